Background: an optimization exercise with open tools, aiming at small area, a short achievable clock period and few clock cycles per item. Do not read the settings as production practice. RTL that was checked went through simulation tests only; none was proved equivalent to the original. Order is by start time. A run may have started before the one above it ended, and the first run may already hold edits. Not every run is shown, and edits may drop behaviour that the tests do not exercise. The RTL of run 7 was laid out without a check of its function.

**flow/run.sh**
```bash
#!/bin/bash
# synth_recipe.tcl (not shown) runs the flow's synth.tcl, then flattens the netlist and writes it again
# the make line also repeats each setting of config.mk as NAME=value (left out here)
make -C /OpenROAD-flow-scripts/flow DESIGN_CONFIG=/design/flow/config.mk WORK_HOME=/design/flow/orfs CLKGATE_MAP_FILE= SYNTH_SCRIPT=/design/flow/synth_recipe.tcl finish
```
**flow/config.mk**
```make
export PLATFORM = sky130hd
export DESIGN_NAME = iteration_palette_gradient_top
export DESIGN_NICKNAME = iteration_palette_gradient_top
export VERILOG_FILES = /design/flow/design.v
export SDC_FILE = /design/flow/constraint.sdc
export NUM_CORES = 4
export LEC_CHECK = 0
export CAP_MARGIN = 20
export CORE_MARGIN = 2
export CORE_UTILIZATION = 40
export SLEW_MARGIN = 20
```
**flow/constraint.sdc**
```tcl
create_clock -name core_clock -period 9.5 [get_ports {clock}]
set_input_delay 1.9000 -clock core_clock [delete_from_list [all_inputs] [get_ports {clock}]]
set_output_delay 1.9000 -clock core_clock [all_outputs]
set_load 0.01 [all_outputs]
```
**flow/design.v**
```verilog
package ipg_pkg;
   localparam int CNT_W = 16;
   localparam int CH_W  = 8;
   localparam int CH_N  = 3;
   localparam int CH_RED   = 0;
   localparam int CH_GREEN = 1;
   localparam int CH_BLUE  = 2;
   localparam int PAL_SIZE = 24;
   localparam int IDX_W    = $clog2(PAL_SIZE);
   localparam logic [IDX_W-1:0] PAL_LAST = IDX_W'(PAL_SIZE - 1);
   localparam int Q_BITS = IDX_W;
   localparam int N_W    = CNT_W + IDX_W;
   localparam int NUM_W  = CH_W + CNT_W;
   localparam int PROD_W = NUM_W + 2;
   localparam int CD_BITS = CH_W;
   localparam int ST_LOOKUP = Q_BITS + 1;
   localparam int ST_SUM    = ST_LOOKUP + 1;
   localparam int NS        = ST_SUM + 1 + CD_BITS;
   localparam logic [CNT_W-1:0] MAX_ITER_RESET = CNT_W'(256);
endpackage
import ipg_pkg::*;
module ipg_chan_div (
   input  logic                                  clock,
   input  logic [CD_BITS-1:0]           stage_en,
   input  logic [CH_N*NUM_W-1:0] num_in,
   input  logic [CNT_W-1:0]             mx_in,
   output logic [CH_N*CH_W-1:0]  color_out
);
   logic [CH_N*NUM_W-1:0] rem_ff [0:CD_BITS-1];
   logic [CNT_W-1:0]      mx_ff  [0:CD_BITS-1];
   logic [CH_N*CH_W-1:0]  quo_ff [0:CD_BITS-1];
   genvar s;
   generate
      for (s = 0; s < CD_BITS; s = s + 1) begin : g_step
         localparam integer BIT = CD_BITS - 1 - s;
         logic [CH_N*NUM_W-1:0] rem_src;
         logic [CH_N*CH_W-1:0]  quo_src;
         logic [CNT_W-1:0]      mx_src;
         logic [CH_N*NUM_W-1:0] rem_in;
         logic [CH_N*CH_W-1:0]  quo_in;
         logic [NUM_W:0]        sub;
         if (s == 0) begin : g_first
            assign rem_src = num_in;
            assign quo_src = '0;
            assign mx_src  = mx_in;
         end else begin : g_next
            assign rem_src = rem_ff[s-1];
            assign quo_src = quo_ff[s-1];
            assign mx_src  = mx_ff[s-1];
         end
         assign sub = {{(NUM_W + 1 - CNT_W){1'b0}}, mx_src} << BIT;
         genvar ch;
         for (ch = 0; ch < CH_N; ch = ch + 1) begin : g_ch
            logic [NUM_W:0] trial;
            assign trial = {1'b0, rem_src[ch*NUM_W +: NUM_W]} - sub;
            assign rem_in[ch*NUM_W +: NUM_W] = trial[NUM_W] ? rem_src[ch*NUM_W +: NUM_W]
                                                                 : trial[NUM_W-1:0];
            assign quo_in[ch*CH_W +: CH_W] = quo_src[ch*CH_W +: CH_W] |
                                             ({{(CH_W-1){1'b0}}, !trial[NUM_W]} << BIT);
         end
         always_ff @(posedge clock) begin
            if (stage_en[s]) begin
               quo_ff[s] <= quo_in;
            end
         end
         if (s < CD_BITS - 1) begin : g_carry
            always_ff @(posedge clock) begin
               if (stage_en[s]) begin
                  rem_ff[s] <= rem_in;
                  mx_ff[s]  <= mx_src;
               end
            end
         end
      end
   endgenerate
   assign color_out = quo_ff[CD_BITS-1];
endmodule
import ipg_pkg::*;
module iteration_palette_gradient_top (
   input  logic             clock,
   input  logic             reset,
   input  logic             req_valid,
   output logic             req_ready,
   input  logic [15:0]      req_iteration_count,
   output logic             rsp_valid,
   input  logic             rsp_ready,
   output logic [7:0]       rsp_red,
   output logic [7:0]       rsp_green,
   output logic [7:0]       rsp_blue,
   input  logic             csr_wr_en,
   input  logic [15:0]      csr_wr_data
);
   function automatic logic [CH_N*CH_W-1:0] pal_color(input logic [IDX_W-1:0] idx);
      logic [CH_N*CH_W-1:0] c;
      case (idx)
         5'd0:    c = {8'd25, 8'd10, 8'd8};
         5'd1:    c = {8'd45, 8'd20, 8'd15};
         5'd2:    c = {8'd70, 8'd35, 8'd25};
         5'd3:    c = {8'd100, 8'd55, 8'd35};
         5'd4:    c = {8'd130, 8'd80, 8'd50};
         5'd5:    c = {8'd160, 8'd105, 8'd70};
         5'd6:    c = {8'd185, 8'd130, 8'd95};
         5'd7:    c = {8'd205, 8'd155, 8'd120};
         5'd8:    c = {8'd220, 8'd180, 8'd145};
         5'd9:    c = {8'd230, 8'd200, 8'd170};
         5'd10:   c = {8'd235, 8'd215, 8'd190};
         5'd11:   c = {8'd230, 8'd225, 8'd210};
         5'd12:   c = {8'd180, 8'd210, 8'd235};
         5'd13:   c = {8'd130, 8'd180, 8'd245};
         5'd14:   c = {8'd90, 8'd145, 8'd250};
         5'd15:   c = {8'd60, 8'd110, 8'd250};
         5'd16:   c = {8'd45, 8'd80, 8'd245};
         5'd17:   c = {8'd40, 8'd55, 8'd235};
         5'd18:   c = {8'd40, 8'd40, 8'd210};
         5'd19:   c = {8'd45, 8'd30, 8'd170};
         5'd20:   c = {8'd42, 8'd22, 8'd120};
         5'd21:   c = {8'd35, 8'd15, 8'd70};
         5'd22:   c = {8'd25, 8'd8, 8'd30};
         default: c = {8'd0, 8'd0, 8'd0};
      endcase
      pal_color = c;
   endfunction
   logic [CNT_W-1:0] max_iter_ff;
   logic [NS-1:0]    vld_ff;
   logic [NS-1:0]    vld_in;
   logic [NS-1:0]    stage_en;
   logic [NS-1:0]    interior_ff;
   logic [CNT_W-1:0] mx_ff       [0:ST_SUM];
   logic [N_W-1:0]   qrem_ff [0:Q_BITS];
   logic [IDX_W-1:0] qquo_ff [0:Q_BITS];
   logic [CH_N*NUM_W-1:0]  pa_ff;
   logic [CH_N*PROD_W-1:0] pd_ff;
   logic [CH_N*NUM_W-1:0]  pa_in;
   logic [CH_N*PROD_W-1:0] pd_in;
   logic [CH_N*NUM_W-1:0]  num_ff;
   logic [CH_N*NUM_W-1:0]  num_in;
   logic [CH_N*CH_W-1:0]   div_color;
   logic [CH_N*CH_W-1:0]   rsp_color;
   always_ff @(posedge clock) begin
      if (reset) begin
         max_iter_ff <= MAX_ITER_RESET;
      end else if (csr_wr_en) begin
         max_iter_ff <= csr_wr_data;
      end
   end
   assign stage_en[NS-1] = !vld_ff[NS-1] || rsp_ready;
   assign vld_in[0]      = stage_en[0] ? req_valid : vld_ff[0];
   genvar k;
   generate
      for (k = 0; k < NS - 1; k = k + 1) begin : g_en
         assign stage_en[k]  = !vld_ff[k] || stage_en[k+1];
         assign vld_in[k+1]  = stage_en[k+1] ? vld_ff[k] : vld_ff[k+1];
      end
   endgenerate
   always_ff @(posedge clock) begin
      if (reset) begin
         vld_ff <= '0;
      end else begin
         vld_ff <= vld_in;
      end
   end
   assign req_ready = stage_en[0];
   always_ff @(posedge clock) begin
      if (stage_en[0]) begin
         interior_ff[0] <= (req_iteration_count >= max_iter_ff);
      end
   end
   generate
      for (k = 1; k < NS; k = k + 1) begin : g_int
         always_ff @(posedge clock) begin
            if (stage_en[k]) begin
               interior_ff[k] <= interior_ff[k-1];
            end
         end
      end
   endgenerate
   always_ff @(posedge clock) begin
      if (stage_en[0]) begin
         mx_ff[0] <= max_iter_ff;
      end
   end
   generate
      for (k = 1; k <= ST_SUM; k = k + 1) begin : g_mx
         always_ff @(posedge clock) begin
            if (stage_en[k]) begin
               mx_ff[k] <= mx_ff[k-1];
            end
         end
      end
   endgenerate
   always_ff @(posedge clock) begin
      if (stage_en[0]) begin
         qrem_ff[0] <= {{(N_W - CNT_W){1'b0}}, req_iteration_count} *
                       {{(N_W - IDX_W){1'b0}}, PAL_LAST};
         qquo_ff[0] <= '0;
      end
   end
   generate
      for (k = 1; k <= Q_BITS; k = k + 1) begin : g_qstep
         localparam integer BIT = Q_BITS - k;
         logic [N_W:0]     trial;
         logic [N_W-1:0]   qrem_in;
         logic [IDX_W-1:0] qquo_in;
         assign trial   = {1'b0, qrem_ff[k-1]} -
                          ({{(N_W + 1 - CNT_W){1'b0}}, mx_ff[k-1]} << BIT);
         assign qrem_in = trial[N_W] ? qrem_ff[k-1] : trial[N_W-1:0];
         assign qquo_in = qquo_ff[k-1] | ({{(IDX_W-1){1'b0}}, !trial[N_W]} << BIT);
         always_ff @(posedge clock) begin
            if (stage_en[k]) begin
               qrem_ff[k] <= qrem_in;
               qquo_ff[k] <= qquo_in;
            end
         end
      end
   endgenerate
   logic [IDX_W:0]         idx_inc;
   logic [IDX_W-1:0]       idx_j;
   logic [CH_N*CH_W-1:0]   col_a;
   logic [CH_N*CH_W-1:0]   col_b;
   logic [CNT_W:0]         rem_s;
   assign idx_inc = {1'b0, qquo_ff[Q_BITS]} + 1'b1;
   assign idx_j   = (idx_inc < {1'b0, PAL_LAST}) ? idx_inc[IDX_W-1:0] : PAL_LAST;
   assign col_a   = pal_color(qquo_ff[Q_BITS]);
   assign col_b   = pal_color(idx_j);
   assign rem_s   = {1'b0, qrem_ff[Q_BITS][CNT_W-1:0]};
   genvar ch;
   generate
      for (ch = 0; ch < CH_N; ch = ch + 1) begin : g_prod
         logic signed [CH_W:0]     delta;
         logic signed [PROD_W-1:0] prod;
         assign delta = $signed({1'b0, col_b[ch*CH_W +: CH_W]}) -
                        $signed({1'b0, col_a[ch*CH_W +: CH_W]});
         assign prod  = delta * $signed(rem_s);
         assign pa_in[ch*NUM_W +: NUM_W] = {{(NUM_W - CH_W){1'b0}}, col_a[ch*CH_W +: CH_W]} *
                                           {{(NUM_W - CNT_W){1'b0}}, mx_ff[Q_BITS]};
         assign pd_in[ch*PROD_W +: PROD_W] = prod;
      end
   endgenerate
   always_ff @(posedge clock) begin
      if (stage_en[ST_LOOKUP]) begin
         pa_ff <= pa_in;
         pd_ff <= pd_in;
      end
   end
   generate
      for (ch = 0; ch < CH_N; ch = ch + 1) begin : g_sum
         logic [PROD_W-1:0] sum;
         assign sum = {2'b00, pa_ff[ch*NUM_W +: NUM_W]} + pd_ff[ch*PROD_W +: PROD_W];
         assign num_in[ch*NUM_W +: NUM_W] = sum[NUM_W-1:0];
      end
   endgenerate
   always_ff @(posedge clock) begin
      if (stage_en[ST_SUM]) begin
         num_ff <= num_in;
      end
   end
   ipg_chan_div u_chan_div (
      .clock     (clock),
      .stage_en  (stage_en[NS-1:ST_SUM+1]),
      .num_in    (num_ff),
      .mx_in     (mx_ff[ST_SUM]),
      .color_out (div_color)
   );
   assign rsp_color = interior_ff[NS-1] ? pal_color(PAL_LAST) : div_color;
   assign rsp_valid = vld_ff[NS-1];
   assign rsp_red   = rsp_color[CH_RED*CH_W +: CH_W];
   assign rsp_green = rsp_color[CH_GREEN*CH_W +: CH_W];
   assign rsp_blue  = rsp_color[CH_BLUE*CH_W +: CH_W];
endmodule
```
==> results of run 1 <==
-- worst paths after layout --
| kind | endpoint |
|---|---|
| worst max-delay path | pd_ff[49]$_DFFE_PP_ |
| worst min-delay path | u_chan_div.rem_ff[5][25]$_DFFE_PP_ |
| worst max register to register | pd_ff[49]$_DFFE_PP_ |
| worst min register to register | u_chan_div.rem_ff[5][25]$_DFFE_PP_ |
-- layout by cell type, fill, tap and decap left out, types with 46 or more instances in the layout --
cell type        count
and3_1              52
dfxtp_1             55
and2_1             395
clkbuf_16          150
edfxtp_1          1220
nor3_1             152
nand2b_1           189
o21ai_0            387
a211oi_1            46
fa_1               607
a31oi_1             48
o31ai_1             55
nor2_1             632
mux2_2              98
xor2_1             194
a21oi_1            556
xnor2_1            352
buf_4              144
nand2_1            746
clkdlybuf4s50_1     60
nand3_1            121
ha_1               948
o21a_1             126
a21o_1             177
nor2b_1            150
inv_1              993
-- synthesized netlist by cell type, drive strengths merged, types with 151 or more instances --
cell type	instances	area (um2)
edfxtp	1220	36600
inv	1000	3750
ha	949	11900
nand2	752	2820
nor2	639	2410
fa	607	12200
a21oi	561	2830
o21ai	401	2010
and2	395	2470
xnor2	352	3080
clkbuf	200	751
xor2	194	1700
nand2b	189	1180
a21o	177	1330
nor3	155	797
nor2b	151	945
-- worst max-delay path, delay by kind of cell, from the launching register on --
family	cells	cell delay (ns)
mux	1	0.20
buf+inv	8	0.85
fa+ha+maj	9	3.36
compound gates	15	2.53
flops	1	0.43
simple gates	8	1.14
xor+xnor	1	0.15
-- timing repair --
item / in CTS / in global routing
endpoints found under the setup margin: 0 / 10
resized for setup: 0 / 15
hold buffers: 0 / 0
-- logic make-up after synthesis --
group,after synthesis,synth area share (%)
AO/OA/AOI/OAI,1794,11.8
XOR/XNOR,546,4.91
adder cells (fa/ha/maj),1556,24.7
buffers and inverters,1236,4.84
flip-flops,1276,38.8
multiplexers,152,1.79
AND/OR/NAND/NOR,2648,13.2
-- state kept, by name, indices dropped and copies added, names as in the netlist --
name               cells
col_a                 24
interior_ff           16
max_iter_ff           16
mx_ff                128
num_ff                72
pa_ff                 72
pd_ff                 72
qquo_ff               15
qrem_ff              121
u_chan_div.mx_ff     112
u_chan_div.quo_ff    108
u_chan_div.rem_ff    504
vld_ff                16
-- metal layers --
metal,wire [um],global-route usage [%],up-vias
li1,-,-,32400
met1,103000,24.0,32900
met2,118000,33.7,1246
met3,7850,2.24,427
met4,12800,9.56,0
met5,0,0,-
-- metrics by stage --
step | worst slack, ns | setup TNS (ns)
2_1_floorplan | 0.212 | 0
3_3_place_gp | 0.308 | 0
3_5_place_dp | 0.160 | 0
4_1_cts | 0.124 | 0
5_1_grt | -0.0267 | -0.0267
6_report | 0.522 | 0
-- layout make-up --
| type | count | area, um2 | area share (%) |
|---|---|---|---|
| multi-input combinational | 6696 | 55100 | 51.2 |
| sequential | 1276 | 37800 | 35.1 |
| tap | 3202 | 4010 | 3.72 |
| clock buffer | 174 | 3850 | 3.58 |
| inverter | 1002 | 3770 | 3.51 |
| timing repair buffer | 210 | 1760 | 1.63 |
| clock inverter | 98 | 1360 | 1.26 |
| antenna | 5 | 12.5 | 0.0116 |
==> impl_metrics.toml, run 1 <==
[floorplanning]
chipWidth_um = 497
ios = 63
core_area_um2 = 243000
dieArea_um2 = 248000
die_y_um = 497
num_rows = 181
start_util_pct = 40.1

[routing]
wl_um = 241000
num_vias = 66900
vias_per_cell = 5.28
drc = 0
first_pass_iters = 5
wl_per_cell_um = 19.0
drtIter0Drc = 3690
ant_nets = 0

[layout]
syn2layout_area_growth_pct = 10.5
post-route-util_pct = 44.3
final_area_um2 = 108000
fin_cells = 12700
fillers = 22600
drive_gt1_share_pct = 6.39
nets = 10900

[job]
drv_cap = 0

[synth]
syn_inst = 9208
syn-cell-area_um2 = 97400
async_reset_ff_share_pct = 0
synth-edff-count = 1220
syn_avg_cell_area_um2 = 10.6
yosysWarnings = 11
seq_area_frac_synth_pct = 38.8
synth.distinct_cells = 108
synth-seq-cells = 1276
synth.net_count = 10800
synth_ff_type = "edfxtp_1"

[global_route]
grt_pass1_wl_um = 383000
grt_max_degree = 125
grt_pass1_vias = 69600
overflow = 0
groute.usage.overall_pct = 19.4
grt_antenna_before_repair = 7

[clocking]
cts_root_buf = "clkbuf_16"
postCtsSetupBuffers = 0
cts_buffers = 149
clk_latency_ns = 0.82
clkSinkCount = 1276
clkSlewWorstSetupHoldPaths_ns = 0.06
htree_levels = 4
cts_tree = "done"
clock_path_buffers = 3

[place]
dp.cells = 12400
portBuffers = 62
place_congestion = 0.870
place_area_um2 = 102000
hpwl_um = 189000

[worst_setup_path]
rr_startpoint = "qquo_ff[5][0]$_DFFE_PN_"
crit_start = "qquo_ff[5][0]$_DFFE_PN_"
path_class = "reg2reg"
worstRegToRegCells = 42
cp-start-kind = "flip-flop"
critPathMostFrequentCell = "fa_1"
crit_path_end_kind = "flip-flop"
cp_slowest_cell = "fa_1"
path_max_fanout = 5
r2r_slack_ns = 0.52
cp_slowest_stage_delay_ns = 0.54
cp.arrival_ns = 9.49
worstPathRequired_ns = 10.01

[min_path]
hold_path_class = "reg2reg"
min_from = "u_chan_div.rem_ff[4][25]$_DFFE_PP_"
whs_path_depth = 0

[timing]
setup_viol = 0
drv_slew = 0
fmax_ghz = 0.111
hold_viol_final = 0
whs_ns = 0.390
slew_headroom_pct = 22.7
fin_crit_sh_pct = 94.5
skew_ns = 0.0554
worstMarginPinSlew_ns = 1.16
min_period_ns = 8.98

[run_status]
outcome = "timing/DRC/antenna clean"
Testbench counts, summed over its fixed seeds: cycles 4,928, items 4,800.
Power of run 1 is not shown: default switching activity piles up to over one toggle a cycle in this logic, so the estimate is an artifact.
==> run 2, diff against run 1 <==
==> flow/design.v (replaced) <==
package ipg_pkg;
   localparam logic [15:0] MAX_ITER_RESET = 16'd256;
endpackage
module iteration_palette_gradient_top (
   input  logic             clock,
   input  logic             reset,
   input  logic             req_valid,
   output logic             req_ready,
   input  logic [15:0]      req_iteration_count,
   output logic             rsp_valid,
   input  logic             rsp_ready,
   output logic [7:0]       rsp_red,
   output logic [7:0]       rsp_green,
   output logic [7:0]       rsp_blue,
   input  logic             csr_wr_en,
   input  logic [15:0]      csr_wr_data
);
   function automatic logic [23:0] pal_base(input logic [4:0] s);
      logic [23:0] c;
      case (s)
         5'd0: c = {8'd25, 8'd10, 8'd8};
         5'd1: c = {8'd45, 8'd20, 8'd15};
         5'd2: c = {8'd70, 8'd35, 8'd25};
         5'd3: c = {8'd100, 8'd55, 8'd35};
         5'd4: c = {8'd130, 8'd80, 8'd50};
         5'd5: c = {8'd160, 8'd105, 8'd70};
         5'd6: c = {8'd185, 8'd130, 8'd95};
         5'd7: c = {8'd205, 8'd155, 8'd120};
         5'd8: c = {8'd220, 8'd180, 8'd145};
         5'd9: c = {8'd230, 8'd200, 8'd170};
         5'd10: c = {8'd235, 8'd215, 8'd190};
         5'd11: c = {8'd230, 8'd225, 8'd210};
         5'd12: c = {8'd180, 8'd210, 8'd235};
         5'd13: c = {8'd130, 8'd180, 8'd245};
         5'd14: c = {8'd90, 8'd145, 8'd250};
         5'd15: c = {8'd60, 8'd110, 8'd250};
         5'd16: c = {8'd45, 8'd80, 8'd245};
         5'd17: c = {8'd40, 8'd55, 8'd235};
         5'd18: c = {8'd40, 8'd40, 8'd210};
         5'd19: c = {8'd45, 8'd30, 8'd170};
         5'd20: c = {8'd42, 8'd22, 8'd120};
         5'd21: c = {8'd35, 8'd15, 8'd70};
         5'd22: c = {8'd25, 8'd8, 8'd30};
         default: c = 24'd0;
      endcase
      pal_base = c;
   endfunction
   function automatic logic [20:0] pal_step(input logic [4:0] s);
      logic [20:0] c;
      case (s)
         5'd0: c = {1'b0, 6'd20, 1'b0, 6'd10, 1'b0, 6'd7};
         5'd1: c = {1'b0, 6'd25, 1'b0, 6'd15, 1'b0, 6'd10};
         5'd2: c = {1'b0, 6'd30, 1'b0, 6'd20, 1'b0, 6'd10};
         5'd3: c = {1'b0, 6'd30, 1'b0, 6'd25, 1'b0, 6'd15};
         5'd4: c = {1'b0, 6'd30, 1'b0, 6'd25, 1'b0, 6'd20};
         5'd5: c = {1'b0, 6'd25, 1'b0, 6'd25, 1'b0, 6'd25};
         5'd6: c = {1'b0, 6'd20, 1'b0, 6'd25, 1'b0, 6'd25};
         5'd7: c = {1'b0, 6'd15, 1'b0, 6'd25, 1'b0, 6'd25};
         5'd8: c = {1'b0, 6'd10, 1'b0, 6'd20, 1'b0, 6'd25};
         5'd9: c = {1'b0, 6'd5, 1'b0, 6'd15, 1'b0, 6'd20};
         5'd10: c = {1'b1, 6'd5, 1'b0, 6'd10, 1'b0, 6'd20};
         5'd11: c = {1'b1, 6'd50, 1'b1, 6'd15, 1'b0, 6'd25};
         5'd12: c = {1'b1, 6'd50, 1'b1, 6'd30, 1'b0, 6'd10};
         5'd13: c = {1'b1, 6'd40, 1'b1, 6'd35, 1'b0, 6'd5};
         5'd14: c = {1'b1, 6'd30, 1'b1, 6'd35, 1'b0, 6'd0};
         5'd15: c = {1'b1, 6'd15, 1'b1, 6'd30, 1'b1, 6'd5};
         5'd16: c = {1'b1, 6'd5, 1'b1, 6'd25, 1'b1, 6'd10};
         5'd17: c = {1'b0, 6'd0, 1'b1, 6'd15, 1'b1, 6'd25};
         5'd18: c = {1'b0, 6'd5, 1'b1, 6'd10, 1'b1, 6'd40};
         5'd19: c = {1'b1, 6'd3, 1'b1, 6'd8, 1'b1, 6'd50};
         5'd20: c = {1'b1, 6'd7, 1'b1, 6'd7, 1'b1, 6'd50};
         5'd21: c = {1'b1, 6'd10, 1'b1, 6'd7, 1'b1, 6'd40};
         5'd22: c = {1'b1, 6'd25, 1'b1, 6'd8, 1'b1, 6'd30};
         default: c = 21'd0;
      endcase
      pal_step = c;
   endfunction
   logic [15:0] lim;
   logic        lz;
   logic [15:0] limd;
   logic        en;
   logic [12:0] vld;
   logic [15:0] c_in;
   logic        out_v, skid_v;
   logic [23:0] out_c, skid_c;
   logic [20:0] n_1;
   logic [0:0] int_2;
   logic [0:0] int_p1;
   logic [20:0] rem_p1;
   logic [17:0] t_3;
   logic [19:0] rem_4;
   logic [0:0] q_5;
   logic [0:0] int_p2;
   logic [19:0] rem_p2;
   logic [0:0] q_p2;
   logic [17:0] t_6;
   logic [18:0] rem_7;
   logic [1:0] q_8;
   logic [0:0] int_p3;
   logic [18:0] rem_p3;
   logic [1:0] q_p3;
   logic [17:0] t_9;
   logic [17:0] rem_10;
   logic [2:0] q_11;
   logic [0:0] int_p4;
   logic [17:0] rem_p4;
   logic [2:0] q_p4;
   logic [17:0] t_12;
   logic [16:0] rem_13;
   logic [3:0] q_14;
   logic [0:0] int_p5;
   logic [16:0] rem_p5;
   logic [3:0] q_p5;
   logic [17:0] t_15;
   logic [15:0] rem_16;
   logic [4:0] q_17;
   logic [4:0] s_18;
   logic [4:0] s_p6;
   logic [15:0] r_p6;
   logic [20:0] stp_19;
   logic [21:0] x0_20;
   logic [21:0] x1_21;
   logic [21:0] x2_22;
   logic [4:0] s_p7;
   logic [21:0] x0_p7;
   logic [21:0] x1_p7;
   logic [21:0] x2_p7;
   logic [17:0] t0_23;
   logic [20:0] x0_24;
   logic [0:0] cq0_25;
   logic [17:0] t1_26;
   logic [20:0] x1_27;
   logic [0:0] cq1_28;
   logic [17:0] t2_29;
   logic [20:0] x2_30;
   logic [0:0] cq2_31;
   logic [4:0] s_p8;
   logic [20:0] x0_p8;
   logic [20:0] x1_p8;
   logic [20:0] x2_p8;
   logic [0:0] cq0_p8;
   logic [0:0] cq1_p8;
   logic [0:0] cq2_p8;
   logic [17:0] t0_32;
   logic [19:0] x0_33;
   logic [1:0] cq0_34;
   logic [17:0] t1_35;
   logic [19:0] x1_36;
   logic [1:0] cq1_37;
   logic [17:0] t2_38;
   logic [19:0] x2_39;
   logic [1:0] cq2_40;
   logic [4:0] s_p9;
   logic [19:0] x0_p9;
   logic [19:0] x1_p9;
   logic [19:0] x2_p9;
   logic [1:0] cq0_p9;
   logic [1:0] cq1_p9;
   logic [1:0] cq2_p9;
   logic [17:0] t0_41;
   logic [18:0] x0_42;
   logic [2:0] cq0_43;
   logic [17:0] t1_44;
   logic [18:0] x1_45;
   logic [2:0] cq1_46;
   logic [17:0] t2_47;
   logic [18:0] x2_48;
   logic [2:0] cq2_49;
   logic [4:0] s_p10;
   logic [18:0] x0_p10;
   logic [18:0] x1_p10;
   logic [18:0] x2_p10;
   logic [2:0] cq0_p10;
   logic [2:0] cq1_p10;
   logic [2:0] cq2_p10;
   logic [17:0] t0_50;
   logic [17:0] x0_51;
   logic [3:0] cq0_52;
   logic [17:0] t1_53;
   logic [17:0] x1_54;
   logic [3:0] cq1_55;
   logic [17:0] t2_56;
   logic [17:0] x2_57;
   logic [3:0] cq2_58;
   logic [4:0] s_p11;
   logic [17:0] x0_p11;
   logic [17:0] x1_p11;
   logic [17:0] x2_p11;
   logic [3:0] cq0_p11;
   logic [3:0] cq1_p11;
   logic [3:0] cq2_p11;
   logic [17:0] t0_59;
   logic [16:0] x0_60;
   logic [4:0] cq0_61;
   logic [17:0] t1_62;
   logic [16:0] x1_63;
   logic [4:0] cq1_64;
   logic [17:0] t2_65;
   logic [16:0] x2_66;
   logic [4:0] cq2_67;
   logic [4:0] s_p12;
   logic [16:0] x0_p12;
   logic [16:0] x1_p12;
   logic [16:0] x2_p12;
   logic [4:0] cq0_p12;
   logic [4:0] cq1_p12;
   logic [4:0] cq2_p12;
   logic [17:0] t0_68;
   logic [0:0] z0_69;
   logic [5:0] cq0_70;
   logic [17:0] t1_71;
   logic [0:0] z1_72;
   logic [5:0] cq1_73;
   logic [17:0] t2_74;
   logic [0:0] z2_75;
   logic [5:0] cq2_76;
   logic [23:0] base_77;
   logic [20:0] stp_78;
   logic [23:0] col_79;
   always_ff @(posedge clock) begin
      if (reset) begin
         lim <= 16'd256;
         lz  <= 1'b0;
      end else if (csr_wr_en) begin
         lim <= csr_wr_data;
         lz  <= (csr_wr_data == 16'd0);
      end
   end
   assign limd = {lim[15:1], lim[0] | lz};
   assign en        = !skid_v;
   assign req_ready = en;
   always_ff @(posedge clock) begin
      if (reset) begin
         vld <= '0;
      end else if (en) begin
         vld <= {vld[11:0], req_valid};
      end
   end
   always_ff @(posedge clock) begin
      if (en) begin
         c_in <= req_iteration_count;
      end
   end
   assign n_1 = ({5'd0, c_in} << 4) + ({5'd0, c_in} << 3) - {5'd0, c_in};
   assign int_2 = (c_in >= lim);
   assign t_3 = {1'b0, rem_p1[20:4]} - {2'd0, limd};
   assign rem_4 = t_3[17] ? rem_p1[19:0] : {t_3[15:0], rem_p1[3:0]};
   assign q_5 = !t_3[17];
   assign t_6 = {1'b0, rem_p2[19:3]} - {2'd0, limd};
   assign rem_7 = t_6[17] ? rem_p2[18:0] : {t_6[15:0], rem_p2[2:0]};
   assign q_8 = {q_p2, !t_6[17]};
   assign t_9 = {1'b0, rem_p3[18:2]} - {2'd0, limd};
   assign rem_10 = t_9[17] ? rem_p3[17:0] : {t_9[15:0], rem_p3[1:0]};
   assign q_11 = {q_p3, !t_9[17]};
   assign t_12 = {1'b0, rem_p4[17:1]} - {2'd0, limd};
   assign rem_13 = t_12[17] ? rem_p4[16:0] : {t_12[15:0], rem_p4[0:0]};
   assign q_14 = {q_p4, !t_12[17]};
   assign t_15 = {1'b0, rem_p5[16:0]} - {2'd0, limd};
   assign rem_16 = t_15[17] ? rem_p5[15:0] : t_15[15:0];
   assign q_17 = {q_p5, !t_15[17]};
   assign s_18 = int_p5 ? 5'd23 : q_17;
   assign stp_19 = pal_step(s_p6);
   assign x0_20 = {16'd0, stp_19[0+:6]} * {6'd0, r_p6};
   assign x1_21 = {16'd0, stp_19[7+:6]} * {6'd0, r_p6};
   assign x2_22 = {16'd0, stp_19[14+:6]} * {6'd0, r_p6};
   assign t0_23 = {1'b0, x0_p7[21:5]} - {2'd0, limd};
   assign x0_24 = t0_23[17] ? x0_p7[20:0] : {t0_23[15:0], x0_p7[4:0]};
   assign cq0_25 = !t0_23[17];
   assign t1_26 = {1'b0, x1_p7[21:5]} - {2'd0, limd};
   assign x1_27 = t1_26[17] ? x1_p7[20:0] : {t1_26[15:0], x1_p7[4:0]};
   assign cq1_28 = !t1_26[17];
   assign t2_29 = {1'b0, x2_p7[21:5]} - {2'd0, limd};
   assign x2_30 = t2_29[17] ? x2_p7[20:0] : {t2_29[15:0], x2_p7[4:0]};
   assign cq2_31 = !t2_29[17];
   assign t0_32 = {1'b0, x0_p8[20:4]} - {2'd0, limd};
   assign x0_33 = t0_32[17] ? x0_p8[19:0] : {t0_32[15:0], x0_p8[3:0]};
   assign cq0_34 = {cq0_p8, !t0_32[17]};
   assign t1_35 = {1'b0, x1_p8[20:4]} - {2'd0, limd};
   assign x1_36 = t1_35[17] ? x1_p8[19:0] : {t1_35[15:0], x1_p8[3:0]};
   assign cq1_37 = {cq1_p8, !t1_35[17]};
   assign t2_38 = {1'b0, x2_p8[20:4]} - {2'd0, limd};
   assign x2_39 = t2_38[17] ? x2_p8[19:0] : {t2_38[15:0], x2_p8[3:0]};
   assign cq2_40 = {cq2_p8, !t2_38[17]};
   assign t0_41 = {1'b0, x0_p9[19:3]} - {2'd0, limd};
   assign x0_42 = t0_41[17] ? x0_p9[18:0] : {t0_41[15:0], x0_p9[2:0]};
   assign cq0_43 = {cq0_p9, !t0_41[17]};
   assign t1_44 = {1'b0, x1_p9[19:3]} - {2'd0, limd};
   assign x1_45 = t1_44[17] ? x1_p9[18:0] : {t1_44[15:0], x1_p9[2:0]};
   assign cq1_46 = {cq1_p9, !t1_44[17]};
   assign t2_47 = {1'b0, x2_p9[19:3]} - {2'd0, limd};
   assign x2_48 = t2_47[17] ? x2_p9[18:0] : {t2_47[15:0], x2_p9[2:0]};
   assign cq2_49 = {cq2_p9, !t2_47[17]};
   assign t0_50 = {1'b0, x0_p10[18:2]} - {2'd0, limd};
   assign x0_51 = t0_50[17] ? x0_p10[17:0] : {t0_50[15:0], x0_p10[1:0]};
   assign cq0_52 = {cq0_p10, !t0_50[17]};
   assign t1_53 = {1'b0, x1_p10[18:2]} - {2'd0, limd};
   assign x1_54 = t1_53[17] ? x1_p10[17:0] : {t1_53[15:0], x1_p10[1:0]};
   assign cq1_55 = {cq1_p10, !t1_53[17]};
   assign t2_56 = {1'b0, x2_p10[18:2]} - {2'd0, limd};
   assign x2_57 = t2_56[17] ? x2_p10[17:0] : {t2_56[15:0], x2_p10[1:0]};
   assign cq2_58 = {cq2_p10, !t2_56[17]};
   assign t0_59 = {1'b0, x0_p11[17:1]} - {2'd0, limd};
   assign x0_60 = t0_59[17] ? x0_p11[16:0] : {t0_59[15:0], x0_p11[0:0]};
   assign cq0_61 = {cq0_p11, !t0_59[17]};
   assign t1_62 = {1'b0, x1_p11[17:1]} - {2'd0, limd};
   assign x1_63 = t1_62[17] ? x1_p11[16:0] : {t1_62[15:0], x1_p11[0:0]};
   assign cq1_64 = {cq1_p11, !t1_62[17]};
   assign t2_65 = {1'b0, x2_p11[17:1]} - {2'd0, limd};
   assign x2_66 = t2_65[17] ? x2_p11[16:0] : {t2_65[15:0], x2_p11[0:0]};
   assign cq2_67 = {cq2_p11, !t2_65[17]};
   assign t0_68 = {1'b0, x0_p12[16:0]} - {2'd0, limd};
   assign z0_69 = t0_68[17] ? (x0_p12[15:0] == 16'd0) : (t0_68[15:0] == 16'd0);
   assign cq0_70 = {cq0_p12, !t0_68[17]};
   assign t1_71 = {1'b0, x1_p12[16:0]} - {2'd0, limd};
   assign z1_72 = t1_71[17] ? (x1_p12[15:0] == 16'd0) : (t1_71[15:0] == 16'd0);
   assign cq1_73 = {cq1_p12, !t1_71[17]};
   assign t2_74 = {1'b0, x2_p12[16:0]} - {2'd0, limd};
   assign z2_75 = t2_74[17] ? (x2_p12[15:0] == 16'd0) : (t2_74[15:0] == 16'd0);
   assign cq2_76 = {cq2_p12, !t2_74[17]};
   assign base_77 = pal_base(s_p12);
   assign stp_78 = pal_step(s_p12);
   assign col_79[0+:8] = base_77[0+:8] + ({2'b00, cq0_70} ^ {8{stp_78[6]}}) + {7'd0, stp_78[6] & z0_69};
   assign col_79[8+:8] = base_77[8+:8] + ({2'b00, cq1_73} ^ {8{stp_78[13]}}) + {7'd0, stp_78[13] & z1_72};
   assign col_79[16+:8] = base_77[16+:8] + ({2'b00, cq2_76} ^ {8{stp_78[20]}}) + {7'd0, stp_78[20] & z2_75};
   always_ff @(posedge clock) begin
      if (en) begin
         int_p1 <= int_2;
         rem_p1 <= n_1;
      end
   end
   always_ff @(posedge clock) begin
      if (en) begin
         int_p2 <= int_p1;
         rem_p2 <= rem_4;
         q_p2 <= q_5;
      end
   end
   always_ff @(posedge clock) begin
      if (en) begin
         int_p3 <= int_p2;
         rem_p3 <= rem_7;
         q_p3 <= q_8;
      end
   end
   always_ff @(posedge clock) begin
      if (en) begin
         int_p4 <= int_p3;
         rem_p4 <= rem_10;
         q_p4 <= q_11;
      end
   end
   always_ff @(posedge clock) begin
      if (en) begin
         int_p5 <= int_p4;
         rem_p5 <= rem_13;
         q_p5 <= q_14;
      end
   end
   always_ff @(posedge clock) begin
      if (en) begin
         s_p6 <= s_18;
         r_p6 <= rem_16;
      end
   end
   always_ff @(posedge clock) begin
      if (en) begin
         s_p7 <= s_p6;
         x0_p7 <= x0_20;
         x1_p7 <= x1_21;
         x2_p7 <= x2_22;
      end
   end
   always_ff @(posedge clock) begin
      if (en) begin
         s_p8 <= s_p7;
         x0_p8 <= x0_24;
         x1_p8 <= x1_27;
         x2_p8 <= x2_30;
         cq0_p8 <= cq0_25;
         cq1_p8 <= cq1_28;
         cq2_p8 <= cq2_31;
      end
   end
   always_ff @(posedge clock) begin
      if (en) begin
         s_p9 <= s_p8;
         x0_p9 <= x0_33;
         x1_p9 <= x1_36;
         x2_p9 <= x2_39;
         cq0_p9 <= cq0_34;
         cq1_p9 <= cq1_37;
         cq2_p9 <= cq2_40;
      end
   end
   always_ff @(posedge clock) begin
      if (en) begin
         s_p10 <= s_p9;
         x0_p10 <= x0_42;
         x1_p10 <= x1_45;
         x2_p10 <= x2_48;
         cq0_p10 <= cq0_43;
         cq1_p10 <= cq1_46;
         cq2_p10 <= cq2_49;
      end
   end
   always_ff @(posedge clock) begin
      if (en) begin
         s_p11 <= s_p10;
         x0_p11 <= x0_51;
         x1_p11 <= x1_54;
         x2_p11 <= x2_57;
         cq0_p11 <= cq0_52;
         cq1_p11 <= cq1_55;
         cq2_p11 <= cq2_58;
      end
   end
   always_ff @(posedge clock) begin
      if (en) begin
         s_p12 <= s_p11;
         x0_p12 <= x0_60;
         x1_p12 <= x1_63;
         x2_p12 <= x2_66;
         cq0_p12 <= cq0_61;
         cq1_p12 <= cq1_64;
         cq2_p12 <= cq2_67;
      end
   end
   always_ff @(posedge clock) begin
      if (reset) begin
         out_v  <= 1'b0;
         skid_v <= 1'b0;
      end else if (skid_v) begin
         if (rsp_ready) begin
            out_v  <= 1'b1;
            skid_v <= 1'b0;
         end
      end else if (out_v && !rsp_ready) begin
         skid_v <= vld[12];
      end else begin
         out_v  <= vld[12];
      end
   end
   always_ff @(posedge clock) begin
      if (skid_v) begin
         if (rsp_ready) begin
            out_c <= skid_c;
         end
      end else if (out_v && !rsp_ready) begin
         skid_c <= col_79;
      end else begin
         out_c <= col_79;
      end
   end
   assign rsp_valid = out_v;
   assign rsp_red   = out_c[7:0];
   assign rsp_green = out_c[15:8];
   assign rsp_blue  = out_c[23:16];
endmodule
==> run 2 against run 1 <==
Clock-buffer cell count shrank 76. First-iteration DRC count decreased by 35%. Final area decreased by 45%. Critical path type unchanged. Area after synthesis decreased by 45%. Highest routed layer unchanged. Still clean. Cell count down 44%. Sequential share of layout area is 0.79 points lower. Worst setup slack better by 3.4 ns. Via count is 43% lower. Core utilization fell by 0.16 points. Synthesized cell count shrank 44%. Wire length is 48% lower. Fmax grew 60%.
==> impl_metrics.toml, run 2 <==
[routing]
drc = 0
wl_um = 125000
drtIter0Drc = 2407
first_pass_iters = 5
num_vias = 38000
vias_per_cell = 5.36
wl_per_cell_um = 17.7
ant_nets = 0

[synth]
synthMostInstantiatedCell = "edfxtp_1"
synth_largest_area_cell = "edfxtp_1"
seq_area_frac_synth_pct = 37.7
synth-seq-cells = 698
syn-cell-area_um2 = 53600
synth_common_cells = "edfxtp_1 (621), ha_1 (537), inv_1 (439), nand2_1 (438), nor2_1 (396)"
synth.net_count = 5977
synth.area.top_cells = "edfxtp_1 (35%), ha_1 (13%), fa_1 (8.0%)"
yosys.area.top_type_share_pct = 34.8
synth_ff_type = "edfxtp_1"
synth.distinct_cells = 89
yosysWarnings = 1
syn_inst = 5190
async_reset_ff_share_pct = 0
syn_avg_cell_area_um2 = 10.3
synth-edff-count = 621

[global_route]
grt_antenna_before_repair = 4
groute.usage.overall_pct = 18.3
grt_pass1_vias = 37200
overflow = 0
grt_pass1_wl_um = 201000
grt_max_degree = 185

[floorplanning]
chipWidth_um = 370
dieArea_um2 = 137000
core_area_um2 = 133000
die_y_um = 370
ios = 63
num_rows = 134
start_util_pct = 40.2

[clocking]
cts.repair.resized = 0
cts_tree = "done"
clock_path_buffers = 3
holdBufCountCts = 0
clkSinkCount = 698
clk_latency_ns = 0.66
cts_buffers = 82
postCtsSetupBuffers = 0
clkSlewWorstSetupHoldPaths_ns = 0.06
cts_root_buf = "clkbuf_16"
htree_levels = 3

[min_path]
hold_path_class = "reg2reg"

[worst_setup_path]
cp_cell_sequence = "buf_4 -> inv_2 -> buf_4 -> ha_1 -> nor2b_1 -> o31ai_2 -> a21oi_1 -> o21a_1 -> a21o_1 -> o41ai_2 -> o21ai_0 -> nand3b_1 -> a31oi_1 -> fa_1 -> nor2b_1 -> o21ai_0 -> nand2b_1 -> a21o_1 -> a21o_1 -> a21o_1 -> a21oi_1 -> xnor2_1 -> mux2_2"
crit_path_end_kind = "flip-flop"
path_class = "reg2reg"
cp_slowest_cell = "buf_4"
cp_top_family = "compound AO/OA/AOI/OAI gates"
critPathBufInv = 3
path_max_fanout = 25
cp_slowest_stage_delay_ns = 0.49
worstPathRequired_ns = 9.91
critPathMostFrequentCell = "a21o_1"
cp.arrival_ns = 6.01
cp-start-kind = "flip-flop"

[layout]
most-common-layout-cells = "edfxtp_1 (621), ha_1 (537), nand2_1 (438)"
nets = 6037
fin_cells = 7084
diodes = 0
syn2layout_area_growth_pct = 9.80
layout_commonest_cell = "edfxtp_1"
fillers = 12600
drive_gt1_share_pct = 9.63

[timing]
slew_headroom_pct = 29.3
skew_ns = 0.0252
fmax_ghz = 0.178
rsz0062_at_grt = "false"
hold_viol_final = 0
drv_slew = 0
setup_viol = 0
fin_crit_sh_pct = 59.0
min_period_ns = 5.60
finalSetupTns_ns = 0
worstMarginPinSlew_ns = 1.06

[place]
place_congestion = 0.863
portBuffers = 62
dp.cells = 6934
hpwl_um = 90300

[job]
drv_cap = 0

[run_status]
outcome = "timing/DRC/antenna clean"
run 2: layout make-up:
class | count | area, um2 | share of cell area [%]
Clock buffer | 98 | 2150 | 3.66
Clock inverter | 52 | 532 | 0.903
Inverter | 440 | 1660 | 2.82
Multi-Input combinational cell | 3928 | 31200 | 53.0
Sequential cell | 698 | 20200 | 34.3
Tap cell | 1768 | 2210 | 3.76
Timing Repair Buffer | 100 | 913 | 1.55
run 2: per-stage QoR:
stage | instance area [um2] | worst slack, ns | hold WS, ns | util, %
CTS | 58900 | 3.85 | 0.402 | 44.2
floorplan | 53600 | 2.51 | 0.400 | -
finish | 58900 | 3.90 | 0.399 | 44.2
global route | 58900 | 3.41 | 0.410 | 44.2
global placement | 56200 | 3.95 | 0.401 | 42.1
detailed placement | 56200 | 3.88 | 0.405 | 42.1
run 2: layer usage:
layer	share of wire, %	global-route usage, %	wire length [um]
met1	48	25.9	60700
met2	45	29.3	55800
met3	4.3	2.27	5430
met4	2.7	5.39	3450
met5	0	0	0
run 2: final timing paths:
path,slack [ns],depth (start not counted),start,end
setup reg to reg,3.90,23,lim[1]$_SDFFE_PP0P_,out_c[23]$_DFFE_PP_
hold reg to reg,0.40,0,int_p4$_DFFE_PN_,int_p5$_DFFE_PN_
setup / recovery,3.90,23,lim[1]$_SDFFE_PP0P_,out_c[23]$_DFFE_PP_
hold / removal,0.40,0,int_p4$_DFFE_PN_,int_p5$_DFFE_PN_
run 2: kinds of logic (layout without fill, tap and decap cells):
family,count (synthesis),count (layout),synth area share (%)
DFF,698,698,37.7
buffers and inverters,564,690,4.16
xor gates and xnor gates,325,325,5.31
AOI/OAI and AO/OA,1004,1004,12.2
adders and majority gates,750,750,20.5
and+or+nand+nor,1521,1521,13.4
muxes,328,328,6.74
Testbench counts for the RTL of run 2, summed over its fixed seeds: cycles 4,912, items 4,800.
Power of run 2 is not shown: the default activity estimate is doubtful for this run.
==> run 3, diff against run 2 <==
==> flow/design.v (replaced) <==
package ipg_pkg;
   localparam logic [15:0] MAX_ITER_RESET = 16'd256;
endpackage
module iteration_palette_gradient_top (
   input  logic             clock,
   input  logic             reset,
   input  logic             req_valid,
   output logic             req_ready,
   input  logic [15:0]      req_iteration_count,
   output logic             rsp_valid,
   input  logic             rsp_ready,
   output logic [7:0]       rsp_red,
   output logic [7:0]       rsp_green,
   output logic [7:0]       rsp_blue,
   input  logic             csr_wr_en,
   input  logic [15:0]      csr_wr_data
);
   function automatic logic [35:0] pal_booth(input logic [4:0] s);
      logic [35:0] c;
      case (s)
         5'd0: c = 36'h04806e015;
         5'd1: c = 36'h0b104506e;
         5'd2: c = 36'h08604806e;
         5'd3: c = 36'h0860b1045;
         5'd4: c = 36'h0860b1048;
         5'd5: c = 36'h0b10b10b1;
         5'd6: c = 36'h0480b10b1;
         5'd7: c = 36'h0450b10b1;
         5'd8: c = 36'h06e0480b1;
         5'd9: c = 36'h009045048;
         5'd10: c = 36'h02d06e048;
         5'd11: c = 36'ha461410b1;
         5'd12: c = 36'ha4618e06e;
         5'd13: c = 36'hab0aa9009;
         5'd14: c = 36'h18eaa9000;
         5'd15: c = 36'h14118e02d;
         5'd16: c = 36'h02d195156;
         5'd17: c = 36'h000141195;
         5'd18: c = 36'h009156ab0;
         5'd19: c = 36'h029030a46;
         5'd20: c = 36'h031031a46;
         5'd21: c = 36'h156031ab0;
         5'd22: c = 36'h19503018e;
         default: c = 36'h0;
      endcase
      pal_booth = c;
   endfunction
   function automatic logic [23:0] pal_blend(input logic [5:0] ix);
      logic [23:0] c;
      case (ix)
         6'd0: c = 24'h190a08;
         6'd1: c = 24'h2d140f;
         6'd2: c = 24'h2d140f;
         6'd3: c = 24'h462319;
         6'd4: c = 24'h462319;
         6'd5: c = 24'h643723;
         6'd6: c = 24'h643723;
         6'd7: c = 24'h825032;
         6'd8: c = 24'h825032;
         6'd9: c = 24'ha06946;
         6'd10: c = 24'ha06946;
         6'd11: c = 24'hb9825f;
         6'd12: c = 24'hb9825f;
         6'd13: c = 24'hcd9b78;
         6'd14: c = 24'hcd9b78;
         6'd15: c = 24'hdcb491;
         6'd16: c = 24'hdcb491;
         6'd17: c = 24'he6c8aa;
         6'd18: c = 24'he6c8aa;
         6'd19: c = 24'hebd7be;
         6'd20: c = 24'hebd7be;
         6'd21: c = 24'he6e1d2;
         6'd22: c = 24'he6e1d2;
         6'd23: c = 24'hb4d2eb;
         6'd24: c = 24'hb4d2eb;
         6'd25: c = 24'h82b4f5;
         6'd26: c = 24'h82b4f5;
         6'd27: c = 24'h5a91fa;
         6'd28: c = 24'h5a91fa;
         6'd29: c = 24'h3c6efa;
         6'd30: c = 24'h3c6efa;
         6'd31: c = 24'h2d50f5;
         6'd32: c = 24'h2d50f5;
         6'd33: c = 24'h2837eb;
         6'd34: c = 24'h2837eb;
         6'd35: c = 24'h2828d2;
         6'd36: c = 24'h2828d2;
         6'd37: c = 24'h2d1eaa;
         6'd38: c = 24'h2d1eaa;
         6'd39: c = 24'h2a1678;
         6'd40: c = 24'h2a1678;
         6'd41: c = 24'h230f46;
         6'd42: c = 24'h230f46;
         6'd43: c = 24'h19081e;
         6'd44: c = 24'h19081e;
         6'd45: c = 24'h000000;
         default: c = 24'h0;
      endcase
      pal_blend = c;
   endfunction
   logic [15:0] lim;
   logic        lz;
   logic [16:0] dv;
   logic        en;
   logic        rdy;
   logic [13:0] vld;
   logic [15:0] c_in;
   logic        out_v, skid_v, skid_v_n;
   logic [23:0] out_c, skid_c;
   logic [20:0] n_1;
   logic [0:0] int_2;
   logic [20:0] n_p1;
   logic [0:0] int_p1;
   logic [17:0] t_3;
   logic [16:0] h_4;
   logic [3:0] lo_5;
   logic [0:0] q_6;
   logic [0:0] int_p2;
   logic [16:0] h_p2;
   logic [3:0] lo_p2;
   logic [0:0] q_p2;
   logic [17:0] t_7;
   logic [16:0] h_8;
   logic [2:0] lo_9;
   logic [1:0] q_10;
   logic [0:0] int_p3;
   logic [16:0] h_p3;
   logic [2:0] lo_p3;
   logic [1:0] q_p3;
   logic [17:0] t_11;
   logic [16:0] h_12;
   logic [1:0] lo_13;
   logic [2:0] q_14;
   logic [0:0] int_p4;
   logic [16:0] h_p4;
   logic [1:0] lo_p4;
   logic [2:0] q_p4;
   logic [17:0] t_15;
   logic [16:0] h_16;
   logic [0:0] lo_17;
   logic [3:0] q_18;
   logic [0:0] int_p5;
   logic [16:0] h_p5;
   logic [0:0] lo_p5;
   logic [3:0] q_p5;
   logic [17:0] t_19;
   logic [16:0] h_20;
   logic [4:0] q_21;
   logic [0:0] int_p6;
   logic [16:0] h_p6;
   logic [4:0] q_p6;
   logic [4:0] s_22;
   logic [35:0] bd_23;
   logic [5:0] ix_24;
   logic [17:0] v00_25;
   logic [22:0] e00_26;
   logic [17:0] v01_27;
   logic [22:0] e01_28;
   logic [17:0] v02_29;
   logic [22:0] e02_30;
   logic [17:0] v03_31;
   logic [22:0] e03_32;
   logic [22:0] x0_33;
   logic [17:0] v10_34;
   logic [22:0] e10_35;
   logic [17:0] v11_36;
   logic [22:0] e11_37;
   logic [17:0] v12_38;
   logic [22:0] e12_39;
   logic [17:0] v13_40;
   logic [22:0] e13_41;
   logic [22:0] x1_42;
   logic [17:0] v20_43;
   logic [22:0] e20_44;
   logic [17:0] v21_45;
   logic [22:0] e21_46;
   logic [17:0] v22_47;
   logic [22:0] e22_48;
   logic [17:0] v23_49;
   logic [22:0] e23_50;
   logic [22:0] x2_51;
   logic [5:0] ix_p7;
   logic [22:0] x0_p7;
   logic [22:0] x1_p7;
   logic [22:0] x2_p7;
   logic [17:0] t_52;
   logic [16:0] ch0_53;
   logic [4:0] cl0_54;
   logic [1:0] cq0_55;
   logic [17:0] t_56;
   logic [16:0] ch1_57;
   logic [4:0] cl1_58;
   logic [1:0] cq1_59;
   logic [17:0] t_60;
   logic [16:0] ch2_61;
   logic [4:0] cl2_62;
   logic [1:0] cq2_63;
   logic [5:0] ix_p8;
   logic [16:0] ch0_p8;
   logic [4:0] cl0_p8;
   logic [1:0] cq0_p8;
   logic [16:0] ch1_p8;
   logic [4:0] cl1_p8;
   logic [1:0] cq1_p8;
   logic [16:0] ch2_p8;
   logic [4:0] cl2_p8;
   logic [1:0] cq2_p8;
   logic [17:0] t_64;
   logic [16:0] ch0_65;
   logic [3:0] cl0_66;
   logic [2:0] cq0_67;
   logic [17:0] t_68;
   logic [16:0] ch1_69;
   logic [3:0] cl1_70;
   logic [2:0] cq1_71;
   logic [17:0] t_72;
   logic [16:0] ch2_73;
   logic [3:0] cl2_74;
   logic [2:0] cq2_75;
   logic [5:0] ix_p9;
   logic [16:0] ch0_p9;
   logic [3:0] cl0_p9;
   logic [2:0] cq0_p9;
   logic [16:0] ch1_p9;
   logic [3:0] cl1_p9;
   logic [2:0] cq1_p9;
   logic [16:0] ch2_p9;
   logic [3:0] cl2_p9;
   logic [2:0] cq2_p9;
   logic [17:0] t_76;
   logic [16:0] ch0_77;
   logic [2:0] cl0_78;
   logic [3:0] cq0_79;
   logic [17:0] t_80;
   logic [16:0] ch1_81;
   logic [2:0] cl1_82;
   logic [3:0] cq1_83;
   logic [17:0] t_84;
   logic [16:0] ch2_85;
   logic [2:0] cl2_86;
   logic [3:0] cq2_87;
   logic [5:0] ix_p10;
   logic [16:0] ch0_p10;
   logic [2:0] cl0_p10;
   logic [3:0] cq0_p10;
   logic [16:0] ch1_p10;
   logic [2:0] cl1_p10;
   logic [3:0] cq1_p10;
   logic [16:0] ch2_p10;
   logic [2:0] cl2_p10;
   logic [3:0] cq2_p10;
   logic [17:0] t_88;
   logic [16:0] ch0_89;
   logic [1:0] cl0_90;
   logic [4:0] cq0_91;
   logic [17:0] t_92;
   logic [16:0] ch1_93;
   logic [1:0] cl1_94;
   logic [4:0] cq1_95;
   logic [17:0] t_96;
   logic [16:0] ch2_97;
   logic [1:0] cl2_98;
   logic [4:0] cq2_99;
   logic [5:0] ix_p11;
   logic [16:0] ch0_p11;
   logic [1:0] cl0_p11;
   logic [4:0] cq0_p11;
   logic [16:0] ch1_p11;
   logic [1:0] cl1_p11;
   logic [4:0] cq1_p11;
   logic [16:0] ch2_p11;
   logic [1:0] cl2_p11;
   logic [4:0] cq2_p11;
   logic [17:0] t_100;
   logic [16:0] ch0_101;
   logic [0:0] cl0_102;
   logic [5:0] cq0_103;
   logic [17:0] t_104;
   logic [16:0] ch1_105;
   logic [0:0] cl1_106;
   logic [5:0] cq1_107;
   logic [17:0] t_108;
   logic [16:0] ch2_109;
   logic [0:0] cl2_110;
   logic [5:0] cq2_111;
   logic [5:0] ix_p12;
   logic [16:0] ch0_p12;
   logic [0:0] cl0_p12;
   logic [5:0] cq0_p12;
   logic [16:0] ch1_p12;
   logic [0:0] cl1_p12;
   logic [5:0] cq1_p12;
   logic [16:0] ch2_p12;
   logic [0:0] cl2_p12;
   logic [5:0] cq2_p12;
   logic [17:0] t_112;
   logic [6:0] cq0_113;
   logic [17:0] t_114;
   logic [6:0] cq1_115;
   logic [17:0] t_116;
   logic [6:0] cq2_117;
   logic [5:0] ix_p13;
   logic [6:0] cq0_p13;
   logic [6:0] cq1_p13;
   logic [6:0] cq2_p13;
   logic [23:0] kb_118;
   logic [23:0] col_119;
   always_ff @(posedge clock) begin
      if (reset) begin
         lim <= 16'd256;
         lz  <= 1'b0;
      end else if (csr_wr_en) begin
         lim <= csr_wr_data;
         lz  <= (csr_wr_data == 16'd0);
      end
   end
   assign dv = {1'b0, lim[15:1], lim[0] | lz};
   assign en = !skid_v;
   always_ff @(posedge clock) begin
      if (reset) begin
         vld <= '0;
      end else if (en) begin
         vld <= {vld[12:0], req_valid};
      end
   end
   always_ff @(posedge clock) begin
      if (en) begin
         c_in <= req_iteration_count;
      end
   end
   assign n_1 = ({5'd0, c_in} << 4) + ({5'd0, c_in} << 3) - {5'd0, c_in};
   assign int_2 = (c_in >= lim);
   assign t_3 = {1'b0, n_p1[20:4]} + ({1'b0, dv} ^ {18{1'b1}}) + {17'd0, 1'b1};
   assign h_4 = t_3[16:0];
   assign lo_5 = n_p1[3:0];
   assign q_6 = !t_3[16];
   assign t_7 = {h_p2, lo_p2[3]} + ({1'b0, dv} ^ {18{!h_p2[16]}}) + {17'd0, !h_p2[16]};
   assign h_8 = t_7[16:0];
   assign lo_9 = lo_p2[2:0];
   assign q_10 = {q_p2, !t_7[16]};
   assign t_11 = {h_p3, lo_p3[2]} + ({1'b0, dv} ^ {18{!h_p3[16]}}) + {17'd0, !h_p3[16]};
   assign h_12 = t_11[16:0];
   assign lo_13 = lo_p3[1:0];
   assign q_14 = {q_p3, !t_11[16]};
   assign t_15 = {h_p4, lo_p4[1]} + ({1'b0, dv} ^ {18{!h_p4[16]}}) + {17'd0, !h_p4[16]};
   assign h_16 = t_15[16:0];
   assign lo_17 = lo_p4[0:0];
   assign q_18 = {q_p4, !t_15[16]};
   assign t_19 = {h_p5, lo_p5[0]} + ({1'b0, dv} ^ {18{!h_p5[16]}}) + {17'd0, !h_p5[16]};
   assign h_20 = t_19[16:0];
   assign q_21 = {q_p5, !t_19[16]};
   assign s_22 = int_p6 ? 5'd23 : q_p6;
   assign bd_23 = pal_booth(s_22);
   assign ix_24 = {s_22, h_p6[16]};
   assign v00_25 = (bd_23[1] ? {h_p6, 1'b0} : (bd_23[0] ? {h_p6[16], h_p6} : 18'd0)) ^ {18{bd_23[2]}};
   assign e00_26 = {{5{v00_25[17]}}, v00_25} << 0;
   assign v01_27 = (bd_23[4] ? {h_p6, 1'b0} : (bd_23[3] ? {h_p6[16], h_p6} : 18'd0)) ^ {18{bd_23[5]}};
   assign e01_28 = {{5{v01_27[17]}}, v01_27} << 2;
   assign v02_29 = (bd_23[7] ? {h_p6, 1'b0} : (bd_23[6] ? {h_p6[16], h_p6} : 18'd0)) ^ {18{bd_23[8]}};
   assign e02_30 = {{5{v02_29[17]}}, v02_29} << 4;
   assign v03_31 = (bd_23[10] ? {h_p6, 1'b0} : (bd_23[9] ? {h_p6[16], h_p6} : 18'd0)) ^ {18{bd_23[11]}};
   assign e03_32 = {{5{v03_31[17]}}, v03_31} << 6;
   assign x0_33 = e00_26 + e01_28 + e02_30 + e03_32 + {16'd0, bd_23[11], 1'b0, bd_23[8], 1'b0, bd_23[5], 1'b0, bd_23[2]};
   assign v10_34 = (bd_23[13] ? {h_p6, 1'b0} : (bd_23[12] ? {h_p6[16], h_p6} : 18'd0)) ^ {18{bd_23[14]}};
   assign e10_35 = {{5{v10_34[17]}}, v10_34} << 0;
   assign v11_36 = (bd_23[16] ? {h_p6, 1'b0} : (bd_23[15] ? {h_p6[16], h_p6} : 18'd0)) ^ {18{bd_23[17]}};
   assign e11_37 = {{5{v11_36[17]}}, v11_36} << 2;
   assign v12_38 = (bd_23[19] ? {h_p6, 1'b0} : (bd_23[18] ? {h_p6[16], h_p6} : 18'd0)) ^ {18{bd_23[20]}};
   assign e12_39 = {{5{v12_38[17]}}, v12_38} << 4;
   assign v13_40 = (bd_23[22] ? {h_p6, 1'b0} : (bd_23[21] ? {h_p6[16], h_p6} : 18'd0)) ^ {18{bd_23[23]}};
   assign e13_41 = {{5{v13_40[17]}}, v13_40} << 6;
   assign x1_42 = e10_35 + e11_37 + e12_39 + e13_41 + {16'd0, bd_23[23], 1'b0, bd_23[20], 1'b0, bd_23[17], 1'b0, bd_23[14]};
   assign v20_43 = (bd_23[25] ? {h_p6, 1'b0} : (bd_23[24] ? {h_p6[16], h_p6} : 18'd0)) ^ {18{bd_23[26]}};
   assign e20_44 = {{5{v20_43[17]}}, v20_43} << 0;
   assign v21_45 = (bd_23[28] ? {h_p6, 1'b0} : (bd_23[27] ? {h_p6[16], h_p6} : 18'd0)) ^ {18{bd_23[29]}};
   assign e21_46 = {{5{v21_45[17]}}, v21_45} << 2;
   assign v22_47 = (bd_23[31] ? {h_p6, 1'b0} : (bd_23[30] ? {h_p6[16], h_p6} : 18'd0)) ^ {18{bd_23[32]}};
   assign e22_48 = {{5{v22_47[17]}}, v22_47} << 4;
   assign v23_49 = (bd_23[34] ? {h_p6, 1'b0} : (bd_23[33] ? {h_p6[16], h_p6} : 18'd0)) ^ {18{bd_23[35]}};
   assign e23_50 = {{5{v23_49[17]}}, v23_49} << 6;
   assign x2_51 = e20_44 + e21_46 + e22_48 + e23_50 + {16'd0, bd_23[35], 1'b0, bd_23[32], 1'b0, bd_23[29], 1'b0, bd_23[26]};
   assign t_52 = x0_p7[22:5] + ({1'b0, dv} ^ {18{!x0_p7[22]}}) + {17'd0, !x0_p7[22]};
   assign ch0_53 = t_52[16:0];
   assign cl0_54 = x0_p7[4:0];
   assign cq0_55 = {!x0_p7[22], !t_52[16]};
   assign t_56 = x1_p7[22:5] + ({1'b0, dv} ^ {18{!x1_p7[22]}}) + {17'd0, !x1_p7[22]};
   assign ch1_57 = t_56[16:0];
   assign cl1_58 = x1_p7[4:0];
   assign cq1_59 = {!x1_p7[22], !t_56[16]};
   assign t_60 = x2_p7[22:5] + ({1'b0, dv} ^ {18{!x2_p7[22]}}) + {17'd0, !x2_p7[22]};
   assign ch2_61 = t_60[16:0];
   assign cl2_62 = x2_p7[4:0];
   assign cq2_63 = {!x2_p7[22], !t_60[16]};
   assign t_64 = {ch0_p8, cl0_p8[4]} + ({1'b0, dv} ^ {18{!ch0_p8[16]}}) + {17'd0, !ch0_p8[16]};
   assign ch0_65 = t_64[16:0];
   assign cl0_66 = cl0_p8[3:0];
   assign cq0_67 = {cq0_p8, !t_64[16]};
   assign t_68 = {ch1_p8, cl1_p8[4]} + ({1'b0, dv} ^ {18{!ch1_p8[16]}}) + {17'd0, !ch1_p8[16]};
   assign ch1_69 = t_68[16:0];
   assign cl1_70 = cl1_p8[3:0];
   assign cq1_71 = {cq1_p8, !t_68[16]};
   assign t_72 = {ch2_p8, cl2_p8[4]} + ({1'b0, dv} ^ {18{!ch2_p8[16]}}) + {17'd0, !ch2_p8[16]};
   assign ch2_73 = t_72[16:0];
   assign cl2_74 = cl2_p8[3:0];
   assign cq2_75 = {cq2_p8, !t_72[16]};
   assign t_76 = {ch0_p9, cl0_p9[3]} + ({1'b0, dv} ^ {18{!ch0_p9[16]}}) + {17'd0, !ch0_p9[16]};
   assign ch0_77 = t_76[16:0];
   assign cl0_78 = cl0_p9[2:0];
   assign cq0_79 = {cq0_p9, !t_76[16]};
   assign t_80 = {ch1_p9, cl1_p9[3]} + ({1'b0, dv} ^ {18{!ch1_p9[16]}}) + {17'd0, !ch1_p9[16]};
   assign ch1_81 = t_80[16:0];
   assign cl1_82 = cl1_p9[2:0];
   assign cq1_83 = {cq1_p9, !t_80[16]};
   assign t_84 = {ch2_p9, cl2_p9[3]} + ({1'b0, dv} ^ {18{!ch2_p9[16]}}) + {17'd0, !ch2_p9[16]};
   assign ch2_85 = t_84[16:0];
   assign cl2_86 = cl2_p9[2:0];
   assign cq2_87 = {cq2_p9, !t_84[16]};
   assign t_88 = {ch0_p10, cl0_p10[2]} + ({1'b0, dv} ^ {18{!ch0_p10[16]}}) + {17'd0, !ch0_p10[16]};
   assign ch0_89 = t_88[16:0];
   assign cl0_90 = cl0_p10[1:0];
   assign cq0_91 = {cq0_p10, !t_88[16]};
   assign t_92 = {ch1_p10, cl1_p10[2]} + ({1'b0, dv} ^ {18{!ch1_p10[16]}}) + {17'd0, !ch1_p10[16]};
   assign ch1_93 = t_92[16:0];
   assign cl1_94 = cl1_p10[1:0];
   assign cq1_95 = {cq1_p10, !t_92[16]};
   assign t_96 = {ch2_p10, cl2_p10[2]} + ({1'b0, dv} ^ {18{!ch2_p10[16]}}) + {17'd0, !ch2_p10[16]};
   assign ch2_97 = t_96[16:0];
   assign cl2_98 = cl2_p10[1:0];
   assign cq2_99 = {cq2_p10, !t_96[16]};
   assign t_100 = {ch0_p11, cl0_p11[1]} + ({1'b0, dv} ^ {18{!ch0_p11[16]}}) + {17'd0, !ch0_p11[16]};
   assign ch0_101 = t_100[16:0];
   assign cl0_102 = cl0_p11[0:0];
   assign cq0_103 = {cq0_p11, !t_100[16]};
   assign t_104 = {ch1_p11, cl1_p11[1]} + ({1'b0, dv} ^ {18{!ch1_p11[16]}}) + {17'd0, !ch1_p11[16]};
   assign ch1_105 = t_104[16:0];
   assign cl1_106 = cl1_p11[0:0];
   assign cq1_107 = {cq1_p11, !t_104[16]};
   assign t_108 = {ch2_p11, cl2_p11[1]} + ({1'b0, dv} ^ {18{!ch2_p11[16]}}) + {17'd0, !ch2_p11[16]};
   assign ch2_109 = t_108[16:0];
   assign cl2_110 = cl2_p11[0:0];
   assign cq2_111 = {cq2_p11, !t_108[16]};
   assign t_112 = {ch0_p12, cl0_p12[0]} + ({1'b0, dv} ^ {18{!ch0_p12[16]}}) + {17'd0, !ch0_p12[16]};
   assign cq0_113 = {cq0_p12, !t_112[16]};
   assign t_114 = {ch1_p12, cl1_p12[0]} + ({1'b0, dv} ^ {18{!ch1_p12[16]}}) + {17'd0, !ch1_p12[16]};
   assign cq1_115 = {cq1_p12, !t_114[16]};
   assign t_116 = {ch2_p12, cl2_p12[0]} + ({1'b0, dv} ^ {18{!ch2_p12[16]}}) + {17'd0, !ch2_p12[16]};
   assign cq2_117 = {cq2_p12, !t_116[16]};
   assign kb_118 = pal_blend(ix_p13);
   assign col_119[0+:8] = kb_118[0+:8] + {{2{!cq0_p13[6]}}, cq0_p13[5:0]};
   assign col_119[8+:8] = kb_118[8+:8] + {{2{!cq1_p13[6]}}, cq1_p13[5:0]};
   assign col_119[16+:8] = kb_118[16+:8] + {{2{!cq2_p13[6]}}, cq2_p13[5:0]};
   always_ff @(posedge clock) begin
      if (en) begin
         n_p1 <= n_1;
         int_p1 <= int_2;
      end
   end
   always_ff @(posedge clock) begin
      if (en) begin
         int_p2 <= int_p1;
         h_p2 <= h_4;
         lo_p2 <= lo_5;
         q_p2 <= q_6;
      end
   end
   always_ff @(posedge clock) begin
      if (en) begin
         int_p3 <= int_p2;
         h_p3 <= h_8;
         lo_p3 <= lo_9;
         q_p3 <= q_10;
      end
   end
   always_ff @(posedge clock) begin
      if (en) begin
         int_p4 <= int_p3;
         h_p4 <= h_12;
         lo_p4 <= lo_13;
         q_p4 <= q_14;
      end
   end
   always_ff @(posedge clock) begin
      if (en) begin
         int_p5 <= int_p4;
         h_p5 <= h_16;
         lo_p5 <= lo_17;
         q_p5 <= q_18;
      end
   end
   always_ff @(posedge clock) begin
      if (en) begin
         int_p6 <= int_p5;
         h_p6 <= h_20;
         q_p6 <= q_21;
      end
   end
   always_ff @(posedge clock) begin
      if (en) begin
         ix_p7 <= ix_24;
         x0_p7 <= x0_33;
         x1_p7 <= x1_42;
         x2_p7 <= x2_51;
      end
   end
   always_ff @(posedge clock) begin
      if (en) begin
         ix_p8 <= ix_p7;
         ch0_p8 <= ch0_53;
         cl0_p8 <= cl0_54;
         cq0_p8 <= cq0_55;
         ch1_p8 <= ch1_57;
         cl1_p8 <= cl1_58;
         cq1_p8 <= cq1_59;
         ch2_p8 <= ch2_61;
         cl2_p8 <= cl2_62;
         cq2_p8 <= cq2_63;
      end
   end
   always_ff @(posedge clock) begin
      if (en) begin
         ix_p9 <= ix_p8;
         ch0_p9 <= ch0_65;
         cl0_p9 <= cl0_66;
         cq0_p9 <= cq0_67;
         ch1_p9 <= ch1_69;
         cl1_p9 <= cl1_70;
         cq1_p9 <= cq1_71;
         ch2_p9 <= ch2_73;
         cl2_p9 <= cl2_74;
         cq2_p9 <= cq2_75;
      end
   end
   always_ff @(posedge clock) begin
      if (en) begin
         ix_p10 <= ix_p9;
         ch0_p10 <= ch0_77;
         cl0_p10 <= cl0_78;
         cq0_p10 <= cq0_79;
         ch1_p10 <= ch1_81;
         cl1_p10 <= cl1_82;
         cq1_p10 <= cq1_83;
         ch2_p10 <= ch2_85;
         cl2_p10 <= cl2_86;
         cq2_p10 <= cq2_87;
      end
   end
   always_ff @(posedge clock) begin
      if (en) begin
         ix_p11 <= ix_p10;
         ch0_p11 <= ch0_89;
         cl0_p11 <= cl0_90;
         cq0_p11 <= cq0_91;
         ch1_p11 <= ch1_93;
         cl1_p11 <= cl1_94;
         cq1_p11 <= cq1_95;
         ch2_p11 <= ch2_97;
         cl2_p11 <= cl2_98;
         cq2_p11 <= cq2_99;
      end
   end
   always_ff @(posedge clock) begin
      if (en) begin
         ix_p12 <= ix_p11;
         ch0_p12 <= ch0_101;
         cl0_p12 <= cl0_102;
         cq0_p12 <= cq0_103;
         ch1_p12 <= ch1_105;
         cl1_p12 <= cl1_106;
         cq1_p12 <= cq1_107;
         ch2_p12 <= ch2_109;
         cl2_p12 <= cl2_110;
         cq2_p12 <= cq2_111;
      end
   end
   always_ff @(posedge clock) begin
      if (en) begin
         ix_p13 <= ix_p12;
         cq0_p13 <= cq0_113;
         cq1_p13 <= cq1_115;
         cq2_p13 <= cq2_117;
      end
   end
   always_comb begin
      if (skid_v) begin
         skid_v_n = !rsp_ready;
      end else if (out_v && !rsp_ready) begin
         skid_v_n = vld[13];
      end else begin
         skid_v_n = 1'b0;
      end
   end
   always_ff @(posedge clock) begin
      if (reset) begin
         out_v  <= 1'b0;
         skid_v <= 1'b0;
         rdy    <= 1'b1;
      end else begin
         skid_v <= skid_v_n;
         rdy    <= !skid_v_n;
         if (skid_v) begin
            if (rsp_ready) begin
               out_v <= 1'b1;
            end
         end else if (!(out_v && !rsp_ready)) begin
            out_v <= vld[13];
         end
      end
   end
   always_ff @(posedge clock) begin
      if (skid_v) begin
         if (rsp_ready) begin
            out_c <= skid_c;
         end
      end else if (out_v && !rsp_ready) begin
         skid_c <= col_119;
      end else begin
         out_c <= col_119;
      end
   end
   assign req_ready = rdy;
   assign rsp_valid = out_v;
   assign rsp_red   = out_c[7:0];
   assign rsp_green = out_c[15:8];
   assign rsp_blue  = out_c[23:16];
endmodule
==> run 3 against run 2 <==
First-iteration DRC count increased by 22%. Synthesized cell count increased by 4.3%. Highest routed layer is now met5. Sequential share of layout area is 0.99 points higher. Wire length increased by 0.46%. Worst setup slack got worse by 1.9 ns. Still clean on timing, DRC and antenna. Sequential cell count up 53. Final area up 5.9%. Largest cell class unchanged. Clock skew decreased by 0.0047 ns. Hold slack better by 0.013 ns. Fmax is 25% lower.
==> impl_metrics.toml, run 3 <==
[floorplanning]
core_area_um2 = 141000
dieArea_um2 = 145000
start_util_pct = 40.2
die_y_um = 381
chipWidth_um = 381
num_rows = 138
ios = 63

[layout]
nets = 6116
layout_commonest_cell = "xnor2_1"
most-common-layout-cells = "xnor2_1 (749), edfxtp_1 (693), ha_1 (548)"
fin_cells = 7347
drive_gt1_share_pct = 7.02
diodes = 0
syn2layout_area_growth_pct = 9.52
post-route-util_pct = 44.1

[synth]
synth-edff-count = 693
yosys.area.top_type_share_pct = 36.6
yosysWarnings = 1
synthMostInstantiatedCell = "xnor2_1"
synth_common_cells = "xnor2_1 (749), edfxtp_1 (693), ha_1 (548), inv_1 (399), nor2_1 (354)"
seq_area_frac_synth_pct = 38.6
syn-cell-area_um2 = 56900
synth.net_count = 6142
synth.area.top_cells = "edfxtp_1 (37%), ha_1 (12%), xnor2_1 (12%)"
synth_ff_type = "edfxtp_1"
syn_avg_cell_area_um2 = 10.5
synth_largest_area_cell = "edfxtp_1"
async_reset_ff_share_pct = 0
synth.distinct_cells = 98
synth-seq-cells = 751
syn_inst = 5413

[clocking]
cts.repair.resized = 0
htree_levels = 3
clock_path_buffers = 3
cts_tree = "done"
clkSlewWorstSetupHoldPaths_ns = 0.06
holdBufCountCts = 0
clk_latency_ns = 0.69
clkSinkCount = 751
postCtsSetupBuffers = 0
cts_buffers = 86
cts_root_buf = "clkbuf_16"

[worst_setup_path]
rr_startpoint = "int_p6$_DFFE_PN_"
cp_cell_sequence = "inv_1 -> nand2_1 -> ha_1 -> nand2_1 -> a21boi_0 -> o311ai_4 -> a21oi_2 -> a22oi_1 -> xnor2_1 -> fa_1 -> inv_1 -> fa_1 -> fa_1 -> inv_1 -> ha_1 -> a21oi_1 -> a21oi_1 -> a211o_1 -> o31ai_1 -> a2bb2oi_1 -> a21oi_1 -> xor2_1"
r2r_slack_ns = 1.99
worstRegToRegCells = 22
crit_start = "int_p6$_DFFE_PN_"
cp.arrival_ns = 7.94
cp_slowest_stage_delay_ns = 0.93
worstPathRequired_ns = 9.92
reg2reg_to = "x2_p7[20]$_DFFE_PN_"
path_max_fanout = 20
crit_path_end_kind = "flip-flop"
cp-start-kind = "flip-flop"
cp_slowest_cell = "edfxtp_1"
path_class = "reg2reg"
endpoint = "x2_p7[20]$_DFFE_PN_"

[place]
place_congestion = 0.845
portBuffers = 62
dp.cells = 7188
hpwl_um = 89800

[run_status]
outcome = "timing/DRC/antenna clean"

[timing]
finalSetupTns_ns = 0
worstMarginPinSlew_ns = 1.14
whs_ns = 0.412
rsz0062_at_grt = "false"
slew_headroom_pct = 24.3
fin_crit_sh_pct = 79.1
drv_slew = 0
fmax_ghz = 0.133
min_period_ns = 7.51
hold_viol_final = 0
setup_viol = 0
skew_ns = 0.0205

[job]
drv_cap = 0

[routing]
drc = 0
wl_per_cell_um = 17.1
first_pass_iters = 6
drtIter0Drc = 2948
vias_per_cell = 5.28
wl_um = 126000
ant_nets = 0
num_vias = 38800

[global_route]
overflow = 0
grt_pass1_wl_um = 202000
grt_antenna_before_repair = 4
grt_pass1_vias = 37500
groute.usage.overall_pct = 17.1
grt_max_degree = 165

[min_path]
hold_path_class = "reg2reg"
run 3: cell count changes in the layout (fill, tap and decap cells not counted), moves of 87 or more:
| cell | before | now |
|---|---|---|
| and2_1 | 129 | 20 |
| nand2_1 | 438 | 255 |
| xnor2_1 | 245 | 749 |
| a21o_1 | 71 | 191 |
| and3_1 | 21 | 108 |
| mux2_2 | 235 | 22 |
run 3: worst max-delay path: cells and delay by family, from the launching register on:
kind            cells  cell delay, ns
simple gates        2            0.48
buf+inv             3            0.34
fa+ha+maj           5            2.25
compound gates     10            2.91
flops               1            0.93
xor+xnor            2            0.35
run 3: worst min path at each step:
stage / slack (ns) / start / depth (start not counted) / end
3_3_place_gp: 0.40 / cq2_p11[3]$_DFFE_PN_ / 0 / cq2_p12[4]$_DFFE_PN_
6_report: 0.41 / n_p1[2]$_DFFE_PN_ / 0 / lo_p2[2]$_DFFE_PN_
3_5_place_dp: 0.40 / cl1_p8[3]$_DFFE_PN_ / 0 / cl1_p9[3]$_DFFE_PN_
2_1_floorplan: 0.40 / cl0_p9[0]$_DFFE_PN_ / 0 / cl0_p10[0]$_DFFE_PN_
5_1_grt: 0.42 / cq2_p10[1]$_DFFE_PN_ / 0 / cq2_p11[2]$_DFFE_PN_
4_1_cts: 0.41 / cq2_p10[0]$_DFFE_PN_ / 0 / cq2_p11[1]$_DFFE_PN_
run 3: final cells by class:
type / count / area [um2]
fill: 13200 / 79100
multi-input combinational: 4027 / 32500
inverter: 406 / 1530
clock inverter: 66 / 724
clock buffer: 92 / 2170
sequential: 751 / 22000
timing repair buffer: 115 / 1060
tap: 1890 / 2360
run 3: cell families (layout without fill, tap and decap cells):
kind of cell | Yosys count | after routing | share of synthesized area [%]
xor gates and xnor gates | 903 | 903 | 13.9
and+or+nand+nor | 1154 | 1154 | 9.91
muxes | 64 | 64 | 1.20
DFF | 751 | 751 | 38.6
buffers and inverters | 635 | 679 | 4.39
adders and majority gates | 692 | 692 | 17.1
AOI/OAI and AO/OA | 1214 | 1214 | 14.9
run 3: metal layers:
layer  share of wire (%)  track usage (%)  vias to the layer above
met1                  48             24.4                    18600
met5               0.010                0                        -
met4                 2.3             4.36                        2
met2                  45             27.4                      788
met3                 4.2             2.25                      170
li1                    -                -                    19200
run 3: metrics by stage:
step	instance area [um2]	setup WS, ns
floorplan	56900	3.30
global placement	59400	2.22
CTS	62300	2.07
global route	62300	1.40
finish	62300	1.99
detailed placement	59400	2.10
Testbench counts for the RTL of run 3, summed over its fixed seeds: cycles 4,920, items 4,800.
Power of run 3 is left out: the tool's default activity adds up to more than one toggle a clock period on the data nets, which glitch-free logic cannot reach.
==> run 4, diff against run 3 <==
--- a/flow/config.mk
+++ b/flow/config.mk
@@ -7,2 +7,3 @@
 export LEC_CHECK = 0
+export ABC_CLOCK_PERIOD_IN_PS = 3000
 export CAP_MARGIN = 20
@@ -10,2 +11,3 @@
 export CORE_UTILIZATION = 40
+export SETUP_SLACK_MARGIN = 5
 export SLEW_MARGIN = 20
==> run 4 against run 3 <==
Area after synthesis unchanged. Hold slack worse by 0.035 ns. Synthesized cell count unchanged. Non-clock buffer count rose by 164. Global-route usage is 0.74 points higher. Critical path depth increased by 3. Clock skew grew 0.023 ns. Register-to-register slack better by 1.7 ns. Final area increased by 5.0%. Fmax increased by 30%. Core utilization rose by 2.2 points. Largest cell class unchanged. Highest routed layer unchanged.
==> impl_metrics.toml, run 4 <==
[floorplanning]
chipWidth_um = 381
start_util_pct = 40.2
core_area_um2 = 141000
die_y_um = 381
dieArea_um2 = 145000
num_rows = 138
ios = 63

[global_route]
grt_pass1_vias = 38800
grt_max_degree = 149
overflow = 0
grt_antenna_before_repair = 4
groute.usage.overall_pct = 17.9
grt_pass1_wl_um = 211000

[synth]
synth-edff-count = 693
syn_avg_cell_area_um2 = 10.5
async_reset_ff_share_pct = 0
syn-cell-area_um2 = 56900
synth.area.top_cells = "edfxtp_1 (37%), ha_1 (12%), xnor2_1 (12%)"
synth_common_cells = "xnor2_1 (749), edfxtp_1 (693), ha_1 (548), inv_1 (399), nor2_1 (354)"
seq_area_frac_synth_pct = 38.6
synth-seq-cells = 751
yosys.area.top_type_share_pct = 36.6
synth.net_count = 6142
synth_largest_area_cell = "edfxtp_1"
syn_inst = 5413
synthMostInstantiatedCell = "xnor2_1"
synth.distinct_cells = 98
synth_ff_type = "edfxtp_1"
yosysWarnings = 1

[clocking]
clkSinkCount = 751
cts_tree = "done"
cts_buffers = 87
clkSlewWorstSetupHoldPaths_ns = 0.06
clk_latency_ns = 0.71
clock_path_buffers = 3
cts_root_buf = "clkbuf_16"
htree_levels = 3

[layout]
fillers = 12900
syn2layout_area_growth_pct = 15.0
fin_cells = 7511
drive_gt1_share_pct = 13.3
most-common-layout-cells = "xnor2_1 (733), edfxtp_1 (693), ha_1 (493)"
diodes = 0
nets = 6281
seq_area_um2 = 22000
layout_commonest_cell = "xnor2_1"
multi_input_area_um2 = 34100

[timing]
worstMarginPinSlew_ns = 1.02
min_period_ns = 5.76
rsz0062_at_grt = "true"
whs_ns = 0.377
fmax_ghz = 0.173
hold_viol_final = 0
finalSetupTns_ns = 0
fin_crit_sh_pct = 60.7
layout_setup_ws_ns = 3.74
drv_slew = 0
setup_viol = 0
slew_headroom_pct = 31.8
skew_ns = 0.0433

[routing]
drtIter0Drc = 2866
wl_per_cell_um = 17.6
first_pass_iters = 6
wl_um = 132000
vias_per_cell = 5.31
drc = 0
ant_nets = 0
num_vias = 39900

[place]
dp.cells = 7196
place_congestion = 0.849
portBuffers = 62
hpwl_um = 91000
post-place-ws_ns = 2.79

[min_path]
whs_path_depth = 0
hold_path_class = "reg2reg"

[worst_setup_path]
cp.arrival_ns = 6.19
path_max_fanout = 10
path_class = "reg2reg"
cp-start-kind = "flip-flop"
worstPathRequired_ns = 9.93
worstRegToRegCells = 25
crit_path_end_kind = "flip-flop"

[job]
drv_cap = 0

[run_status]
outcome = "timing/DRC/antenna clean"
==> run 4: cell count changes in the layout (fill, tap and decap cells not counted), moves of 18 or more <==
| cell | delta |
|---|---|
| a21oi_1 | -37 |
| a21oi_2 | +24 |
| buf_4 | +111 |
| buf_6 | +40 |
| ha_1 | -55 |
| ha_4 | +49 |
| inv_1 | -18 |
==> run 4: layout make-up <==
cell class	count	share of cell area, %
inverters	406	2.38
flip-flops and latches	751	33.6
clock inverters	47	0.889
clock buffers	111	3.53
repair buffers	279	3.96
multi-input cells	4027	52.0
well taps	1890	3.61
==> run 4: path summary, 6_finish.rpt <==
path,from,end,slack [ns]
max,int_p6$_DFFE_PN_,x1_p7[20]$_DFFE_PN_,3.74
min,cl0_p8[3]$_DFFE_PN_,cl0_p9[3]$_DFFE_PN_,0.38
max reg2reg,int_p6$_DFFE_PN_,x1_p7[20]$_DFFE_PN_,3.74
min reg2reg,cl0_p8[3]$_DFFE_PN_,cl0_p9[3]$_DFFE_PN_,0.38
==> run 4: kinds of logic after synthesis <==
| kind of cell | count (synthesis) | share of synthesized area, % |
|---|---|---|
| flops | 751 | 38.6 |
| compound gates | 1214 | 14.9 |
| fa+ha+maj | 692 | 17.1 |
| mux | 64 | 1.20 |
| xor+xnor | 903 | 13.9 |
| simple gates | 1154 | 9.91 |
| buf+inv | 635 | 4.39 |
==> run 4: per-stage QoR <==
step / util [%] / cell area, um2
after floorplan: - / 57600
after global placement: 42.4 / 60000
after detailed placement: 42.4 / 60000
after CTS: 45.8 / 64800
after global routing: 46.3 / 65500
final: 46.3 / 65500
==> run 4: timing repair <==
action / 4_1_cts / 5_1_grt
pin swaps: 88 / 76
setup buffers: 128 / 24
hold buffers: 0 / 0
gates cloned: 3 / 2
endpoints found under the setup margin: 59 / 55
resized for setup: 151 / 88
==> run 4: worst max-delay path, stage by stage (launching register included) <==
cell,delay [ns]
edfxtp_1,0.44
buf_6,0.15
nor2_4,0.18
buf_4,0.16
ha_4,0.19
mux2i_1,0.10
a211oi_2,0.29
buf_4,0.19
o21ai_4,0.07
buf_12,0.15
and3_1,0.15
a21oi_1,0.15
xnor2_1,0.11
fa_1,0.54
inv_1,0.05
fa_1,0.54
inv_2,0.05
ha_4,0.24
ha_4,0.24
a21o_1,0.20
a21o_1,0.18
a221o_1,0.34
a21oi_2,0.26
nor2b_2,0.08
o41ai_2,0.30
xnor2_1,0.11
==> run 4: metal layers <==
layer,GRT usage [%],vias to the layer above,wire (um)
met2,29.3,868,61000
li1,-,19600,-
met5,0,-,35
met4,4.79,2,3500
met3,2.41,228,5590
met1,24.7,19200,61800
Power of run 4 is left out for the same reason.
==> run 5, diff against run 4 <==
==> flow/design.v (replaced) <==
package ipg_pkg;
   localparam logic [15:0] MAX_ITER_RESET = 16'd256;
endpackage
module iteration_palette_gradient_top (
   input  logic             clock,
   input  logic             reset,
   input  logic             req_valid,
   output logic             req_ready,
   input  logic [15:0]      req_iteration_count,
   output logic             rsp_valid,
   input  logic             rsp_ready,
   output logic [7:0]       rsp_red,
   output logic [7:0]       rsp_green,
   output logic [7:0]       rsp_blue,
   input  logic             csr_wr_en,
   input  logic [15:0]      csr_wr_data
);
   function automatic logic [53:0] pal_booth3(input logic [4:0] s);
      logic [53:0] c;
      case (s)
         5'd0: c = 54'h00044000881029;
         5'd1: c = 54'h00121041240022;
         5'd2: c = 54'h0120a001100022;
         5'd3: c = 54'h0120a004841049;
         5'd4: c = 54'h0120a004840044;
         5'd5: c = 54'h00121004840121;
         5'd6: c = 54'h00044004840121;
         5'd7: c = 54'h01049004840121;
         5'd8: c = 54'h00022001100121;
         5'd9: c = 54'h00011041240044;
         5'd10: c = 54'h05099000880044;
         5'd11: c = 54'h11c4a103040121;
         5'd12: c = 54'h11c4a428080022;
         5'd13: c = 54'h14aa052a440011;
         5'd14: c = 54'h10a0252a440000;
         5'd15: c = 54'h040c1428085099;
         5'd16: c = 54'h05099468a450aa;
         5'd17: c = 54'h00000103051a29;
         5'd18: c = 54'h00011142a94aa0;
         5'd19: c = 54'h04091102811c4a;
         5'd20: c = 54'h040a1102851c4a;
         5'd21: c = 54'h050aa102854aa0;
         5'd22: c = 54'h11a29102810a02;
         default: c = 54'h0;
      endcase
      pal_booth3 = c;
   endfunction
   function automatic logic [35:0] pal_booth(input logic [4:0] s);
      logic [35:0] c;
      case (s)
         5'd0: c = 36'h04806e015;
         5'd1: c = 36'h0b104506e;
         5'd2: c = 36'h08604806e;
         5'd3: c = 36'h0860b1045;
         5'd4: c = 36'h0860b1048;
         5'd5: c = 36'h0b10b10b1;
         5'd6: c = 36'h0480b10b1;
         5'd7: c = 36'h0450b10b1;
         5'd8: c = 36'h06e0480b1;
         5'd9: c = 36'h009045048;
         5'd10: c = 36'h02d06e048;
         5'd11: c = 36'ha461410b1;
         5'd12: c = 36'ha4618e06e;
         5'd13: c = 36'hab0aa9009;
         5'd14: c = 36'h18eaa9000;
         5'd15: c = 36'h14118e02d;
         5'd16: c = 36'h02d195156;
         5'd17: c = 36'h000141195;
         5'd18: c = 36'h009156ab0;
         5'd19: c = 36'h029030a46;
         5'd20: c = 36'h031031a46;
         5'd21: c = 36'h156031ab0;
         5'd22: c = 36'h19503018e;
         default: c = 36'h0;
      endcase
      pal_booth = c;
   endfunction
   function automatic logic [23:0] pal_blend(input logic [5:0] ix);
      logic [23:0] c;
      case (ix)
         6'd0: c = 24'h190a08;
         6'd1: c = 24'h2d140f;
         6'd2: c = 24'h2d140f;
         6'd3: c = 24'h462319;
         6'd4: c = 24'h462319;
         6'd5: c = 24'h643723;
         6'd6: c = 24'h643723;
         6'd7: c = 24'h825032;
         6'd8: c = 24'h825032;
         6'd9: c = 24'ha06946;
         6'd10: c = 24'ha06946;
         6'd11: c = 24'hb9825f;
         6'd12: c = 24'hb9825f;
         6'd13: c = 24'hcd9b78;
         6'd14: c = 24'hcd9b78;
         6'd15: c = 24'hdcb491;
         6'd16: c = 24'hdcb491;
         6'd17: c = 24'he6c8aa;
         6'd18: c = 24'he6c8aa;
         6'd19: c = 24'hebd7be;
         6'd20: c = 24'hebd7be;
         6'd21: c = 24'he6e1d2;
         6'd22: c = 24'he6e1d2;
         6'd23: c = 24'hb4d2eb;
         6'd24: c = 24'hb4d2eb;
         6'd25: c = 24'h82b4f5;
         6'd26: c = 24'h82b4f5;
         6'd27: c = 24'h5a91fa;
         6'd28: c = 24'h5a91fa;
         6'd29: c = 24'h3c6efa;
         6'd30: c = 24'h3c6efa;
         6'd31: c = 24'h2d50f5;
         6'd32: c = 24'h2d50f5;
         6'd33: c = 24'h2837eb;
         6'd34: c = 24'h2837eb;
         6'd35: c = 24'h2828d2;
         6'd36: c = 24'h2828d2;
         6'd37: c = 24'h2d1eaa;
         6'd38: c = 24'h2d1eaa;
         6'd39: c = 24'h2a1678;
         6'd40: c = 24'h2a1678;
         6'd41: c = 24'h230f46;
         6'd42: c = 24'h230f46;
         6'd43: c = 24'h19081e;
         6'd44: c = 24'h19081e;
         6'd45: c = 24'h000000;
         default: c = 24'h0;
      endcase
      pal_blend = c;
   endfunction
   logic [15:0] lim;
   logic        lz;
   logic [16:0] dv;
   logic        en;
   logic        rdy;
   logic [13:0] vld;
   logic [15:0] c_in;
   logic        out_v, skid_v, skid_v_n;
   logic [23:0] out_c, skid_c;
   logic [20:0] n_1;
   logic [0:0] int_2;
   logic [20:0] n_p1;
   logic [0:0] int_p1;
   logic [17:0] t_3;
   logic [16:0] h_4;
   logic [3:0] lo_5;
   logic [0:0] q_6;
   logic [0:0] int_p2;
   logic [16:0] h_p2;
   logic [3:0] lo_p2;
   logic [0:0] q_p2;
   logic [17:0] t_7;
   logic [16:0] h_8;
   logic [2:0] lo_9;
   logic [1:0] q_10;
   logic [0:0] int_p3;
   logic [16:0] h_p3;
   logic [2:0] lo_p3;
   logic [1:0] q_p3;
   logic [17:0] t_11;
   logic [16:0] h_12;
   logic [1:0] lo_13;
   logic [2:0] q_14;
   logic [0:0] int_p4;
   logic [16:0] h_p4;
   logic [1:0] lo_p4;
   logic [2:0] q_p4;
   logic [17:0] t_15;
   logic [16:0] h_16;
   logic [0:0] lo_17;
   logic [3:0] q_18;
   logic [0:0] int_p5;
   logic [16:0] h_p5;
   logic [0:0] lo_p5;
   logic [3:0] q_p5;
   logic [17:0] t_19;
   logic [16:0] h_20;
   logic [53:0] bde_21;
   logic [53:0] bdo_22;
   logic [53:0] bd_23;
   logic [5:0] ix_24;
   logic [16:0] h_p6;
   logic [53:0] bd_p6;
   logic [5:0] ix_p6;
   logic [19:0] hx_25;
   logic [19:0] v00_26;
   logic [19:0] v01_27;
   logic [19:0] v02_28;
   logic [22:0] e00_29;
   logic [22:0] e01_30;
   logic [22:0] e02_31;
   logic [22:0] x0_32;
   logic [19:0] v10_33;
   logic [19:0] v11_34;
   logic [19:0] v12_35;
   logic [22:0] e10_36;
   logic [22:0] e11_37;
   logic [22:0] e12_38;
   logic [22:0] x1_39;
   logic [19:0] v20_40;
   logic [19:0] v21_41;
   logic [19:0] v22_42;
   logic [22:0] e20_43;
   logic [22:0] e21_44;
   logic [22:0] e22_45;
   logic [22:0] x2_46;
   logic [5:0] ix_p7;
   logic [22:0] x0_p7;
   logic [22:0] x1_p7;
   logic [22:0] x2_p7;
   logic [17:0] t_47;
   logic [16:0] ch0_48;
   logic [4:0] cl0_49;
   logic [1:0] cq0_50;
   logic [17:0] t_51;
   logic [16:0] ch1_52;
   logic [4:0] cl1_53;
   logic [1:0] cq1_54;
   logic [17:0] t_55;
   logic [16:0] ch2_56;
   logic [4:0] cl2_57;
   logic [1:0] cq2_58;
   logic [5:0] ix_p8;
   logic [16:0] ch0_p8;
   logic [4:0] cl0_p8;
   logic [1:0] cq0_p8;
   logic [16:0] ch1_p8;
   logic [4:0] cl1_p8;
   logic [1:0] cq1_p8;
   logic [16:0] ch2_p8;
   logic [4:0] cl2_p8;
   logic [1:0] cq2_p8;
   logic [17:0] t_59;
   logic [16:0] ch0_60;
   logic [3:0] cl0_61;
   logic [2:0] cq0_62;
   logic [17:0] t_63;
   logic [16:0] ch1_64;
   logic [3:0] cl1_65;
   logic [2:0] cq1_66;
   logic [17:0] t_67;
   logic [16:0] ch2_68;
   logic [3:0] cl2_69;
   logic [2:0] cq2_70;
   logic [5:0] ix_p9;
   logic [16:0] ch0_p9;
   logic [3:0] cl0_p9;
   logic [2:0] cq0_p9;
   logic [16:0] ch1_p9;
   logic [3:0] cl1_p9;
   logic [2:0] cq1_p9;
   logic [16:0] ch2_p9;
   logic [3:0] cl2_p9;
   logic [2:0] cq2_p9;
   logic [17:0] t_71;
   logic [16:0] ch0_72;
   logic [2:0] cl0_73;
   logic [3:0] cq0_74;
   logic [17:0] t_75;
   logic [16:0] ch1_76;
   logic [2:0] cl1_77;
   logic [3:0] cq1_78;
   logic [17:0] t_79;
   logic [16:0] ch2_80;
   logic [2:0] cl2_81;
   logic [3:0] cq2_82;
   logic [5:0] ix_p10;
   logic [16:0] ch0_p10;
   logic [2:0] cl0_p10;
   logic [3:0] cq0_p10;
   logic [16:0] ch1_p10;
   logic [2:0] cl1_p10;
   logic [3:0] cq1_p10;
   logic [16:0] ch2_p10;
   logic [2:0] cl2_p10;
   logic [3:0] cq2_p10;
   logic [17:0] t_83;
   logic [16:0] ch0_84;
   logic [1:0] cl0_85;
   logic [4:0] cq0_86;
   logic [17:0] t_87;
   logic [16:0] ch1_88;
   logic [1:0] cl1_89;
   logic [4:0] cq1_90;
   logic [17:0] t_91;
   logic [16:0] ch2_92;
   logic [1:0] cl2_93;
   logic [4:0] cq2_94;
   logic [5:0] ix_p11;
   logic [16:0] ch0_p11;
   logic [1:0] cl0_p11;
   logic [4:0] cq0_p11;
   logic [16:0] ch1_p11;
   logic [1:0] cl1_p11;
   logic [4:0] cq1_p11;
   logic [16:0] ch2_p11;
   logic [1:0] cl2_p11;
   logic [4:0] cq2_p11;
   logic [17:0] t_95;
   logic [16:0] ch0_96;
   logic [0:0] cl0_97;
   logic [5:0] cq0_98;
   logic [17:0] t_99;
   logic [16:0] ch1_100;
   logic [0:0] cl1_101;
   logic [5:0] cq1_102;
   logic [17:0] t_103;
   logic [16:0] ch2_104;
   logic [0:0] cl2_105;
   logic [5:0] cq2_106;
   logic [5:0] ix_p12;
   logic [16:0] ch0_p12;
   logic [0:0] cl0_p12;
   logic [5:0] cq0_p12;
   logic [16:0] ch1_p12;
   logic [0:0] cl1_p12;
   logic [5:0] cq1_p12;
   logic [16:0] ch2_p12;
   logic [0:0] cl2_p12;
   logic [5:0] cq2_p12;
   logic [17:0] t_107;
   logic [6:0] cq0_108;
   logic [17:0] t_109;
   logic [6:0] cq1_110;
   logic [17:0] t_111;
   logic [6:0] cq2_112;
   logic [5:0] ix_p13;
   logic [6:0] cq0_p13;
   logic [6:0] cq1_p13;
   logic [6:0] cq2_p13;
   logic [23:0] kb_113;
   logic [23:0] col_114;
   always_ff @(posedge clock) begin
      if (reset) begin
         lim <= 16'd256;
         lz  <= 1'b0;
      end else if (csr_wr_en) begin
         lim <= csr_wr_data;
         lz  <= (csr_wr_data == 16'd0);
      end
   end
   assign dv = {1'b0, lim[15:1], lim[0] | lz};
   assign en = !skid_v;
   always_ff @(posedge clock) begin
      if (reset) begin
         vld <= '0;
      end else if (en) begin
         vld <= {vld[12:0], req_valid};
      end
   end
   always_ff @(posedge clock) begin
      if (en) begin
         c_in <= req_iteration_count;
      end
   end
   assign n_1 = ({5'd0, c_in} << 4) + ({5'd0, c_in} << 3) - {5'd0, c_in};
   assign int_2 = (c_in >= lim);
   assign t_3 = {1'b0, n_p1[20:4]} + ({1'b0, dv} ^ {18{1'b1}}) + {17'd0, 1'b1};
   assign h_4 = t_3[16:0];
   assign lo_5 = n_p1[3:0];
   assign q_6 = !t_3[16];
   assign t_7 = {h_p2, lo_p2[3]} + ({1'b0, dv} ^ {18{!h_p2[16]}}) + {17'd0, !h_p2[16]};
   assign h_8 = t_7[16:0];
   assign lo_9 = lo_p2[2:0];
   assign q_10 = {q_p2, !t_7[16]};
   assign t_11 = {h_p3, lo_p3[2]} + ({1'b0, dv} ^ {18{!h_p3[16]}}) + {17'd0, !h_p3[16]};
   assign h_12 = t_11[16:0];
   assign lo_13 = lo_p3[1:0];
   assign q_14 = {q_p3, !t_11[16]};
   assign t_15 = {h_p4, lo_p4[1]} + ({1'b0, dv} ^ {18{!h_p4[16]}}) + {17'd0, !h_p4[16]};
   assign h_16 = t_15[16:0];
   assign lo_17 = lo_p4[0:0];
   assign q_18 = {q_p4, !t_15[16]};
   assign t_19 = {h_p5, lo_p5[0]} + ({1'b0, dv} ^ {18{!h_p5[16]}}) + {17'd0, !h_p5[16]};
   assign h_20 = t_19[16:0];
   assign bde_21 = pal_booth3({q_p5, 1'b0});
   assign bdo_22 = pal_booth3({q_p5, 1'b1});
   assign bd_23 = int_p5 ? 54'd0 : (t_19[16] ? bde_21 : bdo_22);
   assign ix_24 = {int_p5 ? 5'd23 : {q_p5, !t_19[16]}, t_19[16]};
   assign hx_25 = {{3{h_p6[16]}}, h_p6};
   assign v00_26 = (({20{bd_p6[0]}} & hx_25) | ({20{bd_p6[1]}} & {hx_25[18:0], 1'b0}) | ({20{bd_p6[2]}} & {hx_25[17:0], 2'b0})) ^ {20{bd_p6[3]}};
   assign v01_27 = (({20{bd_p6[4]}} & hx_25) | ({20{bd_p6[5]}} & {hx_25[18:0], 1'b0}) | ({20{bd_p6[6]}} & {hx_25[17:0], 2'b0})) ^ {20{bd_p6[7]}};
   assign v02_28 = (({20{bd_p6[8]}} & hx_25) | ({20{bd_p6[9]}} & {hx_25[18:0], 1'b0}) | ({20{bd_p6[10]}} & {hx_25[17:0], 2'b0})) ^ {20{bd_p6[11]}};
   assign e00_29 = {{3{v00_26[19]}}, v00_26};
   assign e01_30 = {{1{v01_27[19]}}, v01_27, 2'b00};
   assign e02_31 = {v02_28[18:0], 4'b0000};
   assign x0_32 = e00_29 + e01_30 + e02_31 + {17'd0, bd_p6[17:12]};
   assign v10_33 = (({20{bd_p6[18]}} & hx_25) | ({20{bd_p6[19]}} & {hx_25[18:0], 1'b0}) | ({20{bd_p6[20]}} & {hx_25[17:0], 2'b0})) ^ {20{bd_p6[21]}};
   assign v11_34 = (({20{bd_p6[22]}} & hx_25) | ({20{bd_p6[23]}} & {hx_25[18:0], 1'b0}) | ({20{bd_p6[24]}} & {hx_25[17:0], 2'b0})) ^ {20{bd_p6[25]}};
   assign v12_35 = (({20{bd_p6[26]}} & hx_25) | ({20{bd_p6[27]}} & {hx_25[18:0], 1'b0}) | ({20{bd_p6[28]}} & {hx_25[17:0], 2'b0})) ^ {20{bd_p6[29]}};
   assign e10_36 = {{3{v10_33[19]}}, v10_33};
   assign e11_37 = {{1{v11_34[19]}}, v11_34, 2'b00};
   assign e12_38 = {v12_35[18:0], 4'b0000};
   assign x1_39 = e10_36 + e11_37 + e12_38 + {17'd0, bd_p6[35:30]};
   assign v20_40 = (({20{bd_p6[36]}} & hx_25) | ({20{bd_p6[37]}} & {hx_25[18:0], 1'b0}) | ({20{bd_p6[38]}} & {hx_25[17:0], 2'b0})) ^ {20{bd_p6[39]}};
   assign v21_41 = (({20{bd_p6[40]}} & hx_25) | ({20{bd_p6[41]}} & {hx_25[18:0], 1'b0}) | ({20{bd_p6[42]}} & {hx_25[17:0], 2'b0})) ^ {20{bd_p6[43]}};
   assign v22_42 = (({20{bd_p6[44]}} & hx_25) | ({20{bd_p6[45]}} & {hx_25[18:0], 1'b0}) | ({20{bd_p6[46]}} & {hx_25[17:0], 2'b0})) ^ {20{bd_p6[47]}};
   assign e20_43 = {{3{v20_40[19]}}, v20_40};
   assign e21_44 = {{1{v21_41[19]}}, v21_41, 2'b00};
   assign e22_45 = {v22_42[18:0], 4'b0000};
   assign x2_46 = e20_43 + e21_44 + e22_45 + {17'd0, bd_p6[53:48]};
   assign t_47 = x0_p7[22:5] + ({1'b0, dv} ^ {18{!x0_p7[22]}}) + {17'd0, !x0_p7[22]};
   assign ch0_48 = t_47[16:0];
   assign cl0_49 = x0_p7[4:0];
   assign cq0_50 = {!x0_p7[22], !t_47[16]};
   assign t_51 = x1_p7[22:5] + ({1'b0, dv} ^ {18{!x1_p7[22]}}) + {17'd0, !x1_p7[22]};
   assign ch1_52 = t_51[16:0];
   assign cl1_53 = x1_p7[4:0];
   assign cq1_54 = {!x1_p7[22], !t_51[16]};
   assign t_55 = x2_p7[22:5] + ({1'b0, dv} ^ {18{!x2_p7[22]}}) + {17'd0, !x2_p7[22]};
   assign ch2_56 = t_55[16:0];
   assign cl2_57 = x2_p7[4:0];
   assign cq2_58 = {!x2_p7[22], !t_55[16]};
   assign t_59 = {ch0_p8, cl0_p8[4]} + ({1'b0, dv} ^ {18{!ch0_p8[16]}}) + {17'd0, !ch0_p8[16]};
   assign ch0_60 = t_59[16:0];
   assign cl0_61 = cl0_p8[3:0];
   assign cq0_62 = {cq0_p8, !t_59[16]};
   assign t_63 = {ch1_p8, cl1_p8[4]} + ({1'b0, dv} ^ {18{!ch1_p8[16]}}) + {17'd0, !ch1_p8[16]};
   assign ch1_64 = t_63[16:0];
   assign cl1_65 = cl1_p8[3:0];
   assign cq1_66 = {cq1_p8, !t_63[16]};
   assign t_67 = {ch2_p8, cl2_p8[4]} + ({1'b0, dv} ^ {18{!ch2_p8[16]}}) + {17'd0, !ch2_p8[16]};
   assign ch2_68 = t_67[16:0];
   assign cl2_69 = cl2_p8[3:0];
   assign cq2_70 = {cq2_p8, !t_67[16]};
   assign t_71 = {ch0_p9, cl0_p9[3]} + ({1'b0, dv} ^ {18{!ch0_p9[16]}}) + {17'd0, !ch0_p9[16]};
   assign ch0_72 = t_71[16:0];
   assign cl0_73 = cl0_p9[2:0];
   assign cq0_74 = {cq0_p9, !t_71[16]};
   assign t_75 = {ch1_p9, cl1_p9[3]} + ({1'b0, dv} ^ {18{!ch1_p9[16]}}) + {17'd0, !ch1_p9[16]};
   assign ch1_76 = t_75[16:0];
   assign cl1_77 = cl1_p9[2:0];
   assign cq1_78 = {cq1_p9, !t_75[16]};
   assign t_79 = {ch2_p9, cl2_p9[3]} + ({1'b0, dv} ^ {18{!ch2_p9[16]}}) + {17'd0, !ch2_p9[16]};
   assign ch2_80 = t_79[16:0];
   assign cl2_81 = cl2_p9[2:0];
   assign cq2_82 = {cq2_p9, !t_79[16]};
   assign t_83 = {ch0_p10, cl0_p10[2]} + ({1'b0, dv} ^ {18{!ch0_p10[16]}}) + {17'd0, !ch0_p10[16]};
   assign ch0_84 = t_83[16:0];
   assign cl0_85 = cl0_p10[1:0];
   assign cq0_86 = {cq0_p10, !t_83[16]};
   assign t_87 = {ch1_p10, cl1_p10[2]} + ({1'b0, dv} ^ {18{!ch1_p10[16]}}) + {17'd0, !ch1_p10[16]};
   assign ch1_88 = t_87[16:0];
   assign cl1_89 = cl1_p10[1:0];
   assign cq1_90 = {cq1_p10, !t_87[16]};
   assign t_91 = {ch2_p10, cl2_p10[2]} + ({1'b0, dv} ^ {18{!ch2_p10[16]}}) + {17'd0, !ch2_p10[16]};
   assign ch2_92 = t_91[16:0];
   assign cl2_93 = cl2_p10[1:0];
   assign cq2_94 = {cq2_p10, !t_91[16]};
   assign t_95 = {ch0_p11, cl0_p11[1]} + ({1'b0, dv} ^ {18{!ch0_p11[16]}}) + {17'd0, !ch0_p11[16]};
   assign ch0_96 = t_95[16:0];
   assign cl0_97 = cl0_p11[0:0];
   assign cq0_98 = {cq0_p11, !t_95[16]};
   assign t_99 = {ch1_p11, cl1_p11[1]} + ({1'b0, dv} ^ {18{!ch1_p11[16]}}) + {17'd0, !ch1_p11[16]};
   assign ch1_100 = t_99[16:0];
   assign cl1_101 = cl1_p11[0:0];
   assign cq1_102 = {cq1_p11, !t_99[16]};
   assign t_103 = {ch2_p11, cl2_p11[1]} + ({1'b0, dv} ^ {18{!ch2_p11[16]}}) + {17'd0, !ch2_p11[16]};
   assign ch2_104 = t_103[16:0];
   assign cl2_105 = cl2_p11[0:0];
   assign cq2_106 = {cq2_p11, !t_103[16]};
   assign t_107 = {ch0_p12, cl0_p12[0]} + ({1'b0, dv} ^ {18{!ch0_p12[16]}}) + {17'd0, !ch0_p12[16]};
   assign cq0_108 = {cq0_p12, !t_107[16]};
   assign t_109 = {ch1_p12, cl1_p12[0]} + ({1'b0, dv} ^ {18{!ch1_p12[16]}}) + {17'd0, !ch1_p12[16]};
   assign cq1_110 = {cq1_p12, !t_109[16]};
   assign t_111 = {ch2_p12, cl2_p12[0]} + ({1'b0, dv} ^ {18{!ch2_p12[16]}}) + {17'd0, !ch2_p12[16]};
   assign cq2_112 = {cq2_p12, !t_111[16]};
   assign kb_113 = pal_blend(ix_p13);
   assign col_114[0+:8] = kb_113[0+:8] + {{2{!cq0_p13[6]}}, cq0_p13[5:0]};
   assign col_114[8+:8] = kb_113[8+:8] + {{2{!cq1_p13[6]}}, cq1_p13[5:0]};
   assign col_114[16+:8] = kb_113[16+:8] + {{2{!cq2_p13[6]}}, cq2_p13[5:0]};
   always_ff @(posedge clock) begin
      if (en) begin
         n_p1 <= n_1;
         int_p1 <= int_2;
      end
   end
   always_ff @(posedge clock) begin
      if (en) begin
         int_p2 <= int_p1;
         h_p2 <= h_4;
         lo_p2 <= lo_5;
         q_p2 <= q_6;
      end
   end
   always_ff @(posedge clock) begin
      if (en) begin
         int_p3 <= int_p2;
         h_p3 <= h_8;
         lo_p3 <= lo_9;
         q_p3 <= q_10;
      end
   end
   always_ff @(posedge clock) begin
      if (en) begin
         int_p4 <= int_p3;
         h_p4 <= h_12;
         lo_p4 <= lo_13;
         q_p4 <= q_14;
      end
   end
   always_ff @(posedge clock) begin
      if (en) begin
         int_p5 <= int_p4;
         h_p5 <= h_16;
         lo_p5 <= lo_17;
         q_p5 <= q_18;
      end
   end
   always_ff @(posedge clock) begin
      if (en) begin
         h_p6 <= h_20;
         bd_p6 <= bd_23;
         ix_p6 <= ix_24;
      end
   end
   always_ff @(posedge clock) begin
      if (en) begin
         ix_p7 <= ix_p6;
         x0_p7 <= x0_32;
         x1_p7 <= x1_39;
         x2_p7 <= x2_46;
      end
   end
   always_ff @(posedge clock) begin
      if (en) begin
         ix_p8 <= ix_p7;
         ch0_p8 <= ch0_48;
         cl0_p8 <= cl0_49;
         cq0_p8 <= cq0_50;
         ch1_p8 <= ch1_52;
         cl1_p8 <= cl1_53;
         cq1_p8 <= cq1_54;
         ch2_p8 <= ch2_56;
         cl2_p8 <= cl2_57;
         cq2_p8 <= cq2_58;
      end
   end
   always_ff @(posedge clock) begin
      if (en) begin
         ix_p9 <= ix_p8;
         ch0_p9 <= ch0_60;
         cl0_p9 <= cl0_61;
         cq0_p9 <= cq0_62;
         ch1_p9 <= ch1_64;
         cl1_p9 <= cl1_65;
         cq1_p9 <= cq1_66;
         ch2_p9 <= ch2_68;
         cl2_p9 <= cl2_69;
         cq2_p9 <= cq2_70;
      end
   end
   always_ff @(posedge clock) begin
      if (en) begin
         ix_p10 <= ix_p9;
         ch0_p10 <= ch0_72;
         cl0_p10 <= cl0_73;
         cq0_p10 <= cq0_74;
         ch1_p10 <= ch1_76;
         cl1_p10 <= cl1_77;
         cq1_p10 <= cq1_78;
         ch2_p10 <= ch2_80;
         cl2_p10 <= cl2_81;
         cq2_p10 <= cq2_82;
      end
   end
   always_ff @(posedge clock) begin
      if (en) begin
         ix_p11 <= ix_p10;
         ch0_p11 <= ch0_84;
         cl0_p11 <= cl0_85;
         cq0_p11 <= cq0_86;
         ch1_p11 <= ch1_88;
         cl1_p11 <= cl1_89;
         cq1_p11 <= cq1_90;
         ch2_p11 <= ch2_92;
         cl2_p11 <= cl2_93;
         cq2_p11 <= cq2_94;
      end
   end
   always_ff @(posedge clock) begin
      if (en) begin
         ix_p12 <= ix_p11;
         ch0_p12 <= ch0_96;
         cl0_p12 <= cl0_97;
         cq0_p12 <= cq0_98;
         ch1_p12 <= ch1_100;
         cl1_p12 <= cl1_101;
         cq1_p12 <= cq1_102;
         ch2_p12 <= ch2_104;
         cl2_p12 <= cl2_105;
         cq2_p12 <= cq2_106;
      end
   end
   always_ff @(posedge clock) begin
      if (en) begin
         ix_p13 <= ix_p12;
         cq0_p13 <= cq0_108;
         cq1_p13 <= cq1_110;
         cq2_p13 <= cq2_112;
      end
   end
   always_comb begin
      if (skid_v) begin
         skid_v_n = !rsp_ready;
      end else if (out_v && !rsp_ready) begin
         skid_v_n = vld[13];
      end else begin
         skid_v_n = 1'b0;
      end
   end
   always_ff @(posedge clock) begin
      if (reset) begin
         out_v  <= 1'b0;
         skid_v <= 1'b0;
         rdy    <= 1'b1;
      end else begin
         skid_v <= skid_v_n;
         rdy    <= !skid_v_n;
         if (skid_v) begin
            if (rsp_ready) begin
               out_v <= 1'b1;
            end
         end else if (!(out_v && !rsp_ready)) begin
            out_v <= vld[13];
         end
      end
   end
   always_ff @(posedge clock) begin
      if (skid_v) begin
         if (rsp_ready) begin
            out_c <= skid_c;
         end
      end else if (out_v && !rsp_ready) begin
         skid_c <= col_114;
      end else begin
         out_c <= col_114;
      end
   end
   assign req_ready = rdy;
   assign rsp_valid = out_v;
   assign rsp_red   = out_c[7:0];
   assign rsp_green = out_c[15:8];
   assign rsp_blue  = out_c[23:16];
endmodule
--- a/flow/config.mk
+++ b/flow/config.mk
@@ -7,3 +7,2 @@
 export LEC_CHECK = 0
-export ABC_CLOCK_PERIOD_IN_PS = 3000
 export CAP_MARGIN = 20
@@ -11,3 +10,2 @@
 export CORE_UTILIZATION = 40
-export SETUP_SLACK_MARGIN = 5
 export SLEW_MARGIN = 20
==> run 5 against run 4 <==
First-iteration DRC count is 19% higher. Die area is 0.62% lower. Largest cell class unchanged. Final area shrank 4.8%. Synthesized cell count shrank 3.4%. Highest routed layer is now met4. Area after synthesis is 0.62% lower.
==> impl_metrics.toml, run 5 <==
[floorplanning]
die_y_um = 380
chipWidth_um = 380
core_area_um2 = 140000
start_util_pct = 40.4
dieArea_um2 = 144000
num_rows = 137
ios = 63

[clocking]
clkSlewWorstSetupHoldPaths_ns = 0.06
cts_root_buf = "clkbuf_16"
cts_tree = "done"
holdBufCountCts = 0
cts_buffers = 97
cts.repair.resized = 0
clkSinkCount = 843
postCtsSetupBuffers = 0
clk_latency_ns = 0.74
clock_path_buffers = 3
htree_levels = 3

[routing]
wl_per_cell_um = 18.4
drtIter0Drc = 3403
wl_um = 131000
ant_nets = 0
num_vias = 38000
vias_per_cell = 5.33
first_pass_iters = 17
drc = 0

[layout]
top_register = "bd_p6"
drive_gt1_share_pct = 5.15
syn2layout_area_growth_pct = 10.2
seq_area_um2 = 24200
nets = 5837
layout_commonest_cell = "xnor2_1"
multi_input_area_um2 = 30400
most-common-layout-cells = "xnor2_1 (735), edfxtp_1 (726), ha_1 (543)"
final_area_um2 = 62300
post-route-util_pct = 44.5
largest_register_ffs = 34
fillers = 13000
diodes = 0

[synth]
synth-edff-count = 726
seq_area_frac_synth_pct = 42.7
syn_inst = 5227
synth.area.top_cells = "edfxtp_1 (39%), ha_1 (12%), xnor2_1 (11%)"
yosysWarnings = 1
synth.distinct_cells = 81
synth_common_cells = "xnor2_1 (735), edfxtp_1 (726), ha_1 (543), a21oi_1 (335), nor2_1 (300)"
syn_avg_cell_area_um2 = 10.8
syn-cell-area_um2 = 56500
synth_largest_area_cell = "edfxtp_1"
synth_ff_type = "edfxtp_1"
synth-seq-cells = 843
async_reset_ff_share_pct = 0
synthMostInstantiatedCell = "xnor2_1"
synth.net_count = 5900
yosys.area.top_type_share_pct = 38.6

[worst_setup_path]
path_class = "reg2reg"
cp.arrival_ns = 6.00
crit_path_end_kind = "flip-flop"
rr_startpoint = "h_p4[16]$_DFFE_PN_"
cp-start-kind = "flip-flop"
path_max_fanout = 17
worstPathRequired_ns = 10.10
crit_start = "h_p4[16]$_DFFE_PN_"

[job]
drv_cap = 0

[min_path]
min_from = "cl0_p8[2]$_DFFE_PN_"
hold_path_class = "reg2reg"

[timing]
hold_viol_final = 0
fin_crit_sh_pct = 56.8
min_period_ns = 5.39
finalSetupTns_ns = 0
drv_slew = 0
setup_viol = 0
rsz0062_at_grt = "false"
skew_ns = 0.0398
slew_headroom_pct = 23.9
worstMarginPinSlew_ns = 1.14
fmax_ghz = 0.185

[global_route]
grt_antenna_before_repair = 3
grt_max_degree = 164
groute.usage.overall_pct = 18.0
grt_pass1_wl_um = 207000
grt_pass1_vias = 36900
overflow = 0

[place]
portBuffers = 62
hpwl_um = 93000
place_congestion = 0.864
place_area_um2 = 58900

[run_status]
outcome = "timing/DRC/antenna clean"
run 5: changes by cell type in the layout (fill, tap and decap cells not counted), moves of 49 or more:
| cell | change |
|---|---|
| o21ai_0 | +101 |
| buf_4 | -113 |
| a222oi_1 | +120 |
| fa_1 | -50 |
| ha_1 | +50 |
| inv_1 | -124 |
| dfxtp_1 | +59 |
| a21oi_1 | +70 |
| ha_4 | -49 |
run 5: final timing paths:
path	end	slack, ns	cells past startpoint
hold / removal	cl0_p9[2]$_DFFE_PN_	0.41	0
setup / recovery	bde_21[19]$_DFF_P_	4.11	15
hold reg to reg	cl0_p9[2]$_DFFE_PN_	0.41	0
setup reg to reg	bde_21[19]$_DFF_P_	4.11	15
run 5: cells by family (layout without fill, tap and decap cells):
group | Yosys count | count (layout) | synth area share (%)
adder cells (fa/ha/maj) | 636 | 636 | 15.3
AND/OR/NAND/NOR | 1045 | 1045 | 8.91
buffers and inverters | 531 | 549 | 3.59
multiplexers | 91 | 91 | 1.64
flip-flops | 843 | 843 | 42.7
AO/OA/AOI/OAI | 1204 | 1204 | 14.3
XOR/XNOR | 877 | 877 | 13.6
run 5: critical path: stages, from the launching register on:
cell and delay (ns):
edfxtp_1 0.97, xnor2_1 0.23, inv_1 0.09, fa_1 0.41
nor2b_1 0.13, o21ai_0 0.10, a21boi_0 0.40, o21ai_0 0.18
and4_1 0.20, o31ai_1 0.87, and2_1 0.58, inv_1 0.18
ha_1 0.37, nand2_1 0.14, a21oi_1 0.09, or2_2 0.30
run 5: stage by stage:
stage,setup WS [ns],hold WS [ns],instances
2_1_floorplan,3.33,0.400,5227
3_5_place_dp,4.23,0.405,6941
3_3_place_gp,4.31,0.402,6941
6_report,4.11,0.409,7121
5_1_grt,3.64,0.411,7121
4_1_cts,4.15,0.407,7121
run 5: layout make-up:
type                    count  share of cell area [%]
clock buffers             120                    4.15
well taps                1876                    3.77
inverters                 257                    1.56
clock inverters            60                    1.30
multi-input cells        3853                    48.8
repair buffers            112                    1.62
flip-flops and latches    843                    38.8
run 5: metal layers:
layer / GRT usage, % / vias to the layer above / routed length (um)
met5: 0 / - / 0
met4: 5.95 / 0 / 3730
met3: 2.56 / 187 / 5670
met2: 29.7 / 814 / 61200
met1: 24.2 / 18100 / 60700
li1: - / 18800 / -
Testbench counts for the RTL of run 5, summed over its fixed seeds: cycles 4,920, items 4,800.
Power of run 5 is left out for the same reason.
==> run 6, diff against run 5 <==
--- a/flow/config.mk
+++ b/flow/config.mk
@@ -7,2 +7,3 @@
 export LEC_CHECK = 0
+export ABC_CLOCK_PERIOD_IN_PS = 3000
 export CAP_MARGIN = 20
@@ -10,2 +11,3 @@
 export CORE_UTILIZATION = 40
+export SETUP_SLACK_MARGIN = 5
 export SLEW_MARGIN = 20
==> run 6 against run 5 <==
Still clean. Register-to-register slack better by 1.0 ns. Area after synthesis stayed put. Clock skew is 0.045 ns higher.
==> impl_metrics.toml, run 6 <==
[run_status]
outcome = "timing/DRC/antenna clean"

[floorplanning]
chipWidth_um = 380
dieArea_um2 = 144000
ios = 63
num_rows = 137
core_area_um2 = 140000
start_util_pct = 40.4
die_y_um = 380

[synth]
seq_area_frac_synth_pct = 42.7
yosysWarnings = 1
syn-cell-area_um2 = 56500
synth_common_cells = "xnor2_1 (735), edfxtp_1 (726), ha_1 (543), a21oi_1 (335), nor2_1 (300)"
synth.distinct_cells = 81
synth_largest_area_cell = "edfxtp_1"
synth-edff-count = 726
synth-seq-cells = 843
async_reset_ff_share_pct = 0
syn_avg_cell_area_um2 = 10.8
syn_inst = 5227
synth_ff_type = "edfxtp_1"
yosys.area.top_type_share_pct = 38.6
synth.net_count = 5900
synthMostInstantiatedCell = "xnor2_1"
synth.area.top_cells = "edfxtp_1 (39%), ha_1 (12%), xnor2_1 (11%)"

[layout]
top_register = "bd_p6"
most-common-layout-cells = "xnor2_1 (735), edfxtp_1 (726), ha_1 (543)"
drive_gt1_share_pct = 7.87
largest_register_ffs = 34
multi_input_area_um2 = 30500
seq_area_um2 = 24200
syn2layout_area_growth_pct = 12.1
nets = 5971
final_area_um2 = 63400
fillers = 13000
layout_commonest_cell = "xnor2_1"

[timing]
fin_crit_sh_pct = 46.1
fmax_ghz = 0.228
worstMarginPinSlew_ns = 1.04
drv_slew = 0
setup_viol = 0
slew_headroom_pct = 30.6
finalSetupTns_ns = 0
min_period_ns = 4.38
hold_viol_final = 0
rsz0062_at_grt = "true"
skew_ns = 0.0847

[global_route]
overflow = 0
grt_pass1_wl_um = 212000
groute.usage.overall_pct = 18.4
grt_pass1_vias = 37600
grt_antenna_before_repair = 3
grt_max_degree = 113

[clocking]
htree_levels = 3
clkSinkCount = 843
clkSlewWorstSetupHoldPaths_ns = 0.06
cts_tree = "done"
clk_latency_ns = 0.73
cts_root_buf = "clkbuf_16"
holdBufCountCts = 0
clock_path_buffers = 3
cts_buffers = 95

[worst_setup_path]
cp_slowest_stage_delay_ns = 0.53
critPathBufInv = 2
cp_top_family = "compound AO/OA/AOI/OAI gates"
cp_slowest_cell = "edfxtp_1"
crit_path_end_kind = "flip-flop"
path_class = "reg2reg"
cp_cell_sequence = "buf_4 -> buf_6 -> a222oi_1 -> xnor2_1 -> fa_1 -> ha_1 -> ha_1 -> a21o_1 -> a21o_1 -> a2111oi_0 -> o31a_1 -> nor3_4 -> a21o_1 -> a21oi_1 -> xnor2_1"
critPathMostFrequentCell = "a21o_1"
cp.arrival_ns = 4.84
path_max_fanout = 13
cp-start-kind = "flip-flop"
worstPathRequired_ns = 9.95

[min_path]
hold_path_class = "reg2reg"

[place]
hpwl_um = 93300
portBuffers = 62
place_area_um2 = 58900
place_congestion = 0.861

[routing]
vias_per_cell = 5.34
num_vias = 38800
drc = 0
wl_per_cell_um = 18.7
wl_um = 136000
ant_nets = 0
first_pass_iters = 16
drtIter0Drc = 3846

[job]
drv_cap = 0
## run 6: through the flow
| step | cells | utilization [%] | hold slack (ns) | setup slack [ns] |
|---|---|---|---|---|
| finish | 7255 | 45.3 | 0.399 | 5.12 |
| global route | 7255 | 45.3 | 0.412 | 4.97 |
| CTS | 7203 | 44.9 | 0.395 | 5.00 |
| detailed placement | 6939 | 42.1 | 0.405 | 4.33 |
| global placement | 6939 | 42.1 | 0.401 | 4.44 |
| floorplan | 5227 | - | 0.400 | 5.07 |
## run 6: layout make-up
type / instances / share of cell area [%]
Multi-Input combinational cell: 3853 / 48.1
Inverter: 257 / 1.53
Tap cell: 1876 / 3.70
Clock buffer: 132 / 4.27
Clock inverter: 45 / 0.792
Timing Repair Buffer: 248 / 3.41
Sequential cell: 843 / 38.1
Antenna cell: 1 / 0.00395
## run 6: repair_timing
| action | 4_1_cts | 5_1_grt |
|---|---|---|
| gates resized for setup | 4 | 24 |
| cloned | 0 | 0 |
| endpoints found under the setup margin | 72 | 45 |
| setup buffers | 87 | 50 |
| pin swaps | 0 | 12 |
## run 6: kinds of logic after synthesis
| kind of cell | count (synthesis) | synth area share (%) |
|---|---|---|
| AND/OR/NAND/NOR | 1045 | 8.91 |
| buffers and inverters | 531 | 3.59 |
| XOR/XNOR | 877 | 13.6 |
| flip-flops | 843 | 42.7 |
| AO/OA/AOI/OAI | 1204 | 14.3 |
| multiplexers | 91 | 1.64 |
| adder cells (fa/ha/maj) | 636 | 15.3 |
## run 6: final timing paths
path	from	endpoint	slack [ns]	cells past startpoint
setup / recovery	h_p6[6]$_DFFE_PN_	x1_p7[19]$_DFFE_PN_	5.12	15
hold reg to reg	cl1_p10[1]$_DFFE_PN_	cl1_p11[1]$_DFFE_PN_	0.40	0
hold / removal	cl1_p10[1]$_DFFE_PN_	cl1_p11[1]$_DFFE_PN_	0.40	0
setup reg to reg	h_p6[6]$_DFFE_PN_	x1_p7[19]$_DFFE_PN_	5.12	15
## run 6: layer usage
| metal | vias up | global-route usage [%] | wire, um | part of all wire, % |
|---|---|---|---|---|
| li1 | 19100 | - | - | - |
| met1 | 18500 | 24.9 | 61600 | 45 |
| met2 | 987 | 30.7 | 63900 | 47 |
| met3 | 203 | 2.43 | 6330 | 4.7 |
| met4 | 0 | 5.67 | 4000 | 2.9 |
| met5 | - | 0 | 0 | 0 |
Power of run 6 is left out for the same reason.
==> run 7, diff against run 6 <==
--- a/flow/design.v
+++ b/flow/design.v
@@ -131,3 +131,2 @@
    logic [15:0] lim;
-   logic        lz;
    logic [16:0] dv;
@@ -335,9 +334,8 @@
          lim <= 16'd256;
-         lz  <= 1'b0;
+         dv  <= 17'd256;
       end else if (csr_wr_en) begin
          lim <= csr_wr_data;
-         lz  <= (csr_wr_data == 16'd0);
+         dv  <= {1'b0, csr_wr_data[15:1], csr_wr_data[0] | (csr_wr_data == 16'd0)};
       end
    end
-   assign dv = {1'b0, lim[15:1], lim[0] | lz};
    assign en = !skid_v;
==> flow/flow/run.sh (new file) <==
#!/bin/bash
set -euo pipefail
MARGIN=$(cat flow/margin.txt)
bash standard.sh synth > synth.log 2>&1
bash standard.sh SETUP_SLACK_MARGIN=$MARGIN finish > layout.log 2>&1
==> flow/flow/margin.txt (new file) <==
6.0
==> flow/standard.sh (new file) <==
#!/bin/bash
# synth_recipe.tcl (not shown) runs the flow's synth.tcl, then flattens the netlist and writes it again
# the make line also repeats each setting of config.mk as NAME=value (left out here)
make -C /OpenROAD-flow-scripts/flow DESIGN_CONFIG=/design/flow/config.mk WORK_HOME=/design/flow/orfs CLKGATE_MAP_FILE= SYNTH_SCRIPT=/design/flow/synth_recipe.tcl "${@:-finish}"
--- a/flow/config.mk
+++ b/flow/config.mk
@@ -7,3 +7,2 @@
 export LEC_CHECK = 0
-export ABC_CLOCK_PERIOD_IN_PS = 3000
 export CAP_MARGIN = 20
removed: flow/run.sh
==> run 7 against run 6 <==
Sequential share of layout area fell by 2.3 points. Core utilization rose by 1.7 points. Non-clock buffer count rose by 150. Via count rose by 9.4%. Sequential cell count did not move. Global-route usage rose by 0.39 points. Area after synthesis rose by 2.5%. Die area rose by 2.5%. Cell count rose by 6.5%. Worst setup slack improved by 0.31 ns. Fmax rose by 7.6%.
==> impl_metrics.toml, run 7 <==
[synth]
synth_ff_type = "edfxtp_1"
synth_largest_area_cell = "edfxtp_1"
synth.area.top_cells = "edfxtp_1 (38%), ha_1 (12%), xnor2_1 (11%)"
async_reset_ff_share_pct = 0
synth_common_cells = "edfxtp_1 (726), xnor2_1 (703), ha_1 (543), a21oi_1 (353), nor2_1 (346)"
synth.distinct_cells = 78
yosysWarnings = 1
yosys.area.top_type_share_pct = 37.6
synth-edff-count = 726
synth.net_count = 6197
synthMostInstantiatedCell = "edfxtp_1"
syn-cell-area_um2 = 58000
seq_area_frac_synth_pct = 41.6
syn_inst = 5524
syn_avg_cell_area_um2 = 10.5
synth-seq-cells = 843

[worst_setup_path]
cp_slowest_cell = "fa_1"
cp-start-kind = "flip-flop"
path_max_fanout = 5
cp.arrival_ns = 4.53
crit_path_end_kind = "flip-flop"
worstPathRequired_ns = 9.96
cp_slowest_stage_delay_ns = 0.58
path_class = "reg2reg"
worstRegToRegCells = 14
cp_cell_sequence = "buf_6 -> a222oi_1 -> xor2_1 -> fa_1 -> inv_2 -> fa_1 -> ha_4 -> nand3_2 -> a221o_1 -> o221a_4 -> o21a_1 -> nor2_2 -> a221o_1 -> xor2_1"

[floorplanning]
die_y_um = 385
start_util_pct = 40.3
num_rows = 139
dieArea_um2 = 148000
ios = 63
core_area_um2 = 144000
chipWidth_um = 385

[timing]
fin_crit_sh_pct = 42.9
finalSetupTns_ns = 0
drv_slew = 0
slew_headroom_pct = 20.7
rsz0062_at_grt = "true"
fmax_ghz = 0.246
worstMarginPinSlew_ns = 1.16
hold_viol_final = 0
min_period_ns = 4.07
skew_ns = 0.0801
setup_viol = 0

[place]
hpwl_um = 95500
portBuffers = 62
place_congestion = 0.840

[routing]
vias_per_cell = 5.49
first_pass_iters = 13
wl_um = 143000
num_vias = 42400
ant_nets = 0
drtIter0Drc = 3557
drc = 0
wl_per_cell_um = 18.5

[layout]
fillers = 13100
nets = 6414
layout_commonest_cell = "edfxtp_1"
most-common-layout-cells = "edfxtp_1 (726), xnor2_1 (697), ha_1 (504)"
syn2layout_area_growth_pct = 16.5
largest_register_ffs = 34
drive_gt1_share_pct = 12.6
top_register = "bd_p6"

[clocking]
htree_levels = 3
cts_root_buf = "clkbuf_16"
clkSlewWorstSetupHoldPaths_ns = 0.06
cts_tree = "done"
cts_buffers = 98
clkSinkCount = 843
clock_path_buffers = 3
clk_latency_ns = 0.74

[job]
drv_cap = 0

[global_route]
overflow = 0
groute.usage.overall_pct = 18.8
grt_pass1_vias = 40500
grt_antenna_before_repair = 5
grt_max_degree = 172
grt_pass1_wl_um = 222000

[min_path]
hold_path_class = "reg2reg"
whs_path_depth = 0

[run_status]
outcome = "timing/DRC/antenna clean"
==> run 7: cell count changes after synthesis, sizes merged, moves of 15 or more <==
cell / change
nor2: +46
inv: +21
xnor2: -32
a31oi: +16
a21o: -40
o21a: +28
nand2: +67
o21ai: +38
o211ai: +37
nand3: +42
a21oi: +19
o21bai: -15
nor3: -16
mux2i: -34
==> run 7: timing repair <==
| action | 4_1_cts | 5_1_grt |
|---|---|---|
| resized for setup | 135 | 138 |
| endpoints found under the setup margin | 213 | 142 |
| pin swaps | 64 | 77 |
| cloned | 1 | 2 |
| setup buffers | 167 | 118 |
| hold buffers | 0 | 0 |
==> run 7: routing by layer <==
metal / share of wire (%) / global-route usage, %
met1: 44 / 25.0
met2: 47 / 31.5
met3: 4.8 / 2.54
met4: 3.5 / 6.55
met5: 0 / 0
==> run 7: final cells by class <==
type	count	area, um2	share of cell area [%]
Multi-Input combinational cell	4122	32900	48.7
Sequential cell	843	24200	35.8
Timing Repair Buffer	398	3730	5.52
Clock buffer	117	2570	3.81
Tap cell	1903	2380	3.53
Inverter	278	1060	1.57
Clock inverter	66	698	1.03
Antenna cell	1	2.50	0.00371
==> run 7: worst max-delay path: cells and delay by family, from the launching register on <==
family	cells	cell delay [ns]
XOR/XNOR	2	0.20
AND/OR/NAND/NOR	2	0.23
AO/OA/AOI/OAI	5	1.41
buffers and inverters	2	0.21
adder cells (fa/ha/maj)	3	1.38
flip-flops	1	0.42
==> run 7: path summary, 6_finish.rpt <==
kind / from / to / slack [ns]
setup / recovery: h_p6[4]$_DFFE_PN_ / x2_p7[21]$_DFFE_PN_ / 5.43
hold / removal: x0_p7[2]$_DFFE_PN_ / cl0_p8[2]$_DFFE_PN_ / 0.35
setup reg to reg: h_p6[4]$_DFFE_PN_ / x2_p7[21]$_DFFE_PN_ / 5.43
hold reg to reg: x0_p7[2]$_DFFE_PN_ / cl0_p8[2]$_DFFE_PN_ / 0.35
==> run 7: kinds of logic (layout without fill, tap and decap cells) <==
group	count (synthesis)	after routing	share of synthesized area [%]
simple gates	1209	1209	9.97
xor+xnor	833	833	12.6
compound gates	1376	1376	16.0
flops	843	843	41.6
buf+inv	559	859	3.65
mux	68	68	1.23
other cells	0	1	0
fa+ha+maj	636	636	14.9
==> run 7: per-stage QoR <==
| step | setup slack (ns) | hold slack [ns] | instance area, um2 | instances | utilization (%) |
|---|---|---|---|---|---|
| floorplan | 5.53 | 0.400 | 58500 | 5524 | - |
| global placement | 4.93 | 0.400 | 60600 | 7256 | 42.1 |
| detailed placement | 4.90 | 0.405 | 60600 | 7256 | 42.1 |
| CTS | 5.44 | 0.349 | 65900 | 7607 | 45.8 |
| global route | 5.27 | 0.369 | 67500 | 7727 | 47.0 |
| finish | 5.43 | 0.353 | 67500 | 7728 | 47.0 |
Power of run 7 is left out for the same reason.
==> run 8, diff against run 7 <==
==> flow/design.v (replaced) <==
package ipg_pkg;
   localparam logic [15:0] MAX_ITER_RESET = 16'd256;
endpackage
module iteration_palette_gradient_top (
   input  logic             clock,
   input  logic             reset,
   input  logic             req_valid,
   output logic             req_ready,
   input  logic [15:0]      req_iteration_count,
   output logic             rsp_valid,
   input  logic             rsp_ready,
   output logic [7:0]       rsp_red,
   output logic [7:0]       rsp_green,
   output logic [7:0]       rsp_blue,
   input  logic             csr_wr_en,
   input  logic [15:0]      csr_wr_data
);
   function automatic logic [59:0] pal_booth3x(input logic [4:0] s);
      logic [59:0] c;
      case (s)
         5'd0: c = 60'h800448002281029;
         5'd1: c = 60'h801218104980022;
         5'd2: c = 60'h8120a8004480022;
         5'd3: c = 60'h8120a8012181049;
         5'd4: c = 60'h8120a8012180044;
         5'd5: c = 60'h801218012180121;
         5'd6: c = 60'h800448012180121;
         5'd7: c = 60'h810498012180121;
         5'd8: c = 60'h800228004480121;
         5'd9: c = 60'h800118104980044;
         5'd10: c = 60'hc50998002280044;
         5'd11: c = 60'hd1c4ac40c180121;
         5'd12: c = 60'hd1c4ad0a0280022;
         5'd13: c = 60'hd4aa0d4a9180011;
         5'd14: c = 60'hd0a02d4a9100000;
         5'd15: c = 60'hc40c1d0a02c5099;
         5'd16: c = 60'hc5099d1a29c50aa;
         5'd17: c = 60'h00000c40c1d1a29;
         5'd18: c = 60'h80011c50aad4aa0;
         5'd19: c = 60'hc4091c40a0d1c4a;
         5'd20: c = 60'hc40a1c40a1d1c4a;
         5'd21: c = 60'hc50aac40a1d4aa0;
         5'd22: c = 60'hd1a29c40a0d0a02;
         default: c = 60'h0;
      endcase
      pal_booth3x = c;
   endfunction
   function automatic logic [53:0] pal_booth3(input logic [4:0] s);
      logic [53:0] c;
      case (s)
         5'd0: c = 54'h00044000881029;
         5'd1: c = 54'h00121041240022;
         5'd2: c = 54'h0120a001100022;
         5'd3: c = 54'h0120a004841049;
         5'd4: c = 54'h0120a004840044;
         5'd5: c = 54'h00121004840121;
         5'd6: c = 54'h00044004840121;
         5'd7: c = 54'h01049004840121;
         5'd8: c = 54'h00022001100121;
         5'd9: c = 54'h00011041240044;
         5'd10: c = 54'h05099000880044;
         5'd11: c = 54'h11c4a103040121;
         5'd12: c = 54'h11c4a428080022;
         5'd13: c = 54'h14aa052a440011;
         5'd14: c = 54'h10a0252a440000;
         5'd15: c = 54'h040c1428085099;
         5'd16: c = 54'h05099468a450aa;
         5'd17: c = 54'h00000103051a29;
         5'd18: c = 54'h00011142a94aa0;
         5'd19: c = 54'h04091102811c4a;
         5'd20: c = 54'h040a1102851c4a;
         5'd21: c = 54'h050aa102854aa0;
         5'd22: c = 54'h11a29102810a02;
         default: c = 54'h0;
      endcase
      pal_booth3 = c;
   endfunction
   function automatic logic [35:0] pal_booth(input logic [4:0] s);
      logic [35:0] c;
      case (s)
         5'd0: c = 36'h04806e015;
         5'd1: c = 36'h0b104506e;
         5'd2: c = 36'h08604806e;
         5'd3: c = 36'h0860b1045;
         5'd4: c = 36'h0860b1048;
         5'd5: c = 36'h0b10b10b1;
         5'd6: c = 36'h0480b10b1;
         5'd7: c = 36'h0450b10b1;
         5'd8: c = 36'h06e0480b1;
         5'd9: c = 36'h009045048;
         5'd10: c = 36'h02d06e048;
         5'd11: c = 36'ha461410b1;
         5'd12: c = 36'ha4618e06e;
         5'd13: c = 36'hab0aa9009;
         5'd14: c = 36'h18eaa9000;
         5'd15: c = 36'h14118e02d;
         5'd16: c = 36'h02d195156;
         5'd17: c = 36'h000141195;
         5'd18: c = 36'h009156ab0;
         5'd19: c = 36'h029030a46;
         5'd20: c = 36'h031031a46;
         5'd21: c = 36'h156031ab0;
         5'd22: c = 36'h19503018e;
         default: c = 36'h0;
      endcase
      pal_booth = c;
   endfunction
   function automatic logic [23:0] pal_blend(input logic [5:0] ix);
      logic [23:0] c;
      case (ix)
         6'd0: c = 24'h190a08;
         6'd1: c = 24'h2d140f;
         6'd2: c = 24'h2d140f;
         6'd3: c = 24'h462319;
         6'd4: c = 24'h462319;
         6'd5: c = 24'h643723;
         6'd6: c = 24'h643723;
         6'd7: c = 24'h825032;
         6'd8: c = 24'h825032;
         6'd9: c = 24'ha06946;
         6'd10: c = 24'ha06946;
         6'd11: c = 24'hb9825f;
         6'd12: c = 24'hb9825f;
         6'd13: c = 24'hcd9b78;
         6'd14: c = 24'hcd9b78;
         6'd15: c = 24'hdcb491;
         6'd16: c = 24'hdcb491;
         6'd17: c = 24'he6c8aa;
         6'd18: c = 24'he6c8aa;
         6'd19: c = 24'hebd7be;
         6'd20: c = 24'hebd7be;
         6'd21: c = 24'he6e1d2;
         6'd22: c = 24'he6e1d2;
         6'd23: c = 24'hb4d2eb;
         6'd24: c = 24'hb4d2eb;
         6'd25: c = 24'h82b4f5;
         6'd26: c = 24'h82b4f5;
         6'd27: c = 24'h5a91fa;
         6'd28: c = 24'h5a91fa;
         6'd29: c = 24'h3c6efa;
         6'd30: c = 24'h3c6efa;
         6'd31: c = 24'h2d50f5;
         6'd32: c = 24'h2d50f5;
         6'd33: c = 24'h2837eb;
         6'd34: c = 24'h2837eb;
         6'd35: c = 24'h2828d2;
         6'd36: c = 24'h2828d2;
         6'd37: c = 24'h2d1eaa;
         6'd38: c = 24'h2d1eaa;
         6'd39: c = 24'h2a1678;
         6'd40: c = 24'h2a1678;
         6'd41: c = 24'h230f46;
         6'd42: c = 24'h230f46;
         6'd43: c = 24'h19081e;
         6'd44: c = 24'h19081e;
         6'd45: c = 24'h000000;
         default: c = 24'h0;
      endcase
      pal_blend = c;
   endfunction
   logic [15:0] lim;
   logic [16:0] dv;
   logic        en;
   logic        rdy;
   logic [12:0] vld;
   logic [15:0] c_in;
   logic        out_v, skid_v, skid_v_n;
   logic [23:0] out_c, skid_c;
   logic [21:0] tt_1;
   logic [0:0] int_2;
   logic [16:0] h_3;
   logic [3:0] lo_4;
   logic [0:0] q_5;
   logic [0:0] int_p1;
   logic [16:0] h_p1;
   logic [3:0] lo_p1;
   logic [0:0] q_p1;
   logic [17:0] t_6;
   logic [16:0] h_7;
   logic [2:0] lo_8;
   logic [1:0] q_9;
   logic [0:0] int_p2;
   logic [16:0] h_p2;
   logic [2:0] lo_p2;
   logic [1:0] q_p2;
   logic [17:0] t_10;
   logic [16:0] h_11;
   logic [1:0] lo_12;
   logic [2:0] q_13;
   logic [0:0] int_p3;
   logic [16:0] h_p3;
   logic [1:0] lo_p3;
   logic [2:0] q_p3;
   logic [17:0] t_14;
   logic [16:0] h_15;
   logic [0:0] lo_16;
   logic [3:0] q_17;
   logic [0:0] int_p4;
   logic [16:0] h_p4;
   logic [0:0] lo_p4;
   logic [3:0] q_p4;
   logic [17:0] t_18;
   logic [16:0] h_19;
   logic [4:0] q_20;
   logic [0:0] int_p5;
   logic [16:0] h_p5;
   logic [4:0] q_p5;
   logic [4:0] s_21;
   logic [59:0] bdr_22;
   logic [0:0] hz_23;
   logic [53:0] bd_24;
   logic [2:0] sb_25;
   logic [5:0] ix_26;
   logic [16:0] h_p6;
   logic [53:0] bd_p6;
   logic [2:0] sb_p6;
   logic [5:0] ix_p6;
   logic [19:0] hx_27;
   logic [19:0] v00_28;
   logic [19:0] v01_29;
   logic [19:0] v02_30;
   logic [22:0] e00_31;
   logic [22:0] e01_32;
   logic [22:0] e02_33;
   logic [22:0] dm0_34;
   logic [22:0] tt0_35;
   logic [16:0] ch0_36;
   logic [4:0] cl0_37;
   logic [1:0] cq0_38;
   logic [19:0] v10_39;
   logic [19:0] v11_40;
   logic [19:0] v12_41;
   logic [22:0] e10_42;
   logic [22:0] e11_43;
   logic [22:0] e12_44;
   logic [22:0] dm1_45;
   logic [22:0] tt1_46;
   logic [16:0] ch1_47;
   logic [4:0] cl1_48;
   logic [1:0] cq1_49;
   logic [19:0] v20_50;
   logic [19:0] v21_51;
   logic [19:0] v22_52;
   logic [22:0] e20_53;
   logic [22:0] e21_54;
   logic [22:0] e22_55;
   logic [22:0] dm2_56;
   logic [22:0] tt2_57;
   logic [16:0] ch2_58;
   logic [4:0] cl2_59;
   logic [1:0] cq2_60;
   logic [5:0] ix_p7;
   logic [16:0] ch0_p7;
   logic [4:0] cl0_p7;
   logic [1:0] cq0_p7;
   logic [16:0] ch1_p7;
   logic [4:0] cl1_p7;
   logic [1:0] cq1_p7;
   logic [16:0] ch2_p7;
   logic [4:0] cl2_p7;
   logic [1:0] cq2_p7;
   logic [17:0] t_61;
   logic [16:0] ch0_62;
   logic [3:0] cl0_63;
   logic [2:0] cq0_64;
   logic [17:0] t_65;
   logic [16:0] ch1_66;
   logic [3:0] cl1_67;
   logic [2:0] cq1_68;
   logic [17:0] t_69;
   logic [16:0] ch2_70;
   logic [3:0] cl2_71;
   logic [2:0] cq2_72;
   logic [5:0] ix_p8;
   logic [16:0] ch0_p8;
   logic [3:0] cl0_p8;
   logic [2:0] cq0_p8;
   logic [16:0] ch1_p8;
   logic [3:0] cl1_p8;
   logic [2:0] cq1_p8;
   logic [16:0] ch2_p8;
   logic [3:0] cl2_p8;
   logic [2:0] cq2_p8;
   logic [17:0] t_73;
   logic [16:0] ch0_74;
   logic [2:0] cl0_75;
   logic [3:0] cq0_76;
   logic [17:0] t_77;
   logic [16:0] ch1_78;
   logic [2:0] cl1_79;
   logic [3:0] cq1_80;
   logic [17:0] t_81;
   logic [16:0] ch2_82;
   logic [2:0] cl2_83;
   logic [3:0] cq2_84;
   logic [5:0] ix_p9;
   logic [16:0] ch0_p9;
   logic [2:0] cl0_p9;
   logic [3:0] cq0_p9;
   logic [16:0] ch1_p9;
   logic [2:0] cl1_p9;
   logic [3:0] cq1_p9;
   logic [16:0] ch2_p9;
   logic [2:0] cl2_p9;
   logic [3:0] cq2_p9;
   logic [17:0] t_85;
   logic [16:0] ch0_86;
   logic [1:0] cl0_87;
   logic [4:0] cq0_88;
   logic [17:0] t_89;
   logic [16:0] ch1_90;
   logic [1:0] cl1_91;
   logic [4:0] cq1_92;
   logic [17:0] t_93;
   logic [16:0] ch2_94;
   logic [1:0] cl2_95;
   logic [4:0] cq2_96;
   logic [5:0] ix_p10;
   logic [16:0] ch0_p10;
   logic [1:0] cl0_p10;
   logic [4:0] cq0_p10;
   logic [16:0] ch1_p10;
   logic [1:0] cl1_p10;
   logic [4:0] cq1_p10;
   logic [16:0] ch2_p10;
   logic [1:0] cl2_p10;
   logic [4:0] cq2_p10;
   logic [17:0] t_97;
   logic [16:0] ch0_98;
   logic [0:0] cl0_99;
   logic [5:0] cq0_100;
   logic [17:0] t_101;
   logic [16:0] ch1_102;
   logic [0:0] cl1_103;
   logic [5:0] cq1_104;
   logic [17:0] t_105;
   logic [16:0] ch2_106;
   logic [0:0] cl2_107;
   logic [5:0] cq2_108;
   logic [5:0] ix_p11;
   logic [16:0] ch0_p11;
   logic [0:0] cl0_p11;
   logic [5:0] cq0_p11;
   logic [16:0] ch1_p11;
   logic [0:0] cl1_p11;
   logic [5:0] cq1_p11;
   logic [16:0] ch2_p11;
   logic [0:0] cl2_p11;
   logic [5:0] cq2_p11;
   logic [17:0] t_109;
   logic [6:0] cq0_110;
   logic [17:0] t_111;
   logic [6:0] cq1_112;
   logic [17:0] t_113;
   logic [6:0] cq2_114;
   logic [5:0] ix_p12;
   logic [6:0] cq0_p12;
   logic [6:0] cq1_p12;
   logic [6:0] cq2_p12;
   logic [23:0] kb_115;
   logic [23:0] col_116;
   always_ff @(posedge clock) begin
      if (reset) begin
         lim <= 16'd256;
         dv  <= 17'd256;
      end else if (csr_wr_en) begin
         lim <= csr_wr_data;
         dv  <= {1'b0, csr_wr_data[15:1], csr_wr_data[0] | (csr_wr_data == 16'd0)};
      end
   end
   assign en = !skid_v;
   always_ff @(posedge clock) begin
      if (reset) begin
         vld <= '0;
      end else if (en) begin
         vld <= {vld[11:0], req_valid};
      end
   end
   always_ff @(posedge clock) begin
      if (en) begin
         c_in <= req_iteration_count;
      end
   end
   assign tt_1 = ({6'd0, c_in} << 4) + ({6'd0, c_in} << 3) - {6'd0, c_in} - ({5'd0, dv} << 4);
   assign int_2 = (c_in >= lim);
   assign h_3 = tt_1[20:4];
   assign lo_4 = tt_1[3:0];
   assign q_5 = !tt_1[21];
   assign t_6 = {h_p1, lo_p1[3]} + ({1'b0, dv} ^ {18{!h_p1[16]}}) + {17'd0, !h_p1[16]};
   assign h_7 = t_6[16:0];
   assign lo_8 = lo_p1[2:0];
   assign q_9 = {q_p1, !t_6[16]};
   assign t_10 = {h_p2, lo_p2[2]} + ({1'b0, dv} ^ {18{!h_p2[16]}}) + {17'd0, !h_p2[16]};
   assign h_11 = t_10[16:0];
   assign lo_12 = lo_p2[1:0];
   assign q_13 = {q_p2, !t_10[16]};
   assign t_14 = {h_p3, lo_p3[1]} + ({1'b0, dv} ^ {18{!h_p3[16]}}) + {17'd0, !h_p3[16]};
   assign h_15 = t_14[16:0];
   assign lo_16 = lo_p3[0:0];
   assign q_17 = {q_p3, !t_14[16]};
   assign t_18 = {h_p4, lo_p4[0]} + ({1'b0, dv} ^ {18{!h_p4[16]}}) + {17'd0, !h_p4[16]};
   assign h_19 = t_18[16:0];
   assign q_20 = {q_p4, !t_18[16]};
   assign s_21 = int_p5 ? 5'd23 : q_p5;
   assign bdr_22 = pal_booth3x(s_21);
   assign hz_23 = (h_p5 == 17'd0);
   assign sb_25[0] = !bdr_22[19] | hz_23 | (bdr_22[18] == h_p5[16]);
   assign bd_24[0 +: 12] = bdr_22[0 +: 12];
   assign bd_24[12 +: 6] = bdr_22[12 +: 6] + {5'd0, sb_25[0]};
   assign sb_25[1] = !bdr_22[39] | hz_23 | (bdr_22[38] == h_p5[16]);
   assign bd_24[18 +: 12] = bdr_22[20 +: 12];
   assign bd_24[30 +: 6] = bdr_22[32 +: 6] + {5'd0, sb_25[1]};
   assign sb_25[2] = !bdr_22[59] | hz_23 | (bdr_22[58] == h_p5[16]);
   assign bd_24[36 +: 12] = bdr_22[40 +: 12];
   assign bd_24[48 +: 6] = bdr_22[52 +: 6] + {5'd0, sb_25[2]};
   assign ix_26 = {s_21, h_p5[16]};
   assign hx_27 = {{3{h_p6[16]}}, h_p6};
   assign v00_28 = (({20{bd_p6[0]}} & hx_27) | ({20{bd_p6[1]}} & {hx_27[18:0], 1'b0}) | ({20{bd_p6[2]}} & {hx_27[17:0], 2'b0})) ^ {20{bd_p6[3]}};
   assign v01_29 = (({20{bd_p6[4]}} & hx_27) | ({20{bd_p6[5]}} & {hx_27[18:0], 1'b0}) | ({20{bd_p6[6]}} & {hx_27[17:0], 2'b0})) ^ {20{bd_p6[7]}};
   assign v02_30 = (({20{bd_p6[8]}} & hx_27) | ({20{bd_p6[9]}} & {hx_27[18:0], 1'b0}) | ({20{bd_p6[10]}} & {hx_27[17:0], 2'b0})) ^ {20{bd_p6[11]}};
   assign e00_31 = {{3{v00_28[19]}}, v00_28};
   assign e01_32 = {{1{v01_29[19]}}, v01_29, 2'b00};
   assign e02_33 = {v02_30[18:0], 4'b0000};
   assign dm0_34 = {1'b0, dv, 5'd0} ^ {23{sb_p6[0]}};
   assign tt0_35 = e00_31 + e01_32 + e02_33 + dm0_34 + {17'd0, bd_p6[17:12]};
   assign ch0_36 = tt0_35[21:5];
   assign cl0_37 = tt0_35[4:0];
   assign cq0_38 = {sb_p6[0], !tt0_35[22]};
   assign v10_39 = (({20{bd_p6[18]}} & hx_27) | ({20{bd_p6[19]}} & {hx_27[18:0], 1'b0}) | ({20{bd_p6[20]}} & {hx_27[17:0], 2'b0})) ^ {20{bd_p6[21]}};
   assign v11_40 = (({20{bd_p6[22]}} & hx_27) | ({20{bd_p6[23]}} & {hx_27[18:0], 1'b0}) | ({20{bd_p6[24]}} & {hx_27[17:0], 2'b0})) ^ {20{bd_p6[25]}};
   assign v12_41 = (({20{bd_p6[26]}} & hx_27) | ({20{bd_p6[27]}} & {hx_27[18:0], 1'b0}) | ({20{bd_p6[28]}} & {hx_27[17:0], 2'b0})) ^ {20{bd_p6[29]}};
   assign e10_42 = {{3{v10_39[19]}}, v10_39};
   assign e11_43 = {{1{v11_40[19]}}, v11_40, 2'b00};
   assign e12_44 = {v12_41[18:0], 4'b0000};
   assign dm1_45 = {1'b0, dv, 5'd0} ^ {23{sb_p6[1]}};
   assign tt1_46 = e10_42 + e11_43 + e12_44 + dm1_45 + {17'd0, bd_p6[35:30]};
   assign ch1_47 = tt1_46[21:5];
   assign cl1_48 = tt1_46[4:0];
   assign cq1_49 = {sb_p6[1], !tt1_46[22]};
   assign v20_50 = (({20{bd_p6[36]}} & hx_27) | ({20{bd_p6[37]}} & {hx_27[18:0], 1'b0}) | ({20{bd_p6[38]}} & {hx_27[17:0], 2'b0})) ^ {20{bd_p6[39]}};
   assign v21_51 = (({20{bd_p6[40]}} & hx_27) | ({20{bd_p6[41]}} & {hx_27[18:0], 1'b0}) | ({20{bd_p6[42]}} & {hx_27[17:0], 2'b0})) ^ {20{bd_p6[43]}};
   assign v22_52 = (({20{bd_p6[44]}} & hx_27) | ({20{bd_p6[45]}} & {hx_27[18:0], 1'b0}) | ({20{bd_p6[46]}} & {hx_27[17:0], 2'b0})) ^ {20{bd_p6[47]}};
   assign e20_53 = {{3{v20_50[19]}}, v20_50};
   assign e21_54 = {{1{v21_51[19]}}, v21_51, 2'b00};
   assign e22_55 = {v22_52[18:0], 4'b0000};
   assign dm2_56 = {1'b0, dv, 5'd0} ^ {23{sb_p6[2]}};
   assign tt2_57 = e20_53 + e21_54 + e22_55 + dm2_56 + {17'd0, bd_p6[53:48]};
   assign ch2_58 = tt2_57[21:5];
   assign cl2_59 = tt2_57[4:0];
   assign cq2_60 = {sb_p6[2], !tt2_57[22]};
   assign t_61 = {ch0_p7, cl0_p7[4]} + ({1'b0, dv} ^ {18{!ch0_p7[16]}}) + {17'd0, !ch0_p7[16]};
   assign ch0_62 = t_61[16:0];
   assign cl0_63 = cl0_p7[3:0];
   assign cq0_64 = {cq0_p7, !t_61[16]};
   assign t_65 = {ch1_p7, cl1_p7[4]} + ({1'b0, dv} ^ {18{!ch1_p7[16]}}) + {17'd0, !ch1_p7[16]};
   assign ch1_66 = t_65[16:0];
   assign cl1_67 = cl1_p7[3:0];
   assign cq1_68 = {cq1_p7, !t_65[16]};
   assign t_69 = {ch2_p7, cl2_p7[4]} + ({1'b0, dv} ^ {18{!ch2_p7[16]}}) + {17'd0, !ch2_p7[16]};
   assign ch2_70 = t_69[16:0];
   assign cl2_71 = cl2_p7[3:0];
   assign cq2_72 = {cq2_p7, !t_69[16]};
   assign t_73 = {ch0_p8, cl0_p8[3]} + ({1'b0, dv} ^ {18{!ch0_p8[16]}}) + {17'd0, !ch0_p8[16]};
   assign ch0_74 = t_73[16:0];
   assign cl0_75 = cl0_p8[2:0];
   assign cq0_76 = {cq0_p8, !t_73[16]};
   assign t_77 = {ch1_p8, cl1_p8[3]} + ({1'b0, dv} ^ {18{!ch1_p8[16]}}) + {17'd0, !ch1_p8[16]};
   assign ch1_78 = t_77[16:0];
   assign cl1_79 = cl1_p8[2:0];
   assign cq1_80 = {cq1_p8, !t_77[16]};
   assign t_81 = {ch2_p8, cl2_p8[3]} + ({1'b0, dv} ^ {18{!ch2_p8[16]}}) + {17'd0, !ch2_p8[16]};
   assign ch2_82 = t_81[16:0];
   assign cl2_83 = cl2_p8[2:0];
   assign cq2_84 = {cq2_p8, !t_81[16]};
   assign t_85 = {ch0_p9, cl0_p9[2]} + ({1'b0, dv} ^ {18{!ch0_p9[16]}}) + {17'd0, !ch0_p9[16]};
   assign ch0_86 = t_85[16:0];
   assign cl0_87 = cl0_p9[1:0];
   assign cq0_88 = {cq0_p9, !t_85[16]};
   assign t_89 = {ch1_p9, cl1_p9[2]} + ({1'b0, dv} ^ {18{!ch1_p9[16]}}) + {17'd0, !ch1_p9[16]};
   assign ch1_90 = t_89[16:0];
   assign cl1_91 = cl1_p9[1:0];
   assign cq1_92 = {cq1_p9, !t_89[16]};
   assign t_93 = {ch2_p9, cl2_p9[2]} + ({1'b0, dv} ^ {18{!ch2_p9[16]}}) + {17'd0, !ch2_p9[16]};
   assign ch2_94 = t_93[16:0];
   assign cl2_95 = cl2_p9[1:0];
   assign cq2_96 = {cq2_p9, !t_93[16]};
   assign t_97 = {ch0_p10, cl0_p10[1]} + ({1'b0, dv} ^ {18{!ch0_p10[16]}}) + {17'd0, !ch0_p10[16]};
   assign ch0_98 = t_97[16:0];
   assign cl0_99 = cl0_p10[0:0];
   assign cq0_100 = {cq0_p10, !t_97[16]};
   assign t_101 = {ch1_p10, cl1_p10[1]} + ({1'b0, dv} ^ {18{!ch1_p10[16]}}) + {17'd0, !ch1_p10[16]};
   assign ch1_102 = t_101[16:0];
   assign cl1_103 = cl1_p10[0:0];
   assign cq1_104 = {cq1_p10, !t_101[16]};
   assign t_105 = {ch2_p10, cl2_p10[1]} + ({1'b0, dv} ^ {18{!ch2_p10[16]}}) + {17'd0, !ch2_p10[16]};
   assign ch2_106 = t_105[16:0];
   assign cl2_107 = cl2_p10[0:0];
   assign cq2_108 = {cq2_p10, !t_105[16]};
   assign t_109 = {ch0_p11, cl0_p11[0]} + ({1'b0, dv} ^ {18{!ch0_p11[16]}}) + {17'd0, !ch0_p11[16]};
   assign cq0_110 = {cq0_p11, !t_109[16]};
   assign t_111 = {ch1_p11, cl1_p11[0]} + ({1'b0, dv} ^ {18{!ch1_p11[16]}}) + {17'd0, !ch1_p11[16]};
   assign cq1_112 = {cq1_p11, !t_111[16]};
   assign t_113 = {ch2_p11, cl2_p11[0]} + ({1'b0, dv} ^ {18{!ch2_p11[16]}}) + {17'd0, !ch2_p11[16]};
   assign cq2_114 = {cq2_p11, !t_113[16]};
   assign kb_115 = pal_blend(ix_p12);
   assign col_116[0+:8] = kb_115[0+:8] + {{2{!cq0_p12[6]}}, cq0_p12[5:0]};
   assign col_116[8+:8] = kb_115[8+:8] + {{2{!cq1_p12[6]}}, cq1_p12[5:0]};
   assign col_116[16+:8] = kb_115[16+:8] + {{2{!cq2_p12[6]}}, cq2_p12[5:0]};
   always_ff @(posedge clock) begin
      if (en) begin
         int_p1 <= int_2;
         h_p1 <= h_3;
         lo_p1 <= lo_4;
         q_p1 <= q_5;
      end
   end
   always_ff @(posedge clock) begin
      if (en) begin
         int_p2 <= int_p1;
         h_p2 <= h_7;
         lo_p2 <= lo_8;
         q_p2 <= q_9;
      end
   end
   always_ff @(posedge clock) begin
      if (en) begin
         int_p3 <= int_p2;
         h_p3 <= h_11;
         lo_p3 <= lo_12;
         q_p3 <= q_13;
      end
   end
   always_ff @(posedge clock) begin
      if (en) begin
         int_p4 <= int_p3;
         h_p4 <= h_15;
         lo_p4 <= lo_16;
         q_p4 <= q_17;
      end
   end
   always_ff @(posedge clock) begin
      if (en) begin
         int_p5 <= int_p4;
         h_p5 <= h_19;
         q_p5 <= q_20;
      end
   end
   always_ff @(posedge clock) begin
      if (en) begin
         h_p6 <= h_p5;
         bd_p6 <= bd_24;
         sb_p6 <= sb_25;
         ix_p6 <= ix_26;
      end
   end
   always_ff @(posedge clock) begin
      if (en) begin
         ix_p7 <= ix_p6;
         ch0_p7 <= ch0_36;
         cl0_p7 <= cl0_37;
         cq0_p7 <= cq0_38;
         ch1_p7 <= ch1_47;
         cl1_p7 <= cl1_48;
         cq1_p7 <= cq1_49;
         ch2_p7 <= ch2_58;
         cl2_p7 <= cl2_59;
         cq2_p7 <= cq2_60;
      end
   end
   always_ff @(posedge clock) begin
      if (en) begin
         ix_p8 <= ix_p7;
         ch0_p8 <= ch0_62;
         cl0_p8 <= cl0_63;
         cq0_p8 <= cq0_64;
         ch1_p8 <= ch1_66;
         cl1_p8 <= cl1_67;
         cq1_p8 <= cq1_68;
         ch2_p8 <= ch2_70;
         cl2_p8 <= cl2_71;
         cq2_p8 <= cq2_72;
      end
   end
   always_ff @(posedge clock) begin
      if (en) begin
         ix_p9 <= ix_p8;
         ch0_p9 <= ch0_74;
         cl0_p9 <= cl0_75;
         cq0_p9 <= cq0_76;
         ch1_p9 <= ch1_78;
         cl1_p9 <= cl1_79;
         cq1_p9 <= cq1_80;
         ch2_p9 <= ch2_82;
         cl2_p9 <= cl2_83;
         cq2_p9 <= cq2_84;
      end
   end
   always_ff @(posedge clock) begin
      if (en) begin
         ix_p10 <= ix_p9;
         ch0_p10 <= ch0_86;
         cl0_p10 <= cl0_87;
         cq0_p10 <= cq0_88;
         ch1_p10 <= ch1_90;
         cl1_p10 <= cl1_91;
         cq1_p10 <= cq1_92;
         ch2_p10 <= ch2_94;
         cl2_p10 <= cl2_95;
         cq2_p10 <= cq2_96;
      end
   end
   always_ff @(posedge clock) begin
      if (en) begin
         ix_p11 <= ix_p10;
         ch0_p11 <= ch0_98;
         cl0_p11 <= cl0_99;
         cq0_p11 <= cq0_100;
         ch1_p11 <= ch1_102;
         cl1_p11 <= cl1_103;
         cq1_p11 <= cq1_104;
         ch2_p11 <= ch2_106;
         cl2_p11 <= cl2_107;
         cq2_p11 <= cq2_108;
      end
   end
   always_ff @(posedge clock) begin
      if (en) begin
         ix_p12 <= ix_p11;
         cq0_p12 <= cq0_110;
         cq1_p12 <= cq1_112;
         cq2_p12 <= cq2_114;
      end
   end
   always_comb begin
      if (skid_v) begin
         skid_v_n = !rsp_ready;
      end else if (out_v && !rsp_ready) begin
         skid_v_n = vld[12];
      end else begin
         skid_v_n = 1'b0;
      end
   end
   always_ff @(posedge clock) begin
      if (reset) begin
         out_v  <= 1'b0;
         skid_v <= 1'b0;
         rdy    <= 1'b1;
      end else begin
         skid_v <= skid_v_n;
         rdy    <= !skid_v_n;
         if (skid_v) begin
            if (rsp_ready) begin
               out_v <= 1'b1;
            end
         end else if (!(out_v && !rsp_ready)) begin
            out_v <= vld[12];
         end
      end
   end
   always_ff @(posedge clock) begin
      if (skid_v) begin
         if (rsp_ready) begin
            out_c <= skid_c;
         end
      end else if (out_v && !rsp_ready) begin
         skid_c <= col_116;
      end else begin
         out_c <= col_116;
      end
   end
   assign req_ready = rdy;
   assign rsp_valid = out_v;
   assign rsp_red   = out_c[7:0];
   assign rsp_green = out_c[15:8];
   assign rsp_blue  = out_c[23:16];
endmodule
==> flow/run.sh (new file) <==
#!/bin/bash
# synth_recipe.tcl (not shown) runs the flow's synth.tcl, then flattens the netlist and writes it again
# the make line also repeats each setting of config.mk as NAME=value (left out here)
make -C /OpenROAD-flow-scripts/flow DESIGN_CONFIG=/design/flow/config.mk WORK_HOME=/design/flow/orfs CLKGATE_MAP_FILE= SYNTH_SCRIPT=/design/flow/synth_recipe.tcl finish
removed: flow/flow/run.sh
removed: flow/flow/margin.txt
removed: flow/standard.sh
==> run 8 against run 7 <==
Non-clock buffer count decreased by 145. Via count decreased by 14%. Fmax decreased by 13%. Sequential cell count decreased by 125. First-iteration DRC count decreased by 16%. Final area decreased by 11%. Global-route usage decreased by 1.1 points. Synthesized cell count decreased by 11%. Clock skew decreased by 0.0018 ns. Cell count decreased by 12%. Critical endpoint is now ch1_p7[16]$_DFFE_PN_.
==> impl_metrics.toml, run 8 <==
[layout]
fillers = 12000
nets = 5682
most-common-layout-cells = "xnor2_1 (693), edfxtp_1 (661), ha_1 (460)"
largest_register_ffs = 40
drive_gt1_share_pct = 9.87
syn2layout_area_growth_pct = 13.4
layout_commonest_cell = "xnor2_1"
top_register = "bd_p6"

[global_route]
grt_max_degree = 188
grt_antenna_before_repair = 4
overflow = 0
grt_pass1_vias = 35500
groute.usage.overall_pct = 17.7
grt_pass1_wl_um = 193000

[routing]
vias_per_cell = 5.34
drtIter0Drc = 2984
first_pass_iters = 15
drc = 0
wl_per_cell_um = 17.8
num_vias = 36400
wl_um = 121000
ant_nets = 0

[run_status]
outcome = "timing/DRC/antenna clean"

[timing]
fin_crit_sh_pct = 49.5
skew_ns = 0.0783
setup_viol = 0
min_period_ns = 4.71
slew_headroom_pct = 30.5
fmax_ghz = 0.212
drv_slew = 0
finalSetupTns_ns = 0
worstMarginPinSlew_ns = 1.04
rsz0062_at_grt = "true"
hold_viol_final = 0

[synth]
yosys.area.top_type_share_pct = 37.6
synth-edff-count = 661
syn_avg_cell_area_um2 = 10.7
synth-seq-cells = 718
syn_inst = 4927
syn-cell-area_um2 = 52800
seq_area_frac_synth_pct = 39.7
synth.area.top_cells = "edfxtp_1 (38%), xnor2_1 (12%), ha_1 (11%)"
synth.net_count = 5622
synthMostInstantiatedCell = "xnor2_1"
synth_largest_area_cell = "edfxtp_1"
async_reset_ff_share_pct = 0
yosysWarnings = 1
synth_common_cells = "xnor2_1 (695), edfxtp_1 (661), ha_1 (483), inv_1 (391), nand2_1 (280)"
synth_ff_type = "edfxtp_1"
synth.distinct_cells = 84

[worst_setup_path]
critPathBufInv = 3
cp_cell_sequence = "buf_12 -> buf_4 -> a222oi_1 -> xor2_1 -> fa_1 -> fa_1 -> fa_1 -> inv_2 -> fa_2 -> a21o_1 -> a21oi_2 -> o21bai_2 -> a32oi_2 -> o21ai_2 -> o21ai_1 -> o21ai_1 -> xor2_1"
cp_slowest_cell = "fa_1"
cp.arrival_ns = 5.15
path_max_fanout = 11
critPathMostFrequentCell = "fa_1"
cp_slowest_stage_delay_ns = 0.51
worstPathRequired_ns = 9.95
crit_path_end_kind = "flip-flop"
path_class = "reg2reg"
r2r_slack_ns = 4.79
cp-start-kind = "flip-flop"
cp_top_family = "adder cells"

[clocking]
clkSinkCount = 718
cts_root_buf = "clkbuf_16"
htree_levels = 3
clk_latency_ns = 0.73
clkSlewWorstSetupHoldPaths_ns = 0.06
cts_buffers = 83
clock_path_buffers = 3
cts_tree = "done"

[min_path]
hold_path_class = "reg2reg"

[place]
portBuffers = 62
hpwl_um = 80900
place_congestion = 0.846

[floorplanning]
num_rows = 133
start_util_pct = 40.2
ios = 63
dieArea_um2 = 135000
die_y_um = 367
chipWidth_um = 367
core_area_um2 = 131000

[job]
drv_cap = 0
==> run 8: cell types whose count changed after synthesis, sizes merged, moves of 60 or more <==
cell,delta
a21oi,-68
dfxtp,-60
edfxtp,-65
fa,+82
ha,-60
inv,+114
nand3,-62
nor2,-95
o21ai,-74
==> run 8: stage by stage <==
stage	utilization [%]	std cells	instance area [um2]	hold WS, ns	worst slack, ns
after global placement	41.9	6516	55000	0.402	4.37
after global routing	45.6	6813	59900	0.406	4.61
after CTS	44.9	6761	59000	0.398	4.82
after floorplan	-	4927	52900	0.400	5.00
after detailed placement	41.9	6517	55000	0.405	4.34
final	45.6	6814	59900	0.401	4.79
==> run 8: cells by family (layout without fill, tap and decap cells) <==
| logic type | count (synthesis) | count (layout) | share of synthesized area [%] |
|---|---|---|---|
| simple gates | 882 | 882 | 7.90 |
| fa+ha+maj | 658 | 658 | 18.1 |
| other cells | 0 | 1 | 0 |
| compound gates | 1094 | 1094 | 14.3 |
| flops | 718 | 718 | 39.7 |
| mux | 62 | 62 | 1.22 |
| xor+xnor | 840 | 840 | 13.9 |
| buf+inv | 673 | 804 | 4.85 |
==> run 8: cell type report <==
cell class                 count  area (um2)  share of cell area [%]
inverter                     395        1490                    2.49
sequential                   718       21000                    35.1
antenna                        1        2.50                 0.00418
tap                         1755        2200                    3.66
clock buffer                 107        2220                    3.70
timing repair buffer         253        2360                    3.94
multi-input combinational   3536       29900                    49.9
clock inverter                49         703                    1.17
==> run 8: worst paths after layout <==
check / startpoint / endpoint / cells past startpoint
max: h_p6[3]$_DFFE_PN_ / ch1_p7[16]$_DFFE_PN_ / 17
min: cl0_p9[0]$_DFFE_PN_ / cl0_p10[0]$_DFFE_PN_ / 0
min reg2reg: cl0_p9[0]$_DFFE_PN_ / cl0_p10[0]$_DFFE_PN_ / 0
max reg2reg: h_p6[3]$_DFFE_PN_ / ch1_p7[16]$_DFFE_PN_ / 17
==> run 8: what timing repair did <==
item	CTS	global route
pin swaps	47	72
setup buffers	87	51
hold endpoints to repair	0	0
endpoints found under the setup margin	34	36
resized for setup	65	80
gates cloned	1	1
hold buffers	0	0
==> run 8: worst reg2reg max path, cell delays in order, from the launching register on <==
cell and delay [ns]:
edfxtp_1 0.44, buf_12 0.18, buf_4 0.14, a222oi_1 0.38
xor2_1 0.24, fa_1 0.46, fa_1 0.46, fa_1 0.51
inv_2 0.06, fa_2 0.34, a21o_1 0.18, a21oi_2 0.18
o21bai_2 0.10, a32oi_2 0.30, o21ai_2 0.13, o21ai_1 0.14
o21ai_1 0.08, xor2_1 0.14
==> run 8: layer usage <==
layer / GRT usage (%) / up-vias / wire (um)
met5: 0 / - / 33
met1: 23.5 / 17500 / 54500
li1: - / 17800 / -
met3: 2.72 / 207 / 6160
met2: 29.4 / 936 / 56800
met4: 5.90 / 4 / 3830
Testbench counts for the RTL of run 8, summed over its fixed seeds: cycles 4,912, items 4,800.
Power of run 8 is left out for the same reason.
==> run 9, diff against run 8 <==
--- a/flow/design.v
+++ b/flow/design.v
@@ -164,3 +164,3 @@
    logic        rdy;
-   logic [12:0] vld;
+   logic [13:0] vld;
    logic [15:0] c_in;
@@ -224,7 +224,7 @@
    logic [22:0] e02_33;
-   logic [22:0] dm0_34;
-   logic [22:0] tt0_35;
-   logic [16:0] ch0_36;
-   logic [4:0] cl0_37;
-   logic [1:0] cq0_38;
+   logic [22:0] e03_34;
+   logic [22:0] sa0_35;
+   logic [22:0] ca0_36;
+   logic [22:0] ps0_37;
+   logic [22:0] pc0_38;
    logic [19:0] v10_39;
@@ -235,7 +235,7 @@
    logic [22:0] e12_44;
-   logic [22:0] dm1_45;
-   logic [22:0] tt1_46;
-   logic [16:0] ch1_47;
-   logic [4:0] cl1_48;
-   logic [1:0] cq1_49;
+   logic [22:0] e13_45;
+   logic [22:0] sa1_46;
+   logic [22:0] ca1_47;
+   logic [22:0] ps1_48;
+   logic [22:0] pc1_49;
    logic [19:0] v20_50;
@@ -246,117 +246,140 @@
    logic [22:0] e22_55;
-   logic [22:0] dm2_56;
-   logic [22:0] tt2_57;
-   logic [16:0] ch2_58;
-   logic [4:0] cl2_59;
-   logic [1:0] cq2_60;
+   logic [22:0] e23_56;
+   logic [22:0] sa2_57;
+   logic [22:0] ca2_58;
+   logic [22:0] ps2_59;
+   logic [22:0] pc2_60;
+   logic [2:0] sb_p7;
    logic [5:0] ix_p7;
-   logic [16:0] ch0_p7;
-   logic [4:0] cl0_p7;
-   logic [1:0] cq0_p7;
-   logic [16:0] ch1_p7;
-   logic [4:0] cl1_p7;
-   logic [1:0] cq1_p7;
-   logic [16:0] ch2_p7;
-   logic [4:0] cl2_p7;
-   logic [1:0] cq2_p7;
-   logic [17:0] t_61;
-   logic [16:0] ch0_62;
-   logic [3:0] cl0_63;
-   logic [2:0] cq0_64;
-   logic [17:0] t_65;
-   logic [16:0] ch1_66;
-   logic [3:0] cl1_67;
-   logic [2:0] cq1_68;
-   logic [17:0] t_69;
-   logic [16:0] ch2_70;
-   logic [3:0] cl2_71;
-   logic [2:0] cq2_72;
+   logic [22:0] ps0_p7;
+   logic [22:0] pc0_p7;
+   logic [22:0] ps1_p7;
+   logic [22:0] pc1_p7;
+   logic [22:0] ps2_p7;
+   logic [22:0] pc2_p7;
+   logic [22:0] dm0_61;
+   logic [22:0] tt0_62;
+   logic [16:0] ch0_63;
+   logic [4:0] cl0_64;
+   logic [1:0] cq0_65;
+   logic [22:0] dm1_66;
+   logic [22:0] tt1_67;
+   logic [16:0] ch1_68;
+   logic [4:0] cl1_69;
+   logic [1:0] cq1_70;
+   logic [22:0] dm2_71;
+   logic [22:0] tt2_72;
+   logic [16:0] ch2_73;
+   logic [4:0] cl2_74;
+   logic [1:0] cq2_75;
    logic [5:0] ix_p8;
    logic [16:0] ch0_p8;
-   logic [3:0] cl0_p8;
-   logic [2:0] cq0_p8;
+   logic [4:0] cl0_p8;
+   logic [1:0] cq0_p8;
    logic [16:0] ch1_p8;
-   logic [3:0] cl1_p8;
-   logic [2:0] cq1_p8;
+   logic [4:0] cl1_p8;
+   logic [1:0] cq1_p8;
    logic [16:0] ch2_p8;
-   logic [3:0] cl2_p8;
-   logic [2:0] cq2_p8;
-   logic [17:0] t_73;
-   logic [16:0] ch0_74;
-   logic [2:0] cl0_75;
-   logic [3:0] cq0_76;
-   logic [17:0] t_77;
-   logic [16:0] ch1_78;
-   logic [2:0] cl1_79;
-   logic [3:0] cq1_80;
-   logic [17:0] t_81;
-   logic [16:0] ch2_82;
-   logic [2:0] cl2_83;
-   logic [3:0] cq2_84;
+   logic [4:0] cl2_p8;
+   logic [1:0] cq2_p8;
+   logic [17:0] t_76;
+   logic [16:0] ch0_77;
+   logic [3:0] cl0_78;
+   logic [2:0] cq0_79;
+   logic [17:0] t_80;
+   logic [16:0] ch1_81;
+   logic [3:0] cl1_82;
+   logic [2:0] cq1_83;
+   logic [17:0] t_84;
+   logic [16:0] ch2_85;
+   logic [3:0] cl2_86;
+   logic [2:0] cq2_87;
    logic [5:0] ix_p9;
    logic [16:0] ch0_p9;
-   logic [2:0] cl0_p9;
-   logic [3:0] cq0_p9;
+   logic [3:0] cl0_p9;
+   logic [2:0] cq0_p9;
    logic [16:0] ch1_p9;
-   logic [2:0] cl1_p9;
-   logic [3:0] cq1_p9;
+   logic [3:0] cl1_p9;
+   logic [2:0] cq1_p9;
    logic [16:0] ch2_p9;
-   logic [2:0] cl2_p9;
-   logic [3:0] cq2_p9;
-   logic [17:0] t_85;
-   logic [16:0] ch0_86;
-   logic [1:0] cl0_87;
-   logic [4:0] cq0_88;
-   logic [17:0] t_89;
-   logic [16:0] ch1_90;
-   logic [1:0] cl1_91;
-   logic [4:0] cq1_92;
-   logic [17:0] t_93;
-   logic [16:0] ch2_94;
-   logic [1:0] cl2_95;
-   logic [4:0] cq2_96;
+   logic [3:0] cl2_p9;
+   logic [2:0] cq2_p9;
+   logic [17:0] t_88;
+   logic [16:0] ch0_89;
+   logic [2:0] cl0_90;
+   logic [3:0] cq0_91;
+   logic [17:0] t_92;
+   logic [16:0] ch1_93;
+   logic [2:0] cl1_94;
+   logic [3:0] cq1_95;
+   logic [17:0] t_96;
+   logic [16:0] ch2_97;
+   logic [2:0] cl2_98;
+   logic [3:0] cq2_99;
    logic [5:0] ix_p10;
    logic [16:0] ch0_p10;
-   logic [1:0] cl0_p10;
-   logic [4:0] cq0_p10;
+   logic [2:0] cl0_p10;
+   logic [3:0] cq0_p10;
    logic [16:0] ch1_p10;
-   logic [1:0] cl1_p10;
-   logic [4:0] cq1_p10;
+   logic [2:0] cl1_p10;
+   logic [3:0] cq1_p10;
    logic [16:0] ch2_p10;
-   logic [1:0] cl2_p10;
-   logic [4:0] cq2_p10;
-   logic [17:0] t_97;
-   logic [16:0] ch0_98;
-   logic [0:0] cl0_99;
-   logic [5:0] cq0_100;
-   logic [17:0] t_101;
-   logic [16:0] ch1_102;
-   logic [0:0] cl1_103;
-   logic [5:0] cq1_104;
-   logic [17:0] t_105;
-   logic [16:0] ch2_106;
-   logic [0:0] cl2_107;
-   logic [5:0] cq2_108;
+   logic [2:0] cl2_p10;
+   logic [3:0] cq2_p10;
+   logic [17:0] t_100;
+   logic [16:0] ch0_101;
+   logic [1:0] cl0_102;
+   logic [4:0] cq0_103;
+   logic [17:0] t_104;
+   logic [16:0] ch1_105;
+   logic [1:0] cl1_106;
+   logic [4:0] cq1_107;
+   logic [17:0] t_108;
+   logic [16:0] ch2_109;
+   logic [1:0] cl2_110;
+   logic [4:0] cq2_111;
    logic [5:0] ix_p11;
    logic [16:0] ch0_p11;
-   logic [0:0] cl0_p11;
-   logic [5:0] cq0_p11;
+   logic [1:0] cl0_p11;
+   logic [4:0] cq0_p11;
    logic [16:0] ch1_p11;
-   logic [0:0] cl1_p11;
-   logic [5:0] cq1_p11;
+   logic [1:0] cl1_p11;
+   logic [4:0] cq1_p11;
    logic [16:0] ch2_p11;
-   logic [0:0] cl2_p11;
-   logic [5:0] cq2_p11;
-   logic [17:0] t_109;
-   logic [6:0] cq0_110;
-   logic [17:0] t_111;
-   logic [6:0] cq1_112;
-   logic [17:0] t_113;
-   logic [6:0] cq2_114;
+   logic [1:0] cl2_p11;
+   logic [4:0] cq2_p11;
+   logic [17:0] t_112;
+   logic [16:0] ch0_113;
+   logic [0:0] cl0_114;
+   logic [5:0] cq0_115;
+   logic [17:0] t_116;
+   logic [16:0] ch1_117;
+   logic [0:0] cl1_118;
+   logic [5:0] cq1_119;
+   logic [17:0] t_120;
+   logic [16:0] ch2_121;
+   logic [0:0] cl2_122;
+   logic [5:0] cq2_123;
    logic [5:0] ix_p12;
-   logic [6:0] cq0_p12;
-   logic [6:0] cq1_p12;
-   logic [6:0] cq2_p12;
-   logic [23:0] kb_115;
-   logic [23:0] col_116;
+   logic [16:0] ch0_p12;
+   logic [0:0] cl0_p12;
+   logic [5:0] cq0_p12;
+   logic [16:0] ch1_p12;
+   logic [0:0] cl1_p12;
+   logic [5:0] cq1_p12;
+   logic [16:0] ch2_p12;
+   logic [0:0] cl2_p12;
+   logic [5:0] cq2_p12;
+   logic [17:0] t_124;
+   logic [6:0] cq0_125;
+   logic [17:0] t_126;
+   logic [6:0] cq1_127;
+   logic [17:0] t_128;
+   logic [6:0] cq2_129;
+   logic [5:0] ix_p13;
+   logic [6:0] cq0_p13;
+   logic [6:0] cq1_p13;
+   logic [6:0] cq2_p13;
+   logic [23:0] kb_130;
+   logic [23:0] col_131;
    always_ff @(posedge clock) begin
@@ -375,3 +398,3 @@
       end else if (en) begin
-         vld <= {vld[11:0], req_valid};
+         vld <= {vld[12:0], req_valid};
       end
@@ -423,7 +446,7 @@
    assign e02_33 = {v02_30[18:0], 4'b0000};
-   assign dm0_34 = {1'b0, dv, 5'd0} ^ {23{sb_p6[0]}};
-   assign tt0_35 = e00_31 + e01_32 + e02_33 + dm0_34 + {17'd0, bd_p6[17:12]};
-   assign ch0_36 = tt0_35[21:5];
-   assign cl0_37 = tt0_35[4:0];
-   assign cq0_38 = {sb_p6[0], !tt0_35[22]};
+   assign e03_34 = {17'd0, bd_p6[17:12]};
+   assign sa0_35 = e00_31 ^ e01_32 ^ e02_33;
+   assign ca0_36 = {(e00_31[21:0] & e01_32[21:0]) | (e00_31[21:0] & e02_33[21:0]) | (e01_32[21:0] & e02_33[21:0]), 1'b0};
+   assign ps0_37 = sa0_35 ^ ca0_36 ^ e03_34;
+   assign pc0_38 = {(sa0_35[21:0] & ca0_36[21:0]) | (sa0_35[21:0] & e03_34[21:0]) | (ca0_36[21:0] & e03_34[21:0]), 1'b0};
    assign v10_39 = (({20{bd_p6[18]}} & hx_27) | ({20{bd_p6[19]}} & {hx_27[18:0], 1'b0}) | ({20{bd_p6[20]}} & {hx_27[17:0], 2'b0})) ^ {20{bd_p6[21]}};
@@ -434,7 +457,7 @@
    assign e12_44 = {v12_41[18:0], 4'b0000};
-   assign dm1_45 = {1'b0, dv, 5'd0} ^ {23{sb_p6[1]}};
-   assign tt1_46 = e10_42 + e11_43 + e12_44 + dm1_45 + {17'd0, bd_p6[35:30]};
-   assign ch1_47 = tt1_46[21:5];
-   assign cl1_48 = tt1_46[4:0];
-   assign cq1_49 = {sb_p6[1], !tt1_46[22]};
+   assign e13_45 = {17'd0, bd_p6[35:30]};
+   assign sa1_46 = e10_42 ^ e11_43 ^ e12_44;
+   assign ca1_47 = {(e10_42[21:0] & e11_43[21:0]) | (e10_42[21:0] & e12_44[21:0]) | (e11_43[21:0] & e12_44[21:0]), 1'b0};
+   assign ps1_48 = sa1_46 ^ ca1_47 ^ e13_45;
+   assign pc1_49 = {(sa1_46[21:0] & ca1_47[21:0]) | (sa1_46[21:0] & e13_45[21:0]) | (ca1_47[21:0] & e13_45[21:0]), 1'b0};
    assign v20_50 = (({20{bd_p6[36]}} & hx_27) | ({20{bd_p6[37]}} & {hx_27[18:0], 1'b0}) | ({20{bd_p6[38]}} & {hx_27[17:0], 2'b0})) ^ {20{bd_p6[39]}};
@@ -445,65 +468,80 @@
    assign e22_55 = {v22_52[18:0], 4'b0000};
-   assign dm2_56 = {1'b0, dv, 5'd0} ^ {23{sb_p6[2]}};
-   assign tt2_57 = e20_53 + e21_54 + e22_55 + dm2_56 + {17'd0, bd_p6[53:48]};
-   assign ch2_58 = tt2_57[21:5];
-   assign cl2_59 = tt2_57[4:0];
-   assign cq2_60 = {sb_p6[2], !tt2_57[22]};
-   assign t_61 = {ch0_p7, cl0_p7[4]} + ({1'b0, dv} ^ {18{!ch0_p7[16]}}) + {17'd0, !ch0_p7[16]};
-   assign ch0_62 = t_61[16:0];
-   assign cl0_63 = cl0_p7[3:0];
-   assign cq0_64 = {cq0_p7, !t_61[16]};
-   assign t_65 = {ch1_p7, cl1_p7[4]} + ({1'b0, dv} ^ {18{!ch1_p7[16]}}) + {17'd0, !ch1_p7[16]};
-   assign ch1_66 = t_65[16:0];
-   assign cl1_67 = cl1_p7[3:0];
-   assign cq1_68 = {cq1_p7, !t_65[16]};
-   assign t_69 = {ch2_p7, cl2_p7[4]} + ({1'b0, dv} ^ {18{!ch2_p7[16]}}) + {17'd0, !ch2_p7[16]};
-   assign ch2_70 = t_69[16:0];
-   assign cl2_71 = cl2_p7[3:0];
-   assign cq2_72 = {cq2_p7, !t_69[16]};
-   assign t_73 = {ch0_p8, cl0_p8[3]} + ({1'b0, dv} ^ {18{!ch0_p8[16]}}) + {17'd0, !ch0_p8[16]};
-   assign ch0_74 = t_73[16:0];
-   assign cl0_75 = cl0_p8[2:0];
-   assign cq0_76 = {cq0_p8, !t_73[16]};
-   assign t_77 = {ch1_p8, cl1_p8[3]} + ({1'b0, dv} ^ {18{!ch1_p8[16]}}) + {17'd0, !ch1_p8[16]};
-   assign ch1_78 = t_77[16:0];
-   assign cl1_79 = cl1_p8[2:0];
-   assign cq1_80 = {cq1_p8, !t_77[16]};
-   assign t_81 = {ch2_p8, cl2_p8[3]} + ({1'b0, dv} ^ {18{!ch2_p8[16]}}) + {17'd0, !ch2_p8[16]};
-   assign ch2_82 = t_81[16:0];
-   assign cl2_83 = cl2_p8[2:0];
-   assign cq2_84 = {cq2_p8, !t_81[16]};
-   assign t_85 = {ch0_p9, cl0_p9[2]} + ({1'b0, dv} ^ {18{!ch0_p9[16]}}) + {17'd0, !ch0_p9[16]};
-   assign ch0_86 = t_85[16:0];
-   assign cl0_87 = cl0_p9[1:0];
-   assign cq0_88 = {cq0_p9, !t_85[16]};
-   assign t_89 = {ch1_p9, cl1_p9[2]} + ({1'b0, dv} ^ {18{!ch1_p9[16]}}) + {17'd0, !ch1_p9[16]};
-   assign ch1_90 = t_89[16:0];
-   assign cl1_91 = cl1_p9[1:0];
-   assign cq1_92 = {cq1_p9, !t_89[16]};
-   assign t_93 = {ch2_p9, cl2_p9[2]} + ({1'b0, dv} ^ {18{!ch2_p9[16]}}) + {17'd0, !ch2_p9[16]};
-   assign ch2_94 = t_93[16:0];
-   assign cl2_95 = cl2_p9[1:0];
-   assign cq2_96 = {cq2_p9, !t_93[16]};
-   assign t_97 = {ch0_p10, cl0_p10[1]} + ({1'b0, dv} ^ {18{!ch0_p10[16]}}) + {17'd0, !ch0_p10[16]};
-   assign ch0_98 = t_97[16:0];
-   assign cl0_99 = cl0_p10[0:0];
-   assign cq0_100 = {cq0_p10, !t_97[16]};
-   assign t_101 = {ch1_p10, cl1_p10[1]} + ({1'b0, dv} ^ {18{!ch1_p10[16]}}) + {17'd0, !ch1_p10[16]};
-   assign ch1_102 = t_101[16:0];
-   assign cl1_103 = cl1_p10[0:0];
-   assign cq1_104 = {cq1_p10, !t_101[16]};
-   assign t_105 = {ch2_p10, cl2_p10[1]} + ({1'b0, dv} ^ {18{!ch2_p10[16]}}) + {17'd0, !ch2_p10[16]};
-   assign ch2_106 = t_105[16:0];
-   assign cl2_107 = cl2_p10[0:0];
-   assign cq2_108 = {cq2_p10, !t_105[16]};
-   assign t_109 = {ch0_p11, cl0_p11[0]} + ({1'b0, dv} ^ {18{!ch0_p11[16]}}) + {17'd0, !ch0_p11[16]};
-   assign cq0_110 = {cq0_p11, !t_109[16]};
-   assign t_111 = {ch1_p11, cl1_p11[0]} + ({1'b0, dv} ^ {18{!ch1_p11[16]}}) + {17'd0, !ch1_p11[16]};
-   assign cq1_112 = {cq1_p11, !t_111[16]};
-   assign t_113 = {ch2_p11, cl2_p11[0]} + ({1'b0, dv} ^ {18{!ch2_p11[16]}}) + {17'd0, !ch2_p11[16]};
-   assign cq2_114 = {cq2_p11, !t_113[16]};
-   assign kb_115 = pal_blend(ix_p12);
-   assign col_116[0+:8] = kb_115[0+:8] + {{2{!cq0_p12[6]}}, cq0_p12[5:0]};
-   assign col_116[8+:8] = kb_115[8+:8] + {{2{!cq1_p12[6]}}, cq1_p12[5:0]};
-   assign col_116[16+:8] = kb_115[16+:8] + {{2{!cq2_p12[6]}}, cq2_p12[5:0]};
+   assign e23_56 = {17'd0, bd_p6[53:48]};
+   assign sa2_57 = e20_53 ^ e21_54 ^ e22_55;
+   assign ca2_58 = {(e20_53[21:0] & e21_54[21:0]) | (e20_53[21:0] & e22_55[21:0]) | (e21_54[21:0] & e22_55[21:0]), 1'b0};
+   assign ps2_59 = sa2_57 ^ ca2_58 ^ e23_56;
+   assign pc2_60 = {(sa2_57[21:0] & ca2_58[21:0]) | (sa2_57[21:0] & e23_56[21:0]) | (ca2_58[21:0] & e23_56[21:0]), 1'b0};
+   assign dm0_61 = {1'b0, dv, 5'd0} ^ {23{sb_p7[0]}};
+   assign tt0_62 = ps0_p7 + pc0_p7 + dm0_61;
+   assign ch0_63 = tt0_62[21:5];
+   assign cl0_64 = tt0_62[4:0];
+   assign cq0_65 = {sb_p7[0], !tt0_62[22]};
+   assign dm1_66 = {1'b0, dv, 5'd0} ^ {23{sb_p7[1]}};
+   assign tt1_67 = ps1_p7 + pc1_p7 + dm1_66;
+   assign ch1_68 = tt1_67[21:5];
+   assign cl1_69 = tt1_67[4:0];
+   assign cq1_70 = {sb_p7[1], !tt1_67[22]};
+   assign dm2_71 = {1'b0, dv, 5'd0} ^ {23{sb_p7[2]}};
+   assign tt2_72 = ps2_p7 + pc2_p7 + dm2_71;
+   assign ch2_73 = tt2_72[21:5];
+   assign cl2_74 = tt2_72[4:0];
+   assign cq2_75 = {sb_p7[2], !tt2_72[22]};
+   assign t_76 = {ch0_p8, cl0_p8[4]} + ({1'b0, dv} ^ {18{!ch0_p8[16]}}) + {17'd0, !ch0_p8[16]};
+   assign ch0_77 = t_76[16:0];
+   assign cl0_78 = cl0_p8[3:0];
+   assign cq0_79 = {cq0_p8, !t_76[16]};
+   assign t_80 = {ch1_p8, cl1_p8[4]} + ({1'b0, dv} ^ {18{!ch1_p8[16]}}) + {17'd0, !ch1_p8[16]};
+   assign ch1_81 = t_80[16:0];
+   assign cl1_82 = cl1_p8[3:0];
+   assign cq1_83 = {cq1_p8, !t_80[16]};
+   assign t_84 = {ch2_p8, cl2_p8[4]} + ({1'b0, dv} ^ {18{!ch2_p8[16]}}) + {17'd0, !ch2_p8[16]};
+   assign ch2_85 = t_84[16:0];
+   assign cl2_86 = cl2_p8[3:0];
+   assign cq2_87 = {cq2_p8, !t_84[16]};
+   assign t_88 = {ch0_p9, cl0_p9[3]} + ({1'b0, dv} ^ {18{!ch0_p9[16]}}) + {17'd0, !ch0_p9[16]};
+   assign ch0_89 = t_88[16:0];
+   assign cl0_90 = cl0_p9[2:0];
+   assign cq0_91 = {cq0_p9, !t_88[16]};
+   assign t_92 = {ch1_p9, cl1_p9[3]} + ({1'b0, dv} ^ {18{!ch1_p9[16]}}) + {17'd0, !ch1_p9[16]};
+   assign ch1_93 = t_92[16:0];
+   assign cl1_94 = cl1_p9[2:0];
+   assign cq1_95 = {cq1_p9, !t_92[16]};
+   assign t_96 = {ch2_p9, cl2_p9[3]} + ({1'b0, dv} ^ {18{!ch2_p9[16]}}) + {17'd0, !ch2_p9[16]};
+   assign ch2_97 = t_96[16:0];
+   assign cl2_98 = cl2_p9[2:0];
+   assign cq2_99 = {cq2_p9, !t_96[16]};
+   assign t_100 = {ch0_p10, cl0_p10[2]} + ({1'b0, dv} ^ {18{!ch0_p10[16]}}) + {17'd0, !ch0_p10[16]};
+   assign ch0_101 = t_100[16:0];
+   assign cl0_102 = cl0_p10[1:0];
+   assign cq0_103 = {cq0_p10, !t_100[16]};
+   assign t_104 = {ch1_p10, cl1_p10[2]} + ({1'b0, dv} ^ {18{!ch1_p10[16]}}) + {17'd0, !ch1_p10[16]};
+   assign ch1_105 = t_104[16:0];
+   assign cl1_106 = cl1_p10[1:0];
+   assign cq1_107 = {cq1_p10, !t_104[16]};
+   assign t_108 = {ch2_p10, cl2_p10[2]} + ({1'b0, dv} ^ {18{!ch2_p10[16]}}) + {17'd0, !ch2_p10[16]};
+   assign ch2_109 = t_108[16:0];
+   assign cl2_110 = cl2_p10[1:0];
+   assign cq2_111 = {cq2_p10, !t_108[16]};
+   assign t_112 = {ch0_p11, cl0_p11[1]} + ({1'b0, dv} ^ {18{!ch0_p11[16]}}) + {17'd0, !ch0_p11[16]};
+   assign ch0_113 = t_112[16:0];
+   assign cl0_114 = cl0_p11[0:0];
+   assign cq0_115 = {cq0_p11, !t_112[16]};
+   assign t_116 = {ch1_p11, cl1_p11[1]} + ({1'b0, dv} ^ {18{!ch1_p11[16]}}) + {17'd0, !ch1_p11[16]};
+   assign ch1_117 = t_116[16:0];
+   assign cl1_118 = cl1_p11[0:0];
+   assign cq1_119 = {cq1_p11, !t_116[16]};
+   assign t_120 = {ch2_p11, cl2_p11[1]} + ({1'b0, dv} ^ {18{!ch2_p11[16]}}) + {17'd0, !ch2_p11[16]};
+   assign ch2_121 = t_120[16:0];
+   assign cl2_122 = cl2_p11[0:0];
+   assign cq2_123 = {cq2_p11, !t_120[16]};
+   assign t_124 = {ch0_p12, cl0_p12[0]} + ({1'b0, dv} ^ {18{!ch0_p12[16]}}) + {17'd0, !ch0_p12[16]};
+   assign cq0_125 = {cq0_p12, !t_124[16]};
+   assign t_126 = {ch1_p12, cl1_p12[0]} + ({1'b0, dv} ^ {18{!ch1_p12[16]}}) + {17'd0, !ch1_p12[16]};
+   assign cq1_127 = {cq1_p12, !t_126[16]};
+   assign t_128 = {ch2_p12, cl2_p12[0]} + ({1'b0, dv} ^ {18{!ch2_p12[16]}}) + {17'd0, !ch2_p12[16]};
+   assign cq2_129 = {cq2_p12, !t_128[16]};
+   assign kb_130 = pal_blend(ix_p13);
+   assign col_131[0+:8] = kb_130[0+:8] + {{2{!cq0_p13[6]}}, cq0_p13[5:0]};
+   assign col_131[8+:8] = kb_130[8+:8] + {{2{!cq1_p13[6]}}, cq1_p13[5:0]};
+   assign col_131[16+:8] = kb_130[16+:8] + {{2{!cq2_p13[6]}}, cq2_p13[5:0]};
    always_ff @(posedge clock) begin
@@ -557,12 +595,10 @@
       if (en) begin
+         sb_p7 <= sb_p6;
          ix_p7 <= ix_p6;
-         ch0_p7 <= ch0_36;
-         cl0_p7 <= cl0_37;
-         cq0_p7 <= cq0_38;
-         ch1_p7 <= ch1_47;
-         cl1_p7 <= cl1_48;
-         cq1_p7 <= cq1_49;
-         ch2_p7 <= ch2_58;
-         cl2_p7 <= cl2_59;
-         cq2_p7 <= cq2_60;
+         ps0_p7 <= ps0_37;
+         pc0_p7 <= pc0_38;
+         ps1_p7 <= ps1_48;
+         pc1_p7 <= pc1_49;
+         ps2_p7 <= ps2_59;
+         pc2_p7 <= pc2_60;
       end
@@ -572,11 +608,11 @@
          ix_p8 <= ix_p7;
-         ch0_p8 <= ch0_62;
-         cl0_p8 <= cl0_63;
-         cq0_p8 <= cq0_64;
-         ch1_p8 <= ch1_66;
-         cl1_p8 <= cl1_67;
-         cq1_p8 <= cq1_68;
-         ch2_p8 <= ch2_70;
-         cl2_p8 <= cl2_71;
-         cq2_p8 <= cq2_72;
+         ch0_p8 <= ch0_63;
+         cl0_p8 <= cl0_64;
+         cq0_p8 <= cq0_65;
+         ch1_p8 <= ch1_68;
+         cl1_p8 <= cl1_69;
+         cq1_p8 <= cq1_70;
+         ch2_p8 <= ch2_73;
+         cl2_p8 <= cl2_74;
+         cq2_p8 <= cq2_75;
       end
@@ -586,11 +622,11 @@
          ix_p9 <= ix_p8;
-         ch0_p9 <= ch0_74;
-         cl0_p9 <= cl0_75;
-         cq0_p9 <= cq0_76;
-         ch1_p9 <= ch1_78;
-         cl1_p9 <= cl1_79;
-         cq1_p9 <= cq1_80;
-         ch2_p9 <= ch2_82;
-         cl2_p9 <= cl2_83;
-         cq2_p9 <= cq2_84;
+         ch0_p9 <= ch0_77;
+         cl0_p9 <= cl0_78;
+         cq0_p9 <= cq0_79;
+         ch1_p9 <= ch1_81;
+         cl1_p9 <= cl1_82;
+         cq1_p9 <= cq1_83;
+         ch2_p9 <= ch2_85;
+         cl2_p9 <= cl2_86;
+         cq2_p9 <= cq2_87;
       end
@@ -600,11 +636,11 @@
          ix_p10 <= ix_p9;
-         ch0_p10 <= ch0_86;
-         cl0_p10 <= cl0_87;
-         cq0_p10 <= cq0_88;
-         ch1_p10 <= ch1_90;
-         cl1_p10 <= cl1_91;
-         cq1_p10 <= cq1_92;
-         ch2_p10 <= ch2_94;
-         cl2_p10 <= cl2_95;
-         cq2_p10 <= cq2_96;
+         ch0_p10 <= ch0_89;
+         cl0_p10 <= cl0_90;
+         cq0_p10 <= cq0_91;
+         ch1_p10 <= ch1_93;
+         cl1_p10 <= cl1_94;
+         cq1_p10 <= cq1_95;
+         ch2_p10 <= ch2_97;
+         cl2_p10 <= cl2_98;
+         cq2_p10 <= cq2_99;
       end
@@ -614,11 +650,11 @@
          ix_p11 <= ix_p10;
-         ch0_p11 <= ch0_98;
-         cl0_p11 <= cl0_99;
-         cq0_p11 <= cq0_100;
-         ch1_p11 <= ch1_102;
-         cl1_p11 <= cl1_103;
-         cq1_p11 <= cq1_104;
-         ch2_p11 <= ch2_106;
-         cl2_p11 <= cl2_107;
-         cq2_p11 <= cq2_108;
+         ch0_p11 <= ch0_101;
+         cl0_p11 <= cl0_102;
+         cq0_p11 <= cq0_103;
+         ch1_p11 <= ch1_105;
+         cl1_p11 <= cl1_106;
+         cq1_p11 <= cq1_107;
+         ch2_p11 <= ch2_109;
+         cl2_p11 <= cl2_110;
+         cq2_p11 <= cq2_111;
       end
@@ -628,5 +664,19 @@
          ix_p12 <= ix_p11;
-         cq0_p12 <= cq0_110;
-         cq1_p12 <= cq1_112;
-         cq2_p12 <= cq2_114;
+         ch0_p12 <= ch0_113;
+         cl0_p12 <= cl0_114;
+         cq0_p12 <= cq0_115;
+         ch1_p12 <= ch1_117;
+         cl1_p12 <= cl1_118;
+         cq1_p12 <= cq1_119;
+         ch2_p12 <= ch2_121;
+         cl2_p12 <= cl2_122;
+         cq2_p12 <= cq2_123;
+      end
+   end
+   always_ff @(posedge clock) begin
+      if (en) begin
+         ix_p13 <= ix_p12;
+         cq0_p13 <= cq0_125;
+         cq1_p13 <= cq1_127;
+         cq2_p13 <= cq2_129;
       end
@@ -637,3 +687,3 @@
       end else if (out_v && !rsp_ready) begin
-         skid_v_n = vld[12];
+         skid_v_n = vld[13];
       end else begin
@@ -655,3 +705,3 @@
          end else if (!(out_v && !rsp_ready)) begin
-            out_v <= vld[12];
+            out_v <= vld[13];
          end
@@ -665,5 +715,5 @@
       end else if (out_v && !rsp_ready) begin
-         skid_c <= col_116;
+         skid_c <= col_131;
       end else begin
-         out_c <= col_116;
+         out_c <= col_131;
       end
==> flow/flow/run.sh (new file) <==
#!/bin/bash
set -euo pipefail
MARGIN=$(cat flow/margin.txt)
bash standard.sh synth > synth.log 2>&1
bash standard.sh SETUP_SLACK_MARGIN=$MARGIN finish > layout.log 2>&1
==> flow/flow/margin.txt (new file) <==
6.0
==> flow/standard.sh (new file) <==
#!/bin/bash
# synth_recipe.tcl (not shown) runs the flow's synth.tcl, then flattens the netlist and writes it again
# the make line also repeats each setting of config.mk as NAME=value (left out here)
make -C /OpenROAD-flow-scripts/flow DESIGN_CONFIG=/design/flow/config.mk WORK_HOME=/design/flow/orfs CLKGATE_MAP_FILE= SYNTH_SCRIPT=/design/flow/synth_recipe.tcl "${@:-finish}"
removed: flow/run.sh
==> run 9 against run 8 <==
Non-clock buffer count grew 47. Clock skew down 0.0085 ns. Register-to-register slack improved by 1.2 ns.
==> impl_metrics.toml, run 9 <==
[worst_setup_path]
cp.arrival_ns = 4.03
r2r_slack_ns = 5.95
cp_cell_sequence = "inv_2 -> fa_1 -> fa_1 -> inv_2 -> ha_4 -> a2111o_1 -> o31ai_4 -> a31oi_4 -> a31o_2 -> o211ai_1 -> nand2_1 -> a21o_1"
cp-start-kind = "flip-flop"
worstPathRequired_ns = 9.98
cp_slowest_stage_delay_ns = 0.51
crit_start = "c_in[4]$_DFFE_PN_"
rr_startpoint = "c_in[4]$_DFFE_PN_"
cp_slowest_cell = "fa_1"
path_class = "reg2reg"
crit_path_end_kind = "flip-flop"
path_max_fanout = 6

[floorplanning]
ios = 63
die_y_um = 383
start_util_pct = 40.1
chipWidth_um = 383
dieArea_um2 = 147000
num_rows = 139
core_area_um2 = 143000

[min_path]
min_from = "ix_p11[2]$_DFFE_PN_"
hold_path_class = "reg2reg"

[synth]
synth.net_count = 5859
synth.distinct_cells = 83
synth-seq-cells = 863
yosys.area.top_type_share_pct = 42.1
syn-cell-area_um2 = 57500
synth_ff_type = "edfxtp_1"
synthMostInstantiatedCell = "edfxtp_1"
syn_avg_cell_area_um2 = 11.2
synth.area.top_cells = "edfxtp_1 (42%), ha_1 (11%), xnor2_1 (8.9%)"
synth-edff-count = 805
synth_largest_area_cell = "edfxtp_1"
synth_common_cells = "edfxtp_1 (805), xnor2_1 (587), ha_1 (500), inv_1 (337), nor2_1 (313)"
async_reset_ff_share_pct = 0
seq_area_frac_synth_pct = 44.1
yosysWarnings = 1
syn_inst = 5153

[layout]
most-common-layout-cells = "edfxtp_1 (805), xnor2_1 (587), ha_1 (486)"
nets = 5992
seq_area_um2 = 25400
top_register = "bd_p6"
multi_input_area_um2 = 30200
largest_register_ffs = 40
drive_gt1_share_pct = 9.91
syn2layout_area_growth_pct = 14.2
fin_cells = 7269
diodes = 0
fillers = 13000
post-route-util_pct = 45.8
layout_commonest_cell = "edfxtp_1"

[routing]
num_vias = 38500
drc = 0
met1_length_um = 59300
wl_um = 131000
ant_nets = 0
top_layer_used = "met4"
route.met2.wl_um = 62200
wl_met3_um = 5550
drtIter0Drc = 3101
wl_per_cell_um = 18.0
vias_per_cell = 5.29
first_pass_iters = 11

[place]
place_congestion = 0.837
post-place-ws_ns = 5.49
hpwl_um = 86500
dp.cells = 6910
portBuffers = 62

[global_route]
grt_antenna_before_repair = 5
groute.usage.overall_pct = 17.0
overflow = 0
grt_pass1_wl_um = 200000
grt_pass1_vias = 36700
grt_max_degree = 173

[clocking]
cts_buffers = 97
cts_tree = "done"
htree_levels = 3
clkSlewWorstSetupHoldPaths_ns = 0.06
clock_path_buffers = 3
clk_latency_ns = 0.73
clkSinkCount = 863
cts_root_buf = "clkbuf_16"

[timing]
fin_crit_sh_pct = 37.4
hold_viol_final = 0
setup_viol = 0
worstMarginPinSlew_ns = 1.25
fmax_ghz = 0.282
min_period_ns = 3.55
rsz0062_at_grt = "true"
finalSetupTns_ns = 0
slew_headroom_pct = 17.0
layout_setup_ws_ns = 5.95
skew_ns = 0.0698
drv_slew = 0

[run_status]
outcome = "timing/DRC/antenna clean"

[job]
drv_cap = 0
[run 9: cell count changes in the layout (fill, tap and decap cells not counted), sizes merged, moves of 28 or more]
cell / change
edfxtp: +144
xnor2: -108
xor2: +94
nor2: +62
inv: -49
or3: +44
and3: +43
buf: +41
nor3: +40
a21o: -33
nand3: +29
a211oi: +28
[run 9: path summary, 6_finish.rpt]
check | end | cells after the start
max | q_p1$_DFFE_PN_ | 12
min | ix_p12[2]$_DFFE_PN_ | 0
max reg2reg | q_p1$_DFFE_PN_ | 12
min reg2reg | ix_p12[2]$_DFFE_PN_ | 0
[run 9: per-stage QoR]
step	instance area [um2]	hold slack, ns
2_1_floorplan	57600	0.400
3_3_place_gp	59900	0.400
3_5_place_dp	60000	0.405
4_1_cts	63900	0.415
5_1_grt	65600	0.420
6_report	65600	0.414
[run 9: critical path, delay by kind of cell (launching register included)]
kind	cells	cell delay, ns
AOI/OAI and AO/OA	6	1.49
adders and majority gates	3	1.23
buffers and inverters	2	0.11
DFF	1	0.39
and+or+nand+nor	1	0.07
[run 9: layout make-up]
class | instances | area share (%)
Multi-Input combinational cell | 3681 | 46.0
Sequential cell | 863 | 38.7
Timing Repair Buffer | 300 | 4.71
Clock buffer | 121 | 3.96
Tap cell | 1903 | 3.63
Inverter | 343 | 1.97
Clock inverter | 58 | 1.04
[run 9: metal layers]
metal / GRT usage, % / vias up
li1: - / 18900
met2: 28.2 / 892
met1: 22.5 / 18500
met5: 0 / -
met4: 6.10 / 0
met3: 2.64 / 201
[run 9: repair_timing]
| action | 4_1_cts | 5_1_grt |
|---|---|---|
| pin swaps | 9 | 19 |
| cloned | 2 | 6 |
| resized for setup | 105 | 65 |
| hold buffers | 0 | 0 |
| setup buffers | 25 | 144 |
| endpoints found under the setup margin | 87 | 114 |
| endpoints found under the hold margin | 0 | 0 |
[run 9: kinds of logic (layout without fill, tap and decap cells)]
family                   count (synthesis)  count (layout)  share of synthesized area [%]
XOR/XNOR                               826             826                           12.6
flip-flops                             863             863                           44.1
buffers and inverters                  609             822                           4.04
AND/OR/NAND/NOR                       1072            1072                           8.92
adder cells (fa/ha/maj)                669             669                           16.8
multiplexers                            50              50                          0.919
AO/OA/AOI/OAI                         1064            1064                           12.7
Testbench counts for the RTL of run 9, summed over its fixed seeds: cycles 4,920, items 4,800.
Power of run 9 is not shown: the default activity estimate is doubtful for this run.
==> run 10, diff against run 9 <==
==> flow/design.v (replaced) <==
package ipg_pkg;
   localparam logic [15:0] MAX_ITER_RESET = 16'd256;
endpackage
module iteration_palette_gradient_top (
   input  logic             clock,
   input  logic             reset,
   input  logic             req_valid,
   output logic             req_ready,
   input  logic [15:0]      req_iteration_count,
   output logic             rsp_valid,
   input  logic             rsp_ready,
   output logic [7:0]       rsp_red,
   output logic [7:0]       rsp_green,
   output logic [7:0]       rsp_blue,
   input  logic             csr_wr_en,
   input  logic [15:0]      csr_wr_data
);
   function automatic logic [59:0] pal_booth3x(input logic [4:0] s);
      logic [59:0] c;
      case (s)
         5'd0: c = 60'h800448002281029;
         5'd1: c = 60'h801218104980022;
         5'd2: c = 60'h8120a8004480022;
         5'd3: c = 60'h8120a8012181049;
         5'd4: c = 60'h8120a8012180044;
         5'd5: c = 60'h801218012180121;
         5'd6: c = 60'h800448012180121;
         5'd7: c = 60'h810498012180121;
         5'd8: c = 60'h800228004480121;
         5'd9: c = 60'h800118104980044;
         5'd10: c = 60'hc50998002280044;
         5'd11: c = 60'hd1c4ac40c180121;
         5'd12: c = 60'hd1c4ad0a0280022;
         5'd13: c = 60'hd4aa0d4a9180011;
         5'd14: c = 60'hd0a02d4a9100000;
         5'd15: c = 60'hc40c1d0a02c5099;
         5'd16: c = 60'hc5099d1a29c50aa;
         5'd17: c = 60'h00000c40c1d1a29;
         5'd18: c = 60'h80011c50aad4aa0;
         5'd19: c = 60'hc4091c40a0d1c4a;
         5'd20: c = 60'hc40a1c40a1d1c4a;
         5'd21: c = 60'hc50aac40a1d4aa0;
         5'd22: c = 60'hd1a29c40a0d0a02;
         default: c = 60'h0;
      endcase
      pal_booth3x = c;
   endfunction
   function automatic logic [53:0] pal_booth3(input logic [4:0] s);
      logic [53:0] c;
      case (s)
         5'd0: c = 54'h00044000881029;
         5'd1: c = 54'h00121041240022;
         5'd2: c = 54'h0120a001100022;
         5'd3: c = 54'h0120a004841049;
         5'd4: c = 54'h0120a004840044;
         5'd5: c = 54'h00121004840121;
         5'd6: c = 54'h00044004840121;
         5'd7: c = 54'h01049004840121;
         5'd8: c = 54'h00022001100121;
         5'd9: c = 54'h00011041240044;
         5'd10: c = 54'h05099000880044;
         5'd11: c = 54'h11c4a103040121;
         5'd12: c = 54'h11c4a428080022;
         5'd13: c = 54'h14aa052a440011;
         5'd14: c = 54'h10a0252a440000;
         5'd15: c = 54'h040c1428085099;
         5'd16: c = 54'h05099468a450aa;
         5'd17: c = 54'h00000103051a29;
         5'd18: c = 54'h00011142a94aa0;
         5'd19: c = 54'h04091102811c4a;
         5'd20: c = 54'h040a1102851c4a;
         5'd21: c = 54'h050aa102854aa0;
         5'd22: c = 54'h11a29102810a02;
         default: c = 54'h0;
      endcase
      pal_booth3 = c;
   endfunction
   function automatic logic [35:0] pal_booth(input logic [4:0] s);
      logic [35:0] c;
      case (s)
         5'd0: c = 36'h04806e015;
         5'd1: c = 36'h0b104506e;
         5'd2: c = 36'h08604806e;
         5'd3: c = 36'h0860b1045;
         5'd4: c = 36'h0860b1048;
         5'd5: c = 36'h0b10b10b1;
         5'd6: c = 36'h0480b10b1;
         5'd7: c = 36'h0450b10b1;
         5'd8: c = 36'h06e0480b1;
         5'd9: c = 36'h009045048;
         5'd10: c = 36'h02d06e048;
         5'd11: c = 36'ha461410b1;
         5'd12: c = 36'ha4618e06e;
         5'd13: c = 36'hab0aa9009;
         5'd14: c = 36'h18eaa9000;
         5'd15: c = 36'h14118e02d;
         5'd16: c = 36'h02d195156;
         5'd17: c = 36'h000141195;
         5'd18: c = 36'h009156ab0;
         5'd19: c = 36'h029030a46;
         5'd20: c = 36'h031031a46;
         5'd21: c = 36'h156031ab0;
         5'd22: c = 36'h19503018e;
         default: c = 36'h0;
      endcase
      pal_booth = c;
   endfunction
   function automatic logic [23:0] pal_blend(input logic [5:0] ix);
      logic [23:0] c;
      case (ix)
         6'd0: c = 24'h190a08;
         6'd1: c = 24'h2d140f;
         6'd2: c = 24'h2d140f;
         6'd3: c = 24'h462319;
         6'd4: c = 24'h462319;
         6'd5: c = 24'h643723;
         6'd6: c = 24'h643723;
         6'd7: c = 24'h825032;
         6'd8: c = 24'h825032;
         6'd9: c = 24'ha06946;
         6'd10: c = 24'ha06946;
         6'd11: c = 24'hb9825f;
         6'd12: c = 24'hb9825f;
         6'd13: c = 24'hcd9b78;
         6'd14: c = 24'hcd9b78;
         6'd15: c = 24'hdcb491;
         6'd16: c = 24'hdcb491;
         6'd17: c = 24'he6c8aa;
         6'd18: c = 24'he6c8aa;
         6'd19: c = 24'hebd7be;
         6'd20: c = 24'hebd7be;
         6'd21: c = 24'he6e1d2;
         6'd22: c = 24'he6e1d2;
         6'd23: c = 24'hb4d2eb;
         6'd24: c = 24'hb4d2eb;
         6'd25: c = 24'h82b4f5;
         6'd26: c = 24'h82b4f5;
         6'd27: c = 24'h5a91fa;
         6'd28: c = 24'h5a91fa;
         6'd29: c = 24'h3c6efa;
         6'd30: c = 24'h3c6efa;
         6'd31: c = 24'h2d50f5;
         6'd32: c = 24'h2d50f5;
         6'd33: c = 24'h2837eb;
         6'd34: c = 24'h2837eb;
         6'd35: c = 24'h2828d2;
         6'd36: c = 24'h2828d2;
         6'd37: c = 24'h2d1eaa;
         6'd38: c = 24'h2d1eaa;
         6'd39: c = 24'h2a1678;
         6'd40: c = 24'h2a1678;
         6'd41: c = 24'h230f46;
         6'd42: c = 24'h230f46;
         6'd43: c = 24'h19081e;
         6'd44: c = 24'h19081e;
         6'd45: c = 24'h000000;
         default: c = 24'h0;
      endcase
      pal_blend = c;
   endfunction
   logic [15:0] lim;
   logic [16:0] dv;
   logic        en;
   logic        rdy;
   logic [14:0] vld;
   logic [15:0] c_in;
   logic        out_v, skid_v, skid_v_n;
   logic [23:0] out_c, skid_c;
   logic [20:0] n_1;
   logic [0:0] int_2;
   logic [20:0] n_p1;
   logic [0:0] int_p1;
   logic [17:0] t_3;
   logic [16:0] h_4;
   logic [3:0] lo_5;
   logic [0:0] q_6;
   logic [0:0] int_p2;
   logic [16:0] h_p2;
   logic [3:0] lo_p2;
   logic [0:0] q_p2;
   logic [17:0] t_7;
   logic [16:0] h_8;
   logic [2:0] lo_9;
   logic [1:0] q_10;
   logic [0:0] int_p3;
   logic [16:0] h_p3;
   logic [2:0] lo_p3;
   logic [1:0] q_p3;
   logic [17:0] t_11;
   logic [16:0] h_12;
   logic [1:0] lo_13;
   logic [2:0] q_14;
   logic [0:0] int_p4;
   logic [16:0] h_p4;
   logic [1:0] lo_p4;
   logic [2:0] q_p4;
   logic [17:0] t_15;
   logic [16:0] h_16;
   logic [0:0] lo_17;
   logic [3:0] q_18;
   logic [0:0] int_p5;
   logic [16:0] h_p5;
   logic [0:0] lo_p5;
   logic [3:0] q_p5;
   logic [17:0] t_19;
   logic [16:0] h_20;
   logic [4:0] q_21;
   logic [0:0] int_p6;
   logic [16:0] h_p6;
   logic [4:0] q_p6;
   logic [4:0] s_22;
   logic [59:0] bdr_23;
   logic [0:0] hz_24;
   logic [53:0] bd_25;
   logic [2:0] sb_26;
   logic [5:0] ix_27;
   logic [16:0] h_p7;
   logic [53:0] bd_p7;
   logic [2:0] sb_p7;
   logic [5:0] ix_p7;
   logic [19:0] hx_28;
   logic [19:0] v00_29;
   logic [19:0] v01_30;
   logic [19:0] v02_31;
   logic [22:0] e00_32;
   logic [22:0] e01_33;
   logic [22:0] e02_34;
   logic [22:0] e03_35;
   logic [22:0] dm0_36;
   logic [22:0] sa0_37;
   logic [22:0] ca0_38;
   logic [22:0] sb0_39;
   logic [22:0] cb0_40;
   logic [22:0] ps0_41;
   logic [22:0] pc0_42;
   logic [19:0] v10_43;
   logic [19:0] v11_44;
   logic [19:0] v12_45;
   logic [22:0] e10_46;
   logic [22:0] e11_47;
   logic [22:0] e12_48;
   logic [22:0] e13_49;
   logic [22:0] dm1_50;
   logic [22:0] sa1_51;
   logic [22:0] ca1_52;
   logic [22:0] sb1_53;
   logic [22:0] cb1_54;
   logic [22:0] ps1_55;
   logic [22:0] pc1_56;
   logic [19:0] v20_57;
   logic [19:0] v21_58;
   logic [19:0] v22_59;
   logic [22:0] e20_60;
   logic [22:0] e21_61;
   logic [22:0] e22_62;
   logic [22:0] e23_63;
   logic [22:0] dm2_64;
   logic [22:0] sa2_65;
   logic [22:0] ca2_66;
   logic [22:0] sb2_67;
   logic [22:0] cb2_68;
   logic [22:0] ps2_69;
   logic [22:0] pc2_70;
   logic [2:0] sb_p8;
   logic [5:0] ix_p8;
   logic [22:0] ps0_p8;
   logic [22:0] pc0_p8;
   logic [22:0] ps1_p8;
   logic [22:0] pc1_p8;
   logic [22:0] ps2_p8;
   logic [22:0] pc2_p8;
   logic [22:0] tt0_71;
   logic [16:0] ch0_72;
   logic [4:0] cl0_73;
   logic [1:0] cq0_74;
   logic [22:0] tt1_75;
   logic [16:0] ch1_76;
   logic [4:0] cl1_77;
   logic [1:0] cq1_78;
   logic [22:0] tt2_79;
   logic [16:0] ch2_80;
   logic [4:0] cl2_81;
   logic [1:0] cq2_82;
   logic [5:0] ix_p9;
   logic [16:0] ch0_p9;
   logic [4:0] cl0_p9;
   logic [1:0] cq0_p9;
   logic [16:0] ch1_p9;
   logic [4:0] cl1_p9;
   logic [1:0] cq1_p9;
   logic [16:0] ch2_p9;
   logic [4:0] cl2_p9;
   logic [1:0] cq2_p9;
   logic [17:0] t_83;
   logic [16:0] ch0_84;
   logic [3:0] cl0_85;
   logic [2:0] cq0_86;
   logic [17:0] t_87;
   logic [16:0] ch1_88;
   logic [3:0] cl1_89;
   logic [2:0] cq1_90;
   logic [17:0] t_91;
   logic [16:0] ch2_92;
   logic [3:0] cl2_93;
   logic [2:0] cq2_94;
   logic [5:0] ix_p10;
   logic [16:0] ch0_p10;
   logic [3:0] cl0_p10;
   logic [2:0] cq0_p10;
   logic [16:0] ch1_p10;
   logic [3:0] cl1_p10;
   logic [2:0] cq1_p10;
   logic [16:0] ch2_p10;
   logic [3:0] cl2_p10;
   logic [2:0] cq2_p10;
   logic [17:0] t_95;
   logic [16:0] ch0_96;
   logic [2:0] cl0_97;
   logic [3:0] cq0_98;
   logic [17:0] t_99;
   logic [16:0] ch1_100;
   logic [2:0] cl1_101;
   logic [3:0] cq1_102;
   logic [17:0] t_103;
   logic [16:0] ch2_104;
   logic [2:0] cl2_105;
   logic [3:0] cq2_106;
   logic [5:0] ix_p11;
   logic [16:0] ch0_p11;
   logic [2:0] cl0_p11;
   logic [3:0] cq0_p11;
   logic [16:0] ch1_p11;
   logic [2:0] cl1_p11;
   logic [3:0] cq1_p11;
   logic [16:0] ch2_p11;
   logic [2:0] cl2_p11;
   logic [3:0] cq2_p11;
   logic [17:0] t_107;
   logic [16:0] ch0_108;
   logic [1:0] cl0_109;
   logic [4:0] cq0_110;
   logic [17:0] t_111;
   logic [16:0] ch1_112;
   logic [1:0] cl1_113;
   logic [4:0] cq1_114;
   logic [17:0] t_115;
   logic [16:0] ch2_116;
   logic [1:0] cl2_117;
   logic [4:0] cq2_118;
   logic [5:0] ix_p12;
   logic [16:0] ch0_p12;
   logic [1:0] cl0_p12;
   logic [4:0] cq0_p12;
   logic [16:0] ch1_p12;
   logic [1:0] cl1_p12;
   logic [4:0] cq1_p12;
   logic [16:0] ch2_p12;
   logic [1:0] cl2_p12;
   logic [4:0] cq2_p12;
   logic [17:0] t_119;
   logic [16:0] ch0_120;
   logic [0:0] cl0_121;
   logic [5:0] cq0_122;
   logic [17:0] t_123;
   logic [16:0] ch1_124;
   logic [0:0] cl1_125;
   logic [5:0] cq1_126;
   logic [17:0] t_127;
   logic [16:0] ch2_128;
   logic [0:0] cl2_129;
   logic [5:0] cq2_130;
   logic [5:0] ix_p13;
   logic [16:0] ch0_p13;
   logic [0:0] cl0_p13;
   logic [5:0] cq0_p13;
   logic [16:0] ch1_p13;
   logic [0:0] cl1_p13;
   logic [5:0] cq1_p13;
   logic [16:0] ch2_p13;
   logic [0:0] cl2_p13;
   logic [5:0] cq2_p13;
   logic [17:0] t_131;
   logic [6:0] cq0_132;
   logic [17:0] t_133;
   logic [6:0] cq1_134;
   logic [17:0] t_135;
   logic [6:0] cq2_136;
   logic [5:0] ix_p14;
   logic [6:0] cq0_p14;
   logic [6:0] cq1_p14;
   logic [6:0] cq2_p14;
   logic [23:0] kb_137;
   logic [23:0] col_138;
   always_ff @(posedge clock) begin
      if (reset) begin
         lim <= 16'd256;
         dv  <= 17'd256;
      end else if (csr_wr_en) begin
         lim <= csr_wr_data;
         dv  <= {1'b0, csr_wr_data[15:1], csr_wr_data[0] | (csr_wr_data == 16'd0)};
      end
   end
   assign en = !skid_v;
   always_ff @(posedge clock) begin
      if (reset) begin
         vld <= '0;
      end else if (en) begin
         vld <= {vld[13:0], req_valid};
      end
   end
   always_ff @(posedge clock) begin
      if (en) begin
         c_in <= req_iteration_count;
      end
   end
   assign n_1 = ({5'd0, c_in} << 4) + ({5'd0, c_in} << 3) - {5'd0, c_in};
   assign int_2 = (c_in >= lim);
   assign t_3 = {1'b0, n_p1[20:4]} + ({1'b0, dv} ^ {18{1'b1}}) + {17'd0, 1'b1};
   assign h_4 = t_3[16:0];
   assign lo_5 = n_p1[3:0];
   assign q_6 = !t_3[16];
   assign t_7 = {h_p2, lo_p2[3]} + ({1'b0, dv} ^ {18{!h_p2[16]}}) + {17'd0, !h_p2[16]};
   assign h_8 = t_7[16:0];
   assign lo_9 = lo_p2[2:0];
   assign q_10 = {q_p2, !t_7[16]};
   assign t_11 = {h_p3, lo_p3[2]} + ({1'b0, dv} ^ {18{!h_p3[16]}}) + {17'd0, !h_p3[16]};
   assign h_12 = t_11[16:0];
   assign lo_13 = lo_p3[1:0];
   assign q_14 = {q_p3, !t_11[16]};
   assign t_15 = {h_p4, lo_p4[1]} + ({1'b0, dv} ^ {18{!h_p4[16]}}) + {17'd0, !h_p4[16]};
   assign h_16 = t_15[16:0];
   assign lo_17 = lo_p4[0:0];
   assign q_18 = {q_p4, !t_15[16]};
   assign t_19 = {h_p5, lo_p5[0]} + ({1'b0, dv} ^ {18{!h_p5[16]}}) + {17'd0, !h_p5[16]};
   assign h_20 = t_19[16:0];
   assign q_21 = {q_p5, !t_19[16]};
   assign s_22 = int_p6 ? 5'd23 : q_p6;
   assign bdr_23 = pal_booth3x(s_22);
   assign hz_24 = (h_p6 == 17'd0);
   assign sb_26[0] = !bdr_23[19] | hz_24 | (bdr_23[18] == h_p6[16]);
   assign bd_25[0 +: 12] = bdr_23[0 +: 12];
   assign bd_25[12 +: 6] = bdr_23[12 +: 6] + {5'd0, sb_26[0]};
   assign sb_26[1] = !bdr_23[39] | hz_24 | (bdr_23[38] == h_p6[16]);
   assign bd_25[18 +: 12] = bdr_23[20 +: 12];
   assign bd_25[30 +: 6] = bdr_23[32 +: 6] + {5'd0, sb_26[1]};
   assign sb_26[2] = !bdr_23[59] | hz_24 | (bdr_23[58] == h_p6[16]);
   assign bd_25[36 +: 12] = bdr_23[40 +: 12];
   assign bd_25[48 +: 6] = bdr_23[52 +: 6] + {5'd0, sb_26[2]};
   assign ix_27 = {s_22, h_p6[16]};
   assign hx_28 = {{3{h_p7[16]}}, h_p7};
   assign v00_29 = (({20{bd_p7[0]}} & hx_28) | ({20{bd_p7[1]}} & {hx_28[18:0], 1'b0}) | ({20{bd_p7[2]}} & {hx_28[17:0], 2'b0})) ^ {20{bd_p7[3]}};
   assign v01_30 = (({20{bd_p7[4]}} & hx_28) | ({20{bd_p7[5]}} & {hx_28[18:0], 1'b0}) | ({20{bd_p7[6]}} & {hx_28[17:0], 2'b0})) ^ {20{bd_p7[7]}};
   assign v02_31 = (({20{bd_p7[8]}} & hx_28) | ({20{bd_p7[9]}} & {hx_28[18:0], 1'b0}) | ({20{bd_p7[10]}} & {hx_28[17:0], 2'b0})) ^ {20{bd_p7[11]}};
   assign e00_32 = {{3{v00_29[19]}}, v00_29};
   assign e01_33 = {{1{v01_30[19]}}, v01_30, 2'b00};
   assign e02_34 = {v02_31[18:0], 4'b0000};
   assign e03_35 = {17'd0, bd_p7[17:12]};
   assign dm0_36 = {1'b0, dv, 5'd0} ^ {23{sb_p7[0]}};
   assign sa0_37 = e00_32 ^ e01_33 ^ e02_34;
   assign ca0_38 = {(e00_32[21:0] & e01_33[21:0]) | (e00_32[21:0] & e02_34[21:0]) | (e01_33[21:0] & e02_34[21:0]), 1'b0};
   assign sb0_39 = sa0_37 ^ ca0_38 ^ dm0_36;
   assign cb0_40 = {(sa0_37[21:0] & ca0_38[21:0]) | (sa0_37[21:0] & dm0_36[21:0]) | (ca0_38[21:0] & dm0_36[21:0]), 1'b0};
   assign ps0_41 = sb0_39 ^ cb0_40 ^ e03_35;
   assign pc0_42 = {(sb0_39[21:0] & cb0_40[21:0]) | (sb0_39[21:0] & e03_35[21:0]) | (cb0_40[21:0] & e03_35[21:0]), 1'b0};
   assign v10_43 = (({20{bd_p7[18]}} & hx_28) | ({20{bd_p7[19]}} & {hx_28[18:0], 1'b0}) | ({20{bd_p7[20]}} & {hx_28[17:0], 2'b0})) ^ {20{bd_p7[21]}};
   assign v11_44 = (({20{bd_p7[22]}} & hx_28) | ({20{bd_p7[23]}} & {hx_28[18:0], 1'b0}) | ({20{bd_p7[24]}} & {hx_28[17:0], 2'b0})) ^ {20{bd_p7[25]}};
   assign v12_45 = (({20{bd_p7[26]}} & hx_28) | ({20{bd_p7[27]}} & {hx_28[18:0], 1'b0}) | ({20{bd_p7[28]}} & {hx_28[17:0], 2'b0})) ^ {20{bd_p7[29]}};
   assign e10_46 = {{3{v10_43[19]}}, v10_43};
   assign e11_47 = {{1{v11_44[19]}}, v11_44, 2'b00};
   assign e12_48 = {v12_45[18:0], 4'b0000};
   assign e13_49 = {17'd0, bd_p7[35:30]};
   assign dm1_50 = {1'b0, dv, 5'd0} ^ {23{sb_p7[1]}};
   assign sa1_51 = e10_46 ^ e11_47 ^ e12_48;
   assign ca1_52 = {(e10_46[21:0] & e11_47[21:0]) | (e10_46[21:0] & e12_48[21:0]) | (e11_47[21:0] & e12_48[21:0]), 1'b0};
   assign sb1_53 = sa1_51 ^ ca1_52 ^ dm1_50;
   assign cb1_54 = {(sa1_51[21:0] & ca1_52[21:0]) | (sa1_51[21:0] & dm1_50[21:0]) | (ca1_52[21:0] & dm1_50[21:0]), 1'b0};
   assign ps1_55 = sb1_53 ^ cb1_54 ^ e13_49;
   assign pc1_56 = {(sb1_53[21:0] & cb1_54[21:0]) | (sb1_53[21:0] & e13_49[21:0]) | (cb1_54[21:0] & e13_49[21:0]), 1'b0};
   assign v20_57 = (({20{bd_p7[36]}} & hx_28) | ({20{bd_p7[37]}} & {hx_28[18:0], 1'b0}) | ({20{bd_p7[38]}} & {hx_28[17:0], 2'b0})) ^ {20{bd_p7[39]}};
   assign v21_58 = (({20{bd_p7[40]}} & hx_28) | ({20{bd_p7[41]}} & {hx_28[18:0], 1'b0}) | ({20{bd_p7[42]}} & {hx_28[17:0], 2'b0})) ^ {20{bd_p7[43]}};
   assign v22_59 = (({20{bd_p7[44]}} & hx_28) | ({20{bd_p7[45]}} & {hx_28[18:0], 1'b0}) | ({20{bd_p7[46]}} & {hx_28[17:0], 2'b0})) ^ {20{bd_p7[47]}};
   assign e20_60 = {{3{v20_57[19]}}, v20_57};
   assign e21_61 = {{1{v21_58[19]}}, v21_58, 2'b00};
   assign e22_62 = {v22_59[18:0], 4'b0000};
   assign e23_63 = {17'd0, bd_p7[53:48]};
   assign dm2_64 = {1'b0, dv, 5'd0} ^ {23{sb_p7[2]}};
   assign sa2_65 = e20_60 ^ e21_61 ^ e22_62;
   assign ca2_66 = {(e20_60[21:0] & e21_61[21:0]) | (e20_60[21:0] & e22_62[21:0]) | (e21_61[21:0] & e22_62[21:0]), 1'b0};
   assign sb2_67 = sa2_65 ^ ca2_66 ^ dm2_64;
   assign cb2_68 = {(sa2_65[21:0] & ca2_66[21:0]) | (sa2_65[21:0] & dm2_64[21:0]) | (ca2_66[21:0] & dm2_64[21:0]), 1'b0};
   assign ps2_69 = sb2_67 ^ cb2_68 ^ e23_63;
   assign pc2_70 = {(sb2_67[21:0] & cb2_68[21:0]) | (sb2_67[21:0] & e23_63[21:0]) | (cb2_68[21:0] & e23_63[21:0]), 1'b0};
   assign tt0_71 = ps0_p8 + pc0_p8;
   assign ch0_72 = tt0_71[21:5];
   assign cl0_73 = tt0_71[4:0];
   assign cq0_74 = {sb_p8[0], !tt0_71[22]};
   assign tt1_75 = ps1_p8 + pc1_p8;
   assign ch1_76 = tt1_75[21:5];
   assign cl1_77 = tt1_75[4:0];
   assign cq1_78 = {sb_p8[1], !tt1_75[22]};
   assign tt2_79 = ps2_p8 + pc2_p8;
   assign ch2_80 = tt2_79[21:5];
   assign cl2_81 = tt2_79[4:0];
   assign cq2_82 = {sb_p8[2], !tt2_79[22]};
   assign t_83 = {ch0_p9, cl0_p9[4]} + ({1'b0, dv} ^ {18{!ch0_p9[16]}}) + {17'd0, !ch0_p9[16]};
   assign ch0_84 = t_83[16:0];
   assign cl0_85 = cl0_p9[3:0];
   assign cq0_86 = {cq0_p9, !t_83[16]};
   assign t_87 = {ch1_p9, cl1_p9[4]} + ({1'b0, dv} ^ {18{!ch1_p9[16]}}) + {17'd0, !ch1_p9[16]};
   assign ch1_88 = t_87[16:0];
   assign cl1_89 = cl1_p9[3:0];
   assign cq1_90 = {cq1_p9, !t_87[16]};
   assign t_91 = {ch2_p9, cl2_p9[4]} + ({1'b0, dv} ^ {18{!ch2_p9[16]}}) + {17'd0, !ch2_p9[16]};
   assign ch2_92 = t_91[16:0];
   assign cl2_93 = cl2_p9[3:0];
   assign cq2_94 = {cq2_p9, !t_91[16]};
   assign t_95 = {ch0_p10, cl0_p10[3]} + ({1'b0, dv} ^ {18{!ch0_p10[16]}}) + {17'd0, !ch0_p10[16]};
   assign ch0_96 = t_95[16:0];
   assign cl0_97 = cl0_p10[2:0];
   assign cq0_98 = {cq0_p10, !t_95[16]};
   assign t_99 = {ch1_p10, cl1_p10[3]} + ({1'b0, dv} ^ {18{!ch1_p10[16]}}) + {17'd0, !ch1_p10[16]};
   assign ch1_100 = t_99[16:0];
   assign cl1_101 = cl1_p10[2:0];
   assign cq1_102 = {cq1_p10, !t_99[16]};
   assign t_103 = {ch2_p10, cl2_p10[3]} + ({1'b0, dv} ^ {18{!ch2_p10[16]}}) + {17'd0, !ch2_p10[16]};
   assign ch2_104 = t_103[16:0];
   assign cl2_105 = cl2_p10[2:0];
   assign cq2_106 = {cq2_p10, !t_103[16]};
   assign t_107 = {ch0_p11, cl0_p11[2]} + ({1'b0, dv} ^ {18{!ch0_p11[16]}}) + {17'd0, !ch0_p11[16]};
   assign ch0_108 = t_107[16:0];
   assign cl0_109 = cl0_p11[1:0];
   assign cq0_110 = {cq0_p11, !t_107[16]};
   assign t_111 = {ch1_p11, cl1_p11[2]} + ({1'b0, dv} ^ {18{!ch1_p11[16]}}) + {17'd0, !ch1_p11[16]};
   assign ch1_112 = t_111[16:0];
   assign cl1_113 = cl1_p11[1:0];
   assign cq1_114 = {cq1_p11, !t_111[16]};
   assign t_115 = {ch2_p11, cl2_p11[2]} + ({1'b0, dv} ^ {18{!ch2_p11[16]}}) + {17'd0, !ch2_p11[16]};
   assign ch2_116 = t_115[16:0];
   assign cl2_117 = cl2_p11[1:0];
   assign cq2_118 = {cq2_p11, !t_115[16]};
   assign t_119 = {ch0_p12, cl0_p12[1]} + ({1'b0, dv} ^ {18{!ch0_p12[16]}}) + {17'd0, !ch0_p12[16]};
   assign ch0_120 = t_119[16:0];
   assign cl0_121 = cl0_p12[0:0];
   assign cq0_122 = {cq0_p12, !t_119[16]};
   assign t_123 = {ch1_p12, cl1_p12[1]} + ({1'b0, dv} ^ {18{!ch1_p12[16]}}) + {17'd0, !ch1_p12[16]};
   assign ch1_124 = t_123[16:0];
   assign cl1_125 = cl1_p12[0:0];
   assign cq1_126 = {cq1_p12, !t_123[16]};
   assign t_127 = {ch2_p12, cl2_p12[1]} + ({1'b0, dv} ^ {18{!ch2_p12[16]}}) + {17'd0, !ch2_p12[16]};
   assign ch2_128 = t_127[16:0];
   assign cl2_129 = cl2_p12[0:0];
   assign cq2_130 = {cq2_p12, !t_127[16]};
   assign t_131 = {ch0_p13, cl0_p13[0]} + ({1'b0, dv} ^ {18{!ch0_p13[16]}}) + {17'd0, !ch0_p13[16]};
   assign cq0_132 = {cq0_p13, !t_131[16]};
   assign t_133 = {ch1_p13, cl1_p13[0]} + ({1'b0, dv} ^ {18{!ch1_p13[16]}}) + {17'd0, !ch1_p13[16]};
   assign cq1_134 = {cq1_p13, !t_133[16]};
   assign t_135 = {ch2_p13, cl2_p13[0]} + ({1'b0, dv} ^ {18{!ch2_p13[16]}}) + {17'd0, !ch2_p13[16]};
   assign cq2_136 = {cq2_p13, !t_135[16]};
   assign kb_137 = pal_blend(ix_p14);
   assign col_138[0+:8] = kb_137[0+:8] + {{2{!cq0_p14[6]}}, cq0_p14[5:0]};
   assign col_138[8+:8] = kb_137[8+:8] + {{2{!cq1_p14[6]}}, cq1_p14[5:0]};
   assign col_138[16+:8] = kb_137[16+:8] + {{2{!cq2_p14[6]}}, cq2_p14[5:0]};
   always_ff @(posedge clock) begin
      if (en) begin
         n_p1 <= n_1;
         int_p1 <= int_2;
      end
   end
   always_ff @(posedge clock) begin
      if (en) begin
         int_p2 <= int_p1;
         h_p2 <= h_4;
         lo_p2 <= lo_5;
         q_p2 <= q_6;
      end
   end
   always_ff @(posedge clock) begin
      if (en) begin
         int_p3 <= int_p2;
         h_p3 <= h_8;
         lo_p3 <= lo_9;
         q_p3 <= q_10;
      end
   end
   always_ff @(posedge clock) begin
      if (en) begin
         int_p4 <= int_p3;
         h_p4 <= h_12;
         lo_p4 <= lo_13;
         q_p4 <= q_14;
      end
   end
   always_ff @(posedge clock) begin
      if (en) begin
         int_p5 <= int_p4;
         h_p5 <= h_16;
         lo_p5 <= lo_17;
         q_p5 <= q_18;
      end
   end
   always_ff @(posedge clock) begin
      if (en) begin
         int_p6 <= int_p5;
         h_p6 <= h_20;
         q_p6 <= q_21;
      end
   end
   always_ff @(posedge clock) begin
      if (en) begin
         h_p7 <= h_p6;
         bd_p7 <= bd_25;
         sb_p7 <= sb_26;
         ix_p7 <= ix_27;
      end
   end
   always_ff @(posedge clock) begin
      if (en) begin
         sb_p8 <= sb_p7;
         ix_p8 <= ix_p7;
         ps0_p8 <= ps0_41;
         pc0_p8 <= pc0_42;
         ps1_p8 <= ps1_55;
         pc1_p8 <= pc1_56;
         ps2_p8 <= ps2_69;
         pc2_p8 <= pc2_70;
      end
   end
   always_ff @(posedge clock) begin
      if (en) begin
         ix_p9 <= ix_p8;
         ch0_p9 <= ch0_72;
         cl0_p9 <= cl0_73;
         cq0_p9 <= cq0_74;
         ch1_p9 <= ch1_76;
         cl1_p9 <= cl1_77;
         cq1_p9 <= cq1_78;
         ch2_p9 <= ch2_80;
         cl2_p9 <= cl2_81;
         cq2_p9 <= cq2_82;
      end
   end
   always_ff @(posedge clock) begin
      if (en) begin
         ix_p10 <= ix_p9;
         ch0_p10 <= ch0_84;
         cl0_p10 <= cl0_85;
         cq0_p10 <= cq0_86;
         ch1_p10 <= ch1_88;
         cl1_p10 <= cl1_89;
         cq1_p10 <= cq1_90;
         ch2_p10 <= ch2_92;
         cl2_p10 <= cl2_93;
         cq2_p10 <= cq2_94;
      end
   end
   always_ff @(posedge clock) begin
      if (en) begin
         ix_p11 <= ix_p10;
         ch0_p11 <= ch0_96;
         cl0_p11 <= cl0_97;
         cq0_p11 <= cq0_98;
         ch1_p11 <= ch1_100;
         cl1_p11 <= cl1_101;
         cq1_p11 <= cq1_102;
         ch2_p11 <= ch2_104;
         cl2_p11 <= cl2_105;
         cq2_p11 <= cq2_106;
      end
   end
   always_ff @(posedge clock) begin
      if (en) begin
         ix_p12 <= ix_p11;
         ch0_p12 <= ch0_108;
         cl0_p12 <= cl0_109;
         cq0_p12 <= cq0_110;
         ch1_p12 <= ch1_112;
         cl1_p12 <= cl1_113;
         cq1_p12 <= cq1_114;
         ch2_p12 <= ch2_116;
         cl2_p12 <= cl2_117;
         cq2_p12 <= cq2_118;
      end
   end
   always_ff @(posedge clock) begin
      if (en) begin
         ix_p13 <= ix_p12;
         ch0_p13 <= ch0_120;
         cl0_p13 <= cl0_121;
         cq0_p13 <= cq0_122;
         ch1_p13 <= ch1_124;
         cl1_p13 <= cl1_125;
         cq1_p13 <= cq1_126;
         ch2_p13 <= ch2_128;
         cl2_p13 <= cl2_129;
         cq2_p13 <= cq2_130;
      end
   end
   always_ff @(posedge clock) begin
      if (en) begin
         ix_p14 <= ix_p13;
         cq0_p14 <= cq0_132;
         cq1_p14 <= cq1_134;
         cq2_p14 <= cq2_136;
      end
   end
   always_comb begin
      if (skid_v) begin
         skid_v_n = !rsp_ready;
      end else if (out_v && !rsp_ready) begin
         skid_v_n = vld[14];
      end else begin
         skid_v_n = 1'b0;
      end
   end
   always_ff @(posedge clock) begin
      if (reset) begin
         out_v  <= 1'b0;
         skid_v <= 1'b0;
         rdy    <= 1'b1;
      end else begin
         skid_v <= skid_v_n;
         rdy    <= !skid_v_n;
         if (skid_v) begin
            if (rsp_ready) begin
               out_v <= 1'b1;
            end
         end else if (!(out_v && !rsp_ready)) begin
            out_v <= vld[14];
         end
      end
   end
   always_ff @(posedge clock) begin
      if (skid_v) begin
         if (rsp_ready) begin
            out_c <= skid_c;
         end
      end else if (out_v && !rsp_ready) begin
         skid_c <= col_138;
      end else begin
         out_c <= col_138;
      end
   end
   assign req_ready = rdy;
   assign rsp_valid = out_v;
   assign rsp_red   = out_c[7:0];
   assign rsp_green = out_c[15:8];
   assign rsp_blue  = out_c[23:16];
endmodule
==> run 10 against run 9 <==
Clock-buffer cell count increased by 2. Wire length increased by 3.0%. Fmax increased by 6.4%. Die area increased by 3.5%. Sequential share of layout area increased by 0.37 points. Area after synthesis increased by 3.6%. Synthesized cell count increased by 3.0%. Final area increased by 1.6%. Register-to-register slack improved by 0.21 ns. Hold slack got worse by 0.0093 ns.
==> impl_metrics.toml, run 10 <==
[run_status]
outcome = "timing/DRC/antenna clean"

[synth]
async_reset_ff_share_pct = 0
yosys.area.top_type_share_pct = 41.7
synth_largest_area_cell = "edfxtp_1"
seq_area_frac_synth_pct = 43.7
synth-seq-cells = 886
synth.distinct_cells = 86
yosysWarnings = 1
synth.net_count = 6011
synth.area.top_cells = "edfxtp_1 (42%), ha_1 (11%), xnor2_1 (9.8%)"
syn_avg_cell_area_um2 = 11.2
synth_ff_type = "edfxtp_1"
synth-edff-count = 827
synthMostInstantiatedCell = "edfxtp_1"
synth_common_cells = "edfxtp_1 (827), xnor2_1 (667), ha_1 (511), inv_1 (352), nor2_1 (309)"
syn-cell-area_um2 = 59500
syn_inst = 5307

[routing]
num_vias = 39800
first_pass_iters = 17
ant_nets = 0
drc = 0
drtIter0Drc = 3182
wl_per_cell_um = 18.3
vias_per_cell = 5.38
wl_um = 135000

[layout]
syn2layout_area_growth_pct = 12.1
top_register = "bd_p7"
seq_area_um2 = 26000
diodes = 0
largest_register_ffs = 40
multi_input_area_um2 = 31100
fillers = 13500
drive_gt1_share_pct = 8.57
layout_commonest_cell = "edfxtp_1"
nets = 6076
most-common-layout-cells = "edfxtp_1 (827), xnor2_1 (667), ha_1 (511)"

[place]
place_congestion = 0.847
hpwl_um = 90800
portBuffers = 62

[timing]
drv_slew = 0
hold_viol_final = 0
worstMarginPinSlew_ns = 1.16
fmax_ghz = 0.300
finalSetupTns_ns = 0
fin_crit_sh_pct = 35.1
rsz0062_at_grt = "true"
min_period_ns = 3.34
slew_headroom_pct = 22.9
skew_ns = 0.0416
setup_viol = 0

[floorplanning]
chipWidth_um = 390
ios = 63
core_area_um2 = 148000
dieArea_um2 = 152000
num_rows = 141
start_util_pct = 40.3
die_y_um = 390

[min_path]
hold_path_class = "reg2reg"

[worst_setup_path]
path_class = "reg2reg"
worstPathRequired_ns = 9.98
path_max_fanout = 27
cp.arrival_ns = 3.81
r2r_slack_ns = 6.16
crit_path_end_kind = "flip-flop"
cp-start-kind = "flip-flop"

[clocking]
clk_latency_ns = 0.72
cts_buffers = 103
clkSinkCount = 886
clock_path_buffers = 3
cts_root_buf = "clkbuf_16"
htree_levels = 3
clkSlewWorstSetupHoldPaths_ns = 0.06
holdBufCountCts = 0
cts_tree = "done"

[global_route]
grt_pass1_vias = 39000
grt_antenna_before_repair = 0
overflow = 0
groute.usage.overall_pct = 17.5
grt_pass1_wl_um = 212000
grt_max_degree = 157

[job]
drv_cap = 0
## run 10: routing by layer
metal  routed length (um)  vias to the layer above  track usage (%)
li1                     -                    19400                -
met1                61400                    19300             23.4
met2                63500                      890             28.8
met3                 5970                      223             2.43
met4                 4290                        0             6.30
met5                    0                        -                0
## run 10: worst max-delay path, cell delays in order (launching register included)
cell and delay, ns:
edfxtp_1 1.10, a222oi_1 0.24, xnor2_1 0.26, fa_1 0.47, fa_1 0.49, inv_1 0.05, fa_1 0.48, inv_1 0.04
## run 10: area by class of cell
type | instances | share of cell area [%]
multi-input combinational | 3794 | 46.7
sequential | 886 | 39.1
clock buffer | 123 | 4.10
tap | 1930 | 3.62
timing repair buffer | 227 | 3.33
inverter | 359 | 2.04
clock inverter | 70 | 1.14
timing repair inverter | 1 | 0.00751
## run 10: per-stage QoR
stage / cell area (um2) / utilization [%] / hold WS [ns] / setup WS, ns / cells
after CTS: 65300 / 44.2 / 0.408 / 6.00 / 7263
after global routing: 66700 / 45.2 / 0.422 / 5.96 / 7390
after floorplan: 59500 / - / 0.400 / 6.02 / 5307
final: 66700 / 45.2 / 0.404 / 6.16 / 7390
after detailed placement: 61900 / 41.9 / 0.405 / 5.78 / 7070
after global placement: 61800 / 41.9 / 0.401 / 5.66 / 7070
## run 10: logic make-up (layout without fill, tap and decap cells)
family / Yosys count / after routing / share of synthesized area [%]
simple gates: 986 / 986 / 7.89
mux: 62 / 63 / 1.11
flops: 886 / 886 / 43.7
fa+ha+maj: 667 / 667 / 16.0
buf+inv: 628 / 780 / 4.04
xor+xnor: 855 / 855 / 12.6
compound gates: 1223 / 1223 / 14.7
## run 10: path summary, 6_finish.rpt
kind                                    startpoint                  end  depth (start not counted)
worst max register to register   h_p7[3]$_DFFE_PN_  ps0_p8[4]$_DFFE_PN_                          7
worst min register to register  ix_p9[0]$_DFFE_PN_  ix_p10[0]$_DFFE_PN_                          0
worst max-delay path             h_p7[3]$_DFFE_PN_  ps0_p8[4]$_DFFE_PN_                          7
worst min-delay path            ix_p9[0]$_DFFE_PN_  ix_p10[0]$_DFFE_PN_                          0
## run 10: repair_timing
| item | in CTS | in global routing |
|---|---|---|
| resized for setup | 24 | 16 |
| gates cloned | 0 | 2 |
| setup endpoints to repair | 55 | 77 |
| setup buffers | 0 | 117 |
Testbench counts for the RTL of run 10, summed over its fixed seeds: cycles 4,928, items 4,800.
Power of run 10 is not shown: the default activity estimate is doubtful for this run.
==> run 11, diff against run 10 <==
--- a/flow/design.v
+++ b/flow/design.v
@@ -164,4 +164,3 @@
    logic        rdy;
-   logic [14:0] vld;
-   logic [15:0] c_in;
+   logic [13:0] vld;
    logic        out_v, skid_v, skid_v_n;
@@ -407,12 +406,7 @@
       end else if (en) begin
-         vld <= {vld[13:0], req_valid};
+         vld <= {vld[12:0], req_valid};
       end
    end
-   always_ff @(posedge clock) begin
-      if (en) begin
-         c_in <= req_iteration_count;
-      end
-   end
-   assign n_1 = ({5'd0, c_in} << 4) + ({5'd0, c_in} << 3) - {5'd0, c_in};
-   assign int_2 = (c_in >= lim);
+   assign n_1 = ({5'd0, req_iteration_count} << 4) + ({5'd0, req_iteration_count} << 3) - {5'd0, req_iteration_count};
+   assign int_2 = (req_iteration_count >= lim);
    assign t_3 = {1'b0, n_p1[20:4]} + ({1'b0, dv} ^ {18{1'b1}}) + {17'd0, 1'b1};
@@ -709,3 +703,3 @@
       end else if (out_v && !rsp_ready) begin
-         skid_v_n = vld[14];
+         skid_v_n = vld[13];
       end else begin
@@ -727,3 +721,3 @@
          end else if (!(out_v && !rsp_ready)) begin
-            out_v <= vld[14];
+            out_v <= vld[13];
          end
==> run 11 against run 10 <==
Still clean. Hold slack gained 0.0027 ns. Area after synthesis decreased by 0.79%. Clock skew down 0.013 ns. Global-route usage shrank 0.36 points. Synthesized cell count decreased by 0.73%. Core utilization down 0.47 points. Worst setup slack got worse by 0.45 ns. Cell count down 1.8%. Non-clock buffer count fell by 76. First-iteration DRC count up 6.0%.
==> impl_metrics.toml, run 11 <==
[clocking]
clkSlewWorstSetupHoldPaths_ns = 0.06
cts_buffers = 101
cts_root_buf = "clkbuf_16"
clk_latency_ns = 0.72
clkSinkCount = 869
cts_tree = "done"
clock_path_buffers = 3
htree_levels = 3

[place]
place_congestion = 0.841
portBuffers = 62
hpwl_um = 89700

[worst_setup_path]
crit_path_end_kind = "flip-flop"
worstPathRequired_ns = 9.95
worstRegToRegCells = 6
cp-start-kind = "input pin"
endpoint = "n_p1[20]$_DFFE_PN_"
rr_startpoint = "bd_p7[34]$_DFFE_PN_"
crit_start = "req_iteration_count[4]"
path_max_fanout = 2
r2r_slack_ns = 6.17
reg2reg_to = "ps1_p8[21]$_DFFE_PN_"
cp.arrival_ns = 4.24
path_class = "in2reg"

[routing]
drtIter0Drc = 3373
drc = 0
wl_per_cell_um = 18.0
num_vias = 38600
first_pass_iters = 13
vias_per_cell = 5.32
wl_um = 131000
ant_nets = 0

[synth]
async_reset_ff_share_pct = 0
synth.area.top_cells = "edfxtp_1 (41%), ha_1 (11%), xnor2_1 (10%)"
synth_ff_type = "edfxtp_1"
synth-seq-cells = 869
syn-cell-area_um2 = 59000
synth_common_cells = "edfxtp_1 (811), xnor2_1 (683), ha_1 (512), inv_1 (375), nor2_1 (316)"
seq_area_frac_synth_pct = 43.2
synthMostInstantiatedCell = "edfxtp_1"
synth.net_count = 5973
yosys.area.top_type_share_pct = 41.3
syn_inst = 5268
syn_avg_cell_area_um2 = 11.2
synth_largest_area_cell = "edfxtp_1"
synth-edff-count = 811
yosysWarnings = 1
synth.distinct_cells = 94

[layout]
diodes = 0
syn2layout_area_growth_pct = 10.6
most-common-layout-cells = "edfxtp_1 (811), xnor2_1 (682), ha_1 (502)"
nets = 5958
largest_register_ffs = 40
layout_commonest_cell = "edfxtp_1"
top_register = "bd_p7"
drive_gt1_share_pct = 8.39

[timing]
fin_crit_sh_pct = 39.9
rsz0062_at_grt = "true"
drv_slew = 0
fmax_ghz = 0.264
slew_headroom_pct = 19.0
worstMarginPinSlew_ns = 1.21
finalSetupTns_ns = 0
skew_ns = 0.0286
setup_viol = 0
min_period_ns = 3.79
hold_viol_final = 0

[run_status]
outcome = "timing/DRC/antenna clean"

[global_route]
groute.usage.overall_pct = 17.1
overflow = 0
grt_max_degree = 175
grt_antenna_before_repair = 1
grt_pass1_vias = 38200
grt_pass1_wl_um = 208000

[job]
drv_cap = 0

[floorplanning]
core_area_um2 = 146000
num_rows = 140
dieArea_um2 = 151000
start_util_pct = 40.4
chipWidth_um = 388
ios = 63
die_y_um = 388

[min_path]
hold_path_class = "reg2reg"
run 11: per-layer routing:
layer,vias to the layer above,GRT usage [%],share of wire [%]
met1,18500,23.3,47
met5,-,0,0
li1,19100,-,-
met4,0,5.43,2.8
met2,861,28.5,46
met3,190,1.94,4.1
run 11: worst max-delay path, stage by stage:
cell and delay, ns:
buf_8 0.08, clkinvlp_4 0.10, fa_1 0.55, ha_4 0.21
and4b_1 0.21, o311a_4 0.33, o31ai_4 0.26, o311ai_2 0.17
a21oi_2 0.20, o21bai_1 0.10, xnor2_1 0.13
run 11: cell families (layout without fill, tap and decap cells):
family                     after synthesis  count (layout)  share of synthesized area [%]
muxes                                   58              58                           1.03
buffers and inverters                  649             718                           4.23
DFF                                    869             869                           43.2
xor gates and xnor gates               861             861                           12.8
and+or+nand+nor                        942             942                           7.52
adders and majority gates              668             668                           16.1
AOI/OAI and AO/OA                     1221            1221                           15.1
run 11: what timing repair did:
item | 4_1_cts | 5_1_grt
endpoints found under the hold margin | 0 | 0
pin swaps | 14 | 10
setup endpoints to repair | 166 | 195
hold buffers | 0 | 0
resized for setup | 83 | 31
setup buffers | 12 | 26
run 11: layout make-up:
class | count | area, um2
Fill cell | 13500 | 80800
Multi-Input combinational cell | 3750 | 31200
Sequential cell | 869 | 25500
Clock buffer | 121 | 2630
Tap cell | 1917 | 2400
Inverter | 380 | 1450
Timing Repair Buffer | 151 | 1390
Clock inverter | 66 | 657
run 11: worst min-delay path by stage:
stage | start | endpoint | cells after the start
finish | cl0_p9[3]$_DFFE_PN_ | cl0_p10[3]$_DFFE_PN_ | 0
global route | cl0_p9[3]$_DFFE_PN_ | cl0_p10[3]$_DFFE_PN_ | 0
CTS | cl0_p9[3]$_DFFE_PN_ | cl0_p10[3]$_DFFE_PN_ | 0
detailed placement | cl1_p11[0]$_DFFE_PN_ | cl1_p12[0]$_DFFE_PN_ | 0
global placement | ix_p11[0]$_DFFE_PN_ | ix_p12[0]$_DFFE_PN_ | 0
floorplan | cl0_p9[0]$_DFFE_PN_ | cl0_p10[0]$_DFFE_PN_ | 0
run 11: stage by stage:
step	instances	hold WS (ns)	setup WS (ns)	instance area, um2	utilization, %
detailed placement	7027	0.405	4.32	61500	42.1
floorplan	5268	0.400	5.23	59200	-
finish	7254	0.407	5.71	65300	44.7
CTS	7226	0.407	5.63	64900	44.4
global route	7254	0.421	5.65	65300	44.7
global placement	7026	0.400	4.35	61500	42.1
Testbench counts for the RTL of run 11, summed over its fixed seeds: cycles 4,920, items 4,800.
Power of run 11 is not shown: the default activity estimate is doubtful for this run.
==> run 12, diff against run 11 <==
--- a/flow/design.v
+++ b/flow/design.v
@@ -164,3 +164,4 @@
    logic        rdy;
-   logic [13:0] vld;
+   logic [14:0] vld;
+   logic [15:0] c_in;
    logic        out_v, skid_v, skid_v_n;
@@ -406,7 +407,12 @@
       end else if (en) begin
-         vld <= {vld[12:0], req_valid};
+         vld <= {vld[13:0], req_valid};
       end
    end
-   assign n_1 = ({5'd0, req_iteration_count} << 4) + ({5'd0, req_iteration_count} << 3) - {5'd0, req_iteration_count};
-   assign int_2 = (req_iteration_count >= lim);
+   always_ff @(posedge clock) begin
+      if (en) begin
+         c_in <= req_iteration_count;
+      end
+   end
+   assign n_1 = ({5'd0, c_in} << 4) + ({5'd0, c_in} << 3) - {5'd0, c_in};
+   assign int_2 = (c_in >= lim);
    assign t_3 = {1'b0, n_p1[20:4]} + ({1'b0, dv} ^ {18{1'b1}}) + {17'd0, 1'b1};
@@ -703,3 +709,3 @@
       end else if (out_v && !rsp_ready) begin
-         skid_v_n = vld[13];
+         skid_v_n = vld[14];
       end else begin
@@ -721,3 +727,3 @@
          end else if (!(out_v && !rsp_ready)) begin
-            out_v <= vld[13];
+            out_v <= vld[14];
          end
==> flow/flow/margin.txt (replaced) <==
6.5
==> run 12 against run 11 <==
Clock skew increased by 0.031 ns. Clock-buffer cell count rose by 8. Area after synthesis rose by 0.80%. Via count is 5.6% higher. Die area is 0.79% higher. Hold slack better by 0.0045 ns. Sequential cell count increased by 17. Wire length grew 11%. Fmax increased by 21%. Critical path depth down 10. Register-to-register slack better by 0.34 ns. Cell count up 3.4%.
==> impl_metrics.toml, run 12 <==
[routing]
wl_per_cell_um = 19.5
drtIter0Drc = 3771
vias_per_cell = 5.44
ant_nets = 0
first_pass_iters = 13
num_vias = 40800
drc = 0
wl_um = 146000

[clocking]
clk_latency_ns = 0.73
clkSinkCount = 886
cts_tree = "done"
cts_buffers = 102
clkSlewWorstSetupHoldPaths_ns = 0.06
clock_path_buffers = 3
holdBufCountCts = 0
cts_root_buf = "clkbuf_16"
htree_levels = 3

[synth]
seq_area_frac_synth_pct = 43.7
synth_common_cells = "edfxtp_1 (827), xnor2_1 (667), ha_1 (511), inv_1 (352), nor2_1 (309)"
synth.area.top_cells = "edfxtp_1 (42%), ha_1 (11%), xnor2_1 (9.8%)"
synth-adder-area-share_pct = 16.0
synth_largest_area_cell = "edfxtp_1"
synth-edff-count = 827
syn_inst = 5307
synth_mux_area_share_pct = 1.11
yosysWarnings = 1
synth_ff_type = "edfxtp_1"
synthSimpleGateAreaFrac_pct = 7.89
yosys.area.top_type_share_pct = 41.7
synth_compound_area_share_pct = 14.7
synth.net_count = 6011
syn_avg_cell_area_um2 = 11.2
synthMostInstantiatedCell = "edfxtp_1"
syn-cell-area_um2 = 59500
synth.distinct_cells = 86
synth-xor-area-share_pct = 12.6
synth_comb_area_leader = "adder cells"
async_reset_ff_share_pct = 0
synth-seq-cells = 886

[timing]
slew_headroom_pct = 30.3
setup_viol = 0
skew_ns = 0.0594
rsz0062_at_grt = "true"
fin_crit_sh_pct = 32.9
drv_slew = 0
finalSetupTns_ns = 0
hold_viol_final = 0
fmax_ghz = 0.320
worstMarginPinSlew_ns = 1.04
min_period_ns = 3.13

[global_route]
grt.busiest_layer = "met2"
met2_usage_pct = 30.0
overflow = 0
grt_antenna_before_repair = 4
grt_pass1_wl_um = 221000
gr-usage-met1_pct = 24.6
grt_max_degree = 196
grt_pass1_vias = 39400
grtUsageMet3_pct = 2.50
groute.usage.overall_pct = 18.4

[floorplanning]
start_util_pct = 40.3
die_y_um = 390
dieArea_um2 = 152000
chipWidth_um = 390
ios = 63
core_area_um2 = 148000
num_rows = 141

[worst_setup_path]
cp.arrival_ns = 1.23
critical_path_depth = 1
cp_cell_sequence = "buf_2"
worstPathRequired_ns = 7.60
cp_slowest_stage_delay_ns = 0.37
worstRegToRegCells = 8
critPathBufInv = 1
crit_path_end_kind = "primary output"
cp_slowest_cell = "edfxtp_1"
path_class = "reg2out"
rr_startpoint = "h_p7[2]$_DFFE_PN_"
crit_start = "out_c[3]$_DFFE_PP_"
cp-start-kind = "flip-flop"
path_max_fanout = 1
cp_top_family = "flip-flops"

[layout]
fillers = 13400
syn2layout_area_growth_pct = 14.8
layout_commonest_cell = "edfxtp_1"
multi_input_area_um2 = 31600
post-route-util_pct = 46.2
top_register = "bd_p7"
most-common-layout-cells = "edfxtp_1 (827), xnor2_1 (663), ha_1 (505)"
largest_register_ffs = 40
nets = 6190
seq_area_um2 = 26100
drive_gt1_share_pct = 12.2
diodes = 0

[run_status]
outcome = "timing/DRC/antenna clean"

[job]
drv_cap = 0

[place]
place_congestion = 0.851
hpwl_um = 90600
portBuffers = 62

[min_path]
hold_path_class = "reg2reg"
min_from = "q_p3[0]$_DFFE_PN_"
whs_path_depth = 0
[run 12: changes by cell type in the layout (fill, tap and decap cells not counted), moves of 20 or more]
| cell | delta |
|---|---|
| buf_4 | +137 |
| dlygate4sd2_1 | -28 |
| buf_12 | +24 |
| buf_2 | +22 |
| and3_1 | +21 |
| inv_1 | -20 |
[run 12: worst paths after layout]
| check | to | slack, ns |
|---|---|---|
| min reg2reg | q_p4[1]$_DFFE_PN_ | 0.41 |
| max reg2reg | ps1_p8[4]$_DFFE_PN_ | 6.51 |
| min | q_p4[1]$_DFFE_PN_ | 0.41 |
| max | rsp_red[3] | 6.37 |
[run 12: layout make-up]
cell class	instances	share of cell area, %
Multi-Input combinational cell	3794	46.3
Sequential cell	886	38.2
Timing Repair Buffer	342	4.89
Clock buffer	129	4.04
Tap cell	1930	3.54
Inverter	359	2.00
Clock inverter	58	1.08
Timing Repair inverter	1	0.00733
[run 12: cells by family (layout without fill, tap and decap cells)]
family                     count (synthesis)  after routing
and+or+nand+nor                          986            986
AOI/OAI and AO/OA                       1223           1223
muxes                                     62             63
buffers and inverters                    628            889
DFF                                      886            886
xor gates and xnor gates                 855            855
adders and majority gates                667            667
[run 12: per-stage QoR]
step / area [um2] / hold slack [ns] / std cells / setup slack [ns]
6_report: 68300 / 0.412 / 7499 / 6.37
3_3_place_gp: 61900 / 0.401 / 7069 / 5.77
3_5_place_dp: 61900 / 0.405 / 7071 / 5.78
5_1_grt: 68300 / 0.420 / 7499 / 6.30
4_1_cts: 67000 / 0.409 / 7405 / 6.30
2_1_floorplan: 59600 / 0.400 / 5307 / 6.25
[run 12: repair_timing]
item	in CTS	in global routing
gates resized for setup	189	103
setup buffers	144	87
cloned	3	7
pin swaps	8	45
setup endpoints to repair	819	530
[run 12: metal layers]
| metal | vias to the layer above | wire length [um] |
|---|---|---|
| met5 | - | 0 |
| met2 | 1143 | 68100 |
| met4 | 0 | 5540 |
| met3 | 281 | 7860 |
| met1 | 19700 | 64400 |
| li1 | 19700 | - |
Testbench counts for the RTL of run 12, summed over its fixed seeds: cycles 4,928, items 4,800.
Power of run 12 is not shown: the default activity estimate is doubtful for this run.
==> run 13, diff against run 12 <==
==> flow/design.v (replaced) <==
package ipg_pkg;
   localparam logic [15:0] MAX_ITER_RESET = 16'd256;
endpackage
module iteration_palette_gradient_top (
   input  logic             clock,
   input  logic             reset,
   input  logic             req_valid,
   output logic             req_ready,
   input  logic [15:0]      req_iteration_count,
   output logic             rsp_valid,
   input  logic             rsp_ready,
   output logic [7:0]       rsp_red,
   output logic [7:0]       rsp_green,
   output logic [7:0]       rsp_blue,
   input  logic             csr_wr_en,
   input  logic [15:0]      csr_wr_data
);
   function automatic logic [59:0] pal_half(input logic [5:0] s2);
      logic [59:0] c;
      case (s2)
         6'd0: c = 60'h800448002281029;
         6'd1: c = 60'hc50ccc50aac40a1;
         6'd2: c = 60'h801218104980022;
         6'd3: c = 60'hd1a29c40c1c50aa;
         6'd4: c = 60'h8120a8004480022;
         6'd5: c = 60'hd0a02c50ccc50aa;
         6'd6: c = 60'h8120a8012181049;
         6'd7: c = 60'hd0a02d1a29c40c1;
         6'd8: c = 60'h8120a8012180044;
         6'd9: c = 60'hd0a02d1a29c50cc;
         6'd10: c = 60'h801218012180121;
         6'd11: c = 60'hd1a29d1a29d1a29;
         6'd12: c = 60'h800448012180121;
         6'd13: c = 60'hc50ccd1a29d1a29;
         6'd14: c = 60'h810498012180121;
         6'd15: c = 60'hc40c1d1a29d1a29;
         6'd16: c = 60'h800228004480121;
         6'd17: c = 60'hc50aac50ccd1a29;
         6'd18: c = 60'h800118104980044;
         6'd19: c = 60'hc5099c40c1c50cc;
         6'd20: c = 60'hc50998002280044;
         6'd21: c = 60'h80011c50aac50cc;
         6'd22: c = 60'hd1c4ac40c180121;
         6'd23: c = 60'h8024281049d1a29;
         6'd24: c = 60'hd1c4ad0a0280022;
         6'd25: c = 60'h802428120ac50aa;
         6'd26: c = 60'hd4aa0d4a9180011;
         6'd27: c = 60'h8022081219c5099;
         6'd28: c = 60'hd0a02d4a9100000;
         6'd29: c = 60'h8120a8121900000;
         6'd30: c = 60'hc40c1d0a02c5099;
         6'd31: c = 60'h810498120a80011;
         6'd32: c = 60'hc5099d1a29c50aa;
         6'd33: c = 60'h800118012180022;
         6'd34: c = 60'h00000c40c1d1a29;
         6'd35: c = 60'h000008104980121;
         6'd36: c = 60'h80011c50aad4aa0;
         6'd37: c = 60'hc50998002280220;
         6'd38: c = 60'hc4091c40a0d1c4a;
         6'd39: c = 60'h810198002080242;
         6'd40: c = 60'hc40a1c40a1d1c4a;
         6'd41: c = 60'h810298102980242;
         6'd42: c = 60'hc50aac40a1d4aa0;
         6'd43: c = 60'h800228102980220;
         6'd44: c = 60'hd1a29c40a0d0a02;
         6'd45: c = 60'h80121800208120a;
         default: c = 60'h0;
      endcase
      pal_half = c;
   endfunction
   function automatic logic [23:0] pal_halfk(input logic [5:0] s2);
      logic [23:0] c;
      case (s2)
         6'd0: c = 24'h190a08;
         6'd1: c = 24'h2d140f;
         6'd2: c = 24'h2d140f;
         6'd3: c = 24'h462319;
         6'd4: c = 24'h462319;
         6'd5: c = 24'h643723;
         6'd6: c = 24'h643723;
         6'd7: c = 24'h825032;
         6'd8: c = 24'h825032;
         6'd9: c = 24'ha06946;
         6'd10: c = 24'ha06946;
         6'd11: c = 24'hb9825f;
         6'd12: c = 24'hb9825f;
         6'd13: c = 24'hcd9b78;
         6'd14: c = 24'hcd9b78;
         6'd15: c = 24'hdcb491;
         6'd16: c = 24'hdcb491;
         6'd17: c = 24'he6c8aa;
         6'd18: c = 24'he6c8aa;
         6'd19: c = 24'hebd7be;
         6'd20: c = 24'hebd7be;
         6'd21: c = 24'he6e1d2;
         6'd22: c = 24'he6e1d2;
         6'd23: c = 24'hb4d2eb;
         6'd24: c = 24'hb4d2eb;
         6'd25: c = 24'h82b4f5;
         6'd26: c = 24'h82b4f5;
         6'd27: c = 24'h5a91fa;
         6'd28: c = 24'h5a91fa;
         6'd29: c = 24'h3c6efa;
         6'd30: c = 24'h3c6efa;
         6'd31: c = 24'h2d50f5;
         6'd32: c = 24'h2d50f5;
         6'd33: c = 24'h2837eb;
         6'd34: c = 24'h2837eb;
         6'd35: c = 24'h2828d2;
         6'd36: c = 24'h2828d2;
         6'd37: c = 24'h2d1eaa;
         6'd38: c = 24'h2d1eaa;
         6'd39: c = 24'h2a1678;
         6'd40: c = 24'h2a1678;
         6'd41: c = 24'h230f46;
         6'd42: c = 24'h230f46;
         6'd43: c = 24'h19081e;
         6'd44: c = 24'h19081e;
         6'd45: c = 24'h000000;
         default: c = 24'h0;
      endcase
      pal_halfk = c;
   endfunction
   function automatic logic [59:0] pal_booth3x(input logic [4:0] s);
      logic [59:0] c;
      case (s)
         5'd0: c = 60'h800448002281029;
         5'd1: c = 60'h801218104980022;
         5'd2: c = 60'h8120a8004480022;
         5'd3: c = 60'h8120a8012181049;
         5'd4: c = 60'h8120a8012180044;
         5'd5: c = 60'h801218012180121;
         5'd6: c = 60'h800448012180121;
         5'd7: c = 60'h810498012180121;
         5'd8: c = 60'h800228004480121;
         5'd9: c = 60'h800118104980044;
         5'd10: c = 60'hc50998002280044;
         5'd11: c = 60'hd1c4ac40c180121;
         5'd12: c = 60'hd1c4ad0a0280022;
         5'd13: c = 60'hd4aa0d4a9180011;
         5'd14: c = 60'hd0a02d4a9100000;
         5'd15: c = 60'hc40c1d0a02c5099;
         5'd16: c = 60'hc5099d1a29c50aa;
         5'd17: c = 60'h00000c40c1d1a29;
         5'd18: c = 60'h80011c50aad4aa0;
         5'd19: c = 60'hc4091c40a0d1c4a;
         5'd20: c = 60'hc40a1c40a1d1c4a;
         5'd21: c = 60'hc50aac40a1d4aa0;
         5'd22: c = 60'hd1a29c40a0d0a02;
         default: c = 60'h0;
      endcase
      pal_booth3x = c;
   endfunction
   function automatic logic [53:0] pal_booth3(input logic [4:0] s);
      logic [53:0] c;
      case (s)
         5'd0: c = 54'h00044000881029;
         5'd1: c = 54'h00121041240022;
         5'd2: c = 54'h0120a001100022;
         5'd3: c = 54'h0120a004841049;
         5'd4: c = 54'h0120a004840044;
         5'd5: c = 54'h00121004840121;
         5'd6: c = 54'h00044004840121;
         5'd7: c = 54'h01049004840121;
         5'd8: c = 54'h00022001100121;
         5'd9: c = 54'h00011041240044;
         5'd10: c = 54'h05099000880044;
         5'd11: c = 54'h11c4a103040121;
         5'd12: c = 54'h11c4a428080022;
         5'd13: c = 54'h14aa052a440011;
         5'd14: c = 54'h10a0252a440000;
         5'd15: c = 54'h040c1428085099;
         5'd16: c = 54'h05099468a450aa;
         5'd17: c = 54'h00000103051a29;
         5'd18: c = 54'h00011142a94aa0;
         5'd19: c = 54'h04091102811c4a;
         5'd20: c = 54'h040a1102851c4a;
         5'd21: c = 54'h050aa102854aa0;
         5'd22: c = 54'h11a29102810a02;
         default: c = 54'h0;
      endcase
      pal_booth3 = c;
   endfunction
   function automatic logic [35:0] pal_booth(input logic [4:0] s);
      logic [35:0] c;
      case (s)
         5'd0: c = 36'h04806e015;
         5'd1: c = 36'h0b104506e;
         5'd2: c = 36'h08604806e;
         5'd3: c = 36'h0860b1045;
         5'd4: c = 36'h0860b1048;
         5'd5: c = 36'h0b10b10b1;
         5'd6: c = 36'h0480b10b1;
         5'd7: c = 36'h0450b10b1;
         5'd8: c = 36'h06e0480b1;
         5'd9: c = 36'h009045048;
         5'd10: c = 36'h02d06e048;
         5'd11: c = 36'ha461410b1;
         5'd12: c = 36'ha4618e06e;
         5'd13: c = 36'hab0aa9009;
         5'd14: c = 36'h18eaa9000;
         5'd15: c = 36'h14118e02d;
         5'd16: c = 36'h02d195156;
         5'd17: c = 36'h000141195;
         5'd18: c = 36'h009156ab0;
         5'd19: c = 36'h029030a46;
         5'd20: c = 36'h031031a46;
         5'd21: c = 36'h156031ab0;
         5'd22: c = 36'h19503018e;
         default: c = 36'h0;
      endcase
      pal_booth = c;
   endfunction
   function automatic logic [23:0] pal_blend(input logic [5:0] ix);
      logic [23:0] c;
      case (ix)
         6'd0: c = 24'h190a08;
         6'd1: c = 24'h2d140f;
         6'd2: c = 24'h2d140f;
         6'd3: c = 24'h462319;
         6'd4: c = 24'h462319;
         6'd5: c = 24'h643723;
         6'd6: c = 24'h643723;
         6'd7: c = 24'h825032;
         6'd8: c = 24'h825032;
         6'd9: c = 24'ha06946;
         6'd10: c = 24'ha06946;
         6'd11: c = 24'hb9825f;
         6'd12: c = 24'hb9825f;
         6'd13: c = 24'hcd9b78;
         6'd14: c = 24'hcd9b78;
         6'd15: c = 24'hdcb491;
         6'd16: c = 24'hdcb491;
         6'd17: c = 24'he6c8aa;
         6'd18: c = 24'he6c8aa;
         6'd19: c = 24'hebd7be;
         6'd20: c = 24'hebd7be;
         6'd21: c = 24'he6e1d2;
         6'd22: c = 24'he6e1d2;
         6'd23: c = 24'hb4d2eb;
         6'd24: c = 24'hb4d2eb;
         6'd25: c = 24'h82b4f5;
         6'd26: c = 24'h82b4f5;
         6'd27: c = 24'h5a91fa;
         6'd28: c = 24'h5a91fa;
         6'd29: c = 24'h3c6efa;
         6'd30: c = 24'h3c6efa;
         6'd31: c = 24'h2d50f5;
         6'd32: c = 24'h2d50f5;
         6'd33: c = 24'h2837eb;
         6'd34: c = 24'h2837eb;
         6'd35: c = 24'h2828d2;
         6'd36: c = 24'h2828d2;
         6'd37: c = 24'h2d1eaa;
         6'd38: c = 24'h2d1eaa;
         6'd39: c = 24'h2a1678;
         6'd40: c = 24'h2a1678;
         6'd41: c = 24'h230f46;
         6'd42: c = 24'h230f46;
         6'd43: c = 24'h19081e;
         6'd44: c = 24'h19081e;
         6'd45: c = 24'h000000;
         default: c = 24'h0;
      endcase
      pal_blend = c;
   endfunction
   logic [15:0] lim;
   logic [16:0] dv;
   logic        en;
   logic        rdy;
   logic [14:0] vld;
   logic [15:0] c_in;
   logic        out_v, skid_v, skid_v_n;
   logic [23:0] out_c, skid_c;
   logic [21:0] n2_1;
   logic [0:0] int_2;
   logic [21:0] n2_p1;
   logic [0:0] int_p1;
   logic [17:0] t_3;
   logic [16:0] h_4;
   logic [4:0] lo_5;
   logic [0:0] q_6;
   logic [0:0] int_p2;
   logic [16:0] h_p2;
   logic [4:0] lo_p2;
   logic [0:0] q_p2;
   logic [17:0] t_7;
   logic [16:0] h_8;
   logic [3:0] lo_9;
   logic [1:0] q_10;
   logic [0:0] int_p3;
   logic [16:0] h_p3;
   logic [3:0] lo_p3;
   logic [1:0] q_p3;
   logic [17:0] t_11;
   logic [16:0] h_12;
   logic [2:0] lo_13;
   logic [2:0] q_14;
   logic [0:0] int_p4;
   logic [16:0] h_p4;
   logic [2:0] lo_p4;
   logic [2:0] q_p4;
   logic [17:0] t_15;
   logic [16:0] h_16;
   logic [1:0] lo_17;
   logic [3:0] q_18;
   logic [0:0] int_p5;
   logic [16:0] h_p5;
   logic [1:0] lo_p5;
   logic [3:0] q_p5;
   logic [17:0] t_19;
   logic [16:0] h_20;
   logic [0:0] lo_21;
   logic [4:0] q_22;
   logic [0:0] int_p6;
   logic [16:0] h_p6;
   logic [0:0] lo_p6;
   logic [4:0] q_p6;
   logic [17:0] t_23;
   logic [16:0] h_24;
   logic [5:0] q_25;
   logic [0:0] int_p7;
   logic [16:0] h_p7;
   logic [5:0] q_p7;
   logic [5:0] s2_26;
   logic [16:0] ut_27;
   logic [15:0] u_28;
   logic [59:0] bdr_29;
   logic [53:0] bd_30;
   logic [2:0] ng_31;
   logic [5:0] ix_32;
   logic [15:0] u_p8;
   logic [53:0] bd_p8;
   logic [2:0] ng_p8;
   logic [5:0] ix_p8;
   logic [2:0] sb_33;
   logic [19:0] hx_34;
   logic [19:0] v00_35;
   logic [19:0] v01_36;
   logic [19:0] v02_37;
   logic [22:0] e00_38;
   logic [22:0] e01_39;
   logic [22:0] e02_40;
   logic [22:0] e03_41;
   logic [22:0] dm0_42;
   logic [22:0] sa0_43;
   logic [22:0] ca0_44;
   logic [22:0] sb0_45;
   logic [22:0] cb0_46;
   logic [22:0] ps0_47;
   logic [22:0] pc0_48;
   logic [19:0] v10_49;
   logic [19:0] v11_50;
   logic [19:0] v12_51;
   logic [22:0] e10_52;
   logic [22:0] e11_53;
   logic [22:0] e12_54;
   logic [22:0] e13_55;
   logic [22:0] dm1_56;
   logic [22:0] sa1_57;
   logic [22:0] ca1_58;
   logic [22:0] sb1_59;
   logic [22:0] cb1_60;
   logic [22:0] ps1_61;
   logic [22:0] pc1_62;
   logic [19:0] v20_63;
   logic [19:0] v21_64;
   logic [19:0] v22_65;
   logic [22:0] e20_66;
   logic [22:0] e21_67;
   logic [22:0] e22_68;
   logic [22:0] e23_69;
   logic [22:0] dm2_70;
   logic [22:0] sa2_71;
   logic [22:0] ca2_72;
   logic [22:0] sb2_73;
   logic [22:0] cb2_74;
   logic [22:0] ps2_75;
   logic [22:0] pc2_76;
   logic [5:0] ix_p9;
   logic [2:0] sb_p9;
   logic [22:0] ps0_p9;
   logic [22:0] pc0_p9;
   logic [22:0] ps1_p9;
   logic [22:0] pc1_p9;
   logic [22:0] ps2_p9;
   logic [22:0] pc2_p9;
   logic [22:0] tt0_77;
   logic [16:0] ch0_78;
   logic [3:0] cl0_79;
   logic [1:0] cq0_80;
   logic [22:0] tt1_81;
   logic [16:0] ch1_82;
   logic [3:0] cl1_83;
   logic [1:0] cq1_84;
   logic [22:0] tt2_85;
   logic [16:0] ch2_86;
   logic [3:0] cl2_87;
   logic [1:0] cq2_88;
   logic [5:0] ix_p10;
   logic [16:0] ch0_p10;
   logic [3:0] cl0_p10;
   logic [1:0] cq0_p10;
   logic [16:0] ch1_p10;
   logic [3:0] cl1_p10;
   logic [1:0] cq1_p10;
   logic [16:0] ch2_p10;
   logic [3:0] cl2_p10;
   logic [1:0] cq2_p10;
   logic [17:0] t_89;
   logic [16:0] ch0_90;
   logic [2:0] cl0_91;
   logic [2:0] cq0_92;
   logic [17:0] t_93;
   logic [16:0] ch1_94;
   logic [2:0] cl1_95;
   logic [2:0] cq1_96;
   logic [17:0] t_97;
   logic [16:0] ch2_98;
   logic [2:0] cl2_99;
   logic [2:0] cq2_100;
   logic [5:0] ix_p11;
   logic [16:0] ch0_p11;
   logic [2:0] cl0_p11;
   logic [2:0] cq0_p11;
   logic [16:0] ch1_p11;
   logic [2:0] cl1_p11;
   logic [2:0] cq1_p11;
   logic [16:0] ch2_p11;
   logic [2:0] cl2_p11;
   logic [2:0] cq2_p11;
   logic [17:0] t_101;
   logic [16:0] ch0_102;
   logic [1:0] cl0_103;
   logic [3:0] cq0_104;
   logic [17:0] t_105;
   logic [16:0] ch1_106;
   logic [1:0] cl1_107;
   logic [3:0] cq1_108;
   logic [17:0] t_109;
   logic [16:0] ch2_110;
   logic [1:0] cl2_111;
   logic [3:0] cq2_112;
   logic [5:0] ix_p12;
   logic [16:0] ch0_p12;
   logic [1:0] cl0_p12;
   logic [3:0] cq0_p12;
   logic [16:0] ch1_p12;
   logic [1:0] cl1_p12;
   logic [3:0] cq1_p12;
   logic [16:0] ch2_p12;
   logic [1:0] cl2_p12;
   logic [3:0] cq2_p12;
   logic [17:0] t_113;
   logic [16:0] ch0_114;
   logic [0:0] cl0_115;
   logic [4:0] cq0_116;
   logic [17:0] t_117;
   logic [16:0] ch1_118;
   logic [0:0] cl1_119;
   logic [4:0] cq1_120;
   logic [17:0] t_121;
   logic [16:0] ch2_122;
   logic [0:0] cl2_123;
   logic [4:0] cq2_124;
   logic [5:0] ix_p13;
   logic [16:0] ch0_p13;
   logic [0:0] cl0_p13;
   logic [4:0] cq0_p13;
   logic [16:0] ch1_p13;
   logic [0:0] cl1_p13;
   logic [4:0] cq1_p13;
   logic [16:0] ch2_p13;
   logic [0:0] cl2_p13;
   logic [4:0] cq2_p13;
   logic [17:0] t_125;
   logic [5:0] cq0_126;
   logic [17:0] t_127;
   logic [5:0] cq1_128;
   logic [17:0] t_129;
   logic [5:0] cq2_130;
   logic [5:0] ix_p14;
   logic [5:0] cq0_p14;
   logic [5:0] cq1_p14;
   logic [5:0] cq2_p14;
   logic [23:0] kb_131;
   logic [23:0] col_132;
   always_ff @(posedge clock) begin
      if (reset) begin
         lim <= 16'd256;
         dv  <= 17'd256;
      end else if (csr_wr_en) begin
         lim <= csr_wr_data;
         dv  <= {1'b0, csr_wr_data[15:1], csr_wr_data[0] | (csr_wr_data == 16'd0)};
      end
   end
   assign en = !skid_v;
   always_ff @(posedge clock) begin
      if (reset) begin
         vld <= '0;
      end else if (en) begin
         vld <= {vld[13:0], req_valid};
      end
   end
   always_ff @(posedge clock) begin
      if (en) begin
         c_in <= req_iteration_count;
      end
   end
   assign n2_1 = {({5'd0, c_in} << 4) + ({5'd0, c_in} << 3) - {5'd0, c_in}, 1'b0};
   assign int_2 = (c_in >= lim);
   assign t_3 = {1'b0, n2_p1[21:5]} + ({1'b0, dv} ^ {18{1'b1}}) + {17'd0, 1'b1};
   assign h_4 = t_3[16:0];
   assign lo_5 = n2_p1[4:0];
   assign q_6 = !t_3[16];
   assign t_7 = {h_p2, lo_p2[4]} + ({1'b0, dv} ^ {18{q_p2[0]}}) + {17'd0, q_p2[0]};
   assign h_8 = t_7[16:0];
   assign lo_9 = lo_p2[3:0];
   assign q_10 = {q_p2, !t_7[16]};
   assign t_11 = {h_p3, lo_p3[3]} + ({1'b0, dv} ^ {18{q_p3[0]}}) + {17'd0, q_p3[0]};
   assign h_12 = t_11[16:0];
   assign lo_13 = lo_p3[2:0];
   assign q_14 = {q_p3, !t_11[16]};
   assign t_15 = {h_p4, lo_p4[2]} + ({1'b0, dv} ^ {18{q_p4[0]}}) + {17'd0, q_p4[0]};
   assign h_16 = t_15[16:0];
   assign lo_17 = lo_p4[1:0];
   assign q_18 = {q_p4, !t_15[16]};
   assign t_19 = {h_p5, lo_p5[1]} + ({1'b0, dv} ^ {18{q_p5[0]}}) + {17'd0, q_p5[0]};
   assign h_20 = t_19[16:0];
   assign lo_21 = lo_p5[0:0];
   assign q_22 = {q_p5, !t_19[16]};
   assign t_23 = {h_p6, lo_p6[0]} + ({1'b0, dv} ^ {18{q_p6[0]}}) + {17'd0, q_p6[0]};
   assign h_24 = t_23[16:0];
   assign q_25 = {q_p6, !t_23[16]};
   assign s2_26 = int_p7 ? 6'd46 : q_p7;
   assign ut_27 = dv + (h_p7 ^ {17{!h_p7[16]}}) + {16'd0, !h_p7[16]};
   assign u_28 = ut_27[15:0];
   assign bdr_29 = pal_half(s2_26);
   assign ng_31[0] = bdr_29[18];
   assign bd_30[0 +: 18] = bdr_29[0 +: 18];
   assign ng_31[1] = bdr_29[38];
   assign bd_30[18 +: 18] = bdr_29[20 +: 18];
   assign ng_31[2] = bdr_29[58];
   assign bd_30[36 +: 18] = bdr_29[40 +: 18];
   assign ix_32 = s2_26;
   assign sb_33 = ~ng_p8 | {3{u_p8 == 16'd0}};
   assign hx_34 = {4'd0, u_p8};
   assign v00_35 = (({20{bd_p8[0]}} & hx_34) | ({20{bd_p8[1]}} & {hx_34[18:0], 1'b0}) | ({20{bd_p8[2]}} & {hx_34[17:0], 2'b0})) ^ {20{bd_p8[3]}};
   assign v01_36 = (({20{bd_p8[4]}} & hx_34) | ({20{bd_p8[5]}} & {hx_34[18:0], 1'b0}) | ({20{bd_p8[6]}} & {hx_34[17:0], 2'b0})) ^ {20{bd_p8[7]}};
   assign v02_37 = (({20{bd_p8[8]}} & hx_34) | ({20{bd_p8[9]}} & {hx_34[18:0], 1'b0}) | ({20{bd_p8[10]}} & {hx_34[17:0], 2'b0})) ^ {20{bd_p8[11]}};
   assign e00_38 = {{3{v00_35[19]}}, v00_35};
   assign e01_39 = {{1{v01_36[19]}}, v01_36, 1'b0, sb_33[0]};
   assign e02_40 = {v02_37[18:0], 4'b0000};
   assign e03_41 = {17'd0, bd_p8[17:12]};
   assign dm0_42 = {1'b0, dv, 5'd0} ^ {23{sb_33[0]}};
   assign sa0_43 = e00_38 ^ e01_39 ^ e02_40;
   assign ca0_44 = {(e00_38[21:0] & e01_39[21:0]) | (e00_38[21:0] & e02_40[21:0]) | (e01_39[21:0] & e02_40[21:0]), 1'b0};
   assign sb0_45 = sa0_43 ^ ca0_44 ^ dm0_42;
   assign cb0_46 = {(sa0_43[21:0] & ca0_44[21:0]) | (sa0_43[21:0] & dm0_42[21:0]) | (ca0_44[21:0] & dm0_42[21:0]), 1'b0};
   assign ps0_47 = sb0_45 ^ cb0_46 ^ e03_41;
   assign pc0_48 = {(sb0_45[21:0] & cb0_46[21:0]) | (sb0_45[21:0] & e03_41[21:0]) | (cb0_46[21:0] & e03_41[21:0]), 1'b0};
   assign v10_49 = (({20{bd_p8[18]}} & hx_34) | ({20{bd_p8[19]}} & {hx_34[18:0], 1'b0}) | ({20{bd_p8[20]}} & {hx_34[17:0], 2'b0})) ^ {20{bd_p8[21]}};
   assign v11_50 = (({20{bd_p8[22]}} & hx_34) | ({20{bd_p8[23]}} & {hx_34[18:0], 1'b0}) | ({20{bd_p8[24]}} & {hx_34[17:0], 2'b0})) ^ {20{bd_p8[25]}};
   assign v12_51 = (({20{bd_p8[26]}} & hx_34) | ({20{bd_p8[27]}} & {hx_34[18:0], 1'b0}) | ({20{bd_p8[28]}} & {hx_34[17:0], 2'b0})) ^ {20{bd_p8[29]}};
   assign e10_52 = {{3{v10_49[19]}}, v10_49};
   assign e11_53 = {{1{v11_50[19]}}, v11_50, 1'b0, sb_33[1]};
   assign e12_54 = {v12_51[18:0], 4'b0000};
   assign e13_55 = {17'd0, bd_p8[35:30]};
   assign dm1_56 = {1'b0, dv, 5'd0} ^ {23{sb_33[1]}};
   assign sa1_57 = e10_52 ^ e11_53 ^ e12_54;
   assign ca1_58 = {(e10_52[21:0] & e11_53[21:0]) | (e10_52[21:0] & e12_54[21:0]) | (e11_53[21:0] & e12_54[21:0]), 1'b0};
   assign sb1_59 = sa1_57 ^ ca1_58 ^ dm1_56;
   assign cb1_60 = {(sa1_57[21:0] & ca1_58[21:0]) | (sa1_57[21:0] & dm1_56[21:0]) | (ca1_58[21:0] & dm1_56[21:0]), 1'b0};
   assign ps1_61 = sb1_59 ^ cb1_60 ^ e13_55;
   assign pc1_62 = {(sb1_59[21:0] & cb1_60[21:0]) | (sb1_59[21:0] & e13_55[21:0]) | (cb1_60[21:0] & e13_55[21:0]), 1'b0};
   assign v20_63 = (({20{bd_p8[36]}} & hx_34) | ({20{bd_p8[37]}} & {hx_34[18:0], 1'b0}) | ({20{bd_p8[38]}} & {hx_34[17:0], 2'b0})) ^ {20{bd_p8[39]}};
   assign v21_64 = (({20{bd_p8[40]}} & hx_34) | ({20{bd_p8[41]}} & {hx_34[18:0], 1'b0}) | ({20{bd_p8[42]}} & {hx_34[17:0], 2'b0})) ^ {20{bd_p8[43]}};
   assign v22_65 = (({20{bd_p8[44]}} & hx_34) | ({20{bd_p8[45]}} & {hx_34[18:0], 1'b0}) | ({20{bd_p8[46]}} & {hx_34[17:0], 2'b0})) ^ {20{bd_p8[47]}};
   assign e20_66 = {{3{v20_63[19]}}, v20_63};
   assign e21_67 = {{1{v21_64[19]}}, v21_64, 1'b0, sb_33[2]};
   assign e22_68 = {v22_65[18:0], 4'b0000};
   assign e23_69 = {17'd0, bd_p8[53:48]};
   assign dm2_70 = {1'b0, dv, 5'd0} ^ {23{sb_33[2]}};
   assign sa2_71 = e20_66 ^ e21_67 ^ e22_68;
   assign ca2_72 = {(e20_66[21:0] & e21_67[21:0]) | (e20_66[21:0] & e22_68[21:0]) | (e21_67[21:0] & e22_68[21:0]), 1'b0};
   assign sb2_73 = sa2_71 ^ ca2_72 ^ dm2_70;
   assign cb2_74 = {(sa2_71[21:0] & ca2_72[21:0]) | (sa2_71[21:0] & dm2_70[21:0]) | (ca2_72[21:0] & dm2_70[21:0]), 1'b0};
   assign ps2_75 = sb2_73 ^ cb2_74 ^ e23_69;
   assign pc2_76 = {(sb2_73[21:0] & cb2_74[21:0]) | (sb2_73[21:0] & e23_69[21:0]) | (cb2_74[21:0] & e23_69[21:0]), 1'b0};
   assign tt0_77 = ps0_p9 + pc0_p9;
   assign ch0_78 = tt0_77[21:5];
   assign cl0_79 = tt0_77[4:1];
   assign cq0_80 = {sb_p9[0], !tt0_77[22]};
   assign tt1_81 = ps1_p9 + pc1_p9;
   assign ch1_82 = tt1_81[21:5];
   assign cl1_83 = tt1_81[4:1];
   assign cq1_84 = {sb_p9[1], !tt1_81[22]};
   assign tt2_85 = ps2_p9 + pc2_p9;
   assign ch2_86 = tt2_85[21:5];
   assign cl2_87 = tt2_85[4:1];
   assign cq2_88 = {sb_p9[2], !tt2_85[22]};
   assign t_89 = {ch0_p10, cl0_p10[3]} + ({1'b0, dv} ^ {18{cq0_p10[0]}}) + {17'd0, cq0_p10[0]};
   assign ch0_90 = t_89[16:0];
   assign cl0_91 = cl0_p10[2:0];
   assign cq0_92 = {cq0_p10, !t_89[16]};
   assign t_93 = {ch1_p10, cl1_p10[3]} + ({1'b0, dv} ^ {18{cq1_p10[0]}}) + {17'd0, cq1_p10[0]};
   assign ch1_94 = t_93[16:0];
   assign cl1_95 = cl1_p10[2:0];
   assign cq1_96 = {cq1_p10, !t_93[16]};
   assign t_97 = {ch2_p10, cl2_p10[3]} + ({1'b0, dv} ^ {18{cq2_p10[0]}}) + {17'd0, cq2_p10[0]};
   assign ch2_98 = t_97[16:0];
   assign cl2_99 = cl2_p10[2:0];
   assign cq2_100 = {cq2_p10, !t_97[16]};
   assign t_101 = {ch0_p11, cl0_p11[2]} + ({1'b0, dv} ^ {18{cq0_p11[0]}}) + {17'd0, cq0_p11[0]};
   assign ch0_102 = t_101[16:0];
   assign cl0_103 = cl0_p11[1:0];
   assign cq0_104 = {cq0_p11, !t_101[16]};
   assign t_105 = {ch1_p11, cl1_p11[2]} + ({1'b0, dv} ^ {18{cq1_p11[0]}}) + {17'd0, cq1_p11[0]};
   assign ch1_106 = t_105[16:0];
   assign cl1_107 = cl1_p11[1:0];
   assign cq1_108 = {cq1_p11, !t_105[16]};
   assign t_109 = {ch2_p11, cl2_p11[2]} + ({1'b0, dv} ^ {18{cq2_p11[0]}}) + {17'd0, cq2_p11[0]};
   assign ch2_110 = t_109[16:0];
   assign cl2_111 = cl2_p11[1:0];
   assign cq2_112 = {cq2_p11, !t_109[16]};
   assign t_113 = {ch0_p12, cl0_p12[1]} + ({1'b0, dv} ^ {18{cq0_p12[0]}}) + {17'd0, cq0_p12[0]};
   assign ch0_114 = t_113[16:0];
   assign cl0_115 = cl0_p12[0:0];
   assign cq0_116 = {cq0_p12, !t_113[16]};
   assign t_117 = {ch1_p12, cl1_p12[1]} + ({1'b0, dv} ^ {18{cq1_p12[0]}}) + {17'd0, cq1_p12[0]};
   assign ch1_118 = t_117[16:0];
   assign cl1_119 = cl1_p12[0:0];
   assign cq1_120 = {cq1_p12, !t_117[16]};
   assign t_121 = {ch2_p12, cl2_p12[1]} + ({1'b0, dv} ^ {18{cq2_p12[0]}}) + {17'd0, cq2_p12[0]};
   assign ch2_122 = t_121[16:0];
   assign cl2_123 = cl2_p12[0:0];
   assign cq2_124 = {cq2_p12, !t_121[16]};
   assign t_125 = {ch0_p13, cl0_p13[0]} + ({1'b0, dv} ^ {18{cq0_p13[0]}}) + {17'd0, cq0_p13[0]};
   assign cq0_126 = {cq0_p13, !t_125[16]};
   assign t_127 = {ch1_p13, cl1_p13[0]} + ({1'b0, dv} ^ {18{cq1_p13[0]}}) + {17'd0, cq1_p13[0]};
   assign cq1_128 = {cq1_p13, !t_127[16]};
   assign t_129 = {ch2_p13, cl2_p13[0]} + ({1'b0, dv} ^ {18{cq2_p13[0]}}) + {17'd0, cq2_p13[0]};
   assign cq2_130 = {cq2_p13, !t_129[16]};
   assign kb_131 = pal_halfk(ix_p14);
   assign col_132[0+:8] = kb_131[0+:8] + {{3{!cq0_p14[5]}}, cq0_p14[4:0]};
   assign col_132[8+:8] = kb_131[8+:8] + {{3{!cq1_p14[5]}}, cq1_p14[4:0]};
   assign col_132[16+:8] = kb_131[16+:8] + {{3{!cq2_p14[5]}}, cq2_p14[4:0]};
   always_ff @(posedge clock) begin
      if (en) begin
         n2_p1 <= n2_1;
         int_p1 <= int_2;
      end
   end
   always_ff @(posedge clock) begin
      if (en) begin
         int_p2 <= int_p1;
         h_p2 <= h_4;
         lo_p2 <= lo_5;
         q_p2 <= q_6;
      end
   end
   always_ff @(posedge clock) begin
      if (en) begin
         int_p3 <= int_p2;
         h_p3 <= h_8;
         lo_p3 <= lo_9;
         q_p3 <= q_10;
      end
   end
   always_ff @(posedge clock) begin
      if (en) begin
         int_p4 <= int_p3;
         h_p4 <= h_12;
         lo_p4 <= lo_13;
         q_p4 <= q_14;
      end
   end
   always_ff @(posedge clock) begin
      if (en) begin
         int_p5 <= int_p4;
         h_p5 <= h_16;
         lo_p5 <= lo_17;
         q_p5 <= q_18;
      end
   end
   always_ff @(posedge clock) begin
      if (en) begin
         int_p6 <= int_p5;
         h_p6 <= h_20;
         lo_p6 <= lo_21;
         q_p6 <= q_22;
      end
   end
   always_ff @(posedge clock) begin
      if (en) begin
         int_p7 <= int_p6;
         h_p7 <= h_24;
         q_p7 <= q_25;
      end
   end
   always_ff @(posedge clock) begin
      if (en) begin
         u_p8 <= u_28;
         bd_p8 <= bd_30;
         ng_p8 <= ng_31;
         ix_p8 <= ix_32;
      end
   end
   always_ff @(posedge clock) begin
      if (en) begin
         ix_p9 <= ix_p8;
         sb_p9 <= sb_33;
         ps0_p9 <= ps0_47;
         pc0_p9 <= pc0_48;
         ps1_p9 <= ps1_61;
         pc1_p9 <= pc1_62;
         ps2_p9 <= ps2_75;
         pc2_p9 <= pc2_76;
      end
   end
   always_ff @(posedge clock) begin
      if (en) begin
         ix_p10 <= ix_p9;
         ch0_p10 <= ch0_78;
         cl0_p10 <= cl0_79;
         cq0_p10 <= cq0_80;
         ch1_p10 <= ch1_82;
         cl1_p10 <= cl1_83;
         cq1_p10 <= cq1_84;
         ch2_p10 <= ch2_86;
         cl2_p10 <= cl2_87;
         cq2_p10 <= cq2_88;
      end
   end
   always_ff @(posedge clock) begin
      if (en) begin
         ix_p11 <= ix_p10;
         ch0_p11 <= ch0_90;
         cl0_p11 <= cl0_91;
         cq0_p11 <= cq0_92;
         ch1_p11 <= ch1_94;
         cl1_p11 <= cl1_95;
         cq1_p11 <= cq1_96;
         ch2_p11 <= ch2_98;
         cl2_p11 <= cl2_99;
         cq2_p11 <= cq2_100;
      end
   end
   always_ff @(posedge clock) begin
      if (en) begin
         ix_p12 <= ix_p11;
         ch0_p12 <= ch0_102;
         cl0_p12 <= cl0_103;
         cq0_p12 <= cq0_104;
         ch1_p12 <= ch1_106;
         cl1_p12 <= cl1_107;
         cq1_p12 <= cq1_108;
         ch2_p12 <= ch2_110;
         cl2_p12 <= cl2_111;
         cq2_p12 <= cq2_112;
      end
   end
   always_ff @(posedge clock) begin
      if (en) begin
         ix_p13 <= ix_p12;
         ch0_p13 <= ch0_114;
         cl0_p13 <= cl0_115;
         cq0_p13 <= cq0_116;
         ch1_p13 <= ch1_118;
         cl1_p13 <= cl1_119;
         cq1_p13 <= cq1_120;
         ch2_p13 <= ch2_122;
         cl2_p13 <= cl2_123;
         cq2_p13 <= cq2_124;
      end
   end
   always_ff @(posedge clock) begin
      if (en) begin
         ix_p14 <= ix_p13;
         cq0_p14 <= cq0_126;
         cq1_p14 <= cq1_128;
         cq2_p14 <= cq2_130;
      end
   end
   always_comb begin
      if (skid_v) begin
         skid_v_n = !rsp_ready;
      end else if (out_v && !rsp_ready) begin
         skid_v_n = vld[14];
      end else begin
         skid_v_n = 1'b0;
      end
   end
   always_ff @(posedge clock) begin
      if (reset) begin
         out_v  <= 1'b0;
         skid_v <= 1'b0;
         rdy    <= 1'b1;
      end else begin
         skid_v <= skid_v_n;
         rdy    <= !skid_v_n;
         if (skid_v) begin
            if (rsp_ready) begin
               out_v <= 1'b1;
            end
         end else if (!(out_v && !rsp_ready)) begin
            out_v <= vld[14];
         end
      end
   end
   always_ff @(posedge clock) begin
      if (skid_v) begin
         if (rsp_ready) begin
            out_c <= skid_c;
         end
      end else if (out_v && !rsp_ready) begin
         skid_c <= col_132;
      end else begin
         out_c <= col_132;
      end
   end
   assign req_ready = rdy;
   assign rsp_valid = out_v;
   assign rsp_red   = out_c[7:0];
   assign rsp_green = out_c[15:8];
   assign rsp_blue  = out_c[23:16];
endmodule
==> run 13 against run 12 <==
Via count down 3.1%. Still clean on timing, DRC and antenna. Sequential share of layout area down 1.8 points. Die area down 6.6%. Wire length is 6.3% lower. Non-clock buffer count shrank 4. Global-route usage shrank 0.094 points. Clock-buffer cell count fell by 7.
==> impl_metrics.toml, run 13 <==
[global_route]
grt_pass1_wl_um = 208000
groute.usage.overall_pct = 18.3
gr-usage-met1_pct = 24.5
grt_max_degree = 166
grt_pass1_vias = 38200
grtUsageMet3_pct = 2.62
grt_antenna_before_repair = 0
grt.busiest_layer = "met2"
overflow = 0
met2_usage_pct = 30.2

[layout]
drive_gt1_share_pct = 12.0
fillers = 12500
nets = 5981
syn2layout_area_growth_pct = 15.2
seq_area_um2 = 23200
layout_commonest_cell = "edfxtp_1"
largest_register_ffs = 35
top_register = "bd_p8"
most-common-layout-cells = "edfxtp_1 (733), ha_1 (493), xnor2_1 (470)"
multi_input_area_um2 = 30800
diodes = 0

[clocking]
holdBufCountCts = 0
clkSinkCount = 792
clock_path_buffers = 3
htree_levels = 3
clk_latency_ns = 0.73
cts_root_buf = "clkbuf_16"
clkSlewWorstSetupHoldPaths_ns = 0.06
cts_buffers = 94
cts_tree = "done"

[floorplanning]
core_area_um2 = 138000
dieArea_um2 = 142000
die_y_um = 377
start_util_pct = 40.3
num_rows = 136
chipWidth_um = 377
ios = 63

[worst_setup_path]
cp_top_family = "flip-flops"
reg2reg_to = "ch2_p11[14]$_DFFE_PN_"
rr_startpoint = "lim[2]$_SDFFE_PP0P_"
path_max_fanout = 1
worstPathRequired_ns = 7.60
cp_cell_sequence = "buf_2"
worstRegToRegCells = 11
crit_path_end_kind = "primary output"
critPathBufInv = 1
r2r_slack_ns = 6.47
cp_slowest_stage_delay_ns = 0.37
cp.arrival_ns = 1.23
cp-start-kind = "flip-flop"
path_class = "reg2out"
cp_slowest_cell = "edfxtp_1"

[routing]
first_pass_iters = 13
drc = 0
ant_nets = 0
num_vias = 39500
wl_per_cell_um = 19.1
wl_um = 137000
drtIter0Drc = 3861
vias_per_cell = 5.52

[timing]
layout_setup_ws_ns = 6.37
slew_headroom_pct = 33.3
min_period_ns = 3.13
skew_ns = 0.0820
worstMarginPinSlew_ns = 0.999
finalSetupTns_ns = 0
fmax_ghz = 0.320
setup_viol = 0
drv_slew = 0
hold_viol_final = 0
rsz0062_at_grt = "true"
fin_crit_sh_pct = 32.9

[synth]
seq_area_frac_synth_pct = 41.8
async_reset_ff_share_pct = 0
yosys.area.top_type_share_pct = 39.7
synth_common_cells = "edfxtp_1 (733), ha_1 (501), xnor2_1 (474), inv_1 (333), xor2_1 (325)"
synth.area.top_cells = "edfxtp_1 (40%), ha_1 (11%), xnor2_1 (7.5%)"
syn-cell-area_um2 = 55500
synthMostInstantiatedCell = "edfxtp_1"
synth.net_count = 5799
synth_largest_area_cell = "edfxtp_1"
synth_ff_type = "edfxtp_1"
synth-edff-count = 733
syn_inst = 5109
synth-seq-cells = 792
syn_avg_cell_area_um2 = 10.9
yosysWarnings = 1
synth.distinct_cells = 85

[place]
place_congestion = 0.858
portBuffers = 62
post-place-ws_ns = 5.78
hpwl_um = 89200

[min_path]
hold_path_class = "reg2reg"
min_to = "ix_p12[3]$_DFFE_PN_"
min_from = "ix_p11[3]$_DFFE_PN_"
whs_path_depth = 0

[run_status]
outcome = "timing/DRC/antenna clean"

[job]
drv_cap = 0
-- run 13: cell types whose count changed after synthesis, moves of 28 or more --
cell	delta
xnor2_1	-193
edfxtp_1	-94
and2_1	-28
nand2b_1	-39
o211ai_1	+29
xor2_1	+137
o21bai_1	+28
-- run 13: repair_timing --
| item | in CTS | in global routing |
|---|---|---|
| pin swaps | 9 | 92 |
| endpoints found under the hold margin | 0 | 0 |
| setup endpoints to repair | 468 | 290 |
| gates resized for setup | 186 | 174 |
| setup buffers | 70 | 141 |
| gates cloned | 3 | 8 |
-- run 13: layout make-up --
| cell class | instances | share of cell area, % |
|---|---|---|
| clock buffer | 122 | 3.94 |
| clock inverter | 47 | 0.947 |
| inverter | 346 | 2.11 |
| multi-input combinational | 3719 | 48.1 |
| sequential | 792 | 36.3 |
| tap | 1794 | 3.51 |
| timing repair buffer | 338 | 5.06 |
-- run 13: kinds of logic after synthesis --
logic type / count (synthesis) / synth area share (%)
flops: 792 / 41.8
fa+ha+maj: 653 / 16.8
mux: 89 / 1.65
compound gates: 1200 / 14.7
simple gates: 978 / 8.35
buf+inv: 598 / 4.11
xor+xnor: 799 / 12.6
-- run 13: metal layers --
metal | share of wire (%) | wire, um | up-vias
met1 | 44 | 60200 | 19100
met2 | 47 | 64100 | 1229
met3 | 5.7 | 7830 | 262
li1 | - | - | 19000
met5 | 0 | 0 | -
met4 | 3.4 | 4690 | 0
-- run 13: worst max path at each step --
stage,start,end,slack [ns],depth (start not counted)
after floorplan,skid_v$_SDFF_PP0_,out_c[21]$_DFFE_PP_,6.46,5
after global placement,csr_wr_en,dv[0]$_SDFFE_PP0P_,5.80,4
after detailed placement,csr_wr_en,dv[0]$_SDFFE_PP0P_,5.78,4
after CTS,out_c[21]$_DFFE_PP_,rsp_blue[5],6.30,1
after global routing,out_c[21]$_DFFE_PP_,rsp_blue[5],6.29,1
final,out_c[21]$_DFFE_PP_,rsp_blue[5],6.37,1
-- run 13: per-stage QoR --
| stage | util (%) | cell area [um2] | cells | hold WS (ns) |
|---|---|---|---|---|
| floorplan | - | 55600 | 5109 | 0.400 |
| global placement | 42.0 | 57900 | 6767 | 0.401 |
| detailed placement | 42.0 | 57900 | 6767 | 0.405 |
| CTS | 45.0 | 61900 | 7009 | 0.336 |
| global route | 46.5 | 64000 | 7158 | 0.351 |
| finish | 46.5 | 64000 | 7158 | 0.348 |
Testbench counts for the RTL of run 13, summed over its fixed seeds: cycles 4,928, items 4,800.
Power of run 13 is not shown: the default activity estimate is doubtful for this run.
==> run 14, diff against run 13 <==
==> flow/flow/margin.txt (replaced) <==
7.0
==> run 14 against run 13 <==
First-iteration DRC count up 21%. Clock-buffer cell count down 1. Wire length up 16%. Cell count up 6.9%. Fmax down 0.83%. Critical endpoint is now rsp_blue[2]. Highest routed layer is now met5. Critical path depth unchanged. Critical path type unchanged. Clock skew down 0.028 ns. Synthesized cell count unchanged.
==> impl_metrics.toml, run 14 <==
[timing]
skew_ns = 0.0539
setup_viol = 0
worstMarginPinSlew_ns = 0.925
fin_crit_sh_pct = 33.2
finalSetupTns_ns = 0
hold_viol_final = 0
layout_setup_ws_ns = 6.34
rsz0062_at_grt = "true"
min_period_ns = 3.16
fmax_ghz = 0.317
drv_slew = 0
slew_headroom_pct = 38.3

[layout]
top_register = "bd_p8"
most-common-layout-cells = "edfxtp_1 (733), buf_4 (442), xnor2_1 (409)"
syn2layout_area_growth_pct = 32.0
multi_input_area_um2 = 34500
nets = 6475
drive_gt1_share_pct = 29.1
layout_commonest_cell = "edfxtp_1"
fillers = 11300
seq_area_um2 = 23200
largest_register_ffs = 35
diodes = 0

[worst_setup_path]
cp.arrival_ns = 1.26
cp_slowest_cell = "edfxtp_1"
cp_top_family = "flip-flops"
worstPathRequired_ns = 7.60
path_class = "reg2out"
cp_slowest_stage_delay_ns = 0.39
crit_path_end_kind = "primary output"
cp_cell_sequence = "buf_2"
path_max_fanout = 1
critPathBufInv = 1
cp-start-kind = "flip-flop"

[floorplanning]
start_util_pct = 40.3
core_area_um2 = 138000
die_y_um = 377
ios = 63
num_rows = 136
chipWidth_um = 377
dieArea_um2 = 142000

[global_route]
grt_antenna_before_repair = 4
grt_max_degree = 180
grt_pass1_vias = 41200
groute.usage.overall_pct = 21.1
grt_pass1_wl_um = 235000
overflow = 0

[clocking]
clkSinkCount = 792
clock_path_buffers = 3
htree_levels = 3
clk_latency_ns = 0.72
clkSlewWorstSetupHoldPaths_ns = 0.06
cts_buffers = 93
holdBufCountCts = 0
cts_root_buf = "clkbuf_16"
cts_tree = "done"

[run_status]
outcome = "timing/DRC/antenna clean"

[routing]
first_pass_iters = 14
drtIter0Drc = 4670
wl_per_cell_um = 20.7
ant_nets = 0
drc = 0
wl_um = 159000
num_vias = 42800
vias_per_cell = 5.59

[synth]
synth_comb_area_leader = "adder cells"
synth-xor-area-share_pct = 12.6
synthSimpleGateAreaFrac_pct = 8.34
synth.net_count = 5799
synth.area.top_cells = "edfxtp_1 (40%), ha_1 (11%), xnor2_1 (7.5%)"
synth.distinct_cells = 85
synth-seq-cells = 792
syn_avg_cell_area_um2 = 10.9
synth_common_cells = "edfxtp_1 (733), ha_1 (501), xnor2_1 (474), inv_1 (333), xor2_1 (325)"
synth-adder-area-share_pct = 16.8
synthMostInstantiatedCell = "edfxtp_1"
async_reset_ff_share_pct = 0
synth_mux_area_share_pct = 1.65
synth-edff-count = 733
syn-cell-area_um2 = 55500
synth_ff_type = "edfxtp_1"
synth_compound_area_share_pct = 14.7
yosysWarnings = 1
yosys.area.top_type_share_pct = 39.7
syn_inst = 5109
seq_area_frac_synth_pct = 41.8
synth_largest_area_cell = "edfxtp_1"

[place]
hpwl_um = 88600
place_congestion = 0.851
portBuffers = 62
post-place-ws_ns = 5.77

[min_path]
hold_path_class = "reg2reg"

[job]
drv_cap = 0
run 14: through the flow:
step | hold WS, ns | instances | utilization, % | cell area [um2]
final | 0.378 | 7651 | 53.2 | 73300
after global routing | 0.382 | 7651 | 53.2 | 73300
after CTS | 0.375 | 7467 | 50.3 | 69200
after detailed placement | 0.405 | 6762 | 42.0 | 57900
after global placement | 0.401 | 6762 | 42.0 | 57800
after floorplan | 0.400 | 5109 | - | 55600
run 14: cells by family (layout without fill, tap and decap cells):
logic type / count (synthesis) / after routing
DFF: 792 / 792
adders and majority gates: 653 / 653
buffers and inverters: 598 / 1344
AOI/OAI and AO/OA: 1200 / 1201
and+or+nand+nor: 978 / 979
muxes: 89 / 89
xor gates and xnor gates: 799 / 799
run 14: final timing paths:
path | slack [ns] | cells after the start | end | start
worst min register to register | 0.38 | 0 | ix_p10[2]$_DFFE_PN_ | ix_p9[2]$_DFFE_PN_
worst min-delay path | 0.38 | 0 | ix_p10[2]$_DFFE_PN_ | ix_p9[2]$_DFFE_PN_
worst max-delay path | 6.34 | 1 | rsp_blue[2] | out_c[18]$_DFFE_PP_
worst max register to register | 6.39 | 14 | ps0_p9[10]$_DFFE_PN_ | u_p8[4]$_DFFE_PN_
run 14: layer usage:
metal	share of wire (%)	vias up	global-route usage [%]
met5	0.014	-	0
met4	5.0	4	9.57
met3	6.5	409	3.21
met2	47	1625	35.0
met1	41	20800	27.2
li1	-	20000	-
run 14: cell type report:
class,count,share of cell area [%]
clock buffers,121,3.49
clock inverters,46,0.611
inverters,346,1.98
multi-input cells,3721,47.1
flip-flops and latches,792,31.7
well taps,1794,3.06
repair buffers,825,12.0
repair inverters,6,0.111
run 14: what timing repair did:
action,4_1_cts,5_1_grt
setup buffers,507,178
gates cloned,31,6
endpoints found under the setup margin,698,528
pin swaps,490,462
resized for setup,956,518
Power of run 14 is not shown: the default activity estimate is doubtful for this run.
==> run 15, diff against run 14 <==
==> flow/flow/margin.txt (replaced) <==
6.35
==> run 15 against run 14 <==
Register-to-register slack improved by 0.05 ns. Critical path depth unchanged. Final area decreased by 15%. Synthesized cell count unchanged. Highest routed layer is now met4.
==> impl_metrics.toml, run 15 <==
[routing]
first_pass_iters = 17
drtIter0Drc = 3939
num_vias = 38500
vias_per_cell = 5.48
wl_um = 131000
wl_per_cell_um = 18.6
drc = 0
ant_nets = 0

[timing]
skew_ns = 0.0870
rsz0062_at_grt = "true"
min_period_ns = 3.15
finalSetupTns_ns = 0
worstMarginPinSlew_ns = 0.970
fmax_ghz = 0.317
fin_crit_sh_pct = 33.2
hold_viol_final = 0
drv_slew = 0
setup_viol = 0
slew_headroom_pct = 35.1

[worst_setup_path]
path_max_fanout = 1
cp_slowest_cell = "edfxtp_1"
critPathBufInv = 1
worstPathRequired_ns = 7.60
cp.arrival_ns = 1.25
crit_path_end_kind = "primary output"
cp-start-kind = "flip-flop"
critical_path_depth = 1
worstRegToRegCells = 9
path_class = "reg2out"
cp_cell_sequence = "buf_2"
cp_slowest_stage_delay_ns = 0.37
cp_top_family = "flip-flops"

[floorplanning]
num_rows = 136
ios = 63
chipWidth_um = 377
start_util_pct = 40.3
die_y_um = 377
core_area_um2 = 138000
dieArea_um2 = 142000

[place]
portBuffers = 62
place_congestion = 0.849
hpwl_um = 87900
place_area_um2 = 57800

[synth]
synth.area.top_cells = "edfxtp_1 (40%), ha_1 (11%), xnor2_1 (7.5%)"
synth_common_cells = "edfxtp_1 (733), ha_1 (501), xnor2_1 (474), inv_1 (333), xor2_1 (325)"
syn_inst = 5109
yosys.area.top_type_share_pct = 39.7
synthMostInstantiatedCell = "edfxtp_1"
synth_largest_area_cell = "edfxtp_1"
syn_avg_cell_area_um2 = 10.9
synth-seq-cells = 792
yosysWarnings = 1
synth-edff-count = 733
synth.net_count = 5799
syn-cell-area_um2 = 55500
async_reset_ff_share_pct = 0
seq_area_frac_synth_pct = 41.8
synth.distinct_cells = 85
synth_ff_type = "edfxtp_1"

[clocking]
clock_path_buffers = 3
cts_tree = "done"
clkSlewWorstSetupHoldPaths_ns = 0.06
cts_buffers = 93
htree_levels = 3
cts_root_buf = "clkbuf_16"
clkSinkCount = 792
clk_latency_ns = 0.74
holdBufCountCts = 0

[global_route]
grt_pass1_vias = 37600
grt_max_degree = 164
grt_pass1_wl_um = 206000
groute.usage.overall_pct = 18.2
grt_antenna_before_repair = 1
overflow = 0

[layout]
syn2layout_area_growth_pct = 11.9
largest_register_ffs = 35
layout_commonest_cell = "edfxtp_1"
nets = 5847
most-common-layout-cells = "edfxtp_1 (733), ha_1 (497), xnor2_1 (472)"
post-route-util_pct = 45.1
drive_gt1_share_pct = 8.47
final_area_um2 = 62100
top_register = "bd_p8"

[min_path]
hold_path_class = "reg2reg"
whs_path_depth = 0

[run_status]
outcome = "timing/DRC/antenna clean"

[job]
drv_cap = 0
-- run 15: cell count changes in the layout (fill, tap and decap cells not counted), sizes merged --
cell,before,now
clkinv,46,36
inv,334,345
clkinvlp,13,7
buf,782,168
nor2,310,309
clkdlybuf4s18,1,0
bufbuf,5,1
bufinv,5,9
o21bai,43,42
clkbuf,123,121
diode,0,1
-- run 15: layer usage --
metal | share of wire [%] | vias up | routed length (um) | global-route usage (%)
met5 | 0 | - | 0 | 0
met4 | 3.6 | 0 | 4720 | 6.29
met3 | 5.7 | 234 | 7450 | 3.00
met2 | 46 | 1147 | 59500 | 29.5
met1 | 45 | 18400 | 59000 | 24.6
li1 | - | 18700 | - | -
-- run 15: cell type report --
cell class	instances	area, um2
clock buffer	120	2540
multi-input combinational	3719	30200
timing repair buffer	205	1860
fill	12700	75600
sequential	792	23200
tap	1794	2240
antenna	1	2.50
clock inverter	51	651
inverter	346	1330
-- run 15: cell families (layout without fill, tap and decap cells) --
logic type	count (synthesis)	after routing	synth area share, %
xor+xnor	799	799	12.6
compound gates	1200	1200	14.7
buf+inv	598	722	4.11
flops	792	792	41.8
fa+ha+maj	653	653	16.8
simple gates	978	978	8.35
other cells	0	1	0
mux	89	89	1.65
-- run 15: metrics by stage --
| step | hold WS (ns) | std cells | worst slack [ns] |
|---|---|---|---|
| 2_1_floorplan | 0.400 | 5109 | 6.39 |
| 3_3_place_gp | 0.401 | 6763 | 5.67 |
| 3_5_place_dp | 0.405 | 6763 | 5.68 |
| 4_1_cts | 0.345 | 6981 | 6.21 |
| 5_1_grt | 0.351 | 7027 | 6.29 |
| 6_report | 0.343 | 7028 | 6.35 |
-- run 15: what timing repair did --
action / CTS / global route
endpoints found under the setup margin: 486 / 364
pin swaps: 1 / 5
cloned: 1 / 1
gates resized for setup: 154 / 47
setup buffers: 46 / 45
-- run 15: worst paths after layout --
| kind | to | startpoint | slack, ns |
|---|---|---|---|
| worst min register to register | ix_p10[1]$_DFFE_PN_ | ix_p9[1]$_DFFE_PN_ | 0.34 |
| worst min-delay path | ix_p10[1]$_DFFE_PN_ | ix_p9[1]$_DFFE_PN_ | 0.34 |
| worst max register to register | cq1_p14[0]$_DFFE_PN_ | lim[12]$_SDFFE_PP0P_ | 6.44 |
| worst max-delay path | rsp_blue[0] | out_c[16]$_DFFE_PP_ | 6.35 |
Power of run 15 is not shown: the default activity estimate is doubtful for this run.
==> run 16, diff against run 15 <==
==> flow/flow/margin.txt (replaced) <==
6.5
--- a/flow/config.mk
+++ b/flow/config.mk
@@ -10,2 +10,3 @@
 export CORE_UTILIZATION = 40
+export PLACE_DENSITY = 0.7
 export SETUP_SLACK_MARGIN = 5
==> run 16 against run 15 <==
Still clean. Cell count rose by 1.4%. Final area up 2.3%. Worst setup slack better by 0.032 ns. Synthesized cell count did not move. Non-clock buffer count rose by 103. Sequential cell count is the same. Die area did not move. Via count is 2.8% higher. Critical endpoint is now n2_p1[15]$_DFFE_PN_. Largest cell class unchanged.
==> impl_metrics.toml, run 16 <==
[clocking]
clkSlewWorstSetupHoldPaths_ns = 0.06
clk_latency_ns = 0.71
clkSinkCount = 792
cts_buffers = 89
cts_tree = "done"
cts_root_buf = "clkbuf_16"
clock_path_buffers = 3
htree_levels = 3

[worst_setup_path]
crit_start = "c_in[4]$_DFFE_PN_"
worstRegToRegCells = 11
cp_top_family = "compound AO/OA/AOI/OAI gates"
critPathMostFrequentCell = "a21o_1"
rr_startpoint = "c_in[4]$_DFFE_PN_"
cp_cell_sequence = "inv_2 -> buf_12 -> fa_1 -> inv_1 -> ha_4 -> a21o_1 -> a21o_1 -> or4_4 -> a31o_4 -> a21oi_2 -> xnor2_1"
worstPathRequired_ns = 9.94
critPathBufInv = 3
cp-start-kind = "flip-flop"
path_class = "reg2reg"
path_max_fanout = 5
cp.arrival_ns = 3.56
cp_slowest_stage_delay_ns = 0.52
cp_slowest_cell = "fa_1"
crit_path_end_kind = "flip-flop"
critical_path_depth = 11

[synth]
synth_common_cells = "edfxtp_1 (733), ha_1 (501), xnor2_1 (474), inv_1 (333), xor2_1 (325)"
syn_inst = 5109
synth_largest_area_cell = "edfxtp_1"
yosys.area.top_type_share_pct = 39.7
synth-xor-area-share_pct = 12.6
synth_ff_type = "edfxtp_1"
yosysWarnings = 1
async_reset_ff_share_pct = 0
synth_comb_area_leader = "adder cells"
seq_area_frac_synth_pct = 41.8
synthSimpleGateAreaFrac_pct = 8.34
synth-adder-area-share_pct = 16.8
synth-seq-cells = 792
synth.distinct_cells = 85
syn-cell-area_um2 = 55500
synth_compound_area_share_pct = 14.7
syn_avg_cell_area_um2 = 10.9
synth.area.top_cells = "edfxtp_1 (40%), ha_1 (11%), xnor2_1 (7.5%)"
synthMostInstantiatedCell = "edfxtp_1"
synth-edff-count = 733
synth_mux_area_share_pct = 1.65
synth.net_count = 5799

[min_path]
whs_path_depth = 0
min_from = "ix_p12[5]$_DFFE_PN_"
hold_path_class = "reg2reg"

[timing]
rsz0062_at_grt = "true"
finalSetupTns_ns = 0
skew_ns = 0.0580
drv_slew = 0
slew_headroom_pct = 31.1
worstMarginPinSlew_ns = 1.03
fin_crit_sh_pct = 32.8
setup_viol = 0
fmax_ghz = 0.321
hold_viol_final = 0
min_period_ns = 3.12

[layout]
drive_gt1_share_pct = 11.4
largest_register_ffs = 35
layout_commonest_cell = "edfxtp_1"
top_register = "bd_p8"
nets = 5946
most-common-layout-cells = "edfxtp_1 (733), ha_1 (489), xnor2_1 (467)"
syn2layout_area_growth_pct = 14.4
diodes = 0
fillers = 12300

[floorplanning]
start_util_pct = 40.3
ios = 63
dieArea_um2 = 142000
chipWidth_um = 377
die_y_um = 377
num_rows = 136
core_area_um2 = 138000

[global_route]
grt_max_degree = 183
grt_antenna_before_repair = 4
grt_pass1_wl_um = 202000
overflow = 0
grt_pass1_vias = 37900
groute.usage.overall_pct = 17.7

[routing]
ant_nets = 0
vias_per_cell = 5.56
drtIter0Drc = 4010
num_vias = 39600
wl_per_cell_um = 18.4
wl_um = 131000
drc = 0
first_pass_iters = 17

[job]
drv_cap = 0

[place]
portBuffers = 62
hpwl_um = 86100
place_congestion = 0.866

[run_status]
outcome = "timing/DRC/antenna clean"
## run 16: cell counts after synthesis
No cell type changed its count.
## run 16: final timing paths
kind	end	slack, ns
worst max register to register	n2_p1[15]$_DFFE_PN_	6.38
worst max-delay path	n2_p1[15]$_DFFE_PN_	6.38
worst min register to register	ix_p13[5]$_DFFE_PN_	0.42
worst min-delay path	ix_p13[5]$_DFFE_PN_	0.42
## run 16: stage by stage
step | cells | instance area, um2 | setup slack [ns] | hold slack [ns] | util [%]
CTS | 7014 | 62000 | 6.32 | 0.416 | 45.1
floorplan | 5109 | 55600 | 6.46 | 0.400 | -
global route | 7123 | 63500 | 6.30 | 0.423 | 46.1
global placement | 6761 | 57800 | 5.77 | 0.402 | 42.0
finish | 7123 | 63500 | 6.38 | 0.416 | 46.1
detailed placement | 6761 | 57800 | 5.72 | 0.405 | 42.0
## run 16: cell families (layout without fill, tap and decap cells)
group                    after synthesis  after routing
AO/OA/AOI/OAI                       1200           1200
XOR/XNOR                             799            799
flip-flops                           792            792
multiplexers                          89             89
adder cells (fa/ha/maj)              653            653
buffers and inverters                598            818
AND/OR/NAND/NOR                      978            978
## run 16: final cells by class
class	count	area [um2]	share of cell area, %
multi-input cells	3719	30700	48.3
flip-flops and latches	792	23200	36.6
repair buffers	308	2840	4.47
clock buffers	100	2280	3.59
well taps	1794	2240	3.53
inverters	346	1360	2.14
clock inverters	64	887	1.40
## run 16: per-layer routing
| layer | wire (um) | GRT usage [%] | part of all wire (%) |
|---|---|---|---|
| met5 | 13 | 0 | 0.0099 |
| met4 | 4590 | 6.51 | 3.5 |
| met3 | 7970 | 2.63 | 6.1 |
| met2 | 61900 | 29.8 | 47 |
| met1 | 56600 | 22.9 | 43 |
## run 16: worst reg2reg max path, stage by stage (launching register included)
cell and delay (ns):
edfxtp_1 0.45, inv_2 0.09, buf_12 0.13, fa_1 0.52, inv_1 0.06, ha_4 0.23
a21o_1 0.21, a21o_1 0.21, or4_4 0.52, a31o_4 0.25, a21oi_2 0.14, xnor2_1 0.07
## run 16: timing repair
| action | in CTS | in global routing |
|---|---|---|
| pin swaps | 9 | 47 |
| setup endpoints to repair | 502 | 438 |
| hold buffers | 0 | 0 |
| cloned | 2 | 3 |
| resized for setup | 195 | 115 |
| setup buffers | 87 | 106 |
Power of run 16 is not shown: the default activity estimate is doubtful for this run.
==> run 17, diff against run 16 <==
--- a/flow/design.v
+++ b/flow/design.v
@@ -340,13 +340,13 @@
    logic [19:0] v02_37;
-   logic [22:0] e00_38;
-   logic [22:0] e01_39;
-   logic [22:0] e02_40;
-   logic [22:0] e03_41;
-   logic [22:0] dm0_42;
-   logic [22:0] sa0_43;
-   logic [22:0] ca0_44;
-   logic [22:0] sb0_45;
-   logic [22:0] cb0_46;
-   logic [22:0] ps0_47;
-   logic [22:0] pc0_48;
+   logic [21:0] e00_38;
+   logic [21:0] e01_39;
+   logic [21:0] e02_40;
+   logic [21:0] e03_41;
+   logic [21:0] dm0_42;
+   logic [21:0] sa0_43;
+   logic [21:0] ca0_44;
+   logic [21:0] sb0_45;
+   logic [21:0] cb0_46;
+   logic [21:0] ps0_47;
+   logic [21:0] pc0_48;
    logic [19:0] v10_49;
@@ -354,13 +354,13 @@
    logic [19:0] v12_51;
-   logic [22:0] e10_52;
-   logic [22:0] e11_53;
-   logic [22:0] e12_54;
-   logic [22:0] e13_55;
-   logic [22:0] dm1_56;
-   logic [22:0] sa1_57;
-   logic [22:0] ca1_58;
-   logic [22:0] sb1_59;
-   logic [22:0] cb1_60;
-   logic [22:0] ps1_61;
-   logic [22:0] pc1_62;
+   logic [21:0] e10_52;
+   logic [21:0] e11_53;
+   logic [21:0] e12_54;
+   logic [21:0] e13_55;
+   logic [21:0] dm1_56;
+   logic [21:0] sa1_57;
+   logic [21:0] ca1_58;
+   logic [21:0] sb1_59;
+   logic [21:0] cb1_60;
+   logic [21:0] ps1_61;
+   logic [21:0] pc1_62;
    logic [19:0] v20_63;
@@ -368,22 +368,22 @@
    logic [19:0] v22_65;
-   logic [22:0] e20_66;
-   logic [22:0] e21_67;
-   logic [22:0] e22_68;
-   logic [22:0] e23_69;
-   logic [22:0] dm2_70;
-   logic [22:0] sa2_71;
-   logic [22:0] ca2_72;
-   logic [22:0] sb2_73;
-   logic [22:0] cb2_74;
-   logic [22:0] ps2_75;
-   logic [22:0] pc2_76;
+   logic [21:0] e20_66;
+   logic [21:0] e21_67;
+   logic [21:0] e22_68;
+   logic [21:0] e23_69;
+   logic [21:0] dm2_70;
+   logic [21:0] sa2_71;
+   logic [21:0] ca2_72;
+   logic [21:0] sb2_73;
+   logic [21:0] cb2_74;
+   logic [21:0] ps2_75;
+   logic [21:0] pc2_76;
    logic [5:0] ix_p9;
    logic [2:0] sb_p9;
-   logic [22:0] ps0_p9;
-   logic [22:0] pc0_p9;
-   logic [22:0] ps1_p9;
-   logic [22:0] pc1_p9;
-   logic [22:0] ps2_p9;
-   logic [22:0] pc2_p9;
-   logic [22:0] tt0_77;
+   logic [21:0] ps0_p9;
+   logic [21:0] pc0_p9;
+   logic [21:0] ps1_p9;
+   logic [21:0] pc1_p9;
+   logic [21:0] ps2_p9;
+   logic [21:0] pc2_p9;
+   logic [21:0] tt0_77;
    logic [16:0] ch0_78;
@@ -391,3 +391,3 @@
    logic [1:0] cq0_80;
-   logic [22:0] tt1_81;
+   logic [21:0] tt1_81;
    logic [16:0] ch1_82;
@@ -395,3 +395,3 @@
    logic [1:0] cq1_84;
-   logic [22:0] tt2_85;
+   logic [21:0] tt2_85;
    logic [16:0] ch2_86;
@@ -550,13 +550,13 @@
    assign v02_37 = (({20{bd_p8[8]}} & hx_34) | ({20{bd_p8[9]}} & {hx_34[18:0], 1'b0}) | ({20{bd_p8[10]}} & {hx_34[17:0], 2'b0})) ^ {20{bd_p8[11]}};
-   assign e00_38 = {{3{v00_35[19]}}, v00_35};
-   assign e01_39 = {{1{v01_36[19]}}, v01_36, 1'b0, sb_33[0]};
-   assign e02_40 = {v02_37[18:0], 4'b0000};
-   assign e03_41 = {17'd0, bd_p8[17:12]};
-   assign dm0_42 = {1'b0, dv, 5'd0} ^ {23{sb_33[0]}};
+   assign e00_38 = {{2{v00_35[19]}}, v00_35};
+   assign e01_39 = {v01_36, 1'b0, sb_33[0]};
+   assign e02_40 = {v02_37[17:0], 4'b0000};
+   assign e03_41 = {16'd0, bd_p8[17:12]};
+   assign dm0_42 = {1'b0, dv[15:0], 5'd0} ^ {22{sb_33[0]}};
    assign sa0_43 = e00_38 ^ e01_39 ^ e02_40;
-   assign ca0_44 = {(e00_38[21:0] & e01_39[21:0]) | (e00_38[21:0] & e02_40[21:0]) | (e01_39[21:0] & e02_40[21:0]), 1'b0};
+   assign ca0_44 = {(e00_38[20:0] & e01_39[20:0]) | (e00_38[20:0] & e02_40[20:0]) | (e01_39[20:0] & e02_40[20:0]), 1'b0};
    assign sb0_45 = sa0_43 ^ ca0_44 ^ dm0_42;
-   assign cb0_46 = {(sa0_43[21:0] & ca0_44[21:0]) | (sa0_43[21:0] & dm0_42[21:0]) | (ca0_44[21:0] & dm0_42[21:0]), 1'b0};
+   assign cb0_46 = {(sa0_43[20:0] & ca0_44[20:0]) | (sa0_43[20:0] & dm0_42[20:0]) | (ca0_44[20:0] & dm0_42[20:0]), 1'b0};
    assign ps0_47 = sb0_45 ^ cb0_46 ^ e03_41;
-   assign pc0_48 = {(sb0_45[21:0] & cb0_46[21:0]) | (sb0_45[21:0] & e03_41[21:0]) | (cb0_46[21:0] & e03_41[21:0]), 1'b0};
+   assign pc0_48 = {(sb0_45[20:0] & cb0_46[20:0]) | (sb0_45[20:0] & e03_41[20:0]) | (cb0_46[20:0] & e03_41[20:0]), 1'b0};
    assign v10_49 = (({20{bd_p8[18]}} & hx_34) | ({20{bd_p8[19]}} & {hx_34[18:0], 1'b0}) | ({20{bd_p8[20]}} & {hx_34[17:0], 2'b0})) ^ {20{bd_p8[21]}};
@@ -564,13 +564,13 @@
    assign v12_51 = (({20{bd_p8[26]}} & hx_34) | ({20{bd_p8[27]}} & {hx_34[18:0], 1'b0}) | ({20{bd_p8[28]}} & {hx_34[17:0], 2'b0})) ^ {20{bd_p8[29]}};
-   assign e10_52 = {{3{v10_49[19]}}, v10_49};
-   assign e11_53 = {{1{v11_50[19]}}, v11_50, 1'b0, sb_33[1]};
-   assign e12_54 = {v12_51[18:0], 4'b0000};
-   assign e13_55 = {17'd0, bd_p8[35:30]};
-   assign dm1_56 = {1'b0, dv, 5'd0} ^ {23{sb_33[1]}};
+   assign e10_52 = {{2{v10_49[19]}}, v10_49};
+   assign e11_53 = {v11_50, 1'b0, sb_33[1]};
+   assign e12_54 = {v12_51[17:0], 4'b0000};
+   assign e13_55 = {16'd0, bd_p8[35:30]};
+   assign dm1_56 = {1'b0, dv[15:0], 5'd0} ^ {22{sb_33[1]}};
    assign sa1_57 = e10_52 ^ e11_53 ^ e12_54;
-   assign ca1_58 = {(e10_52[21:0] & e11_53[21:0]) | (e10_52[21:0] & e12_54[21:0]) | (e11_53[21:0] & e12_54[21:0]), 1'b0};
+   assign ca1_58 = {(e10_52[20:0] & e11_53[20:0]) | (e10_52[20:0] & e12_54[20:0]) | (e11_53[20:0] & e12_54[20:0]), 1'b0};
    assign sb1_59 = sa1_57 ^ ca1_58 ^ dm1_56;
-   assign cb1_60 = {(sa1_57[21:0] & ca1_58[21:0]) | (sa1_57[21:0] & dm1_56[21:0]) | (ca1_58[21:0] & dm1_56[21:0]), 1'b0};
+   assign cb1_60 = {(sa1_57[20:0] & ca1_58[20:0]) | (sa1_57[20:0] & dm1_56[20:0]) | (ca1_58[20:0] & dm1_56[20:0]), 1'b0};
    assign ps1_61 = sb1_59 ^ cb1_60 ^ e13_55;
-   assign pc1_62 = {(sb1_59[21:0] & cb1_60[21:0]) | (sb1_59[21:0] & e13_55[21:0]) | (cb1_60[21:0] & e13_55[21:0]), 1'b0};
+   assign pc1_62 = {(sb1_59[20:0] & cb1_60[20:0]) | (sb1_59[20:0] & e13_55[20:0]) | (cb1_60[20:0] & e13_55[20:0]), 1'b0};
    assign v20_63 = (({20{bd_p8[36]}} & hx_34) | ({20{bd_p8[37]}} & {hx_34[18:0], 1'b0}) | ({20{bd_p8[38]}} & {hx_34[17:0], 2'b0})) ^ {20{bd_p8[39]}};
@@ -578,13 +578,13 @@
    assign v22_65 = (({20{bd_p8[44]}} & hx_34) | ({20{bd_p8[45]}} & {hx_34[18:0], 1'b0}) | ({20{bd_p8[46]}} & {hx_34[17:0], 2'b0})) ^ {20{bd_p8[47]}};
-   assign e20_66 = {{3{v20_63[19]}}, v20_63};
-   assign e21_67 = {{1{v21_64[19]}}, v21_64, 1'b0, sb_33[2]};
-   assign e22_68 = {v22_65[18:0], 4'b0000};
-   assign e23_69 = {17'd0, bd_p8[53:48]};
-   assign dm2_70 = {1'b0, dv, 5'd0} ^ {23{sb_33[2]}};
+   assign e20_66 = {{2{v20_63[19]}}, v20_63};
+   assign e21_67 = {v21_64, 1'b0, sb_33[2]};
+   assign e22_68 = {v22_65[17:0], 4'b0000};
+   assign e23_69 = {16'd0, bd_p8[53:48]};
+   assign dm2_70 = {1'b0, dv[15:0], 5'd0} ^ {22{sb_33[2]}};
    assign sa2_71 = e20_66 ^ e21_67 ^ e22_68;
-   assign ca2_72 = {(e20_66[21:0] & e21_67[21:0]) | (e20_66[21:0] & e22_68[21:0]) | (e21_67[21:0] & e22_68[21:0]), 1'b0};
+   assign ca2_72 = {(e20_66[20:0] & e21_67[20:0]) | (e20_66[20:0] & e22_68[20:0]) | (e21_67[20:0] & e22_68[20:0]), 1'b0};
    assign sb2_73 = sa2_71 ^ ca2_72 ^ dm2_70;
-   assign cb2_74 = {(sa2_71[21:0] & ca2_72[21:0]) | (sa2_71[21:0] & dm2_70[21:0]) | (ca2_72[21:0] & dm2_70[21:0]), 1'b0};
+   assign cb2_74 = {(sa2_71[20:0] & ca2_72[20:0]) | (sa2_71[20:0] & dm2_70[20:0]) | (ca2_72[20:0] & dm2_70[20:0]), 1'b0};
    assign ps2_75 = sb2_73 ^ cb2_74 ^ e23_69;
-   assign pc2_76 = {(sb2_73[21:0] & cb2_74[21:0]) | (sb2_73[21:0] & e23_69[21:0]) | (cb2_74[21:0] & e23_69[21:0]), 1'b0};
+   assign pc2_76 = {(sb2_73[20:0] & cb2_74[20:0]) | (sb2_73[20:0] & e23_69[20:0]) | (cb2_74[20:0] & e23_69[20:0]), 1'b0};
    assign tt0_77 = ps0_p9 + pc0_p9;
@@ -592,3 +592,3 @@
    assign cl0_79 = tt0_77[4:1];
-   assign cq0_80 = {sb_p9[0], !tt0_77[22]};
+   assign cq0_80 = {sb_p9[0], !tt0_77[21]};
    assign tt1_81 = ps1_p9 + pc1_p9;
@@ -596,3 +596,3 @@
    assign cl1_83 = tt1_81[4:1];
-   assign cq1_84 = {sb_p9[1], !tt1_81[22]};
+   assign cq1_84 = {sb_p9[1], !tt1_81[21]};
    assign tt2_85 = ps2_p9 + pc2_p9;
@@ -600,3 +600,3 @@
    assign cl2_87 = tt2_85[4:1];
-   assign cq2_88 = {sb_p9[2], !tt2_85[22]};
+   assign cq2_88 = {sb_p9[2], !tt2_85[21]};
    assign t_89 = {ch0_p10, cl0_p10[3]} + ({1'b0, dv} ^ {18{cq0_p10[0]}}) + {17'd0, cq0_p10[0]};
==> flow/flow/margin.txt (replaced) <==
6.35
--- a/flow/config.mk
+++ b/flow/config.mk
@@ -10,3 +10,2 @@
 export CORE_UTILIZATION = 40
-export PLACE_DENSITY = 0.7
 export SETUP_SLACK_MARGIN = 5
==> run 17 against run 16 <==
Still clean. Sequential share of layout area increased by 0.41 points. Hold slack worse by 0.019 ns. Clock skew is 0.025 ns lower. Synthesized cell count rose by 1.4%. Fmax is 1.3% lower. Global-route usage up 0.58 points. Critical path type is now reg2out. Critical endpoint is now rsp_red[5].
==> impl_metrics.toml, run 17 <==
[job]
drv_cap = 0

[routing]
drc = 0
num_vias = 39100
first_pass_iters = 17
wl_per_cell_um = 18.4
wl_um = 132000
ant_nets = 0
vias_per_cell = 5.45
drtIter0Drc = 3648

[worst_setup_path]
cp_slowest_stage_delay_ns = 0.40
cp_cell_sequence = "buf_2"
cp_slowest_cell = "edfxtp_1"
path_class = "reg2out"
critPathBufInv = 1
cp_top_family = "flip-flops"
cp.arrival_ns = 1.26
path_max_fanout = 1
cp-start-kind = "flip-flop"
crit_path_end_kind = "primary output"
worstPathRequired_ns = 7.60

[run_status]
outcome = "timing/DRC/antenna clean"

[min_path]
hold_path_class = "reg2reg"

[place]
hpwl_um = 89000
place_congestion = 0.856
portBuffers = 62

[synth]
syn_avg_cell_area_um2 = 10.8
seq_area_frac_synth_pct = 41.2
synth_common_cells = "edfxtp_1 (727), ha_1 (496), xnor2_1 (459), xor2_1 (348), inv_1 (327)"
yosys.area.top_type_share_pct = 39.1
synth-edff-count = 727
synth_ff_type = "edfxtp_1"
yosysWarnings = 1
synth.area.top_cells = "edfxtp_1 (39%), ha_1 (11%), xnor2_1 (7.2%)"
async_reset_ff_share_pct = 0
synth_largest_area_cell = "edfxtp_1"
synth-seq-cells = 786
syn-cell-area_um2 = 55900
synth.net_count = 5860
synthMostInstantiatedCell = "edfxtp_1"
synth.distinct_cells = 91
syn_inst = 5181

[global_route]
grt_max_degree = 151
grt_antenna_before_repair = 1
groute.usage.overall_pct = 18.2
grt_pass1_vias = 37600
overflow = 0
grt_pass1_wl_um = 207000

[layout]
most-common-layout-cells = "edfxtp_1 (727), ha_1 (495), xnor2_1 (458)"
diodes = 0
drive_gt1_share_pct = 8.32
largest_register_ffs = 35
layout_commonest_cell = "edfxtp_1"
top_register = "bd_p8"
syn2layout_area_growth_pct = 11.5
nets = 5908

[timing]
worstMarginPinSlew_ns = 1.02
fin_crit_sh_pct = 33.3
min_period_ns = 3.16
drv_slew = 0
hold_viol_final = 0
finalSetupTns_ns = 0
setup_viol = 0
fmax_ghz = 0.316
slew_headroom_pct = 31.8
rsz0062_at_grt = "true"
skew_ns = 0.0331

[floorplanning]
ios = 63
chipWidth_um = 378
die_y_um = 378
num_rows = 137
start_util_pct = 40.2
dieArea_um2 = 143000
core_area_um2 = 139000

[clocking]
clkSlewWorstSetupHoldPaths_ns = 0.06
clock_path_buffers = 3
holdBufCountCts = 0
cts_tree = "done"
cts_buffers = 93
cts_root_buf = "clkbuf_16"
clk_latency_ns = 0.71
clkSinkCount = 786
htree_levels = 3
==> run 17: final timing paths <==
check | start | cells past startpoint | endpoint | slack, ns
min | sb_p9[2]$_DFFE_PN_ | 0 | cq2_p10[1]$_DFFE_PN_ | 0.40
max | out_c[5]$_DFFE_PP_ | 1 | rsp_red[5] | 6.34
max reg2reg | bd_p8[24]$_DFFE_PN_ | 7 | ps1_p9[4]$_DFFE_PN_ | 6.41
min reg2reg | sb_p9[2]$_DFFE_PN_ | 0 | cq2_p10[1]$_DFFE_PN_ | 0.40
==> run 17: routing by layer <==
layer	up-vias	GRT usage (%)	routed length [um]
met4	0	6.71	4820
met3	240	2.73	6690
li1	19000	-	-
met2	1080	30.4	62500
met5	-	0	0
met1	18800	23.9	58300
==> run 17: cell families (layout without fill, tap and decap cells) <==
kind of cell / after synthesis / after routing / synth area share [%]
AO/OA/AOI/OAI: 1175 / 1175 / 14.8
AND/OR/NAND/NOR: 1098 / 1098 / 9.41
XOR/XNOR: 807 / 807 / 12.7
flip-flops: 786 / 786 / 41.2
adder cells (fa/ha/maj): 642 / 642 / 16.3
buffers and inverters: 593 / 711 / 4.07
multiplexers: 80 / 80 / 1.53
==> run 17: per-stage QoR <==
stage / util, % / instance area, um2 / hold slack [ns] / cells / setup slack [ns]
after floorplan: - / 55900 / 0.400 / 5181 / 6.37
after global placement: 41.9 / 58200 / 0.400 / 6912 / 5.63
after detailed placement: 41.9 / 58200 / 0.405 / 6912 / 5.61
after CTS: 44.4 / 61700 / 0.392 / 7138 / 6.22
after global routing: 44.8 / 62300 / 0.406 / 7175 / 6.24
final: 44.8 / 62300 / 0.397 / 7175 / 6.34
==> run 17: cell type report <==
| cell class | instances | area (um2) |
|---|---|---|
| Multi-Input combinational cell | 3802 | 30800 |
| Sequential cell | 786 | 23000 |
| Timing Repair Buffer | 205 | 1820 |
| Fill cell | 12900 | 76700 |
| Clock inverter | 46 | 397 |
| Tap cell | 1876 | 2350 |
| Inverter | 341 | 1310 |
| Clock buffer | 119 | 2550 |
==> run 17: worst reg2reg max path: stages (launching register included) <==
cell and delay [ns]:
edfxtp_1 0.65, a222oi_1 0.53, xnor2_1 0.14, fa_1 0.51
inv_1 0.05, fa_1 0.46, fa_1 0.49, inv_1 0.04
==> run 17: repair_timing <==
item / in CTS / in global routing
hold endpoints to repair: 0 / 0
setup endpoints to repair: 392 / 160
gates resized for setup: 142 / 60
setup buffers: 61 / 37
pin swaps: 2 / 6
Testbench counts for the RTL of run 17, summed over its fixed seeds: cycles 4,928, items 4,800.
Power of run 17 is not shown: the default activity estimate is doubtful for this run.
==> run 18, diff against run 17 <==
==> flow/flow/margin.txt (replaced) <==
6.2
==> run 18 against run 17 <==
Fmax is 2.0% lower. Critical path depth stayed put. Register-to-register slack worse by 0.04 ns. Critical path type unchanged. Area after synthesis stayed put.
==> impl_metrics.toml, run 18 <==
[run_status]
outcome = "timing/DRC/antenna clean"

[synth]
synth-seq-cells = 786
seq_area_frac_synth_pct = 41.2
syn_inst = 5181
syn-cell-area_um2 = 55900
synth.distinct_cells = 91
syn_avg_cell_area_um2 = 10.8
synth.net_count = 5860
synth_common_cells = "edfxtp_1 (727), ha_1 (496), xnor2_1 (459), xor2_1 (348), inv_1 (327)"
yosysWarnings = 1
yosys.area.top_type_share_pct = 39.1
synth_ff_type = "edfxtp_1"
async_reset_ff_share_pct = 0
synth-edff-count = 727
synthMostInstantiatedCell = "edfxtp_1"
synth.area.top_cells = "edfxtp_1 (39%), ha_1 (11%), xnor2_1 (7.2%)"
synth_largest_area_cell = "edfxtp_1"

[floorplanning]
start_util_pct = 40.2
die_y_um = 378
dieArea_um2 = 143000
num_rows = 137
chipWidth_um = 378
core_area_um2 = 139000
ios = 63

[routing]
ant_nets = 0
wl_per_cell_um = 18.1
drc = 0
first_pass_iters = 15
wl_um = 130000
drtIter0Drc = 3459
vias_per_cell = 5.39
num_vias = 38700

[worst_setup_path]
critical_path_depth = 1
cp_slowest_stage_delay_ns = 0.34
cp_slowest_cell = "edfxtp_1"
cp-start-kind = "flip-flop"
crit_path_end_kind = "primary output"
cp_cell_sequence = "dlygate4sd2_1"
cp_top_family = "flip-flops"
worstPathRequired_ns = 7.60
path_class = "reg2out"
path_max_fanout = 1
critPathBufInv = 1
cp.arrival_ns = 1.32
worstRegToRegCells = 8

[timing]
rsz0062_at_grt = "true"
setup_viol = 0
slew_headroom_pct = 29.2
worstMarginPinSlew_ns = 1.06
skew_ns = 0.0359
fmax_ghz = 0.310
drv_slew = 0
fin_crit_sh_pct = 33.9
hold_viol_final = 0
min_period_ns = 3.22
finalSetupTns_ns = 0

[layout]
layout_commonest_cell = "edfxtp_1"
largest_register_ffs = 35
diodes = 0
syn2layout_area_growth_pct = 11.7
drive_gt1_share_pct = 7.98
top_register = "bd_p8"
most-common-layout-cells = "edfxtp_1 (727), ha_1 (495), xnor2_1 (459)"
nets = 5904

[clocking]
cts_root_buf = "clkbuf_16"
cts_buffers = 89
clkSinkCount = 786
clock_path_buffers = 3
holdBufCountCts = 0
cts_tree = "done"
htree_levels = 3
clk_latency_ns = 0.72
clkSlewWorstSetupHoldPaths_ns = 0.06

[place]
place_congestion = 0.857
hpwl_um = 90200
portBuffers = 62

[global_route]
overflow = 0
groute.usage.overall_pct = 18.0
grt_antenna_before_repair = 1
grt_pass1_wl_um = 205000
grt_max_degree = 199
grt_pass1_vias = 37000

[job]
drv_cap = 0

[min_path]
whs_path_depth = 0
hold_path_class = "reg2reg"
## run 18: cell counts after synthesis
No cell type changed its count.
## run 18: path summary, 6_finish.rpt
check                       start              endpoint  slack [ns]
min reg2reg  cq0_p11[2]$_DFFE_PN_  cq0_p12[3]$_DFFE_PN_        0.41
min          cq0_p11[2]$_DFFE_PN_  cq0_p12[3]$_DFFE_PN_        0.41
max            out_c[5]$_DFFE_PP_            rsp_red[5]        6.28
max reg2reg   bd_p8[50]$_DFFE_PN_  ps2_p9[21]$_DFFE_PN_        6.37
## run 18: cells by family (layout without fill, tap and decap cells)
group	count (synthesis)	in the layout	share of synthesized area (%)
AND/OR/NAND/NOR	1098	1098	9.41
AO/OA/AOI/OAI	1175	1175	14.8
flip-flops	786	786	41.2
multiplexers	80	80	1.53
buffers and inverters	593	713	4.07
XOR/XNOR	807	807	12.7
adder cells (fa/ha/maj)	642	642	16.3
## run 18: routing by layer
layer / track usage, % / wire length (um)
met3: 2.50 / 6630
met1: 23.7 / 57400
met4: 5.44 / 3190
met2: 30.7 / 62800
met5: 0 / 13
## run 18: per-stage QoR
stage | hold slack (ns) | utilization [%] | instances | worst slack (ns) | area (um2)
3_3_place_gp | 0.401 | 41.9 | 6911 | 5.67 | 58200
4_1_cts | 0.405 | 44.4 | 7109 | 6.14 | 61700
2_1_floorplan | 0.400 | - | 5181 | 6.25 | 55900
5_1_grt | 0.424 | 44.9 | 7177 | 6.18 | 62400
3_5_place_dp | 0.405 | 41.9 | 6912 | 5.62 | 58300
6_report | 0.410 | 44.9 | 7177 | 6.28 | 62400
## run 18: area by class of cell
class                   count  area (um2)
fillers                 12900       76600
inverters                 341        1310
repair buffers            205        1900
well taps                1876        2350
clock buffers             106        2370
flip-flops and latches    786       23100
multi-input cells        3802       30700
clock inverters            61         731
## run 18: timing repair
action	CTS	global route
setup buffers	30	68
setup endpoints to repair	181	102
pin swaps	1	6
gates resized for setup	85	38
Power of run 18 is not shown: the default activity estimate is doubtful for this run.
==> run 19, diff against run 18 <==
==> flow/flow/margin.txt (replaced) <==
6.35
--- a/flow/config.mk
+++ b/flow/config.mk
@@ -9,3 +9,4 @@
 export CORE_MARGIN = 2
-export CORE_UTILIZATION = 40
+export CORE_UTILIZATION = 58
+export PLACE_DENSITY = 0.65
 export SETUP_SLACK_MARGIN = 5
==> run 19 against run 18 <==
Still clean on timing, DRC and antenna. Fmax is 3.8% higher. Worst setup slack better by 0.12 ns. First-iteration DRC count is 29% higher. Area after synthesis stayed put. Hold slack worse by 0.0067 ns. Cell count is 7.8% lower. Sequential share of layout area is 0.12 points higher. Register-to-register slack better by 0.05 ns. Non-clock buffer count is 56 higher. Wire length is 0.49% lower. Highest routed layer is now met4.
==> impl_metrics.toml, run 19 <==
[place]
place_area_um2 = 57500
place_congestion = 0.889
portBuffers = 62
hpwl_um = 89100

[clocking]
cts_root_buf = "clkbuf_16"
clkSinkCount = 786
clkSlewWorstSetupHoldPaths_ns = 0.06
cts_buffers = 90
cts_tree = "done"
clock_path_buffers = 3
clk_latency_ns = 0.70
htree_levels = 3

[layout]
fillers = 7595
drive_gt1_share_pct = 9.45
multi_input_area_um2 = 30800
layout_commonest_cell = "edfxtp_1"
seq_area_um2 = 23100
final_area_um2 = 62200
nets = 5961
most-common-layout-cells = "edfxtp_1 (727), ha_1 (494), xnor2_1 (459)"
diodes = 0
syn2layout_area_growth_pct = 11.3
top_register = "bd_p8"
largest_register_ffs = 35

[worst_setup_path]
cp_cell_sequence = "buf_2"
path_class = "reg2out"
worstPathRequired_ns = 7.60
cp_slowest_cell = "edfxtp_1"
cp_slowest_stage_delay_ns = 0.38
cp.arrival_ns = 1.21
critPathBufInv = 1
cp_top_family = "flip-flops"
cp-start-kind = "flip-flop"
crit_path_end_kind = "primary output"
path_max_fanout = 1

[global_route]
grt_pass1_vias = 37300
overflow = 0
grt_antenna_before_repair = 0
grt_max_degree = 168
grt_pass1_wl_um = 203000
groute.usage.overall_pct = 25.9

[timing]
fin_crit_sh_pct = 32.7
min_period_ns = 3.11
rsz0062_at_grt = "true"
drv_slew = 0
slew_headroom_pct = 26.3
hold_viol_final = 0
setup_viol = 0
fmax_ghz = 0.322
skew_ns = 0.0355
worstMarginPinSlew_ns = 1.11
finalSetupTns_ns = 0

[routing]
num_vias = 39300
first_pass_iters = 20
drtIter0Drc = 4470
vias_per_cell = 5.94
ant_nets = 0
wl_per_cell_um = 19.6
wl_um = 129000
drc = 0

[floorplanning]
chipWidth_um = 314
die_y_um = 314
ios = 63
dieArea_um2 = 98800
num_rows = 113
core_area_um2 = 95200
start_util_pct = 58.7

[synth]
synth-edff-count = 727
synthMostInstantiatedCell = "edfxtp_1"
syn_avg_cell_area_um2 = 10.8
synth_largest_area_cell = "edfxtp_1"
synth_common_cells = "edfxtp_1 (727), ha_1 (496), xnor2_1 (459), xor2_1 (348), inv_1 (327)"
yosys.area.top_type_share_pct = 39.1
async_reset_ff_share_pct = 0
yosysWarnings = 1
synth.area.top_cells = "edfxtp_1 (39%), ha_1 (11%), xnor2_1 (7.2%)"
synth.net_count = 5860
synth_ff_type = "edfxtp_1"
seq_area_frac_synth_pct = 41.2
syn_inst = 5181
syn-cell-area_um2 = 55900
synth-seq-cells = 786
synth.distinct_cells = 91

[job]
drv_cap = 0

[min_path]
hold_path_class = "reg2reg"

[run_status]
outcome = "timing/DRC/antenna clean"
run 19: cell type report:
class / instances / area share [%]
Sequential cell: 786 / 37.1
Clock buffer: 118 / 4.00
Inverter: 341 / 2.10
Timing Repair Buffer: 261 / 3.96
Clock inverter: 45 / 0.777
Multi-Input combinational cell: 3802 / 49.5
Tap cell: 1265 / 2.55
run 19: logic make-up after synthesis:
| group | share of synthesized area, % |
|---|---|
| AO/OA/AOI/OAI | 14.8 |
| flip-flops | 41.2 |
| adder cells (fa/ha/maj) | 16.3 |
| XOR/XNOR | 12.7 |
| buffers and inverters | 4.07 |
| multiplexers | 1.53 |
| AND/OR/NAND/NOR | 9.41 |
run 19: path summary, 6_finish.rpt:
path                     startpoint                   end  slack (ns)  cells past startpoint
max reg2reg  bd_p8[4]$_SDFFCE_PP0N_   ps0_p9[4]$_DFFE_PN_        6.42                      7
max             out_c[21]$_DFFE_PP_           rsp_blue[5]        6.39                      1
min reg2reg    cl0_p10[2]$_DFFE_PN_  cl0_p11[2]$_DFFE_PN_        0.40                      0
min            cl0_p10[2]$_DFFE_PN_  cl0_p11[2]$_DFFE_PN_        0.40                      0
run 19: metrics by stage:
step	hold WS, ns	utilization [%]	worst slack [ns]	cells
floorplan	0.400	-	6.37	5181
global placement	0.400	60.4	5.63	6300
detailed placement	0.405	60.4	5.63	6300
CTS	0.397	64.1	6.25	6517
global route	0.403	65.3	6.28	6618
finish	0.403	65.3	6.39	6618
run 19: timing repair:
item,in CTS,in global routing
hold buffers,0,0
gates resized for setup,149,56
pin swaps,2,10
setup buffers,54,101
hold endpoints to repair,0,0
setup endpoints to repair,227,187
run 19: routing by layer:
layer / wire, um / track usage (%) / up-vias
li1: - / - / 19100
met1: 58600 / 36.4 / 18900
met2: 59900 / 42.0 / 1159
met3: 7190 / 3.42 / 229
met4: 3760 / 7.62 / 0
met5: 0 / 0 / -
Power of run 19 is not shown: the default activity estimate is doubtful for this run.
==> run 20, diff against run 19 <==
--- a/flow/config.mk
+++ b/flow/config.mk
@@ -9,4 +9,5 @@
 export CORE_MARGIN = 2
-export CORE_UTILIZATION = 58
-export PLACE_DENSITY = 0.65
+export CORE_UTILIZATION = 40
+export CTS_CLUSTER_DIAMETER = 90
+export CTS_CLUSTER_SIZE = 22
 export SETUP_SLACK_MARGIN = 5
==> run 20 against run 19 <==
Still clean. First-iteration DRC count down 14%. Area after synthesis unchanged. Die area up 44%. Non-clock buffer count down 56. Critical endpoint is now rsp_red[5]. Sequential share of layout area up 0.74 points. Via count down 1.4%.
==> impl_metrics.toml, run 20 <==
[run_status]
outcome = "timing/DRC/antenna clean"

[min_path]
whs_path_depth = 0
hold_path_class = "reg2reg"

[synth]
synth_comb_area_leader = "adder cells"
yosys.area.top_type_share_pct = 39.1
synth_compound_area_share_pct = 14.8
syn_inst = 5181
synth-xor-area-share_pct = 12.7
synth_ff_type = "edfxtp_1"
synth-adder-area-share_pct = 16.3
synthSimpleGateAreaFrac_pct = 9.41
seq_area_frac_synth_pct = 41.2
syn-cell-area_um2 = 55900
synth_largest_area_cell = "edfxtp_1"
synth_mux_area_share_pct = 1.53
synthMostInstantiatedCell = "edfxtp_1"
synth-seq-cells = 786
synth.net_count = 5860
synth.area.top_cells = "edfxtp_1 (39%), ha_1 (11%), xnor2_1 (7.2%)"
synth_common_cells = "edfxtp_1 (727), ha_1 (496), xnor2_1 (459), xor2_1 (348), inv_1 (327)"
synth.distinct_cells = 91
synth-edff-count = 727
async_reset_ff_share_pct = 0
yosysWarnings = 1
syn_avg_cell_area_um2 = 10.8

[routing]
drc = 0
first_pass_iters = 17
num_vias = 38800
ant_nets = 0
wl_per_cell_um = 18.4
drtIter0Drc = 3824
wl_um = 131000
vias_per_cell = 5.46

[floorplanning]
chipWidth_um = 378
dieArea_um2 = 143000
ios = 63
num_rows = 137
die_y_um = 378
core_area_um2 = 139000
start_util_pct = 40.2

[worst_setup_path]
cp.arrival_ns = 1.24
worstRegToRegCells = 7
cp_slowest_cell = "edfxtp_1"
critPathBufInv = 1
crit_start = "out_c[5]$_DFFE_PP_"
crit_path_end_kind = "primary output"
rr_startpoint = "bd_p8[24]$_DFFE_PN_"
endpoint = "rsp_red[5]"
r2r_slack_ns = 6.44
cp_cell_sequence = "buf_2"
reg2reg_to = "ps1_p9[4]$_DFFE_PN_"
cp-start-kind = "flip-flop"
cp_slowest_stage_delay_ns = 0.41
cp_top_family = "flip-flops"
path_class = "reg2out"
critical_path_depth = 1
worstPathRequired_ns = 7.60
path_max_fanout = 1

[timing]
slew_headroom_pct = 31.8
fin_crit_sh_pct = 33.0
rsz0062_at_grt = "true"
skew_ns = 0.0819
finalSetupTns_ns = 0
setup_viol = 0
drv_slew = 0
worstMarginPinSlew_ns = 1.02
hold_viol_final = 0
fmax_ghz = 0.319
min_period_ns = 3.14

[global_route]
grt_pass1_wl_um = 206000
grt_max_degree = 151
groute.usage.overall_pct = 18.0
grt_pass1_vias = 37200
grt_antenna_before_repair = 2
overflow = 0

[clocking]
cts_root_buf = "clkbuf_16"
clock_path_buffers = 3
clk_latency_ns = 0.70
clkSlewWorstSetupHoldPaths_ns = 0.09
htree_levels = 2
cts_buffers = 49
cts_tree = "done"
holdBufCountCts = 0
clkSinkCount = 786

[layout]
most-common-layout-cells = "edfxtp_1 (727), ha_1 (495), xnor2_1 (459)"
top_register = "bd_p8"
syn2layout_area_growth_pct = 9.12
layout_commonest_cell = "edfxtp_1"
drive_gt1_share_pct = 7.29
largest_register_ffs = 35
fillers = 13000
nets = 5864

[place]
portBuffers = 62
place_congestion = 0.856
hpwl_um = 89000

[job]
drv_cap = 0
run 20: kinds of logic after synthesis:
kind of cell	Yosys count
muxes	80
DFF	786
buffers and inverters	593
and+or+nand+nor	1098
xor gates and xnor gates	807
adders and majority gates	642
AOI/OAI and AO/OA	1175
run 20: final cells by class:
| class | instances | area (um2) | area share [%] |
|---|---|---|---|
| multi-input cells | 3802 | 30800 | 50.5 |
| well taps | 1876 | 2350 | 3.85 |
| diodes | 1 | 2.50 | 0.00411 |
| flip-flops and latches | 786 | 23000 | 37.8 |
| clock buffers | 67 | 1340 | 2.19 |
| repair buffers | 205 | 1850 | 3.04 |
| clock inverters | 22 | 267 | 0.437 |
| inverters | 341 | 1310 | 2.16 |
run 20: metrics by stage:
stage	setup WS [ns]	hold slack, ns	std cells	cell area [um2]	utilization (%)
floorplan	6.37	0.400	5181	55900	-
detailed placement	5.61	0.405	6912	58200	41.9
finish	6.36	0.397	7100	60900	43.8
global placement	5.63	0.400	6912	58200	41.9
global route	6.24	0.422	7099	60900	43.8
CTS	6.25	0.391	7057	60400	43.4
run 20: what timing repair did:
item / 4_1_cts / 5_1_grt
setup endpoints to repair: 414 / 130
pin swaps: 2 / 5
resized for setup: 138 / 58
setup buffers: 56 / 42
run 20: how the worst min path moves through the flow:
stage                     slack [ns]                 start              endpoint
after detailed placement        0.40    sb_p9[2]$_DFFE_PN_  cq2_p10[1]$_DFFE_PN_
after global routing            0.42    sb_p9[2]$_DFFE_PN_  cq2_p10[1]$_DFFE_PN_
after floorplan                 0.40  cl0_p10[0]$_DFFE_PN_  cl0_p11[0]$_DFFE_PN_
after CTS                       0.39    sb_p9[2]$_DFFE_PN_  cq2_p10[1]$_DFFE_PN_
final                           0.40    sb_p9[2]$_DFFE_PN_  cq2_p10[1]$_DFFE_PN_
after global placement          0.40    ix_p8[1]$_DFFE_PN_    ix_p9[1]$_DFFE_PN_
run 20: metal layers:
| metal | global-route usage, % | share of wire, % |
|---|---|---|
| met1 | 24.0 | 45 |
| met2 | 30.6 | 48 |
| met3 | 1.97 | 4.6 |
| met4 | 5.71 | 2.7 |
| met5 | 0 | 0 |
Power of run 20 is not shown: the default activity estimate is doubtful for this run.
==> run 21, diff against run 20 <==
--- a/flow/config.mk
+++ b/flow/config.mk
@@ -10,4 +10,4 @@
 export CORE_UTILIZATION = 40
-export CTS_CLUSTER_DIAMETER = 90
-export CTS_CLUSTER_SIZE = 22
+export CTS_CLUSTER_DIAMETER = 80
+export CTS_CLUSTER_SIZE = 26
 export SETUP_SLACK_MARGIN = 5
==> run 21 against run 20 <==
Wire length grew 1.1%. Largest cell class unchanged. Critical endpoint unchanged. Clock skew shrank 0.033 ns. Clock-buffer cell count shrank 8. Sequential share of layout area shrank 0.31 points. Still clean on timing, DRC and antenna. Core utilization grew 0.37 points. Via count grew 0.20%. Die area is the same. Critical path type unchanged. Synthesized cell count is the same. Sequential cell count is the same. Fmax shrank 1.0%. Critical path depth is the same. Global-route usage is essentially flat.
==> impl_metrics.toml, run 21 <==
[clocking]
clk_latency_ns = 0.70
cts_tree = "done"
holdBufCountCts = 0
clkSinkCount = 786
clock_path_buffers = 3
htree_levels = 2
clkSlewWorstSetupHoldPaths_ns = 0.10
cts_root_buf = "clkbuf_16"
cts_buffers = 54

[worst_setup_path]
rr_startpoint = "lim[2]$_SDFFE_PP0P_"
reg2reg_to = "q_p3[0]$_DFFE_PN_"
cp_cell_sequence = "buf_2"
crit_path_end_kind = "primary output"
endpoint = "rsp_red[5]"
cp.arrival_ns = 1.27
worstRegToRegCells = 12
critPathBufInv = 1
worstPathRequired_ns = 7.60
cp_top_family = "flip-flops"
path_class = "reg2out"
cp-start-kind = "flip-flop"
critical_path_depth = 1
cp_slowest_cell = "edfxtp_1"
r2r_slack_ns = 6.42
path_max_fanout = 1
crit_start = "out_c[5]$_DFFE_PP_"
cp_slowest_stage_delay_ns = 0.42

[routing]
drtIter0Drc = 3737
ant_nets = 0
wl_per_cell_um = 18.6
first_pass_iters = 16
wl_um = 132000
vias_per_cell = 5.46
num_vias = 38900
drc = 0

[place]
hpwl_um = 89000
portBuffers = 62
place_congestion = 0.856

[timing]
fmax_ghz = 0.315
skew_ns = 0.0485
setup_viol = 0
min_period_ns = 3.17
finalSetupTns_ns = 0
rsz0062_at_grt = "true"
hold_viol_final = 0
slew_headroom_pct = 31.1
whs_ns = 0.385
drv_slew = 0
worstMarginPinSlew_ns = 1.03
fin_crit_sh_pct = 33.4

[min_path]
hold_path_class = "reg2reg"
min_from = "sb_p9[2]$_DFFE_PN_"

[global_route]
grt_pass1_wl_um = 206000
grt_pass1_vias = 37300
overflow = 0
grt_max_degree = 151
grt_antenna_before_repair = 1
groute.usage.overall_pct = 18.0

[synth]
synth.area.top_cells = "edfxtp_1 (39%), ha_1 (11%), xnor2_1 (7.2%)"
syn_inst = 5181
yosys.area.top_type_share_pct = 39.1
synth_largest_area_cell = "edfxtp_1"
syn-cell-area_um2 = 55900
synth_ff_type = "edfxtp_1"
synth-seq-cells = 786
synth.distinct_cells = 91
synth_common_cells = "edfxtp_1 (727), ha_1 (496), xnor2_1 (459), xor2_1 (348), inv_1 (327)"
async_reset_ff_share_pct = 0
yosysWarnings = 1
synth.net_count = 5860
seq_area_frac_synth_pct = 41.2
synthMostInstantiatedCell = "edfxtp_1"
syn_avg_cell_area_um2 = 10.8
synth-edff-count = 727

[floorplanning]
ios = 63
start_util_pct = 40.2
core_area_um2 = 139000
chipWidth_um = 378
die_y_um = 378
num_rows = 137
dieArea_um2 = 143000

[layout]
drive_gt1_share_pct = 7.95
most-common-layout-cells = "edfxtp_1 (727), ha_1 (495), xnor2_1 (458)"
top_register = "bd_p8"
diodes = 0
syn2layout_area_growth_pct = 10.0
largest_register_ffs = 35
layout_commonest_cell = "edfxtp_1"
nets = 5877

[run_status]
outcome = "timing/DRC/antenna clean"

[job]
drv_cap = 0
## run 21: cell families after synthesis
logic type      count (synthesis)  synth area share, %
xor+xnor                      807                 12.7
simple gates                 1098                 9.41
compound gates               1175                 14.8
flops                         786                 41.2
mux                            80                 1.53
buf+inv                       593                 4.07
fa+ha+maj                     642                 16.3
## run 21: area by class of cell
| class | instances | area (um2) |
|---|---|---|
| timing repair buffer | 213 | 1940 |
| multi-input combinational | 3802 | 30800 |
| tap | 1876 | 2350 |
| clock inverter | 41 | 578 |
| sequential | 786 | 23000 |
| inverter | 341 | 1320 |
| clock buffer | 59 | 1420 |
| fill | 13000 | 77600 |
## run 21: worst min-delay path by stage
stage / to / cells after the start
2_1_floorplan: cl0_p11[0]$_DFFE_PN_ / 0
3_3_place_gp: ix_p9[1]$_DFFE_PN_ / 0
3_5_place_dp: cq2_p10[1]$_DFFE_PN_ / 0
4_1_cts: cq2_p10[1]$_DFFE_PN_ / 0
5_1_grt: cq2_p10[1]$_DFFE_PN_ / 0
6_report: cq2_p10[1]$_DFFE_PN_ / 0
## run 21: what timing repair did
item | CTS | global route
cloned | 0 | 1
pin swaps | 2 | 11
gates resized for setup | 141 | 66
setup buffers | 59 | 46
endpoints found under the setup margin | 443 | 157
## run 21: layer usage
metal | vias to the layer above | track usage [%] | share of wire [%] | routed length [um]
li1 | 18900 | - | - | -
met1 | 18800 | 23.9 | 45 | 58900
met2 | 996 | 30.6 | 47 | 62800
met3 | 194 | 2.08 | 4.7 | 6260
met4 | 0 | 5.69 | 3.2 | 4230
met5 | - | 0 | 0 | 0
## run 21: stage by stage
| stage | setup WS, ns | instances | instance area (um2) | utilization (%) |
|---|---|---|---|---|
| after global placement | 5.63 | 6912 | 58200 | 41.9 |
| after detailed placement | 5.61 | 6912 | 58200 | 41.9 |
| after global routing | 6.21 | 7118 | 61500 | 44.2 |
| final | 6.33 | 7118 | 61500 | 44.2 |
| after floorplan | 6.37 | 5181 | 55900 | - |
| after CTS | 6.26 | 7071 | 60800 | 43.7 |
Power of run 21 is not shown: the default activity estimate is doubtful for this run.
==> run 22, diff against run 21 <==
==> flow/flow/margin.txt (replaced) <==
6.45
--- a/flow/config.mk
+++ b/flow/config.mk
@@ -10,4 +10,4 @@
 export CORE_UTILIZATION = 40
-export CTS_CLUSTER_DIAMETER = 80
-export CTS_CLUSTER_SIZE = 26
+export CTS_CLUSTER_DIAMETER = 90
+export CTS_CLUSTER_SIZE = 22
 export SETUP_SLACK_MARGIN = 5
==> run 22 against run 21 <==
Still clean on timing, DRC and antenna. Via count grew 2.5%. Worst setup slack lost 0.046 ns. Synthesized cell count is the same. Fmax shrank 1.4%. Cell count grew 1.6%. Sequential cell count is the same. Critical path type unchanged. Largest cell class unchanged.
==> impl_metrics.toml, run 22 <==
[worst_setup_path]
cp_top_family = "flip-flops"
cp.arrival_ns = 1.32
cp_cell_sequence = "buf_2"
crit_path_end_kind = "primary output"
cp_slowest_stage_delay_ns = 0.45
crit_start = "out_c[1]$_DFFE_PP_"
cp_slowest_cell = "edfxtp_1"
path_class = "reg2out"
worstPathRequired_ns = 7.60
path_max_fanout = 1
critical_path_depth = 1
worstRegToRegCells = 12
rr_startpoint = "lim[2]$_SDFFE_PP0P_"
cp-start-kind = "flip-flop"
critPathBufInv = 1

[routing]
drc = 0
wl_per_cell_um = 19.2
ant_nets = 0
num_vias = 39900
vias_per_cell = 5.51
drtIter0Drc = 4397
first_pass_iters = 22
wl_um = 139000

[synth]
synth.distinct_cells = 91
yosysWarnings = 1
syn_avg_cell_area_um2 = 10.8
synth_ff_type = "edfxtp_1"
synthMostInstantiatedCell = "edfxtp_1"
synth-edff-count = 727
synth-seq-cells = 786
yosys.area.top_type_share_pct = 39.1
async_reset_ff_share_pct = 0
syn_inst = 5181
syn-cell-area_um2 = 55900
synth.net_count = 5860
synth_common_cells = "edfxtp_1 (727), ha_1 (496), xnor2_1 (459), xor2_1 (348), inv_1 (327)"
synth.area.top_cells = "edfxtp_1 (39%), ha_1 (11%), xnor2_1 (7.2%)"
seq_area_frac_synth_pct = 41.2
synth_largest_area_cell = "edfxtp_1"

[timing]
rsz0062_at_grt = "true"
fin_crit_sh_pct = 33.9
fmax_ghz = 0.311
skew_ns = 0.0523
slew_headroom_pct = 33.5
finalSetupTns_ns = 0
worstMarginPinSlew_ns = 0.996
setup_viol = 0
hold_viol_final = 0
drv_slew = 0
min_period_ns = 3.22

[floorplanning]
chipWidth_um = 378
die_y_um = 378
dieArea_um2 = 143000
start_util_pct = 40.2
num_rows = 137
core_area_um2 = 139000
ios = 63

[global_route]
groute.usage.overall_pct = 18.3
grt_max_degree = 147
overflow = 0
grt_pass1_vias = 37400
grt_antenna_before_repair = 0
grt_pass1_wl_um = 209000

[layout]
syn2layout_area_growth_pct = 11.8
most-common-layout-cells = "edfxtp_1 (727), ha_1 (491), xnor2_1 (458)"
top_register = "bd_p8"
layout_commonest_cell = "edfxtp_1"
nets = 5994
fillers = 12900
drive_gt1_share_pct = 10.1
largest_register_ffs = 35

[run_status]
outcome = "timing/DRC/antenna clean"

[min_path]
hold_path_class = "reg2reg"
whs_path_depth = 0
min_from = "q_p5[2]$_DFFE_PN_"

[clocking]
cts_tree = "done"
clock_path_buffers = 3
clk_latency_ns = 0.69
cts_root_buf = "clkbuf_16"
clkSlewWorstSetupHoldPaths_ns = 0.09
holdBufCountCts = 0
cts_buffers = 49
htree_levels = 2
clkSinkCount = 786

[place]
portBuffers = 62
hpwl_um = 88600
place_congestion = 0.877

[job]
drv_cap = 0
## run 22: cell counts after synthesis
No cell type changed its count.
## run 22: routing by layer
layer,global-route usage (%),up-vias,wire [um]
li1,-,19100,-
met1,24.3,19300,60800
met2,31.0,1201,64900
met3,2.49,259,8550
met4,5.67,0,4410
met5,0,-,0
## run 22: cell type report
class	count	area [um2]	area share, %
Tap cell	1876	2350	3.76
Sequential cell	786	23100	36.9
Antenna cell	1	2.50	0.00401
Timing Repair Buffer	335	3160	5.07
Multi-Input combinational cell	3802	30900	49.5
Inverter	341	1330	2.12
Clock inverter	19	255	0.409
Clock buffer	69	1350	2.17
## run 22: what timing repair did
item	in CTS	in global routing
cloned	0	7
resized for setup	171	93
setup buffers	103	128
pin swaps	4	47
endpoints found under the setup margin	533	452
## run 22: final timing paths
path	to	slack [ns]
worst max register to register	h_p7[12]$_DFFE_PN_	6.46
worst min-delay path	q_p6[3]$_DFFE_PN_	0.42
worst min register to register	q_p6[3]$_DFFE_PN_	0.42
worst max-delay path	rsp_red[1]	6.28
## run 22: kinds of logic after synthesis
logic type / synth area share (%)
buffers and inverters: 4.07
adders and majority gates: 16.3
DFF: 41.2
muxes: 1.53
and+or+nand+nor: 9.41
xor gates and xnor gates: 12.7
AOI/OAI and AO/OA: 14.8
## run 22: stage by stage
stage	cells	area (um2)	hold WS (ns)	utilization, %	setup WS, ns
after CTS	7093	60800	0.409	43.7	6.23
after floorplan	5181	55900	0.400	-	6.45
final	7229	62400	0.418	44.9	6.28
after global routing	7228	62400	0.412	44.9	6.25
after detailed placement	6902	58200	0.405	41.8	5.67
after global placement	6902	58200	0.400	41.8	5.67
Power of run 22 is not shown: the default activity estimate is doubtful for this run.
==> run 23, diff against run 22 <==
==> flow/flow/margin.txt (replaced) <==
6.25
==> run 23 against run 22 <==
Clock skew down 0.0026 ns. Still clean. Area after synthesis did not move. Register-to-register slack got worse by 0.09 ns. Via count decreased by 3.5%. Synthesized cell count is the same. Hold slack lost 0.0099 ns. Final area shrank 2.4%. Sequential cell count unchanged. Sequential share of layout area increased by 0.89 points. Critical endpoint is now rsp_green[7]. Highest routed layer is now met5.
==> impl_metrics.toml, run 23 <==
[timing]
fin_crit_sh_pct = 33.4
rsz0062_at_grt = "true"
skew_ns = 0.0497
hold_viol_final = 0
slew_headroom_pct = 28.2
drv_slew = 0
finalSetupTns_ns = 0
whs_ns = 0.408
setup_viol = 0
worstMarginPinSlew_ns = 1.08
fmax_ghz = 0.315
min_period_ns = 3.17

[floorplanning]
chipWidth_um = 378
ios = 63
core_area_um2 = 139000
dieArea_um2 = 143000
start_util_pct = 40.2
num_rows = 137
die_y_um = 378

[layout]
top_register = "bd_p8"
fin_cells = 7101
largest_register_ffs = 35
most-common-layout-cells = "edfxtp_1 (727), ha_1 (495), xnor2_1 (459)"
layout_commonest_cell = "edfxtp_1"
nets = 5869
syn2layout_area_growth_pct = 9.15
drive_gt1_share_pct = 6.85

[synth]
synth-seq-cells = 786
synth.area.top_cells = "edfxtp_1 (39%), ha_1 (11%), xnor2_1 (7.2%)"
yosys.area.top_type_share_pct = 39.1
synth_mux_area_share_pct = 1.53
seq_area_frac_synth_pct = 41.2
syn_inst = 5181
synth_compound_area_share_pct = 14.8
synthSimpleGateAreaFrac_pct = 9.41
synth_common_cells = "edfxtp_1 (727), ha_1 (496), xnor2_1 (459), xor2_1 (348), inv_1 (327)"
synth.distinct_cells = 91
syn-cell-area_um2 = 55900
synth_comb_area_leader = "adder cells"
synth_largest_area_cell = "edfxtp_1"
yosysWarnings = 1
synthMostInstantiatedCell = "edfxtp_1"
synth.net_count = 5860
synth-edff-count = 727
synth-adder-area-share_pct = 16.3
async_reset_ff_share_pct = 0
syn_avg_cell_area_um2 = 10.8
synth_ff_type = "edfxtp_1"
synth-xor-area-share_pct = 12.7

[clocking]
clkSinkCount = 786
cts_root_buf = "clkbuf_16"
cts_buffers = 47
clock_path_buffers = 3
cts_tree = "done"
htree_levels = 2
clk_latency_ns = 0.67
clkSlewWorstSetupHoldPaths_ns = 0.09

[global_route]
grt_max_degree = 199
grt_pass1_vias = 36500
groute.usage.overall_pct = 17.7
grt_antenna_before_repair = 2
grt_pass1_wl_um = 203000
overflow = 0

[worst_setup_path]
worstPathRequired_ns = 7.60
path_class = "reg2out"
path_max_fanout = 1
critPathBufInv = 1
crit_path_end_kind = "primary output"
cp.arrival_ns = 1.27
critical_path_depth = 1
worstRegToRegCells = 7
cp_slowest_stage_delay_ns = 0.38
cp_top_family = "flip-flops"
cp_cell_sequence = "clkdlybuf4s15_1"
cp-start-kind = "flip-flop"
cp_slowest_cell = "edfxtp_1"

[place]
hpwl_um = 90200
dp.cells = 6912
portBuffers = 62
place_congestion = 0.857

[routing]
vias_per_cell = 5.41
drtIter0Drc = 3521
first_pass_iters = 17
drc = 0
wl_per_cell_um = 18.1
num_vias = 38400
wl_um = 129000
ant_nets = 0

[run_status]
outcome = "timing/DRC/antenna clean"

[job]
drv_cap = 0

[min_path]
whs_path_depth = 0
hold_path_class = "reg2reg"
## run 23: cell types whose count changed in the layout (fill, tap and decap cells not counted), moves of 6 or more
| cell | delta |
|---|---|
| a21oi_1 | +6 |
| a21oi_2 | -6 |
| buf_12 | -14 |
| buf_2 | -22 |
| buf_4 | -97 |
| clkbuf_16 | -11 |
| clkdlybuf4s15_1 | +22 |
## run 23: timing repair
action | 4_1_cts | 5_1_grt
setup buffers | 36 | 69
pin swaps | 1 | 2
gates resized for setup | 93 | 45
setup endpoints to repair | 214 | 108
hold buffers | 0 | 0
## run 23: final timing paths
check | startpoint | end | slack [ns]
setup / recovery | out_c[15]$_DFFE_PP_ | rsp_green[7] | 6.33
hold / removal | cq0_p11[1]$_DFFE_PN_ | cq0_p12[2]$_DFFE_PN_ | 0.41
setup reg to reg | bd_p8[2]$_SDFFCE_PN0N_ | ps0_p9[4]$_DFFE_PN_ | 6.37
hold reg to reg | cq0_p11[1]$_DFFE_PN_ | cq0_p12[2]$_DFFE_PN_ | 0.41
## run 23: final cells by class
| type | instances | area [um2] |
|---|---|---|
| multi-input cells | 3802 | 30700 |
| repair buffers | 212 | 1990 |
| well taps | 1876 | 2350 |
| clock buffers | 61 | 1240 |
| fillers | 13000 | 78100 |
| diodes | 2 | 5.00 |
| clock inverters | 21 | 280 |
| inverters | 341 | 1310 |
| flip-flops and latches | 786 | 23100 |
## run 23: metrics by stage
stage          setup slack [ns]  area, um2  util (%)
2_1_floorplan              6.25      55900         -
3_3_place_gp               5.67      58200      41.9
3_5_place_dp               5.62      58300      41.9
4_1_cts                    6.25      60200      43.3
5_1_grt                    6.23      61000      43.8
6_report                   6.33      61000      43.9
## run 23: layer usage
metal / track usage [%] / up-vias / wire length, um
met1: 23.6 / 18600 / 57700
met4: 5.05 / 2 / 3730
met3: 2.11 / 162 / 5730
met5: 0 / - / 13
met2: 30.1 / 876 / 61600
li1: - / 18800 / -
## run 23: kinds of logic (layout without fill, tap and decap cells)
| group | count (synthesis) | in the layout |
|---|---|---|
| adder cells (fa/ha/maj) | 642 | 642 |
| AO/OA/AOI/OAI | 1175 | 1175 |
| multiplexers | 80 | 80 |
| XOR/XNOR | 807 | 807 |
| flip-flops | 786 | 786 |
| other | 0 | 2 |
| buffers and inverters | 593 | 635 |
| AND/OR/NAND/NOR | 1098 | 1098 |
Power of run 23 is not shown: the default activity estimate is doubtful for this run.

separate check: timing with driven ports:
Ports are ideal in the flow. The routed layouts listed here were re-timed in OpenROAD. Step 1 sets driving cells, clkbuf_16 on the clock port and buf_2 on the other inputs (assumed; they add their load-dependent delay and slew). Step 2 times the ports against the registers' clock, not the clock port: input delays grow and output delays shrink by t, the midpoint of the rising clock arrivals with the driver on. Three values: no drivers, after step 1, after step 2; two values: the first two.
run | t, ns | setup WS [ns] | hold slack, ns | latest minus earliest clock arrival (ns)
run 1 | 0.886 | 0.522 / 0.522 / 0.522 | 0.390 / 0.390 / 0.390 | 0.058 / 0.058
run 2 | 0.722 | 3.896 / 3.896 / 3.896 | 0.399 / 0.399 / 0.399 | 0.026 / 0.026
run 3 | 0.748 | 1.986 / 1.986 / 1.986 | 0.412 / 0.412 / 0.412 | 0.023 / 0.023
run 4 | 0.755 | 3.735 / 3.735 / 3.735 | 0.377 / 0.377 / 0.377 | 0.044 / 0.044
run 5 | 0.791 | 4.108 / 4.108 / 4.108 | 0.409 / 0.409 / 0.409 | 0.042 / 0.042
run 6 | 0.773 | 5.117 / 5.117 / 5.117 | 0.399 / 0.399 / 0.399 | 0.090 / 0.090
run 7 | 0.774 | 5.427 / 5.427 / 5.427 | 0.353 / 0.353 / 0.353 | 0.084 / 0.084
run 8 | 0.763 | 4.794 / 4.794 / 4.794 | 0.401 / 0.401 / 0.401 | 0.082 / 0.082
run 9 | 0.776 | 5.951 / 5.951 / 5.666 | 0.414 / 0.414 / 0.414 | 0.075 / 0.075
run 10 | 0.771 | 6.164 / 6.121 / 5.806 | 0.404 / 0.404 / 0.404 | 0.049 / 0.050
run 11 | 0.773 | 5.710 / 5.730 / 4.957 | 0.407 / 0.407 / 0.407 | 0.032 / 0.032
run 12 | 0.783 | 6.374 / 6.295 / 5.983 | 0.412 / 0.412 / 0.412 | 0.063 / 0.063
run 13 | 0.762 | 6.370 / 6.298 / 6.028 | 0.348 / 0.348 / 0.348 | 0.084 / 0.084
run 14 | 0.768 | 6.344 / 6.272 / 6.267 | 0.378 / 0.378 / 0.378 | 0.055 / 0.055
run 15 | 0.763 | 6.348 / 6.276 / 5.797 | 0.343 / 0.343 / 0.343 | 0.088 / 0.088
run 16 | 0.748 | 6.381 / 6.310 / 5.980 | 0.416 / 0.416 / 0.416 | 0.059 / 0.059
run 17 | 0.765 | 6.340 / 6.263 / 6.001 | 0.397 / 0.397 / 0.397 | 0.038 / 0.038
run 18 | 0.787 | 6.276 / 6.186 / 5.739 | 0.410 / 0.410 / 0.410 | 0.036 / 0.036
run 19 | 0.752 | 6.393 / 6.319 / 5.776 | 0.403 / 0.403 / 0.403 | 0.036 / 0.036
run 20 | 0.730 | 6.363 / 6.288 / 5.995 | 0.397 / 0.397 / 0.397 | 0.085 / 0.085
run 21 | 0.752 | 6.330 / 6.254 / 6.007 | 0.385 / 0.385 / 0.385 | 0.049 / 0.049
run 22 | 0.750 | 6.284 / 6.198 / 6.011 | 0.418 / 0.418 / 0.418 | 0.056 / 0.056
run 23 | 0.721 | 6.325 / 6.251 / 5.734 | 0.408 / 0.408 / 0.408 | 0.050 / 0.050
After both steps setup and hold are still met in every run listed. The setup slack of run 11, which loses most, moves by +0.020 ns with the drivers and by -0.753 ns with both steps.
